From an optimization exercise on the open Yosys and OpenROAD flow, aimed at small area, a short achievable clock period and few clock cycles; shortcuts taken in it are not production practice.
In this exercise RTL edits were held to simulation tests only and were not proved equivalent to the original.
Order is by start time. A run may have started before the one above it ended, and the first run may already hold edits.
The series may have gaps, and a smaller design here may also do less where the tests do not look.
The clock cells of runs 24, 25 and 28 to 53 come from the design's own scripts or RTL, not from TritonCTS.
The clock port is modelled as an ideal driver, which makes a skipped or thinned clock tree look cheaper than it is; a real chip needs a root buffer or a tree.

[flow/design.v]
package pkt_loopback_pkg;
    typedef struct packed {
        logic                sop;
        logic                eop;
        logic [3-1:0] empty;
        logic [64-1:0]  data;
    } beat_t;
    typedef logic [$clog2(16 + 1)-1:0] beat_idx_t;
    typedef enum logic [1:0] {
        st_idle,
        st_load,
        st_send,
        st_done
    } tx_state_e;
endpackage
`timescale 1ns/1ns
module beat_fifo #(
    parameter int depth = 16
) (
    input  logic  rd_clk,
    input  logic  rd_rst_n,
    input  logic  push,
    input  pkt_loopback_pkg::beat_t push_data,
    output logic  full,
    input  logic  pop,
    output pkt_loopback_pkg::beat_t pop_data,
    output logic  pop_valid,
    output logic  empty
);
    localparam int aw = $clog2(depth);
    localparam logic [aw:0] full_level = (aw + 1)'(depth);
    logic [64+3+1:0] mem [depth];
    logic [aw-1:0] wr_ptr;
    logic [aw-1:0] rd_ptr;
    logic [aw:0]   count;
    logic          do_push;
    logic          do_pop;
    assign do_push = push && !full;
    assign do_pop  = pop && !empty;
    assign empty = (count == '0);
    assign full  = (count == full_level);
    always_ff @(posedge rd_clk or negedge rd_rst_n) begin
        if (!rd_rst_n) begin
            wr_ptr    <= '0;
            rd_ptr    <= '0;
            count     <= '0;
            pop_valid <= 1'b0;
        end else begin
            pop_valid <= do_pop;
            if (do_push) begin
                wr_ptr <= wr_ptr + aw'(1);
            end
            if (do_pop) begin
                rd_ptr <= rd_ptr + aw'(1);
            end
            case ({do_push, do_pop})
                2'b10:   count <= count + (aw + 1)'(1);
                2'b01:   count <= count - (aw + 1)'(1);
                default: count <= count;
            endcase
        end
    end
    always_ff @(posedge rd_clk) begin
        if (do_push) begin
            mem[wr_ptr] <= push_data;
        end
        if (do_pop) begin
            pop_data <= mem[rd_ptr];
        end
    end
endmodule
`timescale 1ns/1ns
module payload_incrementer (
    input  logic  rd_clk,
    input  logic  rd_rst_n,
    input  pkt_loopback_pkg::beat_t in_data,
    input  logic  in_valid,
    input  logic  in_empty,
    output logic  in_pop,
    output pkt_loopback_pkg::beat_t out_data,
    output logic  out_push,
    input  logic  out_full
);
    logic pending;
    assign in_pop = !pending && !in_empty && !out_full;
    always_ff @(posedge rd_clk or negedge rd_rst_n) begin
        if (!rd_rst_n) begin
            pending  <= 1'b0;
            out_push <= 1'b0;
        end else begin
            out_push <= in_valid;
            if (in_pop) begin
                pending <= 1'b1;
            end else if (out_push) begin
                pending <= 1'b0;
            end
        end
    end
    always_ff @(posedge rd_clk) begin
        if (in_valid) begin
            out_data      <= in_data;
            out_data.data <= in_data.data + 64'(1);
        end
    end
endmodule
`timescale 1ns/1ns
module frame_buffer (
    input  logic      rd_clk,
    input  logic      wr_en,
    input  pkt_loopback_pkg::beat_idx_t wr_idx,
    input  pkt_loopback_pkg::beat_t     wr_beat,
    input  pkt_loopback_pkg::beat_idx_t rd_idx,
    output pkt_loopback_pkg::beat_t     rd_beat
);
    localparam int aw = $clog2(16);
    logic [64+3+1:0] mem [16];
    always_ff @(posedge rd_clk) begin
        if (wr_en) begin
            mem[wr_idx[aw-1:0]] <= wr_beat;
        end
    end
    assign rd_beat = mem[rd_idx[aw-1:0]];
endmodule
`timescale 1ns/1ns
module tx_frame_ctrl (
    input  logic      rd_clk,
    input  logic      rd_rst_n,
    input  logic      link_up,
    input  logic      fifo_empty,
    output logic      fifo_pop,
    input  pkt_loopback_pkg::beat_t     fifo_data,
    input  logic      fifo_valid,
    output logic      buf_wr_en,
    output pkt_loopback_pkg::beat_idx_t buf_wr_idx,
    output pkt_loopback_pkg::beat_idx_t buf_rd_idx,
    input  pkt_loopback_pkg::beat_t     buf_rd_beat,
    output logic      tx_valid,
    output pkt_loopback_pkg::beat_t     tx_beat,
    input  logic      tx_ready
);
    localparam pkt_loopback_pkg::beat_idx_t idx_one = pkt_loopback_pkg::beat_idx_t'(1);
    pkt_loopback_pkg::tx_state_e state;
    pkt_loopback_pkg::tx_state_e state_nxt;
    pkt_loopback_pkg::beat_idx_t load_idx;
    pkt_loopback_pkg::beat_idx_t frame_len;
    pkt_loopback_pkg::beat_idx_t send_idx;
    logic      last_beat;
    assign last_beat = (send_idx + idx_one) == frame_len;
    always_comb begin
        state_nxt = state;
        case (state)
            pkt_loopback_pkg::st_idle: begin
                if (link_up && !fifo_empty) begin
                    state_nxt = pkt_loopback_pkg::st_load;
                end
            end
            pkt_loopback_pkg::st_load: begin
                if (fifo_valid && fifo_data.eop) begin
                    state_nxt = pkt_loopback_pkg::st_send;
                end
            end
            pkt_loopback_pkg::st_send: begin
                if (tx_ready && last_beat) begin
                    state_nxt = pkt_loopback_pkg::st_done;
                end
            end
            default: state_nxt = pkt_loopback_pkg::st_idle;
        endcase
    end
    always_ff @(posedge rd_clk or negedge rd_rst_n) begin
        if (!rd_rst_n) begin
            state     <= pkt_loopback_pkg::st_idle;
            load_idx  <= '0;
            frame_len <= '0;
            send_idx  <= '0;
        end else begin
            state <= state_nxt;
            case (state)
                pkt_loopback_pkg::st_idle: begin
                    load_idx  <= '0;
                    frame_len <= '0;
                    send_idx  <= '0;
                end
                pkt_loopback_pkg::st_load: begin
                    if (fifo_valid) begin
                        load_idx <= load_idx + idx_one;
                        if (fifo_data.eop) begin
                            frame_len <= load_idx + idx_one;
                        end
                    end
                end
                pkt_loopback_pkg::st_send: begin
                    if (tx_ready) begin
                        send_idx <= send_idx + idx_one;
                    end
                end
                default: ;
            endcase
        end
    end
    assign fifo_pop   = (state == pkt_loopback_pkg::st_load) && !fifo_empty && !fifo_valid;
    assign buf_wr_en  = (state == pkt_loopback_pkg::st_load) && fifo_valid;
    assign buf_wr_idx = load_idx;
    assign buf_rd_idx = send_idx;
    assign tx_valid   = (state == pkt_loopback_pkg::st_send);
    always_comb begin
        tx_beat = '0;
        if (tx_valid) begin
            tx_beat.sop  = (send_idx == '0);
            tx_beat.eop  = last_beat;
            tx_beat.data = buf_rd_beat.data;
            if (last_beat) begin
                tx_beat.empty = buf_rd_beat.empty;
            end
        end
    end
endmodule
`timescale 1ns/1ns
module pkt_loopback_top (
    input  logic  rd_clk,
    input  logic  rd_rst_n,
    input  logic  link_up,
    input  logic  rx_valid,
    input  pkt_loopback_pkg::beat_t rx_beat,
    output logic  tx_valid,
    output pkt_loopback_pkg::beat_t tx_beat,
    input  logic  tx_ready
);
    pkt_loopback_pkg::beat_t     rx_pop_data;
    logic      rx_pop;
    logic      rx_pop_valid;
    logic      rx_empty;
    pkt_loopback_pkg::beat_t     tx_push_data;
    logic      tx_push;
    logic      tx_full;
    pkt_loopback_pkg::beat_t     tx_pop_data;
    logic      tx_pop;
    logic      tx_pop_valid;
    logic      tx_empty;
    logic      buf_wr_en;
    pkt_loopback_pkg::beat_idx_t buf_wr_idx;
    pkt_loopback_pkg::beat_idx_t buf_rd_idx;
    pkt_loopback_pkg::beat_t     buf_rd_beat;
    beat_fifo #(
        .depth     (16)
    ) rx_fifo (
        .rd_clk    (rd_clk),
        .rd_rst_n  (rd_rst_n),
        .push      (rx_valid),
        .push_data (rx_beat),
        .full      (),
        .pop       (rx_pop),
        .pop_data  (rx_pop_data),
        .pop_valid (rx_pop_valid),
        .empty     (rx_empty)
    );
    payload_incrementer u_incrementer (
        .rd_clk    (rd_clk),
        .rd_rst_n  (rd_rst_n),
        .in_data   (rx_pop_data),
        .in_valid  (rx_pop_valid),
        .in_empty  (rx_empty),
        .in_pop    (rx_pop),
        .out_data  (tx_push_data),
        .out_push  (tx_push),
        .out_full  (tx_full)
    );
    beat_fifo #(
        .depth     (16)
    ) tx_fifo (
        .rd_clk    (rd_clk),
        .rd_rst_n  (rd_rst_n),
        .push      (tx_push),
        .push_data (tx_push_data),
        .full      (tx_full),
        .pop       (tx_pop),
        .pop_data  (tx_pop_data),
        .pop_valid (tx_pop_valid),
        .empty     (tx_empty)
    );
    frame_buffer u_frame_buffer (
        .rd_clk    (rd_clk),
        .wr_en     (buf_wr_en),
        .wr_idx    (buf_wr_idx),
        .wr_beat   (tx_pop_data),
        .rd_idx    (buf_rd_idx),
        .rd_beat   (buf_rd_beat)
    );
    tx_frame_ctrl u_tx_ctrl (
        .rd_clk      (rd_clk),
        .rd_rst_n    (rd_rst_n),
        .link_up     (link_up),
        .fifo_empty  (tx_empty),
        .fifo_pop    (tx_pop),
        .fifo_data   (tx_pop_data),
        .fifo_valid  (tx_pop_valid),
        .buf_wr_en   (buf_wr_en),
        .buf_wr_idx  (buf_wr_idx),
        .buf_rd_idx  (buf_rd_idx),
        .buf_rd_beat (buf_rd_beat),
        .tx_valid    (tx_valid),
        .tx_beat     (tx_beat),
        .tx_ready    (tx_ready)
    );
endmodule
[flow/config.mk]
export PLATFORM = sky130hd
export DESIGN_NAME = pkt_loopback_top
export DESIGN_NICKNAME = pkt_loopback_top
export VERILOG_FILES = /design/flow/design.v
export SDC_FILE = /design/flow/constraint.sdc
export NUM_CORES = 4
export LEC_CHECK = 0
export CAP_MARGIN = 20
export CORE_MARGIN = 2
export CORE_UTILIZATION = 40
export SLEW_MARGIN = 20
[flow/constraint.sdc]
create_clock -name core_clock -period 5.0 [get_ports {rd_clk}]
set_input_delay 1.0000 -clock core_clock [delete_from_list [all_inputs] [get_ports {rd_clk}]]
set_output_delay 1.0000 -clock core_clock [all_outputs]
set_load 0.01 [all_outputs]
[flow/run.sh]
#!/bin/bash
# synth_recipe.tcl (not shown) runs the flow's synth.tcl, then flattens the netlist and writes it again
# the make line also repeats each setting of config.mk as NAME=value (left out here)
make -C /OpenROAD-flow-scripts/flow DESIGN_CONFIG=/design/flow/config.mk WORK_HOME=/design/flow/orfs CLKGATE_MAP_FILE= SYNTH_SCRIPT=/design/flow/synth_recipe.tcl finish
==> impl_results.md, run 1 <==
- Dominant cell type by area after synthesis: edfxtp_1
- Actual slew at the worst max-slew pin: around 1100 ps
- Gr ovfl total: 0
- Crit Reg-Reg Startpoint: u_tx_ctrl.state[1]
- Top delay family on crit path: multiplexers
- Num CTS Buffers: 336
- HP Start: rx_fifo.pop_data[66]
- Std-Cell Rows: between 200 and 250
- Worst path bufs/invs: 2
- Largest net degree at the start of global routing: 90
- Worst R2R Setup Slack: approximately 1600 ps
- PostCTS Resize Cnt: 0
- FMAX: 209 MHz
- Unrepaired setup endpoints after global routing: no
- Slowest cell delay on critical path: roughly 630 ps
- Mapped Cells: 5302
- Sequential fraction of the synthesis area: 79.2%
- Share of layout cells above drive strength 1: ~28%
- CTS tree: built
- Drt pass-1 iters: 5
- Layout overhead on the synthesized area: 14.3%
- DRC errors left: 0
- Detailed-route via count: 57200
- Fin util: about 46%
- Worst-Skew Late Latency: ~870 ps
- Port Buffers: roughly 140
- Detailed placement HPWL: 152000 um
- Core Region: 0.330 mm^2
- Mapped Nets: about 5400
- Initial DRC Count: ~5600
- Max-Cap Viols: 0
- CTS max path bufs: 4
- Worst Setup End Kind: output pin
- Post-synth EDFFs: 3452
- Final net count: 5804
- Area fraction of the dominant cell type after synthesis: around four fifths
- Fin crit share: ~96%
- Syn. warnings: 4
- Synthesized cell area: 0.132 mm^2
- Critical path launch point: u_tx_ctrl.send_idx[0]
- Placer Congestion: 0.772
- Critical path type: flop to output pin
- Req. time, crit path: 4000 ps
- Routed len/inst: about 28 um
- Post-Layout Cell Count: 10300
- Antenna violations before repair: just under 70
- CP cell instances: buf_12 -> mux4_1 -> mux4_2 -> and2_1 -> clkdlybuf4s50_1
- Netlist cell types: 51
- Total Die Area: between 0.3 and 0.4 mm^2
- Routed Antenna Nets: 0
- Die Y-Extent: about 580 um
- Synth Flop Type: edfxtp_1
- GRT Util Overall: 17.4%
- CP max FO: 46
- CTS Sinks: 3499
- Max_slew headroom: 25.9%
- Initial Utilization: roughly 40%
- Min Hold Slack: 423 ps
- Count of final setup violators: 0
- I/O pin cnt: 144
- Vias per cell: 5.55
- Synth top area cells: edfxtp_1, mux4_2, dfrtp_1
- Async S/R FF share, synth: 1.34%
- Die Wd: 579 um
- Count of final hold-check violations: 0
- Setup TNS: 0 ps
- Vias in the first global route: just under 60000
- Highest-delay cell along the critical path: mux4_1
- Slew Limit Fails: 0
- Min cycle time layout: 4790 ps
- Clock Skew: 34.0 ps
- Root Buffer Master: clkbuf_16
- First-pass GRT wire length: ~420000 um
- CP Data Arrival Time: 3790 ps
- Startpoint types: flop
- WL final: 293000 um
- Clock Pin Slew Worst Setup and Hold Paths: 60 ps
- Status: complete, no violations
- H-tree lvl count: 5
- HP Class: flop to flop
- Placed Cells: a little under 10000
- Post-Syn Area per Cell: 25.0 um^2
- Synth Register Bits: 3499
==> Yosys cell counts, types with 20 or more instances <==
| cell | instances |
|---|---|
| and2_1 | 64 |
| buf_1 | 21 |
| buf_2 | 58 |
| buf_6 | 26 |
| clkbuf_1 | 142 |
| dfrtp_1 | 47 |
| edfxtp_1 | 3452 |
| ha_1 | 29 |
| inv_1 | 32 |
| mux4_1 | 20 |
| mux4_2 | 995 |
| nand2_1 | 57 |
| nand3_1 | 36 |
| nand4_1 | 29 |
| nor2_1 | 62 |
| nor3_1 | 22 |
| o21ai_0 | 25 |
| xnor2_1 | 49 |
| xor2_1 | 44 |
==> routing by layer <==
metal  global-route usage [%]  vias to the layer above  share of wire, %
li1                         -                    23700                 -
met1                     24.6                    31400                43
met2                     28.7                     1723                49
met3                     2.62                      463               5.6
met4                     4.03                       38               2.1
met5                        0                        -             0.085
==> worst register-to-register path, stage by stage (launching register included) <==
cell     delay, ps
dfrtp_1        440
inv_1          100
ha_1           570
nor3b_4        570
ha_1           340
inv_1          110
fa_1           410
nor2b_1        140
o21ai_0        110
and3_1         200
nor3_1         190
xor2_1         170
==> registers in the layout, indices dropped and copies added, names as in the netlist, 2 cells and up <==
register                flops
u_tx_ctrl.load_idx          5
rx_fifo.rd_ptr              4
rx_fifo.count               5
u_frame_buffer.mem       1072
tx_fifo.mem              1088
tx_fifo.pop_data           68
tx_fifo.count               5
rx_fifo.mem              1088
u_tx_ctrl.send_idx          5
rx_fifo.pop_data           68
tx_fifo.wr_ptr              4
rx_fifo.wr_ptr              4
u_tx_ctrl.state             2
u_incrementer.out_data     68
tx_fifo.rd_ptr              4
u_tx_ctrl.frame_len         5
==> stage by stage <==
step	worst slack, ps	instance area [um^2]
after detailed placement	933	141000
after CTS	25.4	151000
after global placement	926	141000
after floorplan	-44.6	133000
final	212	151000
after global routing	14.4	151000
==> layout make-up <==
type                    instances  area [um^2]
diodes                          9         22.5
clock buffers                 419         8990
clock inverters               166         1470
fillers                     26900       179000
inverters                      32          120
multi-input cells            1520        26700
flip-flops and latches       3499       105000
well taps                    4366         5460
repair buffers                310         3690
==> worst paths after layout <==
check | cells after the start | endpoint
worst max-delay path | 5 | tx_beat[41]
worst min-delay path | 0 | u_incrementer.out_data[66]
worst max register to register | 11 | tx_fifo.count[4]
worst min register to register | 0 | u_incrementer.out_data[66]
max in group asynchronous | 3 | tx_fifo.rd_ptr[2]
min in group asynchronous | 2 | rx_fifo.wr_ptr[0]
==> cells in the final DEF, fill, tap and decap left out, types with 10 or more instances in the layout <==
cell type / Yosys / layout
buf_4: 3 / 87
xor2_1: 44 / 44
clkinv_2: 0 / 62
inv_1: 32 / 32
mux4_1: 20 / 20
mux4_2: 995 / 995
edfxtp_1: 3452 / 3452
ha_1: 29 / 28
clkbuf_1: 142 / 69
nor3_4: 0 / 12
dfrtp_1: 47 / 34
nand4_1: 29 / 29
xnor2_1: 49 / 49
nand2_1: 57 / 57
nand2b_1: 10 / 10
clkdlybuf4s50_1: 0 / 141
clkinv_1: 0 / 60
o21ai_0: 25 / 25
clkbuf_16: 0 / 348
nor2_1: 62 / 26
and2_1: 64 / 64
nor4_1: 10 / 10
bufinv_16: 0 / 26
buf_12: 1 / 77
nand3_1: 36 / 36
nor3_1: 22 / 10
nor2_4: 0 / 36
dfrtp_4: 0 / 13
==> timing repair <==
action,CTS,global route
endpoints found under the hold margin,2,0
setup endpoints to repair,10,6
hold buffers,1,0
setup buffers,1,1
==> cell families (layout without fill, tap and decap cells) <==
| family | Yosys count | count (layout) | synth area share, % |
|---|---|---|---|
| simple gates | 327 | 327 | 1.30 |
| other cells | 0 | 9 | 0 |
| mux | 1021 | 1021 | 17.4 |
| flops | 3499 | 3499 | 79.2 |
| fa+ha+maj | 31 | 31 | 0.304 |
| compound gates | 48 | 48 | 0.221 |
| xor+xnor | 93 | 93 | 0.615 |
| buf+inv | 283 | 927 | 1.03 |
Testbench counts, summed over its fixed seeds: cycles 13,852.
Power of run 1 is not shown: the default activity estimate is doubtful for this run.
==> run 2, diff against run 1 <==
==> flow/design.v (replaced) <==
package pkt_loopback_pkg;
    typedef struct packed {
        logic                sop;
        logic                eop;
        logic [3-1:0] empty;
        logic [64-1:0]  data;
    } beat_t;
    typedef logic [$clog2(16 + 1)-1:0] beat_idx_t;
    typedef enum logic [1:0] {
        st_idle,
        st_load,
        st_send,
        st_done
    } tx_state_e;
endpackage
`timescale 1ns/1ns
module pkt_loopback_top (
    input  logic  rd_clk,
    input  logic  rd_rst_n,
    input  logic  link_up,
    input  logic  rx_valid,
    input  pkt_loopback_pkg::beat_t rx_beat,
    output logic  tx_valid,
    output pkt_loopback_pkg::beat_t tx_beat,
    input  logic  tx_ready
);
    localparam int N = 15;           
    localparam int W = 64 + 3 + 1;    
    logic [W-1:0] mem [N];
    logic [N-1:0] wr_oh;             
    logic [N-1:0] rd_oh;             
    logic [3:0]   cnt;               
    logic [W-1:0] wr_word;
    logic [W-1:0] head;
    assign wr_word = {rx_beat.eop,
                      rx_beat.empty & {3{rx_beat.eop}},
                      rx_beat.data + 64'(1)};
    always_ff @(posedge rd_clk) begin
        for (int i = 0; i < N; i++) begin
            if (rx_valid && wr_oh[i]) begin
                mem[i] <= wr_word;
            end
        end
    end
    always_comb begin
        head = '0;
        for (int i = 0; i < N; i++) begin
            head = head | (mem[i] & {W{rd_oh[i]}});
        end
    end
    logic         out_full;          
    logic         next_sop;          
    logic [W-1:0] out_word;
    logic         out_sop;
    logic         accept;
    logic         load;
    logic         out_full_nxt;
    assign accept       = tx_valid && tx_ready;
    assign load         = (cnt != 4'd0) && (!out_full || accept);
    assign out_full_nxt = load || (out_full && !accept);
    always_ff @(posedge rd_clk or negedge rd_rst_n) begin
        if (!rd_rst_n) begin
            wr_oh    <= N'(1);
            rd_oh    <= N'(1);
            cnt      <= '0;
            out_full <= 1'b0;
            tx_valid <= 1'b0;
            next_sop <= 1'b1;
        end else begin
            if (rx_valid) begin
                wr_oh <= {wr_oh[N-2:0], wr_oh[N-1]};
            end
            if (load) begin
                rd_oh    <= {rd_oh[N-2:0], rd_oh[N-1]};
                next_sop <= head[W-1];
            end
            cnt      <= cnt + {3'd0, rx_valid} - {3'd0, load};
            out_full <= out_full_nxt;
            tx_valid <= out_full_nxt && link_up;
        end
    end
    always_ff @(posedge rd_clk) begin
        if (load) begin
            out_word <= head;
            out_sop  <= next_sop;
        end
    end
    assign tx_beat = {out_sop, out_word};
endmodule
==> run 2 against run 1 <==
Effect of this change: critical path depth grew 2; utilization rose by 1.3 points; synthesized area decreased by 69%; fmax is 22% higher; count of clock-buffer cells in the layout decreased by 279; final cell count fell by 63%; sequential cell count shrank 2373.
==> impl_results.md, run 2 <==
- Highest-delay cell along the critical path: xor2_1
- Post-Syn Area per Cell: 19.2 um^2
- Total Die Area: 0.105 mm^2
- Vias per cell: 6.00
- CTS tree: built
- Hold_buf cts: 0
- FMAX: 254 MHz
- Register area: about 0.034 mm^2
- Antenna violations before repair: 2
- Gr ovfl total: 0
- Share of layout cells above drive strength 1: 12.6%
- Die Wd: about 320 um
- Port Buffers: 142
- Post-synth EDFFs: ~1100
- First-pass GRT wire length: 163000 um
- Postcts setup bufs: 0
- Area fraction of the dominant cell type after synthesis: 80.1%
- Fin crit share: 78.7%
- Count of final hold-check violations: 0
- Req. time, crit path: 5310 ps
- Netlist cell types: 37
- Largest registers: mem x1020, out_word x68
- Count of final setup violators: 0
- CP cell instances: clkdlybuf4s50_1 -> ha_1 -> nand4_1 -> nor3_1 -> nand4_1 -> nor3_1 -> xor2_1
- Dominant cell type by area after synthesis: edfxtp_1
- Die Y-Extent: 323 um
- GRT Util Overall: 21.9%
- Routed Antenna Nets: 0
- Mapped Nets: 2209
- Initial Utilization: 40.2%
- Worst-Skew Late Latency: 680 ps
- Synth top area cells: edfxtp_1, a22oi_1, dfrtp_1
- Top delay family on crit path: simple AND/OR/NAND/NOR gates
- Clock Skew: 32.4 ps
- Std-Cell Rows: 117
- Detailed placement HPWL: 60300 um
- Worst path bufs/invs: 1
- Max-Cap Viols: 0
- H-tree lvl count: 3
- Synth Flop Type: edfxtp_1
- Core Region: 0.101 mm^2
- Routed len/inst: between 30 and 40 um
- Synthesized cell area: 0.0408 mm^2
- DRC errors left: 0
- Critical path type: primary input to flop
- Top-count cell post-synth: edfxtp_1
- Initial DRC Count: around 3100
- Max_slew headroom: a little over a fifth
- Root Buffer Master: clkbuf_16
- Actual slew at the worst max-slew pin: between 1000 and 1500 ps
- Most common cell after layout, fill and taps aside: edfxtp_1
- Startpoint types: primary input
- Slowest cell delay on critical path: 880 ps
- Synth Register Bits: between 1000 and 1500
- Top reg by flops: mem
- Placer Congestion: 0.824
- CTS Sinks: 1126
- Vias in the first global route: 22700
- Final net count: 2401
- Max FFs per register: 1020
- Worst Setup End Kind: flop
- CTS max path bufs: 3
- Fin util: 47.1%
- Slew Limit Fails: 0
- Min Hold Slack: 454 ps
- Num CTS Buffers: 108
- Detailed-route via count: 22600
- CP Data Arrival Time: 4250 ps
- Most frequent cells in the layout: edfxtp_1, a22oi_1, clkdlybuf4s50_1, clkbuf_16, nand4_1
- PostCTS Resize Cnt: 0
- Clock Pin Slew Worst Setup and Hold Paths: 60 ps
- Layout overhead on the synthesized area: 17.1%
- Placed Cells: 3577
- Post-Layout Cell Count: 3777
- CP max FO: 15
- Drt pass-1 iters: 8
- Status: complete, no violations
- Setup TNS: 0 ps
- WL final: 115000 um
- I/O pin cnt: between 100 and 150
- Multi-input gate area: 0.00689 mm^2
- Fillers: 8374
- HP Class: primary input to asynchronous set/reset pin
- Sequential fraction of the synthesis area: between 80% and 90%
- Mapped Cells: ~2100
- Post-synth top cells: edfxtp_1, a22oi_1, clkbuf_1
- Min cycle time layout: roughly 3900 ps
- Unrepaired setup endpoints after global routing: no
- Async S/R FF share, synth: 3.29%
- Largest net degree at the start of global routing: 52
- Syn. warnings: 2
-- run 2: cell count changes after synthesis, sizes merged, moves of 74 or more --
cell,delta
a22oi,+272
and3,+74
buf,-93
edfxtp,-2363
mux4,-1015
-- run 2: kinds of logic (layout without fill, tap and decap cells) --
| group | after synthesis | after routing | synth area share (%) |
|---|---|---|---|
| and+or+nand+nor | 281 | 281 | 4.22 |
| AOI/OAI and AO/OA | 479 | 479 | 9.63 |
| muxes | 31 | 31 | 0.855 |
| buffers and inverters | 140 | 420 | 1.31 |
| xor gates and xnor gates | 64 | 64 | 1.37 |
| DFF | 1126 | 1126 | 82.4 |
| other | 0 | 1 | 0 |
| adders and majority gates | 7 | 7 | 0.233 |
-- run 2: cell type report --
class / instances / area share [%]
clock buffers: 140 / 5.99
well taps: 1368 / 3.58
flip-flops and latches: 1126 / 70.4
multi-input cells: 862 / 14.4
clock inverters: 58 / 1.09
inverters: 11 / 0.0863
diodes: 1 / 0.00523
repair buffers: 211 / 4.44
-- run 2: metrics by stage --
step	instance area [um^2]	worst slack, ps
floorplan	40800	1140
global placement	44200	658
detailed placement	44200	556
CTS	47600	1240
global route	47800	1040
finish	47800	1060
-- run 2: path summary, 6_finish.rpt --
path                             from          to  slack (ps)  depth (start not counted)
max                        rx_beat[0]  mem[2][60]        1060                          7
min                          rd_rst_n    wr_oh[2]         450                          1
max reg2reg                    cnt[2]      cnt[1]        2280                         10
min reg2reg                  next_sop     out_sop         530                          0
max in group asynchronous    rd_rst_n    rd_oh[5]        3880                          1
min in group core_clock      next_sop     out_sop         530                          0
-- run 2: layer usage --
metal | vias up | part of all wire, % | global-route usage [%]
met4 | 4 | 2.3 | 6.14
met1 | 11900 | 41 | 30.3
met3 | 165 | 8.8 | 3.54
met5 | - | 0.025 | 0
met2 | 1190 | 48 | 36.0
li1 | 9410 | - | -
Testbench counts for the RTL of run 2, summed over its fixed seeds: cycles 4,712.
Power of run 2 is not shown: the default activity estimate is doubtful for this run.
==> run 3, diff against run 2 <==
--- a/flow/config.mk
+++ b/flow/config.mk
@@ -7,2 +7,3 @@
 export LEC_CHECK = 0
+export ABC_CLOCK_PERIOD_IN_PS = 2000
 export CAP_MARGIN = 20
@@ -10,2 +11,3 @@
 export CORE_UTILIZATION = 40
+export SETUP_SLACK_MARGIN = 3.0
 export SLEW_MARGIN = 20
==> run 3 against run 2 <==
Effect of this change: wire length increased by 16%; largest cell class unchanged; utilization up 5.1 points; design area rose by 11%; critical path depth is 2 higher; global-route usage grew 3.2 points.
==> impl_results.md, run 3 <==
- Req. time, crit path: 5440 ps
- Detailed-route via count: 24800
- Detailed placement HPWL: between 50000 and 60000 um
- First-pass GRT wire length: between 150000 and 200000 um
- CP Data Arrival Time: 2950 ps
- Setup TNS: 0 ps
- Post-synth EDFFs: about 1100
- Total Die Area: 0.105 mm^2
- WL final: 134000 um
- Largest registers: mem x1020, out_word x68
- Layout overhead on the synthesized area: 29.9%
- Mapped Nets: 2209
- DRC errors left: 0
- Routed len/inst: between 30 and 40 um
- CTS max path bufs: 3
- DP Area: between 0.04 and 0.05 mm^2
- Slew Limit Fails: 0
- Share of layout cells above drive strength 1: 29.9%
- GRT Util Overall: 25.1%
- Max-Cap Viols: 0
- H-tree lvl count: 3
- Placer Congestion: 0.794
- CP max FO: 7
- Fillers: 7742
- CTS Sinks: 1126
- Post-Syn Area per Cell: 19.2 um^2
- Top reg by flops: mem
- Most common cell after layout, fill and taps aside: edfxtp_1
- Final instance area: 0.0530 mm^2
- Die Y-Extent: 323 um
- I/O pin cnt: about 140
- Largest net degree at the start of global routing: 65
- Vias in the first global route: 24100
- Mapped Cells: 2128
- Post-synth top cells: edfxtp_1, a22oi_1, clkbuf_1
- CTS tree: built
- Drt pass-1 iters: 8
- Most frequent cells in the layout: edfxtp_1, a22oi_1, clkbuf_16, buf_4, nand4_1
- Syn. warnings: 2
- Std-Cell Rows: 117
- Top-count cell post-synth: edfxtp_1
- Netlist cell types: 37
- Multi-input gate area: 0.00858 mm^2
- HP Class: primary input to asynchronous set/reset pin
- Unrepaired setup endpoints after global routing: yes
- Sequential fraction of the synthesis area: between 80% and 90%
- Final net count: 2633
- Root Buffer Master: clkbuf_16
- Worst Setup End Kind: flop
- FMAX: approximately 400 MHz
- Actual slew at the worst max-slew pin: 986 ps
- Gr ovfl total: 0
- Count of final setup violators: 0
- Synth Flop Type: edfxtp_1
- Antenna violations before repair: 8
- Fin crit share: 50.2%
- Critical path type: primary input to flop
- Dominant cell type by area after synthesis: edfxtp_1
- Port Buffers: 142
- Routed Antenna Nets: 0
- Initial Utilization: 40.2%
- Max FFs per register: between 1000 and 1500
- Synth Register Bits: 1126
- Min cycle time layout: 2510 ps
- Max_slew headroom: 34.3%
- Core Region: roughly 0.10 mm^2
- Initial DRC Count: around 4000
- Async S/R FF share, synth: 3.29%
- Clock Pin Slew Worst Setup and Hold Paths: around 60 ps
- Vias per cell: 6.18
- Die Wd: ~320 um
- Num CTS Buffers: 112
- Worst-Skew Late Latency: 710 ps
- Status: complete, no violations
- Synthesized cell area: 0.0408 mm^2
- Startpoint types: primary input
- Register area: ~0.034 mm^2
- Synth top area cells: edfxtp_1, a22oi_1, dfrtp_1
- Hold_buf cts: 0
- Clock Skew: 39.6 ps
- Count of final hold-check violations: 0
- Area fraction of the dominant cell type after synthesis: 80.1%
## run 3: per-stage QoR
stage	util (%)	hold WS, ps	setup WS (ps)	cells
floorplan	-	498	2240	2128
global placement	44.5	510	691	3565
global route	52.3	525	2490	4016
detailed placement	44.5	518	638	3565
CTS	51.5	468	2460	3968
finish	52.3	465	2490	4017
## run 3: cells by family (layout without fill, tap and decap cells)
kind of cell,Yosys count,after routing,synth area share [%]
xor gates and xnor gates,64,66,1.37
DFF,1126,1126,82.4
buffers and inverters,140,646,1.31
muxes,31,31,0.855
AOI/OAI and AO/OA,479,479,9.63
adders and majority gates,7,7,0.233
and+or+nand+nor,281,293,4.22
other,0,1,0
## run 3: worst paths after layout
| check | start | endpoint | slack [ps] | cells past startpoint |
|---|---|---|---|---|
| max in group asynchronous | rd_rst_n | rd_oh[10] | 3790 | 1 |
| min in group core_clock | wr_oh[6] | wr_oh[7] | 530 | 1 |
| max reg2reg | rd_oh[5] | out_word[14] | 3030 | 4 |
| min reg2reg | wr_oh[6] | wr_oh[7] | 530 | 1 |
| min | rd_rst_n | wr_oh[8] | 470 | 1 |
| max | rx_beat[9] | mem[0][52] | 2490 | 9 |
## run 3: layout make-up
type,count,area share (%)
flip-flops and latches,1126,63.5
multi-input cells,876,16.2
repair buffers,425,10.0
clock buffers,135,5.55
well taps,1368,3.23
clock inverters,75,1.44
inverters,11,0.0826
diodes,1,0.00472
## run 3: timing repair
action | 4_1_cts | 5_1_grt
gates cloned | 37 | 6
setup buffers | 156 | 42
setup endpoints to repair | 2159 | 860
gates resized for setup | 810 | 62
endpoints found under the hold margin | 0 | 0
pin swaps | 99 | 58
## run 3: layer usage
metal	global-route usage (%)	routed length [um]	share of wire, %	up-vias
met1	33.6	49700	37	12900
met4	9.12	4590	3.4	6
met3	4.96	14900	11	262
met5	0	41	0.031	-
met2	40.8	64300	48	1680
li1	-	-	-	9916
## run 3: critical path, cell delays in order
cell	delay, ps
buf_12	80
nand4_4	100
or4_4	630
nor3_4	230
buf_12	140
buf_12	110
nand4_1	230
xnor2_4	230
clkbuf_16	170
Power of run 3 is not shown: the default activity estimate is doubtful for this run.
==> run 4, diff against run 3 <==
--- a/flow/config.mk
+++ b/flow/config.mk
@@ -11,3 +11,3 @@
 export CORE_UTILIZATION = 40
-export SETUP_SLACK_MARGIN = 3.0
+export SETUP_SLACK_MARGIN = 2.5
 export SLEW_MARGIN = 20
==> run 4 against run 3 <==
Effect of this change: via count shrank 6.7%; clock skew is 13 ps lower; highest routed layer unchanged; critical path depth is 5 lower; sequential cell count did not move; final cell count down 4.6%; design area shrank 6.5%; die area unchanged; worst hold slack worse by 150 ps; fmax is 6.0% lower.
==> impl_results.md, run 4 <==
- Synth Register Bits: 1126
- Antenna violations before repair: 3
- Post-synth EDFFs: 1089
- Final net count: around 2500
- Detailed-route via count: around 23000
- Unrepaired setup endpoints after global routing: yes
- HP Class: primary input to asynchronous set/reset pin
- Dominant cell type by area after synthesis: edfxtp_1
- Critical path type: primary input to flop
- CP max FO: 35
- Largest net degree at the start of global routing: 86
- Area fraction of the dominant cell type after synthesis: 80.1%
- Final instance area: 0.0496 mm^2
- First-pass GRT wire length: 167000 um
- Root Buffer Master: clkbuf_16
- Startpoint types: primary input
- Req. time, crit path: 5340 ps
- Register area: 0.0337 mm^2
- Mapped Nets: between 2000 and 2500
- Worst Setup End Kind: flop
- Port Buffers: approximately 140
- Routed Antenna Nets: 0
- Fin crit share: a little over half
- Synth top area cells: edfxtp_1, a22oi_1, dfrtp_1
- Syn. warnings: 2
- Synth Flop Type: edfxtp_1
- DRC errors left: 0
- Core Region: 0.101 mm^2
- Clock Skew: 26.8 ps
- Most common cell after layout, fill and taps aside: edfxtp_1
- DP Area: approximately 0.045 mm^2
- Worst-Skew Late Latency: 700 ps
- Multi-input gate area: between 0.007 and 0.008 mm^2
- Routed len/inst: 31.0 um
- CTS Sinks: approximately 1100
- Top reg by flops: mem
- Netlist cell types: 37
- Gr ovfl total: 0
- Die Wd: between 300 and 400 um
- Fillers: 8218
- Std-Cell Rows: 117
- H-tree lvl count: 3
- Post-Syn Area per Cell: about 19 um^2
- Status: complete, no violations
- Layout overhead on the synthesized area: 21.5%
- Vias per cell: 6.04
- Clock Pin Slew Worst Setup and Hold Paths: roughly 60 ps
- Hold_buf cts: 0
- GRT Util Overall: 22.6%
- Most frequent cells in the layout: edfxtp_1, a22oi_1, clkbuf_16, nand4_1, dlygate4sd2_1
- Placer Congestion: 0.755
- Synthesized cell area: 0.0408 mm^2
- Share of layout cells above drive strength 1: between 10% and 20%
- Async S/R FF share, synth: 3.29%
- Count of final hold-check violations: 0
- Drt pass-1 iters: 6
- Vias in the first global route: 23500
- Post-synth top cells: edfxtp_1, a22oi_1, clkbuf_1
- Largest registers: mem x1020, out_word x68
- Max_slew headroom: between 20 and 30%
- Min cycle time layout: 2670 ps
- Mapped Cells: 2128
- Detailed placement HPWL: 58600 um
- CTS max path bufs: 3
- CP Data Arrival Time: 3010 ps
- FMAX: 375 MHz
- WL final: 119000 um
- CTS tree: built
- Initial DRC Count: about 3200
- Setup TNS: 0 ps
- Worst reg-to-reg path cell count: 4
- Actual slew at the worst max-slew pin: 1100 ps
- Die Y-Extent: 323 um
- Sequential fraction of the synthesis area: 82.4%
- Total Die Area: 0.105 mm^2
- Slew Limit Fails: 0
- Top-count cell post-synth: edfxtp_1
- I/O pin cnt: around 140
- Num CTS Buffers: 111
- Max FFs per register: 1020
- Initial Utilization: 40.2%
- Max-Cap Viols: 0
- Count of final setup violators: 0
-- run 4: cell counts after synthesis --
Identical to the previous run, type by type.
-- run 4: cell type report --
| cell class | instances | share of cell area [%] |
|---|---|---|
| Clock inverter | 59 | 1.30 |
| Sequential cell | 1126 | 67.9 |
| Clock buffer | 133 | 5.81 |
| Antenna cell | 1 | 0.00505 |
| Timing Repair Buffer | 271 | 5.73 |
| Multi-Input combinational cell | 863 | 15.8 |
| Tap cell | 1368 | 3.45 |
| Inverter | 11 | 0.0832 |
-- run 4: kinds of logic after synthesis --
group	share of synthesized area, %
buffers and inverters	1.31
AO/OA/AOI/OAI	9.63
adder cells (fa/ha/maj)	0.233
multiplexers	0.855
flip-flops	82.4
AND/OR/NAND/NOR	4.22
XOR/XNOR	1.37
-- run 4: metal layers --
layer	wire length, um	part of all wire [%]	global-route usage, %	vias to the layer above
met2	57600	49	37.3	1274
met4	3440	2.9	7.58	2
met1	46700	39	30.6	12100
met3	11000	9.3	3.47	229
met5	11	0.0093	0	-
li1	-	-	-	9526
-- run 4: stage by stage --
| stage | util, % | hold slack, ps | worst slack (ps) | std cells |
|---|---|---|---|---|
| after global routing | 48.9 | 348 | 2300 | 3831 |
| final | 48.9 | 315 | 2330 | 3832 |
| after detailed placement | 44.2 | 518 | 452 | 3573 |
| after global placement | 44.2 | 513 | 588 | 3573 |
| after floorplan | - | 499 | 2240 | 2128 |
| after CTS | 48.6 | 516 | 2370 | 3812 |
-- run 4: timing repair --
| item | in CTS | in global routing |
|---|---|---|
| pin swaps | 34 | 24 |
| gates resized for setup | 269 | 52 |
| cloned | 3 | 1 |
| setup buffers | 44 | 17 |
| setup endpoints to repair | 1321 | 920 |
-- run 4: worst max-delay path, cell delays in order --
cell             delay [ps]
clkdlybuf4s50_1         460
buf_4                   330
and2_4                  750
buf_12                  390
-- run 4: final timing paths --
| path | startpoint | to | slack, ps |
|---|---|---|---|
| worst min-delay path | rd_rst_n | cnt[0] | 320 |
| min in group core_clock | next_sop | out_sop | 530 |
| max in group asynchronous | rd_rst_n | rd_oh[12] | 4200 |
| worst min register to register | next_sop | out_sop | 530 |
| worst max register to register | rd_oh[0] | out_word[5] | 2500 |
| worst max-delay path | rx_valid | mem[8][54] | 2330 |
Power of run 4 is not shown: the default activity estimate is doubtful for this run.
==> run 5, diff against run 4 <==
--- a/flow/design.v
+++ b/flow/design.v
@@ -33,3 +33,2 @@
     logic [W-1:0] wr_word;
-    logic [W-1:0] head;
     assign wr_word = {rx_beat.eop,
@@ -44,8 +43,2 @@
     end
-    always_comb begin
-        head = '0;
-        for (int i = 0; i < N; i++) begin
-            head = head | (mem[i] & {W{rd_oh[i]}});
-        end
-    end
     logic         out_full;          
@@ -57,5 +50,17 @@
     logic         out_full_nxt;
+    logic         ne;                
+    logic [3:0]   cnt_nxt;
+    logic [N-1:0] sel;               
+    logic [W-1:0] out_word_nxt;
     assign accept       = tx_valid && tx_ready;
-    assign load         = (cnt != 4'd0) && (!out_full || accept);
+    assign load         = ne && (!out_full || accept);
     assign out_full_nxt = load || (out_full && !accept);
+    assign cnt_nxt      = cnt + {3'd0, rx_valid} - {3'd0, load};
+    assign sel          = rd_oh & {N{load}};
+    always_comb begin
+        out_word_nxt = out_word & {W{!load}};
+        for (int i = 0; i < N; i++) begin
+            out_word_nxt = out_word_nxt | (mem[i] & {W{sel[i]}});
+        end
+    end
     always_ff @(posedge rd_clk or negedge rd_rst_n) begin
@@ -65,2 +70,3 @@
             cnt      <= '0;
+            ne       <= 1'b0;
             out_full <= 1'b0;
@@ -74,5 +80,6 @@
                 rd_oh    <= {rd_oh[N-2:0], rd_oh[N-1]};
-                next_sop <= head[W-1];
+                next_sop <= out_word_nxt[W-1];
             end
-            cnt      <= cnt + {3'd0, rx_valid} - {3'd0, load};
+            cnt      <= cnt_nxt;
+            ne       <= (cnt_nxt != 4'd0);
             out_full <= out_full_nxt;
@@ -82,6 +89,4 @@
     always_ff @(posedge rd_clk) begin
-        if (load) begin
-            out_word <= head;
-            out_sop  <= next_sop;
-        end
+        out_word <= out_word_nxt;
+        out_sop  <= load ? next_sop : out_sop;
     end
--- a/flow/config.mk
+++ b/flow/config.mk
@@ -7,7 +7,7 @@
 export LEC_CHECK = 0
-export ABC_CLOCK_PERIOD_IN_PS = 2000
+export ABC_CLOCK_PERIOD_IN_PS = 1200
 export CAP_MARGIN = 20
 export CORE_MARGIN = 2
-export CORE_UTILIZATION = 40
-export SETUP_SLACK_MARGIN = 2.5
+export CORE_UTILIZATION = 65
+export SETUP_SLACK_MARGIN = 2.7
 export SLEW_MARGIN = 20
==> run 5 against run 4 <==
Effect of this change: sequential share of layout area decreased by 3.8 points; sequential cell count up 1; critical path depth up 5; fmax fell by 0.91%; highest routed layer is now met4.
==> impl_results.md, run 5 <==
- Synth Register Bits: approximately 1100
- Mapped Cells: roughly 2300
- Dominant cell type by area after synthesis: edfxtp_1
- Main combinational cell family by area after synthesis: compound AO/OA/AOI/OAI gates
- Detailed-route via count: approximately 26000
- Mapped Nets: 2361
- Proportion of synthesized area in mux cells: 0.413%
- Worst Setup End Kind: flop
- CTS max path bufs: 3
- CTS Sinks: 1127
- Clock Skew: 22.3 ps
- Slew Limit Fails: 0
- Netlist cell types: 44
- Highest-delay cell along the critical path: nor4_4
- Clock Pin Slew Worst Setup and Hold Paths: 60 ps
- Die Wd: ~250 um
- Post-synthesis compound-gate area fraction: between 10% and 20%
- DRC errors left: 0
- Adder-cell share of the synthesized area: less than 1%
- Most common cell after layout, fill and taps aside: edfxtp_1
- Fin crit share: 53.9%
- Largest registers: mem x1020, out_word x68
- First-pass GRT wire length: 182000 um
- Gr ovfl total: 0
- CP cell instances: buf_8 -> nand4_1 -> nor4_4 -> nand4_4 -> buf_12 -> buf_12 -> nor4_4 -> xor2_4 -> buf_12
- GRT Util Overall: just over 40%
- Port Buffers: 142
- Std-Cell Rows: 91
- Max_slew headroom: 24.3%
- Min cycle time layout: 2690 ps
- Synth Flop Type: edfxtp_1
- Post-synth top cells: edfxtp_1, a22oi_1, a221oi_1, a22o_1, clkbuf_1
- Routed Antenna Nets: 0
- Total Die Area: ~0.065 mm^2
- Synth top area cells: edfxtp_1, dfxtp_1, a22oi_1
- Count of final setup violators: 0
- Critical path type: primary input to flop
- Sequential fraction of the synthesis area: 80.6%
- Vias per cell: 7.37
- Worst-Skew Late Latency: 680 ps
- Root Buffer Master: clkbuf_16
- WL final: 134000 um
- Area fraction of the dominant cell type after synthesis: 74.9%
- Post-Syn Area per Cell: 17.9 um^2
- FMAX: 371 MHz
- Top delay family on crit path: simple AND/OR/NAND/NOR gates
- Top reg by flops: mem
- Min Hold Slack: about 350 ps
- Post-synth EDFFs: ~1000
- CP Data Arrival Time: 3120 ps
- Unrepaired setup endpoints after global routing: yes
- Worst path bufs/invs: 4
- I/O pin cnt: 144
- Share of layout cells above drive strength 1: 26.5%
- Max-Cap Viols: 0
- Routed len/inst: 37.8 um
- CP max FO: 15
- Hold_buf cts: 0
- Most frequent cells in the layout: edfxtp_1, a22oi_1, a22o_1, a221oi_1, clkbuf_16
- Final net count: 2704
- Simple-Gate Fraction of Synth Area: 4.62%
- Actual slew at the worst max-slew pin: 1130 ps
- Initial Utilization: 66.1%
- Drt pass-1 iters: 6
- Top-count cell post-synth: edfxtp_1
- Placer Congestion: 0.819
- Layout overhead on the synthesized area: 26.1%
- Async S/R FF share, synth: 3.37%
- Largest net degree at the start of global routing: 146
- Vias in the first global route: between 20000 and 30000
- HP Class: primary input to asynchronous set/reset pin
- Max FFs per register: 1020
- Req. time, crit path: 5430 ps
- Antenna violations before repair: 2
- XOR/XNOR share of the synthesized area: 1.39%
- Initial DRC Count: around 4300
- Slowest cell delay on critical path: 670 ps
- Die Y-Extent: 255 um
- Synthesized cell area: 0.0409 mm^2
- Num CTS Buffers: 107
- CTS tree: built
- Startpoint types: primary input
- Core Region: 0.0619 mm^2
- Count of final hold-check violations: 0
- Setup TNS: 0 ps
- Syn. warnings: 2
- H-tree lvl count: 3
- Status: complete, no violations
- Detailed placement HPWL: 56600 um
- Most Frequent Cell on Critical Path: buf_12
-- run 5: changes by cell type after synthesis, sizes merged, moves of 14 or more --
cell	previous run	this run
a22oi	272	168
nor2	12	86
nand4	97	26
nand2	23	92
dfxtp	0	68
edfxtp	1089	1021
a41oi	0	60
a221oi	68	120
a22o	68	120
and3	82	65
mux2	31	15
xor2	18	33
xnor2	46	32
-- run 5: area by class of cell --
cell class                      count  area (um^2)
Inverter                           20         82.6
Tap cell                          837         1050
Fill cell                        2895        10300
Antenna cell                        3         7.51
Clock buffer                      139         2920
Sequential cell                  1127        33100
Clock inverter                     62          654
Timing Repair Buffer              357         4460
Multi-Input combinational cell   1011         9360
-- run 5: kinds of logic (layout without fill, tap and decap cells) --
kind of cell / after synthesis / after routing
compound gates: 546 / 546
xor+xnor: 65 / 70
fa+ha+maj: 6 / 6
buf+inv: 163 / 578
flops: 1127 / 1127
mux: 15 / 15
other cells: 0 / 3
simple gates: 359 / 374
-- run 5: repair_timing --
action | in CTS | in global routing
resized for setup | 530 | 140
setup buffers | 109 | 38
endpoints found under the setup margin | 1660 | 829
hold endpoints to repair | 0 | 0
gates cloned | 30 | 7
pin swaps | 74 | 45
-- run 5: worst paths after layout --
| check | start | endpoint | slack (ps) | cells past startpoint |
|---|---|---|---|---|
| min reg2reg | out_word[66] | out_word[66] | 440 | 2 |
| max in group asynchronous | rd_rst_n | rd_oh[3] | 4160 | 1 |
| min | rd_rst_n | wr_oh[10] | 350 | 1 |
| min in group core_clock | out_word[66] | out_word[66] | 440 | 2 |
| max | rx_beat[10] | mem[9][59] | 2310 | 9 |
| max reg2reg | tx_valid | ne | 2590 | 10 |
-- run 5: routing by layer --
metal  global-route usage (%)  vias to the layer above  wire [um]
met5                        0                        -          0
met4                     19.3                        0       8060
met3                     9.41                      510      19000
met2                     64.9                     2373      63700
met1                     53.1                    13100      43600
li1                         -                    10200          -
-- run 5: per-stage QoR --
step | std cells | utilization [%] | setup WS, ps | cell area (um^2)
2_1_floorplan | 2281 | - | 1770 | 42100
3_3_place_gp | 3168 | 72.0 | 825 | 44600
3_5_place_dp | 3168 | 72.0 | 756 | 44600
4_1_cts | 3508 | 82.1 | 2440 | 50900
5_1_grt | 3553 | 83.3 | 2220 | 51600
6_report | 3556 | 83.3 | 2310 | 51600
Testbench counts for the RTL of run 5, summed over its fixed seeds: cycles 4,712.
Power of run 5 is not shown: the default activity estimate is doubtful for this run.
==> run 6, diff against run 5 <==
--- a/flow/design.v
+++ b/flow/design.v
@@ -31,3 +31,2 @@
     logic [N-1:0] rd_oh;             
-    logic [3:0]   cnt;               
     logic [W-1:0] wr_word;
@@ -51,3 +50,3 @@
     logic         ne;                
-    logic [3:0]   cnt_nxt;
+    logic         one;               
     logic [N-1:0] sel;               
@@ -57,3 +56,3 @@
     assign out_full_nxt = load || (out_full && !accept);
-    assign cnt_nxt      = cnt + {3'd0, rx_valid} - {3'd0, load};
+    assign one          = |({rd_oh[N-2:0], rd_oh[N-1]} & wr_oh);
     assign sel          = rd_oh & {N{load}};
@@ -69,3 +68,2 @@
             rd_oh    <= N'(1);
-            cnt      <= '0;
             ne       <= 1'b0;
@@ -82,4 +80,3 @@
             end
-            cnt      <= cnt_nxt;
-            ne       <= (cnt_nxt != 4'd0);
+            ne       <= rx_valid || (ne && !(load && one));
             out_full <= out_full_nxt;
--- a/flow/config.mk
+++ b/flow/config.mk
@@ -7,7 +7,7 @@
 export LEC_CHECK = 0
-export ABC_CLOCK_PERIOD_IN_PS = 1200
+export ABC_CLOCK_PERIOD_IN_PS = 500
 export CAP_MARGIN = 20
 export CORE_MARGIN = 2
-export CORE_UTILIZATION = 65
-export SETUP_SLACK_MARGIN = 2.7
+export CORE_UTILIZATION = 50
+export SETUP_SLACK_MARGIN = 3.0
 export SLEW_MARGIN = 20
==> run 6 against run 5 <==
Effect of this change: final cell count increased by 11%; non-clock buffer count increased by 59; worst hold slack improved by 79 ps; via count increased by 0.44%; setup slack improved by 230 ps; first-iteration DRC count decreased by 5.2%; count of clock-buffer cells in the layout increased by 17.
==> impl_results.md, run 6 <==
- Final net count: approximately 2800
- Die Y-Extent: 289 um
- Top delay family on crit path: simple AND/OR/NAND/NOR gates
- XOR/XNOR share of the synthesized area: under 10%
- Main combinational cell family by area after synthesis: compound AO/OA/AOI/OAI gates
- Clock Pin Slew Worst Setup and Hold Paths: roughly 60 ps
- Min cycle time layout: 2460 ps
- Max-Cap Viols: 0
- Max_slew headroom: 28.0%
- Placer Congestion: 0.831
- Synthesized cell area: 0.0408 mm^2
- Drt pass-1 iters: 9
- Syn. warnings: 2
- Layout overhead on the synthesized area: 29.4%
- HP Class: primary input to asynchronous set/reset pin
- Most frequent cells in the layout: edfxtp_1, a22oi_1, nand3_1, buf_4
- DP Area: 0.0447 mm^2
- Min Hold Slack: 424 ps
- Slowest cell delay on critical path: between 300 and 400 ps
- Fin crit share: 49.2%
- Routed Antenna Nets: 0
- WL final: 140000 um
- Most common cell after layout, fill and taps aside: edfxtp_1
- Actual slew at the worst max-slew pin: 1080 ps
- Worst Setup End Kind: flop
- Initial Utilization: 50.6%
- First-pass GRT wire length: between 150000 and 200000 um
- CTS tree: built
- Synth Flop Type: edfxtp_1
- Setup TNS: 0 ps
- Area fraction of the dominant cell type after synthesis: 75.2%
- Synth Register Bits: 1123
- Core Region: 0.0805 mm^2
- Vias per cell: 6.70
- CTS max path bufs: 3
- Worst reg-to-reg path cell count: 5
- Max FFs per register: around 1000
- Largest net degree at the start of global routing: 71
- Routed len/inst: 35.6 um
- Vias in the first global route: about 25000
- Critical path type: primary input to flop
- Status: complete, no violations
- Dominant cell type by area after synthesis: edfxtp_1
- Req. time, crit path: 5430 ps
- Synth top area cells: edfxtp_1, a22oi_1, dfxtp_1
- Mapped Nets: 2447
- H-tree lvl count: 3
- Netlist cell types: 41
- Std-Cell Rows: 104
- I/O pin cnt: 144
- Largest registers: mem x1020, out_word x68
- Gr ovfl total: 0
- Initial DRC Count: 4089
- Detailed placement HPWL: between 60000 and 70000 um
- DRC errors left: 0
- Port Buffers: 142
- Count of final setup violators: 0
- Root Buffer Master: clkbuf_16
- Detailed-route via count: approximately 26000
- Top-count cell post-synth: edfxtp_1
- Num CTS Buffers: approximately 110
- Post-Syn Area per Cell: 17.2 um^2
- Async S/R FF share, synth: 3.03%
- Total Die Area: 0.0838 mm^2
- CTS Sinks: about 1100
- Simple-Gate Fraction of Synth Area: 5.46%
- Slew Limit Fails: 0
- Post-synthesis compound-gate area fraction: 10.7%
- Adder-cell share of the synthesized area: less than 1%
- Count of final hold-check violations: 0
- Fin util: about 65%
- Unrepaired setup endpoints after global routing: yes
- CP max FO: 15
- Highest-delay cell along the critical path: nor4_4
- Final instance area: 0.0527 mm^2
- Worst path depth: 10
- Antenna violations before repair: 6
- Die Wd: 289 um
- FMAX: ~410 MHz
- Worst-Skew Late Latency: 690 ps
- Sequential fraction of the synthesis area: 80.7%
- Startpoint types: primary input
- Top reg by flops: mem
- Mapped Cells: 2372
- Worst path bufs/invs: 5
- Post-synth EDFFs: about 1000
- Hold_buf cts: 0
- CP cell instances: buf_12 -> buf_4 -> buf_6 -> nand4_1 -> nor4_4 -> buf_6 -> and3_4 -> nand4_1 -> xnor2_4 -> buf_12
- GRT Util Overall: between 30% and 40%
- Proportion of synthesized area in mux cells: 0.414%
- CP Data Arrival Time: 2890 ps
- Clock Skew: 28.3 ps
- Share of layout cells above drive strength 1: between 20% and 30%
- Post-synth top cells: edfxtp_1, a22oi_1, nand3_1
-- run 6: cell types whose count changed after synthesis, moves of 11 or more --
cell,change
a41oi_1,-60
a221oi_1,-95
a22o_1,-99
buf_1,-13
clkbuf_1,+13
a22oi_1,+194
nor2_1,+52
a31oi_1,+59
nand3_1,+119
nand2_1,-11
and3_1,-57
-- run 6: timing repair --
action                     in CTS  in global routing
resized for setup             860                 74
setup endpoints to repair    2090               1064
pin swaps                      76                 41
setup buffers                 145                 47
cloned                         28                  6
-- run 6: layout make-up --
cell class,instances,area [um^2]
inverter,11,67.6
fill,5361,27800
clock inverter,54,558
multi-input combinational,1108,9180
antenna,3,7.51
clock buffer,156,3220
tap,1060,1330
timing repair inverter,1,11.3
timing repair buffer,416,5290
sequential,1123,33100
-- run 6: logic make-up after synthesis --
family          count (synthesis)
xor+xnor                       62
mux                            15
buf+inv                       155
simple gates                  456
fa+ha+maj                       1
compound gates                560
flops                        1123
-- run 6: metal layers --
metal	vias up	wire (um)	track usage, %
met1	13700	52400	46.2
li1	10500	-	-
met4	2	4970	11.3
met3	264	15800	5.15
met2	1807	66900	52.9
met5	-	8	0
-- run 6: worst paths after layout --
check                        startpoint      endpoint  slack (ps)
setup / recovery            rx_beat[11]    mem[8][46]        2540
hold / removal                 rd_rst_n      out_full         420
setup reg to reg              rd_oh[10]            ne        2970
hold reg to reg            out_word[67]  out_word[67]         490
max in group asynchronous      rd_rst_n      rd_oh[7]        3940
min in group core_clock    out_word[67]  out_word[67]         490
-- run 6: metrics by stage --
stage	worst slack, ps	instances
final	2540	3932
after global routing	2500	3930
after CTS	2720	3876
after detailed placement	657	3493
after global placement	742	3493
after floorplan	2220	2372
Testbench counts for the RTL of run 6, summed over its fixed seeds: cycles 4,712.
Power of run 6 is not shown: the default activity estimate is doubtful for this run.
==> run 7, diff against run 6 <==
--- a/flow/config.mk
+++ b/flow/config.mk
@@ -11,3 +11,3 @@
 export CORE_UTILIZATION = 50
-export SETUP_SLACK_MARGIN = 3.0
+export SETUP_SLACK_MARGIN = 3.2
 export SLEW_MARGIN = 20
==> run 7 against run 6 <==
Effect of this change: highest routed layer is now met4; critical path depth fell by 1; clock skew fell by 4.1 ps; die area did not move; setup slack got worse by 48 ps; largest cell class unchanged; global-route usage rose by 1.4 points; wire length rose by 3.3%; sequential share of layout area fell by 1.6 points; utilization rose by 1.7 points; critical endpoint is now mem[11][42]; count of clock-buffer cells in the layout fell by 5; critical path type unchanged; register-to-register slack improved by 60 ps; worst hold slack improved by 34 ps.
==> impl_results.md, run 7 <==
- Status: complete, no violations
- Post-Syn Area per Cell: 17.2 um^2
- Worst Setup End Kind: flop
- Num CTS Buffers: 111
- Fillers: a little over 5000
- Initial Utilization: 50.6%
- Detailed-route via count: approximately 27000
- Setup TNS: 0 ps
- Sequential fraction of the synthesis area: 80.7%
- Fin util: 67.2%
- Count of final hold-check violations: 0
- CP max FO: 15
- Routed Antenna Nets: 0
- Req. time, crit path: 5420 ps
- Netlist cell types: 41
- Final net count: roughly 2900
- Crit Reg-Reg Startpoint: rd_oh[11]
- Worst R2R Setup Slack: 3030 ps
- Synth Register Bits: 1123
- First-pass GRT wire length: 198000 um
- Share of layout cells above drive strength 1: 32.5%
- Detailed placement HPWL: approximately 62000 um
- WL met3: 18400 um
- Unrepaired setup endpoints after global routing: yes
- Core Region: 0.0805 mm^2
- Synthesized cell area: 0.0408 mm^2
- FMAX: roughly 400 MHz
- Worst-Skew Late Latency: 690 ps
- Most frequent cells in the layout: edfxtp_1, a22oi_1, buf_4, buf_6, nand3_1
- Min cycle time layout: 2510 ps
- Slew Limit Fails: 0
- Antenna violations before repair: 5
- Vias per cell: ~6.7
- Layout overhead on the synthesized area: 32.8%
- Actual slew at the worst max-slew pin: between 900 and 1000 ps
- WL final: 145000 um
- HP Class: primary input to asynchronous set/reset pin
- GRT Util Overall: 34.3%
- Mapped Cells: 2372
- Async S/R FF share, synth: 3.03%
- Std-Cell Rows: 104
- Root Buffer Master: clkbuf_16
- Synth top area cells: edfxtp_1, a22oi_1, dfxtp_1
- Clock Pin Slew Worst Setup and Hold Paths: 60 ps
- Count of final setup violators: 0
- I/O pin cnt: 144
- Synth Flop Type: edfxtp_1
- Clock Skew: about 24 ps
- Largest registers: mem x1020, out_word x68
- Mapped Nets: 2447
- Critical path launch point: rx_beat[14]
- RR Endpoint: out_word[17]
- Die Y-Extent: between 200 and 300 um
- Met1 WL: 51800 um
- CTS max path bufs: 3
- Drt pass-1 iters: 6
- Max FFs per register: 1020
- Top-count cell post-synth: edfxtp_1
- Largest net degree at the start of global routing: 40
- WL met2: 68200 um
- Highest routed layer: met4
- Max_slew headroom: slightly below 40%
- CP Data Arrival Time: a little under 3000 ps
- Min Hold Slack: between 400 and 500 ps
- Max-Cap Viols: 0
- Vias in the first global route: 26000
- Most common cell after layout, fill and taps aside: edfxtp_1
- Routed len/inst: 36.1 um
- Die Wd: just under 300 um
- Worst reg-to-reg path cell count: 7
- Startpoint types: primary input
- Gr ovfl total: 0
- Top reg by flops: mem
- Initial DRC Count: 4211
- H-tree lvl count: 3
- Post-synth top cells: edfxtp_1, a22oi_1, nand3_1
- Area fraction of the dominant cell type after synthesis: about three quarters
- DRC errors left: 0
- CTS Sinks: about 1100
- Total Die Area: 0.0838 mm^2
- Port Buffers: 142
- Fin crit share: 50.2%
- Critical path type: primary input to flop
- Placer Congestion: 0.832
- CTS tree: built
- Syn. warnings: 2
- Dominant cell type by area after synthesis: edfxtp_1
- Post-synth EDFFs: 1021
==> run 7: cell type report <==
| class | instances | area [um^2] | share of cell area, % |
|---|---|---|---|
| Sequential cell | 1123 | 33100 | 61.1 |
| Multi-Input combinational cell | 1108 | 9460 | 17.5 |
| Timing Repair Buffer | 495 | 6610 | 12.2 |
| Clock buffer | 151 | 3060 | 5.65 |
| Tap cell | 1060 | 1330 | 2.45 |
| Clock inverter | 58 | 485 | 0.897 |
| Inverter | 11 | 67.6 | 0.125 |
| Timing Repair inverter | 2 | 32.5 | 0.0601 |
| Antenna cell | 2 | 5.00 | 0.00925 |
==> run 7: logic make-up after synthesis <==
logic type	Yosys count	synth area share, %
fa+ha+maj	1	0.0307
buf+inv	155	1.44
xor+xnor	62	1.33
compound gates	560	10.7
flops	1123	80.7
mux	15	0.414
simple gates	456	5.46
==> run 7: critical path: stages <==
cell     delay (ps)
buf_12           80
buf_4           110
nand3_2         200
nor4_2          370
buf_4           260
and3_4          290
nand4_1         230
xnor2_4         210
buf_12          150
==> run 7: stage by stage <==
step                      std cells  setup slack (ps)  instance area (um^2)
after floorplan                2372              2220                 41800
after global placement         3499               720                 44700
after detailed placement       3499               699                 44700
after CTS                      3951              2730                 53100
after global routing           4009              2510                 54100
final                          4010              2490                 54100
==> run 7: how the worst max path moves through the flow <==
stage                        endpoint  slack (ps)  cells past startpoint
after floorplan            mem[0][60]        2220                      6
after CTS                 mem[12][60]        2730                     10
after global routing      mem[10][46]        2510                      9
after detailed placement   mem[6][49]         700                      6
after global placement     mem[6][49]         720                      6
final                     mem[11][42]        2490                      9
==> run 7: routing by layer <==
layer  vias up  track usage [%]
li1      10700                -
met1     13800             47.2
met2      2117             54.5
met3       364             6.92
met4         0             13.3
met5         -                0
==> run 7: what timing repair did <==
item	4_1_cts	5_1_grt
setup buffers	207	49
hold buffers	0	0
endpoints found under the setup margin	2166	990
gates resized for setup	1021	96
hold endpoints to repair	0	0
gates cloned	36	8
pin swaps	101	117
Power of run 7 is not shown: the default activity estimate is doubtful for this run.
==> run 8, diff against run 7 <==
--- a/flow/design.v
+++ b/flow/design.v
@@ -29,4 +29,4 @@
     logic [W-1:0] mem [N];
-    logic [N-1:0] wr_oh;             
-    logic [N-1:0] rd_oh;             
+    logic [N-1:0] occ;               
+    logic [N-1:0] top;               
     logic [W-1:0] wr_word;
@@ -36,5 +36,6 @@
     always_ff @(posedge rd_clk) begin
-        for (int i = 0; i < N; i++) begin
-            if (rx_valid && wr_oh[i]) begin
-                mem[i] <= wr_word;
+        if (rx_valid) begin
+            mem[0] <= wr_word;
+            for (int i = 1; i < N; i++) begin
+                mem[i] <= mem[i-1];
             end
@@ -42,2 +43,3 @@
     end
+    assign top = occ & ~{1'b0, occ[N-1:1]};
     logic         out_full;          
@@ -49,4 +51,2 @@
     logic         out_full_nxt;
-    logic         ne;                
-    logic         one;               
     logic [N-1:0] sel;               
@@ -54,6 +54,5 @@
     assign accept       = tx_valid && tx_ready;
-    assign load         = ne && (!out_full || accept);
+    assign load         = occ[0] && (!out_full || accept);
     assign out_full_nxt = load || (out_full && !accept);
-    assign one          = |({rd_oh[N-2:0], rd_oh[N-1]} & wr_oh);
-    assign sel          = rd_oh & {N{load}};
+    assign sel          = top & {N{load}};
     always_comb begin
@@ -66,5 +65,3 @@
         if (!rd_rst_n) begin
-            wr_oh    <= N'(1);
-            rd_oh    <= N'(1);
-            ne       <= 1'b0;
+            occ      <= '0;
             out_full <= 1'b0;
@@ -73,10 +70,10 @@
         end else begin
-            if (rx_valid) begin
-                wr_oh <= {wr_oh[N-2:0], wr_oh[N-1]};
-            end
+            case ({rx_valid, load})
+                2'b10:   occ <= {occ[N-2:0], 1'b1};
+                2'b01:   occ <= {1'b0, occ[N-1:1]};
+                default: occ <= occ;
+            endcase
             if (load) begin
-                rd_oh    <= {rd_oh[N-2:0], rd_oh[N-1]};
                 next_sop <= out_word_nxt[W-1];
             end
-            ne       <= rx_valid || (ne && !(load && one));
             out_full <= out_full_nxt;
--- a/flow/config.mk
+++ b/flow/config.mk
@@ -11,3 +11,3 @@
 export CORE_UTILIZATION = 50
-export SETUP_SLACK_MARGIN = 3.2
+export SETUP_SLACK_MARGIN = 2.8
 export SLEW_MARGIN = 20
==> run 8 against run 7 <==
Effect of this change: sequential share of layout area up 7.1 points; register-to-register slack worse by 140 ps; critical path depth unchanged.
==> impl_results.md, run 8 <==
- Core Region: 0.0793 mm^2
- Vias per cell: 6.47
- GRT Util Overall: 25.9%
- RR Endpoint: out_word[49]
- Placer Congestion: 0.841
- Slew Limit Fails: 0
- Syn. warnings: 2
- Initial Utilization: 50.6%
- Root Buffer Master: clkbuf_16
- Routed len/inst: between 20 and 30 um
- Clock Pin Slew Worst Setup and Hold Paths: ~70 ps
- Fillers: 5911
- Global routing usage on met2: 38.6%
- Most common cell after layout, fill and taps aside: edfxtp_1
- CTS Sinks: approximately 1100
- Post-synth EDFFs: 1021
- Most Crowded Layer GR: met2
- GR met1 Demand/Resource: a little under two fifths
- Area fraction of the dominant cell type after synthesis: between 70 and 80%
- Dominant cell type by area after synthesis: edfxtp_1
- Drt pass-1 iters: 6
- WL final: between 100000 and 150000 um
- Routing usage on met3: under 10%
- Post-synth top cells: edfxtp_1, a22oi_1, nand3_1
- Antenna violations before repair: 5
- Die Wd: 287 um
- Count of final hold-check violations: 0
- CTS tree: built
- Most frequent cells in the layout: edfxtp_1, a22oi_1, clkbuf_16, nand3_1, nand2_1
- CP Data Arrival Time: 2730 ps
- Actual slew at the worst max-slew pin: 945 ps
- Max FFs per register: 1020
- Crit Reg-Reg Startpoint: occ[1]
- Mapped Cells: 2272
- HP Class: flop to flop
- Largest net degree at the start of global routing: 131
- First-pass GRT wire length: about 160000 um
- Worst-Skew Late Latency: 680 ps
- Worst hold path cell count: 0
- Worst Setup End Kind: flop
- Setup TNS: 0 ps
- Slowest cell delay on critical path: between 400 and 500 ps
- CP cell instances: clkdlybuf4s50_1 -> a21boi_2 -> nand2b_4 -> inv_16 -> buf_6 -> and2_4 -> clkbuf_16 -> a22oi_1 -> nand3_1
- Synth Register Bits: 1107
- Die Y-Extent: 287 um
- Critical Path Sink: out_word[7]
- Fin crit share: 43.8%
- Unrepaired setup endpoints after global routing: yes
- Critical path type: primary input to flop
- I/O pin cnt: approximately 140
- Gr ovfl total: 0
- Layout overhead on the synthesized area: 19.1%
- Mapped Nets: approximately 2300
- Register area: 0.0326 mm^2
- Synth top area cells: edfxtp_1, a22oi_1, dfxtp_1
- CP max FO: 12
- H-tree lvl count: 3
- Hold_buf cts: 0
- Worst path depth: 9
- Top reg by flops: mem
- Clock Skew: roughly 24 ps
- Std-Cell Rows: between 100 and 150
- Netlist cell types: 53
- Count of final setup violators: 0
- Top-count cell post-synth: edfxtp_1
- Max-Cap Viols: 0
- Post-Syn Area per Cell: roughly 18 um^2
- Highest-delay cell along the critical path: clkdlybuf4s50_1
- Share of layout cells above drive strength 1: between 20% and 30%
- Top delay family on crit path: buffers and inverters
- Worst path bufs/invs: 4
- Req. time, crit path: 5540 ps
- Num CTS Buffers: 108
- Async S/R FF share, synth: 1.63%
- Initial DRC Count: between 3000 and 4000
- Detailed placement HPWL: 58200 um
- Startpoint types: primary input
- Port Buffers: 142
- Worst R2R Setup Slack: 2890 ps
- Worst reg-to-reg path cell count: 6
- CTS max path bufs: 3
- Detailed-route via count: 23700
- Final net count: around 2600
- DRC errors left: 0
- FMAX: 457 MHz
- Synth Flop Type: edfxtp_1
- Sequential fraction of the synthesis area: 80.9%
- Total Die Area: 0.0825 mm^2
- Critical path launch point: tx_ready
- Largest registers: mem x1020, out_word x68, occ x15
- Vias in the first global route: between 20000 and 25000
- Max_slew headroom: 37.0%
- Min cycle time layout: 2190 ps
- Status: complete, no violations
- Multi-input gate area: ~0.0076 mm^2
- Routed Antenna Nets: 0
- Synthesized cell area: approximately 0.04 mm^2
==> run 8: cell types whose count changed after synthesis, sizes merged, moves of 20 or more <==
cell,previous run,this run
clkbuf,129,109
nand2,81,106
o22ai,2,38
a31oi,59,13
nor2,138,41
nand3,143,122
a22oi,362,299
==> run 8: kinds of logic after synthesis <==
| group | synth area share (%) |
|---|---|
| AO/OA/AOI/OAI | 10.7 |
| XOR/XNOR | 1.35 |
| adder cells (fa/ha/maj) | 0.0624 |
| buffers and inverters | 1.38 |
| flip-flops | 80.9 |
| multiplexers | 0.324 |
| AND/OR/NAND/NOR | 5.27 |
==> run 8: worst register-to-register path, delay by kind of cell (launching register included) <==
family | cells | cell delay, ps
simple gates | 2 | 710
buf+inv | 1 | 460
flops | 1 | 440
compound gates | 3 | 440
==> run 8: metrics by stage <==
stage | instances | setup WS, ps | util [%] | area [um^2] | hold slack (ps)
finish | 3669 | 2810 | 60.3 | 47800 | 435
global route | 3668 | 2770 | 60.3 | 47800 | 450
CTS | 3642 | 2760 | 59.6 | 47300 | 437
detailed placement | 3379 | 1200 | 54.4 | 43100 | 433
global placement | 3379 | 1210 | 54.4 | 43100 | 426
floorplan | 2272 | 2410 | - | 40400 | 418
==> run 8: how the worst min path moves through the flow <==
stage          slack (ps)         from          end
2_1_floorplan         420  mem[12][67]  mem[13][67]
3_3_place_gp          430   mem[11][0]   mem[12][0]
3_5_place_dp          430   mem[3][62]   mem[4][62]
4_1_cts               440   mem[4][56]   mem[5][56]
5_1_grt               450   mem[3][58]   mem[4][58]
6_report              440   mem[4][56]   mem[5][56]
==> run 8: metal layers <==
| layer | part of all wire, % | vias to the layer above |
|---|---|---|
| met5 | 0.032 | - |
| met4 | 2.6 | 6 |
| met3 | 11 | 178 |
| met2 | 45 | 1394 |
| met1 | 41 | 12200 |
| li1 | - | 9954 |
==> run 8: cell type report <==
cell class              count  area share (%)
clock buffers             145            6.16
clock inverters            59            1.08
well taps                1050            2.75
diodes                      2          0.0105
inverters                   9           0.110
flip-flops and latches   1107            68.2
repair inverters            1          0.0183
repair buffers            275            5.74
multi-input cells        1021            16.0
==> run 8: timing repair <==
| item | 4_1_cts | 5_1_grt |
|---|---|---|
| setup endpoints to repair | 204 | 94 |
| setup buffers | 54 | 18 |
| pin swaps | 18 | 16 |
| resized for setup | 490 | 113 |
| cloned | 5 | 7 |
Testbench counts for the RTL of run 8, summed over its fixed seeds: cycles 4,712.
Power of run 8 is not shown: the default activity estimate is doubtful for this run.
==> run 9, diff against run 8 <==
==> flow/design.v (replaced) <==
package pkt_loopback_pkg;
    typedef struct packed {
        logic                sop;
        logic                eop;
        logic [3-1:0] empty;
        logic [64-1:0]  data;
    } beat_t;
    typedef logic [$clog2(16 + 1)-1:0] beat_idx_t;
    typedef enum logic [1:0] {
        st_idle,
        st_load,
        st_send,
        st_done
    } tx_state_e;
endpackage
`timescale 1ns/1ns
module pkt_loopback_top (
    input  logic  rd_clk,
    input  logic  rd_rst_n,
    input  logic  link_up,
    input  logic  rx_valid,
    input  pkt_loopback_pkg::beat_t rx_beat,
    output logic  tx_valid,
    output pkt_loopback_pkg::beat_t tx_beat,
    input  logic  tx_ready
);
    localparam int N = 16;           
    localparam int W = 64 + 3 + 1;    
    logic [W-1:0] slot [N];
    logic [N-1:0] v;                 
    logic [N:0]   vacate;            
    logic [N-1:0] move;              
    logic [W-1:0] wr_word;
    logic         pop;
    logic         next_sop;          
    logic         out_sop;
    assign wr_word = {rx_beat.eop,
                      rx_beat.empty & {3{rx_beat.eop}},
                      rx_beat.data + 64'(1)};
    assign pop = tx_valid && tx_ready;
    always_comb begin
        vacate[N] = pop;
        for (int i = N - 1; i >= 0; i--) begin
            vacate[i] = vacate[i+1] || !v[i];
        end
        move[0] = rx_valid;
        for (int i = 1; i < N; i++) begin
            move[i] = v[i-1] && vacate[i];
        end
    end
    always_ff @(posedge rd_clk) begin
        if (move[0]) begin
            slot[0] <= wr_word;
        end
        for (int i = 1; i < N - 1; i++) begin
            if (move[i]) begin
                slot[i] <= slot[i-1];
            end
        end
    end
    always_ff @(posedge rd_clk) begin
        slot[N-1] <= (slot[N-2] & {W{move[N-1]}}) | (slot[N-1] & {W{!move[N-1]}});
        out_sop   <= move[N-1] ? next_sop : out_sop;
    end
    always_ff @(posedge rd_clk or negedge rd_rst_n) begin
        if (!rd_rst_n) begin
            v        <= '0;
            tx_valid <= 1'b0;
            next_sop <= 1'b1;
        end else begin
            for (int i = 0; i < N; i++) begin
                v[i] <= move[i] || (v[i] && !vacate[i+1]);
            end
            if (move[N-1]) begin
                next_sop <= slot[N-2][W-1];
            end
            tx_valid <= (move[N-1] || (v[N-1] && !pop)) && link_up;
        end
    end
    assign tx_beat = {out_sop, slot[N-1]};
endmodule
--- a/flow/config.mk
+++ b/flow/config.mk
@@ -11,3 +11,3 @@
 export CORE_UTILIZATION = 50
-export SETUP_SLACK_MARGIN = 2.8
+export SETUP_SLACK_MARGIN = 2.6
 export SLEW_MARGIN = 20
==> run 9 against run 8 <==
Effect of this change: design area down 14%; fmax fell by 11%; critical path type unchanged; critical endpoint is now slot[0][53]; sequential share of layout area is 12 points higher; global-route usage fell by 15 points; synthesized area shrank 13%; die area down 13%; clock skew is 9.0 ps lower; via count down 49%; setup slack lost 270 ps.
==> impl_results.md, run 9 <==
- Clock Skew: 15.0 ps
- Synth Flop Type: edfxtp_1
- GRT Util Overall: 11.0%
- Detailed placement HPWL: 22800 um
- Fin util: 60.0%
- Mapped Cells: ~1400
- Post-Syn Area per Cell: ~25 um^2
- Mapped Nets: between 1000 and 1500
- Dominant cell type by area after synthesis: edfxtp_1
- Hold_buf cts: 0
- Max-Cap Viols: 0
- Netlist cell types: 41
- Adder-cell share of the synthesized area: less than 1%
- Share of layout cells above drive strength 1: 13.6%
- Core Region: 0.0688 mm^2
- Setup TNS: 0 ps
- RR Endpoint: slot[11][60]
- Unrepaired setup endpoints after global routing: yes
- Proportion of synthesized area in mux cells: 0.0323%
- Largest registers: slot x1020, v x16
- CTS tree: built
- Simple-Gate Fraction of Synth Area: 3.00%
- Synthesized cell area: 0.0349 mm^2
- Status: complete, no violations
- H-tree lvl count: 3
- Worst Setup End Kind: flop
- Count of final hold-check violations: 0
- Register area: approximately 0.033 mm^2
- Top reg by flops: slot
- Top-count cell post-synth: edfxtp_1
- HP Class: flop to flop
- Hold endpoint: slot[6][14]
- Routed Antenna Nets: 0
- Port Buffers: 142
- Fillers: 4664
- HP Start: slot[5][14]
- Critical path type: primary input to flop
- Root Buffer Master: clkbuf_16
- Most frequent cells in the layout: edfxtp_1, clkbuf_16, dlygate4sd2_1, xnor2_1
- Slew Limit Fails: 0
- Die Y-Extent: 268 um
- Sequential fraction of the synthesis area: a little over nine tenths
- Detailed-route via count: 12200
- Final net count: 1734
- DRC errors left: 0
- Count of final setup violators: 0
- Initial DRC Count: 763
- CP Data Arrival Time: 2830 ps
- Layout overhead on the synthesized area: 18.2%
- Post-synth top cells: edfxtp_1, nand2_1, xnor2_1
- Synth Register Bits: 1107
- Multi-input gate area: 0.00202 mm^2
- Worst R2R Setup Slack: 2860 ps
- GR met1 Demand/Resource: 13.7%
- Max FFs per register: 1020
- Area fraction of the dominant cell type after synthesis: 93.7%
- Initial Utilization: 50.7%
- Worst reg-to-reg path cell count: 4
- Fin crit share: 49.2%
- Largest net degree at the start of global routing: 71
- CTS max path bufs: 3
- Routed len/inst: 14.1 um
- Post-synthesis compound-gate area fraction: 0.226%
- Die Wd: approximately 270 um
- Vias in the first global route: 12300
- Startpoint types: primary input
- Num CTS Buffers: 100
- Crit Reg-Reg Startpoint: v[12]
- CP max FO: 3
- Worst-Skew Late Latency: 630 ps
- Vias per cell: 4.56
- Syn. warnings: 2
- Actual slew at the worst max-slew pin: 851 ps
- Most common cell after layout, fill and taps aside: edfxtp_1
- I/O pin cnt: 144
- Std-Cell Rows: 96
- Placer Congestion: 0.863
- Gr ovfl total: 0
- Global routing usage on met2: 17.3%
- Post-synth EDFFs: 1089
- Async S/R FF share, synth: ~1.6%
- XOR/XNOR share of the synthesized area: 1.56%
- FMAX: 406 MHz
- Req. time, crit path: ~5400 ps
- Most Crowded Layer GR: met2
- Max_slew headroom: a little over two fifths
- Routing usage on met3: under 10%
- Synth top area cells: edfxtp_1, dfrtp_1, xnor2_1
- Worst hold path cell count: 0
- Antenna violations before repair: 3
- Main combinational cell family by area after synthesis: simple AND/OR/NAND/NOR gates
- Min cycle time layout: 2460 ps
- First-pass GRT wire length: around 63000 um
- Drt pass-1 iters: 4
- Total Die Area: 0.0720 mm^2
- WL final: 37700 um
- Clock Pin Slew Worst Setup and Hold Paths: approximately 60 ps
- CTS Sinks: 1107
==> run 9: worst max-delay path by stage <==
stage,startpoint,end,slack (ps),cells past startpoint
finish,rx_beat[43],slot[0][53],2540,6
global route,rx_beat[23],slot[0][45],2510,7
global placement,rx_beat[9],slot[0][63],1270,6
CTS,tx_ready,slot[7][58],2530,7
detailed placement,rx_beat[9],slot[0][63],1230,6
floorplan,tx_ready,slot[1][0],2000,5
==> run 9: cell type report <==
class / count / area share [%]
Sequential cell: 1107 / 80.3
Clock buffer: 121 / 6.26
Multi-Input combinational cell: 258 / 4.90
Timing Repair Buffer: 181 / 4.20
Tap cell: 931 / 2.82
Clock inverter: 60 / 1.36
Inverter: 11 / 0.100
Antenna cell: 3 / 0.0182
==> run 9: metal layers <==
layer | up-vias | part of all wire, %
li1 | 6068 | -
met1 | 5738 | 41
met2 | 263 | 49
met3 | 109 | 5.3
met4 | 0 | 4.4
met5 | - | 0
==> run 9: cells by family (layout without fill, tap and decap cells) <==
family,after synthesis,after routing
flip-flops,1107,1107
AND/OR/NAND/NOR,181,183
buffers and inverters,15,373
AO/OA/AOI/OAI,11,11
multiplexers,1,1
XOR/XNOR,62,62
adder cells (fa/ha/maj),1,1
other,0,3
==> run 9: per-stage QoR <==
| stage | hold WS, ps | cells | setup WS, ps | area (um^2) |
|---|---|---|---|---|
| 3_3_place_gp | 404 | 2464 | 1270 | 37700 |
| 2_1_floorplan | 400 | 1378 | 2000 | 35000 |
| 6_report | 402 | 2672 | 2540 | 41300 |
| 5_1_grt | 415 | 2672 | 2510 | 41300 |
| 4_1_cts | 405 | 2662 | 2530 | 41000 |
| 3_5_place_dp | 405 | 2464 | 1230 | 37700 |
==> run 9: repair_timing <==
| action | 4_1_cts | 5_1_grt |
|---|---|---|
| setup buffers | 15 | 7 |
| endpoints found under the hold margin | 0 | 0 |
| endpoints found under the setup margin | 617 | 687 |
| cloned | 2 | 0 |
| pin swaps | 17 | 15 |
| gates resized for setup | 130 | 46 |
==> run 9: critical path, cell delays in order <==
cell and delay [ps]:
clkdlybuf4s50_1 530, nand2_2 90, or2_1 230, or4_4 620, nor4_4 250, xor2_1 110
Testbench counts for the RTL of run 9, summed over its fixed seeds: cycles 4,916.
Power of run 9 is not shown: the default activity estimate is doubtful for this run.
==> run 10, diff against run 9 <==
==> flow/design.v: back to that of run 8 <==
--- a/flow/config.mk
+++ b/flow/config.mk
@@ -11,2 +11,4 @@
 export CORE_UTILIZATION = 50
+export CTS_CLUSTER_DIAMETER = 70
+export CTS_CLUSTER_SIZE = 24
 export SETUP_SLACK_MARGIN = 2.6
==> run 10 against run 9 <==
Effect of this change: fmax up 2.0%; sequential share of layout area down 8.9 points; die area up 15%; synthesized cell count up 65%; clock skew up 10 ps; count of clock-buffer cells in the layout down 31; design area up 10%; via count up 90%; non-clock buffer count up 54; setup slack better by 47 ps; worst hold slack better by 34 ps.
==> impl_results.md, run 10 <==
- Unrepaired setup endpoints after global routing: yes
- Crit Reg-Reg Startpoint: occ[7]
- Std-Cell Rows: 103
- Initial Utilization: 50.6%
- Max-Cap Viols: 0
- Root Buffer Master: clkbuf_16
- CTS Sinks: 1107
- Most Crowded Layer GR: met2
- GR met1 Demand/Resource: 36.9%
- CTS tree: built
- Min cycle time layout: 2410 ps
- Fillers: slightly above 6000
- Vias per cell: 6.55
- Post-Syn Area per Cell: between 15 and 20 um^2
- Synth Flop Type: edfxtp_1
- RR Endpoint: out_word[29]
- Actual slew at the worst max-slew pin: about 1000 ps
- Largest net degree at the start of global routing: 149
- First-pass GRT wire length: 151000 um
- Layout overhead on the synthesized area: 13.4%
- Initial DRC Count: 3663
- FMAX: 414 MHz
- Core Region: 0.0793 mm^2
- Share of layout cells above drive strength 1: 10.4%
- Synthesized cell area: 0.0401 mm^2
- WL final: about 110000 um
- Count of final setup violators: 0
- Hold_buf cts: 0
- Top delay family on crit path: simple AND/OR/NAND/NOR gates
- Post-synth EDFFs: 1021
- CP cell instances: clkdlybuf4s50_1 -> and4_1 -> nand3_2 -> or2_4 -> nor4_4 -> xor2_2
- Req. time, crit path: around 5500 ps
- Syn. warnings: 2
- Detailed placement HPWL: 58100 um
- Worst Setup End Kind: flop
- Top-count cell post-synth: edfxtp_1
- Dominant cell type by area after synthesis: edfxtp_1
- Clock Skew: 25.1 ps
- Routed len/inst: 29.8 um
- Post-Layout Cell Count: between 3000 and 4000
- Worst R2R Setup Slack: 2600 ps
- Highest-delay cell along the critical path: clkdlybuf4s50_1
- DP Area: 0.0431 mm^2
- CP max FO: 4
- Mapped Cells: 2272
- Total Die Area: between 0.08 and 0.09 mm^2
- Post-synth top cells: edfxtp_1, a22oi_1, nand3_1
- Max_slew headroom: ~34%
- Slew Limit Fails: 0
- Slowest cell delay on critical path: ~570 ps
- Gr ovfl total: 0
- Synth Register Bits: 1107
- Placed Cells: roughly 3400
- Global routing usage on met2: a little under two fifths
- Area fraction of the dominant cell type after synthesis: 76.4%
- Fin crit share: ~48%
- Final net count: ~2500
- Worst reg-to-reg path cell count: 6
- Routed Antenna Nets: 0
- Routing usage on met3: 6.10%
- HP Start: out_word[39]
- HP Class: flop to flop
- Hold endpoint: out_word[39]
- Count of final hold-check violations: 0
- Synth top area cells: edfxtp_1, a22oi_1, dfxtp_1
- Critical path type: primary input to flop
- Status: complete, no violations
- Antenna violations before repair: 6
- Clock Pin Slew Worst Setup and Hold Paths: 90 ps
- Worst-Skew Late Latency: 650 ps
- Drt pass-1 iters: 9
- Top reg by flops: mem
- Netlist cell types: 53
- Final instance area: 0.0455 mm^2
- Most frequent cells in the layout: edfxtp_1, a22oi_1, nand3_1, nand2_1, dlygate4sd2_1
- Sequential fraction of the synthesis area: 80.9%
- Max FFs per register: roughly 1000
- Port Buffers: 142
- Setup TNS: 0 ps
- Most common cell after layout, fill and taps aside: edfxtp_1
- Mapped Nets: ~2300
- Placer Congestion: 0.865
- Detailed-route via count: ~23000
- Vias in the first global route: about 23000
- CTS max path bufs: 3
- Num CTS Buffers: 55
- Startpoint types: primary input
- DRC errors left: 0
- GRT Util Overall: 25.0%
- Largest registers: mem x1020, out_word x68, occ x15
- H-tree lvl count: 2
- Worst hold path cell count: 2
- Async S/R FF share, synth: 1.63%
- Worst path bufs/invs: 1
- I/O pin cnt: about 140
- Die Wd: between 200 and 300 um
- Die Y-Extent: 287 um
- CP Data Arrival Time: around 2900 ps
==> run 10: logic make-up after synthesis <==
logic type	count (synthesis)	synth area share (%)
multiplexers	13	0.324
AND/OR/NAND/NOR	399	5.27
buffers and inverters	144	1.38
XOR/XNOR	62	1.35
AO/OA/AOI/OAI	545	10.7
flip-flops	1107	80.9
adder cells (fa/ha/maj)	2	0.0624
==> run 10: layout make-up <==
type	count	area, um^2	share of cell area (%)
flip-flops and latches	1107	32500	71.4
multi-input cells	1024	7490	16.5
repair buffers	235	2350	5.17
clock buffers	90	1610	3.54
well taps	1050	1310	2.89
clock inverters	10	151	0.333
inverters	9	50.0	0.110
repair inverters	2	17.5	0.0385
diodes	1	2.50	0.00550
==> run 10: worst max-delay path by stage <==
stage | end | slack (ps) | start | depth (start not counted)
2_1_floorplan | occ[0] | 2410 | tx_ready | 12
4_1_cts | mem[0][63] | 2560 | rx_beat[3] | 8
3_3_place_gp | out_word[4] | 1340 | tx_ready | 7
6_report | mem[0][54] | 2590 | rx_beat[46] | 6
5_1_grt | mem[0][20] | 2530 | rx_beat[17] | 7
3_5_place_dp | out_word[48] | 1280 | tx_ready | 7
==> run 10: what timing repair did <==
item,4_1_cts,5_1_grt
pin swaps,11,14
cloned,5,1
setup buffers,29,10
resized for setup,141,44
endpoints found under the setup margin,204,56
==> run 10: stage by stage <==
step	worst slack [ps]	util (%)	hold slack (ps)
floorplan	2410	-	418
global placement	1340	54.4	428
detailed placement	1280	54.4	430
CTS	2560	57.1	440
global route	2530	57.4	447
finish	2590	57.4	437
==> run 10: routing by layer <==
layer	share of wire, %	up-vias	wire length (um)
met3	11	148	11700
met4	2.2	4	2330
met1	41	11900	43400
met2	45	1320	47800
met5	0.027	-	28
li1	-	9721	-
==> run 10: tightest hold or removal path, delay by kind of cell, from the launching register on <==
family | cells | cell delay [ps]
simple gates | 2 | 90
flops | 1 | 320
Testbench counts for the RTL of run 10, summed over its fixed seeds: cycles 4,712.
Power of run 10 is not shown: the default activity estimate is doubtful for this run.
==> run 11, diff against run 10 <==
==> flow/design.v (replaced) <==
package pkt_loopback_pkg;
    typedef struct packed {
        logic                sop;
        logic                eop;
        logic [3-1:0] empty;
        logic [64-1:0]  data;
    } beat_t;
    typedef logic [$clog2(16 + 1)-1:0] beat_idx_t;
    typedef enum logic [1:0] {
        st_idle,
        st_load,
        st_send,
        st_done
    } tx_state_e;
endpackage
`timescale 1ns/1ns
module pkt_loopback_top (
    input  logic  rd_clk,
    input  logic  rd_rst_n,
    input  logic  link_up,
    input  logic  rx_valid,
    input  pkt_loopback_pkg::beat_t rx_beat,
    output logic  tx_valid,
    output pkt_loopback_pkg::beat_t tx_beat,
    input  logic  tx_ready
);
    localparam int N = 16;           
    localparam int W = 64 + 3 + 1;    
    logic [W-1:0] slot [N];
    logic [N-1:0] v;                 
    logic [N:0]   vacate;            
    logic [N-1:0] move;              
    logic [W-1:0] wr_word;
    logic         pop;
    logic         next_sop;          
    logic         out_sop;
    assign wr_word = {rx_beat.eop,
                      rx_beat.empty & {3{rx_beat.eop}},
                      rx_beat.data};
    logic [W-1:0] inc_word;
    assign inc_word = {slot[0][W-1:64], slot[0][64-1:0] + 64'(1)};
    assign pop = tx_valid && tx_ready;
    always_comb begin
        vacate[N] = pop;
        for (int i = N - 1; i >= 0; i--) begin
            vacate[i] = vacate[i+1] || !v[i];
        end
        move[0] = rx_valid;
        for (int i = 1; i < N; i++) begin
            move[i] = v[i-1] && vacate[i];
        end
    end
    always_ff @(posedge rd_clk) begin
        if (move[0]) begin
            slot[0] <= wr_word;
        end
        if (move[1]) begin
            slot[1] <= inc_word;
        end
        for (int i = 2; i < N - 1; i++) begin
            if (move[i]) begin
                slot[i] <= slot[i-1];
            end
        end
    end
    always_ff @(posedge rd_clk) begin
        slot[N-1] <= (slot[N-2] & {W{move[N-1]}}) | (slot[N-1] & {W{!move[N-1]}});
        out_sop   <= move[N-1] ? next_sop : out_sop;
    end
    always_ff @(posedge rd_clk or negedge rd_rst_n) begin
        if (!rd_rst_n) begin
            v        <= '0;
            tx_valid <= 1'b0;
            next_sop <= 1'b1;
        end else begin
            for (int i = 0; i < N; i++) begin
                v[i] <= move[i] || (v[i] && !vacate[i+1]);
            end
            if (move[N-1]) begin
                next_sop <= slot[N-2][W-1];
            end
            tx_valid <= (move[N-1] || (v[N-1] && !pop)) && link_up;
        end
    end
    assign tx_beat = {out_sop, slot[N-1]};
endmodule
--- a/flow/config.mk
+++ b/flow/config.mk
@@ -7,3 +7,2 @@
 export LEC_CHECK = 0
-export ABC_CLOCK_PERIOD_IN_PS = 500
 export CAP_MARGIN = 20
@@ -11,5 +10,3 @@
 export CORE_UTILIZATION = 50
-export CTS_CLUSTER_DIAMETER = 70
-export CTS_CLUSTER_SIZE = 24
-export SETUP_SLACK_MARGIN = 2.6
+export SETUP_SLACK_MARGIN = 2.9
 export SLEW_MARGIN = 20
==> run 11 against run 10 <==
Effect of this change: still clean on timing, DRC and antenna; fmax up 8.0%; wire length down 61%; utilization up 3.5 points; global-route usage down 14 points; die area down 13%; synthesized area down 13%; non-clock buffer count down 11; highest routed layer is now met4.
==> impl_results.md, run 11 <==
- Status: complete, no violations
- Post-Syn Area per Cell: 25.3 um^2
- Setup TNS: 0 ps
- Netlist cell types: 41
- Vias in the first global route: 12400
- I/O pin cnt: 144
- Dominant cell type by area after synthesis: edfxtp_1
- Worst path bufs/invs: 1
- Synthesized cell area: 0.0349 mm^2
- Worst hold path cell count: 0
- Initial Utilization: 50.7%
- Core Region: around 0.069 mm^2
- Port Buffers: approximately 140
- Std-Cell Rows: 96
- Fin crit share: between 40% and 50%
- Min cycle time layout: around 2200 ps
- Actual slew at the worst max-slew pin: 908 ps
- HP Start: slot[6][48]
- Async S/R FF share, synth: around 1.6%
- Clock Skew: roughly 18 ps
- Largest registers: slot x1020, v x16
- Share of layout cells above drive strength 1: 19.6%
- RR Endpoint: slot[2][52]
- Syn. warnings: 2
- Synth top area cells: edfxtp_1, dfrtp_1, xnor2_1
- CTS Sinks: 1107
- Sequential fraction of the synthesis area: roughly 95%
- Root Buffer Master: clkbuf_16
- First-pass GRT wire length: approximately 63000 um
- CP max FO: 1
- Placer Congestion: 0.822
- Antenna violations before repair: 0
- Initial DRC Count: 753
- Mapped Cells: 1378
- Routed Antenna Nets: 0
- Most common cell after layout, fill and taps aside: edfxtp_1
- Count of final setup violators: 0
- Unrepaired setup endpoints after global routing: yes
- CTS max path bufs: 3
- Detailed-route via count: 12300
- WL final: 40800 um
- CP Data Arrival Time: 1230 ps
- Layout overhead on the synthesized area: 20.0%
- Main combinational cell family by area after synthesis: simple AND/OR/NAND/NOR gates
- Total Die Area: 0.0720 mm^2
- Count of final hold-check violations: 0
- Proportion of synthesized area in mux cells: 0.0323%
- Synth Flop Type: edfxtp_1
- Post-synth EDFFs: 1089
- Top-count cell post-synth: edfxtp_1
- CP cell instances: buf_2
- Slowest cell delay on critical path: 420 ps
- DRC errors left: 0
- Post-synth top cells: edfxtp_1, nand2_1, xnor2_1
- Final net count: 1778
- Drt pass-1 iters: 4
- Hold endpoint: slot[7][48]
- Gr ovfl total: 0
- Most frequent cells in the layout: edfxtp_1, clkbuf_16, buf_2, clkdlybuf4s50_1, buf_4
- Synth Register Bits: 1107
- HP Class: flop to flop
- Area fraction of the dominant cell type after synthesis: 93.7%
- Diodes inserted: 0
- Die Y-Extent: roughly 270 um
- Mapped Nets: 1453
- Vias per cell: around 4.5
- Startpoint types: flop
- Max-Cap Viols: 0
- Highest-delay cell along the critical path: edfxtp_1
- FMAX: 448 MHz
- Max FFs per register: slightly above 1000
- Routed len/inst: approximately 15 um
- Adder-cell share of the synthesized area: 0.0358%
- Largest net degree at the start of global routing: 71
- H-tree lvl count: 3
- Detailed placement HPWL: 22600 um
- Slew Limit Fails: 0
- Worst-Skew Late Latency: between 600 and 700 ps
- Simple-Gate Fraction of Synth Area: 3.00%
- Worst R2R Setup Slack: 2860 ps
- Max_slew headroom: 39.3%
- Req. time, crit path: ~4000 ps
- Worst reg-to-reg path cell count: 9
- XOR/XNOR share of the synthesized area: 1.56%
- Clock Pin Slew Worst Setup and Hold Paths: 60 ps
- Top delay family on crit path: flip-flops
- Top reg by flops: slot
- Worst Setup End Kind: output pin
- Critical path type: flop to output pin
- Num CTS Buffers: 103
- GRT Util Overall: 11.0%
- Post-synthesis compound-gate area fraction: less than 1%
- CTS tree: built
- Crit Reg-Reg Startpoint: v[14]
- Die Wd: 268 um
run 11: cell count changes after synthesis, sizes merged, moves of 23 or more:
cell,before,now
a22oi,299,0
clkbuf,109,0
nand3,122,27
a222oi,80,0
nand2,106,34
dfxtp,68,0
edfxtp,1021,1089
o22ai,38,0
a221oi,37,0
a22o,29,0
nand4,48,25
nor2,41,18
run 11: what timing repair did:
action,4_1_cts,5_1_grt
pin swaps,8,13
endpoints found under the setup margin,968,716
resized for setup,324,38
setup buffers,21,14
hold buffers,0,0
gates cloned,4,24
run 11: metal layers:
metal | global-route usage, % | vias to the layer above | part of all wire, %
met3 | 2.88 | 123 | 4.2
met1 | 14.0 | 5800 | 41
met5 | 0 | - | 0
met4 | 5.86 | 0 | 4.0
met2 | 17.3 | 238 | 51
li1 | - | 6158 | -
run 11: how the worst max path moves through the flow:
stage / depth (start not counted) / slack [ps] / end / start
after CTS: 1 / 2700 / tx_beat[14] / flop
after detailed placement: 7 / 1500 / slot[1][51] / tx_ready
after floorplan: 5 / 2000 / slot[1][0] / tx_ready
final: 1 / 2770 / tx_beat[14] / flop
after global placement: 7 / 1540 / slot[1][59] / tx_ready
after global routing: 1 / 2710 / tx_beat[15] / flop
run 11: final cells by class:
cell class              instances  area, um^2
flip-flops and latches       1107       33200
inverters                      11        41.3
clock buffers                 131        2730
clock inverters                56         519
well taps                     931        1160
repair buffers                224        2270
fillers                      4559       26900
multi-input cells             256        2020
run 11: logic make-up (layout without fill, tap and decap cells):
kind of cell,Yosys count,in the layout
compound gates,11,11
simple gates,181,181
xor+xnor,62,62
buf+inv,15,422
fa+ha+maj,1,1
mux,1,1
flops,1107,1107
run 11: through the flow:
stage / util [%] / hold WS, ps / setup WS, ps / cell area [um^2] / instances
2_1_floorplan: - / 400 / 2000 / 35000 / 1378
3_3_place_gp: 54.8 / 406 / 1540 / 37700 / 2466
3_5_place_dp: 54.8 / 405 / 1500 / 37700 / 2466
4_1_cts: 59.7 / 400 / 2700 / 41100 / 2678
5_1_grt: 60.9 / 409 / 2710 / 41900 / 2716
6_report: 60.9 / 406 / 2770 / 41900 / 2716
Testbench counts for the RTL of run 11, summed over its fixed seeds: cycles 4,916.
Power of run 11 is not shown: the default activity estimate is doubtful for this run.
==> run 12, diff against run 11 <==
--- a/flow/config.mk
+++ b/flow/config.mk
@@ -10,3 +10,3 @@
 export CORE_UTILIZATION = 50
-export SETUP_SLACK_MARGIN = 2.9
+export SETUP_SLACK_MARGIN = 2.7
 export SLEW_MARGIN = 20
==> run 12 against run 11 <==
Effect of this change: setup slack worse by 5.7 ps; non-clock buffer count down 49; critical path depth unchanged; synthesized area unchanged; largest cell class unchanged; worst hold slack about the same.
==> impl_results.md, run 12 <==
- CP Data Arrival Time: 1240 ps
- Worst reg-to-reg path cell count: 5
- Async S/R FF share, synth: 1.63%
- HP Class: flop to flop
- Slowest cell delay on critical path: 370 ps
- Synth Flop Type: edfxtp_1
- Top-count cell post-synth: edfxtp_1
- Mapped Cells: between 1000 and 1500
- Port Buffers: between 100 and 150
- CP cell instances: clkdlybuf4s15_2
- Slew Limit Fails: 0
- Detailed-route via count: 11900
- Min Hold Slack: roughly 410 ps
- Highest-delay cell along the critical path: edfxtp_1
- H-tree lvl count: 3
- Root Buffer Master: clkbuf_16
- Most common cell after layout, fill and taps aside: edfxtp_1
- Gr ovfl total: 0
- Worst hold path cell count: 0
- Post-Syn Area per Cell: 25.3 um^2
- Initial Utilization: 50.7%
- Register area: roughly 0.033 mm^2
- Most frequent cells in the layout: edfxtp_1, clkbuf_16, clkdlybuf4s50_1, nand2_1
- WL final: 36900 um
- Core Region: 0.0688 mm^2
- CTS max path bufs: 3
- Dominant cell type by area after synthesis: edfxtp_1
- Die Y-Extent: 268 um
- Vias in the first global route: approximately 12000
- Max-Cap Viols: 0
- Setup TNS: 0 ps
- Final setup margin: 2760 ps
- GRT Util Overall: 10.7%
- Vias per cell: 4.48
- Total Die Area: around 0.07 mm^2
- Die Wd: 268 um
- CTS Sinks: 1107
- Top reg by flops: slot
- Count of final hold-check violations: 0
- Sequential fraction of the synthesis area: 95.0%
- Area fraction of the dominant cell type after synthesis: between 90% and 100%
- Initial DRC Count: 685
- Largest registers: slot x1020, v x16
- Startpoint types: flop
- Syn. warnings: 2
- Top delay family on crit path: flip-flops
- Req. time, crit path: 4000 ps
- Actual slew at the worst max-slew pin: 875 ps
- Post-synth EDFFs: approximately 1100
- Num CTS Buffers: 103
- Worst Setup End Kind: output pin
- Worst-Skew Late Latency: 640 ps
- Largest net degree at the start of global routing: 71
- HP Start: slot[6][48]
- Fin crit share: 44.8%
- Max FFs per register: 1020
- Clock Skew: 17.1 ps
- Crit Reg-Reg Startpoint: slot[0][16]
- Synth Register Bits: 1107
- Mapped Nets: 1453
- Placer Congestion: 0.822
- Detailed placement HPWL: 22600 um
- First-pass GRT wire length: 61300 um
- FMAX: between 400 and 500 MHz
- Hold_buf cts: 0
- Post-synth top cells: edfxtp_1, nand2_1, xnor2_1
- Fillers: 4661
- CTS tree: built
- Min cycle time layout: 2240 ps
- Diodes inserted: 0
- Status: complete, no violations
- Unrepaired setup endpoints after global routing: yes
- Multi-input gate area: about 0.0019 mm^2
- DRC errors left: 0
- Worst path depth: 1
- Count of final setup violators: 0
- Worst path bufs/invs: 1
- Routed Antenna Nets: 0
- Drt pass-1 iters: 6
- Worst slack, placed: about 1500 ps
- Share of layout cells above drive strength 1: 15.9%
- Antenna violations before repair: 0
- Max_slew headroom: 41.5%
- Final net count: 1729
- Netlist cell types: 41
- I/O pin cnt: 144
- Synth top area cells: edfxtp_1, dfrtp_1, xnor2_1
- Clock Pin Slew Worst Setup and Hold Paths: about 60 ps
- Std-Cell Rows: 96
- Layout overhead on the synthesized area: 17.4%
- CP max FO: 1
- Routed len/inst: 13.8 um
- Critical path type: flop to output pin
- Synthesized cell area: 0.0349 mm^2
-- run 12: changes by cell type in the layout (fill, tap and decap cells not counted), moves of 4 or more --
cell | previous run | this run
buf_2 | 71 | 25
nor3_1 | 9 | 18
buf_4 | 33 | 14
clkdlybuf4s15_1 | 0 | 10
buf_8 | 5 | 0
nor3_2 | 10 | 2
buf_16 | 5 | 0
clkdlybuf4s15_2 | 0 | 4
clkbuf_2 | 1 | 32
clkbuf_16 | 123 | 106
-- run 12: worst paths after layout --
kind | end | slack (ps)
min | slot[7][48] | 410
max reg2reg | slot[1][63] | 2800
min in group asynchronous | v[8] | 860
min reg2reg | slot[7][48] | 410
max in group asynchronous | v[15] | 3590
max | tx_beat[65] | 2760
-- run 12: final cells by class --
| type | instances | area share [%] |
|---|---|---|
| inverter | 11 | 0.101 |
| multi-input combinational | 256 | 4.57 |
| sequential | 1107 | 80.9 |
| tap | 931 | 2.84 |
| clock buffer | 131 | 6.65 |
| clock inverter | 56 | 1.27 |
| timing repair buffer | 175 | 3.69 |
-- run 12: repair_timing --
item,CTS,global route
setup endpoints to repair,813,707
pin swaps,4,4
setup buffers,9,1
resized for setup,218,45
cloned,0,4
-- run 12: routing by layer --
metal	vias to the layer above	part of all wire (%)	GRT usage (%)
li1	6053	-	-
met1	5528	43	13.9
met2	246	48	16.6
met3	122	4.6	2.83
met4	0	4.2	5.53
met5	-	0	0
-- run 12: logic make-up (layout without fill, tap and decap cells) --
logic type,after synthesis,in the layout,share of synthesized area (%)
AO/OA/AOI/OAI,11,11,0.226
XOR/XNOR,62,62,1.56
adder cells (fa/ha/maj),1,1,0.0358
buffers and inverters,15,373,0.201
flip-flops,1107,1107,95.0
multiplexers,1,1,0.0322
AND/OR/NAND/NOR,181,181,3.00
-- run 12: metrics by stage --
step                utilization [%]  cells  cell area, um^2
floorplan                         -   1378            35000
global placement               54.8   2466            37700
detailed placement             54.8   2466            37700
CTS                            59.7   2662            41100
global route                   59.6   2667            41000
finish                         59.6   2667            41000
Power of run 12 is not shown: the default activity estimate is doubtful for this run.
==> run 13, diff against run 12 <==
--- a/flow/config.mk
+++ b/flow/config.mk
@@ -10,3 +10,5 @@
 export CORE_UTILIZATION = 50
-export SETUP_SLACK_MARGIN = 2.7
+export CTS_CLUSTER_DIAMETER = 70
+export CTS_CLUSTER_SIZE = 24
+export SETUP_SLACK_MARGIN = 2.9
 export SLEW_MARGIN = 20
==> run 13 against run 12 <==
Effect of this change: sequential share of layout area is 1.0 points higher; die area did not move; synthesized cell count stayed put; utilization shrank 0.73 points; global-route usage down 0.13 points; critical path type unchanged.
==> impl_results.md, run 13 <==
- Top-count cell post-synth: edfxtp_1
- Top reg by flops: slot
- I/O pin cnt: 144
- Initial Utilization: 50.7%
- Count of final setup violators: 0
- CP max FO: 1
- Die Wd: 268 um
- Critical Path Sink: tx_beat[14]
- H-tree lvl count: 2
- Total Die Area: slightly above 0.07 mm^2
- Dominant cell type by area after synthesis: edfxtp_1
- Crit Reg-Reg Startpoint: v[13]
- Clock Skew: 28.1 ps
- Detailed-route via count: roughly 12000
- Worst path depth: 1
- Vias in the first global route: 11900
- Gr ovfl total: 0
- Area fraction of the dominant cell type after synthesis: 93.7%
- CTS Sinks: around 1100
- Highest-delay cell along the critical path: edfxtp_1
- Synthesized cell area: 0.0349 mm^2
- Max-Cap Viols: 0
- Synth Flop Type: edfxtp_1
- Max_slew headroom: 37.2%
- Routed Antenna Nets: 0
- First-pass GRT wire length: 60700 um
- Largest registers: slot x1020, v x16
- Detailed placement HPWL: 22600 um
- Drt pass-1 iters: 4
- Setup TNS: 0 ps
- Synth Register Bits: 1107
- Unrepaired setup endpoints after global routing: yes
- CP Data Arrival Time: 1210 ps
- Worst R2R Setup Slack: 2850 ps
- CTS max path bufs: 3
- Clock Pin Slew Worst Setup and Hold Paths: 90 ps
- Worst-Skew Late Latency: 630 ps
- Count of final hold-check violations: 0
- Die Y-Extent: 268 um
- Async S/R FF share, synth: 1.63%
- Post-Syn Area per Cell: 25.3 um^2
- Port Buffers: 142
- Startpoint types: flop
- Post-synth EDFFs: ~1100
- RR Endpoint: slot[2][18]
- CTS tree: built
- Final instance area: 0.0405 mm^2
- Status: complete, no violations
- Slew Limit Fails: 0
- Std-Cell Rows: 96
- Root Buffer Master: clkbuf_16
- DP Area: 0.0377 mm^2
- Placed Cells: roughly 2500
- Fillers: 4681
- Netlist cell types: 41
- Slowest cell delay on critical path: 430 ps
- Diodes inserted: 0
- Critical path type: flop to output pin
- FMAX: 452 MHz
- Fin crit share: about 44%
- Most common cell after layout, fill and taps aside: edfxtp_1
- Num CTS Buffers: 53
- WL final: 41200 um
- GRT Util Overall: 10.5%
- Initial DRC Count: 689
- Mapped Nets: 1453
- Post-Layout Cell Count: ~2600
- Mapped Cells: 1378
- Top delay family on crit path: flip-flops
- Fin util: 58.8%
- Min cycle time layout: 2210 ps
- Most frequent cells in the layout: edfxtp_1, clkbuf_16, buf_2, clkdlybuf4s50_1
- CP cell instances: buf_2
- Routed len/inst: around 16 um
- DRC errors left: 0
- Req. time, crit path: 4000 ps
- Vias per cell: 4.55
- Sequential fraction of the synthesis area: around 95%
- Final net count: between 1500 and 2000
- Syn. warnings: 2
- Share of layout cells above drive strength 1: between 10% and 20%
- Largest net degree at the start of global routing: 71
- Placer Congestion: ~0.82
- HP Class: flop to flop
- Post-synth top cells: edfxtp_1, nand2_1, xnor2_1
- Layout overhead on the synthesized area: 16.0%
- Worst path bufs/invs: 1
- Actual slew at the worst max-slew pin: 938 ps
- Max FFs per register: just over 1000
- Synth top area cells: edfxtp_1, dfrtp_1, xnor2_1
- Core Region: between 0.06 and 0.07 mm^2
- Worst Setup End Kind: output pin
- Worst hold path cell count: 0
- Worst reg-to-reg path cell count: 9
- Antenna violations before repair: 0
[run 13: cell counts after synthesis]
No cell type changed its count.
[run 13: how the worst min path moves through the flow]
stage | start | slack (ps) | endpoint
5_1_grt | slot[6][17] | 420 | slot[7][17]
3_3_place_gp | slot[14][12] | 410 | flop
2_1_floorplan | slot[14][28] | 400 | flop
6_report | slot[4][32] | 390 | slot[5][32]
4_1_cts | slot[4][32] | 400 | slot[5][32]
3_5_place_dp | slot[14][64] | 400 | flop
[run 13: timing repair]
item | 4_1_cts | 5_1_grt
hold buffers | 0 | 0
endpoints found under the setup margin | 1006 | 799
pin swaps | 8 | 12
gates cloned | 4 | 40
resized for setup | 326 | 50
setup buffers | 20 | 14
[run 13: layout make-up]
type	instances	area [um^2]	share of cell area (%)
Clock buffer	76	1500	3.69
Multi-Input combinational cell	258	2000	4.94
Sequential cell	1107	33200	81.9
Timing Repair Buffer	237	2530	6.25
Inverter	11	41.3	0.102
Clock inverter	8	103	0.253
Tap cell	931	1160	2.88
[run 13: layer usage]
metal	up-vias	global-route usage, %	routed length (um)
met2	173	17.4	22100
met1	5691	13.7	16400
met5	-	0	0
met4	0	4.88	1230
met3	76	1.93	1400
li1	6018	-	-
[run 13: kinds of logic after synthesis]
family	after synthesis	synth area share, %
AOI/OAI and AO/OA	11	0.226
xor gates and xnor gates	62	1.56
adders and majority gates	1	0.0358
buffers and inverters	15	0.201
DFF	1107	95.0
muxes	1	0.0322
and+or+nand+nor	181	3.00
[run 13: metrics by stage]
| stage | setup WS (ps) | hold WS (ps) |
|---|---|---|
| global route | 2720 | 416 |
| CTS | 2710 | 402 |
| floorplan | 2000 | 400 |
| global placement | 1540 | 406 |
| finish | 2790 | 394 |
| detailed placement | 1500 | 405 |
Power of run 13 is not shown: the default activity estimate is doubtful for this run.
==> run 14, diff against run 13 <==
--- a/flow/config.mk
+++ b/flow/config.mk
@@ -9,3 +9,3 @@
 export CORE_MARGIN = 2
-export CORE_UTILIZATION = 50
+export CORE_UTILIZATION = 65
 export CTS_CLUSTER_DIAMETER = 70
==> run 14 against run 13 <==
Effect of this change: still clean on timing, DRC and antenna; setup slack gained 53 ps; synthesized area stayed put; worst hold slack improved by 15 ps; sequential share of layout area grew 1.3 points.
==> impl_results.md, run 14 <==
- Initial Utilization: 66.0%
- CTS max path bufs: 3
- Max FFs per register: approximately 1000
- Diodes inserted: 0
- Slew Limit Fails: 0
- Die Wd: approximately 240 um
- Vias in the first global route: 11100
- DRC errors left: 0
- Clock Skew: about 14 ps
- Total Die Area: 0.0556 mm^2
- Syn. warnings: 2
- Top delay family on crit path: flip-flops
- Final net count: 1734
- Num CTS Buffers: 53
- Post-Syn Area per Cell: roughly 25 um^2
- Most common cell after layout, fill and taps aside: edfxtp_1
- Detailed-route via count: around 12000
- Hold endpoint: slot[2][15]
- Fin crit share: a little over two fifths
- Count of final setup violators: 0
- DP Area: 0.0374 mm^2
- First-pass GRT wire length: about 56000 um
- Routed Antenna Nets: 0
- Critical path type: flop to output pin
- CP cell instances: buf_2
- WL final: 35200 um
- Worst reg-to-reg path cell count: 7
- Min cycle time layout: 2160 ps
- Detailed placement HPWL: just under 20000 um
- Core Region: approximately 0.053 mm^2
- Synthesized cell area: 0.0349 mm^2
- Fillers: roughly 2900
- Setup TNS: 0 ps
- Synth Register Bits: ~1100
- Top reg by flops: slot
- Worst R2R Setup Slack: 2900 ps
- Slowest cell delay on critical path: 410 ps
- Mapped Cells: 1378
- Area fraction of the dominant cell type after synthesis: a little over nine tenths
- Initial DRC Count: between 500 and 600
- Unrepaired setup endpoints after global routing: yes
- Max_slew headroom: between 30% and 40%
- Min Hold Slack: 409 ps
- Most frequent cells in the layout: edfxtp_1, buf_2, clkdlybuf4s50_1, clkbuf_16, buf_4
- RR Endpoint: slot[9][51]
- Crit Reg-Reg Startpoint: v[15]
- Max-Cap Viols: 0
- Largest net degree at the start of global routing: approximately 70
- Startpoint types: flop
- Port Buffers: 142
- Clock Pin Slew Worst Setup and Hold Paths: 90 ps
- Async S/R FF share, synth: approximately 1.6%
- Std-Cell Rows: 84
- Placer Congestion: 0.757
- Share of layout cells above drive strength 1: 16.4%
- H-tree lvl count: 2
- Actual slew at the worst max-slew pin: 908 ps
- Antenna violations before repair: 0
- Die Y-Extent: 236 um
- HP Class: flop to flop
- Sequential fraction of the synthesis area: 95.0%
- Post-synth EDFFs: 1089
- Worst Setup End Kind: output pin
- Final instance area: roughly 0.04 mm^2
- Worst path bufs/invs: 1
- Worst hold path cell count: 0
- Mapped Nets: around 1500
- HP Start: slot[1][15]
- Root Buffer Master: clkbuf_16
- Dominant cell type by area after synthesis: edfxtp_1
- Layout overhead on the synthesized area: 14.2%
- Req. time, crit path: approximately 4000 ps
- FMAX: 463 MHz
- Netlist cell types: 41
- Post-synth top cells: edfxtp_1, nand2_1, xnor2_1
- CP Data Arrival Time: approximately 1200 ps
- GRT Util Overall: between 10% and 20%
- CP max FO: 2
- CTS tree: built
- Highest-delay cell along the critical path: dfrtp_1
- Top-count cell post-synth: edfxtp_1
- Gr ovfl total: 0
- Status: complete, no violations
- Synth Flop Type: edfxtp_1
- CTS Sinks: around 1100
- I/O pin cnt: between 100 and 150
- Largest registers: slot x1020, v x16
- Count of final hold-check violations: 0
- Synth top area cells: edfxtp_1, dfrtp_1, xnor2_1
- Routed len/inst: around 15 um
- Vias per cell: roughly 5
- Drt pass-1 iters: 4
- Worst-Skew Late Latency: 600 ps
-- run 14: cell types whose count changed in the layout (fill, tap and decap cells not counted), sizes merged --
cell      before  now
buf          148  147
and2          13   15
bufinv         2    1
inv           14   13
clkbuf        95   83
o21a           5    3
clkinv         2    7
clkinvlp       1    0
-- run 14: worst max path at each step --
| stage | from | to | cells after the start |
|---|---|---|---|
| finish | tx_valid | tx_valid | 1 |
| global route | tx_valid | tx_valid | 1 |
| CTS | tx_valid | tx_valid | 1 |
| detailed placement | tx_ready | slot[1][63] | 7 |
| global placement | tx_ready | slot[1][63] | 7 |
| floorplan | tx_ready | slot[1][0] | 5 |
-- run 14: final cells by class --
class	instances	area, um^2	share of cell area, %
Sequential cell	1107	33200	83.2
Tap cell	688	861	2.16
Inverter	11	41.3	0.104
Multi-Input combinational cell	258	2000	5.02
Timing Repair Buffer	228	2300	5.78
Clock inverter	10	85.1	0.213
Clock buffer	72	1410	3.53
-- run 14: per-stage QoR --
stage               util [%]  cells  worst slack [ps]
global route            75.4   2374              2760
CTS                     74.1   2334              2780
detailed placement      70.8   2224              1490
global placement        70.8   2224              1560
finish                  75.4   2374              2840
floorplan                  -   1378              2000
-- run 14: logic make-up (layout without fill, tap and decap cells) --
group	Yosys count	after routing	share of synthesized area (%)
AOI/OAI and AO/OA	11	11	0.226
xor gates and xnor gates	62	62	1.56
adders and majority gates	1	1	0.0358
buffers and inverters	15	321	0.201
DFF	1107	1107	95.0
muxes	1	1	0.0322
and+or+nand+nor	181	183	3.00
-- run 14: repair_timing --
action                                 in CTS  in global routing
setup buffers                              18                 24
gates cloned                               10                 16
hold buffers                                0                  0
pin swaps                                   9                 15
endpoints found under the hold margin       0                  0
resized for setup                         333                 37
setup endpoints to repair                1082                487
-- run 14: metal layers --
metal  GRT usage, %  wire length (um)  vias to the layer above
met5              0                 0                        -
met1           16.4             14400                     5388
met3           3.28              1670                       74
li1               -                 -                     5999
met4           4.88              1080                        0
met2           20.5             18100                      219
Power of run 14 is not shown: the default activity estimate is doubtful for this run.
==> run 15, diff against run 14 <==
--- a/flow/design.v
+++ b/flow/design.v
@@ -26,5 +26,8 @@
 );
-    localparam int N = 16;           
-    localparam int W = 64 + 3 + 1;    
+    localparam int N  = 16;          
+    localparam int W  = 64 + 3 + 1;   
+    localparam int P  = 4;           
+    localparam int PW = 64 / P;
     logic [W-1:0] slot [N];
+    logic [P-1:1] carry;             
     logic [N-1:0] v;                 
@@ -32,3 +35,2 @@
     logic [N-1:0] move;              
-    logic [W-1:0] wr_word;
     logic         pop;
@@ -36,7 +38,2 @@
     logic         out_sop;
-    assign wr_word = {rx_beat.eop,
-                      rx_beat.empty & {3{rx_beat.eop}},
-                      rx_beat.data};
-    logic [W-1:0] inc_word;
-    assign inc_word = {slot[0][W-1:64], slot[0][64-1:0] + 64'(1)};
     assign pop = tx_valid && tx_ready;
@@ -52,10 +49,32 @@
     end
+    logic [W-1:0] step [P];
+    logic [P-1:0] cout;
+    always_comb begin
+        for (int i = 0; i < P; i++) begin
+            logic         cin;
+            logic [PW-1:0] part;
+            cin     = (i == 0) ? 1'b1 : carry[i == 0 ? 1 : i];
+            part    = slot[i][i*PW +: PW];
+            step[i] = slot[i];
+            step[i][i*PW +: PW] = part + PW'(cin);
+            cout[i] = cin && (&part);
+        end
+    end
     always_ff @(posedge rd_clk) begin
         if (move[0]) begin
-            slot[0] <= wr_word;
+            slot[0] <= {rx_beat.eop,
+                        rx_beat.empty & {3{rx_beat.eop}},
+                        rx_beat.data};
         end
-        if (move[1]) begin
-            slot[1] <= inc_word;
+        for (int i = 1; i <= P; i++) begin
+            if (move[i]) begin
+                slot[i] <= step[i-1];
+            end
         end
-        for (int i = 2; i < N - 1; i++) begin
+        for (int i = 1; i < P; i++) begin
+            if (move[i]) begin
+                carry[i] <= cout[i-1];
+            end
+        end
+        for (int i = P + 1; i < N - 1; i++) begin
             if (move[i]) begin
@@ -66,4 +85,4 @@
     always_ff @(posedge rd_clk) begin
-        slot[N-1] <= (slot[N-2] & {W{move[N-1]}}) | (slot[N-1] & {W{!move[N-1]}});
-        out_sop   <= move[N-1] ? next_sop : out_sop;
+        slot[N-1] <= slot[N-1] ^ ({W{move[N-1]}} & (slot[N-2] ^ slot[N-1]));
+        out_sop   <= out_sop ^ (move[N-1] & (next_sop ^ out_sop));
     end
==> run 15 against run 14 <==
Effect of this change: wire length shrank 4.7%; sequential share of layout area grew 2.2 points; fmax grew 0.30%; die area shrank 0.47%; first-iteration DRC count grew 1.2%; sequential cell count grew 3; non-clock buffer count shrank 47; setup slack gained 6.4 ps; via count shrank 4.2%; global-route usage grew 0.060 points; worst hold slack is essentially flat; still clean; register-to-register slack gained 30 ps.
==> impl_results.md, run 15 <==
- Status: complete, no violations
- Post-Syn Area per Cell: 26.0 um^2
- Initial Utilization: 66.0%
- Fin crit share: 43.1%
- Num CTS Buffers: between 50 and 60
- Routed Antenna Nets: 0
- CP cell instances: buf_2
- Worst Setup End Kind: output pin
- I/O pin cnt: between 100 and 150
- Std-Cell Rows: 84
- Top reg by flops: slot
- Detailed placement HPWL: 18700 um
- CTS Sinks: roughly 1100
- Count of final setup violators: 0
- Top-count cell post-synth: edfxtp_1
- Post-synth top cells: edfxtp_1, xnor2_1, nand3_1
- Diodes inserted: 0
- H-tree lvl count: 2
- Synth Register Bits: between 1000 and 1500
- Hold_buf cts: 0
- Post-synth EDFFs: ~1100
- Synth top area cells: edfxtp_1, dfrtp_1, xnor2_1
- Async S/R FF share, synth: under 10%
- Mapped Cells: 1338
- WL final: about 34000 um
- GRT Util Overall: approximately an eighth
- Fillers: 2921
- Largest registers: slot x1020, v x16, carry x3
- Layout overhead on the synthesized area: 12.0%
- Sequential fraction of the synthesis area: 95.7%
- Startpoint types: flop
- DRC errors left: 0
- Drt pass-1 iters: 4
- HP Class: flop to flop
- Synthesized cell area: ~0.035 mm^2
- Min cycle time layout: approximately 2200 ps
- Count of final hold-check violations: 0
- Die Wd: approximately 240 um
- Synth Flop Type: edfxtp_1
- Vias per cell: 4.90
- CP max FO: 1
- Most common cell after layout, fill and taps aside: edfxtp_1
- Routed len/inst: 14.7 um
- Unrepaired setup endpoints after global routing: yes
- Highest-delay cell along the critical path: edfxtp_1
- Setup TNS: 0 ps
- Final net count: about 1700
- Slew Limit Fails: 0
- Dominant cell type by area after synthesis: edfxtp_1
- Max-Cap Viols: 0
- Clock Pin Slew Worst Setup and Hold Paths: 100 ps
- Root Buffer Master: clkbuf_16
- Largest net degree at the start of global routing: 71
- Max FFs per register: 1020
- Vias in the first global route: 11000
- Slowest cell delay on critical path: 400 ps
- Total Die Area: roughly 0.055 mm^2
- Area fraction of the dominant cell type after synthesis: between 90% and 100%
- Most frequent cells in the layout: edfxtp_1, buf_2, clkdlybuf4s50_1, clkbuf_16, xnor2_1
- Worst slack, placed: between 1000 and 1500 ps
- Core Region: 0.0527 mm^2
- DP Area: 0.0373 mm^2
- First-pass GRT wire length: roughly 56000 um
- CP Data Arrival Time: 1150 ps
- Netlist cell types: 38
- Req. time, crit path: 4000 ps
- Share of layout cells above drive strength 1: 13.0%
- CTS max path bufs: 3
- Detailed-route via count: 11200
- Syn. warnings: 3
- Antenna violations before repair: 0
- Placer Congestion: 0.698
- Port Buffers: 142
- Initial DRC Count: 520
- Actual slew at the worst max-slew pin: 901 ps
- Final setup margin: 2850 ps
- Mapped Nets: about 1400
- Final instance area: a little under 0.04 mm^2
- Worst path bufs/invs: 1
- CTS tree: built
- Die Y-Extent: 235 um
- Worst-Skew Late Latency: around 600 ps
- Critical path type: flop to output pin
- Max_slew headroom: roughly 40%
- Top delay family on crit path: flip-flops
- Clock Skew: between 10 and 15 ps
- FMAX: ~460 MHz
- Gr ovfl total: 0
[run 15: cell types whose count changed after synthesis, sizes merged, moves of 6 or more]
cell	change
nor4	-6
nand2	-8
nor3	-13
xor2	-11
ha	+6
nand4	-10
and2	-6
[run 15: what timing repair did]
| item | in CTS | in global routing |
|---|---|---|
| setup buffers | 12 | 2 |
| resized for setup | 323 | 17 |
| pin swaps | 7 | 2 |
| endpoints found under the setup margin | 1099 | 507 |
| hold endpoints to repair | 0 | 0 |
| cloned | 5 | 4 |
[run 15: cell families after synthesis]
family,Yosys count,share of synthesized area [%]
adders and majority gates,7,0.252
muxes,1,0.0324
AOI/OAI and AO/OA,17,0.385
DFF,1110,95.7
xor gates and xnor gates,56,1.41
buffers and inverters,13,0.155
and+or+nand+nor,134,2.09
[run 15: cell type report]
cell class                 instances  area [um^2]  area share [%]
clock buffer                      71         1400            3.61
clock inverter                     5         50.0           0.129
inverter                          11         41.3           0.106
timing repair buffer             181         1650            4.23
multi-input combinational        217         1670            4.29
tap                              688          861            2.21
sequential                      1110        33200            85.4
[run 15: final timing paths]
check                        startpoint      endpoint  slack (ps)  depth (start not counted)
setup / recovery                   flop    tx_beat[1]        2850                          1
hold / removal             slot[10][42]  slot[11][42]         410                          0
setup reg to reg               tx_valid   slot[1][29]        2930                          9
hold reg to reg            slot[10][42]  slot[11][42]         410                          0
max in group asynchronous      rd_rst_n         v[13]        3470                          1
min in group asynchronous      rd_rst_n          v[0]         910                          1
[run 15: per-stage QoR]
step | utilization, % | cells | hold slack, ps
floorplan | - | 1338 | 400
global placement | 70.9 | 2184 | 403
CTS | 73.7 | 2277 | 414
detailed placement | 70.9 | 2184 | 405
finish | 73.9 | 2283 | 409
global route | 73.9 | 2283 | 415
[run 15: layer usage]
layer | global-route usage [%] | wire length, um | up-vias | share of wire, %
met1 | 17.5 | 14600 | 5185 | 43
met4 | 3.57 | 730 | 0 | 2.2
met2 | 20.3 | 16600 | 188 | 49
li1 | - | - | 5753 | -
met3 | 3.18 | 1630 | 60 | 4.9
met5 | 0 | 0 | - | 0
Testbench counts for the RTL of run 15, summed over its fixed seeds: cycles 4,916.
Power of run 15 is not shown: the default activity estimate is doubtful for this run.
==> run 16, diff against run 15 <==
--- a/flow/config.mk
+++ b/flow/config.mk
@@ -9,3 +9,3 @@
 export CORE_MARGIN = 2
-export CORE_UTILIZATION = 65
+export CORE_UTILIZATION = 75
 export CTS_CLUSTER_DIAMETER = 70
==> run 16 against run 15 <==
Effect of this change: the run now fails in clock tree synthesis (4_1_cts); synthesized cell count unchanged; synthesized area unchanged.
==> impl_results.md, run 16 <==
- Post-synth EDFFs: 1092
- Stop stage: clock tree synthesis (4_1_cts)
- Post-synthesis compound-gate area fraction: less than 1%
- Port Buffers: roughly 140
- Num CTS Buffers: 52
- Syn. warnings: 3
- Placed Cells: 2096
- Initial Utilization: 76.2%
- PostCTS Resize Cnt: 330
- H-tree lvl count: 2
- Main combinational cell family by area after synthesis: simple AND/OR/NAND/NOR gates
- Die Wd: between 200 and 250 um
- Async S/R FF share, synth: 1.62%
- CTS max path bufs: 3
- Synth Flop Type: edfxtp_1
- Top-count cell post-synth: edfxtp_1
- Post-synth top cells: edfxtp_1, xnor2_1, nand3_1
- XOR/XNOR share of the synthesized area: 1.41%
- Mapped Nets: 1419
- Postcts setup bufs: 15
- Dominant cell type by area after synthesis: edfxtp_1
- Netlist cell types: 38
- Synth top area cells: edfxtp_1, dfrtp_1, xnor2_1
- I/O pin cnt: 144
- Post-Syn Area per Cell: between 20 and 30 um^2
- Hold_buf cts: 0
- Root Buffer Master: clkbuf_16
- Synth Register Bits: 1110
- Mapped Cells: approximately 1300
- Status: aborted with a tool error
- Detailed placement HPWL: 23900 um
- Placer Congestion: 0.709
- Std-Cell Rows: between 70 and 80
- Area fraction of the dominant cell type after synthesis: roughly 94%
- Adder-cell share of the synthesized area: 0.252%
- Proportion of synthesized area in mux cells: 0.0324%
- Simple-Gate Fraction of Synth Area: 2.09%
- Synthesized cell area: 0.0347 mm^2
- First Err: [ERROR DPL-0033] detailed placement checks failed during check placement.
- Die Y-Extent: 219 um
- CTS Sinks: 1110
- Sequential fraction of the synthesis area: 95.7%
## run 16: logic make-up after synthesis
kind of cell	after synthesis
flip-flops	1110
AND/OR/NAND/NOR	134
XOR/XNOR	56
AO/OA/AOI/OAI	17
buffers and inverters	13
adder cells (fa/ha/maj)	7
multiplexers	1
## run 16: per-stage QoR
| step | setup slack, ps | cell area (um^2) | hold WS [ps] | util [%] |
|---|---|---|---|---|
| floorplan | 2030 | 34900 | 400 | - |
| global placement | 1400 | 37200 | 402 | 81.6 |
| detailed placement | 1280 | 37200 | 405 | 81.6 |
## run 16: how the worst max path moves through the flow
| stage | startpoint | endpoint | slack [ps] | depth (start not counted) |
|---|---|---|---|---|
| after floorplan | tx_ready | slot[7][0] | 2030 | 4 |
| after global placement | tx_ready | slot[2][54] | 1400 | 6 |
| after detailed placement | tx_ready | slot[2][54] | 1280 | 6 |
==> run 17, diff against run 16 <==
--- a/flow/design.v
+++ b/flow/design.v
@@ -26,8 +26,5 @@
 );
-    localparam int N  = 16;          
-    localparam int W  = 64 + 3 + 1;   
-    localparam int P  = 4;           
-    localparam int PW = 64 / P;
+    localparam int N = 16;           
+    localparam int W = 64 + 3 + 1;    
     logic [W-1:0] slot [N];
-    logic [P-1:1] carry;             
     logic [N-1:0] v;                 
@@ -35,2 +32,3 @@
     logic [N-1:0] move;              
+    logic [W-1:0] wr_word;
     logic         pop;
@@ -38,2 +36,7 @@
     logic         out_sop;
+    assign wr_word = {rx_beat.eop,
+                      rx_beat.empty & {3{rx_beat.eop}},
+                      rx_beat.data};
+    logic [W-1:0] inc_word;
+    assign inc_word = {slot[0][W-1:64], slot[0][64-1:0] + 64'(1)};
     assign pop = tx_valid && tx_ready;
@@ -49,32 +52,10 @@
     end
-    logic [W-1:0] step [P];
-    logic [P-1:0] cout;
-    always_comb begin
-        for (int i = 0; i < P; i++) begin
-            logic         cin;
-            logic [PW-1:0] part;
-            cin     = (i == 0) ? 1'b1 : carry[i == 0 ? 1 : i];
-            part    = slot[i][i*PW +: PW];
-            step[i] = slot[i];
-            step[i][i*PW +: PW] = part + PW'(cin);
-            cout[i] = cin && (&part);
-        end
-    end
     always_ff @(posedge rd_clk) begin
         if (move[0]) begin
-            slot[0] <= {rx_beat.eop,
-                        rx_beat.empty & {3{rx_beat.eop}},
-                        rx_beat.data};
+            slot[0] <= wr_word;
         end
-        for (int i = 1; i <= P; i++) begin
-            if (move[i]) begin
-                slot[i] <= step[i-1];
-            end
+        if (move[1]) begin
+            slot[1] <= inc_word;
         end
-        for (int i = 1; i < P; i++) begin
-            if (move[i]) begin
-                carry[i] <= cout[i-1];
-            end
-        end
-        for (int i = P + 1; i < N - 1; i++) begin
+        for (int i = 2; i < N - 1; i++) begin
             if (move[i]) begin
@@ -85,4 +66,4 @@
     always_ff @(posedge rd_clk) begin
-        slot[N-1] <= slot[N-1] ^ ({W{move[N-1]}} & (slot[N-2] ^ slot[N-1]));
-        out_sop   <= out_sop ^ (move[N-1] & (next_sop ^ out_sop));
+        slot[N-1] <= (slot[N-2] & {W{move[N-1]}}) | (slot[N-1] & {W{!move[N-1]}});
+        out_sop   <= move[N-1] ? next_sop : out_sop;
     end
==> flow/flow/run.sh (new file) <==
#!/bin/bash
# The standard layout, except that the port buffers are buf_2 cells rather
# than the delay buffer that buffer_ports picks by default. Every port still
# gets its own buffer. The make output goes to standard_flow.log here; ORFS
# keeps each step's log under orfs/logs.
set -euo pipefail
bash standard.sh BUFFER_PORTS_ARGS="-buffer_cell sky130_fd_sc_hd__buf_2" finish > standard_flow.log 2>&1
==> flow/standard.sh (new file) <==
#!/bin/bash
# synth_recipe.tcl (not shown) runs the flow's synth.tcl, then flattens the netlist and writes it again
# the make line also repeats each setting of config.mk as NAME=value (left out here)
make -C /OpenROAD-flow-scripts/flow DESIGN_CONFIG=/design/flow/config.mk WORK_HOME=/design/flow/orfs CLKGATE_MAP_FILE= SYNTH_SCRIPT=/design/flow/synth_recipe.tcl "${@:-finish}"
--- a/flow/config.mk
+++ b/flow/config.mk
@@ -9,3 +9,3 @@
 export CORE_MARGIN = 2
-export CORE_UTILIZATION = 75
+export CORE_UTILIZATION = 65
 export CTS_CLUSTER_DIAMETER = 70
removed: flow/run.sh
==> run 17 against run 16 <==
Effect of this change: the run now finishes clean; synthesized cell count grew 3.0%; synthesized area rose by 0.48%.
==> impl_results.md, run 17 <==
- Status: complete, no violations
- Multi-input gate area: 0.00193 mm^2
- Largest registers: slot x1020, v x16
- Dominant cell type by area after synthesis: edfxtp_1
- WL final: 29800 um
- Crit Reg-Reg Startpoint: tx_valid
- Fin crit share: a little over two fifths
- Slew Limit Fails: 0
- Gr ovfl total: 0
- GRT Util Overall: 11.1%
- Mapped Nets: roughly 1500
- Num CTS Buffers: 52
- Initial Utilization: 66.0%
- FMAX: ~460 MHz
- Max_slew headroom: 43.4%
- Worst-Skew Late Latency: 610 ps
- Most frequent cells in the layout: edfxtp_1, buf_2, clkbuf_16, buf_4
- Initial DRC Count: roughly 400
- Antenna violations before repair: 0
- Setup TNS: 0 ps
- Root Buffer Master: clkbuf_16
- Register area: 0.0332 mm^2
- Synthesized cell area: 0.0349 mm^2
- Std-Cell Rows: 84
- Max FFs per register: 1020
- Synth Register Bits: 1107
- Detailed-route via count: 11000
- Clock Skew: roughly 18 ps
- Slowest cell delay on critical path: 410 ps
- Min cycle time layout: 2180 ps
- H-tree lvl count: 2
- Count of final hold-check violations: 0
- Syn. warnings: 2
- Worst path bufs/invs: 1
- CTS Sinks: 1107
- CP cell instances: buf_2
- First-pass GRT wire length: 50200 um
- Most common cell after layout, fill and taps aside: edfxtp_1
- Max-Cap Viols: 0
- CP Data Arrival Time: 1180 ps
- Core Region: approximately 0.053 mm^2
- Vias in the first global route: ~10000
- Area fraction of the dominant cell type after synthesis: 93.7%
- Top-count cell post-synth: edfxtp_1
- CP max FO: 2
- Worst Setup End Kind: output pin
- Sequential fraction of the synthesis area: 95.0%
- Async S/R FF share, synth: between 1.5 and 2%
- Hold_buf cts: 0
- Req. time, crit path: 4000 ps
- CTS tree: built
- Detailed placement HPWL: 18100 um
- HP Class: primary input to asynchronous set/reset pin
- I/O pin cnt: 144
- Synth Flop Type: edfxtp_1
- Mapped Cells: 1378
- Routed len/inst: roughly 13 um
- Final net count: 1698
- Largest net degree at the start of global routing: 69
- Startpoint types: flop
- Drt pass-1 iters: 4
- Fillers: slightly below 3000
- CTS max path bufs: 3
- Clock Pin Slew Worst Setup and Hold Paths: 90 ps
- Diodes inserted: 0
- Worst R2R Setup Slack: 2950 ps
- Post-Syn Area per Cell: around 25 um^2
- Vias per cell: 4.71
- RR Endpoint: slot[1][63]
- Top delay family on crit path: flip-flops
- Top reg by flops: slot
- Post-synth EDFFs: 1089
- DRC errors left: 0
- Share of layout cells above drive strength 1: 18.5%
- Highest-delay cell along the critical path: dfrtp_1
- Post-synth top cells: edfxtp_1, nand2_1, xnor2_1
- Die Wd: 236 um
- Count of final setup violators: 0
- Port Buffers: 142
- Critical path type: flop to output pin
- Die Y-Extent: 236 um
- Worst reg-to-reg path cell count: 7
- Synth top area cells: edfxtp_1, dfrtp_1, xnor2_1
- Placer Congestion: roughly 0.85
- Unrepaired setup endpoints after global routing: yes
- Total Die Area: approximately 0.056 mm^2
- Netlist cell types: 41
- Routed Antenna Nets: 0
- Actual slew at the worst max-slew pin: 846 ps
- Layout overhead on the synthesized area: 10.9%
==> run 17: per-layer routing <==
layer	routed length, um	up-vias	global-route usage [%]
met5	0	-	0
met4	1140	0	4.61
met3	1530	78	3.08
met2	14300	213	17.7
met1	12800	4791	15.0
li1	-	5933	-
==> run 17: worst register-to-register path: cells and delay by family (launching register included) <==
family	cells	cell delay (ps)
AND/OR/NAND/NOR	3	610
AO/OA/AOI/OAI	2	380
buffers and inverters	2	350
flip-flops	1	410
==> run 17: logic make-up after synthesis <==
logic type | after synthesis | share of synthesized area (%)
adder cells (fa/ha/maj) | 1 | 0.0358
XOR/XNOR | 62 | 1.56
flip-flops | 1107 | 95.0
AO/OA/AOI/OAI | 11 | 0.226
multiplexers | 1 | 0.0322
buffers and inverters | 15 | 0.201
AND/OR/NAND/NOR | 181 | 3.00
==> run 17: per-stage QoR <==
stage	util [%]	instances	area (um^2)	setup slack [ps]	hold WS (ps)
floorplan	-	1378	35000	2000	400
finish	73.2	2337	38700	2820	342
global route	73.2	2337	38700	2750	341
global placement	69.4	2221	36700	1910	406
detailed placement	69.4	2221	36700	1850	405
CTS	72.5	2309	38300	2700	308
==> run 17: how the worst max path moves through the flow <==
stage / to / cells past startpoint / from
floorplan: slot[1][0] / 5 / tx_ready
global placement: slot[1][63] / 7 / tx_ready
detailed placement: slot[1][58] / 7 / tx_ready
CTS: flop / 3 / v[15]
global route: tx_beat[4] / 1 / flop
finish: tx_valid / 1 / tx_valid
==> run 17: timing repair <==
action	CTS	global route
setup buffers	5	24
cloned	3	3
gates resized for setup	22	27
setup endpoints to repair	742	807
pin swaps	3	7
==> run 17: layout make-up <==
cell class,instances,area share (%)
flip-flops and latches,1107,85.7
multi-input cells,259,4.98
clock buffers,73,3.62
repair buffers,192,3.23
well taps,688,2.22
clock inverters,7,0.181
inverters,11,0.107
Testbench counts for the RTL of run 17, summed over its fixed seeds: cycles 4,916.
Power of run 17 is not shown: the default activity estimate is doubtful for this run.
==> run 18, diff against run 17 <==
--- a/flow/design.v
+++ b/flow/design.v
@@ -26,5 +26,8 @@
 );
-    localparam int N = 16;           
-    localparam int W = 64 + 3 + 1;    
+    localparam int N  = 16;          
+    localparam int W  = 64 + 3 + 1;   
+    localparam int P  = 4;           
+    localparam int PW = 64 / P;
     logic [W-1:0] slot [N];
+    logic [P-1:1] carry;             
     logic [N-1:0] v;                 
@@ -32,3 +35,2 @@
     logic [N-1:0] move;              
-    logic [W-1:0] wr_word;
     logic         pop;
@@ -36,7 +38,2 @@
     logic         out_sop;
-    assign wr_word = {rx_beat.eop,
-                      rx_beat.empty & {3{rx_beat.eop}},
-                      rx_beat.data};
-    logic [W-1:0] inc_word;
-    assign inc_word = {slot[0][W-1:64], slot[0][64-1:0] + 64'(1)};
     assign pop = tx_valid && tx_ready;
@@ -52,10 +49,32 @@
     end
+    logic [W-1:0] step [P];
+    logic [P-1:0] cout;
+    always_comb begin
+        for (int i = 0; i < P; i++) begin
+            logic         cin;
+            logic [PW-1:0] part;
+            cin     = (i == 0) ? 1'b1 : carry[i == 0 ? 1 : i];
+            part    = slot[i][i*PW +: PW];
+            step[i] = slot[i];
+            step[i][i*PW +: PW] = part + PW'(cin);
+            cout[i] = cin && (&part);
+        end
+    end
     always_ff @(posedge rd_clk) begin
         if (move[0]) begin
-            slot[0] <= wr_word;
+            slot[0] <= {rx_beat.eop,
+                        rx_beat.empty & {3{rx_beat.eop}},
+                        rx_beat.data};
         end
-        if (move[1]) begin
-            slot[1] <= inc_word;
+        for (int i = 1; i <= P; i++) begin
+            if (move[i]) begin
+                slot[i] <= step[i-1];
+            end
         end
-        for (int i = 2; i < N - 1; i++) begin
+        for (int i = 1; i < P; i++) begin
+            if (move[i]) begin
+                carry[i] <= cout[i-1];
+            end
+        end
+        for (int i = P + 1; i < N - 1; i++) begin
             if (move[i]) begin
@@ -66,4 +85,4 @@
     always_ff @(posedge rd_clk) begin
-        slot[N-1] <= (slot[N-2] & {W{move[N-1]}}) | (slot[N-1] & {W{!move[N-1]}});
-        out_sop   <= move[N-1] ? next_sop : out_sop;
+        slot[N-1] <= slot[N-1] ^ ({W{move[N-1]}} & (slot[N-2] ^ slot[N-1]));
+        out_sop   <= out_sop ^ (move[N-1] & (next_sop ^ out_sop));
     end
==> flow/flow/run.sh (replaced) <==
#!/bin/bash
# The standard layout, except that the port buffers are buf_2 cells rather
# than the delay buffer that buffer_ports picks by default, and timing repair
# may resize cells across footprints. Every port still gets its own buffer.
# The make output goes to standard_flow.log here; ORFS keeps each step's log
# under orfs/logs.
set -euo pipefail
bash standard.sh BUFFER_PORTS_ARGS="-buffer_cell sky130_fd_sc_hd__buf_2" MATCH_CELL_FOOTPRINT=0 finish > standard_flow.log 2>&1
==> run 18 against run 17 <==
Effect of this change: still clean; clock skew grew 1.7 ps; register-to-register slack lost 40 ps; first-iteration DRC count grew 18%; synthesized cell count shrank 2.9%; utilization shrank 0.055 points; count of clock-buffer cells in the layout grew 1; wire length grew 10%; worst hold slack lost 5.2 ps; critical path type unchanged; critical endpoint is now tx_beat[35].
==> impl_results.md, run 18 <==
- Port Buffers: 142
- Total Die Area: 0.0553 mm^2
- Num CTS Buffers: 52
- Placer Congestion: a little under 0.7
- Largest registers: slot x1020, v x16, carry x3
- Share of layout cells above drive strength 1: 17.5%
- Max FFs per register: 1020
- Slew Limit Fails: 0
- Mapped Nets: 1419
- HP Class: primary input to asynchronous set/reset pin
- Top delay family on crit path: flip-flops
- Adder-cell share of the synthesized area: 0.252%
- Antenna violations before repair: 0
- Root Buffer Master: clkbuf_16
- Min cycle time layout: 2200 ps
- Layout overhead on the synthesized area: 10.9%
- Req. time, crit path: 4000 ps
- Simple-Gate Fraction of Synth Area: ~2.1%
- Critical path type: flop to output pin
- GRT Util Overall: between 10% and 20%
- Synth top area cells: edfxtp_1, dfrtp_1, xnor2_1
- Startpoint types: flop
- CP Data Arrival Time: 1200 ps
- Top-count cell post-synth: edfxtp_1
- Std-Cell Rows: 84
- Proportion of synthesized area in mux cells: less than 1%
- H-tree lvl count: 2
- Die Y-Extent: 235 um
- XOR/XNOR share of the synthesized area: 1.41%
- Slowest cell delay on critical path: 440 ps
- Count of final setup violators: 0
- Synth Register Bits: 1110
- Syn. warnings: 3
- Main combinational cell family by area after synthesis: simple AND/OR/NAND/NOR gates
- Detailed-route via count: roughly 11000
- CP max FO: 1
- Most frequent cells in the layout: edfxtp_1, buf_2, clkbuf_16, xnor2_1, nand3_1
- Max-Cap Viols: 0
- Post-Syn Area per Cell: 26.0 um^2
- I/O pin cnt: 144
- Unrepaired setup endpoints after global routing: yes
- Routed len/inst: 14.4 um
- Most common cell after layout, fill and taps aside: edfxtp_1
- Count of final hold-check violations: 0
- Worst-Skew Late Latency: 600 ps
- Core Region: 0.0527 mm^2
- Worst path bufs/invs: 1
- Setup TNS: 0 ps
- Dominant cell type by area after synthesis: edfxtp_1
- CTS Sinks: 1110
- Highest-delay cell along the critical path: edfxtp_1
- Post-synth EDFFs: 1092
- FMAX: 454 MHz
- CP cell instances: buf_2
- Final net count: 1655
- Status: complete, no violations
- Drt pass-1 iters: 4
- CTS tree: built
- Synthesized cell area: 0.0347 mm^2
- First-pass GRT wire length: 54100 um
- Worst Setup End Kind: output pin
- Synth Flop Type: edfxtp_1
- Max_slew headroom: 44.7%
- CTS max path bufs: 3
- Initial DRC Count: 486
- Clock Skew: around 20 ps
- Detailed placement HPWL: 18700 um
- Async S/R FF share, synth: 1.62%
- WL final: 32800 um
- Area fraction of the dominant cell type after synthesis: approximately 94%
- Top reg by flops: slot
- Vias in the first global route: ~11000
- Clock Pin Slew Worst Setup and Hold Paths: 90 ps
- Largest net degree at the start of global routing: 70
- Die Wd: 235 um
- Post-synthesis compound-gate area fraction: less than 1%
- DRC errors left: 0
- Gr ovfl total: 0
- Fin crit share: between 40 and 50%
- Initial Utilization: between 60% and 70%
- Sequential fraction of the synthesis area: ~96%
- Vias per cell: 4.84
- Diodes inserted: 0
- Post-synth top cells: edfxtp_1, xnor2_1, nand3_1
- Netlist cell types: 38
- Mapped Cells: approximately 1300
- Routed Antenna Nets: 0
- Actual slew at the worst max-slew pin: 829 ps
run 18: per-layer routing:
metal  vias to the layer above  part of all wire, %  global-route usage [%]
li1                       5765                    -                       -
met1                      5040                   43                    17.0
met5                         -                    0                       0
met4                         0                  2.3                    3.70
met2                       176                   50                    19.1
met3                        63                  4.7                    3.01
run 18: through the flow:
stage	hold slack (ps)	cell area [um^2]	worst slack [ps]	std cells	util [%]
CTS	296	38200	2720	2269	72.6
floorplan	400	34900	2030	1338	-
global route	328	38500	2710	2284	73.2
global placement	403	36600	1880	2184	69.5
finish	337	38500	2800	2284	73.2
detailed placement	405	36600	1730	2184	69.5
run 18: repair_timing:
item                                    CTS  global route
cloned                                    4            11
endpoints found under the setup margin  932           757
hold buffers                              0             0
gates resized for setup                  28            27
pin swaps                                 2             2
setup buffers                             5             4
run 18: layout make-up:
type,count,area (um^2)
multi-input combinational,221,1710
tap,688,861
clock inverter,2,38.8
sequential,1110,33200
timing repair buffer,178,1200
fill,2918,14100
clock buffer,74,1430
inverter,11,41.3
run 18: worst paths after layout:
check / slack, ps / depth (start not counted) / to / start
setup / recovery: 2800 / 1 / tx_beat[35] / flop
hold / removal: 340 / 1 / v[1] / rd_rst_n
setup reg to reg: 2910 / 6 / slot[8][35] / v[14]
hold reg to reg: 400 / 0 / slot[8][26] / slot[7][26]
max in group asynchronous: 4300 / 1 / next_sop / rd_rst_n
min in group core_clock: 400 / 0 / slot[8][26] / slot[7][26]
run 18: logic make-up (layout without fill, tap and decap cells):
kind of cell	count (synthesis)	count (layout)
buf+inv	13	265
compound gates	17	17
fa+ha+maj	7	7
mux	1	1
flops	1110	1110
xor+xnor	56	56
simple gates	134	140
Testbench counts for the RTL of run 18, summed over its fixed seeds: cycles 4,916.
Power of run 18 is not shown: the default activity estimate is doubtful for this run.
==> run 19, diff against run 18 <==
--- a/flow/design.v
+++ b/flow/design.v
@@ -84,5 +84,7 @@
     end
+    logic keep_top;
+    assign keep_top = v[N-1] && !pop;
     always_ff @(posedge rd_clk) begin
-        slot[N-1] <= slot[N-1] ^ ({W{move[N-1]}} & (slot[N-2] ^ slot[N-1]));
-        out_sop   <= out_sop ^ (move[N-1] & (next_sop ^ out_sop));
+        slot[N-1] <= (slot[N-2] & {W{move[N-1]}}) | (slot[N-1] & {W{keep_top}});
+        out_sop   <= (next_sop & move[N-1]) | (out_sop & keep_top);
     end
==> flow/flow/run.sh (replaced) <==
#!/bin/bash
# The standard layout, except that the port buffers are buf_2 cells rather
# than the delay buffer that buffer_ports picks by default. Every port still
# gets its own buffer. The make output goes to standard_flow.log here; ORFS
# keeps each step's log under orfs/logs.
set -euo pipefail
bash standard.sh BUFFER_PORTS_ARGS="-buffer_cell sky130_fd_sc_hd__buf_2" finish > standard_flow.log 2>&1
==> run 19 against run 18 <==
Effect of this change: clock skew hardly changed; critical path depth did not move; first-iteration DRC count is 12% higher; non-clock buffer count increased by 12; register-to-register slack got worse by 30 ps; sequential cell count unchanged; synthesized cell count up 17%; final cell count increased by 11%; fmax up 3.1%; count of clock-buffer cells in the layout rose by 9; highest routed layer unchanged; utilization rose by 0.42 points.
==> impl_results.md, run 19 <==
- Antenna violations before repair: 0
- Post-Layout Cell Count: 2527
- CTS max path bufs: 3
- Mapped Nets: 1653
- Vias in the first global route: 11900
- Synthesized cell area: approximately 0.035 mm^2
- Std-Cell Rows: 85
- Critical path launch point: tx_valid
- CTS tree: built
- Count of final hold-check violations: 0
- Routed Antenna Nets: 0
- Worst path bufs/invs: 1
- Detailed-route via count: around 12000
- Placer Congestion: 0.716
- Worst Setup End Kind: output pin
- Top-count cell post-synth: edfxtp_1
- Initial DRC Count: 545
- FMAX: about 470 MHz
- Largest net degree at the start of global routing: 97
- First-pass GRT wire length: 60000 um
- Largest registers: slot x1088, v x16, carry x3
- Min cycle time layout: approximately 2100 ps
- CP cell instances: buf_2
- CTS Sinks: 1110
- Post-Syn Area per Cell: 22.3 um^2
- HP Class: primary input to asynchronous set/reset pin
- Gr ovfl total: 0
- Worst path depth: 1
- Most frequent cells in the layout: edfxtp_1, nand2_1, buf_6, buf_2, o21ai_0
- Share of layout cells above drive strength 1: roughly 20%
- Detailed placement HPWL: 20400 um
- WL final: approximately 36000 um
- Top delay family on crit path: flip-flops
- Layout overhead on the synthesized area: 12.4%
- Sequential fraction of the synthesis area: 92.9%
- Total Die Area: 0.0558 mm^2
- Slowest cell delay on critical path: between 300 and 400 ps
- Most common cell after layout, fill and taps aside: edfxtp_1
- Diodes inserted: 0
- Req. time, crit path: 4000 ps
- Unrepaired setup endpoints after global routing: yes
- Worst reg-to-reg path cell count: 9
- Port Buffers: approximately 140
- Actual slew at the worst max-slew pin: 774 ps
- CP Data Arrival Time: 1140 ps
- Mapped Cells: about 1600
- Vias per cell: between 4 and 5
- Netlist cell types: 36
- H-tree lvl count: 2
- Post-synth top cells: edfxtp_1, nand2_1, o21ai_0
- Setup TNS: 0 ps
- CP max FO: 2
- Max_slew headroom: 48.4%
- Top reg by flops: slot
- Final net count: 1878
- Root Buffer Master: clkbuf_16
- GRT Util Overall: 13.2%
- Fin crit share: 42.8%
- Post-synth EDFFs: roughly 1000
- Clock Skew: 20.1 ps
- Status: complete, no violations
- Area fraction of the dominant cell type after synthesis: between 80% and 90%
- Num CTS Buffers: 53
- Routed len/inst: 14.4 um
- Async S/R FF share, synth: about 1.6%
- I/O pin cnt: approximately 140
- Worst-Skew Late Latency: 620 ps
- Syn. warnings: 3
- Max-Cap Viols: 0
- Placed Cells: 2402
- Crit Reg-Reg Startpoint: tx_valid
- Dominant cell type by area after synthesis: edfxtp_1
- Critical path type: flop to output pin
- Die Y-Extent: between 200 and 250 um
- Startpoint types: flop
- Highest-delay cell along the critical path: dfrtp_1
- Synth Flop Type: edfxtp_1
- Die Wd: around 240 um
- Count of final setup violators: 0
- Max FFs per register: 1088
- Synth Register Bits: 1110
- Initial Utilization: around two thirds
- Synth top area cells: edfxtp_1, dfxtp_1, nand2_1
- Core Region: 0.0535 mm^2
- Drt pass-1 iters: 4
- Slew Limit Fails: 0
- Clock Pin Slew Worst Setup and Hold Paths: 100 ps
- DRC errors left: 0
-- run 19: final cells by class --
| type | instances | area (um^2) |
|---|---|---|
| flip-flops and latches | 1110 | 32600 |
| repair buffers | 190 | 1770 |
| multi-input cells | 432 | 2520 |
| inverters | 10 | 37.5 |
| well taps | 696 | 871 |
| fillers | 3006 | 14100 |
| clock buffers | 83 | 1480 |
| clock inverters | 6 | 45.0 |
-- run 19: path summary, 6_finish.rpt --
check                               to  slack (ps)
max                           tx_valid        2860
min                              v[11]         330
max reg2reg                slot[3][56]        2880
min reg2reg                slot[8][31]         420
max in group asynchronous        v[14]        4310
min in group core_clock    slot[8][31]         420
-- run 19: through the flow --
stage | hold slack, ps | setup slack, ps | utilization, % | instance area, um^2
2_1_floorplan | 400 | 1870 | - | 35200
3_3_place_gp | 404 | 1730 | 68.7 | 36800
3_5_place_dp | 405 | 1610 | 68.7 | 36800
4_1_cts | 296 | 2830 | 72.9 | 39000
5_1_grt | 329 | 2800 | 73.6 | 39400
6_report | 327 | 2860 | 73.6 | 39400
-- run 19: logic make-up (layout without fill, tap and decap cells) --
logic type / count (synthesis) / in the layout / share of synthesized area, %
flops: 1110 / 1110 / 92.9
xor+xnor: 56 / 56 / 1.40
fa+ha+maj: 7 / 7 / 0.250
simple gates: 279 / 283 / 3.66
compound gates: 84 / 86 / 1.31
buf+inv: 36 / 289 / 0.436
-- run 19: timing repair --
item	in CTS	in global routing
setup buffers	7	16
hold buffers	0	0
endpoints found under the setup margin	827	689
resized for setup	163	29
cloned	5	8
pin swaps	5	5
-- run 19: layer usage --
metal | global-route usage (%) | up-vias | wire length (um)
met5 | 0 | - | 0
met4 | 4.27 | 0 | 984
met3 | 2.84 | 71 | 1380
met2 | 20.5 | 189 | 17400
met1 | 19.4 | 5688 | 16500
li1 | - | 6417 | -
Testbench counts for the RTL of run 19, summed over its fixed seeds: cycles 4,916.
Power of run 19 is not shown: the default activity estimate is doubtful for this run.
==> run 20, diff against run 19 <==
--- a/flow/config.mk
+++ b/flow/config.mk
@@ -12,3 +12,3 @@
 export CTS_CLUSTER_SIZE = 24
-export SETUP_SLACK_MARGIN = 2.9
+export SETUP_SLACK_MARGIN = 3.05
 export SLEW_MARGIN = 20
==> run 20 against run 19 <==
Effect of this change: still clean; count of clock-buffer cells in the layout unchanged; wire length increased by 8.9%; first-iteration DRC count increased by 2.8%; synthesized area stayed put; critical path type is now flop to flop; highest routed layer unchanged.
==> impl_results.md, run 20 <==
- Status: complete, no violations
- I/O pin cnt: 144
- Largest net degree at the start of global routing: 97
- HP Class: primary input to asynchronous set/reset pin
- Detailed-route via count: around 13000
- Initial DRC Count: 560
- Most frequent cells in the layout: edfxtp_1, nand2_1, buf_6, clkbuf_16, buf_2
- CP Data Arrival Time: 2550 ps
- Dominant cell type by area after synthesis: edfxtp_1
- Hold_buf cts: 0
- Root Buffer Master: clkbuf_16
- Core Region: between 0.05 and 0.06 mm^2
- DP Area: 0.0368 mm^2
- Port Buffers: 142
- GRT Util Overall: a little over an eighth
- Top-count cell post-synth: edfxtp_1
- Count of final hold-check violations: 0
- Die Y-Extent: ~240 um
- Unrepaired setup endpoints after global routing: yes
- Initial Utilization: 65.5%
- Critical path type: flop to flop
- Synth top area cells: edfxtp_1, dfxtp_1, nand2_1
- Detailed placement HPWL: 20400 um
- Antenna violations before repair: 0
- Top reg by flops: slot
- Req. time, crit path: 5380 ps
- Crit Reg-Reg Startpoint: tx_valid
- Synthesized cell area: approximately 0.035 mm^2
- Sequential fraction of the synthesis area: 92.9%
- Proportion of synthesized area in mux cells: 0%
- H-tree lvl count: 2
- Adder-cell share of the synthesized area: less than 1%
- Slew Limit Fails: 0
- First-pass GRT wire length: 61400 um
- Area fraction of the dominant cell type after synthesis: 87.7%
- Max-Cap Viols: 0
- Post-Syn Area per Cell: 22.3 um^2
- CP max FO: 6
- CTS tree: built
- Total Die Area: 0.0558 mm^2
- Layout overhead on the synthesized area: 15.3%
- Num CTS Buffers: 53
- Post-synth top cells: edfxtp_1, nand2_1, o21ai_0
- Post-synth EDFFs: about 1000
- Max FFs per register: between 1000 and 1500
- Share of layout cells above drive strength 1: 22.3%
- Min cycle time layout: 2170 ps
- Gr ovfl total: 0
- CTS Sinks: 1110
- Synth Flop Type: edfxtp_1
- Placer Congestion: 0.716
- Clock Skew: 14.6 ps
- Routed len/inst: 15.3 um
- Worst Setup End Kind: flop
- Fin crit share: 43.4%
- Routed Antenna Nets: 0
- Vias in the first global route: around 12000
- Vias per cell: 4.94
- Std-Cell Rows: 85
- Post-synthesis compound-gate area fraction: between 1 and 1.5%
- Max_slew headroom: a little over half
- Diodes inserted: 0
- Worst R2R Setup Slack: around 2800 ps
- Mapped Nets: roughly 1700
- CTS max path bufs: 3
- Synth Register Bits: 1110
- Startpoint types: flop
- Most common cell after layout, fill and taps aside: edfxtp_1
- Worst-Skew Late Latency: slightly above 600 ps
- XOR/XNOR share of the synthesized area: under 10%
- Clock Pin Slew Worst Setup and Hold Paths: about 90 ps
- Drt pass-1 iters: 4
- Count of final setup violators: 0
- Simple-Gate Fraction of Synth Area: 3.66%
- Largest registers: slot x1088, v x16, carry x3
- Fillers: 2882
- Final net count: 1933
- Fin util: 75.5%
- Main combinational cell family by area after synthesis: simple AND/OR/NAND/NOR gates
- Setup TNS: 0 ps
- FMAX: 461 MHz
- Actual slew at the worst max-slew pin: 706 ps
- Syn. warnings: 3
- Die Wd: about 240 um
- Final instance area: between 0.04 and 0.05 mm^2
- Worst reg-to-reg path cell count: 11
- Worst slack, placed: 1610 ps
- DRC errors left: 0
- Mapped Cells: between 1500 and 2000
- RR Endpoint: slot[7][62]
- Final setup margin: 2830 ps
- Async S/R FF share, synth: approximately 1.6%
- Netlist cell types: 36
- WL final: 39500 um
## run 20: layout make-up
class                   count  area, um^2  share of cell area (%)
repair buffers            245        2760                    6.84
well taps                 696         871                    2.16
clock buffers              83        1480                    3.66
multi-input cells         432        2550                    6.32
inverters                  10        37.5                  0.0929
flip-flops and latches   1110       32600                    80.8
clock inverters             6        45.0                   0.112
## run 20: timing repair
item / CTS / global route
pin swaps: 6 / 2
setup buffers: 22 / 21
resized for setup: 190 / 41
gates cloned: 11 / 37
endpoints found under the setup margin: 1061 / 783
## run 20: stage by stage
step                      hold slack (ps)  instances
after floorplan                       400       1572
after global placement                404       2402
after detailed placement              405       2402
after CTS                             296       2524
after global routing                  341       2582
final                                 338       2582
## run 20: worst max path at each step
stage                  start           to  slack [ps]  cells after the start
global route        tx_valid  slot[7][62]        2780                     11
global placement    tx_ready  slot[2][43]        1730                      7
floorplan           tx_ready     carry[3]        1870                      5
CTS                 tx_valid     tx_valid        2830                      1
detailed placement  tx_ready  slot[7][43]        1610                      7
finish              tx_valid  slot[7][62]        2830                     11
## run 20: per-layer routing
| layer | wire, um | GRT usage, % |
|---|---|---|
| met1 | 16900 | 19.6 |
| met2 | 19900 | 21.5 |
| met3 | 1520 | 2.82 |
| met4 | 1190 | 4.30 |
| met5 | 0 | 0 |
## run 20: kinds of logic after synthesis
kind of cell	after synthesis
AND/OR/NAND/NOR	279
XOR/XNOR	56
buffers and inverters	36
AO/OA/AOI/OAI	84
flip-flops	1110
adder cells (fa/ha/maj)	7
## run 20: critical path, cell delays in order, from the launching register on
cell and delay (ps):
dfrtp_1 400, buf_4 150, a21boi_4 160, buf_12 140, and4_4 240, buf_6 110, and3_4 200, nor2b_4 50
buf_12 140, buf_4 130, buf_6 110, buf_16 120
Power of run 20 is not shown: the default activity estimate is doubtful for this run.
==> run 21, diff against run 20 <==
--- a/flow/design.v
+++ b/flow/design.v
@@ -39,2 +39,6 @@
     assign pop = tx_valid && tx_ready;
+    logic [N-1:1] room;              
+    logic [N-1:0] v_nxt;
+    logic [N-1:1] room_nxt;
+    logic [N:1]   full_nxt;          
     always_comb begin
@@ -46,3 +50,13 @@
         for (int i = 1; i < N; i++) begin
-            move[i] = v[i-1] && vacate[i];
+            move[i] = room[i] || (v[i-1] && pop);
+        end
+        for (int i = 0; i < N; i++) begin
+            v_nxt[i] = move[i] || (v[i] && !vacate[i+1]);
+        end
+        full_nxt[N] = 1'b1;
+        for (int i = N - 1; i >= 1; i--) begin
+            full_nxt[i] = full_nxt[i+1] && v_nxt[i];
+        end
+        for (int i = 1; i < N; i++) begin
+            room_nxt[i] = v_nxt[i-1] && !full_nxt[i];
         end
@@ -93,2 +107,3 @@
             v        <= '0;
+            room     <= '0;
             tx_valid <= 1'b0;
@@ -96,5 +111,4 @@
         end else begin
-            for (int i = 0; i < N; i++) begin
-                v[i] <= move[i] || (v[i] && !vacate[i+1]);
-            end
+            v        <= v_nxt;
+            room     <= room_nxt;
             if (move[N-1]) begin
@@ -102,3 +116,3 @@
             end
-            tx_valid <= (move[N-1] || (v[N-1] && !pop)) && link_up;
+            tx_valid <= v_nxt[N-1] && link_up;
         end
--- a/flow/config.mk
+++ b/flow/config.mk
@@ -12,3 +12,3 @@
 export CTS_CLUSTER_SIZE = 24
-export SETUP_SLACK_MARGIN = 3.05
+export SETUP_SLACK_MARGIN = 2.9
 export SLEW_MARGIN = 20
==> run 21 against run 20 <==
Effect of this change: die area increased by 1.0%; wire length decreased by 8.2%; sequential cell count increased by 15; fmax decreased by 2.2%; design area decreased by 1.2%; register-to-register slack improved by 140 ps; count of clock-buffer cells in the layout increased by 3; synthesized cell count decreased by 5.2%; first-iteration DRC count decreased by 25%; final cell count decreased by 3.3%; clock skew about the same; critical path depth decreased by 10; critical endpoint is now tx_valid; largest cell class unchanged.
==> impl_results.md, run 21 <==
- First-pass GRT wire length: 60300 um
- Detailed placement HPWL: 21000 um
- Worst slack, placed: 1760 ps
- Final setup margin: between 2000 and 3000 ps
- Post-Layout Cell Count: 2497
- Total Die Area: approximately 0.056 mm^2
- CP cell instances: buf_6
- Slew Limit Fails: 0
- Largest net degree at the start of global routing: 73
- Netlist cell types: 52
- Actual slew at the worst max-slew pin: 843 ps
- Critical path type: flop to output pin
- Core Region: 0.0538 mm^2
- Worst path bufs/invs: 1
- Antenna violations before repair: 0
- HP Class: flop to flop
- CTS max path bufs: 3
- Vias per cell: 4.99
- Post-Syn Area per Cell: 23.7 um^2
- Min cycle time layout: 2220 ps
- H-tree lvl count: 2
- Async S/R FF share, synth: 2.93%
- Mapped Nets: 1571
- DRC errors left: 0
- Std-Cell Rows: 85
- Area fraction of the dominant cell type after synthesis: approximately 87%
- Placed Cells: approximately 2300
- Count of final hold-check violations: 0
- Most common cell after layout, fill and taps aside: edfxtp_1
- Share of layout cells above drive strength 1: 22.4%
- Largest registers: slot x1088, v x16, room x15
- Die Y-Extent: 237 um
- CP Data Arrival Time: 1220 ps
- Top delay family on crit path: flip-flops
- Routed Antenna Nets: 0
- Routed len/inst: 14.5 um
- Gr ovfl total: 0
- Diodes inserted: 0
- DP Area: 0.0371 mm^2
- Final instance area: 0.0399 mm^2
- Layout overhead on the synthesized area: 12.8%
- Top reg by flops: slot
- Max_slew headroom: around 44%
- Num CTS Buffers: 53
- CTS Sinks: approximately 1100
- Placer Congestion: 0.737
- Post-synth EDFFs: 1023
- Fin util: between 70% and 80%
- Synth top area cells: edfxtp_1, dfxtp_1, dfrtp_1
- Worst-Skew Late Latency: between 600 and 700 ps
- Synthesized cell area: ~0.035 mm^2
- Clock Pin Slew Worst Setup and Hold Paths: 90 ps
- GRT Util Overall: 13.4%
- Fillers: 2958
- Initial DRC Count: about 420
- Fin crit share: 44.4%
- Dominant cell type by area after synthesis: edfxtp_1
- Mapped Cells: 1490
- CTS tree: built
- Synth Flop Type: edfxtp_1
- Worst Setup End Kind: output pin
- I/O pin cnt: 144
- Setup TNS: 0 ps
- Most frequent cells in the layout: edfxtp_1, buf_4, buf_6, buf_2
- Max-Cap Viols: 0
- WL final: 36300 um
- Min Hold Slack: 417 ps
- Clock Skew: 14.5 ps
- Port Buffers: 142
- Count of final setup violators: 0
- Detailed-route via count: 12500
- FMAX: 451 MHz
- Final net count: 1845
- Status: complete, no violations
- Max FFs per register: roughly 1100
- CP max FO: 6
- Startpoint types: flop
- Synth Register Bits: approximately 1100
- Initial Utilization: 65.8%
- Top-count cell post-synth: edfxtp_1
- Sequential fraction of the synthesis area: 93.1%
- Req. time, crit path: 4000 ps
- Unrepaired setup endpoints after global routing: yes
- Syn. warnings: 3
- Vias in the first global route: between 10000 and 15000
- Post-synth top cells: edfxtp_1, a22o_1, dfxtp_1
- Slowest cell delay on critical path: 470 ps
- Highest-delay cell along the critical path: dfrtp_2
- Die Wd: 237 um
- Root Buffer Master: clkbuf_16
- Drt pass-1 iters: 4
run 21: changes by cell type after synthesis, sizes merged, moves of 4 or more:
cell   delta
a21oi    +10
dfrtp    +15
nand4     -5
and2      -4
a22o     +69
nand2   -131
nor2      +8
a21o      +4
or2       -5
inv      +11
o21ai    -67
buf       -6
run 21: logic make-up (layout without fill, tap and decap cells):
family / count (synthesis) / in the layout / share of synthesized area (%)
adders and majority gates: 7 / 7 / 0.248
AOI/OAI and AO/OA: 115 / 117 / 2.64
xor gates and xnor gates: 56 / 56 / 1.39
DFF: 1125 / 1125 / 93.1
buffers and inverters: 41 / 350 / 0.495
and+or+nand+nor: 145 / 145 / 2.14
muxes: 1 / 1 / 0.0318
run 21: worst register-to-register path, stage by stage (launching register included):
cell        delay, ps
dfrtp_2           470
and2_4            240
a21oi_4           280
clkinvlp_4        370
o211ai_1          310
a21boi_2          110
a31oi_1           180
run 21: repair_timing:
| action | in CTS | in global routing |
|---|---|---|
| resized for setup | 154 | 15 |
| gates cloned | 5 | 0 |
| pin swaps | 3 | 1 |
| setup buffers | 49 | 24 |
| hold buffers | 0 | 0 |
| hold endpoints to repair | 0 | 0 |
| setup endpoints to repair | 807 | 463 |
run 21: area by class of cell:
type	count	area [um^2]	share of cell area [%]
timing repair inverter	3	22.5	0.0564
multi-input combinational	326	2410	6.05
clock inverter	6	61.3	0.154
sequential	1125	33000	82.7
clock buffer	86	1520	3.82
timing repair buffer	234	1890	4.74
inverter	21	101	0.254
tap	696	871	2.18
run 21: path summary, 6_finish.rpt:
kind / startpoint / endpoint / slack, ps / cells after the start
worst max register to register: tx_valid / room[1] / 2970 / 6
worst min register to register: slot[13][25] / slot[14][25] / 420 / 0
min in group asynchronous: rd_rst_n / v[1] / 450 / 1
worst max-delay path: tx_valid / tx_valid / 2780 / 1
max in group asynchronous: rd_rst_n / tx_valid / 4000 / 1
worst min-delay path: slot[13][25] / slot[14][25] / 420 / 0
run 21: routing by layer:
metal / vias to the layer above / GRT usage, % / share of wire (%)
li1: 6393 / - / -
met1: 5788 / 17.9 / 43
met2: 209 / 22.1 / 49
met3: 71 / 2.52 / 4.3
met4: 0 / 5.58 / 3.3
met5: - / 0 / 0
Testbench counts for the RTL of run 21, summed over its fixed seeds: cycles 4,916.
Power of run 21 is not shown: the default activity estimate is doubtful for this run.
==> run 22, diff against run 21 <==
--- a/flow/config.mk
+++ b/flow/config.mk
@@ -12,3 +12,3 @@
 export CTS_CLUSTER_SIZE = 24
-export SETUP_SLACK_MARGIN = 2.9
+export SETUP_SLACK_MARGIN = 3.1
 export SLEW_MARGIN = 20
==> run 22 against run 21 <==
Effect of this change: still clean; worst hold slack lost 0.73 ps; non-clock buffer count rose by 81; sequential share of layout area fell by 2.7 points; largest cell class unchanged; highest routed layer unchanged.
==> impl_results.md, run 22 <==
- Main combinational cell family by area after synthesis: compound AO/OA/AOI/OAI gates
- Hold_buf cts: 0
- Fillers: 2812
- Post-Layout Cell Count: 2587
- Async S/R FF share, synth: slightly below 3%
- Vias in the first global route: 12200
- DRC errors left: 0
- Max FFs per register: 1088
- Status: complete, no violations
- Setup TNS: 0 ps
- Worst-Skew Late Latency: 600 ps
- Top-count cell post-synth: edfxtp_1
- HP Class: flop to flop
- Synth top area cells: edfxtp_1, dfxtp_1, dfrtp_1
- Placer Congestion: between 0.6 and 0.7
- CP cell instances: buf_6
- Final instance area: between 0.04 and 0.05 mm^2
- Initial DRC Count: around 500
- Max-Cap Viols: 0
- Routing usage on met3: 2.95%
- Gr ovfl total: 0
- Worst R2R Setup Slack: a little under 3000 ps
- Mapped Cells: between 1000 and 1500
- Syn. warnings: 3
- Root Buffer Master: clkbuf_16
- Proportion of synthesized area in mux cells: 0.0318%
- Area fraction of the dominant cell type after synthesis: 86.8%
- DP Area: around 0.037 mm^2
- Share of layout cells above drive strength 1: 27.2%
- Std-Cell Rows: 85
- Mapped Nets: 1571
- Post-synthesis compound-gate area fraction: 2.64%
- Most Crowded Layer GR: met2
- Top reg by flops: slot
- CTS tree: built
- CTS max path bufs: 3
- GR met1 Demand/Resource: a little under a fifth
- Drt pass-1 iters: 4
- Num CTS Buffers: 53
- Count of final hold-check violations: 0
- Synthesized cell area: about 0.035 mm^2
- CP Data Arrival Time: approximately 1100 ps
- Largest registers: slot x1088, v x16, room x15
- Die Y-Extent: about 240 um
- I/O pin cnt: 144
- H-tree lvl count: 2
- First-pass GRT wire length: 61900 um
- Detailed-route via count: about 13000
- Sequential fraction of the synthesis area: around 93%
- Final net count: roughly 1900
- Routed Antenna Nets: 0
- Global routing usage on met2: 23.0%
- Critical path type: flop to output pin
- Detailed placement HPWL: 20400 um
- Die Wd: 237 um
- Antenna violations before repair: 0
- Unrepaired setup endpoints after global routing: yes
- Post-Syn Area per Cell: 23.7 um^2
- Synth Register Bits: about 1100
- CP max FO: 2
- Diodes inserted: 0
- Startpoint types: flop
- Layout overhead on the synthesized area: 16.6%
- Netlist cell types: 52
- FMAX: 467 MHz
- Max_slew headroom: 48.1%
- Most common cell after layout, fill and taps aside: edfxtp_1
- Clock Skew: 14.3 ps
- Largest net degree at the start of global routing: 71
- XOR/XNOR share of the synthesized area: about 1.4%
- WL final: 39700 um
- Post-synth EDFFs: 1023
- Synth Flop Type: edfxtp_1
- Total Die Area: 0.0563 mm^2
- Post-synth top cells: edfxtp_1, a22o_1, dfxtp_1
- Placed Cells: 2329
- Top delay family on crit path: flip-flops
- Worst path bufs/invs: 1
- Routed len/inst: between 15 and 20 um
- Actual slew at the worst max-slew pin: between 700 and 800 ps
- Req. time, crit path: 4000 ps
- Highest-delay cell along the critical path: dfrtp_2
- Clock Pin Slew Worst Setup and Hold Paths: 90 ps
- Min cycle time layout: 2140 ps
- Initial Utilization: 65.8%
- Count of final setup violators: 0
- Fin crit share: 42.9%
- Vias per cell: approximately 5.0
- Port Buffers: 142
- Slew Limit Fails: 0
- Simple-Gate Fraction of Synth Area: about 2.1%
- Dominant cell type by area after synthesis: edfxtp_1
- Slowest cell delay on critical path: 430 ps
- Adder-cell share of the synthesized area: 0.248%
- Fin util: approximately 77%
- Worst Setup End Kind: output pin
- GRT Util Overall: between 10% and 20%
- Most frequent cells in the layout: edfxtp_1, buf_4, buf_6, buf_2
- Core Region: 0.0538 mm^2
- CTS Sinks: approximately 1100
## run 22: metal layers
| metal | wire [um] | vias up |
|---|---|---|
| met5 | 0 | - |
| met4 | 1150 | 0 |
| met3 | 1500 | 62 |
| met2 | 20300 | 217 |
| met1 | 16700 | 5986 |
| li1 | - | 6581 |
## run 22: cells by family after synthesis
kind of cell / count (synthesis)
XOR/XNOR: 56
adder cells (fa/ha/maj): 7
multiplexers: 1
AND/OR/NAND/NOR: 145
AO/OA/AOI/OAI: 115
flip-flops: 1125
buffers and inverters: 41
## run 22: final cells by class
type	count	area [um^2]	share of cell area [%]
inverters	21	101	0.246
multi-input cells	332	2670	6.48
repair inverters	11	82.6	0.200
clock buffers	80	1440	3.49
clock inverters	7	38.8	0.0940
well taps	696	871	2.11
flip-flops and latches	1125	33000	80.1
repair buffers	315	3020	7.33
## run 22: path summary, 6_finish.rpt
path / start / endpoint / cells after the start
worst max-delay path: tx_valid / tx_valid / 1
worst min-delay path: slot[9][60] / slot[10][60] / 0
worst max register to register: tx_valid / room[1] / 8
worst min register to register: slot[9][60] / slot[10][60] / 0
max in group asynchronous: rd_rst_n / tx_valid / 1
min in group asynchronous: rd_rst_n / room[2] / 1
## run 22: per-stage QoR
| stage | hold WS [ps] | setup WS (ps) |
|---|---|---|
| floorplan | 400 | 1720 |
| global placement | 403 | 1790 |
| detailed placement | 405 | 1720 |
| CTS | 416 | 2810 |
| global route | 426 | 2800 |
| finish | 416 | 2860 |
## run 22: timing repair
action / in CTS / in global routing
setup buffers: 85 / 54
setup endpoints to repair: 935 / 885
pin swaps: 12 / 18
gates resized for setup: 198 / 77
gates cloned: 13 / 19
Power of run 22 is not shown: the default activity estimate is doubtful for this run.
==> run 23, diff against run 22 <==
--- a/flow/design.v
+++ b/flow/design.v
@@ -33,16 +33,22 @@
     logic [N-1:0] v;                 
-    logic [N:0]   vacate;            
     logic [N-1:0] move;              
     logic         pop;
+    logic         tv;                
     logic         next_sop;          
     logic         out_sop;
-    assign pop = tx_valid && tx_ready;
+    assign pop = tv && tx_ready;
     logic [N-1:1] room;              
+    logic [N:1]   full;              
+    logic [N-1:0] v_stay;            
+    logic [N-1:0] v_shift;           
     logic [N-1:0] v_nxt;
+    logic [N:1]   full_stay;
+    logic [N:1]   full_shift;
+    logic [N-1:1] room_stay;
+    logic [N-1:1] room_shift;
     logic [N-1:1] room_nxt;
-    logic [N:1]   full_nxt;          
     always_comb begin
-        vacate[N] = pop;
-        for (int i = N - 1; i >= 0; i--) begin
-            vacate[i] = vacate[i+1] || !v[i];
+        full[N] = 1'b1;
+        for (int i = N - 1; i >= 1; i--) begin
+            full[i] = full[i+1] && v[i];
         end
@@ -52,12 +58,20 @@
         end
-        for (int i = 0; i < N; i++) begin
-            v_nxt[i] = move[i] || (v[i] && !vacate[i+1]);
+        v_stay[0]  = rx_valid || (v[0] && full[1]);
+        v_shift[0] = rx_valid;
+        for (int i = 1; i < N; i++) begin
+            v_stay[i]  = room[i] || (v[i] && full[i+1]);
+            v_shift[i] = v[i-1];
         end
-        full_nxt[N] = 1'b1;
+        full_stay[N]  = 1'b1;
+        full_shift[N] = 1'b1;
         for (int i = N - 1; i >= 1; i--) begin
-            full_nxt[i] = full_nxt[i+1] && v_nxt[i];
+            full_stay[i]  = full_stay[i+1] && v_stay[i];
+            full_shift[i] = full_shift[i+1] && v_shift[i];
         end
         for (int i = 1; i < N; i++) begin
-            room_nxt[i] = v_nxt[i-1] && !full_nxt[i];
+            room_stay[i]  = v_stay[i-1] && !full_stay[i];
+            room_shift[i] = v_shift[i-1] && !full_shift[i];
         end
+        v_nxt    = pop ? v_shift : v_stay;
+        room_nxt = pop ? room_shift : room_stay;
     end
@@ -108,3 +122,3 @@
             room     <= '0;
-            tx_valid <= 1'b0;
+            tv       <= 1'b0;
             next_sop <= 1'b1;
@@ -116,4 +130,7 @@
             end
-            tx_valid <= v_nxt[N-1] && link_up;
+            tv       <= v_nxt[N-1] && link_up;
         end
+    end
+    always_ff @(posedge rd_clk) begin
+        tx_valid <= v_nxt[N-1] && link_up;
     end
--- a/flow/config.mk
+++ b/flow/config.mk
@@ -12,3 +12,3 @@
 export CTS_CLUSTER_SIZE = 24
-export SETUP_SLACK_MARGIN = 3.1
+export SETUP_SLACK_MARGIN = 2.9
 export SLEW_MARGIN = 20
==> run 23 against run 22 <==
Effect of this change: synthesized area rose by 0.67%; worst hold slack worse by 1.3 ps; critical path depth increased by 3; critical endpoint is now slot[4][46].
==> impl_results.md, run 23 <==
- Worst R2R Setup Slack: between 2000 and 3000 ps
- Dominant cell type by area after synthesis: edfxtp_1
- Area fraction of the dominant cell type after synthesis: 86.2%
- Port Buffers: approximately 140
- Unrepaired setup endpoints after global routing: yes
- Startpoint types: primary input
- Post-synth EDFFs: 1023
- Fin crit share: 42.1%
- Placer Congestion: 0.709
- Initial Utilization: 65.9%
- Max FFs per register: between 1000 and 1500
- CTS Sinks: around 1100
- I/O pin cnt: 144
- H-tree lvl count: 2
- Clock Pin Slew Worst Setup and Hold Paths: 90 ps
- First-pass GRT wire length: 56000 um
- Largest net degree at the start of global routing: 71
- Final net count: approximately 1800
- Num CTS Buffers: 53
- CP Data Arrival Time: between 2000 and 2500 ps
- Min cycle time layout: 2100 ps
- Status: complete, no violations
- Count of final setup violators: 0
- Synth Flop Type: edfxtp_1
- Most frequent cells in the layout: edfxtp_1, buf_2, a22o_1, dfxtp_2, clkbuf_16
- HP Start: slot[4][62]
- Req. time, crit path: ~5300 ps
- Detailed placement HPWL: 20300 um
- FMAX: 475 MHz
- Critical path type: primary input to flop
- HP Class: flop to flop
- Routed len/inst: approximately 14 um
- Sequential fraction of the synthesis area: 92.5%
- Crit Reg-Reg Startpoint: v[14]
- Die Wd: 238 um
- Drt pass-1 iters: 5
- Total Die Area: 0.0567 mm^2
- Worst Setup End Kind: flop
- Syn. warnings: 3
- Diodes inserted: 0
- Detailed-route via count: approximately 12000
- Vias in the first global route: 11500
- Initial DRC Count: roughly 520
- Post-Syn Area per Cell: 23.2 um^2
- Post-synth top cells: edfxtp_1, dfxtp_1, a22o_1
- Core Region: 0.0540 mm^2
- Largest registers: slot x1088, v x16, room x15
- Clock Skew: 20.0 ps
- Synthesized cell area: 0.0356 mm^2
- Top reg by flops: slot
- Count of final hold-check violations: 0
- Std-Cell Rows: 85
- Slew Limit Fails: 0
- CTS tree: built
- Top-count cell post-synth: edfxtp_1
- RR Endpoint: room[7]
- Routed Antenna Nets: 0
- Antenna violations before repair: 0
- Synth Register Bits: about 1100
- Die Y-Extent: around 240 um
- WL final: approximately 34000 um
- Mapped Nets: roughly 1600
- Most common cell after layout, fill and taps aside: edfxtp_1
- Worst reg-to-reg path cell count: 6
- Async S/R FF share, synth: 2.93%
- Netlist cell types: 45
- Worst-Skew Late Latency: 610 ps
- Setup TNS: 0 ps
- Max-Cap Viols: 0
- Gr ovfl total: 0
- Synth top area cells: edfxtp_1, dfxtp_1, dfrtp_1
- Max_slew headroom: 47.8%
- Hold_buf cts: 0
- DRC errors left: 0
- Vias per cell: between 5 and 6
- CTS max path bufs: 3
- Mapped Cells: 1535
- Fillers: 3015
- Hold endpoint: slot[5][62]
- Share of layout cells above drive strength 1: 20.1%
- Root Buffer Master: clkbuf_16
- Layout overhead on the synthesized area: 10.9%
- Actual slew at the worst max-slew pin: 783 ps
- Worst hold path cell count: 0
- GRT Util Overall: between 10% and 20%
- CP max FO: 37
run 23: cell types whose count changed in the layout (fill, tap and decap cells not counted), sizes merged, moves of 5 or more:
cell      before  now
nand2b         2   19
a21o          14    7
a21oi         10   17
clkinvlp      18    0
nand2         32   37
a21boi         7    1
nor2          29   37
buf          304  166
inv           16    7
clkbuf        91   82
nand4         11   22
o21ai          4    9
run 23: stage by stage:
step                      cell area, um^2  instances  utilization (%)  setup WS [ps]  hold slack, ps
after floorplan                     35800       1535                -           2650             400
after global placement              37200       2346             68.9           2070             403
after detailed placement            37200       2346             68.9           2010             405
after CTS                           39000       2447             72.2           2880             417
after global routing                39500       2465             73.1           2780             423
final                               39500       2465             73.1           2900             415
run 23: metal layers:
layer / up-vias / GRT usage (%) / part of all wire, %
met5: - / 0 / 0
met4: 0 / 4.56 / 2.7
met2: 219 / 19.0 / 48
li1: 6459 / - / -
met1: 5610 / 17.4 / 44
met3: 68 / 2.58 / 5.0
run 23: repair_timing:
item / in CTS / in global routing
pin swaps: 2 / 5
resized for setup: 84 / 60
setup endpoints to repair: 374 / 649
setup buffers: 11 / 10
gates cloned: 3 / 8
run 23: final cells by class:
type / count / area, um^2 / share of cell area, %
tap: 696 / 871 / 2.21
multi-input combinational: 384 / 2900 / 7.35
inverter: 6 / 22.5 / 0.0570
timing repair buffer: 166 / 1140 / 2.89
clock inverter: 5 / 47.5 / 0.120
clock buffer: 82 / 1460 / 3.69
sequential: 1126 / 33000 / 83.7
run 23: logic make-up after synthesis:
logic type	Yosys count	share of synthesized area [%]
XOR/XNOR	56	1.38
flip-flops	1126	92.5
buffers and inverters	36	0.414
AO/OA/AOI/OAI	132	2.85
multiplexers	1	0.0316
adder cells (fa/ha/maj)	7	0.246
AND/OR/NAND/NOR	177	2.59
run 23: worst max path at each step:
stage                 start           to  slack, ps  cells past startpoint
6_report           tx_ready  slot[4][46]       2900                      4
5_1_grt            tx_ready  slot[4][45]       2780                      4
4_1_cts        slot[15][58]  tx_beat[58]       2880                      1
3_5_place_dp       tx_ready     next_sop       2010                      4
3_3_place_gp       tx_ready     next_sop       2070                      4
2_1_floorplan      tx_ready   slot[7][0]       2650                      5
run 23: worst max-delay path, cell delays in order:
cell and delay [ps]:
buf_2 90, and2_4 430, nand2_1 340, nand2b_4 430
Testbench counts for the RTL of run 23, summed over its fixed seeds: cycles 4,916.
Power of run 23 is not shown: the default activity estimate is doubtful for this run.
==> run 24, diff against run 23 <==
==> flow/flow/run.sh (replaced) <==
#!/bin/bash
# The standard layout with two changes: the port buffers are buf_2 cells
# rather than the delay buffer that buffer_ports picks by default (every port
# still gets its own buffer), and the clock tree is built by cts_tree.tcl, a
# balanced two-level tree, in place of TritonCTS's three-level one. The make
# output goes to standard_flow.log here; ORFS keeps each step's log under
# orfs/logs.
set -euo pipefail
here=$(pwd)
bash standard.sh BUFFER_PORTS_ARGS="-buffer_cell sky130_fd_sc_hd__buf_2" \
  PRE_CTS_TCL="$here/flow/cts_tree.tcl" finish > standard_flow.log 2>&1
==> flow/flow/cts_tree.tcl (new file) <==
# Clock tree built here in place of TritonCTS, sourced by ORFS's cts.tcl as
# its PRE_CTS_TCL hook. It replaces the clock_tree_synthesis command with one
# that builds a two-level tree: the clock port drives four root buffers, one
# per quadrant of the sinks, and each root drives the leaf buffers of its
# quadrant; each leaf buffer drives a compact group of about two dozen
# flip-flops. Every flip-flop sits behind the same two buffer levels, so the
# tree is balanced by construction. cts.tcl then legalizes the new buffers and
# runs its usual timing repair.

proc my_tree_build { args } {
  set block [ord::get_db_block]
  set db [ord::get_db]
  set buf_master [$db findMaster sky130_fd_sc_hd__clkbuf_16]
  set clk_net [$block findNet rd_clk]

  # Sinks: every instance pin on the clock net
  set sinks {}
  foreach it [$clk_net getITerms] {
    set inst [$it getInst]
    set box [$inst getBBox]
    set x [expr { ([$box xMin] + [$box xMax]) / 2 }]
    set y [expr { ([$box yMin] + [$box yMax]) / 2 }]
    lappend sinks [list $x $y $it]
  }
  set n [llength $sinks]
  set ncol 8
  set nrow 6
  puts "my_tree: $n sinks, $ncol x $nrow leaf groups"

  # Columns of equal size by x, then rows of equal size by y in each column
  set sinks [lsort -integer -index 0 $sinks]
  set leaves {}
  for { set c 0 } { $c < $ncol } { incr c } {
    set lo [expr { $c * $n / $ncol }]
    set hi [expr { ($c + 1) * $n / $ncol - 1 }]
    set col [lsort -integer -index 1 [lrange $sinks $lo $hi]]
    set m [llength $col]
    for { set r 0 } { $r < $nrow } { incr r } {
      set rlo [expr { $r * $m / $nrow }]
      set rhi [expr { ($r + 1) * $m / $nrow - 1 }]
      lappend leaves [list $c $r [lrange $col $rlo $rhi]]
    }
  }

  # Root nets, one per quadrant
  set roots {}
  for { set q 0 } { $q < 4 } { incr q } {
    set rnet [odb::dbNet_create $block "my_clk_root_$q"]
    $rnet setSigType CLOCK
    set rinst [odb::dbInst_create $block $buf_master "my_clk_rootbuf_$q"]
    [$rinst findITerm A] connect $clk_net
    [$rinst findITerm X] connect $rnet
    lappend roots [list $rinst $rnet]
    set rsum($q) {0 0 0}
  }

  set k 0
  foreach leaf $leaves {
    lassign $leaf c r group
    set q [expr { ($c >= $ncol / 2 ? 1 : 0) + ($r >= $nrow / 2 ? 2 : 0) }]
    set lnet [odb::dbNet_create $block "my_clk_leaf_$k"]
    $lnet setSigType CLOCK
    set linst [odb::dbInst_create $block $buf_master "my_clk_leafbuf_$k"]
    set sx 0
    set sy 0
    foreach s $group {
      lassign $s x y it
      $it disconnect
      $it connect $lnet
      incr sx $x
      incr sy $y
    }
    set g [llength $group]
    set lx [expr { $sx / $g }]
    set ly [expr { $sy / $g }]
    $linst setLocation $lx $ly
    $linst setPlacementStatus PLACED
    [$linst findITerm A] connect [lindex [lindex $roots $q] 1]
    [$linst findITerm X] connect $lnet
    lassign $rsum($q) ax ay an
    set rsum($q) [list [expr { $ax + $lx }] [expr { $ay + $ly }] [expr { $an + 1 }]]
    incr k
  }
  for { set q 0 } { $q < 4 } { incr q } {
    lassign $rsum($q) ax ay an
    set rinst [lindex [lindex $roots $q] 0]
    $rinst setLocation [expr { $ax / $an }] [expr { $ay / $an }]
    $rinst setPlacementStatus PLACED
  }
  global_connect
  puts "my_tree: [llength $leaves] leaf buffers, 4 root buffers"
}

rename clock_tree_synthesis my_orig_clock_tree_synthesis
proc clock_tree_synthesis { args } {
  my_tree_build
}
--- a/flow/config.mk
+++ b/flow/config.mk
@@ -10,5 +10,3 @@
 export CORE_UTILIZATION = 65
-export CTS_CLUSTER_DIAMETER = 70
-export CTS_CLUSTER_SIZE = 24
-export SETUP_SLACK_MARGIN = 2.9
+export SETUP_SLACK_MARGIN = 3.0
 export SLEW_MARGIN = 20
==> run 24 against run 23 <==
Effect of this change: wire length increased by 41%; final cell count increased by 4.8%; synthesized area stayed put; utilization is 3.4 points higher; still clean on timing, DRC and antenna; worst hold slack lost 18 ps; clock skew is 7.7 ps higher; sequential cell count unchanged; via count is 10% higher.
==> impl_results.md, run 24 <==
- Area fraction of the dominant cell type after synthesis: 86.2%
- Startpoint types: flop
- Initial Utilization: ~66%
- Initial DRC Count: 625
- Clock Pin Slew Worst Setup and Hold Paths: 90 ps
- CP Data Arrival Time: 2370 ps
- Vias per cell: 5.27
- Max FFs per register: 1088
- Vias in the first global route: ~13000
- Routed Antenna Nets: 0
- Mapped Nets: 1616
- Clock Skew: 27.7 ps
- GRT Util Overall: 17.6%
- Synth Flop Type: edfxtp_1
- Syn. warnings: 3
- Fin crit share: around two fifths
- Critical path type: flop to flop
- Unrepaired setup endpoints after global routing: yes
- Min cycle time layout: approximately 2100 ps
- WL final: 48500 um
- Post-synth top cells: edfxtp_1, dfxtp_1, a22o_1
- Setup TNS: 0 ps
- Worst reg-to-reg path cell count: 7
- Max_slew headroom: 41.9%
- Worst Setup End Kind: flop
- Count of final setup violators: 0
- Status: complete, no violations
- Layout overhead on the synthesized area: 15.9%
- DRC errors left: 0
- Synth top area cells: edfxtp_1, dfxtp_1, dfrtp_1
- Share of layout cells above drive strength 1: 24.0%
- Placer Congestion: ~0.7
- Max-Cap Viols: 0
- Synthesized cell area: roughly 0.036 mm^2
- Dominant cell type by area after synthesis: edfxtp_1
- Mapped Cells: 1535
- First-pass GRT wire length: 75400 um
- Drt pass-1 iters: 5
- Port Buffers: between 100 and 150
- Async S/R FF share, synth: roughly 2.9%
- Top reg by flops: slot
- Worst hold path cell count: 0
- Gr ovfl total: 0
- Req. time, crit path: 5280 ps
- Largest registers: slot x1088, v x16, room x15
- Slew Limit Fails: 0
- CP max FO: 5
- Final net count: 1971
- HP Class: flop to flop
- Actual slew at the worst max-slew pin: 870 ps
- Worst-Skew Late Latency: approximately 430 ps
- Most frequent cells in the layout: edfxtp_1, buf_2, nand2b_4, dfxtp_1, a22o_1
- Antenna violations before repair: 1
- Die Wd: 238 um
- FMAX: 479 MHz
- Synth Register Bits: 1126
- Diodes inserted: 0
- I/O pin cnt: 144
- Total Die Area: 0.0567 mm^2
- Post-synth EDFFs: 1023
- Detailed placement HPWL: about 21000 um
- Routed len/inst: 18.8 um
- Count of final hold-check violations: 0
- Most common cell after layout, fill and taps aside: edfxtp_1
- Min Hold Slack: slightly below 400 ps
- Core Region: 0.0540 mm^2
- Detailed-route via count: 13600
- Sequential fraction of the synthesis area: approximately 90%
- Top-count cell post-synth: edfxtp_1
- Largest net degree at the start of global routing: 37
- Netlist cell types: 45
- Post-Syn Area per Cell: between 20 and 25 um^2
- Std-Cell Rows: 85
- Die Y-Extent: 238 um
==> run 24: cell counts after synthesis <==
No cell type changed its count.
==> run 24: through the flow <==
step / setup slack (ps) / cells / cell area [um^2] / utilization [%]
floorplan: 2650 / 1535 / 35900 / -
detailed placement: 2020 / 2346 / 37200 / 68.9
global route: 2870 / 2584 / 41300 / 76.4
global placement: 2070 / 2346 / 37200 / 68.9
finish: 2910 / 2584 / 41300 / 76.4
CTS: 2770 / 2574 / 41200 / 76.2
==> run 24: final cells by class <==
class | count | area, um^2
fillers | 2790 | 12700
repair buffers | 216 | 1690
plain buffers | 52 | 1300
multi-input cells | 488 | 4430
flip-flops and latches | 1126 | 33000
inverters | 6 | 22.5
well taps | 696 | 871
==> run 24: path summary, 6_finish.rpt <==
kind                       slack, ps         from     endpoint
max in group asynchronous       3760     rd_rst_n         v[5]
min in group asynchronous        650     rd_rst_n         v[7]
min                              400  slot[7][66]  slot[8][66]
max reg2reg                     2910        v[13]      room[7]
max                             2910        v[13]      room[7]
min reg2reg                      400  slot[7][66]  slot[8][66]
==> run 24: per-layer routing <==
layer	vias up	routed length [um]	GRT usage, %
met5	-	0	0
met4	0	2300	6.91
met3	90	2280	2.59
met2	300	26500	33.9
met1	6355	17400	19.5
li1	6868	-	-
==> run 24: repair_timing <==
item	in CTS	in global routing
endpoints found under the setup margin	1075	14
resized for setup	178	16
hold buffers	0	0
pin swaps	20	4
setup buffers	53	10
cloned	123	0
==> run 24: kinds of logic after synthesis <==
family | Yosys count | share of synthesized area [%]
xor gates and xnor gates | 56 | 1.38
muxes | 1 | 0.0316
adders and majority gates | 7 | 0.246
AOI/OAI and AO/OA | 132 | 2.85
DFF | 1126 | 92.5
buffers and inverters | 36 | 0.414
and+or+nand+nor | 177 | 2.59
==> run 24: critical path: stages (launching register included) <==
cell and delay [ps]:
dfrtp_2 440, buf_6 120, o211ai_1 120, a21oi_2 260
or4b_4 580, buf_6 160, nor3_2 180, o31ai_1 80
Power of run 24 is not shown: the default activity estimate is doubtful for this run.
==> run 25, diff against run 24 <==
--- a/flow/design.v
+++ b/flow/design.v
@@ -39,3 +39,2 @@
     assign pop = tv && tx_ready;
-    logic [N-1:1] room;              
     logic [N:1]   full;              
@@ -44,7 +43,2 @@
     logic [N-1:0] v_nxt;
-    logic [N:1]   full_stay;
-    logic [N:1]   full_shift;
-    logic [N-1:1] room_stay;
-    logic [N-1:1] room_shift;
-    logic [N-1:1] room_nxt;
     always_comb begin
@@ -56,3 +50,3 @@
         for (int i = 1; i < N; i++) begin
-            move[i] = room[i] || (v[i-1] && pop);
+            move[i] = v[i-1] && (!full[i] || pop);
         end
@@ -61,17 +55,6 @@
         for (int i = 1; i < N; i++) begin
-            v_stay[i]  = room[i] || (v[i] && full[i+1]);
+            v_stay[i]  = (v[i-1] && !full[i]) || (v[i] && full[i+1]);
             v_shift[i] = v[i-1];
         end
-        full_stay[N]  = 1'b1;
-        full_shift[N] = 1'b1;
-        for (int i = N - 1; i >= 1; i--) begin
-            full_stay[i]  = full_stay[i+1] && v_stay[i];
-            full_shift[i] = full_shift[i+1] && v_shift[i];
-        end
-        for (int i = 1; i < N; i++) begin
-            room_stay[i]  = v_stay[i-1] && !full_stay[i];
-            room_shift[i] = v_shift[i-1] && !full_shift[i];
-        end
-        v_nxt    = pop ? v_shift : v_stay;
-        room_nxt = pop ? room_shift : room_stay;
+        v_nxt = pop ? v_shift : v_stay;
     end
@@ -121,3 +104,2 @@
             v        <= '0;
-            room     <= '0;
             tv       <= 1'b0;
@@ -126,3 +108,2 @@
             v        <= v_nxt;
-            room     <= room_nxt;
             if (move[N-1]) begin
==> run 25 against run 24 <==
Effect of this change: utilization is 2.5 points higher; setup slack got worse by 170 ps; largest cell class unchanged; design area is 2.3% higher; register-to-register slack worse by 80 ps; global-route usage rose by 0.15 points; fmax shrank 7.6%; via count grew 3.1%; clock skew fell by 6.0 ps; still clean; final cell count grew 2.1%; sequential cell count shrank 15; critical path type is now primary input to flop; wire length up 18%; first-iteration DRC count rose by 36%.
==> impl_results.md, run 25 <==
- Status: complete, no violations
- Routed Antenna Nets: 0
- Main combinational cell family by area after synthesis: simple AND/OR/NAND/NOR gates
- Startpoint types: primary input
- Worst reg-to-reg path cell count: 7
- Top reg by flops: slot
- Dominant cell type by area after synthesis: edfxtp_1
- HP Start: slot[2][58]
- DRC errors left: 0
- Max-Cap Viols: 0
- First-pass GRT wire length: between 70000 and 80000 um
- Clock Pin Slew Worst Setup and Hold Paths: about 90 ps
- Most frequent cells in the layout: edfxtp_1, nand2_1, buf_2, nand3_1, clkbuf_16
- Netlist cell types: 34
- CP max FO: 8
- Crit Reg-Reg Startpoint: v[13]
- XOR/XNOR share of the synthesized area: approximately 1.4%
- Proportion of synthesized area in mux cells: 0%
- Unrepaired setup endpoints after global routing: yes
- Async S/R FF share, synth: under 10%
- Sequential fraction of the synthesis area: 93.1%
- Gr ovfl total: 0
- Area fraction of the dominant cell type after synthesis: 87.8%
- Synth top area cells: edfxtp_1, dfxtp_1, nand2_1
- Share of layout cells above drive strength 1: between 20% and 30%
- Detailed-route via count: 14000
- I/O pin cnt: 144
- Placer Congestion: about 0.7
- Most common cell after layout, fill and taps aside: edfxtp_1
- Final net count: 2025
- Diodes inserted: 0
- Largest net degree at the start of global routing: 70
- Post-Syn Area per Cell: 22.5 um^2
- Initial Utilization: 65.4%
- Core Region: 0.0535 mm^2
- Std-Cell Rows: between 80 and 90
- Hold endpoint: slot[3][58]
- Worst-Skew Late Latency: 420 ps
- Max FFs per register: 1088
- Post-synth top cells: edfxtp_1, nand2_1, nand3_1
- RR Endpoint: slot[3][42]
- Post-synth EDFFs: 1023
- Total Die Area: between 0.05 and 0.06 mm^2
- Die Wd: ~240 um
- Worst R2R Setup Slack: 2830 ps
- Slew Limit Fails: 0
- Simple-Gate Fraction of Synth Area: 4.72%
- Synth Register Bits: 1111
- Synthesized cell area: approximately 0.035 mm^2
- Vias in the first global route: 14000
- Top-count cell post-synth: edfxtp_1
- Count of final setup violators: 0
- Req. time, crit path: 5190 ps
- Adder-cell share of the synthesized area: 0.250%
- Die Y-Extent: 236 um
- Drt pass-1 iters: 5
- WL final: 57400 um
- Port Buffers: between 100 and 150
- Largest registers: slot x1088, v x16, carry x3
- Worst Setup End Kind: flop
- Mapped Cells: roughly 1600
- Clock Skew: 21.7 ps
- Synth Flop Type: edfxtp_1
- GRT Util Overall: between 10% and 20%
- Setup TNS: 0 ps
- Fin crit share: 45.1%
- Antenna violations before repair: 0
- Actual slew at the worst max-slew pin: around 570 ps
- Vias per cell: 5.32
- Fin util: 79.0%
- Count of final hold-check violations: 0
- Initial DRC Count: 851
- Layout overhead on the synthesized area: 20.7%
- CP Data Arrival Time: 2450 ps
- Mapped Nets: 1639
- Worst hold path cell count: 0
- HP Class: flop to flop
- Routed len/inst: 21.8 um
- Max_slew headroom: between 60% and 70%
- Critical path type: primary input to flop
- Detailed placement HPWL: between 20000 and 25000 um
- FMAX: 443 MHz
- Syn. warnings: 3
- Post-synthesis compound-gate area fraction: 0.197%
- Min cycle time layout: roughly 2300 ps
-- run 25: cells by family after synthesis --
family          count (synthesis)
simple gates                  347
flops                        1111
buf+inv                        28
fa+ha+maj                       7
compound gates                  9
xor+xnor                       56
-- run 25: how the worst max path moves through the flow --
stage / startpoint / endpoint
final: tx_ready / slot[7][66]
after global routing: v[13] / slot[3][42]
after CTS: tx_ready / slot[1][43]
after detailed placement: v[14] / slot[3][41]
after global placement: tx_ready / slot[11][42]
after floorplan: tx_ready / carry[3]
-- run 25: worst max-delay path, stage by stage --
cell     delay, ps
buf_8          100
a21bo_4        250
nor3_4         340
and4_4         350
nor2b_4        100
buf_8          160
buf_16         140
-- run 25: area by class of cell --
cell class | count | area [um^2]
buffer | 52 | 1300
tap | 696 | 871
fill | 2638 | 11300
sequential | 1111 | 32600
multi-input combinational | 425 | 2530
timing repair buffer | 351 | 4950
inverter | 3 | 11.3
-- run 25: metrics by stage --
stage               setup slack [ps]  hold slack, ps  instance area (um^2)  instances
CTS                             2390             405                 40800       2567
floorplan                       1880             400                 35100       1558
global placement                1650             404                 36700       2388
global route                    2720             425                 42200       2638
detailed placement              1530             405                 36700       2388
finish                          2740             412                 42200       2638
-- run 25: per-layer routing --
layer | global-route usage [%] | part of all wire [%]
met1 | 22.1 | 36
met2 | 33.4 | 58
met3 | 1.85 | 3.4
met4 | 4.34 | 2.9
met5 | 0 | 0
-- run 25: what timing repair did --
item / 4_1_cts / 5_1_grt
setup endpoints to repair: 1083 / 861
pin swaps: 14 / 4
resized for setup: 150 / 38
gates cloned: 72 / 45
hold buffers: 0 / 0
setup buffers: 55 / 26
Testbench counts for the RTL of run 25, summed over its fixed seeds: cycles 4,916.
Power of run 25 is not shown: the default activity estimate is doubtful for this run.
==> run 26, diff against run 25 <==
==> flow/flow/run.sh (replaced) <==
#!/bin/bash
# The standard layout, except that the port buffers are buf_2 cells rather
# than the delay buffer that buffer_ports picks by default. Every port still
# gets its own buffer. The make output goes to standard_flow.log here; ORFS
# keeps each step's log under orfs/logs.
set -euo pipefail
bash standard.sh BUFFER_PORTS_ARGS="-buffer_cell sky130_fd_sc_hd__buf_2" finish > standard_flow.log 2>&1
--- a/flow/config.mk
+++ b/flow/config.mk
@@ -10,3 +10,5 @@
 export CORE_UTILIZATION = 65
-export SETUP_SLACK_MARGIN = 3.0
+export CTS_CLUSTER_DIAMETER = 70
+export CTS_CLUSTER_SIZE = 24
+export SETUP_SLACK_MARGIN = 2.9
 export SLEW_MARGIN = 20
removed: flow/flow/cts_tree.tcl
==> run 26 against run 25 <==
Effect of this change: setup slack improved by 200 ps; critical path type unchanged; design area fell by 7.2%; fmax rose by 9.7%; final cell count fell by 5.6%.
==> impl_results.md, run 26 <==
- CP max FO: 36
- Simple-Gate Fraction of Synth Area: under 10%
- CTS Sinks: around 1100
- H-tree lvl count: 2
- Initial Utilization: 65.4%
- CTS max path bufs: 3
- Root Buffer Master: clkbuf_16
- Largest registers: slot x1088, v x16, carry x3
- Post-synth EDFFs: 1023
- Multi-input gate area: 0.00245 mm^2
- Mapped Nets: 1639
- Drt pass-1 iters: 4
- Diodes inserted: 0
- Critical path type: primary input to flop
- Hold_buf cts: 0
- Clock Pin Slew Worst Setup and Hold Paths: ~90 ps
- Slew Limit Fails: 0
- Post-Syn Area per Cell: 22.5 um^2
- Post-Layout Cell Count: ~2500
- Fillers: 3011
- First-pass GRT wire length: between 60000 and 70000 um
- GR met1 Demand/Resource: 18.8%
- Netlist cell types: 34
- HP Class: primary input to asynchronous set/reset pin
- Std-Cell Rows: 85
- Num CTS Buffers: 53
- Most common cell after layout, fill and taps aside: edfxtp_1
- Async S/R FF share, synth: 1.62%
- Total Die Area: around 0.056 mm^2
- Fin util: 73.3%
- CTS tree: built
- Final net count: 1843
- Max FFs per register: 1088
- Proportion of synthesized area in mux cells: 0%
- Vias in the first global route: 12100
- Status: complete, no violations
- DRC errors left: 0
- Layout overhead on the synthesized area: 12.1%
- Die Y-Extent: 236 um
- Min cycle time layout: 2060 ps
- Dominant cell type by area after synthesis: edfxtp_1
- Most Crowded Layer GR: met2
- Initial DRC Count: 520
- XOR/XNOR share of the synthesized area: between 1 and 1.5%
- Core Region: 0.0535 mm^2
- Setup TNS: 0 ps
- Synthesized cell area: roughly 0.035 mm^2
- I/O pin cnt: 144
- Post-synth top cells: edfxtp_1, nand2_1, nand3_1
- Area fraction of the dominant cell type after synthesis: 87.8%
- Placer Congestion: between 0.7 and 0.8
- Antenna violations before repair: 0
- Vias per cell: roughly 4.9
- Fin crit share: between 40% and 50%
- Adder-cell share of the synthesized area: 0.250%
- CP Data Arrival Time: about 2400 ps
- Worst-Skew Late Latency: 610 ps
- Global routing usage on met2: 21.5%
- Share of layout cells above drive strength 1: 18.8%
- Port Buffers: 142
- Sequential fraction of the synthesis area: just over 90%
- Largest net degree at the start of global routing: 76
- Unrepaired setup endpoints after global routing: yes
- Syn. warnings: 3
- Synth Register Bits: 1111
- Req. time, crit path: approximately 5400 ps
- Routing usage on met3: roughly 2.4%
- Synth Flop Type: edfxtp_1
- Most frequent cells in the layout: edfxtp_1, nand2_1, nand3_1, buf_2, buf_6
- Max-Cap Viols: 0
- Startpoint types: primary input
- Routed Antenna Nets: 0
- Main combinational cell family by area after synthesis: simple AND/OR/NAND/NOR gates
- Die Wd: 236 um
- WL final: 35300 um
- Register area: approximately 0.033 mm^2
- Placed Cells: around 2400
- Worst Setup End Kind: flop
- Synth top area cells: edfxtp_1, dfxtp_1, nand2_1
- Post-synthesis compound-gate area fraction: 0.197%
- Top reg by flops: slot
- Detailed-route via count: 12300
- Clock Skew: 21.2 ps
- Max_slew headroom: 47.4%
- Count of final setup violators: 0
- FMAX: slightly below 500 MHz
- Mapped Cells: 1558
- Count of final hold-check violations: 0
- Gr ovfl total: 0
- Routed len/inst: 14.2 um
- Detailed placement HPWL: 20700 um
- Actual slew at the worst max-slew pin: 784 ps
- GRT Util Overall: 13.4%
- Top-count cell post-synth: edfxtp_1
[run 26: cell counts after synthesis]
Identical to the previous run, type by type.
[run 26: kinds of logic after synthesis]
logic type               Yosys count
XOR/XNOR                          56
buffers and inverters             28
AO/OA/AOI/OAI                      9
flip-flops                      1111
adder cells (fa/ha/maj)            7
AND/OR/NAND/NOR                  347
[run 26: what timing repair did]
item	in CTS	in global routing
pin swaps	2	2
setup endpoints to repair	1017	820
resized for setup	110	79
gates cloned	3	1
hold endpoints to repair	0	0
setup buffers	8	3
[run 26: area by class of cell]
type | count | share of cell area, %
flip-flops and latches | 1111 | 83.3
multi-input cells | 421 | 6.25
repair buffers | 172 | 4.06
clock buffers | 80 | 3.72
well taps | 696 | 2.22
clock inverters | 8 | 0.434
inverters | 3 | 0.0287
[run 26: worst paths after layout]
path / cells after the start / slack, ps / endpoint / startpoint
max: 7 / 2940 / slot[11][23] / tx_ready
min reg2reg: 0 / 410 / slot[5][62] / slot[4][62]
min: 1 / 370 / tv / rd_rst_n
max in group asynchronous: 1 / 4220 / v[14] / rd_rst_n
min in group core_clock: 0 / 410 / slot[5][62] / slot[4][62]
max reg2reg: 6 / 3010 / slot[3][33] / v[13]
[run 26: per-layer routing]
metal  share of wire, %  routed length [um]  up-vias
li1                   -                   -     6324
met3                3.5                1240       67
met5                  0                   0        -
met1                 44               15600     5722
met4                3.0                1060        0
met2                 49               17500      187
[run 26: worst max-delay path: stages]
cell and delay, ps:
buf_2 120, a21bo_4 260, buf_12 190, nor2_4 170, nand2_1 90, and2_2 230, bufbuf_16 320
[run 26: stage by stage]
| stage | hold slack, ps | instance area (um^2) | worst slack [ps] |
|---|---|---|---|
| 6_report | 369 | 39200 | 2940 |
| 5_1_grt | 368 | 39200 | 2880 |
| 4_1_cts | 322 | 38800 | 2860 |
| 3_5_place_dp | 405 | 36700 | 1530 |
| 3_3_place_gp | 404 | 36700 | 1650 |
| 2_1_floorplan | 400 | 35100 | 1880 |
Power of run 26 is not shown: the default activity estimate is doubtful for this run.
==> run 27, diff against run 26 <==
--- a/flow/design.v
+++ b/flow/design.v
@@ -39,3 +39,6 @@
     assign pop = tv && tx_ready;
-    logic [N:1]   full;              
+    logic [N-1:1] room;              
+    logic [N:0]   none;              
+    logic [N:0]   one;               
+    logic [N-1:0] none_below_top;    
     logic [N-1:0] v_stay;            
@@ -43,6 +46,13 @@
     logic [N-1:0] v_nxt;
+    logic [N-1:1] room_nxt;
     always_comb begin
-        full[N] = 1'b1;
-        for (int i = N - 1; i >= 1; i--) begin
-            full[i] = full[i+1] && v[i];
+        none[N] = 1'b1;
+        one[N]  = 1'b1;
+        for (int i = N - 1; i >= 0; i--) begin
+            none[i] = none[i+1] && v[i];
+            one[i]  = v[i] ? one[i+1] : none[i+1];
+        end
+        none_below_top[N-1] = 1'b1;
+        for (int i = N - 2; i >= 0; i--) begin
+            none_below_top[i] = none_below_top[i+1] && v[i];
         end
@@ -50,8 +60,8 @@
         for (int i = 1; i < N; i++) begin
-            move[i] = v[i-1] && (!full[i] || pop);
+            move[i] = room[i] || (v[i-1] && pop);
         end
-        v_stay[0]  = rx_valid || (v[0] && full[1]);
+        v_stay[0]  = rx_valid || (v[0] && none[1]);
         v_shift[0] = rx_valid;
         for (int i = 1; i < N; i++) begin
-            v_stay[i]  = (v[i-1] && !full[i]) || (v[i] && full[i+1]);
+            v_stay[i]  = room[i] || (v[i] && none[i+1]);
             v_shift[i] = v[i-1];
@@ -59,2 +69,6 @@
         v_nxt = pop ? v_shift : v_stay;
+        room_nxt[1] = rx_valid && (pop ? !none_below_top[0] : !one[0]);
+        for (int i = 2; i < N; i++) begin
+            room_nxt[i] = v[i-2] && (pop ? !none_below_top[i-1] : !one[i-1]);
+        end
     end
@@ -104,2 +118,3 @@
             v        <= '0;
+            room     <= '0;
             tv       <= 1'b0;
@@ -108,2 +123,3 @@
             v        <= v_nxt;
+            room     <= room_nxt;
             if (move[N-1]) begin
==> run 27 against run 26 <==
Effect of this change: sequential cell count increased by 15; final cell count increased by 1.0%; global-route usage about the same; clock skew decreased by 1.0 ps; worst hold slack improved by 39 ps; die area increased by 2.1%; fmax decreased by 0.59%.
==> impl_results.md, run 27 <==
- Mapped Cells: 1555
- Root Buffer Master: clkbuf_16
- Top-count cell post-synth: edfxtp_1
- Port Buffers: 142
- Unrepaired setup endpoints after global routing: yes
- Count of final hold-check violations: 0
- Detailed placement HPWL: 20700 um
- Critical path type: flop to output pin
- Post-Syn Area per Cell: 23.0 um^2
- Core Region: 0.0541 mm^2
- Multi-input gate area: ~0.0030 mm^2
- Routed Antenna Nets: 0
- Routed len/inst: 14.3 um
- I/O pin cnt: between 100 and 150
- First-pass GRT wire length: 60100 um
- Clock Skew: 20.1 ps
- Antenna violations before repair: 0
- WL final: around 36000 um
- Setup TNS: 0 ps
- Dominant cell type by area after synthesis: edfxtp_1
- Critical Path Sink: tx_beat[7]
- Detailed-route via count: between 10000 and 15000
- Synth Flop Type: edfxtp_1
- H-tree lvl count: 2
- Count of final setup violators: 0
- Clock Pin Slew Worst Setup and Hold Paths: 80 ps
- Min Hold Slack: 408 ps
- Worst Setup End Kind: output pin
- Max_slew headroom: 39.5%
- Area fraction of the dominant cell type after synthesis: between 80% and 90%
- Most frequent cells in the layout: edfxtp_1, buf_2, a22o_1, dfxtp_2, buf_6
- Max-Cap Viols: 0
- CTS Sinks: 1126
- Critical path launch point: slot[15][7]
- Final net count: 1868
- Netlist cell types: 54
- RR Endpoint: slot[15][40]
- Die Y-Extent: approximately 240 um
- Placer Congestion: between 0.7 and 0.8
- Vias per cell: 4.99
- Worst R2R Setup Slack: 3010 ps
- Actual slew at the worst max-slew pin: just over 900 ps
- GRT Util Overall: a little over an eighth
- Register area: 0.0330 mm^2
- CP Data Arrival Time: about 1100 ps
- Post-synth EDFFs: between 1000 and 1500
- CTS max path bufs: 3
- Diodes inserted: 0
- Slowest cell delay on critical path: ~370 ps
- HP Class: flop to flop
- Mapped Nets: 1636
- Vias in the first global route: 12100
- Startpoint types: flop
- CP cell instances: buf_6
- Num CTS Buffers: 53
- Slew Limit Fails: 0
- Async S/R FF share, synth: 2.93%
- Status: complete, no violations
- Largest registers: slot x1088, v x16, room x15
- Fillers: 3059
- Std-Cell Rows: 85
- Worst path bufs/invs: 1
- CP max FO: 2
- Highest-delay cell along the critical path: dfxtp_2
- Drt pass-1 iters: 5
- Final setup margin: 2930 ps
- Syn. warnings: 3
- Initial Utilization: 66.0%
- Min cycle time layout: 2070 ps
- Top reg by flops: slot
- Worst path depth: 1
- CTS tree: built
- Largest net degree at the start of global routing: between 70 and 80
- Fin crit share: 41.4%
- Share of layout cells above drive strength 1: a little over a fifth
- Synth Register Bits: 1126
- Max FFs per register: 1088
- Initial DRC Count: between 500 and 600
- Synthesized cell area: 0.0357 mm^2
- Synth top area cells: edfxtp_1, dfxtp_1, dfrtp_1
- Worst reg-to-reg path cell count: 4
- Post-synth top cells: edfxtp_1, dfxtp_1, a22o_1
- Req. time, crit path: ~4000 ps
- Total Die Area: around 0.057 mm^2
- Die Wd: 238 um
- Most common cell after layout, fill and taps aside: edfxtp_1
- Crit Reg-Reg Startpoint: tv
- Worst slack, placed: 2070 ps
- FMAX: 483 MHz
- Top delay family on crit path: flip-flops
- Gr ovfl total: 0
- Worst-Skew Late Latency: approximately 610 ps
- Layout overhead on the synthesized area: 11.8%
- Sequential fraction of the synthesis area: between 90% and 100%
- DRC errors left: 0
- Hold_buf cts: 0
## run 27: changes by cell type in the layout (fill, tap and decap cells not counted), moves of 12 or more
cell and delta:
nand2_1 -110, a22o_1 +69, nand3_1 -62, buf_4 +47, nand2b_4 +22, o21ai_0 +22
a21oi_1 +18, buf_6 -12, nor2_1 +12
## run 27: timing repair
action / 4_1_cts / 5_1_grt
endpoints found under the setup margin: 945 / 307
setup buffers: 36 / 16
resized for setup: 114 / 36
cloned: 10 / 1
pin swaps: 2 / 1
## run 27: layout make-up
type / instances / share of cell area [%]
timing repair buffer: 198 / 3.77
tap: 696 / 2.18
clock inverter: 6 / 0.113
inverter: 6 / 0.0564
clock buffer: 82 / 3.70
multi-input combinational: 402 / 7.42
sequential: 1126 / 82.8
## run 27: cells by family after synthesis
| group | count (synthesis) | share of synthesized area (%) |
|---|---|---|
| buf+inv | 38 | 0.480 |
| flops | 1126 | 92.2 |
| compound gates | 135 | 2.82 |
| xor+xnor | 59 | 1.45 |
| fa+ha+maj | 9 | 0.301 |
| simple gates | 187 | 2.70 |
| mux | 1 | 0.0315 |
## run 27: per-layer routing
layer  GRT usage, %  vias to the layer above  share of wire (%)
met4           4.34                        0                2.1
met1           18.4                     5719                 44
li1               -                     6544                  -
met5              0                        -                  0
met2           22.1                      240                 49
met3           2.66                       50                4.5
## run 27: through the flow
step / cells / util (%) / instance area [um^2]
floorplan: 1555 / - / 36000
global placement: 2365 / 69.0 / 37400
detailed placement: 2365 / 69.0 / 37400
CTS: 2499 / 73.2 / 39600
global route: 2516 / 73.8 / 39900
finish: 2516 / 73.8 / 39900
## run 27: worst min path at each step
| stage | start | endpoint | slack [ps] | depth (start not counted) |
|---|---|---|---|---|
| floorplan | slot[9][0] | slot[10][0] | 400 | 0 |
| global placement | slot[0][66] | slot[1][66] | 400 | 0 |
| detailed placement | slot[9][0] | slot[10][0] | 400 | 0 |
| CTS | slot[5][53] | slot[6][53] | 410 | 0 |
| global route | slot[7][8] | slot[8][8] | 420 | 0 |
| finish | slot[5][53] | slot[6][53] | 410 | 0 |
Testbench counts for the RTL of run 27, summed over its fixed seeds: cycles 4,916.
Power of run 27 is not shown: the default activity estimate is doubtful for this run.
==> run 28, diff against run 27 <==
==> flow/flow/run.sh (replaced) <==
#!/bin/bash
# The standard layout with two changes: the port buffers are buf_2 cells
# rather than the delay buffer that buffer_ports picks by default (every port
# still gets its own buffer), and the clock tree is built by cts_tree.tcl, a
# balanced two-level tree, in place of TritonCTS's three-level one. The make
# output goes to standard_flow.log here; ORFS keeps each step's log under
# orfs/logs.
set -euo pipefail
here=$(pwd)
bash standard.sh BUFFER_PORTS_ARGS="-buffer_cell sky130_fd_sc_hd__buf_2" \
  PRE_CTS_TCL="$here/flow/cts_tree.tcl" finish > standard_flow.log 2>&1
==> flow/flow/cts_tree.tcl: back to that of run 24 <==
--- a/flow/config.mk
+++ b/flow/config.mk
@@ -10,5 +10,3 @@
 export CORE_UTILIZATION = 65
-export CTS_CLUSTER_DIAMETER = 70
-export CTS_CLUSTER_SIZE = 24
-export SETUP_SLACK_MARGIN = 2.9
+export SETUP_SLACK_MARGIN = 3.0
 export SLEW_MARGIN = 20
==> run 28 against run 27 <==
Effect of this change: final cell count is 2.6% higher; wire length is 29% higher; highest routed layer unchanged; critical path type is now flop to flop; synthesized cell count unchanged.
==> impl_results.md, run 28 <==
- Status: complete, no violations
- Diodes inserted: 0
- WL final: 46600 um
- Routed len/inst: 18.0 um
- Port Buffers: around 140
- Detailed placement HPWL: 20800 um
- Detailed-route via count: 13500
- Worst R2R Setup Slack: 3050 ps
- Most common cell after layout, fill and taps aside: edfxtp_1
- Die Y-Extent: 238 um
- Critical path type: flop to flop
- Routed Antenna Nets: 0
- HP Class: flop to flop
- Mapped Nets: about 1600
- Startpoint types: flop
- Mapped Cells: 1555
- Top reg by flops: slot
- Hold endpoint: slot[10][9]
- Crit Reg-Reg Startpoint: v[12]
- Fin util: 75.9%
- RR Endpoint: room[1]
- Antenna violations before repair: 0
- GRT Util Overall: approximately 17%
- Core Region: ~0.054 mm^2
- Vias in the first global route: 13200
- Total Die Area: 0.0569 mm^2
- CP max FO: 10
- Worst reg-to-reg path cell count: 5
- Placer Congestion: 0.739
- Layout overhead on the synthesized area: 15.1%
- Syn. warnings: 3
- DRC errors left: 0
- Synth top area cells: edfxtp_1, dfxtp_1, dfrtp_1
- Gr ovfl total: 0
- Initial DRC Count: 676
- Fin crit share: 38.9%
- Sequential fraction of the synthesis area: 92.2%
- HP Start: slot[9][9]
- Max FFs per register: 1088
- Most frequent cells in the layout: edfxtp_1, buf_2, nand2b_4, dfxtp_1, a22o_1
- Slew Limit Fails: 0
- Top-count cell post-synth: edfxtp_1
- Worst Setup End Kind: flop
- Synth Register Bits: approximately 1100
- Vias per cell: 5.21
- I/O pin cnt: 144
- CP Data Arrival Time: 2230 ps
- Setup TNS: 0 ps
- Largest net degree at the start of global routing: 39
- Dominant cell type by area after synthesis: edfxtp_1
- Synth Flop Type: edfxtp_1
- Drt pass-1 iters: 5
- Worst-Skew Late Latency: ~420 ps
- Initial Utilization: between 60% and 70%
- Die Wd: 238 um
- Count of final setup violators: 0
- First-pass GRT wire length: ~73000 um
- Count of final hold-check violations: 0
- Worst hold path cell count: 0
- Min cycle time layout: between 1500 and 2000 ps
- Post-Syn Area per Cell: 23.0 um^2
- Synthesized cell area: 0.0357 mm^2
- Req. time, crit path: 5280 ps
- Fillers: 2870
- Clock Skew: 21.7 ps
- Clock Pin Slew Worst Setup and Hold Paths: around 90 ps
- Async S/R FF share, synth: under 10%
- Share of layout cells above drive strength 1: ~22%
- Netlist cell types: 54
- Max-Cap Viols: 0
- FMAX: ~510 MHz
- Unrepaired setup endpoints after global routing: no
- Std-Cell Rows: 85
- Post-synth top cells: edfxtp_1, dfxtp_1, a22o_1
- Area fraction of the dominant cell type after synthesis: a little under nine tenths
- Register area: 0.0330 mm^2
- Multi-input gate area: 0.00465 mm^2
- Largest registers: slot x1088, v x16, room x15
- Max_slew headroom: between 40% and 50%
- Post-synth EDFFs: 1023
- Actual slew at the worst max-slew pin: 805 ps
- Final net count: 1969
-- run 28: how the worst max path moves through the flow --
stage                  start            to  slack (ps)
global placement    tx_ready  slot[15][42]        2070
global route           v[14]       room[1]        2990
floorplan           tx_ready      carry[1]        2730
CTS                 tx_ready      next_sop        2810
finish                 v[12]       room[1]        3050
detailed placement  tx_ready  slot[15][19]        1990
-- run 28: per-stage QoR --
step / worst slack (ps) / instance area (um^2) / instances / hold slack (ps)
after global placement: 2070 / 37400 / 2365 / 401
after CTS: 2810 / 41000 / 2574 / 405
final: 3050 / 41100 / 2582 / 413
after floorplan: 2730 / 36000 / 1555 / 400
after global routing: 2990 / 41100 / 2582 / 423
after detailed placement: 1990 / 37400 / 2365 / 405
-- run 28: timing repair --
| item | in CTS | in global routing |
|---|---|---|
| resized for setup | 169 | 5 |
| gates cloned | 129 | 0 |
| endpoints found under the setup margin | 1083 | 5 |
| setup buffers | 28 | 8 |
| hold buffers | 0 | 0 |
| hold endpoints to repair | 0 | 0 |
| pin swaps | 4 | 1 |
-- run 28: area by class of cell --
cell class	instances	area share, %
Buffer	52	3.17
Inverter	6	0.0548
Multi-Input combinational cell	518	11.3
Sequential cell	1126	80.2
Tap cell	696	2.12
Timing Repair Buffer	184	3.16
-- run 28: logic make-up after synthesis --
| kind of cell | synth area share (%) |
|---|---|
| AND/OR/NAND/NOR | 2.70 |
| multiplexers | 0.0315 |
| AO/OA/AOI/OAI | 2.82 |
| XOR/XNOR | 1.45 |
| flip-flops | 92.2 |
| buffers and inverters | 0.480 |
| adder cells (fa/ha/maj) | 0.301 |
-- run 28: critical path, stage by stage (launching register included) --
cell,delay [ps]
dfrtp_2,550
and4_4,320
a21oi_2,60
or4_4,450
o211ai_1,270
a221oi_1,150
-- run 28: layer usage --
metal	part of all wire (%)	global-route usage [%]
met1	37	19.9
met2	57	33.7
met3	4.4	1.91
met4	1.9	2.82
met5	0	0
Power of run 28 is not shown: the default activity estimate is doubtful for this run.
==> run 29, diff against run 28 <==
--- a/flow/config.mk
+++ b/flow/config.mk
@@ -10,3 +10,3 @@
 export CORE_UTILIZATION = 65
-export SETUP_SLACK_MARGIN = 3.0
+export SETUP_SLACK_MARGIN = 3.05
 export SLEW_MARGIN = 20
==> run 29 against run 28 <==
Effect of this change: register-to-register slack better by 60 ps; highest routed layer unchanged; utilization shrank 0.29 points; via count down 0.73%; global-route usage fell by 0.16 points; synthesized area did not move; critical path type is now flop to output pin; design area shrank 0.38%; fmax up 2.5%; worst hold slack gained 3.4 ps.
==> impl_results.md, run 29 <==
- Max-Cap Viols: 0
- Highest-delay cell along the critical path: dfxtp_1
- Actual slew at the worst max-slew pin: 780 ps
- Netlist cell types: 54
- Synth top area cells: edfxtp_1, dfxtp_1, dfrtp_1
- Share of layout cells above drive strength 1: 22.5%
- Std-Cell Rows: 85
- Count of final setup violators: 0
- Core Region: approximately 0.054 mm^2
- Fillers: 2915
- Diodes inserted: 0
- Count of final hold-check violations: 0
- Largest net degree at the start of global routing: 43
- Worst path bufs/invs: 1
- Post-Syn Area per Cell: 23.0 um^2
- CP cell instances: buf_2
- Critical path type: flop to output pin
- Die Y-Extent: ~240 um
- Vias per cell: 5.19
- Min cycle time layout: 1900 ps
- Top-count cell post-synth: edfxtp_1
- Max_slew headroom: a little under half
- Initial DRC Count: roughly 750
- Syn. warnings: 3
- I/O pin cnt: 144
- WL final: around 46000 um
- Placer Congestion: 0.727
- Drt pass-1 iters: 5
- Mapped Nets: 1636
- DRC errors left: 0
- Gr ovfl total: 0
- Slowest cell delay on critical path: 350 ps
- CP Data Arrival Time: around 900 ps
- Fin crit share: 38.0%
- Synth Register Bits: between 1000 and 1500
- Port Buffers: 142
- Total Die Area: roughly 0.057 mm^2
- Clock Skew: 21.4 ps
- Slew Limit Fails: 0
- Most common cell after layout, fill and taps aside: edfxtp_1
- Req. time, crit path: around 4000 ps
- Top delay family on crit path: flip-flops
- Max FFs per register: 1088
- GRT Util Overall: approximately 17%
- Vias in the first global route: 12900
- Most frequent cells in the layout: edfxtp_1, buf_2, nand2b_4, a22o_1, dfxtp_1
- Antenna violations before repair: 0
- HP Class: flop to flop
- Status: complete, no violations
- Layout overhead on the synthesized area: 14.6%
- Mapped Cells: 1555
- CP max FO: 2
- Largest registers: slot x1088, v x16, room x15
- Routed len/inst: 17.9 um
- Initial Utilization: 66.0%
- Final net count: 1961
- Async S/R FF share, synth: 2.93%
- Dominant cell type by area after synthesis: edfxtp_1
- FMAX: 527 MHz
- Synth Flop Type: edfxtp_1
- Unrepaired setup endpoints after global routing: no
- Synthesized cell area: 0.0357 mm^2
- Post-synth EDFFs: 1023
- Top reg by flops: slot
- Die Wd: 238 um
- Clock Pin Slew Worst Setup and Hold Paths: around 80 ps
- Worst-Skew Late Latency: between 400 and 500 ps
- Setup TNS: 0 ps
- Worst Setup End Kind: output pin
- Area fraction of the dominant cell type after synthesis: a little under nine tenths
- Sequential fraction of the synthesis area: 92.2%
- Startpoint types: flop
- Routed Antenna Nets: 0
- Post-synth top cells: edfxtp_1, dfxtp_1, a22o_1
- Detailed-route via count: 13400
- First-pass GRT wire length: just over 70000 um
- Detailed placement HPWL: 20800 um
run 29: cell types whose count changed in the layout (fill, tap and decap cells not counted), sizes merged:
cell,before,now
nand2b,128,113
buf,184,191
and2,11,8
bufbuf,0,1
clkbuf,52,53
nand2,67,68
run 29: worst paths after layout:
kind                         startpoint           end  slack (ps)  depth (start not counted)
max in group asynchronous      rd_rst_n         v[13]        3760                          1
hold / removal             slot[11][61]  slot[12][61]         420                          0
setup reg to reg                   v[7]       room[2]        3110                          4
hold reg to reg            slot[11][61]  slot[12][61]         420                          0
min in group asynchronous      rd_rst_n       room[5]         650                          1
setup / recovery            slot[15][9]    tx_beat[9]        3100                          1
run 29: metal layers:
layer / GRT usage [%] / routed length [um] / vias to the layer above
li1: - / - / 6801
met2: 32.8 / 25800 / 272
met1: 19.5 / 16900 / 6219
met4: 3.58 / 1250 / 0
met5: 0 / 0 / -
met3: 2.34 / 1990 / 65
run 29: cell families after synthesis:
logic type	count (synthesis)	share of synthesized area, %
and+or+nand+nor	187	2.70
AOI/OAI and AO/OA	135	2.82
DFF	1126	92.2
buffers and inverters	38	0.480
xor gates and xnor gates	59	1.45
adders and majority gates	9	0.301
muxes	1	0.0315
run 29: cell type report:
type / count / area, um^2 / area share (%)
Buffer: 52 / 1300 / 3.18
Inverter: 6 / 22.5 / 0.0550
Multi-Input combinational cell: 501 / 4410 / 10.8
Sequential cell: 1126 / 33000 / 80.5
Tap cell: 696 / 871 / 2.13
Timing Repair Buffer: 193 / 1370 / 3.35
run 29: timing repair:
action	in CTS	in global routing
endpoints found under the setup margin	1115	19
setup buffers	31	13
cloned	113	0
gates resized for setup	142	24
hold buffers	0	0
pin swaps	4	5
run 29: stage by stage:
step / hold slack, ps / util (%) / worst slack, ps / area [um^2] / std cells
final: 416 / 75.7 / 3100 / 41000 / 2574
after global routing: 424 / 75.7 / 3060 / 41000 / 2574
after CTS: 405 / 75.3 / 2800 / 40800 / 2561
after detailed placement: 405 / 69.0 / 1840 / 37400 / 2365
after global placement: 403 / 69.0 / 1890 / 37400 / 2365
after floorplan: 400 / - / 2730 / 36000 / 1555
Power of run 29 is not shown: the default activity estimate is doubtful for this run.
==> run 30, diff against run 29 <==
--- a/flow/config.mk
+++ b/flow/config.mk
@@ -10,3 +10,3 @@
 export CORE_UTILIZATION = 65
-export SETUP_SLACK_MARGIN = 3.05
+export SETUP_SLACK_MARGIN = 2.95
 export SLEW_MARGIN = 20
==> run 30 against run 29 <==
Effect of this change: still clean; critical path depth rose by 4; synthesized area did not move; worst hold slack got worse by 5.0 ps; final cell count fell by 0.47%; clock skew fell by 3.8 ps; critical endpoint is now room[1].
==> impl_results.md, run 30 <==
- Status: complete, no violations
- Die Wd: 238 um
- Core Region: about 0.054 mm^2
- Most common cell after layout, fill and taps aside: edfxtp_1
- RR Endpoint: room[1]
- Syn. warnings: 3
- Gr ovfl total: 0
- Proportion of synthesized area in mux cells: 0.0315%
- Share of layout cells above drive strength 1: 21.4%
- Worst Setup End Kind: flop
- Synth Register Bits: ~1100
- Final net count: 1949
- Post-synth top cells: edfxtp_1, dfxtp_1, a22o_1
- HP Start: slot[13][45]
- Largest registers: slot x1088, v x16, room x15
- Crit Reg-Reg Startpoint: v[11]
- CP max FO: 9
- Count of final setup violators: 0
- Worst-Skew Late Latency: roughly 420 ps
- Initial Utilization: 66.0%
- Clock Skew: 17.5 ps
- Antenna violations before repair: 0
- Vias in the first global route: 12900
- Max-Cap Viols: 0
- Setup TNS: 0 ps
- Detailed placement HPWL: 20300 um
- Startpoint types: flop
- I/O pin cnt: 144
- Fin util: 75.5%
- Fillers: 2966
- Initial DRC Count: ~630
- Layout overhead on the synthesized area: 14.4%
- Std-Cell Rows: 85
- Worst reg-to-reg path cell count: 5
- Detailed-route via count: about 13000
- Routed Antenna Nets: 0
- Count of final hold-check violations: 0
- WL final: 45000 um
- Port Buffers: 142
- Routed len/inst: 17.6 um
- Sequential fraction of the synthesis area: 92.2%
- Adder-cell share of the synthesized area: 0.301%
- First-pass GRT wire length: 71400 um
- Req. time, crit path: 5290 ps
- Slew Limit Fails: 0
- Clock Pin Slew Worst Setup and Hold Paths: 90 ps
- Die Y-Extent: 238 um
- Hold_buf cts: 0
- Post-synth EDFFs: 1023
- Fin crit share: between 30% and 40%
- Netlist cell types: 54
- Area fraction of the dominant cell type after synthesis: 86.0%
- Actual slew at the worst max-slew pin: 828 ps
- HP Class: flop to flop
- Critical path type: flop to flop
- GRT Util Overall: between 15 and 20%
- Most frequent cells in the layout: edfxtp_1, buf_2, nand2b_4, dfxtp_1, a22o_1
- Mapped Nets: approximately 1600
- Total Die Area: 0.0569 mm^2
- FMAX: 508 MHz
- Mapped Cells: 1555
- Simple-Gate Fraction of Synth Area: 2.70%
- Worst R2R Setup Slack: slightly above 3000 ps
- Worst hold path cell count: 0
- Max FFs per register: 1088
- Main combinational cell family by area after synthesis: compound AO/OA/AOI/OAI gates
- Async S/R FF share, synth: 2.93%
- Top reg by flops: slot
- Synthesized cell area: 0.0357 mm^2
- XOR/XNOR share of the synthesized area: under 10%
- Drt pass-1 iters: 5
- Top-count cell post-synth: edfxtp_1
- Vias per cell: 5.15
- Largest net degree at the start of global routing: 36
- Post-Syn Area per Cell: 23.0 um^2
- Diodes inserted: 0
- Dominant cell type by area after synthesis: edfxtp_1
- Synth top area cells: edfxtp_1, dfxtp_1, dfrtp_1
- Unrepaired setup endpoints after global routing: no
- Hold endpoint: slot[14][45]
- DRC errors left: 0
- Placer Congestion: 0.729
- Synth Flop Type: edfxtp_1
- CP Data Arrival Time: 2250 ps
- Post-synthesis compound-gate area fraction: ~2.8%
- Max_slew headroom: 44.8%
- Min cycle time layout: 1970 ps
run 30: cell counts after synthesis:
No cell type changed its count.
run 30: per-layer routing:
metal | share of wire, % | vias to the layer above | global-route usage (%) | wire length (um)
li1 | - | 6768 | - | -
met1 | 37 | 6106 | 19.7 | 16800
met2 | 56 | 252 | 32.2 | 25400
met3 | 4.1 | 57 | 1.82 | 1830
met4 | 2.3 | 0 | 3.30 | 1030
met5 | 0 | - | 0 | 0
run 30: layout make-up:
| type | count | area [um^2] | area share, % |
|---|---|---|---|
| flip-flops and latches | 1126 | 33000 | 80.6 |
| multi-input cells | 495 | 4240 | 10.4 |
| repair buffers | 187 | 1480 | 3.63 |
| plain buffers | 52 | 1300 | 3.18 |
| well taps | 696 | 871 | 2.13 |
| inverters | 6 | 22.5 | 0.0551 |
run 30: cell families after synthesis:
kind of cell | count (synthesis)
DFF | 1126
and+or+nand+nor | 187
AOI/OAI and AO/OA | 135
xor gates and xnor gates | 59
buffers and inverters | 38
adders and majority gates | 9
muxes | 1
run 30: repair_timing:
item / in CTS / in global routing
gates resized for setup: 138 / 7
pin swaps: 2 / 2
cloned: 111 / 0
endpoints found under the setup margin: 1077 / 5
setup buffers: 29 / 5
run 30: worst max path at each step:
stage	slack (ps)	depth (start not counted)	to	start
after CTS	2810	4	slot[6][66]	tx_ready
after floorplan	2710	4	slot[10][0]	tx_ready
after detailed placement	2200	6	next_sop	tx_ready
final	3030	5	room[1]	v[11]
after global routing	2960	5	v[1]	v[11]
after global placement	2230	6	next_sop	tx_ready
run 30: stage by stage:
step	hold WS (ps)	worst slack [ps]	area, um^2	instances
floorplan	400	2710	35900	1555
global placement	405	2230	37300	2365
detailed placement	405	2200	37300	2365
CTS	405	2810	40800	2557
global route	423	2960	40900	2562
finish	411	3030	40900	2562
run 30: critical path, stage by stage, from the launching register on:
cell and delay, ps:
dfrtp_2 530, and4_4 310, a21oi_2 70, or4_4 450, o211ai_1 340, a221oi_2 130
Power of run 30 is not shown: the default activity estimate is doubtful for this run.
==> run 31, diff against run 30 <==
--- a/flow/config.mk
+++ b/flow/config.mk
@@ -10,3 +10,3 @@
 export CORE_UTILIZATION = 65
-export SETUP_SLACK_MARGIN = 2.95
+export SETUP_SLACK_MARGIN = 3.2
 export SLEW_MARGIN = 20
==> run 31 against run 30 <==
Effect of this change: still clean; sequential share of layout area down 2.6 points; wire length grew 11%; fmax up 3.7%; final cell count increased by 3.0%; critical path type unchanged.
==> impl_results.md, run 31 <==
- Hold endpoint: slot[14][28]
- Post-synth top cells: edfxtp_1, dfxtp_1, a22o_1
- Register area: 0.0331 mm^2
- Hold_buf cts: 0
- Worst hold path cell count: 0
- Critical path type: flop to flop
- DRC errors left: 0
- CP max FO: 12
- Die Y-Extent: between 200 and 250 um
- Port Buffers: about 140
- Unrepaired setup endpoints after global routing: yes
- Core Region: 0.0541 mm^2
- Count of final setup violators: 0
- Total Die Area: about 0.057 mm^2
- Max FFs per register: about 1100
- Sequential fraction of the synthesis area: 92.2%
- Share of layout cells above drive strength 1: 29.0%
- Async S/R FF share, synth: 2.93%
- CP Data Arrival Time: 2200 ps
- Clock Pin Slew Worst Setup and Hold Paths: approximately 80 ps
- Gr ovfl total: 0
- Syn. warnings: 3
- GRT Util Overall: 17.8%
- Most frequent cells in the layout: edfxtp_1, nand2b_4, buf_6, buf_2
- Initial Utilization: 66.0%
- Multi-input gate area: ~0.0047 mm^2
- Area fraction of the dominant cell type after synthesis: 86.0%
- Vias in the first global route: 13300
- Worst Setup End Kind: flop
- Final net count: about 2000
- Setup TNS: 0 ps
- FMAX: 527 MHz
- Top reg by flops: slot
- RR Endpoint: room[1]
- Req. time, crit path: roughly 5300 ps
- Layout overhead on the synthesized area: 18.6%
- Detailed placement HPWL: around 21000 um
- Mapped Cells: 1555
- Post-synth EDFFs: just over 1000
- Dominant cell type by area after synthesis: edfxtp_1
- Vias per cell: 5.26
- Post-Syn Area per Cell: 23.0 um^2
- Synthesized cell area: 0.0357 mm^2
- Mapped Nets: 1636
- Fin util: between 70 and 80%
- Routed Antenna Nets: 0
- Worst-Skew Late Latency: 430 ps
- Top-count cell post-synth: edfxtp_1
- Initial DRC Count: 733
- Startpoint types: flop
- Placer Congestion: 0.736
- HP Start: slot[13][28]
- Std-Cell Rows: 85
- I/O pin cnt: 144
- Fillers: between 2000 and 3000
- Max_slew headroom: a little under half
- Largest registers: slot x1088, v x16, room x15
- First-pass GRT wire length: roughly 76000 um
- Detailed-route via count: 13900
- Clock Skew: 30.4 ps
- Largest net degree at the start of global routing: 41
- HP Class: flop to flop
- Fin crit share: a little under two fifths
- Synth top area cells: edfxtp_1, dfxtp_1, dfrtp_1
- Max-Cap Viols: 0
- Actual slew at the worst max-slew pin: 820 ps
- Slew Limit Fails: 0
- Worst reg-to-reg path cell count: 6
- Worst R2R Setup Slack: between 3000 and 4000 ps
- WL final: 50200 um
- Netlist cell types: 54
- Synth Flop Type: edfxtp_1
- Count of final hold-check violations: 0
- Antenna violations before repair: 0
- Routed len/inst: 19.0 um
- Min cycle time layout: around 1900 ps
- Synth Register Bits: 1126
- Diodes inserted: 0
- Most common cell after layout, fill and taps aside: edfxtp_1
- Drt pass-1 iters: 7
- Crit Reg-Reg Startpoint: v[14]
- Die Wd: about 240 um
- Status: complete, no violations
==> run 31: cell counts after synthesis <==
Identical to the previous run, type by type.
==> run 31: logic make-up after synthesis <==
group	Yosys count	share of synthesized area, %
xor+xnor	59	1.45
compound gates	135	2.82
flops	1126	92.2
fa+ha+maj	9	0.301
simple gates	187	2.70
buf+inv	38	0.480
mux	1	0.0315
==> run 31: what timing repair did <==
action                     in CTS  in global routing
gates resized for setup       199                153
cloned                        135                  2
setup endpoints to repair    1126                601
pin swaps                      10                  4
setup buffers                  63                 25
==> run 31: cell type report <==
cell class              instances  share of cell area (%)
flip-flops and latches       1126                    78.0
multi-input cells             522                    11.2
repair buffers                238                    5.61
plain buffers                  52                    3.07
well taps                     696                    2.05
inverters                       6                  0.0531
==> run 31: worst max-delay path by stage <==
stage	endpoint	from	cells after the start
6_report	room[1]	v[14]	6
5_1_grt	room[1]	v[14]	6
4_1_cts	slot[9][3]	tx_ready	5
3_5_place_dp	slot[15][30]	tx_ready	6
3_3_place_gp	slot[15][43]	tx_ready	6
2_1_floorplan	carry[1]	tx_ready	4
==> run 31: metal layers <==
layer | vias to the layer above | track usage (%) | share of wire [%]
li1 | 6969 | - | -
met2 | 292 | 35.4 | 57
met4 | 0 | 3.75 | 2.5
met3 | 66 | 2.14 | 3.7
met5 | - | 0 | 0
met1 | 6571 | 20.4 | 36
==> run 31: worst max-delay path, stage by stage, from the launching register on <==
cell	delay [ps]
dfrtp_4	540
nand4_1	150
buf_4	190
nor4_4	430
o21ai_0	180
a21oi_1	190
a221oi_2	90
==> run 31: stage by stage <==
stage	hold WS [ps]	cells	cell area [um^2]	setup WS, ps
3_3_place_gp	402	2363	37300	2040
2_1_floorplan	400	1555	36100	2730
3_5_place_dp	405	2363	37300	1980
6_report	413	2640	42400	3100
5_1_grt	419	2640	42400	3080
4_1_cts	405	2613	41600	2800
Power of run 31 is not shown: the default activity estimate is doubtful for this run.
==> run 32, diff against run 31 <==
--- a/flow/flow/run.sh
+++ b/flow/flow/run.sh
@@ -6,3 +6,3 @@
 # output goes to standard_flow.log here; ORFS keeps each step's log under
-# orfs/logs.
+# orfs/logs. Timing repair may also resize cells across footprints.
 set -euo pipefail
@@ -10,2 +10,2 @@
 bash standard.sh BUFFER_PORTS_ARGS="-buffer_cell sky130_fd_sc_hd__buf_2" \
-  PRE_CTS_TCL="$here/flow/cts_tree.tcl" finish > standard_flow.log 2>&1
+  PRE_CTS_TCL="$here/flow/cts_tree.tcl" MATCH_CELL_FOOTPRINT=0 finish > standard_flow.log 2>&1
--- a/flow/config.mk
+++ b/flow/config.mk
@@ -10,3 +10,3 @@
 export CORE_UTILIZATION = 65
-export SETUP_SLACK_MARGIN = 3.2
+export SETUP_SLACK_MARGIN = 3.1
 export SLEW_MARGIN = 20
==> run 32 against run 31 <==
Effect of this change: first-iteration DRC count fell by 12%; via count shrank 1.0%; setup slack got worse by 0.97 ps; synthesized cell count stayed put; die area unchanged; final cell count is 0.19% lower; global-route usage decreased by 0.29 points; sequential cell count unchanged; design area fell by 0.24%; fmax about the same; register-to-register slack better by 40 ps; still clean on timing, DRC and antenna; sequential share of layout area grew 0.18 points; critical path type is now flop to output pin.
==> impl_results.md, run 32 <==
- RR Endpoint: room[1]
- Post-synthesis compound-gate area fraction: 2.82%
- Netlist cell types: 54
- Worst-Skew Late Latency: 420 ps
- Initial DRC Count: 646
- Diodes inserted: 0
- HP Start: slot[7][53]
- Syn. warnings: 3
- Std-Cell Rows: between 80 and 90
- Drt pass-1 iters: 5
- Die Y-Extent: ~240 um
- Detailed placement HPWL: approximately 20000 um
- Total Die Area: 0.0569 mm^2
- Fillers: 2704
- Highest-delay cell along the critical path: dfxtp_2
- Simple-Gate Fraction of Synth Area: approximately 2.7%
- Top reg by flops: slot
- Top-count cell post-synth: edfxtp_1
- Dominant cell type by area after synthesis: edfxtp_1
- Req. time, crit path: 4000 ps
- XOR/XNOR share of the synthesized area: 1.45%
- Count of final hold-check violations: 0
- Final net count: 2022
- Fin util: 78.1%
- Placed Cells: 2364
- CP max FO: 2
- Sequential fraction of the synthesis area: 92.2%
- DP Area: around 0.037 mm^2
- Clock Pin Slew Worst Setup and Hold Paths: 90 ps
- Min cycle time layout: 1900 ps
- Max FFs per register: 1088
- Async S/R FF share, synth: under 10%
- Clock Skew: 17.4 ps
- CP cell instances: buf_6
- Post-Layout Cell Count: 2635
- Actual slew at the worst max-slew pin: slightly above 800 ps
- HP Class: flop to flop
- Most frequent cells in the layout: edfxtp_1, nand2b_4, buf_2, a22o_1, dfxtp_2
- Worst R2R Setup Slack: 3140 ps
- Worst Setup End Kind: output pin
- Vias per cell: 5.22
- Critical path type: flop to output pin
- Area fraction of the dominant cell type after synthesis: 86.0%
- Synthesized cell area: 0.0357 mm^2
- FMAX: around 530 MHz
- Status: complete, no violations
- Max-Cap Viols: 0
- Synth Register Bits: 1126
- Adder-cell share of the synthesized area: 0.301%
- Setup TNS: 0 ps
- Hold endpoint: slot[8][53]
- GRT Util Overall: 17.5%
- Fin crit share: 38.0%
- Placer Congestion: 0.729
- I/O pin cnt: approximately 140
- Antenna violations before repair: 0
- Slowest cell delay on critical path: 370 ps
- Worst hold path cell count: 0
- Share of layout cells above drive strength 1: 28.7%
- DRC errors left: 0
- First-pass GRT wire length: between 70000 and 80000 um
- Worst path bufs/invs: 1
- Post-synth top cells: edfxtp_1, dfxtp_1, a22o_1
- Max_slew headroom: between 40% and 50%
- Largest registers: slot x1088, v x16, room x15
- Gr ovfl total: 0
- Multi-input gate area: 0.00473 mm^2
- Routed len/inst: ~19 um
- Worst reg-to-reg path cell count: 6
- Startpoint types: flop
- Core Region: 0.0541 mm^2
- Most common cell after layout, fill and taps aside: edfxtp_1
- Post-synth EDFFs: 1023
- CP Data Arrival Time: 900 ps
- Synth top area cells: edfxtp_1, dfxtp_1, dfrtp_1
- Routed Antenna Nets: 0
- Mapped Cells: 1555
- Final instance area: roughly 0.042 mm^2
- Vias in the first global route: 13200
- Die Wd: 238 um
- Register area: 0.0331 mm^2
- Critical path launch point: slot[15][4]
- Proportion of synthesized area in mux cells: 0.0315%
- Detailed-route via count: 13800
- Layout overhead on the synthesized area: 18.3%
- Port Buffers: about 140
- Unrepaired setup endpoints after global routing: yes
- Main combinational cell family by area after synthesis: compound AO/OA/AOI/OAI gates
- Count of final setup violators: 0
- Mapped Nets: 1636
- WL final: roughly 50000 um
- Top delay family on crit path: flip-flops
- Post-Syn Area per Cell: 23.0 um^2
- Synth Flop Type: edfxtp_1
- Largest net degree at the start of global routing: 35
- Slew Limit Fails: 0
- Initial Utilization: 66.0%
- Crit Reg-Reg Startpoint: v[11]
-- run 32: cell counts after synthesis --
Identical to the previous run, type by type.
-- run 32: layer usage --
metal,GRT usage [%],part of all wire (%)
met1,20.2,36
met2,34.6,57
met3,2.15,3.8
met4,3.86,2.6
met5,0,0
-- run 32: what timing repair did --
action / in CTS / in global routing
endpoints found under the setup margin: 1116 / 339
resized for setup: 200 / 134
cloned: 139 / 0
hold endpoints to repair: 0 / 0
hold buffers: 0 / 0
pin swaps: 13 / 4
setup buffers: 45 / 35
-- run 32: layout make-up --
type	count	share of cell area [%]
inverter	6	0.0533
multi-input combinational	518	11.2
buffer	52	3.08
sequential	1126	78.2
timing repair buffer	237	5.43
tap	696	2.06
-- run 32: logic make-up after synthesis --
kind of cell               Yosys count
AOI/OAI and AO/OA                  135
DFF                               1126
buffers and inverters               38
muxes                                1
xor gates and xnor gates            59
adders and majority gates            9
and+or+nand+nor                    187
-- run 32: stage by stage --
stage	setup slack (ps)	hold WS (ps)
after floorplan	2740	400
after global placement	2230	403
after detailed placement	2160	405
after CTS	2730	405
final	3100	406
after global routing	3030	422
-- run 32: worst max path at each step --
stage | end | slack [ps] | cells past startpoint
3_3_place_gp | slot[15][41] | 2230 | 6
5_1_grt | room[1] | 3030 | 6
6_report | tx_beat[4] | 3100 | 1
3_5_place_dp | slot[15][43] | 2160 | 6
2_1_floorplan | carry[2] | 2740 | 4
4_1_cts | slot[11][40] | 2730 | 6
Power of run 32 is not shown: the default activity estimate is doubtful for this run.
==> run 33, diff against run 32 <==
--- a/flow/design.v
+++ b/flow/design.v
@@ -109,7 +109,9 @@
     end
-    logic keep_top;
-    assign keep_top = v[N-1] && !pop;
+    logic top_free;
+    assign top_free = pop || !v[N-1];
     always_ff @(posedge rd_clk) begin
-        slot[N-1] <= (slot[N-2] & {W{move[N-1]}}) | (slot[N-1] & {W{keep_top}});
-        out_sop   <= (next_sop & move[N-1]) | (out_sop & keep_top);
+        if (top_free) begin
+            slot[N-1] <= slot[N-2];
+            out_sop   <= next_sop;
+        end
     end
--- a/flow/flow/run.sh
+++ b/flow/flow/run.sh
@@ -6,3 +6,3 @@
 # output goes to standard_flow.log here; ORFS keeps each step's log under
-# orfs/logs. Timing repair may also resize cells across footprints.
+# orfs/logs.
 set -euo pipefail
@@ -10,2 +10,2 @@
 bash standard.sh BUFFER_PORTS_ARGS="-buffer_cell sky130_fd_sc_hd__buf_2" \
-  PRE_CTS_TCL="$here/flow/cts_tree.tcl" MATCH_CELL_FOOTPRINT=0 finish > standard_flow.log 2>&1
+  PRE_CTS_TCL="$here/flow/cts_tree.tcl" finish > standard_flow.log 2>&1
--- a/flow/config.mk
+++ b/flow/config.mk
@@ -10,3 +10,3 @@
 export CORE_UTILIZATION = 65
-export SETUP_SLACK_MARGIN = 3.1
+export SETUP_SLACK_MARGIN = 3.05
 export SLEW_MARGIN = 20
==> run 33 against run 32 <==
Effect of this change: critical endpoint is now tx_beat[2]; sequential share of layout area is 3.4 points higher; final cell count is 4.0% lower; critical path type unchanged; largest cell class unchanged; via count is 7.0% lower; die area is 0.47% higher; setup slack worse by 69 ps; synthesized area is 0.48% higher; design area is 2.4% lower; worst hold slack better by 6.1 ps; wire length is 9.6% lower; fmax is 3.5% lower; highest routed layer unchanged; sequential cell count stayed put; first-iteration DRC count is 20% lower.
==> impl_results.md, run 33 <==
- Status: complete, no violations
- DRC errors left: 0
- Max FFs per register: 1088
- CP max FO: 1
- Post-Syn Area per Cell: 24.2 um^2
- Sequential fraction of the synthesis area: 93.7%
- Gr ovfl total: 0
- Share of layout cells above drive strength 1: 24.2%
- Largest registers: slot x1088, v x16, room x15
- Layout overhead on the synthesized area: 15.0%
- Worst hold path cell count: 0
- Most frequent cells in the layout: edfxtp_1, buf_2, nand2b_4, clkbuf_16, nand2_1
- Worst Setup End Kind: output pin
- Synth top area cells: edfxtp_1, dfrtp_1, xnor2_1
- Top delay family on crit path: flip-flops
- Critical path type: flop to output pin
- Initial Utilization: 65.4%
- Count of final hold-check violations: 0
- Highest-delay cell along the critical path: edfxtp_1
- Initial DRC Count: a little over 500
- Netlist cell types: 59
- Fin crit share: 39.4%
- Synthesized cell area: between 0.03 and 0.04 mm^2
- Setup TNS: 0 ps
- Port Buffers: 142
- Most common cell after layout, fill and taps aside: edfxtp_1
- Top-count cell post-synth: edfxtp_1
- Actual slew at the worst max-slew pin: 766 ps
- Slowest cell delay on critical path: 400 ps
- Mapped Cells: 1483
- Post-synth EDFFs: 1092
- Unrepaired setup endpoints after global routing: yes
- Top reg by flops: slot
- First-pass GRT wire length: 69600 um
- Max-Cap Viols: 0
- HP Class: flop to flop
- Mapped Nets: 1564
- Async S/R FF share, synth: 2.93%
- Req. time, crit path: roughly 4000 ps
- Clock Pin Slew Worst Setup and Hold Paths: approximately 80 ps
- Min cycle time layout: 1970 ps
- Vias per cell: 5.06
- Worst R2R Setup Slack: 3100 ps
- Slew Limit Fails: 0
- Diodes inserted: 0
- Clock Skew: a little under 20 ps
- CP cell instances: buf_2
- Worst path depth: 1
- Dominant cell type by area after synthesis: edfxtp_1
- Vias in the first global route: 12500
- Total Die Area: 0.0571 mm^2
- Startpoint types: flop
- FMAX: 508 MHz
- Final net count: 1909
- Routed Antenna Nets: 0
- WL final: 44700 um
- CP Data Arrival Time: 970 ps
- Drt pass-1 iters: 5
- Detailed-route via count: approximately 13000
- Largest net degree at the start of global routing: 71
- Syn. warnings: 3
- GRT Util Overall: between 15 and 20%
- Synth Register Bits: 1126
- Count of final setup violators: 0
- Worst reg-to-reg path cell count: 6
- Worst-Skew Late Latency: about 420 ps
- Detailed placement HPWL: 20000 um
- Antenna violations before repair: 0
- Std-Cell Rows: between 80 and 90
- Die Wd: 239 um
- I/O pin cnt: around 140
- Core Region: 0.0549 mm^2
- Area fraction of the dominant cell type after synthesis: between 90 and 100%
- Synth Flop Type: edfxtp_1
- Worst path bufs/invs: 1
- Post-synth top cells: edfxtp_1, nand2_1, xnor2_1
- Routed len/inst: 17.7 um
- Max_slew headroom: 49.0%
- Placer Congestion: about 0.74
- Die Y-Extent: 239 um
run 33: layer usage:
metal  GRT usage (%)  share of wire, %  vias to the layer above
met5               0                 0                        -
met4            4.17               2.8                        0
met3            2.02               4.0                       57
met2            30.9                55                      248
met1            19.6                38                     5903
li1                -                 -                     6590
run 33: final cells by class:
cell class / count / area, um^2
Buffer: 52 / 1300
Fill cell: 3117 / 13600
Inverter: 6 / 26.3
Multi-Input combinational cell: 451 / 4070
Sequential cell: 1126 / 33700
Tap cell: 704 / 881
Timing Repair Buffer: 191 / 1340
run 33: repair_timing:
item	4_1_cts	5_1_grt
endpoints found under the setup margin	1090	65
hold buffers	0	0
pin swaps	13	1
setup buffers	29	18
gates cloned	118	0
resized for setup	154	18
run 33: kinds of logic (layout without fill, tap and decap cells):
logic type	after synthesis	count (layout)	synth area share, %
flip-flops	1126	1126	93.7
buffers and inverters	24	249	0.362
AND/OR/NAND/NOR	196	314	2.91
multiplexers	1	1	0.0314
XOR/XNOR	58	58	1.42
adder cells (fa/ha/maj)	10	10	0.331
AO/OA/AOI/OAI	68	68	1.24
run 33: final timing paths:
check / end / start
setup / recovery: tx_beat[2] / slot[15][2]
hold / removal: slot[4][45] / slot[3][45]
setup reg to reg: room[1] / v[6]
hold reg to reg: slot[4][45] / slot[3][45]
max in group asynchronous: v[13] / rd_rst_n
min in group asynchronous: room[3] / rd_rst_n
run 33: through the flow:
| stage | setup WS, ps | hold WS [ps] | instances | cell area, um^2 | utilization [%] |
|---|---|---|---|---|---|
| finish | 3030 | 412 | 2530 | 41300 | 75.2 |
| global route | 2980 | 424 | 2530 | 41300 | 75.2 |
| CTS | 2760 | 405 | 2512 | 41100 | 74.9 |
| detailed placement | 2030 | 405 | 2313 | 37600 | 68.6 |
| global placement | 2070 | 401 | 2313 | 37600 | 68.6 |
| floorplan | 2180 | 400 | 1483 | 36200 | - |
Testbench counts for the RTL of run 33, summed over its fixed seeds: cycles 4,916.
Power of run 33 is not shown: the default activity estimate is doubtful for this run.
==> run 34, diff against run 33 <==
--- a/flow/design.v
+++ b/flow/design.v
@@ -109,9 +109,7 @@
     end
-    logic top_free;
-    assign top_free = pop || !v[N-1];
+    logic keep_top;
+    assign keep_top = v[N-1] && !pop;
     always_ff @(posedge rd_clk) begin
-        if (top_free) begin
-            slot[N-1] <= slot[N-2];
-            out_sop   <= next_sop;
-        end
+        slot[N-1] <= (slot[N-2] & {W{move[N-1]}}) | (slot[N-1] & {W{keep_top}});
+        out_sop   <= (next_sop & move[N-1]) | (out_sop & keep_top);
     end
--- a/flow/flow/cts_tree.tcl
+++ b/flow/flow/cts_tree.tcl
@@ -13,2 +13,3 @@
   set buf_master [$db findMaster sky130_fd_sc_hd__clkbuf_16]
+  set leaf_master [$db findMaster sky130_fd_sc_hd__clkbuf_8]
   set clk_net [$block findNet rd_clk]
@@ -26,3 +27,3 @@
   set ncol 8
-  set nrow 6
+  set nrow 8
   puts "my_tree: $n sinks, $ncol x $nrow leaf groups"
@@ -62,3 +63,3 @@
     $lnet setSigType CLOCK
-    set linst [odb::dbInst_create $block $buf_master "my_clk_leafbuf_$k"]
+    set linst [odb::dbInst_create $block $leaf_master "my_clk_leafbuf_$k"]
     set sx 0
==> run 34 against run 33 <==
Effect of this change: still clean on timing, DRC and antenna; critical path depth unchanged; synthesized cell count increased by 4.9%; first-iteration DRC count increased by 40%; design area decreased by 1.7%; die area decreased by 0.47%; register-to-register slack about the same; via count increased by 5.1%; setup slack improved by 63 ps; clock skew increased by 2.7 ps; fmax increased by 3.3%; wire length increased by 3.0%; largest cell class unchanged.
==> impl_results.md, run 34 <==
- Req. time, crit path: 4000 ps
- Worst-Skew Late Latency: approximately 410 ps
- Mapped Cells: 1555
- Synthesized cell area: about 0.036 mm^2
- Synth Flop Type: edfxtp_1
- Min cycle time layout: 1900 ps
- Unrepaired setup endpoints after global routing: no
- Core Region: 0.0541 mm^2
- Fin crit share: around two fifths
- Worst path depth: 1
- HP Class: flop to flop
- Critical Path Sink: tx_beat[28]
- Critical path launch point: slot[15][28]
- Detailed placement HPWL: roughly 21000 um
- RR Endpoint: room[1]
- Placer Congestion: a little over 0.7
- Clock Pin Slew Worst Setup and Hold Paths: 100 ps
- Initial DRC Count: 729
- Largest net degree at the start of global routing: between 40 and 50
- Initial Utilization: between 60% and 70%
- FMAX: about 520 MHz
- Post-Syn Area per Cell: 23.0 um^2
- Max FFs per register: roughly 1100
- GRT Util Overall: 16.8%
- Clock Skew: between 20 and 25 ps
- Vias in the first global route: 13100
- Final instance area: 0.0406 mm^2
- DRC errors left: 0
- Critical path type: flop to output pin
- Worst path bufs/invs: 1
- Worst R2R Setup Slack: 3110 ps
- Dominant cell type by area after synthesis: edfxtp_1
- Port Buffers: 142
- Routed Antenna Nets: 0
- Detailed-route via count: 13500
- Gr ovfl total: 0
- Setup TNS: 0 ps
- Fin util: 75.0%
- Max-Cap Viols: 0
- Post-synth EDFFs: ~1000
- Die Y-Extent: 238 um
- Die Wd: 238 um
- Count of final setup violators: 0
- Most frequent cells in the layout: edfxtp_1, buf_2, nand2b_4, a22o_1, dfxtp_1
- Highest-delay cell along the critical path: dfxtp_1
- Startpoint types: flop
- Slew Limit Fails: 0
- Sequential fraction of the synthesis area: 92.2%
- Slowest cell delay on critical path: between 300 and 400 ps
- DP Area: 0.0374 mm^2
- Mapped Nets: 1636
- Std-Cell Rows: 85
- Diodes inserted: 0
- Count of final hold-check violations: 0
- First-pass GRT wire length: 72400 um
- Crit Reg-Reg Startpoint: v[14]
- Actual slew at the worst max-slew pin: 768 ps
- Most common cell after layout, fill and taps aside: edfxtp_1
- Syn. warnings: 3
- Layout overhead on the synthesized area: 13.6%
- Worst reg-to-reg path cell count: 5
- Drt pass-1 iters: 7
- Total Die Area: 0.0569 mm^2
- Synth Register Bits: approximately 1100
- Share of layout cells above drive strength 1: 23.0%
- Fillers: roughly 3000
- Top-count cell post-synth: edfxtp_1
- Min Hold Slack: 414 ps
- Top delay family on crit path: flip-flops
- Vias per cell: 5.20
- Max_slew headroom: between 40 and 50%
- I/O pin cnt: 144
- Final net count: ~2000
- Area fraction of the dominant cell type after synthesis: 86.0%
- Synth top area cells: edfxtp_1, dfxtp_1, dfrtp_1
- WL final: 46000 um
- Status: complete, no violations
- Netlist cell types: 54
- Routed len/inst: 17.8 um
- CP cell instances: buf_2
- Largest registers: slot x1088, v x16, room x15
- Worst Setup End Kind: output pin
- CP Data Arrival Time: 900 ps
- Post-synth top cells: edfxtp_1, dfxtp_1, a22o_1
- Async S/R FF share, synth: 2.93%
- Top reg by flops: slot
- Antenna violations before repair: 0
- CP max FO: 2
==> run 34: cell types whose count changed after synthesis, moves of 4 or more <==
cell / delta
dfxtp_1: +69
edfxtp_1: -69
a22o_1: +68
clkbuf_1: +15
nor2b_1: -6
and2_1: -5
nand4_1: +5
o211ai_1: +5
o2111ai_1: -4
==> run 34: through the flow <==
| step | worst slack [ps] | std cells |
|---|---|---|
| 2_1_floorplan | 2730 | 1555 |
| 3_3_place_gp | 1890 | 2365 |
| 3_5_place_dp | 1840 | 2365 |
| 4_1_cts | 2800 | 2577 |
| 5_1_grt | 3040 | 2585 |
| 6_report | 3100 | 2585 |
==> run 34: what timing repair did <==
action                                   CTS  global route
pin swaps                                  4             3
gates resized for setup                  142            24
endpoints found under the setup margin  1115            19
cloned                                   113             0
hold buffers                               0             0
setup buffers                             31             8
==> run 34: layout make-up <==
class                   count  area (um^2)  area share (%)
repair buffers            188         1340            3.29
well taps                 696          871            2.14
multi-input cells         501         4410            10.9
inverters                   6         22.5          0.0555
flip-flops and latches   1126        33000            81.2
plain buffers              68          981            2.42
==> run 34: worst min-delay path by stage <==
stage	startpoint	to	slack, ps	cells after the start
after floorplan	slot[9][0]	slot[10][0]	400	0
after global placement	slot[1][65]	slot[2][65]	400	0
after detailed placement	slot[9][43]	slot[10][43]	400	0
after CTS	slot[9][43]	slot[10][43]	400	0
after global routing	slot[11][53]	slot[12][53]	420	0
final	slot[1][44]	slot[2][44]	410	0
==> run 34: cell families after synthesis <==
logic type | synth area share (%)
AO/OA/AOI/OAI | 2.82
XOR/XNOR | 1.45
adder cells (fa/ha/maj) | 0.301
buffers and inverters | 0.480
multiplexers | 0.0315
AND/OR/NAND/NOR | 2.70
flip-flops | 92.2
==> run 34: layer usage <==
metal  up-vias  share of wire, %  track usage (%)
met5         -                 0                0
met4         0               2.7             3.94
met3        73               4.2             2.20
met2       300                56             32.8
met1      6250                37             19.7
li1       6830                 -                -
Testbench counts for the RTL of run 34, summed over its fixed seeds: cycles 4,916.
Power of run 34 is not shown: the default activity estimate is doubtful for this run.
==> run 35, diff against run 34 <==
--- a/flow/flow/run.sh
+++ b/flow/flow/run.sh
@@ -6,3 +6,4 @@
 # output goes to standard_flow.log here; ORFS keeps each step's log under
-# orfs/logs.
+# orfs/logs. Timing repair fixes fanout with buffers rather than by cloning
+# gates.
 set -euo pipefail
@@ -10,2 +11,2 @@
 bash standard.sh BUFFER_PORTS_ARGS="-buffer_cell sky130_fd_sc_hd__buf_2" \
-  PRE_CTS_TCL="$here/flow/cts_tree.tcl" finish > standard_flow.log 2>&1
+  PRE_CTS_TCL="$here/flow/cts_tree.tcl" SKIP_GATE_CLONING=1 finish > standard_flow.log 2>&1
--- a/flow/flow/cts_tree.tcl
+++ b/flow/flow/cts_tree.tcl
@@ -13,3 +13,2 @@
   set buf_master [$db findMaster sky130_fd_sc_hd__clkbuf_16]
-  set leaf_master [$db findMaster sky130_fd_sc_hd__clkbuf_8]
   set clk_net [$block findNet rd_clk]
@@ -27,3 +26,3 @@
   set ncol 8
-  set nrow 8
+  set nrow 6
   puts "my_tree: $n sinks, $ncol x $nrow leaf groups"
@@ -63,3 +62,3 @@
     $lnet setSigType CLOCK
-    set linst [odb::dbInst_create $block $leaf_master "my_clk_leafbuf_$k"]
+    set linst [odb::dbInst_create $block $buf_master "my_clk_leafbuf_$k"]
     set sx 0
==> run 35 against run 34 <==
Effect of this change: final cell count shrank 3.7%; fmax shrank 0.69%; setup slack lost 13 ps; utilization shrank 1.0 points; largest cell class unchanged.
==> impl_results.md, run 35 <==
- GR met1 Demand/Resource: 18.5%
- Mapped Nets: 1636
- Largest registers: slot x1088, v x16, room x15
- Multi-input gate area: 0.00287 mm^2
- Core Region: 0.0541 mm^2
- Final net count: about 1900
- Actual slew at the worst max-slew pin: about 800 ps
- Most frequent cells in the layout: edfxtp_1, buf_2, a22o_1, dfxtp_1, clkbuf_16
- Share of layout cells above drive strength 1: 18.6%
- Syn. warnings: 3
- Std-Cell Rows: 85
- Worst Setup End Kind: flop
- Req. time, crit path: between 5000 and 6000 ps
- Setup TNS: 0 ps
- Top reg by flops: slot
- Count of final setup violators: 0
- Largest net degree at the start of global routing: 43
- Port Buffers: 142
- Startpoint types: flop
- Layout overhead on the synthesized area: 12.1%
- Initial DRC Count: 637
- Drt pass-1 iters: 5
- CP Data Arrival Time: 2200 ps
- Diodes inserted: 0
- Die Y-Extent: around 240 um
- Synth Flop Type: edfxtp_1
- Routed len/inst: 15.6 um
- WL final: a little under 40000 um
- CP cell instances: and4_4 -> a21oi_2 -> or4_4 -> o211ai_1 -> a221oi_1
- Detailed-route via count: 12500
- Vias in the first global route: 12000
- Global routing usage on met2: 25.8%
- Hold_buf cts: 0
- Placer Congestion: around 0.73
- Vias per cell: ~5.0
- Clock Pin Slew Worst Setup and Hold Paths: about 90 ps
- Synthesized cell area: 0.0357 mm^2
- FMAX: 521 MHz
- Antenna violations before repair: 0
- Most common cell after layout, fill and taps aside: edfxtp_1
- Synth Register Bits: 1126
- Count of final hold-check violations: 0
- Worst path bufs/invs: 0
- Netlist cell types: 54
- Area fraction of the dominant cell type after synthesis: 86.0%
- Sequential fraction of the synthesis area: 92.2%
- Detailed placement HPWL: 20800 um
- Routed Antenna Nets: 0
- Slew Limit Fails: 0
- Total Die Area: 0.0569 mm^2
- Top-count cell post-synth: edfxtp_1
- First-pass GRT wire length: 63000 um
- Max FFs per register: 1088
- Dominant cell type by area after synthesis: edfxtp_1
- HP Class: flop to flop
- GRT Util Overall: 14.1%
- Critical path type: flop to flop
- Initial Utilization: 66.0%
- Clock Skew: 15.8 ps
- Worst-Skew Late Latency: 420 ps
- Post-Syn Area per Cell: 23.0 um^2
- Highest-delay cell along the critical path: dfrtp_2
- Routing usage on met3: 2.09%
- Status: complete, no violations
- Die Wd: around 240 um
- Max_slew headroom: a little under half
- DRC errors left: 0
- Slowest cell delay on critical path: 510 ps
- Mapped Cells: 1555
- Fillers: just over 3000
- I/O pin cnt: approximately 140
- Min cycle time layout: 1920 ps
- Gr ovfl total: 0
- Post-synth top cells: edfxtp_1, dfxtp_1, a22o_1
- CP max FO: 9
- Top delay family on crit path: simple AND/OR/NAND/NOR gates
- Register area: 0.0330 mm^2
- Post-synth EDFFs: 1023
- Most Crowded Layer GR: met2
- Async S/R FF share, synth: 2.93%
- Synth top area cells: edfxtp_1, dfxtp_1, dfrtp_1
- Max-Cap Viols: 0
- Fin crit share: 38.4%
- Unrepaired setup endpoints after global routing: yes
run 35: cell types whose count changed in the layout (fill, tap and decap cells not counted), moves of 3 or more:
cell / delta
nand2b_4: -86
clkbuf_8: -64
clkbuf_16: +48
buf_12: +36
nand2b_2: -12
nand2_8: -8
buf_4: -7
a21o_4: -5
buf_8: +4
dfrtp_4: -4
nand2_2: +4
buf_6: -3
dfrtp_1: +3
run 35: stage by stage:
stage | utilization, % | instances | hold slack (ps) | setup WS, ps | instance area (um^2)
2_1_floorplan | - | 1555 | 400 | 2730 | 36000
3_3_place_gp | 69.0 | 2365 | 403 | 1890 | 37400
3_5_place_dp | 69.0 | 2365 | 405 | 1840 | 37400
4_1_cts | 73.8 | 2484 | 405 | 2840 | 40000
5_1_grt | 74.0 | 2489 | 422 | 3020 | 40000
6_report | 74.0 | 2489 | 416 | 3080 | 40000
run 35: cell type report:
cell class,count,share of cell area [%]
inverters,6,0.0563
multi-input cells,391,7.18
flip-flops and latches,1126,82.3
plain buffers,52,3.25
repair buffers,218,5.00
well taps,696,2.18
run 35: cells by family (layout without fill, tap and decap cells):
logic type | Yosys count | after routing | share of synthesized area (%)
mux | 1 | 1 | 0.0315
flops | 1126 | 1126 | 92.2
compound gates | 135 | 135 | 2.82
fa+ha+maj | 9 | 9 | 0.301
xor+xnor | 59 | 59 | 1.45
simple gates | 187 | 187 | 2.70
buf+inv | 38 | 276 | 0.480
run 35: worst paths after layout:
path / start / end / slack [ps] / cells past startpoint
max: v[12] / room[1] / 3080 / 5
min in group asynchronous: rd_rst_n / room[3] / 660 / 1
max in group asynchronous: rd_rst_n / v[14] / 3780 / 1
min reg2reg: slot[13][35] / slot[14][35] / 420 / 0
max reg2reg: v[12] / room[1] / 3080 / 5
min: slot[13][35] / slot[14][35] / 420 / 0
run 35: repair_timing:
action                     4_1_cts  5_1_grt
setup buffers                   67        5
pin swaps                        7        2
resized for setup               54       18
setup endpoints to repair     1115       20
cloned                           0        0
run 35: per-layer routing:
| metal | vias up | wire length [um] | share of wire, % |
|---|---|---|---|
| li1 | 6499 | - | - |
| met1 | 5733 | 15800 | 41 |
| met5 | - | 0 | 0 |
| met2 | 255 | 20400 | 52 |
| met3 | 54 | 1960 | 5.0 |
| met4 | 0 | 744 | 1.9 |
Power of run 35 is not shown: the default activity estimate is doubtful for this run.
==> run 36, diff against run 35 <==
--- a/flow/flow/run.sh
+++ b/flow/flow/run.sh
@@ -6,4 +6,3 @@
 # output goes to standard_flow.log here; ORFS keeps each step's log under
-# orfs/logs. Timing repair fixes fanout with buffers rather than by cloning
-# gates.
+# orfs/logs.
 set -euo pipefail
@@ -11,2 +10,2 @@
 bash standard.sh BUFFER_PORTS_ARGS="-buffer_cell sky130_fd_sc_hd__buf_2" \
-  PRE_CTS_TCL="$here/flow/cts_tree.tcl" SKIP_GATE_CLONING=1 finish > standard_flow.log 2>&1
+  PRE_CTS_TCL="$here/flow/cts_tree.tcl" finish > standard_flow.log 2>&1
--- a/flow/config.mk
+++ b/flow/config.mk
@@ -9,3 +9,3 @@
 export CORE_MARGIN = 2
-export CORE_UTILIZATION = 65
+export CORE_UTILIZATION = 70
 export SETUP_SLACK_MARGIN = 3.05
==> run 36 against run 35 <==
Effect of this change: clock skew up 10 ps; synthesized area unchanged; synthesized cell count unchanged; critical path type is now flop to output pin; largest cell class unchanged.
==> impl_results.md, run 36 <==
- Critical path type: flop to output pin
- Detailed-route via count: around 14000
- Post-synth top cells: edfxtp_1, dfxtp_1, a22o_1
- WL final: 55800 um
- CP max FO: 2
- Clock Skew: 25.8 ps
- Max_slew headroom: between 40% and 50%
- Actual slew at the worst max-slew pin: 817 ps
- Status: complete, no violations
- Dominant cell type by area after synthesis: edfxtp_1
- Setup TNS: 0 ps
- Post-synth EDFFs: 1023
- Die Wd: 230 um
- Mapped Cells: 1555
- Req. time, crit path: about 4000 ps
- First-pass GRT wire length: about 85000 um
- Async S/R FF share, synth: around 2.9%
- Top-count cell post-synth: edfxtp_1
- Clock Pin Slew Worst Setup and Hold Paths: around 110 ps
- Gr ovfl total: 0
- Die Y-Extent: about 230 um
- Total Die Area: 0.0529 mm^2
- Vias per cell: about 5.6
- Synth top area cells: edfxtp_1, dfxtp_1, dfrtp_1
- Largest net degree at the start of global routing: 44
- Most common cell after layout, fill and taps aside: edfxtp_1
- Antenna violations before repair: 4
- Core Region: 0.0503 mm^2
- Netlist cell types: 54
- DRC errors left: 0
- Worst Setup End Kind: output pin
- Hold_buf cts: 0
- Post-Syn Area per Cell: roughly 23 um^2
- FMAX: approximately 520 MHz
- Top reg by flops: slot
- Routed len/inst: 21.6 um
- Detailed placement HPWL: 21800 um
- Max FFs per register: 1088
- Fin crit share: between 30% and 40%
- Worst-Skew Late Latency: 430 ps
- Port Buffers: 142
- Final net count: 1999
- Drt pass-1 iters: 5
- Synth Register Bits: 1126
- GRT Util Overall: approximately 22%
- Initial Utilization: 71.1%
- Highest-delay cell along the critical path: dfxtp_1
- Synthesized cell area: 0.0357 mm^2
- Slew Limit Fails: 0
- Share of layout cells above drive strength 1: approximately a quarter
- Largest registers: slot x1088, v x16, room x15
- Most frequent cells in the layout: edfxtp_1, buf_2, nand2b_4, a22o_1, dfxtp_1
- CP Data Arrival Time: 910 ps
- Mapped Nets: 1636
- Worst slack, placed: 1810 ps
- Sequential fraction of the synthesis area: 92.2%
- Min cycle time layout: 1910 ps
- Area fraction of the dominant cell type after synthesis: between 80% and 90%
- Count of final setup violators: 0
- Slowest cell delay on critical path: 360 ps
- Final setup margin: 3090 ps
- Startpoint types: flop
- Routed Antenna Nets: 0
- Fin util: 82.5%
- Top delay family on crit path: flip-flops
- Syn. warnings: 3
- Worst path bufs/invs: 1
- Initial DRC Count: 896
- Count of final hold-check violations: 0
- Std-Cell Rows: 82
- Max-Cap Viols: 0
- CP cell instances: buf_2
- HP Class: flop to flop
- Layout overhead on the synthesized area: 16.1%
- Unrepaired setup endpoints after global routing: yes
- I/O pin cnt: 144
- Diodes inserted: 0
- Vias in the first global route: 14400
- Synth Flop Type: edfxtp_1
- Placer Congestion: between 0.7 and 0.8
==> run 36: repair_timing <==
action,CTS,global route
cloned,131,0
setup buffers,44,20
endpoints found under the setup margin,1117,14
pin swaps,8,2
resized for setup,175,18
==> run 36: logic make-up after synthesis <==
kind of cell | after synthesis | synth area share, %
adders and majority gates | 9 | 0.301
buffers and inverters | 38 | 0.480
and+or+nand+nor | 187 | 2.70
xor gates and xnor gates | 59 | 1.45
AOI/OAI and AO/OA | 135 | 2.82
DFF | 1126 | 92.2
muxes | 1 | 0.0315
==> run 36: per-layer routing <==
| metal | GRT usage [%] | routed length (um) | vias to the layer above |
|---|---|---|---|
| met4 | 8.59 | 2880 | 2 |
| li1 | - | - | 6937 |
| met2 | 40.0 | 30300 | 418 |
| met3 | 3.19 | 2860 | 116 |
| met1 | 25.6 | 19700 | 6978 |
| met5 | 0 | 11 | - |
==> run 36: path summary, 6_finish.rpt <==
path | startpoint | to | slack (ps) | cells after the start
setup / recovery | slot[15][6] | tx_beat[6] | 3090 | 1
max in group asynchronous | rd_rst_n | v[13] | 3730 | 1
hold / removal | slot[9][26] | slot[10][26] | 400 | 0
setup reg to reg | v[13] | room[2] | 3100 | 5
min in group asynchronous | rd_rst_n | room[3] | 660 | 1
hold reg to reg | slot[9][26] | slot[10][26] | 400 | 0
==> run 36: cell type report <==
type / instances / area, um^2
flip-flops and latches: 1126 / 33000
plain buffers: 52 / 1300
well taps: 672 / 841
multi-input cells: 519 / 4680
fillers: 2241 / 8810
repair buffers: 213 / 1630
inverters: 6 / 22.5
==> run 36: per-stage QoR <==
step / instance area, um^2 / hold slack (ps) / cells
finish: 41500 / 402 / 2588
global route: 41500 / 412 / 2588
CTS: 41300 / 405 / 2568
detailed placement: 37300 / 405 / 2341
global placement: 37300 / 404 / 2341
floorplan: 36000 / 400 / 1555
Power of run 36 is not shown: the default activity estimate is doubtful for this run.
==> run 37, diff against run 36 <==
--- a/flow/config.mk
+++ b/flow/config.mk
@@ -9,3 +9,3 @@
 export CORE_MARGIN = 2
-export CORE_UTILIZATION = 70
+export CORE_UTILIZATION = 55
 export SETUP_SLACK_MARGIN = 3.05
==> run 37 against run 36 <==
Effect of this change: sequential share of layout area decreased by 0.25 points; synthesized area unchanged; first-iteration DRC count decreased by 30%; setup slack got worse by 60 ps; register-to-register slack got worse by 70 ps; fmax decreased by 3.0%; design area increased by 0.35%; clock skew decreased by 12 ps; die area increased by 27%; critical path depth increased by 3; worst hold slack improved by 15 ps; final cell count increased by 6.3%; critical endpoint is now room[1].
==> impl_results.md, run 37 <==
- Worst R2R Setup Slack: approximately 3000 ps
- Setup TNS: 0 ps
- Routed len/inst: 18.2 um
- Clock Pin Slew Worst Setup and Hold Paths: 90 ps
- WL met2: around 28000 um
- Gr ovfl total: 0
- GRT Util Overall: approximately 15%
- Slew Limit Fails: 0
- Most frequent cells in the layout: edfxtp_1, buf_2, nand2b_4, a22o_1
- Routed Antenna Nets: 0
- Std-Cell Rows: 93
- Initial DRC Count: 627
- HP Start: slot[5][5]
- Post-synth top cells: edfxtp_1, dfxtp_1, a22o_1
- Register area: 0.0330 mm^2
- Req. time, crit path: about 5300 ps
- Netlist cell types: 54
- Proportion of synthesized area in mux cells: 0.0315%
- Layout overhead on the synthesized area: 16.5%
- Multi-input gate area: roughly 0.0044 mm^2
- Max-Cap Viols: 0
- Max_slew headroom: ~46%
- Total Die Area: around 0.067 mm^2
- Simple-Gate Fraction of Synth Area: under 10%
- Hold_buf cts: 0
- Final setup margin: about 3000 ps
- RR Endpoint: room[1]
- I/O pin cnt: 144
- Worst hold path cell count: 0
- Met1 WL: roughly 19000 um
- Syn. warnings: 3
- Antenna violations before repair: 0
- Synthesized cell area: roughly 0.036 mm^2
- Core Region: 0.0643 mm^2
- Hold endpoint: slot[6][5]
- Max FFs per register: 1088
- Placed Cells: about 2500
- XOR/XNOR share of the synthesized area: under 10%
- Diodes inserted: 0
- Crit Reg-Reg Startpoint: v[7]
- Status: complete, no violations
- Mapped Cells: 1555
- Top-count cell post-synth: edfxtp_1
- Worst Setup End Kind: flop
- HP Class: flop to flop
- Min Hold Slack: about 420 ps
- Largest registers: slot x1088, v x16, room x15
- Drt pass-1 iters: 5
- Synth top area cells: edfxtp_1, dfxtp_1, dfrtp_1
- Startpoint types: flop
- DRC errors left: 0
- CP max FO: 12
- Unrepaired setup endpoints after global routing: yes
- Most common cell after layout, fill and taps aside: edfxtp_1
- Mapped Nets: approximately 1600
- Largest net degree at the start of global routing: 39
- Detailed placement HPWL: 22700 um
- Highest routed layer: met4
- Fillers: 4257
- Count of final setup violators: 0
- Port Buffers: roughly 140
- Vias per cell: 4.92
- Synth Register Bits: 1126
- Share of layout cells above drive strength 1: 24.5%
- Detailed-route via count: 13500
- Final net count: 1980
- FMAX: 507 MHz
- Worst reg-to-reg path cell count: 4
- WL final: roughly 50000 um
- Post-Layout Cell Count: 2752
- WL met3: 1790 um
- Main combinational cell family by area after synthesis: compound AO/OA/AOI/OAI gates
- Placer Congestion: between 0.6 and 0.7
- Actual slew at the worst max-slew pin: 810 ps
- Min cycle time layout: 1970 ps
- Adder-cell share of the synthesized area: less than 1%
- Synth Flop Type: edfxtp_1
- Post-synthesis compound-gate area fraction: 2.82%
- Fin crit share: 39.4%
- Worst-Skew Late Latency: 420 ps
- Die Wd: 259 um
- Async S/R FF share, synth: about 2.9%
- Post-synth EDFFs: 1023
- First-pass GRT wire length: 78900 um
- Dominant cell type by area after synthesis: edfxtp_1
- Initial Utilization: 55.5%
- Top reg by flops: slot
- Worst slack, placed: 2080 ps
- Clock Skew: approximately 14 ps
- Vias in the first global route: 13700
- Post-Syn Area per Cell: between 20 and 25 um^2
- Critical path type: flop to flop
- CP Data Arrival Time: 2260 ps
- Die Y-Extent: 259 um
- Count of final hold-check violations: 0
- Sequential fraction of the synthesis area: between 90% and 100%
- Area fraction of the dominant cell type after synthesis: 86.0%
## run 37: per-stage QoR
stage | area (um^2) | utilization, %
after floorplan | 36000 | -
after global placement | 37600 | 58.4
after detailed placement | 37600 | 58.4
after CTS | 41500 | 64.4
after global routing | 41600 | 64.7
final | 41600 | 64.7
## run 37: cells by family (layout without fill, tap and decap cells)
family,Yosys count,count (layout)
buf+inv,38,272
mux,1,1
fa+ha+maj,9,9
compound gates,135,155
flops,1126,1126
xor+xnor,59,59
simple gates,187,275
## run 37: worst max-delay path by stage
stage             start            to  slack, ps  cells past startpoint
4_1_cts        tx_ready  slot[11][65]       2760                      5
3_5_place_dp   tx_ready      next_sop       2080                      6
5_1_grt            v[7]       room[1]       2990                      4
6_report           v[7]       room[1]       3030                      4
3_3_place_gp   tx_ready      next_sop       2120                      6
2_1_floorplan  tx_ready      carry[1]       2730                      4
## run 37: repair_timing
action | 4_1_cts | 5_1_grt
setup buffers | 44 | 13
endpoints found under the setup margin | 1088 | 402
resized for setup | 184 | 32
hold endpoints to repair | 0 | 0
pin swaps | 11 | 3
gates cloned | 118 | 0
## run 37: cell type report
| class | count | share of cell area, % |
|---|---|---|
| Buffer | 52 | 3.13 |
| Inverter | 6 | 0.0541 |
| Multi-Input combinational cell | 499 | 10.6 |
| Sequential cell | 1126 | 79.3 |
| Tap cell | 855 | 2.57 |
| Timing Repair Buffer | 214 | 4.32 |
## run 37: metal layers
layer,vias up,GRT usage [%]
li1,6866,-
met1,6377,18.1
met2,222,29.5
met3,62,1.56
met4,0,4.32
met5,-,0
## run 37: critical path, cell delays in order (launching register included)
cell and delay, ps:
dfrtp_4 600, nand2_4 190, or4_4 580, o211ai_1 320
a221oi_1 150
Power of run 37 is not shown: the default activity estimate is doubtful for this run.
==> run 38, diff against run 37 <==
--- a/flow/flow/run.sh
+++ b/flow/flow/run.sh
@@ -6,3 +6,4 @@
 # output goes to standard_flow.log here; ORFS keeps each step's log under
-# orfs/logs.
+# orfs/logs. Timing repair fixes fanout with buffers rather than by cloning
+# gates, and may resize cells across footprints.
 set -euo pipefail
@@ -10,2 +11,2 @@
 bash standard.sh BUFFER_PORTS_ARGS="-buffer_cell sky130_fd_sc_hd__buf_2" \
-  PRE_CTS_TCL="$here/flow/cts_tree.tcl" finish > standard_flow.log 2>&1
+  PRE_CTS_TCL="$here/flow/cts_tree.tcl" SKIP_GATE_CLONING=1 MATCH_CELL_FOOTPRINT=0 finish > standard_flow.log 2>&1
--- a/flow/config.mk
+++ b/flow/config.mk
@@ -9,3 +9,3 @@
 export CORE_MARGIN = 2
-export CORE_UTILIZATION = 55
+export CORE_UTILIZATION = 65
 export SETUP_SLACK_MARGIN = 3.05
==> run 38 against run 37 <==
Effect of this change: wire length down 18%; first-iteration DRC count decreased by 16%; synthesized cell count stayed put; worst hold slack lost 3.5 ps; setup slack improved by 56 ps; final cell count decreased by 8.6%; utilization up 9.9 points; largest cell class unchanged.
==> impl_results.md, run 38 <==
- Status: complete, no violations
- I/O pin cnt: 144
- Most frequent cells in the layout: edfxtp_1, buf_2, a22o_1, dfxtp_1, buf_12
- Main combinational cell family by area after synthesis: compound AO/OA/AOI/OAI gates
- FMAX: 522 MHz
- Detailed placement HPWL: 20300 um
- Antenna violations before repair: 0
- GRT Util Overall: 14.8%
- Worst R2R Setup Slack: 3090 ps
- Worst Setup End Kind: output pin
- Sequential fraction of the synthesis area: 92.2%
- Core Region: 0.0541 mm^2
- Count of final setup violators: 0
- Diodes inserted: 0
- CP max FO: 2
- Synth Register Bits: 1126
- Syn. warnings: 3
- Max_slew headroom: 46.7%
- Gr ovfl total: 0
- DRC errors left: 0
- Synth top area cells: edfxtp_1, dfxtp_1, dfrtp_1
- Critical path type: flop to output pin
- Post-synth EDFFs: 1023
- Actual slew at the worst max-slew pin: ~800 ps
- Worst path bufs/invs: 1
- Fin crit share: 38.3%
- Setup TNS: 0 ps
- Mapped Cells: approximately 1600
- Largest registers: slot x1088, v x16, room x15
- Highest-delay cell along the critical path: dfxtp_1
- Slowest cell delay on critical path: ~350 ps
- Post-Syn Area per Cell: 23.0 um^2
- Placer Congestion: 0.756
- Slew Limit Fails: 0
- Max FFs per register: 1088
- Die Wd: 238 um
- Layout overhead on the synthesized area: 13.0%
- Fillers: 2913
- CP Data Arrival Time: 920 ps
- XOR/XNOR share of the synthesized area: under 10%
- Req. time, crit path: around 4000 ps
- Post-synthesis compound-gate area fraction: 2.82%
- Multi-input gate area: 0.00286 mm^2
- Max-Cap Viols: 0
- Proportion of synthesized area in mux cells: 0.0315%
- Startpoint types: flop
- Area fraction of the dominant cell type after synthesis: 86.0%
- CP cell instances: buf_2
- First-pass GRT wire length: 65300 um
- Detailed-route via count: 12700
- Largest net degree at the start of global routing: 39
- Mapped Nets: 1636
- Register area: 0.0330 mm^2
- Simple-Gate Fraction of Synth Area: 2.70%
- HP Class: flop to flop
- Crit Reg-Reg Startpoint: v[14]
- Die Y-Extent: 238 um
- Clock Skew: 22.1 ps
- Initial Utilization: about 66%
- Clock Pin Slew Worst Setup and Hold Paths: ~90 ps
- Critical path launch point: slot[15][3]
- Post-synth top cells: edfxtp_1, dfxtp_1, a22o_1
- WL final: between 40000 and 50000 um
- Worst-Skew Late Latency: 430 ps
- Initial DRC Count: 525
- Std-Cell Rows: between 80 and 90
- Routed len/inst: 16.4 um
- Routed Antenna Nets: 0
- Vias per cell: 5.07
- Min cycle time layout: 1920 ps
- Adder-cell share of the synthesized area: less than 1%
- Synthesized cell area: approximately 0.036 mm^2
- Most common cell after layout, fill and taps aside: edfxtp_1
- Top delay family on crit path: flip-flops
- Dominant cell type by area after synthesis: edfxtp_1
- Final net count: 1902
- Unrepaired setup endpoints after global routing: yes
- Drt pass-1 iters: 5
- Async S/R FF share, synth: 2.93%
- HP Start: slot[5][50]
- Share of layout cells above drive strength 1: 20.0%
- Synth Flop Type: edfxtp_1
- Vias in the first global route: 12200
- Netlist cell types: 54
- Total Die Area: approximately 0.057 mm^2
- Port Buffers: 142
- Top reg by flops: slot
- Count of final hold-check violations: 0
- Top-count cell post-synth: edfxtp_1
run 38: cell counts after synthesis:
Identical to the previous run, type by type.
run 38: cells by family (layout without fill, tap and decap cells):
group,after synthesis,count (layout)
AOI/OAI and AO/OA,135,135
xor gates and xnor gates,59,59
adders and majority gates,9,9
buffers and inverters,38,302
DFF,1126,1126
muxes,1,1
and+or+nand+nor,187,187
run 38: repair_timing:
action / 4_1_cts / 5_1_grt
gates cloned: 0 / 0
pin swaps: 14 / 3
endpoints found under the setup margin: 1114 / 10
hold buffers: 0 / 0
setup buffers: 94 / 5
gates resized for setup: 81 / 17
run 38: path summary, 6_finish.rpt:
path,to,cells past startpoint
min in group asynchronous,v[3],1
worst min register to register,slot[6][50],0
worst min-delay path,slot[6][50],0
max in group asynchronous,v[14],1
worst max register to register,room[1],7
worst max-delay path,tx_beat[3],1
run 38: metrics by stage:
| stage | utilization (%) | setup WS, ps | area [um^2] | cells | hold WS, ps |
|---|---|---|---|---|---|
| 3_5_place_dp | 69.0 | 2180 | 37300 | 2364 | 405 |
| 3_3_place_gp | 69.0 | 2250 | 37300 | 2364 | 403 |
| 2_1_floorplan | - | 2740 | 35900 | 1555 | 400 |
| 5_1_grt | 74.6 | 3020 | 40400 | 2515 | 423 |
| 4_1_cts | 74.5 | 2740 | 40300 | 2510 | 405 |
| 6_report | 74.6 | 3080 | 40400 | 2515 | 414 |
run 38: final cells by class:
| cell class | count | share of cell area (%) |
|---|---|---|
| multi-input cells | 391 | 7.09 |
| flip-flops and latches | 1126 | 81.6 |
| inverters | 6 | 0.0558 |
| well taps | 696 | 2.16 |
| repair buffers | 244 | 5.85 |
| plain buffers | 52 | 3.22 |
run 38: layer usage:
metal / track usage [%] / part of all wire [%] / vias to the layer above
met2: 26.8 / 52 / 305
met1: 18.9 / 39 / 5832
li1: - / - / 6541
met5: 0 / 0 / -
met4: 3.56 / 2.8 / 0
met3: 2.56 / 5.7 / 66
Power of run 38 is not shown: the default activity estimate is doubtful for this run.
==> run 39, diff against run 38 <==
--- a/flow/flow/run.sh
+++ b/flow/flow/run.sh
@@ -7,3 +7,3 @@
 # orfs/logs. Timing repair fixes fanout with buffers rather than by cloning
-# gates, and may resize cells across footprints.
+# gates.
 set -euo pipefail
@@ -11,2 +11,2 @@
 bash standard.sh BUFFER_PORTS_ARGS="-buffer_cell sky130_fd_sc_hd__buf_2" \
-  PRE_CTS_TCL="$here/flow/cts_tree.tcl" SKIP_GATE_CLONING=1 MATCH_CELL_FOOTPRINT=0 finish > standard_flow.log 2>&1
+  PRE_CTS_TCL="$here/flow/cts_tree.tcl" SKIP_GATE_CLONING=1 finish > standard_flow.log 2>&1
--- a/flow/flow/cts_tree.tcl
+++ b/flow/flow/cts_tree.tcl
@@ -4,3 +4,3 @@
 # per quadrant of the sinks, and each root drives the leaf buffers of its
-# quadrant; each leaf buffer drives a compact group of about two dozen
+# quadrant; each leaf buffer, a clkbuf_8, drives a compact group of about 18
 # flip-flops. Every flip-flop sits behind the same two buffer levels, so the
@@ -13,2 +13,3 @@
   set buf_master [$db findMaster sky130_fd_sc_hd__clkbuf_16]
+  set leaf_master [$db findMaster sky130_fd_sc_hd__clkbuf_8]
   set clk_net [$block findNet rd_clk]
@@ -26,3 +27,3 @@
   set ncol 8
-  set nrow 6
+  set nrow 8
   puts "my_tree: $n sinks, $ncol x $nrow leaf groups"
@@ -62,3 +63,3 @@
     $lnet setSigType CLOCK
-    set linst [odb::dbInst_create $block $buf_master "my_clk_leafbuf_$k"]
+    set linst [odb::dbInst_create $block $leaf_master "my_clk_leafbuf_$k"]
     set sx 0
==> run 39 against run 38 <==
Effect of this change: utilization decreased by 1.1 points; sequential cell count stayed put; sequential share of layout area increased by 1.2 points; design area down 1.4%; global-route usage decreased by 0.59 points; die area unchanged; wire length down 4.5%; via count down 0.88%; critical endpoint is now room[4].
==> impl_results.md, run 39 <==
- Status: complete, no violations
- Synth Register Bits: 1126
- Post-Syn Area per Cell: between 20 and 25 um^2
- Initial DRC Count: 663
- WL final: 39500 um
- Critical path launch point: v[14]
- Diodes inserted: 0
- GRT Util Overall: 14.2%
- Sequential fraction of the synthesis area: 92.2%
- Mapped Cells: 1555
- FMAX: 514 MHz
- Max_slew headroom: 47.1%
- Top reg by flops: slot
- HP Class: flop to flop
- Netlist cell types: 54
- Post-Layout Cell Count: 2514
- Dominant cell type by area after synthesis: edfxtp_1
- Total Die Area: 0.0569 mm^2
- Req. time, crit path: 5300 ps
- Syn. warnings: 3
- Area fraction of the dominant cell type after synthesis: 86.0%
- Largest registers: slot x1088, v x16, room x15
- Post-synth EDFFs: roughly 1000
- Placer Congestion: approximately 0.73
- Fin util: ~74%
- Routed len/inst: about 16 um
- Most frequent cells in the layout: edfxtp_1, buf_2, a22o_1, dfxtp_1, clkbuf_8
- Unrepaired setup endpoints after global routing: yes
- Async S/R FF share, synth: 2.93%
- Startpoint types: flop
- Critical path type: flop to flop
- Fin crit share: about two fifths
- Final net count: 1901
- Die Wd: 238 um
- Actual slew at the worst max-slew pin: around 790 ps
- Detailed-route via count: 12600
- Hold_buf cts: 0
- Fillers: 3041
- Detailed placement HPWL: 20800 um
- Largest net degree at the start of global routing: 43
- I/O pin cnt: 144
- Most common cell after layout, fill and taps aside: edfxtp_1
- Max FFs per register: 1088
- Placed Cells: 2365
- Count of final setup violators: 0
- CP max FO: 10
- HP Start: slot[4][30]
- Slew Limit Fails: 0
- GR met1 Demand/Resource: 18.7%
- Share of layout cells above drive strength 1: 19.9%
- Std-Cell Rows: 85
- First-pass GRT wire length: 63300 um
- Count of final hold-check violations: 0
- Final setup margin: 3050 ps
- Gr ovfl total: 0
- Crit Reg-Reg Startpoint: v[14]
- Clock Skew: 28.5 ps
- Routed Antenna Nets: 0
- Port Buffers: approximately 140
- Layout overhead on the synthesized area: 11.4%
- Vias in the first global route: approximately 12000
- Multi-input gate area: 0.00289 mm^2
- Most Crowded Layer GR: met2
- DRC errors left: 0
- Worst Setup End Kind: flop
- Drt pass-1 iters: 7
- Worst-Skew Late Latency: 420 ps
- Die Y-Extent: 238 um
- Synth top area cells: edfxtp_1, dfxtp_1, dfrtp_1
- Antenna violations before repair: 0
- Worst slack, placed: 1840 ps
- Routing usage on met3: 1.93%
- Synthesized cell area: 0.0357 mm^2
- Global routing usage on met2: 25.7%
- Top-count cell post-synth: edfxtp_1
- Synth Flop Type: edfxtp_1
- Initial Utilization: 66.0%
- Vias per cell: around 5.0
- Post-synth top cells: edfxtp_1, dfxtp_1, a22o_1
- Register area: approximately 0.033 mm^2
- Clock Pin Slew Worst Setup and Hold Paths: approximately 110 ps
- Setup TNS: 0 ps
- Mapped Nets: approximately 1600
- Core Region: 0.0541 mm^2
- CP Data Arrival Time: 2250 ps
- Max-Cap Viols: 0
- Min cycle time layout: 1950 ps
[run 39: cell counts after synthesis]
No cell type changed its count.
[run 39: area by class of cell]
class	count	share of cell area, %
flip-flops and latches	1126	82.8
plain buffers	68	2.46
inverters	6	0.0566
well taps	696	2.19
multi-input cells	391	7.26
repair buffers	227	5.20
[run 39: per-layer routing]
metal	vias to the layer above	wire length [um]
met2	260	20400
met1	5752	16100
met5	-	0
li1	6549	-
met4	0	958
met3	71	1940
[run 39: stage by stage]
step                      area [um^2]  hold slack, ps
after floorplan                 36000             400
after global placement          37400             403
after detailed placement        37400             405
after CTS                       39600             405
after global routing            39800             421
final                           39800             415
[run 39: worst paths after layout]
kind                            slack, ps           to  cells after the start
worst max-delay path                 3050      room[4]                      5
min in group asynchronous             650      room[5]                      1
worst max register to register       3050      room[4]                      5
max in group asynchronous            3780         v[9]                      1
worst min-delay path                  420  slot[5][30]                      0
worst min register to register        420  slot[5][30]                      0
[run 39: cells by family after synthesis]
logic type      after synthesis  synth area share, %
simple gates                187                 2.70
fa+ha+maj                     9                0.301
flops                      1126                 92.2
buf+inv                      38                0.480
compound gates              135                 2.82
mux                           1               0.0315
xor+xnor                     59                 1.45
[run 39: worst max-delay path: stages, from the launching register on]
cell,delay [ps]
dfrtp_2,520
nand4_1,330
nor3_2,440
a22oi_2,170
o21a_1,160
o211a_1,210
[run 39: timing repair]
item / CTS / global route
setup endpoints to repair: 1115 / 21
setup buffers: 67 / 14
resized for setup: 54 / 22
pin swaps: 7 / 3
Power of run 39 is not shown: the default activity estimate is doubtful for this run.
==> run 40, diff against run 39 <==
--- a/flow/design.v
+++ b/flow/design.v
@@ -87,29 +87,23 @@
     end
+    logic [W-1:0] src [N];
+    always_comb begin
+        src[0] = {rx_beat.eop, rx_beat.empty & {3{rx_beat.eop}}, rx_beat.data};
+        for (int i = 1; i < N; i++) begin
+            src[i] = (i <= P) ? step[(i <= P) ? i - 1 : 0] : slot[i-1];
+        end
+    end
+    logic [N-1:0] keep;
+    always_comb begin
+        for (int i = 0; i < N; i++) begin
+            keep[i] = v[i] && !pop && ((i == N - 1) ? 1'b1 : !room[(i == N - 1) ? 1 : i + 1]);
+        end
+    end
     always_ff @(posedge rd_clk) begin
-        if (move[0]) begin
-            slot[0] <= {rx_beat.eop,
-                        rx_beat.empty & {3{rx_beat.eop}},
-                        rx_beat.data};
-        end
-        for (int i = 1; i <= P; i++) begin
-            if (move[i]) begin
-                slot[i] <= step[i-1];
-            end
+        for (int i = 0; i < N; i++) begin
+            slot[i] <= (src[i] & {W{move[i]}}) | (slot[i] & {W{keep[i]}});
         end
         for (int i = 1; i < P; i++) begin
-            if (move[i]) begin
-                carry[i] <= cout[i-1];
-            end
+            carry[i] <= (cout[i-1] & move[i]) | (carry[i] & keep[i]);
         end
-        for (int i = P + 1; i < N - 1; i++) begin
-            if (move[i]) begin
-                slot[i] <= slot[i-1];
-            end
-        end
-    end
-    logic keep_top;
-    assign keep_top = v[N-1] && !pop;
-    always_ff @(posedge rd_clk) begin
-        slot[N-1] <= (slot[N-2] & {W{move[N-1]}}) | (slot[N-1] & {W{keep_top}});
-        out_sop   <= (next_sop & move[N-1]) | (out_sop & keep_top);
+        out_sop <= (next_sop & move[N-1]) | (out_sop & keep[N-1]);
     end
--- a/flow/flow/run.sh
+++ b/flow/flow/run.sh
@@ -6,4 +6,3 @@
 # output goes to standard_flow.log here; ORFS keeps each step's log under
-# orfs/logs. Timing repair fixes fanout with buffers rather than by cloning
-# gates.
+# orfs/logs.
 set -euo pipefail
@@ -11,2 +10,2 @@
 bash standard.sh BUFFER_PORTS_ARGS="-buffer_cell sky130_fd_sc_hd__buf_2" \
-  PRE_CTS_TCL="$here/flow/cts_tree.tcl" SKIP_GATE_CLONING=1 finish > standard_flow.log 2>&1
+  PRE_CTS_TCL="$here/flow/cts_tree.tcl" finish > standard_flow.log 2>&1
--- a/flow/flow/cts_tree.tcl
+++ b/flow/flow/cts_tree.tcl
@@ -4,3 +4,3 @@
 # per quadrant of the sinks, and each root drives the leaf buffers of its
-# quadrant; each leaf buffer, a clkbuf_8, drives a compact group of about 18
+# quadrant; each leaf buffer drives a compact group of about two dozen
 # flip-flops. Every flip-flop sits behind the same two buffer levels, so the
@@ -13,3 +13,2 @@
   set buf_master [$db findMaster sky130_fd_sc_hd__clkbuf_16]
-  set leaf_master [$db findMaster sky130_fd_sc_hd__clkbuf_8]
   set clk_net [$block findNet rd_clk]
@@ -27,3 +26,3 @@
   set ncol 8
-  set nrow 8
+  set nrow 6
   puts "my_tree: $n sinks, $ncol x $nrow leaf groups"
@@ -63,3 +62,3 @@
     $lnet setSigType CLOCK
-    set linst [odb::dbInst_create $block $leaf_master "my_clk_leafbuf_$k"]
+    set linst [odb::dbInst_create $block $buf_master "my_clk_leafbuf_$k"]
     set sx 0
==> run 40 against run 39 <==
Effect of this change: still clean; design area up 8.5%; first-iteration DRC count increased by 130%; via count rose by 86%; final cell count rose by 52%; critical path depth increased by 3; die area is 0.14% higher; critical endpoint is now slot[14][10]; highest routed layer unchanged.
==> impl_results.md, run 40 <==
- WL final: 87700 um
- CP max FO: 17
- Worst Setup End Kind: flop
- Top-count cell post-synth: dfxtp_1
- Hold_buf cts: 0
- Startpoint types: primary input
- Routed Antenna Nets: 0
- Synth Flop Type: dfxtp_1
- Area fraction of the dominant cell type after synthesis: 61.2%
- HP Start: carry[3]
- Core Region: 0.0541 mm^2
- Post-synth EDFFs: 0
- Slew Limit Fails: 0
- Detailed-route via count: between 20000 and 25000
- Req. time, crit path: 5380 ps
- Worst-Skew Late Latency: around 430 ps
- Max-Cap Viols: 0
- Netlist cell types: 57
- Final setup margin: about 3000 ps
- Dominant cell type by area after synthesis: dfxtp_1
- Mapped Cells: about 2900
- DRC errors left: 0
- Layout overhead on the synthesized area: 20.7%
- Crit Reg-Reg Startpoint: tv
- Share of layout cells above drive strength 1: 19.0%
- Top reg by flops: slot
- Fillers: 3153
- Count of final hold-check violations: 0
- Most frequent cells in the layout: dfxtp_1, a22o_1, buf_2, nand2_1, nand2b_4
- Port Buffers: 142
- Largest registers: slot x1088, v x16, room x15
- Placer Congestion: 0.793
- Async S/R FF share, synth: about 3%
- Initial DRC Count: 1528
- Routed len/inst: 23.0 um
- Count of final setup violators: 0
- Min Hold Slack: 458 ps
- Critical path type: primary input to flop
- Gr ovfl total: 0
- Final net count: 3203
- Setup TNS: 0 ps
- Sequential fraction of the synthesis area: 63.5%
- Initial Utilization: 66.1%
- Unrepaired setup endpoints after global routing: yes
- Status: complete, no violations
- Vias in the first global route: 23600
- Worst path bufs/invs: 5
- FMAX: 510 MHz
- Diodes inserted: 0
- Fin crit share: 39.2%
- Clock Pin Slew Worst Setup and Hold Paths: 90 ps
- Mapped Nets: 2971
- CP cell instances: buf_12 -> and2_4 -> buf_6 -> nor3b_4 -> buf_12 -> buf_6 -> clkbuf_16 -> a22o_1
- Actual slew at the worst max-slew pin: 941 ps
- Highest-delay cell along the critical path: nor3b_4
- Antenna violations before repair: 1
- Largest net degree at the start of global routing: 69
- Most common cell after layout, fill and taps aside: dfxtp_1
- Worst slack, placed: 1870 ps
- Post-synth top cells: dfxtp_1, a22o_1, clkbuf_1
- Max FFs per register: 1088
- CP Data Arrival Time: 2340 ps
- GRT Util Overall: between 20 and 30%
- Synthesized cell area: 0.0358 mm^2
- Total Die Area: 0.0569 mm^2
- First-pass GRT wire length: 133000 um
- Die Wd: roughly 240 um
- Min cycle time layout: 1960 ps
- HP Class: flop to flop
- Synth Register Bits: 1126
- Critical path launch point: tx_ready
- Post-Syn Area per Cell: 12.4 um^2
- I/O pin cnt: between 100 and 150
- Vias per cell: 6.16
- Std-Cell Rows: 85
- Syn. warnings: 4
- Top delay family on crit path: buffers and inverters
- Die Y-Extent: 239 um
- Detailed placement HPWL: 38400 um
- Synth top area cells: dfxtp_1, a22o_1, dfrtp_1
- Slowest cell delay on critical path: 210 ps
- Drt pass-1 iters: 5
- Max_slew headroom: 37.2%
- Clock Skew: 17.4 ps
==> run 40: cell count changes in the layout (fill, tap and decap cells not counted), sizes merged, moves of 9 or more <==
cell | previous run | this run
dfxtp | 70 | 1093
edfxtp | 1023 | 0
a22o | 69 | 1030
buf | 226 | 337
nand2b | 15 | 78
o21ai | 23 | 76
nand2 | 65 | 116
clkbuf | 69 | 54
bufbuf | 0 | 14
nand4 | 12 | 23
nor3 | 5 | 14
nor3b | 1 | 10
xnor2 | 40 | 31
==> run 40: layout make-up <==
type	count	area, um^2	area share (%)
Buffer	52	1300	3.01
Inverter	9	33.8	0.0783
Multi-Input combinational cell	1580	13400	31.1
Sequential cell	1126	22700	52.7
Tap cell	696	871	2.02
Timing Repair Buffer	353	4820	11.2
==> run 40: logic make-up after synthesis <==
kind of cell | count (synthesis) | share of synthesized area [%]
multiplexers | 1 | 0.0315
XOR/XNOR | 58 | 1.42
flip-flops | 1126 | 63.5
AO/OA/AOI/OAI | 1160 | 27.3
buffers and inverters | 272 | 3.57
adder cells (fa/ha/maj) | 9 | 0.301
AND/OR/NAND/NOR | 264 | 3.87
==> run 40: worst reg2reg max path: stages, from the launching register on <==
cell and delay [ps]:
dfrtp_2 610, and2_4 300, buf_6 140, nor3b_4 50
buf_12 170, buf_6 120, buf_6 110, buf_16 140
a22o_1 220
==> run 40: final timing paths <==
kind / end / slack (ps) / cells past startpoint
min reg2reg: carry[3] / 460 / 2
max in group asynchronous: v[6] / 3600 / 1
max reg2reg: slot[4][49] / 3040 / 8
min: carry[3] / 460 / 2
max: slot[14][10] / 3040 / 8
min in group asynchronous: tv / 700 / 1
==> run 40: routing by layer <==
layer,vias to the layer above,track usage [%],routed length (um)
li1,11600,-,-
met1,10900,31.4,33100
met2,774,56.5,45900
met3,243,2.60,3240
met4,0,16.8,5510
met5,-,0,0
==> run 40: metrics by stage <==
stage / area [um^2] / cells / util [%]
after floorplan: 36400 / 2890 / -
after global placement: 36400 / 3485 / 67.2
after detailed placement: 36400 / 3485 / 67.2
after CTS: 43000 / 3804 / 79.4
after global routing: 43200 / 3816 / 79.7
final: 43200 / 3816 / 79.7
==> run 40: what timing repair did <==
action	CTS	global route
pin swaps	210	1
setup endpoints to repair	1125	799
gates resized for setup	335	27
gates cloned	165	3
setup buffers	102	9
Testbench counts for the RTL of run 40, summed over its fixed seeds: cycles 4,916.
Power of run 40 is not shown: the default activity estimate is doubtful for this run.
==> run 41, diff against run 40 <==
--- a/flow/design.v
+++ b/flow/design.v
@@ -40,5 +40,5 @@
     logic [N-1:1] room;              
-    logic [N:0]   none;              
-    logic [N:0]   one;               
-    logic [N-1:0] none_below_top;    
+    logic [N:0]   empty_from;        
+    logic [N-1:0] gap_at;            
+    logic [N-1:0] two_from;          
     logic [N-1:0] v_stay;            
@@ -48,11 +48,12 @@
     always_comb begin
-        none[N] = 1'b1;
-        one[N]  = 1'b1;
-        for (int i = N - 1; i >= 0; i--) begin
-            none[i] = none[i+1] && v[i];
-            one[i]  = v[i] ? one[i+1] : none[i+1];
+        empty_from[N] = 1'b0;
+        for (int i = 0; i < N; i++) begin
+            empty_from[i] = !v[i] || ((i < N - 1) ? room[(i < N - 1) ? i + 1 : 1] : 1'b0);
         end
-        none_below_top[N-1] = 1'b1;
+        for (int i = 0; i < N; i++) begin
+            gap_at[i] = !v[i] && empty_from[i+1];
+        end
+        two_from[N-1] = 1'b0;
         for (int i = N - 2; i >= 0; i--) begin
-            none_below_top[i] = none_below_top[i+1] && v[i];
+            two_from[i] = two_from[i+1] || gap_at[i];
         end
@@ -62,6 +63,6 @@
         end
-        v_stay[0]  = rx_valid || (v[0] && none[1]);
+        v_stay[0]  = rx_valid || (v[0] && !empty_from[1]);
         v_shift[0] = rx_valid;
         for (int i = 1; i < N; i++) begin
-            v_stay[i]  = room[i] || (v[i] && none[i+1]);
+            v_stay[i]  = room[i] || (v[i] && !empty_from[i+1]);
             v_shift[i] = v[i-1];
@@ -69,5 +70,5 @@
         v_nxt = pop ? v_shift : v_stay;
-        room_nxt[1] = rx_valid && (pop ? !none_below_top[0] : !one[0]);
+        room_nxt[1] = rx_valid && (two_from[0] || (pop && v[N-1] && empty_from[0]));
         for (int i = 2; i < N; i++) begin
-            room_nxt[i] = v[i-2] && (pop ? !none_below_top[i-1] : !one[i-1]);
+            room_nxt[i] = v[i-2] && (two_from[i-1] || (pop && v[N-1] && empty_from[i-1]));
         end
@@ -87,23 +88,29 @@
     end
-    logic [W-1:0] src [N];
-    always_comb begin
-        src[0] = {rx_beat.eop, rx_beat.empty & {3{rx_beat.eop}}, rx_beat.data};
-        for (int i = 1; i < N; i++) begin
-            src[i] = (i <= P) ? step[(i <= P) ? i - 1 : 0] : slot[i-1];
+    always_ff @(posedge rd_clk) begin
+        if (move[0]) begin
+            slot[0] <= {rx_beat.eop,
+                        rx_beat.empty & {3{rx_beat.eop}},
+                        rx_beat.data};
+        end
+        for (int i = 1; i <= P; i++) begin
+            if (move[i]) begin
+                slot[i] <= step[i-1];
+            end
+        end
+        for (int i = 1; i < P; i++) begin
+            if (move[i]) begin
+                carry[i] <= cout[i-1];
+            end
+        end
+        for (int i = P + 1; i < N - 1; i++) begin
+            if (move[i]) begin
+                slot[i] <= slot[i-1];
+            end
         end
     end
-    logic [N-1:0] keep;
-    always_comb begin
-        for (int i = 0; i < N; i++) begin
-            keep[i] = v[i] && !pop && ((i == N - 1) ? 1'b1 : !room[(i == N - 1) ? 1 : i + 1]);
-        end
-    end
+    logic keep_top;
+    assign keep_top = v[N-1] && !pop;
     always_ff @(posedge rd_clk) begin
-        for (int i = 0; i < N; i++) begin
-            slot[i] <= (src[i] & {W{move[i]}}) | (slot[i] & {W{keep[i]}});
-        end
-        for (int i = 1; i < P; i++) begin
-            carry[i] <= (cout[i-1] & move[i]) | (carry[i] & keep[i]);
-        end
-        out_sop <= (next_sop & move[N-1]) | (out_sop & keep[N-1]);
+        slot[N-1] <= (slot[N-2] & {W{move[N-1]}}) | (slot[N-1] & {W{keep_top}});
+        out_sop   <= (next_sop & move[N-1]) | (out_sop & keep_top);
     end
--- a/flow/flow/run.sh
+++ b/flow/flow/run.sh
@@ -6,3 +6,4 @@
 # output goes to standard_flow.log here; ORFS keeps each step's log under
-# orfs/logs.
+# orfs/logs. Timing repair fixes fanout with buffers rather than by cloning
+# gates.
 set -euo pipefail
@@ -10,2 +11,2 @@
 bash standard.sh BUFFER_PORTS_ARGS="-buffer_cell sky130_fd_sc_hd__buf_2" \
-  PRE_CTS_TCL="$here/flow/cts_tree.tcl" finish > standard_flow.log 2>&1
+  PRE_CTS_TCL="$here/flow/cts_tree.tcl" SKIP_GATE_CLONING=1 finish > standard_flow.log 2>&1
==> run 41 against run 40 <==
Effect of this change: still clean; wire length shrank 56%; die area shrank 0.39%; design area shrank 6.9%; synthesized area shrank 0.39%; critical endpoint is now tx_beat[59]; largest cell class unchanged; highest routed layer unchanged.
==> impl_results.md, run 41 <==
- Share of layout cells above drive strength 1: 19.0%
- CP cell instances: buf_2
- Highest-delay cell along the critical path: dfxtp_1
- Clock Pin Slew Worst Setup and Hold Paths: 90 ps
- Final net count: 1864
- Synthesized cell area: 0.0356 mm^2
- Vias in the first global route: 11900
- Syn. warnings: 3
- Largest registers: slot x1088, v x16, room x15
- Post-Syn Area per Cell: around 23 um^2
- Total Die Area: 0.0567 mm^2
- Worst-Skew Late Latency: around 430 ps
- Worst hold path cell count: 0
- Synth top area cells: edfxtp_1, dfxtp_1, dfrtp_1
- Routed len/inst: 15.5 um
- Post-synth top cells: edfxtp_1, dfxtp_1, a22o_1
- Drt pass-1 iters: 4
- Req. time, crit path: approximately 4000 ps
- Synth Register Bits: 1126
- Detailed placement HPWL: ~20000 um
- Worst path bufs/invs: 1
- Std-Cell Rows: 85
- Post-synth EDFFs: 1023
- I/O pin cnt: 144
- Crit Reg-Reg Startpoint: carry[2]
- CP Data Arrival Time: just over 900 ps
- Async S/R FF share, synth: 2.93%
- Fin crit share: 38.5%
- Unrepaired setup endpoints after global routing: no
- FMAX: 520 MHz
- Startpoint types: flop
- CP max FO: 2
- Top delay family on crit path: flip-flops
- Actual slew at the worst max-slew pin: 840 ps
- Largest net degree at the start of global routing: 39
- Min cycle time layout: 1920 ps
- Clock Skew: 27.3 ps
- Final setup margin: 3080 ps
- Top reg by flops: slot
- Netlist cell types: 50
- Antenna violations before repair: 0
- Detailed-route via count: 12400
- Worst R2R Setup Slack: 3150 ps
- First-pass GRT wire length: slightly above 60000 um
- Worst reg-to-reg path cell count: 6
- Mapped Cells: ~1500
- RR Endpoint: slot[3][46]
- Initial Utilization: 66.0%
- Layout overhead on the synthesized area: 12.8%
- Count of final hold-check violations: 0
- Slew Limit Fails: 0
- DRC errors left: 0
- Worst slack, placed: 1740 ps
- Area fraction of the dominant cell type after synthesis: ~86%
- Max-Cap Viols: 0
- Hold endpoint: slot[8][35]
- Vias per cell: 5.00
- GRT Util Overall: approximately 14%
- Dominant cell type by area after synthesis: edfxtp_1
- Mapped Nets: 1608
- Gr ovfl total: 0
- Worst Setup End Kind: output pin
- Critical path type: flop to output pin
- HP Start: slot[7][35]
- Die Y-Extent: 238 um
- Port Buffers: 142
- Max_slew headroom: 44.0%
- Top-count cell post-synth: edfxtp_1
- Max FFs per register: 1088
- Placer Congestion: 0.718
- Setup TNS: 0 ps
- Count of final setup violators: 0
- Most common cell after layout, fill and taps aside: edfxtp_1
- WL final: 38400 um
- Synth Flop Type: edfxtp_1
- Status: complete, no violations
- Core Region: ~0.054 mm^2
- Diodes inserted: 0
- HP Class: flop to flop
- Slowest cell delay on critical path: 370 ps
- Most frequent cells in the layout: edfxtp_1, buf_2, a22o_1, dfxtp_1, buf_12
- Sequential fraction of the synthesis area: 92.5%
- Routed Antenna Nets: 0
- Initial DRC Count: 494
- Die Wd: 238 um
[run 41: changes by cell type after synthesis, sizes merged, moves of 71 or more]
cell / change
nand2: -71
clkbuf: -119
a22o: -961
edfxtp: +1023
dfxtp: -1023
buf: -121
[run 41: metal layers]
layer	vias to the layer above	track usage, %	wire [um]
li1	6434	-	-
met1	5670	17.5	15300
met2	230	25.8	20200
met3	60	1.64	1680
met4	0	3.73	1190
met5	-	0	0
[run 41: kinds of logic after synthesis]
family          count (synthesis)  share of synthesized area [%]
fa+ha+maj                       7                          0.246
xor+xnor                       56                           1.38
simple gates                  167                           2.46
mux                             1                         0.0316
buf+inv                        37                          0.523
flops                        1126                           92.5
compound gates                133                           2.91
[run 41: per-stage QoR]
stage | hold slack [ps] | utilization, % | cells | instance area, um^2
after detailed placement | 405 | 69.1 | 2348 | 37300
after floorplan | 400 | - | 1527 | 35800
after global placement | 402 | 69.1 | 2348 | 37300
after CTS | 405 | 74.3 | 2477 | 40200
final | 411 | 74.4 | 2477 | 40200
after global routing | 417 | 74.4 | 2477 | 40200
[run 41: worst max path at each step]
stage                  from           to  slack [ps]  depth (start not counted)
6_report       slot[15][59]  tx_beat[59]        3080                          1
5_1_grt        slot[15][59]  tx_beat[59]        3050                          1
4_1_cts            tx_ready  slot[6][59]        2730                          9
3_5_place_dp       tx_ready  slot[9][44]        1740                          5
3_3_place_gp       tx_ready  slot[9][43]        1810                          5
2_1_floorplan      tx_ready     carry[3]        2650                          5
[run 41: worst reg2reg max path, cell delays in order, from the launching register on]
cell,delay [ps]
edfxtp_1,360
ha_1,210
ha_1,220
nand3_1,120
nor3_1,390
nand3_1,160
xnor2_1,150
[run 41: layout make-up]
cell class	count	area, um^2
plain buffers	52	1300
multi-input cells	364	2750
flip-flops and latches	1126	33000
inverters	14	52.6
fillers	2987	13800
well taps	696	871
repair buffers	225	2250
[run 41: timing repair]
| action | CTS | global route |
|---|---|---|
| setup endpoints to repair | 1094 | 19 |
| endpoints found under the hold margin | 0 | 0 |
| gates resized for setup | 83 | 10 |
| setup buffers | 77 | 0 |
| pin swaps | 6 | 0 |
| hold buffers | 0 | 0 |
Testbench counts for the RTL of run 41, summed over its fixed seeds: cycles 4,916.
Power of run 41 is not shown: the default activity estimate is doubtful for this run.
==> run 42, diff against run 41 <==
--- a/flow/flow/run.sh
+++ b/flow/flow/run.sh
@@ -6,4 +6,3 @@
 # output goes to standard_flow.log here; ORFS keeps each step's log under
-# orfs/logs. Timing repair fixes fanout with buffers rather than by cloning
-# gates.
+# orfs/logs.
 set -euo pipefail
@@ -11,2 +10,2 @@
 bash standard.sh BUFFER_PORTS_ARGS="-buffer_cell sky130_fd_sc_hd__buf_2" \
-  PRE_CTS_TCL="$here/flow/cts_tree.tcl" SKIP_GATE_CLONING=1 finish > standard_flow.log 2>&1
+  PRE_CTS_TCL="$here/flow/cts_tree.tcl" finish > standard_flow.log 2>&1
==> run 42 against run 41 <==
Effect of this change: still clean; fmax rose by 0.53%; register-to-register slack got worse by 30 ps; global-route usage rose by 4.2 points; die area did not move; critical path type unchanged; critical endpoint is now tx_beat[53]; largest cell class unchanged.
==> impl_results.md, run 42 <==
- Status: complete, no violations
- Top-count cell post-synth: edfxtp_1
- Worst path bufs/invs: 1
- Final net count: 1992
- Post-synth top cells: edfxtp_1, dfxtp_1, a22o_1
- DP Area: about 0.037 mm^2
- Clock Pin Slew Worst Setup and Hold Paths: 90 ps
- Count of final setup violators: 0
- CP Data Arrival Time: 910 ps
- Highest-delay cell along the critical path: dfxtp_2
- Worst Setup End Kind: output pin
- Mapped Cells: 1527
- Min Hold Slack: ~410 ps
- Max FFs per register: around 1100
- WL final: 50000 um
- DRC errors left: 0
- Slowest cell delay on critical path: 360 ps
- CP cell instances: buf_2
- Routed len/inst: 19.2 um
- Syn. warnings: 3
- Dominant cell type by area after synthesis: edfxtp_1
- Synth top area cells: edfxtp_1, dfxtp_1, dfrtp_1
- Actual slew at the worst max-slew pin: 797 ps
- Detailed-route via count: 13600
- Final instance area: between 0.04 and 0.05 mm^2
- Worst-Skew Late Latency: between 400 and 500 ps
- Drt pass-1 iters: 5
- CP max FO: 2
- Top delay family on crit path: flip-flops
- Initial Utilization: 66.0%
- Setup TNS: 0 ps
- Unrepaired setup endpoints after global routing: yes
- Die Wd: around 240 um
- Slew Limit Fails: 0
- Netlist cell types: 50
- Fin crit share: 38.3%
- Largest registers: slot x1088, v x16, room x15
- I/O pin cnt: 144
- Top reg by flops: slot
- Req. time, crit path: 4000 ps
- Sequential fraction of the synthesis area: 92.5%
- Synth Register Bits: 1126
- Synth Flop Type: edfxtp_1
- Count of final hold-check violations: 0
- Die Y-Extent: 238 um
- Mapped Nets: 1608
- HP Class: flop to flop
- Vias per cell: 5.21
- Diodes inserted: 0
- Clock Skew: 19.8 ps
- Post-Syn Area per Cell: roughly 23 um^2
- GRT Util Overall: a little under a fifth
- Async S/R FF share, synth: 2.93%
- Area fraction of the dominant cell type after synthesis: between 80% and 90%
- Critical path type: flop to output pin
- Gr ovfl total: 0
- Post-synth EDFFs: between 1000 and 1500
- Startpoint types: flop
- First-pass GRT wire length: 76800 um
- Total Die Area: around 0.057 mm^2
- Initial DRC Count: between 500 and 600
- Port Buffers: 142
- Share of layout cells above drive strength 1: 25.4%
- Core Region: 0.0540 mm^2
- Routed Antenna Nets: 0
- Detailed placement HPWL: 20200 um
- Placer Congestion: about 0.72
- Min cycle time layout: 1910 ps
- Max_slew headroom: 46.8%
- FMAX: 522 MHz
- Largest net degree at the start of global routing: 39
- Antenna violations before repair: 0
- Vias in the first global route: about 13000
- Synthesized cell area: 0.0356 mm^2
- Std-Cell Rows: 85
- Most frequent cells in the layout: edfxtp_1, buf_2, nand2b_4, a22o_1, dfxtp_1
- Max-Cap Viols: 0
- Layout overhead on the synthesized area: 18.3%
- Most common cell after layout, fill and taps aside: edfxtp_1
- Hold_buf cts: 0
-- run 42: cell count changes in the layout (fill, tap and decap cells not counted), sizes merged --
cell      change
and2          +2
buf           -7
inv           -3
nand2        +30
bufbuf        +2
clkinvlp      +3
nand2b      +101
-- run 42: what timing repair did --
| item | 4_1_cts | 5_1_grt |
|---|---|---|
| gates cloned | 152 | 0 |
| pin swaps | 15 | 1 |
| gates resized for setup | 232 | 24 |
| setup endpoints to repair | 1094 | 24 |
| setup buffers | 52 | 1 |
-- run 42: per-stage QoR --
step	setup slack, ps	std cells	util [%]
6_report	3090	2605	78.0
5_1_grt	3040	2605	78.0
4_1_cts	2700	2604	77.9
3_5_place_dp	1740	2348	69.1
3_3_place_gp	1810	2348	69.1
2_1_floorplan	2650	1527	-
-- run 42: area by class of cell --
type | instances | area (um^2)
Multi-Input combinational cell | 497 | 4830
Inverter | 14 | 63.8
Fill cell | 2733 | 11900
Buffer | 52 | 1300
Timing Repair Buffer | 220 | 2110
Sequential cell | 1126 | 33000
Tap cell | 696 | 871
-- run 42: layer usage --
metal	vias up	GRT usage (%)	wire (um)
li1	6852	-	-
met1	6373	19.0	17100
met2	273	36.1	28400
met3	77	2.39	2010
met4	0	7.39	2490
met5	-	0	0
-- run 42: path summary, 6_finish.rpt --
check / cells past startpoint / to / slack, ps / from
max reg2reg: 4 / room[8] / 3120 / v[10]
min reg2reg: 0 / slot[8][35] / 410 / slot[7][35]
min: 0 / slot[8][35] / 410 / slot[7][35]
max: 1 / tx_beat[53] / 3090 / slot[15][53]
max in group asynchronous: 1 / v[12] / 3780 / rd_rst_n
min in group asynchronous: 1 / v[1] / 650 / rd_rst_n
-- run 42: cells by family after synthesis --
kind of cell,share of synthesized area [%]
muxes,0.0316
DFF,92.5
and+or+nand+nor,2.46
adders and majority gates,0.246
buffers and inverters,0.523
AOI/OAI and AO/OA,2.91
xor gates and xnor gates,1.38
Power of run 42 is not shown: the default activity estimate is doubtful for this run.
==> run 43, diff against run 42 <==
--- a/flow/flow/run.sh
+++ b/flow/flow/run.sh
@@ -6,3 +6,4 @@
 # output goes to standard_flow.log here; ORFS keeps each step's log under
-# orfs/logs.
+# orfs/logs. Timing repair fixes fanout with buffers rather than by cloning
+# gates, and may resize cells across footprints.
 set -euo pipefail
@@ -10,2 +11,2 @@
 bash standard.sh BUFFER_PORTS_ARGS="-buffer_cell sky130_fd_sc_hd__buf_2" \
-  PRE_CTS_TCL="$here/flow/cts_tree.tcl" finish > standard_flow.log 2>&1
+  PRE_CTS_TCL="$here/flow/cts_tree.tcl" SKIP_GATE_CLONING=1 MATCH_CELL_FOOTPRINT=0 finish > standard_flow.log 2>&1
--- a/flow/config.mk
+++ b/flow/config.mk
@@ -10,3 +10,3 @@
 export CORE_UTILIZATION = 65
-export SETUP_SLACK_MARGIN = 3.05
+export SETUP_SLACK_MARGIN = 3.12
 export SLEW_MARGIN = 20
==> run 43 against run 42 <==
Effect of this change: via count is 8.8% lower; global-route usage is 4.7 points lower; sequential cell count stayed put; design area is 3.8% lower; setup slack worse by 10 ps; final cell count is 5.0% lower; first-iteration DRC count is 8.4% lower; synthesized area stayed put; die area stayed put; fmax is 0.54% lower; critical path depth stayed put; highest routed layer unchanged.
==> impl_results.md, run 43 <==
- Status: complete, no violations
- Sequential fraction of the synthesis area: 92.5%
- Top-count cell post-synth: edfxtp_1
- Actual slew at the worst max-slew pin: 819 ps
- Mapped Cells: 1527
- First-pass GRT wire length: 60300 um
- Unrepaired setup endpoints after global routing: yes
- Post-Syn Area per Cell: 23.3 um^2
- Share of layout cells above drive strength 1: roughly 22%
- WL final: 38100 um
- Setup TNS: 0 ps
- Netlist cell types: 50
- CP cell instances: buf_2
- CP Data Arrival Time: 920 ps
- Fillers: 2853
- Mapped Nets: 1608
- Min Hold Slack: 405 ps
- Routed len/inst: 15.4 um
- Min cycle time layout: 1920 ps
- Clock Pin Slew Worst Setup and Hold Paths: 90 ps
- Routed Antenna Nets: 0
- Gr ovfl total: 0
- FMAX: 520 MHz
- Total Die Area: 0.0567 mm^2
- Drt pass-1 iters: 4
- Clock Skew: 19.2 ps
- HP Start: slot[7][11]
- Most frequent cells in the layout: edfxtp_1, buf_2, buf_6, a22o_1, dfxtp_2
- Largest registers: slot x1088, v x16, room x15
- Antenna violations before repair: 0
- Slowest cell delay on critical path: 360 ps
- Async S/R FF share, synth: a little under 3%
- Top reg by flops: slot
- Count of final hold-check violations: 0
- I/O pin cnt: 144
- Max-Cap Viols: 0
- Dominant cell type by area after synthesis: edfxtp_1
- Most common cell after layout, fill and taps aside: edfxtp_1
- HP Class: flop to flop
- GRT Util Overall: 13.4%
- Fin crit share: 38.5%
- Worst Setup End Kind: output pin
- Port Buffers: 142
- Core Region: 0.0540 mm^2
- Count of final setup violators: 0
- Highest-delay cell along the critical path: dfxtp_1
- Diodes inserted: 0
- Largest net degree at the start of global routing: 70
- Std-Cell Rows: between 80 and 90
- Placer Congestion: 0.708
- Slew Limit Fails: 0
- CP max FO: 2
- Final net count: between 1500 and 2000
- Synth Flop Type: edfxtp_1
- Initial Utilization: around two thirds
- Layout overhead on the synthesized area: 13.8%
- DRC errors left: 0
- Worst-Skew Late Latency: 420 ps
- Area fraction of the dominant cell type after synthesis: 86.2%
- Post-synth top cells: edfxtp_1, dfxtp_1, a22o_1
- Post-synth EDFFs: around 1000
- Max FFs per register: 1088
- Synth top area cells: edfxtp_1, dfxtp_1, dfrtp_1
- Top delay family on crit path: flip-flops
- Crit Reg-Reg Startpoint: v[15]
- Detailed placement HPWL: about 20000 um
- Die Wd: 238 um
- Die Y-Extent: around 240 um
- Synthesized cell area: 0.0356 mm^2
- Req. time, crit path: 4000 ps
- Startpoint types: flop
- DP Area: around 0.037 mm^2
- Post-Layout Cell Count: 2474
- Initial DRC Count: 500
- Vias in the first global route: 11700
- Max_slew headroom: 45.4%
- Detailed-route via count: 12400
- Vias per cell: 5.00
- Worst R2R Setup Slack: 3170 ps
- Synth Register Bits: 1126
- Worst path bufs/invs: 1
- Placed Cells: 2345
- Syn. warnings: 3
- Critical path launch point: slot[15][63]
- Final instance area: 0.0406 mm^2
- Critical path type: flop to output pin
[run 43: cell type report]
| class | instances | area, um^2 | area share [%] |
|---|---|---|---|
| Multi-Input combinational cell | 364 | 2800 | 6.90 |
| Inverter | 14 | 52.6 | 0.130 |
| Buffer | 52 | 1300 | 3.21 |
| Timing Repair Buffer | 222 | 2510 | 6.18 |
| Tap cell | 696 | 871 | 2.15 |
| Sequential cell | 1126 | 33000 | 81.4 |
[run 43: worst register-to-register path: stages, from the launching register on]
cell and delay [ps]:
dfrtp_1 540, a21o_1 190, o221ai_2 240, or2_4 360, o41a_1 370
[run 43: worst paths after layout]
path,end,cells past startpoint
max,tx_beat[63],1
min,slot[8][11],0
max reg2reg,room[8],4
min reg2reg,slot[8][11],0
max in group asynchronous,v[7],1
min in group asynchronous,v[0],1
[run 43: repair_timing]
item / 4_1_cts / 5_1_grt
resized for setup: 76 / 137
hold buffers: 0 / 0
pin swaps: 13 / 0
setup buffers: 67 / 10
setup endpoints to repair: 1125 / 82
gates cloned: 0 / 0
[run 43: cells by family (layout without fill, tap and decap cells)]
kind of cell	after synthesis	in the layout	synth area share, %
flip-flops	1126	1126	92.5
multiplexers	1	1	0.0316
adder cells (fa/ha/maj)	7	7	0.246
AND/OR/NAND/NOR	167	167	2.46
buffers and inverters	37	288	0.523
AO/OA/AOI/OAI	133	133	2.91
XOR/XNOR	56	56	1.38
[run 43: stage by stage]
step	utilization [%]	setup WS, ps
finish	75.1	3080
global route	75.1	3050
CTS	74.0	2800
detailed placement	69.1	2060
global placement	69.1	2130
floorplan	-	2670
[run 43: layer usage]
layer  GRT usage (%)  wire length [um]  vias up
met2            24.8             20000      208
met4            3.45              1110        0
met5               0                 0        -
li1                -                 -     6428
met3            1.70              1490       66
met1            17.0             15500     5677
Power of run 43 is not shown: the default activity estimate is doubtful for this run.
==> run 44, diff against run 43 <==
--- a/flow/config.mk
+++ b/flow/config.mk
@@ -10,3 +10,3 @@
 export CORE_UTILIZATION = 65
-export SETUP_SLACK_MARGIN = 3.12
+export SETUP_SLACK_MARGIN = 3.05
 export SLEW_MARGIN = 20
==> run 44 against run 43 <==
Effect of this change: sequential share of layout area rose by 1.2 points; highest routed layer unchanged; via count fell by 0.42%; synthesized area did not move; final cell count fell by 0.49%; worst hold slack improved by 8.4 ps.
==> impl_results.md, run 44 <==
- Syn. warnings: 3
- Most common cell after layout, fill and taps aside: edfxtp_1
- Max_slew headroom: 45.5%
- Worst Setup End Kind: output pin
- Netlist cell types: 50
- Post-synth top cells: edfxtp_1, dfxtp_1, a22o_1
- Initial Utilization: 66.0%
- Top reg by flops: slot
- DRC errors left: 0
- Critical path launch point: slot[15][62]
- Post-Syn Area per Cell: 23.3 um^2
- Max-Cap Viols: 0
- Register area: 0.0330 mm^2
- Layout overhead on the synthesized area: 11.9%
- Worst R2R Setup Slack: around 3200 ps
- I/O pin cnt: about 140
- Min cycle time layout: 1930 ps
- Top-count cell post-synth: edfxtp_1
- Mapped Nets: between 1500 and 2000
- Fin crit share: between 30% and 40%
- Worst hold path cell count: 0
- Largest net degree at the start of global routing: 47
- CP max FO: 2
- Core Region: 0.0540 mm^2
- Req. time, crit path: 4000 ps
- Largest registers: slot x1088, v x16, room x15
- Mapped Cells: 1527
- Critical Path Sink: tx_beat[62]
- Critical path type: flop to output pin
- Sequential fraction of the synthesis area: 92.5%
- Async S/R FF share, synth: under 10%
- Area fraction of the dominant cell type after synthesis: 86.2%
- Die Wd: 238 um
- Share of layout cells above drive strength 1: 18.1%
- FMAX: 517 MHz
- Routed Antenna Nets: 0
- Vias per cell: 5.01
- Diodes inserted: 0
- Dominant cell type by area after synthesis: edfxtp_1
- Worst reg-to-reg path cell count: 4
- Synth top area cells: edfxtp_1, dfxtp_1, dfrtp_1
- CP cell instances: buf_2
- Actual slew at the worst max-slew pin: 817 ps
- Die Y-Extent: 238 um
- GRT Util Overall: 13.4%
- Port Buffers: 142
- Gr ovfl total: 0
- Synthesized cell area: ~0.036 mm^2
- Post-synth EDFFs: 1023
- Std-Cell Rows: between 80 and 90
- Detailed placement HPWL: 20200 um
- CP Data Arrival Time: 930 ps
- Worst-Skew Late Latency: 420 ps
- Drt pass-1 iters: 5
- Top delay family on crit path: flip-flops
- Antenna violations before repair: 0
- Worst path depth: 1
- Fillers: between 2000 and 3000
- First-pass GRT wire length: 60800 um
- Final net count: 1849
- Worst path bufs/invs: 1
- Synth Flop Type: edfxtp_1
- Total Die Area: 0.0567 mm^2
- Count of final hold-check violations: 0
- Setup TNS: 0 ps
- Slew Limit Fails: 0
- Crit Reg-Reg Startpoint: v[12]
- Max FFs per register: 1088
- Multi-input gate area: around 0.0028 mm^2
- Slowest cell delay on critical path: 360 ps
- Highest-delay cell along the critical path: dfxtp_1
- WL final: around 37000 um
- Status: complete, no violations
- Clock Skew: 18.9 ps
- HP Class: flop to flop
- Clock Pin Slew Worst Setup and Hold Paths: 80 ps
- Initial DRC Count: between 400 and 500
- Unrepaired setup endpoints after global routing: no
- Most frequent cells in the layout: edfxtp_1, buf_2, a22o_1, dfxtp_1, clkbuf_16
- RR Endpoint: room[8]
- Detailed-route via count: 12300
- Placer Congestion: ~0.71
- Synth Register Bits: 1126
- Count of final setup violators: 0
- Vias in the first global route: 11800
- Routed len/inst: 15.2 um
- Startpoint types: flop
run 44: cell counts after synthesis:
Identical to the previous run, type by type.
run 44: area by class of cell:
cell class                 instances  share of cell area (%)
buffer                            52                    3.26
sequential                      1126                    82.6
inverter                          14                   0.132
timing repair buffer             210                    4.87
tap                              696                    2.18
multi-input combinational        364                    6.93
run 44: worst min path at each step:
stage                      startpoint            to  slack (ps)
after global routing      slot[9][17]  slot[10][17]         420
after floorplan            slot[9][0]   slot[10][0]         400
after CTS                  slot[9][0]   slot[10][0]         400
final                     slot[2][58]   slot[3][58]         410
after global placement    slot[0][62]   slot[1][62]         400
after detailed placement   slot[9][0]   slot[10][0]         400
run 44: cell families after synthesis:
group,Yosys count,synth area share (%)
flip-flops,1126,92.5
AND/OR/NAND/NOR,167,2.46
AO/OA/AOI/OAI,133,2.91
XOR/XNOR,56,1.38
buffers and inverters,37,0.523
adder cells (fa/ha/maj),7,0.246
multiplexers,1,0.0316
run 44: per-stage QoR:
stage          cell area (um^2)  setup WS, ps  hold WS (ps)  util, %  instances
2_1_floorplan             35900          2670           400        -       1527
3_3_place_gp              37300          2210           403     69.1       2345
3_5_place_dp              37300          2130           405     69.1       2345
4_1_cts                   39900          2800           405     73.8       2462
5_1_grt                   39900          3050           423     73.8       2462
6_report                  39900          3070           414     73.8       2462
run 44: layer usage:
metal  share of wire (%)  global-route usage [%]  up-vias
met4                 2.6                    3.22        0
met3                 4.4                    1.78       62
met1                  41                    17.1     5610
li1                    -                       -     6402
met5                   0                       0        -
met2                  52                    24.8      253
run 44: what timing repair did:
item                       4_1_cts  5_1_grt
setup endpoints to repair     1113       17
hold buffers                     0        0
pin swaps                        6        0
gates resized for setup         46        8
setup buffers                   65        0
cloned                           0        0
Power of run 44 is not shown: the default activity estimate is doubtful for this run.
==> run 45, diff against run 44 <==
--- a/flow/design.v
+++ b/flow/design.v
@@ -75,2 +75,13 @@
     end
+    logic         skip;
+    logic [N-1:0] v_fin;
+    logic [N-1:1] room_fin;
+    always_comb begin
+        skip  = v[N-3] && !v[N-2] && (pop || !v[N-1]);
+        v_fin = v_nxt;
+        v_fin[N-1] = v_nxt[N-1] || skip;
+        v_fin[N-2] = v_nxt[N-2] && !skip;
+        room_fin = room_nxt;
+        room_fin[N-1] = room_nxt[N-1] && !skip;
+    end
     logic [W-1:0] step [P];
@@ -113,4 +124,5 @@
     always_ff @(posedge rd_clk) begin
-        slot[N-1] <= (slot[N-2] & {W{move[N-1]}}) | (slot[N-1] & {W{keep_top}});
-        out_sop   <= (next_sop & move[N-1]) | (out_sop & keep_top);
+        slot[N-1] <= (slot[N-2] & {W{move[N-1]}}) | (slot[N-3] & {W{skip}}) |
+                     (slot[N-1] & {W{keep_top}});
+        out_sop   <= (next_sop & (move[N-1] || skip)) | (out_sop & keep_top);
     end
@@ -123,4 +135,4 @@
         end else begin
-            v        <= v_nxt;
-            room     <= room_nxt;
+            v        <= v_fin;
+            room     <= room_fin;
             if (move[N-1]) begin
@@ -128,3 +140,6 @@
             end
-            tv       <= v_nxt[N-1] && link_up;
+            if (skip) begin
+                next_sop <= slot[N-3][W-1];
+            end
+            tv       <= v_fin[N-1] && link_up;
         end
@@ -132,3 +147,3 @@
     always_ff @(posedge rd_clk) begin
-        tx_valid <= v_nxt[N-1] && link_up;
+        tx_valid <= v_fin[N-1] && link_up;
     end
--- a/flow/flow/run.sh
+++ b/flow/flow/run.sh
@@ -7,3 +7,3 @@
 # orfs/logs. Timing repair fixes fanout with buffers rather than by cloning
-# gates, and may resize cells across footprints.
+# gates.
 set -euo pipefail
@@ -11,2 +11,2 @@
 bash standard.sh BUFFER_PORTS_ARGS="-buffer_cell sky130_fd_sc_hd__buf_2" \
-  PRE_CTS_TCL="$here/flow/cts_tree.tcl" SKIP_GATE_CLONING=1 MATCH_CELL_FOOTPRINT=0 finish > standard_flow.log 2>&1
+  PRE_CTS_TCL="$here/flow/cts_tree.tcl" SKIP_GATE_CLONING=1 finish > standard_flow.log 2>&1
==> run 45 against run 44 <==
Effect of this change: global-route usage is 5.5 points higher; utilization up 2.6 points; first-iteration DRC count rose by 150%; highest routed layer unchanged; final cell count rose by 7.8%; wire length is 42% higher; synthesized area up 0.97%; sequential share of layout area shrank 4.0 points; register-to-register slack lost 120 ps; fmax down 3.0%; sequential cell count is the same; die area increased by 0.96%; setup slack worse by 60 ps.
==> impl_results.md, run 45 <==
- Count of final hold-check violations: 0
- Routed Antenna Nets: 0
- Share of layout cells above drive strength 1: 22.3%
- Worst-Skew Late Latency: 430 ps
- Synth top area cells: edfxtp_1, dfxtp_1, dfrtp_1
- WL met2: about 29000 um
- Routed len/inst: 20.0 um
- Max FFs per register: 1088
- Post-synth EDFFs: 1023
- Adder-cell share of the synthesized area: 0.243%
- First-pass GRT wire length: 81400 um
- WL met3: about 2400 um
- Gr ovfl total: 0
- Top-count cell post-synth: edfxtp_1
- Placer Congestion: 0.729
- I/O pin cnt: ~140
- Port Buffers: about 140
- Worst Setup End Kind: flop
- Area fraction of the dominant cell type after synthesis: 85.4%
- Worst slack, placed: 1970 ps
- Count of final setup violators: 0
- Most frequent cells in the layout: edfxtp_1, buf_2, buf_12, inv_1, a222oi_1
- Die Wd: 239 um
- HP Class: flop to flop
- Antenna violations before repair: 0
- Initial DRC Count: 1076
- Status: complete, no violations
- Hold_buf cts: 0
- DRC errors left: 0
- Clock Skew: 17.0 ps
- CP max FO: 34
- Drt pass-1 iters: 7
- Layout overhead on the synthesized area: 16.6%
- Min Hold Slack: 405 ps
- Mapped Cells: 1611
- Final setup margin: 3010 ps
- Setup TNS: 0 ps
- Synth Flop Type: edfxtp_1
- Initial Utilization: 65.6%
- Top reg by flops: slot
- Die Y-Extent: 239 um
- Detailed-route via count: approximately 14000
- GRT Util Overall: 18.9%
- Total Die Area: 0.0573 mm^2
- FMAX: 502 MHz
- Core Region: 0.0549 mm^2
- Clock Pin Slew Worst Setup and Hold Paths: ~100 ps
- Largest registers: slot x1088, v x16, room x15
- Req. time, crit path: 5120 ps
- Actual slew at the worst max-slew pin: roughly 890 ps
- Main combinational cell family by area after synthesis: compound AO/OA/AOI/OAI gates
- Detailed placement HPWL: 22700 um
- XOR/XNOR share of the synthesized area: approximately 1.4%
- Syn. warnings: 3
- Dominant cell type by area after synthesis: edfxtp_1
- Slew Limit Fails: 0
- Mapped Nets: 1692
- Proportion of synthesized area in mux cells: less than 1%
- Startpoint types: primary input
- Vias per cell: 5.33
- Simple-Gate Fraction of Synth Area: roughly 2.5%
- Netlist cell types: 44
- Synth Register Bits: approximately 1100
- Max_slew headroom: 40.4%
- Met1 WL: 19200 um
- Sequential fraction of the synthesis area: 91.6%
- Std-Cell Rows: 86
- Final net count: around 2000
- Unrepaired setup endpoints after global routing: yes
- Post-Syn Area per Cell: 22.3 um^2
- Vias in the first global route: 14100
- Post-synth top cells: edfxtp_1, inv_1, dfxtp_1
- WL final: 53200 um
- Most common cell after layout, fill and taps aside: edfxtp_1
- Critical path type: primary input to flop
- Max-Cap Viols: 0
- Async S/R FF share, synth: 2.93%
- Post-synthesis compound-gate area fraction: about 3%
- Min cycle time layout: 1990 ps
- Largest net degree at the start of global routing: 71
- Diodes inserted: 0
- Highest routed layer: met4
- Synthesized cell area: 0.0360 mm^2
- Fin crit share: approximately two fifths
- CP Data Arrival Time: 2110 ps
-- run 45: cell types whose count changed after synthesis, sizes merged, moves of 3 or more --
| cell | previous run | this run |
|---|---|---|
| buf | 17 | 8 |
| a22o | 69 | 1 |
| a222oi | 0 | 67 |
| and2 | 8 | 11 |
| a21boi | 0 | 4 |
| clkbuf | 6 | 23 |
| inv | 14 | 83 |
| nor3 | 7 | 10 |
| nor2b | 4 | 13 |
| and2b | 7 | 0 |
| o31a | 5 | 2 |
-- run 45: worst max-delay path, cell delays in order --
cell      delay [ps]
buf_8             80
and2_4           160
buf_6            140
buf_12           170
nand2_2          100
nand2b_4         110
buf_4            130
buf_12           190
-- run 45: area by class of cell --
type                    instances  area (um^2)
multi-input cells             371         2870
well taps                     704          881
plain buffers                  52         1300
fillers                      2908        12900
flip-flops and latches       1126        33000
inverters                      83          312
repair buffers                319         3630
-- run 45: cells by family (layout without fill, tap and decap cells) --
| group | after synthesis | after routing |
|---|---|---|
| flip-flops | 1126 | 1126 |
| AND/OR/NAND/NOR | 174 | 174 |
| AO/OA/AOI/OAI | 133 | 133 |
| buffers and inverters | 114 | 454 |
| XOR/XNOR | 56 | 56 |
| adder cells (fa/ha/maj) | 7 | 7 |
| multiplexers | 1 | 1 |
-- run 45: worst paths after layout --
path | start | to | slack (ps) | depth (start not counted)
min | slot[9][17] | slot[10][17] | 400 | 0
max reg2reg | tv | slot[3][25] | 3100 | 7
max in group asynchronous | rd_rst_n | v[13] | 3690 | 1
min reg2reg | slot[9][17] | slot[10][17] | 400 | 0
max | tx_ready | slot[3][25] | 3010 | 8
min in group asynchronous | rd_rst_n | v[3] | 690 | 1
-- run 45: repair_timing --
item | CTS | global route
pin swaps | 15 | 9
endpoints found under the hold margin | 0 | 0
setup buffers | 169 | 4
gates resized for setup | 160 | 30
setup endpoints to repair | 1084 | 247
-- run 45: through the flow --
step	instances	util, %	area (um^2)
after floorplan	1611	-	36200
final	2655	76.5	42000
after global routing	2655	76.5	42000
after detailed placement	2430	68.6	37600
after CTS	2651	76.3	41800
after global placement	2430	68.6	37600
-- run 45: layer usage --
layer	global-route usage (%)	vias to the layer above
met2	35.0	411
li1	-	6929
met4	9.28	0
met1	22.0	6723
met3	2.14	94
met5	0	-
Testbench counts for the RTL of run 45, summed over its fixed seeds: cycles 4,821.
Power of run 45 is not shown: the default activity estimate is doubtful for this run.
==> run 46, diff against run 45 <==
--- a/flow/flow/run.sh
+++ b/flow/flow/run.sh
@@ -7,3 +7,3 @@
 # orfs/logs. Timing repair fixes fanout with buffers rather than by cloning
-# gates.
+# gates, and may resize cells across footprints.
 set -euo pipefail
@@ -11,2 +11,2 @@
 bash standard.sh BUFFER_PORTS_ARGS="-buffer_cell sky130_fd_sc_hd__buf_2" \
-  PRE_CTS_TCL="$here/flow/cts_tree.tcl" SKIP_GATE_CLONING=1 finish > standard_flow.log 2>&1
+  PRE_CTS_TCL="$here/flow/cts_tree.tcl" SKIP_GATE_CLONING=1 MATCH_CELL_FOOTPRINT=0 finish > standard_flow.log 2>&1
==> run 46 against run 45 <==
Effect of this change: wire length fell by 19%; global-route usage fell by 3.6 points; critical endpoint is now tx_beat[11]; via count fell by 5.9%; critical path depth fell by 7; still clean; clock skew fell by 2.0 ps; setup slack improved by 65 ps; register-to-register slack got worse by 20 ps; die area did not move.
==> impl_results.md, run 46 <==
- Vias in the first global route: between 10000 and 15000
- Initial DRC Count: a little over 900
- Share of layout cells above drive strength 1: about 17%
- Unrepaired setup endpoints after global routing: no
- Top-count cell post-synth: edfxtp_1
- Worst-Skew Late Latency: 420 ps
- Placer Congestion: 0.717
- Routed len/inst: 16.8 um
- Status: complete, no violations
- Max_slew headroom: 44.2%
- Post-synth top cells: edfxtp_1, inv_1, dfxtp_1
- Largest net degree at the start of global routing: 39
- Diodes inserted: 0
- CP max FO: 2
- Detailed-route via count: 13300
- Synth Flop Type: edfxtp_1
- Fin crit share: 38.6%
- Fillers: 3147
- Startpoint types: flop
- Setup TNS: 0 ps
- Largest registers: slot x1088, v x16, room x15
- Port Buffers: 142
- Req. time, crit path: 4000 ps
- Critical path type: flop to output pin
- Synthesized cell area: 0.0360 mm^2
- Syn. warnings: 3
- Post-synth EDFFs: around 1000
- Most Crowded Layer GR: met2
- Antenna violations before repair: 0
- GR met1 Demand/Resource: 20.2%
- Max FFs per register: 1088
- Global routing usage on met2: 27.8%
- Clock Skew: 15.0 ps
- Die Wd: 239 um
- First-pass GRT wire length: roughly 69000 um
- Die Y-Extent: 239 um
- Sequential fraction of the synthesis area: slightly above 90%
- Max-Cap Viols: 0
- HP Class: flop to flop
- Highest-delay cell along the critical path: dfxtp_1
- Most common cell after layout, fill and taps aside: edfxtp_1
- Placed Cells: 2430
- Count of final hold-check violations: 0
- FMAX: 518 MHz
- Dominant cell type by area after synthesis: edfxtp_1
- Core Region: 0.0549 mm^2
- Clock Pin Slew Worst Setup and Hold Paths: 90 ps
- Count of final setup violators: 0
- WL final: between 40000 and 50000 um
- Most frequent cells in the layout: edfxtp_1, buf_2, inv_1, a222oi_1, dfxtp_1
- Mapped Nets: 1692
- Routed Antenna Nets: 0
- Netlist cell types: 44
- Post-Layout Cell Count: about 2600
- Layout overhead on the synthesized area: 12.1%
- Slew Limit Fails: 0
- Mapped Cells: 1611
- Fin util: 73.5%
- Area fraction of the dominant cell type after synthesis: roughly 85%
- CP cell instances: buf_2
- Slowest cell delay on critical path: 370 ps
- I/O pin cnt: about 140
- Drt pass-1 iters: 6
- GRT Util Overall: 15.3%
- Top delay family on crit path: flip-flops
- Std-Cell Rows: between 80 and 90
- Async S/R FF share, synth: 2.93%
- Routing usage on met3: roughly 2.1%
- Actual slew at the worst max-slew pin: between 800 and 900 ps
- Worst path bufs/invs: 1
- Synth Register Bits: approximately 1100
- Detailed placement HPWL: between 20000 and 25000 um
- Post-Syn Area per Cell: 22.3 um^2
- CP Data Arrival Time: 930 ps
- Synth top area cells: edfxtp_1, dfxtp_1, dfrtp_1
- DRC errors left: 0
- Total Die Area: 0.0573 mm^2
- Min cycle time layout: 1930 ps
- Top reg by flops: slot
- Final net count: 1934
- Worst Setup End Kind: output pin
- Vias per cell: 5.22
- Initial Utilization: 65.6%
- Gr ovfl total: 0
-- run 46: logic make-up (layout without fill, tap and decap cells) --
kind of cell             Yosys count  count (layout)  share of synthesized area (%)
AO/OA/AOI/OAI                    133             133                           3.01
XOR/XNOR                          56              56                           1.38
adder cells (fa/ha/maj)            7               7                          0.243
buffers and inverters            114             354                           1.22
flip-flops                      1126            1126                           91.6
multiplexers                       1               1                         0.0278
AND/OR/NAND/NOR                  174             174                           2.55
-- run 46: worst paths after layout --
path / start / to / slack [ps] / depth (start not counted)
hold reg to reg: slot[11][66] / slot[12][66] / 410 / 0
min in group asynchronous: rd_rst_n / room[1] / 670 / 1
max in group asynchronous: rd_rst_n / tv / 3790 / 1
setup / recovery: slot[15][11] / tx_beat[11] / 3070 / 1
hold / removal: slot[11][66] / slot[12][66] / 410 / 0
setup reg to reg: v[12] / room[1] / 3080 / 4
-- run 46: final cells by class --
class | count | area (um^2) | area share [%]
sequential | 1126 | 33000 | 81.7
timing repair buffer | 219 | 2090 | 5.17
buffer | 52 | 1300 | 3.22
tap | 704 | 881 | 2.18
multi-input combinational | 371 | 2810 | 6.97
inverter | 83 | 312 | 0.772
-- run 46: per-layer routing --
layer | vias to the layer above | part of all wire, %
met2 | 321 | 52
li1 | 6721 | -
met1 | 6223 | 40
met3 | 63 | 5.4
met4 | 0 | 2.3
met5 | - | 0
-- run 46: through the flow --
step / hold slack, ps / setup slack, ps / instance area (um^2)
2_1_floorplan: 400 / 2660 / 36200
3_3_place_gp: 405 / 2050 / 37600
3_5_place_dp: 405 / 1950 / 37600
4_1_cts: 405 / 2740 / 40300
5_1_grt: 422 / 2970 / 40400
6_report: 412 / 3070 / 40400
-- run 46: repair_timing --
item / in CTS / in global routing
hold buffers: 0 / 0
endpoints found under the setup margin: 1083 / 20
resized for setup: 57 / 14
pin swaps: 24 / 0
setup buffers: 73 / 0
Power of run 46 is not shown: the default activity estimate is doubtful for this run.
==> run 47, diff against run 46 <==
--- a/flow/config.mk
+++ b/flow/config.mk
@@ -10,3 +10,3 @@
 export CORE_UTILIZATION = 65
-export SETUP_SLACK_MARGIN = 3.05
+export SETUP_SLACK_MARGIN = 3.0
 export SLEW_MARGIN = 20
==> run 47 against run 46 <==
Effect of this change: critical path depth stayed put; clock skew rose by 4.7 ps; first-iteration DRC count down 19%; final cell count increased by 0.51%; global-route usage up 0.29 points; wire length rose by 2.8%; sequential cell count unchanged; utilization increased by 0.37 points; critical endpoint is now tx_beat[16].
==> impl_results.md, run 47 <==
- Post-synth top cells: edfxtp_1, inv_1, dfxtp_1
- Top reg by flops: slot
- Req. time, crit path: approximately 4000 ps
- Unrepaired setup endpoints after global routing: no
- Layout overhead on the synthesized area: 12.7%
- Actual slew at the worst max-slew pin: 849 ps
- Async S/R FF share, synth: roughly 2.9%
- Worst-Skew Late Latency: 420 ps
- Mapped Nets: 1692
- Initial Utilization: about two thirds
- Synthesized cell area: 0.0360 mm^2
- Die Y-Extent: 239 um
- Vias per cell: 5.26
- Startpoint types: flop
- Clock Pin Slew Worst Setup and Hold Paths: 90 ps
- Synth Flop Type: edfxtp_1
- GRT Util Overall: 15.6%
- Routed len/inst: 17.2 um
- Worst path bufs/invs: 1
- Antenna violations before repair: 0
- Total Die Area: approximately 0.057 mm^2
- Routed Antenna Nets: 0
- Mapped Cells: roughly 1600
- Drt pass-1 iters: 5
- Die Wd: 239 um
- Worst reg-to-reg path cell count: 4
- Top-count cell post-synth: edfxtp_1
- Worst Setup End Kind: output pin
- Detailed-route via count: 13500
- Vias in the first global route: 13100
- Initial DRC Count: ~740
- Final net count: 1947
- Fillers: 3128
- Max-Cap Viols: 0
- DRC errors left: 0
- Slowest cell delay on critical path: 390 ps
- Port Buffers: 142
- Dominant cell type by area after synthesis: edfxtp_1
- CP cell instances: buf_2
- Slew Limit Fails: 0
- WL final: 44100 um
- Core Region: 0.0549 mm^2
- Placer Congestion: 0.722
- Status: complete, no violations
- RR Endpoint: room[2]
- Most common cell after layout, fill and taps aside: edfxtp_1
- Count of final hold-check violations: 0
- Gr ovfl total: 0
- Share of layout cells above drive strength 1: 17.4%
- Syn. warnings: 3
- Diodes inserted: 0
- Std-Cell Rows: 86
- Min cycle time layout: 1970 ps
- Hold endpoint: slot[2][10]
- Top delay family on crit path: flip-flops
- Crit Reg-Reg Startpoint: v[12]
- Worst hold path cell count: 0
- Detailed placement HPWL: 22800 um
- Synth Register Bits: 1126
- Netlist cell types: 44
- CP Data Arrival Time: between 900 and 1000 ps
- Post-synth EDFFs: between 1000 and 1500
- CP max FO: 2
- Worst R2R Setup Slack: ~3100 ps
- Post-Syn Area per Cell: between 20 and 25 um^2
- Highest-delay cell along the critical path: dfxtp_1
- Largest registers: slot x1088, v x16, room x15
- Clock Skew: 19.7 ps
- First-pass GRT wire length: ~70000 um
- Hold_buf cts: 0
- I/O pin cnt: between 100 and 150
- Max FFs per register: 1088
- Max_slew headroom: 43.4%
- Area fraction of the dominant cell type after synthesis: between 80 and 90%
- HP Class: flop to flop
- Fin crit share: 39.3%
- Critical path type: flop to output pin
- FMAX: 509 MHz
- Largest net degree at the start of global routing: 39
- Synth top area cells: edfxtp_1, dfxtp_1, dfrtp_1
- Sequential fraction of the synthesis area: between 90% and 100%
- Most frequent cells in the layout: edfxtp_1, buf_2, inv_1, dfxtp_1, a222oi_1
- Setup TNS: 0 ps
- HP Start: slot[1][10]
- Worst path depth: 1
- Count of final setup violators: 0
==> run 47: through the flow <==
stage	setup slack [ps]	utilization [%]	hold slack (ps)	instances	cell area, um^2
after global placement	2080	68.6	403	2430	37600
final	3030	73.9	408	2568	40600
after detailed placement	2030	68.6	405	2430	37600
after CTS	2740	73.9	405	2568	40500
after floorplan	2660	-	400	1611	36200
after global routing	3000	73.9	420	2568	40600
==> run 47: worst max path at each step <==
stage / startpoint / to / slack, ps
2_1_floorplan: tx_ready / slot[12][0] / 2660
3_3_place_gp: tx_ready / slot[15][48] / 2080
3_5_place_dp: tx_ready / slot[15][50] / 2030
4_1_cts: tx_ready / slot[15][3] / 2740
5_1_grt: slot[15][16] / tx_beat[16] / 3000
6_report: slot[15][16] / tx_beat[16] / 3030
==> run 47: cells by family after synthesis <==
| kind of cell | share of synthesized area, % |
|---|---|
| buf+inv | 1.22 |
| xor+xnor | 1.38 |
| compound gates | 3.01 |
| fa+ha+maj | 0.243 |
| mux | 0.0278 |
| simple gates | 2.55 |
| flops | 91.6 |
==> run 47: repair_timing <==
action | CTS | global route
pin swaps | 18 | 0
setup buffers | 86 | 0
resized for setup | 70 | 3
setup endpoints to repair | 1074 | 4
==> run 47: per-layer routing <==
metal | part of all wire, % | track usage [%] | vias up | wire length (um)
met1 | 39 | 20.1 | 6346 | 17400
met4 | 3.2 | 4.43 | 0 | 1400
met2 | 53 | 28.5 | 348 | 23200
met3 | 4.7 | 1.71 | 70 | 2100
met5 | 0 | 0 | - | 0
li1 | - | - | 6742 | -
==> run 47: cell type report <==
class                           count  area (um^2)  share of cell area [%]
Buffer                             52         1300                    3.21
Inverter                           83          312                   0.768
Tap cell                          704          881                    2.17
Timing Repair Buffer              232         2290                    5.65
Sequential cell                  1126        32900                    81.2
Multi-Input combinational cell    371         2830                    6.97
Power of run 47 is not shown: the default activity estimate is doubtful for this run.
==> run 48, diff against run 47 <==
--- a/flow/config.mk
+++ b/flow/config.mk
@@ -10,3 +10,3 @@
 export CORE_UTILIZATION = 65
-export SETUP_SLACK_MARGIN = 3.0
+export SETUP_SLACK_MARGIN = 3.1
 export SLEW_MARGIN = 20
==> run 48 against run 47 <==
Effect of this change: die area is the same; clock skew increased by 10 ps; sequential share of layout area shrank 3.2 points; synthesized cell count stayed put; global-route usage rose by 3.0 points; worst hold slack worse by 3.5 ps; critical endpoint is now slot[15][52]; highest routed layer unchanged.
==> impl_results.md, run 48 <==
- Mapped Cells: between 1500 and 2000
- First-pass GRT wire length: 80400 um
- Routed len/inst: 19.8 um
- Std-Cell Rows: 86
- Async S/R FF share, synth: 2.93%
- Slew Limit Fails: 0
- Vias per cell: 5.32
- Clock Skew: 30.0 ps
- Worst reg-to-reg path cell count: 4
- CP max FO: 17
- Netlist cell types: between 40 and 50
- Die Y-Extent: 239 um
- Antenna violations before repair: 0
- Area fraction of the dominant cell type after synthesis: a little under nine tenths
- Min Hold Slack: 404 ps
- Layout overhead on the synthesized area: 17.6%
- Gr ovfl total: 0
- Critical path type: primary input to flop
- DRC errors left: 0
- Max FFs per register: 1088
- Port Buffers: approximately 140
- Initial Utilization: around two thirds
- Hold_buf cts: 0
- Detailed-route via count: 14100
- Actual slew at the worst max-slew pin: ~860 ps
- GRT Util Overall: 18.6%
- Worst hold path cell count: 0
- Drt pass-1 iters: 8
- Worst Setup End Kind: flop
- Largest net degree at the start of global routing: 71
- Worst-Skew Late Latency: about 430 ps
- Req. time, crit path: 5300 ps
- Total Die Area: 0.0573 mm^2
- Synth Register Bits: around 1100
- Most frequent cells in the layout: edfxtp_1, buf_12, inv_1, buf_2, buf_6
- Sequential fraction of the synthesis area: 91.6%
- Syn. warnings: 3
- Dominant cell type by area after synthesis: edfxtp_1
- Die Wd: 239 um
- Synthesized cell area: 0.0360 mm^2
- Placer Congestion: 0.717
- Unrepaired setup endpoints after global routing: yes
- Adder-cell share of the synthesized area: 0.243%
- Count of final hold-check violations: 0
- Post-synth EDFFs: 1023
- Status: complete, no violations
- Routed Antenna Nets: 0
- Fin crit share: 39.6%
- Mapped Nets: 1692
- Core Region: 0.0549 mm^2
- Proportion of synthesized area in mux cells: less than 1%
- I/O pin cnt: 144
- HP Class: flop to flop
- Simple-Gate Fraction of Synth Area: around 2.5%
- Vias in the first global route: 13900
- Main combinational cell family by area after synthesis: compound AO/OA/AOI/OAI gates
- Final instance area: roughly 0.042 mm^2
- Post-synthesis compound-gate area fraction: 3.01%
- Diodes inserted: 0
- Post-Syn Area per Cell: around 22 um^2
- FMAX: a little over 500 MHz
- Synth top area cells: edfxtp_1, dfxtp_1, dfrtp_1
- Most common cell after layout, fill and taps aside: edfxtp_1
- Top-count cell post-synth: edfxtp_1
- Synth Flop Type: edfxtp_1
- Detailed placement HPWL: 22300 um
- Post-synth top cells: edfxtp_1, inv_1, dfxtp_1
- Clock Pin Slew Worst Setup and Hold Paths: 90 ps
- Final net count: 2031
- Share of layout cells above drive strength 1: 24.8%
- Top reg by flops: slot
- Max-Cap Viols: 0
- Initial DRC Count: 952
- WL final: roughly 53000 um
- CP Data Arrival Time: 2280 ps
- Min cycle time layout: 1980 ps
- Setup TNS: 0 ps
- Largest registers: slot x1088, v x16, room x15
- Max_slew headroom: between 40% and 50%
- Fin util: 77.1%
- Startpoint types: primary input
- DP Area: 0.0376 mm^2
- Count of final setup violators: 0
- XOR/XNOR share of the synthesized area: 1.38%
[run 48: cell counts after synthesis]
No cell type changed its count.
[run 48: per-stage QoR]
stage / cells / setup slack, ps
after floorplan: 1611 / 2660
after global placement: 2430 / 2050
after detailed placement: 2430 / 1950
after CTS: 2640 / 2640
after global routing: 2652 / 2940
final: 2652 / 3020
[run 48: final cells by class]
| class | count | area [um^2] |
|---|---|---|
| multi-input combinational | 371 | 2900 |
| fill | 2824 | 12500 |
| sequential | 1126 | 33000 |
| timing repair buffer | 316 | 3900 |
| buffer | 52 | 1300 |
| inverter | 83 | 312 |
| tap | 704 | 881 |
[run 48: path summary, 6_finish.rpt]
path | start | endpoint | slack, ps
setup / recovery | tx_ready | slot[15][52] | 3020
hold / removal | slot[7][23] | slot[8][23] | 400
setup reg to reg | v[13] | room[6] | 3100
hold reg to reg | slot[7][23] | slot[8][23] | 400
max in group asynchronous | rd_rst_n | tv | 3780
min in group asynchronous | rd_rst_n | room[2] | 670
[run 48: per-layer routing]
layer	vias up	routed length, um	track usage (%)
met5	-	0	0
met4	0	1270	4.02
met1	6774	19300	22.5
li1	6918	-	-
met2	356	29700	36.2
met3	73	2250	1.88
[run 48: what timing repair did]
item / CTS / global route
pin swaps: 10 / 9
setup endpoints to repair: 1088 / 500
resized for setup: 156 / 149
setup buffers: 158 / 12
[run 48: logic make-up (layout without fill, tap and decap cells)]
kind of cell               Yosys count  after routing
DFF                               1126           1126
and+or+nand+nor                    174            174
AOI/OAI and AO/OA                  133            133
buffers and inverters              114            451
xor gates and xnor gates            56             56
adders and majority gates            7              7
muxes                                1              1
[run 48: worst max-delay path: stages]
cell      delay (ps)
buf_8            100
and2_4           150
buf_6            120
a21o_4           250
buf_12           160
buf_12           150
a222oi_1         270
inv_1             70
Power of run 48 is not shown: the default activity estimate is doubtful for this run.
==> run 49, diff against run 48 <==
--- a/flow/config.mk
+++ b/flow/config.mk
@@ -10,3 +10,3 @@
 export CORE_UTILIZATION = 65
-export SETUP_SLACK_MARGIN = 3.1
+export SETUP_SLACK_MARGIN = 3.07
 export SLEW_MARGIN = 20
==> run 49 against run 48 <==
Effect of this change: sequential share of layout area up 3.6 points; register-to-register slack about the same; still clean on timing, DRC and antenna; die area unchanged; critical path depth decreased by 7; via count down 5.8%; synthesized cell count is the same; global-route usage shrank 3.3 points; largest cell class unchanged; setup slack better by 68 ps; final cell count is 3.7% lower; wire length decreased by 18%.
==> impl_results.md, run 49 <==
- Status: complete, no violations
- Critical path type: flop to output pin
- HP Class: flop to flop
- Worst-Skew Late Latency: 420 ps
- Synth Flop Type: edfxtp_1
- Port Buffers: 142
- Std-Cell Rows: 86
- Top delay family on crit path: flip-flops
- Multi-input gate area: ~0.0028 mm^2
- Post-synth top cells: edfxtp_1, inv_1, dfxtp_1
- WL final: 42900 um
- Die Wd: 239 um
- Startpoint types: flop
- Dominant cell type by area after synthesis: edfxtp_1
- Routing usage on met3: slightly above 2%
- Worst path bufs/invs: 1
- Fillers: roughly 3100
- CP Data Arrival Time: 910 ps
- Gr ovfl total: 0
- Req. time, crit path: 4000 ps
- Fin crit share: 38.2%
- Share of layout cells above drive strength 1: 18.7%
- Min cycle time layout: 1910 ps
- Initial Utilization: 65.6%
- Largest registers: slot x1088, v x16, room x15
- FMAX: about 520 MHz
- Global routing usage on met2: 27.8%
- Syn. warnings: 3
- Post-synth EDFFs: 1023
- Max-Cap Viols: 0
- GRT Util Overall: approximately 15%
- CP cell instances: buf_2
- Post-Syn Area per Cell: about 22 um^2
- Most common cell after layout, fill and taps aside: edfxtp_1
- Diodes inserted: 0
- Actual slew at the worst max-slew pin: 836 ps
- Synth top area cells: edfxtp_1, dfxtp_1, dfrtp_1
- Area fraction of the dominant cell type after synthesis: 85.4%
- Slew Limit Fails: 0
- Sequential fraction of the synthesis area: 91.6%
- Clock Skew: ~15 ps
- Antenna violations before repair: 0
- Vias per cell: 5.20
- Highest-delay cell along the critical path: dfxtp_1
- First-pass GRT wire length: 69100 um
- Drt pass-1 iters: 5
- Register area: 0.0330 mm^2
- CP max FO: 2
- Layout overhead on the synthesized area: 12.3%
- Total Die Area: between 0.05 and 0.06 mm^2
- Initial DRC Count: between 900 and 1000
- Mapped Nets: approximately 1700
- Netlist cell types: 44
- Count of final hold-check violations: 0
- Routed Antenna Nets: 0
- GR met1 Demand/Resource: around a fifth
- Top reg by flops: slot
- Die Y-Extent: ~240 um
- Max_slew headroom: 44.3%
- Setup TNS: 0 ps
- Routed len/inst: 16.8 um
- Async S/R FF share, synth: 2.93%
- Vias in the first global route: 13000
- Hold_buf cts: 0
- Detailed placement HPWL: roughly 22000 um
- Largest net degree at the start of global routing: 39
- Clock Pin Slew Worst Setup and Hold Paths: 90 ps
- Most frequent cells in the layout: edfxtp_1, buf_2, inv_1, a222oi_1, buf_12
- Core Region: 0.0549 mm^2
- Placer Congestion: 0.717
- Unrepaired setup endpoints after global routing: yes
- Detailed-route via count: 13300
- Top-count cell post-synth: edfxtp_1
- DRC errors left: 0
- Max FFs per register: between 1000 and 1500
- Most Crowded Layer GR: met2
- I/O pin cnt: 144
- Synth Register Bits: around 1100
- Worst Setup End Kind: output pin
- Synthesized cell area: about 0.036 mm^2
- Slowest cell delay on critical path: 350 ps
- Final net count: 1934
- Mapped Cells: between 1500 and 2000
- Count of final setup violators: 0
==> run 49: stage by stage <==
| stage | utilization [%] | std cells | hold WS [ps] | cell area, um^2 | setup WS, ps |
|---|---|---|---|---|---|
| after floorplan | - | 1611 | 400 | 36200 | 2660 |
| after global placement | 68.6 | 2430 | 405 | 37600 | 2050 |
| after detailed placement | 68.6 | 2430 | 405 | 37600 | 1950 |
| after CTS | 73.5 | 2555 | 405 | 40300 | 2740 |
| after global routing | 73.6 | 2555 | 422 | 40400 | 2970 |
| final | 73.6 | 2555 | 412 | 40400 | 3090 |
==> run 49: routing by layer <==
metal	up-vias	share of wire (%)
li1	6717	-
met1	6220	41
met2	296	52
met3	65	5.1
met4	0	2.4
met5	-	0
==> run 49: cell families (layout without fill, tap and decap cells) <==
logic type,Yosys count,in the layout,share of synthesized area [%]
muxes,1,1,0.0278
AOI/OAI and AO/OA,133,133,3.01
buffers and inverters,114,354,1.22
xor gates and xnor gates,56,56,1.38
adders and majority gates,7,7,0.243
DFF,1126,1126,91.6
and+or+nand+nor,174,174,2.55
==> run 49: final timing paths <==
check                             start            to  slack (ps)  depth (start not counted)
setup / recovery           slot[15][64]   tx_beat[64]        3090                          1
hold / removal             slot[11][66]  slot[12][66]         410                          0
setup reg to reg                  v[12]       room[1]        3100                          4
hold reg to reg            slot[11][66]  slot[12][66]         410                          0
max in group asynchronous      rd_rst_n         v[12]        3790                          1
min in group asynchronous      rd_rst_n       room[1]         670                          1
==> run 49: layout make-up <==
cell class	instances	area share, %
Buffer	52	3.22
Tap cell	704	2.18
Inverter	83	0.771
Multi-Input combinational cell	371	6.96
Sequential cell	1126	81.7
Timing Repair Buffer	219	5.22
==> run 49: what timing repair did <==
| action | in CTS | in global routing |
|---|---|---|
| setup endpoints to repair | 1086 | 51 |
| gates resized for setup | 58 | 46 |
| setup buffers | 73 | 0 |
| hold endpoints to repair | 0 | 0 |
| pin swaps | 24 | 0 |
Power of run 49 is not shown: the default activity estimate is doubtful for this run.
==> run 50, diff against run 49 <==
--- a/flow/config.mk
+++ b/flow/config.mk
@@ -10,3 +10,3 @@
 export CORE_UTILIZATION = 65
-export SETUP_SLACK_MARGIN = 3.07
+export SETUP_SLACK_MARGIN = 3.03
 export SLEW_MARGIN = 20
==> run 50 against run 49 <==
Effect of this change: still clean on timing, DRC and antenna; register-to-register slack better by 40 ps; via count rose by 0.40%; synthesized cell count did not move; clock skew rose by 17 ps; sequential share of layout area down 0.30 points; setup slack lost 18 ps; first-iteration DRC count fell by 18%; fmax shrank 0.92%; critical path type unchanged; critical endpoint is now tx_beat[18]; highest routed layer unchanged.
==> impl_results.md, run 50 <==
- Vias per cell: 5.21
- Hold_buf cts: 0
- DRC errors left: 0
- Dominant cell type by area after synthesis: edfxtp_1
- FMAX: roughly 520 MHz
- Gr ovfl total: 0
- Slew Limit Fails: 0
- DP Area: 0.0376 mm^2
- CP cell instances: buf_2
- Req. time, crit path: about 4000 ps
- Post-synth top cells: edfxtp_1, inv_1, dfxtp_1
- Fillers: 3119
- Min cycle time layout: 1930 ps
- Met1 WL: between 15000 and 20000 um
- Total Die Area: 0.0573 mm^2
- Std-Cell Rows: 86
- WL met2: around 23000 um
- Routed Antenna Nets: 0
- Share of layout cells above drive strength 1: 17.6%
- Sequential fraction of the synthesis area: 91.6%
- Max-Cap Viols: 0
- Worst Setup End Kind: output pin
- Diodes inserted: 0
- Highest routed layer: met4
- Actual slew at the worst max-slew pin: 812 ps
- Count of final hold-check violations: 0
- Worst slack, placed: approximately 2000 ps
- Count of final setup violators: 0
- Highest-delay cell along the critical path: dfxtp_2
- Netlist cell types: 44
- WL final: between 40000 and 50000 um
- HP Class: flop to flop
- CP Data Arrival Time: between 900 and 1000 ps
- Mapped Nets: between 1500 and 2000
- Mapped Cells: ~1600
- Drt pass-1 iters: 9
- Synth Flop Type: edfxtp_1
- Die Wd: 239 um
- Port Buffers: around 140
- Routed len/inst: 16.9 um
- Max FFs per register: around 1100
- Fin crit share: 38.5%
- Async S/R FF share, synth: 2.93%
- Detailed-route via count: 13400
- CP max FO: 2
- WL met3: 2250 um
- Unrepaired setup endpoints after global routing: no
- Slowest cell delay on critical path: 360 ps
- Max_slew headroom: a little under half
- Vias in the first global route: 13000
- Setup TNS: 0 ps
- Detailed placement HPWL: 22300 um
- I/O pin cnt: about 140
- Startpoint types: flop
- Worst-Skew Late Latency: 440 ps
- Top delay family on crit path: flip-flops
- Status: complete, no violations
- Synth top area cells: edfxtp_1, dfxtp_1, dfrtp_1
- Final setup margin: 3070 ps
- Top-count cell post-synth: edfxtp_1
- Worst path bufs/invs: 1
- Top reg by flops: slot
- Post-synth EDFFs: 1023
- Largest registers: slot x1088, v x16, room x15
- Initial DRC Count: approximately 760
- Clock Pin Slew Worst Setup and Hold Paths: 100 ps
- Fin util: 73.8%
- Most frequent cells in the layout: edfxtp_1, buf_2, inv_1, a222oi_1
- Layout overhead on the synthesized area: 12.6%
- Final instance area: between 0.04 and 0.05 mm^2
- Placer Congestion: 0.721
- Syn. warnings: 3
- Core Region: 0.0549 mm^2
- Antenna violations before repair: 0
- Largest net degree at the start of global routing: 71
- Synthesized cell area: 0.0360 mm^2
- GRT Util Overall: 15.5%
- Critical path type: flop to output pin
- Initial Utilization: between 60% and 70%
- Post-Syn Area per Cell: 22.3 um^2
- Most common cell after layout, fill and taps aside: edfxtp_1
- Clock Skew: ~32 ps
- Synth Register Bits: 1126
- Area fraction of the dominant cell type after synthesis: between 80% and 90%
- Final net count: ~2000
- Die Y-Extent: around 240 um
- First-pass GRT wire length: 69700 um
-- run 50: cells by family (layout without fill, tap and decap cells) --
group / after synthesis / after routing / share of synthesized area (%)
DFF: 1126 / 1126 / 91.6
and+or+nand+nor: 174 / 174 / 2.55
AOI/OAI and AO/OA: 133 / 133 / 3.01
buffers and inverters: 114 / 363 / 1.22
xor gates and xnor gates: 56 / 56 / 1.38
adders and majority gates: 7 / 7 / 0.243
muxes: 1 / 1 / 0.0278
-- run 50: final timing paths --
path	from	to	slack, ps	cells past startpoint
setup / recovery	slot[15][18]	tx_beat[18]	3070	1
min in group asynchronous	rd_rst_n	room[1]	650	1
max in group asynchronous	rd_rst_n	v[12]	3830	1
setup reg to reg	v[9]	room[2]	3140	5
hold reg to reg	slot[11][13]	slot[12][13]	410	0
hold / removal	slot[11][13]	slot[12][13]	410	0
-- run 50: area by class of cell --
type                    count  area, um^2  area share, %
well taps                 704         881           2.17
flip-flops and latches   1126       33000           81.4
plain buffers              52        1300           3.21
inverters                  83         312          0.769
multi-input cells         371        2830           6.97
repair buffers            228        2230           5.52
-- run 50: what timing repair did --
action,4_1_cts,5_1_grt
setup endpoints to repair,1073,17
pin swaps,16,1
resized for setup,71,11
gates cloned,0,0
setup buffers,81,1
-- run 50: metal layers --
layer,vias to the layer above,GRT usage [%]
li1,6747,-
met1,6206,19.7
met2,338,28.6
met3,60,2.11
met4,0,3.77
met5,-,0
-- run 50: metrics by stage --
step / instances / hold WS (ps)
after floorplan: 1611 / 400
after detailed placement: 2430 / 405
after CTS: 2563 / 405
after global placement: 2430 / 402
final: 2564 / 411
after global routing: 2564 / 417
Power of run 50 is not shown: the default activity estimate is doubtful for this run.
==> run 51, diff against run 50 <==
--- a/flow/config.mk
+++ b/flow/config.mk
@@ -9,4 +9,4 @@
 export CORE_MARGIN = 2
-export CORE_UTILIZATION = 65
-export SETUP_SLACK_MARGIN = 3.03
+export CORE_UTILIZATION = 62
+export SETUP_SLACK_MARGIN = 3.05
 export SLEW_MARGIN = 20
==> run 51 against run 50 <==
Effect of this change: still clean; setup slack lost 26 ps; clock skew decreased by 7.0 ps; register-to-register slack about the same; fmax down 1.3%; die area up 4.8%; critical path depth up 8; wire length up 9.4%; synthesized cell count did not move; design area up 3.0%; sequential share of layout area fell by 2.3 points; first-iteration DRC count decreased by 3.7%; final cell count rose by 5.0%; critical endpoint is now slot[3][45].
==> impl_results.md, run 51 <==
- Status: complete, no violations
- Largest registers: slot x1088, v x16, room x15
- Port Buffers: 142
- WL final: between 40000 and 50000 um
- Req. time, crit path: 5130 ps
- Synth Register Bits: 1126
- Synth top area cells: edfxtp_1, dfxtp_1, dfrtp_1
- Diodes inserted: 0
- Mapped Cells: 1611
- Std-Cell Rows: 88
- Startpoint types: primary input
- Worst Setup End Kind: flop
- Most common cell after layout, fill and taps aside: edfxtp_1
- HP Class: flop to flop
- Share of layout cells above drive strength 1: 21.3%
- Slew Limit Fails: 0
- Max FFs per register: 1088
- Detailed-route via count: around 14000
- Final net count: 2010
- Fin crit share: 39.1%
- DRC errors left: 0
- Core Region: 0.0576 mm^2
- Syn. warnings: 3
- Routed len/inst: roughly 18 um
- Most Frequent Cell on Critical Path: buf_12
- Synthesized cell area: 0.0360 mm^2
- First-pass GRT wire length: 75100 um
- Post-synth top cells: edfxtp_1, inv_1, dfxtp_1
- Dominant cell type by area after synthesis: edfxtp_1
- CP max FO: 9
- Post-Syn Area per Cell: 22.3 um^2
- Placer Congestion: 0.698
- Top reg by flops: slot
- Top-count cell post-synth: edfxtp_1
- Worst-Skew Late Latency: 430 ps
- Highest-delay cell along the critical path: and2_4
- Synth Flop Type: edfxtp_1
- Worst slack, placed: 1920 ps
- Worst path bufs/invs: 6
- Setup TNS: 0 ps
- Layout overhead on the synthesized area: 16.0%
- I/O pin cnt: 144
- GRT Util Overall: between 10% and 20%
- Vias per cell: between 5 and 6
- Actual slew at the worst max-slew pin: ~830 ps
- Initial DRC Count: 727
- Vias in the first global route: 13300
- Final setup margin: 3050 ps
- Total Die Area: ~0.060 mm^2
- Top delay family on crit path: buffers and inverters
- Drt pass-1 iters: 6
- Area fraction of the dominant cell type after synthesis: 85.4%
- Detailed placement HPWL: 21700 um
- Antenna violations before repair: 0
- Routed Antenna Nets: 0
- FMAX: 512 MHz
- Largest net degree at the start of global routing: between 70 and 80
- Mapped Nets: 1692
- Clock Skew: 25.3 ps
- Die Wd: 245 um
- Slowest cell delay on critical path: 160 ps
- Post-synth EDFFs: 1023
- Hold_buf cts: 0
- Gr ovfl total: 0
- Sequential fraction of the synthesis area: 91.6%
- Unrepaired setup endpoints after global routing: yes
- CP Data Arrival Time: 2090 ps
- Max-Cap Viols: 0
- Min cycle time layout: 1950 ps
- Most frequent cells in the layout: edfxtp_1, buf_2, buf_12, inv_1, a222oi_1
- Max_slew headroom: 44.4%
- Clock Pin Slew Worst Setup and Hold Paths: 80 ps
- Netlist cell types: 44
- Critical path type: primary input to flop
- Initial Utilization: 62.5%
- CP cell instances: buf_8 -> and2_4 -> buf_12 -> buf_12 -> buf_6 -> nand2_4 -> nand2b_4 -> buf_12 -> buf_12
- Count of final setup violators: 0
- Count of final hold-check violations: 0
- Die Y-Extent: roughly 240 um
- Async S/R FF share, synth: under 10%
==> run 51: cell counts after synthesis <==
Identical to the previous run, type by type.
==> run 51: worst paths after layout <==
path | slack, ps | endpoint | startpoint | cells past startpoint
setup / recovery | 3050 | slot[3][45] | tx_ready | 9
hold / removal | 410 | slot[10][54] | slot[9][54] | 0
setup reg to reg | 3140 | slot[3][45] | tv | 8
hold reg to reg | 410 | slot[10][54] | slot[9][54] | 0
max in group asynchronous | 3800 | room[8] | rd_rst_n | 1
min in group asynchronous | 670 | room[1] | rd_rst_n | 1
==> run 51: area by class of cell <==
cell class,count,area (um^2)
Multi-Input combinational cell,371,2870
Buffer,52,1300
Sequential cell,1126,33000
Fill cell,3399,15900
Tap cell,765,957
Timing Repair Buffer,295,3320
Inverter,83,312
==> run 51: cells by family after synthesis <==
group,synth area share (%)
flip-flops,91.6
AND/OR/NAND/NOR,2.55
buffers and inverters,1.22
AO/OA/AOI/OAI,3.01
XOR/XNOR,1.38
adder cells (fa/ha/maj),0.243
multiplexers,0.0278
==> run 51: routing by layer <==
metal / track usage, % / wire length [um] / vias to the layer above
met5: 0 / 0 / -
met4: 5.18 / 1640 / 0
met3: 1.98 / 2030 / 71
met2: 30.2 / 25600 / 327
met1: 19.9 / 18200 / 6344
li1: - / - / 6873
==> run 51: repair_timing <==
| item | in CTS | in global routing |
|---|---|---|
| pin swaps | 12 | 6 |
| resized for setup | 153 | 27 |
| setup buffers | 145 | 4 |
| endpoints found under the setup margin | 1081 | 204 |
==> run 51: worst reg2reg max path: stages (launching register included) <==
cell	delay (ps)
dfrtp_1	490
and2_4	230
buf_12	130
buf_12	160
buf_6	130
nand2_4	50
nand2b_4	130
buf_12	120
buf_12	120
==> run 51: per-stage QoR <==
step	instances	hold slack [ps]	util (%)	area, um^2
2_1_floorplan	1611	400	-	36200
3_3_place_gp	2491	405	65.5	37700
3_5_place_dp	2491	405	65.5	37700
4_1_cts	2688	405	72.3	41600
5_1_grt	2692	416	72.5	41700
6_report	2692	412	72.5	41700
Power of run 51 is not shown: the default activity estimate is doubtful for this run.
==> run 52, diff against run 51 <==
--- a/flow/config.mk
+++ b/flow/config.mk
@@ -9,3 +9,3 @@
 export CORE_MARGIN = 2
-export CORE_UTILIZATION = 62
+export CORE_UTILIZATION = 68
 export SETUP_SLACK_MARGIN = 3.05
==> run 52 against run 51 <==
Effect of this change: synthesized area is the same; first-iteration DRC count grew 50%; clock skew shrank 6.6 ps; via count grew 3.8%; die area shrank 8.7%; sequential cell count is the same; utilization grew 5.9 points; setup slack lost 26 ps; register-to-register slack lost 70 ps.
==> impl_results.md, run 52 <==
- Detailed placement HPWL: 23600 um
- Top reg by flops: slot
- Syn. warnings: 3
- Critical path type: primary input to flop
- I/O pin cnt: between 100 and 150
- Core Region: 0.0524 mm^2
- Synth Flop Type: edfxtp_1
- Post-Syn Area per Cell: between 20 and 25 um^2
- Multi-input gate area: 0.00289 mm^2
- Die Y-Extent: ~230 um
- Hold endpoint: slot[10][6]
- Max FFs per register: 1088
- Worst R2R Setup Slack: roughly 3000 ps
- Share of layout cells above drive strength 1: 20.3%
- Max_slew headroom: 45.7%
- Top-count cell post-synth: edfxtp_1
- Routed Antenna Nets: 0
- Antenna violations before repair: 1
- Final net count: between 1500 and 2000
- Post-synth EDFFs: 1023
- Layout overhead on the synthesized area: 14.2%
- Status: complete, no violations
- Gr ovfl total: 0
- Die Wd: 234 um
- Count of final setup violators: 0
- Unrepaired setup endpoints after global routing: yes
- Slew Limit Fails: 0
- Worst-Skew Late Latency: ~430 ps
- Most Frequent Cell on Critical Path: buf_8
- Crit Reg-Reg Startpoint: v[12]
- Setup TNS: 0 ps
- Detailed-route via count: 14100
- Drt pass-1 iters: 8
- Placer Congestion: 0.745
- Initial Utilization: about 70%
- Highest-delay cell along the critical path: buf_12
- Count of final hold-check violations: 0
- Worst path bufs/invs: 5
- Actual slew at the worst max-slew pin: between 800 and 900 ps
- Clock Pin Slew Worst Setup and Hold Paths: around 100 ps
- Worst reg-to-reg path cell count: 4
- First-pass GRT wire length: about 79000 um
- CP cell instances: buf_8 -> and2_4 -> buf_6 -> buf_8 -> nand2_2 -> nand2b_4 -> buf_4 -> buf_12
- Vias per cell: between 5 and 6
- HP Start: slot[9][6]
- Synthesized cell area: between 0.03 and 0.04 mm^2
- Sequential fraction of the synthesis area: roughly nine tenths
- Synth Register Bits: 1126
- Max-Cap Viols: 0
- CP max FO: 34
- FMAX: 505 MHz
- Top delay family on crit path: buffers and inverters
- Slowest cell delay on critical path: 190 ps
- Worst hold path cell count: 0
- Min cycle time layout: 1980 ps
- Netlist cell types: 44
- Initial DRC Count: 1090
- Register area: ~0.033 mm^2
- Synth top area cells: edfxtp_1, dfxtp_1, dfrtp_1
- Worst Setup End Kind: flop
- Async S/R FF share, synth: 2.93%
- GRT Util Overall: 19.1%
- Mapped Nets: 1692
- Fillers: 2585
- RR Endpoint: room[2]
- HP Class: flop to flop
- Diodes inserted: 0
- CP Data Arrival Time: 2100 ps
- WL final: 51600 um
- Mapped Cells: 1611
- Fin crit share: slightly below 40%
- Port Buffers: 142
- DRC errors left: 0
- Most frequent cells in the layout: edfxtp_1, buf_2, inv_1, buf_12, a222oi_1
- Largest net degree at the start of global routing: 70
- Total Die Area: 0.0548 mm^2
- Req. time, crit path: 5120 ps
- Routed len/inst: between 20 and 25 um
- Vias in the first global route: 14000
- Clock Skew: ~19 ps
- Dominant cell type by area after synthesis: edfxtp_1
- Startpoint types: primary input
- Post-synth top cells: edfxtp_1, inv_1, dfxtp_1
- Most common cell after layout, fill and taps aside: edfxtp_1
- Largest registers: slot x1088, v x16, room x15
- Area fraction of the dominant cell type after synthesis: 85.4%
- Std-Cell Rows: 84
-- run 52: what timing repair did --
action / 4_1_cts / 5_1_grt
setup buffers: 114 / 0
pin swaps: 15 / 0
gates cloned: 0 / 0
hold buffers: 0 / 0
hold endpoints to repair: 0 / 0
setup endpoints to repair: 1110 / 79
resized for setup: 129 / 26
-- run 52: how the worst max path moves through the flow --
stage / endpoint / slack, ps / cells after the start / startpoint
after floorplan: slot[12][0] / 2660 / 5 / tx_ready
after global placement: next_sop / 2150 / 6 / tx_ready
after detailed placement: next_sop / 2110 / 6 / tx_ready
after CTS: slot[2][29] / 2670 / 8 / tx_ready
after global routing: room[1] / 2970 / 4 / v[11]
final: slot[2][25] / 3020 / 8 / tx_ready
-- run 52: area by class of cell --
class | instances | share of cell area (%)
Sequential cell | 1126 | 80.3
Multi-Input combinational cell | 371 | 7.02
Timing Repair Buffer | 261 | 6.69
Buffer | 52 | 3.17
Tap cell | 688 | 2.10
Inverter | 83 | 0.758
-- run 52: cells by family (layout without fill, tap and decap cells) --
logic type / after synthesis / after routing / share of synthesized area [%]
fa+ha+maj: 7 / 7 / 0.243
mux: 1 / 1 / 0.0278
xor+xnor: 56 / 56 / 1.38
flops: 1126 / 1126 / 91.6
simple gates: 174 / 174 / 2.55
compound gates: 133 / 133 / 3.01
buf+inv: 114 / 396 / 1.22
-- run 52: metrics by stage --
| stage | setup slack [ps] | area, um^2 | hold slack [ps] | util, % | std cells |
|---|---|---|---|---|---|
| after floorplan | 2660 | 36200 | 400 | - | 1611 |
| after global placement | 2150 | 37600 | 403 | 71.7 | 2414 |
| after detailed placement | 2110 | 37600 | 405 | 71.8 | 2415 |
| after CTS | 2670 | 41000 | 405 | 78.2 | 2581 |
| after global routing | 2970 | 41100 | 415 | 78.3 | 2581 |
| final | 3020 | 41100 | 402 | 78.3 | 2581 |
-- run 52: layer usage --
| metal | vias up | wire (um) | global-route usage (%) |
|---|---|---|---|
| met1 | 6831 | 20000 | 24.8 |
| met5 | - | 0 | 0 |
| li1 | 6805 | - | - |
| met3 | 109 | 2120 | 1.85 |
| met2 | 385 | 27100 | 33.9 |
| met4 | 0 | 2360 | 7.50 |
Power of run 52 is not shown: the default activity estimate is doubtful for this run.
==> run 53, diff against run 52 <==
--- a/flow/flow/cts_tree.tcl
+++ b/flow/flow/cts_tree.tcl
@@ -4,5 +4,5 @@
 # per quadrant of the sinks, and each root drives the leaf buffers of its
-# quadrant; each leaf buffer drives a compact group of about two dozen
-# flip-flops. Every flip-flop sits behind the same two buffer levels, so the
-# tree is balanced by construction. cts.tcl then legalizes the new buffers and
+# quadrant; each leaf buffer, a clkbuf_4, drives a compact group of nine or
+# ten flip-flops. Every flip-flop sits behind the same two buffer levels,
+# so the tree is balanced by construction. cts.tcl then legalizes the new buffers and
 # runs its usual timing repair.
@@ -13,2 +13,3 @@
   set buf_master [$db findMaster sky130_fd_sc_hd__clkbuf_16]
+  set leaf_master [$db findMaster sky130_fd_sc_hd__clkbuf_4]
   set clk_net [$block findNet rd_clk]
@@ -25,4 +26,4 @@
   set n [llength $sinks]
-  set ncol 8
-  set nrow 6
+  set ncol 12
+  set nrow 10
   puts "my_tree: $n sinks, $ncol x $nrow leaf groups"
@@ -62,3 +63,3 @@
     $lnet setSigType CLOCK
-    set linst [odb::dbInst_create $block $buf_master "my_clk_leafbuf_$k"]
+    set linst [odb::dbInst_create $block $leaf_master "my_clk_leafbuf_$k"]
     set sx 0
--- a/flow/config.mk
+++ b/flow/config.mk
@@ -9,3 +9,3 @@
 export CORE_MARGIN = 2
-export CORE_UTILIZATION = 68
+export CORE_UTILIZATION = 65
 export SETUP_SLACK_MARGIN = 3.05
==> run 53 against run 52 <==
Effect of this change: utilization fell by 4.7 points; design area fell by 1.6%; sequential cell count did not move; fmax rose by 3.9%; register-to-register slack improved by 70 ps; synthesized cell count did not move; final cell count rose by 2.1%; synthesized area did not move; clock skew rose by 1.1 ps; critical path depth fell by 7; wire length fell by 15%.
==> impl_results.md, run 53 <==
- Antenna violations before repair: 0
- Status: complete, no violations
- CP max FO: 2
- First-pass GRT wire length: 71100 um
- GR met1 Demand/Resource: 20.8%
- Hold_buf cts: 0
- Unrepaired setup endpoints after global routing: yes
- Area fraction of the dominant cell type after synthesis: 85.4%
- Worst-Skew Late Latency: 430 ps
- Async S/R FF share, synth: 2.93%
- Syn. warnings: 3
- Routing usage on met3: 2.55%
- Drt pass-1 iters: 8
- Mapped Nets: between 1500 and 2000
- Clock Skew: 19.8 ps
- Critical path type: flop to output pin
- WL final: 43800 um
- CP cell instances: buf_2
- I/O pin cnt: approximately 140
- HP Class: flop to flop
- Count of final setup violators: 0
- HP Start: slot[3][31]
- Final net count: 2013
- Count of final hold-check violations: 0
- Fin crit share: 38.1%
- Worst slack, placed: 1950 ps
- Critical path launch point: slot[15][64]
- Req. time, crit path: 4000 ps
- Max-Cap Viols: 0
- Die Y-Extent: around 240 um
- Top delay family on crit path: flip-flops
- Most Crowded Layer GR: met2
- Routed len/inst: 16.6 um
- Post-Syn Area per Cell: 22.3 um^2
- Synth Flop Type: edfxtp_1
- Core Region: 0.0549 mm^2
- Vias per cell: 5.19
- Largest net degree at the start of global routing: 39
- Max FFs per register: 1088
- Most frequent cells in the layout: edfxtp_1, clkbuf_4, buf_2, inv_1, a222oi_1
- Share of layout cells above drive strength 1: 23.4%
- Detailed placement HPWL: 22400 um
- Gr ovfl total: 0
- CP Data Arrival Time: 910 ps
- Synthesized cell area: around 0.036 mm^2
- Netlist cell types: 44
- Crit Reg-Reg Startpoint: v[9]
- Most common cell after layout, fill and taps aside: edfxtp_1
- Clock Pin Slew Worst Setup and Hold Paths: ~100 ps
- Diodes inserted: 0
- Mapped Cells: 1611
- DRC errors left: 0
- Worst Setup End Kind: output pin
- DP Area: 0.0376 mm^2
- Post-synth top cells: edfxtp_1, inv_1, dfxtp_1
- GRT Util Overall: 15.8%
- Actual slew at the worst max-slew pin: 799 ps
- Highest-delay cell along the critical path: dfxtp_2
- Routed Antenna Nets: 0
- Worst path bufs/invs: 1
- Placer Congestion: a little over 0.7
- Detailed-route via count: between 10000 and 15000
- Synth top area cells: edfxtp_1, dfxtp_1, dfrtp_1
- Min cycle time layout: 1910 ps
- Sequential fraction of the synthesis area: 91.6%
- Largest registers: slot x1088, v x16, room x15
- Total Die Area: between 0.05 and 0.06 mm^2
- Global routing usage on met2: 27.7%
- Final setup margin: 3090 ps
- Dominant cell type by area after synthesis: edfxtp_1
- Std-Cell Rows: 86
- Slowest cell delay on critical path: 350 ps
- Die Wd: 239 um
- Synth Register Bits: 1126
- Top reg by flops: slot
- Slew Limit Fails: 0
- Startpoint types: flop
- FMAX: 525 MHz
- Initial DRC Count: 788
- Setup TNS: 0 ps
- Initial Utilization: 65.6%
- Max_slew headroom: between 40% and 50%
- Final instance area: 0.0404 mm^2
- Port Buffers: around 140
- Layout overhead on the synthesized area: 12.3%
- Vias in the first global route: 13600
- Min Hold Slack: 408 ps
- Top-count cell post-synth: edfxtp_1
- Post-synth EDFFs: 1023
-- run 53: area by class of cell --
class | instances | area [um^2]
plain buffers | 124 | 1000
fillers | 3156 | 14500
inverters | 83 | 312
multi-input cells | 371 | 2830
flip-flops and latches | 1126 | 33000
well taps | 704 | 881
repair buffers | 226 | 2360
-- run 53: path summary, 6_finish.rpt --
check                      slack [ps]     endpoint  cells past startpoint
min reg2reg                       410  slot[4][31]                      0
min                               410  slot[4][31]                      0
max                              3090  tx_beat[64]                      1
min in group asynchronous         640      room[1]                      1
max in group asynchronous        3850        v[12]                      1
max reg2reg                      3140      room[1]                      4
-- run 53: stage by stage --
stage                     util (%)  instances
after floorplan                  -       1611
after global placement        68.6       2430
after detailed placement      68.6       2430
after CTS                     73.1       2631
after global routing          73.6       2634
final                         73.6       2634
-- run 53: cells by family (layout without fill, tap and decap cells) --
group | count (synthesis) | in the layout | synth area share [%]
AND/OR/NAND/NOR | 174 | 174 | 2.55
XOR/XNOR | 56 | 56 | 1.38
flip-flops | 1126 | 1126 | 91.6
buffers and inverters | 114 | 433 | 1.22
AO/OA/AOI/OAI | 133 | 133 | 3.01
multiplexers | 1 | 1 | 0.0278
adder cells (fa/ha/maj) | 7 | 7 | 0.243
-- run 53: metal layers --
| metal | wire length (um) | vias up |
|---|---|---|
| met4 | 953 | 0 |
| met2 | 22800 | 375 |
| met3 | 2400 | 88 |
| met5 | 0 | - |
| met1 | 17600 | 6306 |
| li1 | - | 6906 |
-- run 53: timing repair --
item	4_1_cts	5_1_grt
resized for setup	64	98
pin swaps	13	0
setup buffers	77	3
endpoints found under the setup margin	1083	71
Power of run 53 is not shown: the default activity estimate is doubtful for this run.

[port drivers added, routing unchanged]
The flow's constraints put no driver on any port. The routed layouts listed below were extracted and timed again, unchanged, in two steps. Step 1 assumes that a clkbuf_16 drives the clock port and a buf_2 every other input. Step 2 also shifts input and output timing later by t, the mid clock arrival at the registers, as if the neighbouring blocks saw the same clock. a / b / c = ideal ports / drivers / drivers and shift; a / b = the first two.
| run | shift t [ns] | setup WS [ns] | clock arrival spread, ns | worst slew at a driven data input, ns | cell pins on the clock port's net |
|---|---|---|---|---|---|
| run 1 | 0.958 | 0.212 / 0.110 / 1.068 | 0.038 / 0.038 | 0.19 | 1 |
| run 2 | 0.731 | 1.064 / 1.102 / 0.371 | 0.033 / 0.034 | 0.11 | 1 |
| run 3 | 0.754 | 2.490 / 2.491 / 1.737 | 0.043 / 0.043 | 0.12 | 1 |
| run 4 | 0.754 | 2.330 / 2.373 / 1.620 | 0.029 / 0.029 | 0.10 | 1 |
| run 5 | 0.735 | 2.306 / 2.289 / 1.554 | 0.025 / 0.024 | 0.10 | 1 |
| run 6 | 0.744 | 2.539 / 2.548 / 1.804 | 0.029 / 0.029 | 0.09 | 1 |
| run 7 | 0.754 | 2.490 / 2.493 / 1.739 | 0.025 / 0.025 | 0.09 | 1 |
| run 8 | 0.733 | 2.810 / 2.750 / 2.052 | 0.024 / 0.024 | 0.12 | 1 |
| run 9 | 0.678 | 2.539 / 2.527 / 1.849 | 0.019 / 0.019 | 0.10 | 1 |
| run 10 | 0.706 | 2.586 / 2.582 / 1.923 | 0.029 / 0.028 | 0.05 | 1 |
| run 11 | 0.692 | 2.766 / 2.712 / 2.250 | 0.019 / 0.019 | 0.06 | 1 |
| run 12 | 0.685 | 2.760 / 2.708 / 2.285 | 0.018 / 0.018 | 0.06 | 1 |
| run 13 | 0.671 | 2.787 / 2.732 / 2.242 | 0.033 / 0.033 | 0.06 | 1 |
| run 14 | 0.646 | 2.840 / 2.786 / 2.240 | 0.018 / 0.018 | 0.06 | 1 |
| run 15 | 0.652 | 2.846 / 2.785 / 2.318 | 0.018 / 0.018 | 0.05 | 1 |
| run 17 | 0.653 | 2.824 / 2.770 / 2.266 | 0.022 / 0.022 | 0.04 | 1 |
| run 18 | 0.647 | 2.795 / 2.738 / 2.349 | 0.022 / 0.022 | 0.05 | 1 |
| run 19 | 0.660 | 2.862 / 2.808 / 2.261 | 0.020 / 0.020 | 0.05 | 1 |
| run 20 | 0.658 | 2.831 / 2.802 / 2.228 | 0.015 / 0.016 | 0.05 | 1 |
| run 21 | 0.665 | 2.782 / 2.727 / 2.239 | 0.017 / 0.018 | 0.05 | 1 |
| run 22 | 0.647 | 2.857 / 2.801 / 2.388 | 0.017 / 0.017 | 0.06 | 1 |
| run 23 | 0.653 | 2.896 / 2.877 / 2.278 | 0.025 / 0.024 | 0.05 | 1 |
| run 24 | 0.538 | 2.914 / 2.914 / 2.703 | 0.028 / 0.028 | 0.06 | 4 |
| run 25 | 0.548 | 2.743 / 2.833 / 2.287 | 0.028 / 0.028 | 0.05 | 4 |
| run 26 | 0.657 | 2.942 / 2.889 / 2.327 | 0.025 / 0.025 | 0.05 | 1 |
| run 27 | 0.655 | 2.930 / 2.871 / 2.376 | 0.022 / 0.021 | 0.05 | 1 |
| run 28 | 0.530 | 3.054 / 2.940 / 2.770 | 0.022 / 0.022 | 0.06 | 4 |
| run 29 | 0.531 | 3.101 / 2.981 / 2.737 | 0.022 / 0.022 | 0.07 | 4 |
| run 30 | 0.528 | 3.032 / 2.945 / 2.730 | 0.018 / 0.018 | 0.06 | 4 |
| run 31 | 0.526 | 3.102 / 3.014 / 2.744 | 0.031 / 0.030 | 0.06 | 4 |
| run 32 | 0.534 | 3.101 / 2.982 / 2.689 | 0.025 / 0.025 | 0.06 | 4 |
| run 33 | 0.524 | 3.032 / 2.920 / 2.718 | 0.021 / 0.021 | 0.06 | 4 |
| run 34 | 0.524 | 3.095 / 2.973 / 2.719 | 0.024 / 0.025 | 0.07 | 4 |
| run 35 | 0.527 | 3.082 / 2.985 / 2.777 | 0.016 / 0.016 | 0.06 | 4 |
| run 36 | 0.542 | 3.089 / 2.967 / 2.677 | 0.035 / 0.035 | 0.07 | 4 |
| run 37 | 0.548 | 3.029 / 2.955 / 2.706 | 0.019 / 0.019 | 0.07 | 4 |
| run 38 | 0.538 | 3.085 / 2.962 / 2.645 | 0.022 / 0.022 | 0.05 | 4 |
| run 39 | 0.522 | 3.053 / 2.995 / 2.765 | 0.030 / 0.029 | 0.06 | 4 |
| run 40 | 0.552 | 3.038 / 2.942 / 2.391 | 0.023 / 0.023 | 0.24 | 4 |
| run 41 | 0.533 | 3.076 / 2.958 / 2.678 | 0.028 / 0.028 | 0.04 | 4 |
| run 42 | 0.538 | 3.086 / 2.963 / 2.646 | 0.021 / 0.020 | 0.05 | 4 |
| run 43 | 0.530 | 3.076 / 2.955 / 2.708 | 0.021 / 0.021 | 0.06 | 4 |
| run 44 | 0.526 | 3.066 / 2.952 / 2.750 | 0.022 / 0.021 | 0.05 | 4 |
| run 45 | 0.537 | 3.006 / 2.959 / 2.524 | 0.025 / 0.024 | 0.06 | 4 |
| run 46 | 0.528 | 3.071 / 2.956 / 2.660 | 0.018 / 0.019 | 0.06 | 4 |
| run 47 | 0.532 | 3.033 / 2.913 / 2.646 | 0.024 / 0.024 | 0.05 | 4 |
| run 48 | 0.522 | 3.022 / 2.984 / 2.563 | 0.031 / 0.031 | 0.05 | 4 |
| run 49 | 0.528 | 3.090 / 2.975 / 2.659 | 0.020 / 0.019 | 0.06 | 4 |
| run 50 | 0.536 | 3.073 / 2.955 / 2.645 | 0.038 / 0.037 | 0.05 | 4 |
| run 51 | 0.534 | 3.047 / 2.946 / 2.583 | 0.025 / 0.025 | 0.05 | 4 |
| run 52 | 0.526 | 3.021 / 2.971 / 2.555 | 0.022 / 0.022 | 0.05 | 4 |
| run 53 | 0.542 | 3.094 / 2.979 / 2.637 | 0.024 / 0.023 | 0.05 | 4 |
After both steps setup and hold are still met in every run listed. The setup slack of run 8, which loses most, moves by -0.060 ns with the drivers and by -0.758 ns with both steps.
